This design comes from an exercise in tuning for small area on the open sky130 flow, not from production work.
At most, simulation tests tie the RTL to the original design; equivalence was not proved.
The runs stand in the order in which they began. Some may have run side by side, so a run need not build on the results above it, and the first need not be the original design.
Some runs may be left out. An edit can pass the tests and still lose a function that they never use.
Only the layout flow was run in runs 3 to 8; the RTL was not checked for function there.

## config.mk

```make
export PLATFORM = sky130hd
export DESIGN_NAME = pusher_top
export DESIGN_NICKNAME = pusher_top
export VERILOG_FILES = /design/flow/design.v
export SDC_FILE = /design/flow/constraint.sdc
export NUM_CORES = 4
export LEC_CHECK = 0
export CAP_MARGIN = 20
export CORE_MARGIN = 2
export CORE_UTILIZATION = 40
export PLACE_DENSITY = 0.6
export SLEW_MARGIN = 20
```

## constraint.sdc

```tcl
create_clock -name core_clock -period 5.0 [get_ports {clk}]
set_input_delay 1.0000 -clock core_clock [delete_from_list [all_inputs] [get_ports {clk}]]
set_output_delay 1.0000 -clock core_clock [all_outputs]
set_load 0.01 [all_outputs]
```

## design.v

```verilog
`timescale 1ns/10ps
`default_nettype none
module gyro_stencil (
    input  logic          clk,
    input  logic          rst_ff,
    input  logic          valid,
    input  logic [47:0]   particle_in,
    output logic          valid_req,
    output logic [255:0]  raddr,
    output logic          valid_dec,
    output logic [47:0]   particle_dec
);
    logic [15:0]       gyroradius;
    logic [15:0]       gp_y [4];
    logic [15:0]       gp_x [4];
    logic              valid_gp;
    logic [47:0]       particle_gp;
    logic [15:0]       in_y;
    logic [15:0]       in_x;
    assign in_y = particle_in[47:32];
    assign in_x = particle_in[31:16];
    assign gyroradius = particle_in[15:0] >> 2;   
    always_ff @(posedge clk) begin
        if (rst_ff) begin
            valid_gp <= 1'b0;
        end else begin
            valid_gp <= valid;
        end
    end
    always_ff @(posedge clk) begin
        particle_gp <= particle_in;
        gp_y[0] <= in_y;
        gp_x[0] <= in_x - gyroradius;     
        gp_y[1] <= in_y;
        gp_x[1] <= in_x + gyroradius;     
        gp_y[2] <= in_y - gyroradius;     
        gp_x[2] <= in_x;
        gp_y[3] <= in_y + gyroradius;     
        gp_x[3] <= in_x;
    end
    always_ff @(posedge clk) begin
        if (rst_ff) begin
            valid_req <= 1'b0;
        end else begin
            valid_req <= valid_gp;
        end
    end
    always_ff @(posedge clk) begin
        particle_dec <= particle_gp;
        for (int g = 0; g < 4; g++) begin
            raddr[(g*4+0)*16 +: 16] <= {gp_y[g][15:8] + 8'd1, gp_x[g][15:8]};
            raddr[(g*4+1)*16 +: 16] <= {gp_y[g][15:8] - 8'd1, gp_x[g][15:8]};
            raddr[(g*4+2)*16 +: 16] <= {gp_y[g][15:8], gp_x[g][15:8] + 8'd1};
            raddr[(g*4+3)*16 +: 16] <= {gp_y[g][15:8], gp_x[g][15:8] - 8'd1};
        end
    end
    assign valid_dec = valid_req;   
endmodule
`default_nettype wire
`timescale 1ns/10ps
`default_nettype none
module efield_diff (
    input  logic          clk,
    input  logic          rst_ff,
    input  logic          valid_dec,
    input  logic [47:0]   particle_dec,
    input  logic [191:0]  phi_in,
    output logic          field_valid,
    output logic [47:0]   field_particle,
    output logic [51:0]   field_efield_y,
    output logic [51:0]   field_efield_x
);
    logic [2-1:0]  valid_dly;
    logic [47:0]         particle_dly [2];
    logic                cap_valid;
    logic [191:0]        phi_cap;
    logic [47:0]         particle_cap;
    function automatic logic signed [12:0] half_diff(input logic signed [12-1:0] hi,
                                                         input logic signed [12-1:0] lo);
        logic signed [12:0] hi_ext;
        logic signed [12:0] lo_ext;
        logic signed [12:0] d;
        hi_ext = {hi[12-1], hi};
        lo_ext = {lo[12-1], lo};
        d = hi_ext - lo_ext;
        half_diff = d >>> 1;
    endfunction
    always_ff @(posedge clk) begin
        if (rst_ff) begin
            valid_dly <= '0;
            cap_valid <= 1'b0;
        end else begin
            valid_dly[0] <= valid_dec;
            for (int k = 1; k < 2; k++) begin
                valid_dly[k] <= valid_dly[k-1];
            end
            cap_valid <= valid_dly[2-1];
        end
    end
    always_ff @(posedge clk) begin
        particle_dly[0] <= particle_dec;
        for (int k = 1; k < 2; k++) begin
            particle_dly[k] <= particle_dly[k-1];
        end
        if (valid_dly[2-1]) begin
            phi_cap      <= phi_in;    
            particle_cap <= particle_dly[2-1];
        end
    end
    always_ff @(posedge clk) begin
        if (rst_ff) begin
            field_valid <= 1'b0;
        end else begin
            field_valid <= cap_valid;
        end
    end
    always_ff @(posedge clk) begin
        if (cap_valid) begin
            field_particle <= particle_cap;
            for (int g = 0; g < 4; g++) begin
                field_efield_y[g*13 +: 13] <= half_diff(phi_cap[(g*4+0)*12 +: 12],
                                                        phi_cap[(g*4+1)*12 +: 12]);
                field_efield_x[g*13 +: 13] <= half_diff(phi_cap[(g*4+2)*12 +: 12],
                                                        phi_cap[(g*4+3)*12 +: 12]);
            end
        end
    end
endmodule
`default_nettype wire
`timescale 1ns/10ps
`default_nettype none
module drift_update (
    input  logic          clk,
    input  logic          rst_ff,
    input  logic          noop,
    input  logic          field_valid,
    input  logic [47:0]   field_particle,
    input  logic [51:0]   field_efield_y,
    input  logic [51:0]   field_efield_x,
    output logic          valid_out,
    output logic [47:0]   particle_out,
    output logic          done
);
    localparam int CNT_W = $clog2(16);
    logic                       valid_pair;
    logic                       valid_push;
    logic signed [12+1:0]   pair_y [2];
    logic signed [12+1:0]   pair_x [2];
    logic signed [12:0]     ey [4];
    logic signed [12:0]     ex [4];
    logic [47:0]                particle_pair;
    logic [47:0]                particle_push;
    logic signed [12+2:0]   sum_y;
    logic signed [12+2:0]   sum_x;
    logic signed [12+2:0]   avg_y;
    logic signed [12+2:0]   avg_x;
    logic signed [15:0]         step_y;
    logic signed [15:0]         step_x;
    logic [CNT_W-1:0]           cnt;
    always_comb begin
        for (int g = 0; g < 4; g++) begin
            ey[g] = field_efield_y[g*13 +: 13];
            ex[g] = field_efield_x[g*13 +: 13];
        end
    end
    always_ff @(posedge clk) begin
        if (rst_ff) begin
            valid_pair <= 1'b0;
            valid_push <= 1'b0;
            valid_out  <= 1'b0;
        end else begin
            valid_pair <= field_valid;
            valid_push <= valid_pair;
            valid_out  <= valid_push;
        end
    end
    always_ff @(posedge clk) begin
        particle_pair <= field_particle;
        pair_y[0] <= ey[0] + ey[1];
        pair_y[1] <= ey[2] + ey[3];
        pair_x[0] <= ex[0] + ex[1];
        pair_x[1] <= ex[2] + ex[3];
    end
    assign sum_y = pair_y[0] + pair_y[1];
    assign sum_x = pair_x[0] + pair_x[1];
    assign avg_y = sum_y >>> 2;    
    assign avg_x = sum_x >>> 2;
    assign step_y = avg_x >>> 3;
    assign step_x = -(avg_y >>> 3);
    always_ff @(posedge clk) begin
        particle_push[15:0] <= particle_pair[15:0];
        if (noop) begin
            particle_push[47:16] <= particle_pair[47:16];
        end else begin
            particle_push[47:32] <= particle_pair[47:32] + step_y;
            particle_push[31:16] <= particle_pair[31:16] + step_x;
        end
    end
    always_ff @(posedge clk) begin
        particle_out <= particle_push;
    end
    always_ff @(posedge clk) begin
        if (rst_ff) begin
            cnt <= '0;
        end else if (valid_out) begin
            cnt <= (cnt == CNT_W'(16 - 1)) ? '0 : cnt + 1'b1;
        end
    end
    assign done = (cnt == CNT_W'(16 - 1));
endmodule
`default_nettype wire
`timescale 1ns/10ps
`default_nettype none
module pusher_top (
    input  logic          clk,
    input  logic          rst_ff,
    input  logic          valid,
    input  logic          noop,
    input  logic [47:0]   particle_in,
    input  logic [191:0]  phi_in,
    output logic          valid_req,
    output logic [255:0]  raddr,
    output logic          valid_out,
    output logic [47:0]   particle_out,
    output logic          done
);
    logic          valid_dec;
    logic [47:0]   particle_dec;
    logic          field_valid;
    logic [47:0]   field_particle;
    logic [51:0]   field_efield_y;
    logic [51:0]   field_efield_x;
    gyro_stencil i_stencil (
        .clk          (clk),
        .rst_ff       (rst_ff),
        .valid        (valid),
        .particle_in  (particle_in),
        .valid_req    (valid_req),
        .raddr        (raddr),
        .valid_dec    (valid_dec),
        .particle_dec (particle_dec)
    );
    efield_diff i_efield (
        .clk            (clk),
        .rst_ff         (rst_ff),
        .valid_dec      (valid_dec),
        .particle_dec   (particle_dec),
        .phi_in         (phi_in),
        .field_valid    (field_valid),
        .field_particle (field_particle),
        .field_efield_y (field_efield_y),
        .field_efield_x (field_efield_x)
    );
    drift_update i_drift (
        .clk            (clk),
        .rst_ff         (rst_ff),
        .noop           (noop),
        .field_valid    (field_valid),
        .field_particle (field_particle),
        .field_efield_y (field_efield_y),
        .field_efield_x (field_efield_x),
        .valid_out      (valid_out),
        .particle_out   (particle_out),
        .done           (done)
    );
endmodule
`default_nettype wire
```

## run.sh

```bash
#!/bin/bash
# synth_recipe.tcl (not shown) runs the flow's synth.tcl, then flattens the netlist and writes it again
# the make line also repeats each setting of config.mk as NAME=value (left out here)
make -C /OpenROAD-flow-scripts/flow DESIGN_CONFIG=/design/flow/config.mk WORK_HOME=/design/flow/orfs CLKGATE_MAP_FILE= SYNTH_SCRIPT=/design/flow/synth_recipe.tcl finish
```

==> summary.md, run 1 <==
| Metric | Value |
|---|---|
| Reg2reg end | i_drift.particle_push[46] |
| Crit path launch type | register |
| Hpwl dp | around 63000 um |
| Placement Rows | between 100 and 150 |
| Min-Delay Path Class | register to register |
| Synth area leaders | edfxtp_1 33%, dfxtp_1 32%, ha_1 9.0% |
| WHS Endpoint | i_drift.particle_out[30] |
| Critical-path top delay cell | or4_1 |
| Input/output buffers | 550 |
| Hold Startpoint | i_drift.particle_push[30] |
| CP Data Required Time | about 5.5 ns |
| Worst-path clk slew | 0.06 ns |
| Clock buffer depth | 3 |
| Avg Cell Area, Syn | approximately 13 um2 |
| Fillers | 7443 |
| Final Cycle Share | 0.828 |
| # Max-Cap Violations | 0 |
| Area Overhead vs Synth | 26.9% |
| Crit end category | register |
| Ys async rst share | 0 |
| Relative slew slack | 0.417 |
| Top-area cell type share of the netlist area | 0.327 |
| # resized after CTS | 0 |
| Critical path type | register to register |
| TritonRoute pass-1 iters | 5 |
| Setup violators final | 0 |
| Per-cell routed wire length | 18.7 um |
| Core region area | roughly 0.087 mm2 |
| Slew @ Worst Pin | a little under 0.9 ns |
| Area of the multi-input gates | 0.0106 mm2 |
| Clk root buf | clkbuf_16 |
| TritonCTS buffer count | 100 |
| Total GRT Usage | 0.183 |
| Postcts setup bufs | 0 |
| CP max FO | 3 |
| DRC errors left | 0 |
| Yosys top cell by area | edfxtp_1 |
| Hold_buf cts | 0 |
| Crit path DAT | 4.63 ns |
| Syn nets | 3255 |
| Number of flops mapped to enable cells by yosys | 384 |
| Gpl congestion | 0.855 |
| Cells after synthesis | 2743 |
| Top FF cell, synth | dfxtp_1 |
| Synth warnings | 10 |
| Status | timing/DRC/antenna clean |
| Routed wire length | 83900 um |
| Largest net degree at the start of global routing | around 120 |
| Share of post-route cells with drive strength above 1 | 0.0637 |
| CTS tree | done |
| Post-Place Cells | 4295 |
| Non-filler cells, final | between 4000 and 5000 |
| Vias per cell | ~4.7 |
| Commonest cells in the netlist | 559 x dfxtp_1, 384 x edfxtp_1, 254 x ha_1, 239 x inv_1, 156 x xnor2_1 |
| Hold path depth | 0 |
| H-tree depth | 3 |
| Setup TNS | 0 ns |
| Highest Clock Rate | 0.242 GHz |
| Top-count cell post-synth | dfxtp_1 |
| Minimum clock period | approximately 4.1 ns |
| Sequential fraction of the synthesis area | 0.644 |
| Hold Vio Cnt, Final | 0 |
| Post-route ant nets | 0 |
| Worst-path cell chain | ha_1 -> a21oi_1 -> a21oi_1 -> or4_1 -> a31oi_1 -> o21ai_1 -> a21oi_1 -> ha_1 -> o21ai_1 -> nand2b_1 -> and3_1 -> a221oi_1 -> o21ai_0 -> a31oi_1 -> xor2_1 -> o21ai_1 |
| Number of global-route vias before repair | about 22000 |
| Final #Nets | ~3800 |
| Die Y | 301 um |
| Count of different cell masters after synthesis | 62 |
| DIE WIDTH | about 300 um |
| Grt ovf | 0 |
| Number of clock sinks | 943 |
| Initial antenna violation count | 2 |
| Insertion delay to the later sink of the worst-skew pair | between 0.6 and 0.7 ns |
| # IOs | around 550 |
| Reg2Reg Depth | 16 |
| Register bit total from synthesis | around 940 |
| Total number of vias | approximately 21000 |
| Register-to-register setup slack | 0.86 ns |
| Fin util | 0.514 |
| Post-Syn Area | approximately 0.035 mm2 |
| Die area | 0.0906 mm2 |
| FF+latch area | between 0.02 and 0.025 mm2 |
| Reg-to-Reg Start | i_drift.pair_x[1][2] |
| RSZ-0062 raised after global routing | no |
| First-pass GRT wire length | 127000 um |
| Slew Limit Fails | 0 |
| DRT iter0 DRCs | about 950 |
| Max incr delay on CP | between 0.5 and 0.6 ns |
| Starting density of the core | 0.405 |
| Clk_skew | 0.0203 ns |
## critical path: cells and delay by family (launching register included)
kind | cells | cell delay, ns
simple gates | 3 | 0.87
compound gates | 10 | 2.04
fa+ha+maj | 2 | 0.60
xor+xnor | 1 | 0.19
flops | 1 | 0.31
## worst max-delay path by stage
stage | startpoint | to | slack (ns) | cells past startpoint
3_5_place_dp | particle_in[4] | i_stencil.gp_x[1][14] | 0.57 | 11
6_report | i_drift.pair_x[1][2] | i_drift.particle_push[46] | 0.86 | 16
3_3_place_gp | particle_in[4] | i_stencil.gp_x[1][14] | 0.67 | 11
5_1_grt | i_drift.pair_x[1][2] | i_drift.particle_push[46] | 0.49 | 17
2_1_floorplan | i_efield.cap_valid | i_efield.field_efield_x[0] | 1.05 | 0
4_1_cts | i_drift.pair_x[1][2] | i_drift.particle_push[46] | 0.86 | 16
## cell usage in the layout (no fill, tap or decap), types with 10 or more instances in the layout
master | synthesis | final
dfxtp_1 | 559 | 557
clkdlybuf4s50_1 | 0 | 549
edfxtp_1 | 384 | 384
ha_1 | 254 | 254
inv_1 | 239 | 239
xnor2_1 | 156 | 156
nor2_1 | 131 | 131
clkbuf_16 | 0 | 112
o21ai_0 | 105 | 105
nand2_1 | 105 | 105
a21oi_1 | 105 | 105
xor2_1 | 82 | 82
nor3_1 | 67 | 67
nor2b_1 | 50 | 50
nand3_1 | 33 | 33
nand2b_1 | 27 | 27
a31oi_1 | 25 | 25
o21bai_1 | 24 | 24
o21a_1 | 22 | 22
a21o_1 | 21 | 21
clkinv_2 | 0 | 20
a21boi_0 | 15 | 15
a211oi_1 | 14 | 14
or3_1 | 14 | 14
fa_1 | 14 | 14
and3_1 | 13 | 13
o41ai_1 | 11 | 11
a31o_2 | 10 | 10
clkbuf_1 | 21 | 10
bufinv_16 | 0 | 10
## flip-flops by register name, indices dropped and copies added (netlist names), 2 cells and up
register	cells
i_efield.field_efield_x	48
i_efield.valid_dly	2
i_drift.cnt	4
i_efield.field_particle	48
i_drift.particle_push	48
i_stencil.particle_gp	48
i_efield.particle_dly	96
i_drift.particle_out	48
i_stencil.raddr	138
i_stencil.particle_dec	32
i_drift.pair_x	28
i_drift.particle_pair	48
i_efield.field_efield_y	48
i_efield.phi_cap	192
i_stencil.gp_x	16
i_efield.particle_cap	48
i_drift.pair_y	28
i_stencil.gp_y	16
## metrics by stage
stage	hold slack (ns)	worst slack (ns)	cell area, um2
after floorplan	0.310	1.05	35300
after global placement	0.310	0.665	41200
after detailed placement	0.312	0.574	41200
after CTS	0.325	0.862	44800
after global routing	0.327	0.491	44800
final	0.323	0.860	44800
## logic make-up after synthesis
kind of cell	share of synthesized area
flops	0.644
simple gates	0.0669
compound gates	0.0742
buf+inv	0.0563
fa+ha+maj	0.0980
xor+xnor	0.0591
mux	0.00177
## area by class of cell
| class | instances | share of cell area |
|---|---|---|
| Timing Repair Buffer | 553 | 0.124 |
| Inverter | 239 | 0.0200 |
| Clock inverter | 59 | 0.0141 |
| Multi-Input combinational cell | 1405 | 0.236 |
| Clock buffer | 130 | 0.0658 |
| Antenna cell | 2 | 0.000112 |
| Tap cell | 1155 | 0.0323 |
| Sequential cell | 943 | 0.507 |
## metal layers
layer	vias up	routed length, um	share of wire	track usage
met5	-	0	0	0
met4	0	2690	0.032	0.0612
met3	148	4880	0.058	0.0464
met2	560	44500	0.53	0.346
met1	10100	31900	0.38	0.196
li1	10400	-	-	-
Power of run 1 is not shown: the default activity estimate is doubtful for this run.
==> inputs of run 2 (changes only) <==
==> design.v (replaced) <==
`timescale 1ns/10ps
`default_nettype none
module pusher_top (
    input  logic          clk,
    input  logic          rst_ff,
    input  logic          valid,
    input  logic          noop,
    input  logic [47:0]   particle_in,
    input  logic [191:0]  phi_in,
    output logic          valid_req,
    output logic [255:0]  raddr,
    output logic          valid_out,
    output logic [47:0]   particle_out,
    output logic          done
);
    logic [9:1]  v;
    logic [47:0] p1, p2, p3, p4, p5, p6, p7, p8, p9;
    logic [8:0]  sy5, sy6, sy7;    
    logic [8:0]  sx5, sx6, sx7;    
    logic [3:0]  cnt;
    always_ff @(posedge clk) begin
        v[1] <= valid & ~rst_ff;
        for (int k = 2; k <= 9; k++) v[k] <= v[k-1] & ~rst_ff;
    end
    assign valid_req = v[2];
    assign valid_out = v[9];
    always_ff @(posedge clk) begin
        if (rst_ff)    cnt <= '0;
        else if (v[9]) cnt <= cnt + 4'd1;
    end
    assign done = &cnt;
    logic [15:0] py, px, r;
    logic [7:0]  yw, xw, x0, x1, y2, y3;
    assign py = p2[47:32];
    assign px = p2[31:16];
    assign r  = {2'b00, p2[15:2]};
    assign yw = py[15:8];
    assign xw = px[15:8];
    assign x0 = 8'((px - r) >> 8);
    assign x1 = 8'((px + r) >> 8);
    assign y2 = 8'((py - r) >> 8);
    assign y3 = 8'((py + r) >> 8);
    logic [7:0] gy [4];
    logic [7:0] gx [4];
    assign gy[0] = yw; assign gx[0] = x0;
    assign gy[1] = yw; assign gx[1] = x1;
    assign gy[2] = y2; assign gx[2] = xw;
    assign gy[3] = y3; assign gx[3] = xw;
    always_comb begin
        for (int g = 0; g < 4; g++) begin
            raddr[(g*4+0)*16 +: 16] = {gy[g] + 8'd1, gx[g]};
            raddr[(g*4+1)*16 +: 16] = {gy[g] - 8'd1, gx[g]};
            raddr[(g*4+2)*16 +: 16] = {gy[g], gx[g] + 8'd1};
            raddr[(g*4+3)*16 +: 16] = {gy[g], gx[g] - 8'd1};
        end
    end
    function automatic logic [13:0] half_sum(input logic [191:0] ph, input int n0);
        logic [13:0] s;
        logic [12:0] d;
        s = '0;
        for (int g = 0; g < 4; g++) begin
            d = {ph[(g*4+n0)*12 + 11], ph[(g*4+n0)*12 +: 12]}
              - {ph[(g*4+n0+1)*12 + 11], ph[(g*4+n0+1)*12 +: 12]};
            s = s + {{2{d[12]}}, d[12:1]};
        end
        half_sum = s;
    endfunction
    logic [13:0] sum_y, sum_x;
    assign sum_y = half_sum(phi_in, 0);
    assign sum_x = half_sum(phi_in, 2);
    logic [15:0] dy, dx;
    assign dy = noop ? 16'd0 : {{7{sy7[8]}}, sy7};
    assign dx = noop ? 16'd0 : {{7{sx7[8]}}, sx7};
    always_ff @(posedge clk) begin
        p1 <= particle_in;
        p2 <= p1;
        p3 <= p2;
        p4 <= p3;
        p5 <= p4;
        p6 <= p5;
        p7 <= p6;
        p8 <= {p7[47:32] + dy, p7[31:16] - dx, p7[15:0]};
        p9 <= p8;
        sy5 <= sum_x[13:5];
        sx5 <= sum_y[13:5];
        sy6 <= sy5;
        sx6 <= sx5;
        sy7 <= sy6;
        sx7 <= sx6;
    end
    assign particle_out = p9;
endmodule
`default_nettype wire
==> run 2 against run 1 <==
Compared with the run above: largest cell class is now multi-input gates; non-clock buffer count is 236 higher; design area is 30% lower; sequential share of layout area is 19 points lower; count of clock-buffer cells in the layout is 72 lower; worst setup slack worse by 0.77 ns; synthesized cell count is 23% lower; fmax is 16% lower; routed wire length is 29% lower; still clean; highest routed layer is now met5; die area is 37% lower; global-route usage is 2.4 points higher.
==> summary.md, run 2 <==
| Metric | Value |
|---|---|
| CTS tree | done |
| Count of different cell masters after synthesis | 75 (+21%) |
| Total GRT Usage | 0.207 (+0.0243) |
| Fillers | 4627 (-38%) |
| Slew Limit Fails | 0 (unchanged) |
| Gpl congestion | 0.869 (+1.6%) |
| Top FF cell, synth | dfxtp_1 |
| DP Area | 0.0287 mm2 (-30%) |
| Clock buffer depth | 3 (unchanged) |
| Initial antenna violation count | 4 (+2) |
| Number of global-route vias before repair | 17300 (-23%) |
| Top-count cell post-synth | dfxtp_1 |
| Sequential fraction of the synthesis area | 0.455 (-0.189) |
| Top-area cell type share of the netlist area | 0.455 (+0.128) |
| Per-cell routed wire length | 16.9 um (-9.6%) |
| Worst-path cell chain | inv_1 -> ha_1 -> and4bb_2 -> o31ai_2 -> a31o_2 -> o2bb2ai_2 -> o41ai_2 -> xnor2_1 -> buf_4 -> nor3_1 -> and4b_1 -> xnor2_1 -> clkdlybuf4s50_1 |
| Post-Syn Area | 0.0219 mm2 (-38%) |
| Commonest cells after routing, fill and taps aside | 495 x dfxtp_1, 483 x clkdlybuf4s50_1, 276 x inv_1 |
| Highest Clock Rate | 0.203 GHz (-16%) |
| Input/output buffers | 550 (unchanged) |
| DRT iter0 DRCs | 638 (-33%) |
| Final Cycle Share | 0.983 (+0.155) |
| Status | timing/DRC/antenna clean |
| Final #Nets | 3315 (-12%) |
| Area Overhead vs Synth | 43.6% |
| Vias per cell | 4.59 (-3.0%) |
| Synth warnings | 3 (-7) |
| CP max FO | 5 (+2) |
| Routed wire length | 59800 um (-29%) |
| Setup TNS | 0 ns (unchanged) |
| Share of post-route cells with drive strength above 1 | 0.179 (+0.115) |
| Starting density of the core | 0.406 (+0.00130) |
| Total number of vias | 16200 (-23%) |
| Grt ovf | 0 (unchanged) |
| Critical-path top delay cell | clkdlybuf4s50_1 |
| Register bit total from synthesis | 499 (-47%) |
| RSZ-0062 raised after global routing | yes |
| Post-synthesis xor/xnor area fraction | 0.0880 (+0.0290) |
| Insertion delay to the later sink of the worst-skew pair | 0.58 ns (-0.07 ns) |
| Post-synthesis simple-gate area fraction | 0.0957 (+0.0287) |
| Minimum clock period | 4.91 ns (+0.775 ns) |
| Die area | 0.0568 mm2 (-37%) |
| H-tree depth | 2 (-1) |
| Mux cell area share after synthesis | 0.00239 (+0.000622) |
| # IOs | 551 (unchanged) |
| Area of the multi-input gates | 0.0106 mm2 (about the same) |
| TritonCTS buffer count | 48 (-52%) |
| Crit path DAT | 3.91 ns (-0.72 ns) |
| Post-synthesis compound-gate area fraction | 0.0877 (+0.0135) |
| First-pass GRT wire length | 91800 um (-28%) |
| Core region area | 0.0540 mm2 (-38%) |
| FF+latch area | 0.00999 mm2 (-56%) |
| Placement Rows | 85 (-21%) |
| Die Y | 238 um (-21%) |
| Relative slew slack | 0.362 (-0.0557) |
| Commonest non-fill, non-tap cell in the layout | dfxtp_1 |
| Post-route ant nets | 0 (unchanged) |
| Slew @ Worst Pin | 0.956 ns (+0.0822 ns) |
| Clk root buf | clkbuf_16 |
| Hold Slack | 0.303 ns (-0.0199 ns) |
| Syn nets | 2628 (-19%) |
| Crit path top cell by count | xnor2_1 |
| CP Data Required Time | 4.00 ns (-1.49 ns) |
| Hpwl dp | 47800 um (-25%) |
| Synth area leaders | dfxtp_1 46%, ha_1 12%, xnor2_1 6.1% |
| Avg Cell Area, Syn | 10.4 um2 (-19%) |
| Hold Vio Cnt, Final | 0 (unchanged) |
| Number of clock sinks | 499 (-47%) |
| Largest net degree at the start of global routing | 18 (-85%) |
| TritonRoute pass-1 iters | 5 (unchanged) |
| Largest family of logic cells by synthesized area | adder cells |
| DIE WIDTH | 238 um (-21%) |
| Critical path type | register to output pin |
| Ys async rst share | 0 (unchanged) |
| Max incr delay on CP | 0.56 ns (-0.02 ns) |
| Commonest cells in the netlist | 499 x dfxtp_1, 289 x inv_1, 209 x ha_1, 154 x xnor2_1, 135 x buf_4 |
| Crit path launch type | register |
| Worst-path clk slew | 0.06 ns (about the same) |
| Crit end category | output pin |
| Cells after synthesis | 2117 (-23%) |
| Number of flops mapped to enable cells by yosys | 0 (-100%) |
| Yosys top cell by area | dfxtp_1 |
| DRC errors left | 0 (unchanged) |
| Final Cell Area | 0.0315 mm2 (-30%) |
| Min-Delay Path Class | register to register |
| Clk_skew | 0.0290 ns (+0.00871 ns) |
| Setup violators final | 0 (unchanged) |
| # Max-Cap Violations | 0 (unchanged) |
| Adder-cell share of the synthesized area | 0.172 (+0.0741) |
[run 2: changes by cell type after synthesis, moves of 10 or more]
| cell | previous run | this run |
|---|---|---|
| nand2_1 | 105 | 69 |
| xor2_1 | 82 | 61 |
| o21ai_0 | 105 | 49 |
| nor2_1 | 131 | 106 |
| o21a_1 | 22 | 10 |
| clkbuf_1 | 21 | 11 |
| nor3_1 | 67 | 48 |
| a21oi_1 | 105 | 83 |
| inv_1 | 239 | 289 |
| fa_1 | 14 | 58 |
| dfxtp_1 | 559 | 499 |
| a31oi_1 | 25 | 7 |
| ha_1 | 254 | 209 |
| edfxtp_1 | 384 | 0 |
[run 2: area by class of cell]
| type | instances | area share |
|---|---|---|
| clock buffer | 58 | 0.0412 |
| multi-input combinational | 1177 | 0.336 |
| antenna | 3 | 0.000238 |
| tap | 696 | 0.0276 |
| inverter | 289 | 0.0344 |
| timing repair buffer | 789 | 0.231 |
| sequential | 499 | 0.317 |
| clock inverter | 27 | 0.0118 |
[run 2: final timing paths]
kind	startpoint	end	slack (ns)	depth (start not counted)
max	p2[4]	raddr[207]	0.09	13
min	p5[40]	p6[40]	0.30	0
max reg2reg	sx7[0]	p8[30]	1.88	12
min reg2reg	p5[40]	p6[40]	0.30	0
[run 2: stage by stage]
stage,cells,setup WS (ns),util
after floorplan,2117,-0.121,-
after global placement,3397,-1.02,0.531
after detailed placement,3397,-1.06,0.531
after CTS,3524,0.000191,0.574
after global routing,3537,-0.131,0.583
final,3538,0.0857,0.583
[run 2: worst max-delay path, delay by kind of cell (launching register included)]
| kind | cells | cell delay, ns |
|---|---|---|
| and+or+nand+nor | 3 | 0.81 |
| buffers and inverters | 3 | 0.80 |
| AOI/OAI and AO/OA | 4 | 0.77 |
| adders and majority gates | 1 | 0.36 |
| DFF | 1 | 0.34 |
| xor gates and xnor gates | 2 | 0.25 |
[run 2: kinds of logic (layout without fill, tap and decap cells)]
kind of cell / Yosys count / in the layout
fa+ha+maj: 267 / 267
other cells: 0 / 3
mux: 5 / 5
xor+xnor: 218 / 218
compound gates: 282 / 282
buf+inv: 441 / 1163
flops: 499 / 499
simple gates: 405 / 405
[run 2: what timing repair did]
item / CTS / global route
gates resized for setup: 150 / 102
setup buffers: 43 / 11
pin swaps: 98 / 85
endpoints found under the hold margin: 0 / 0
hold buffers: 0 / 0
endpoints found under the setup margin: 54 / 42
[run 2: routing by layer]
| metal | share of wire | wire (um) | track usage | vias to the layer above |
|---|---|---|---|---|
| met5 | 0.00017 | 10 | 0 | - |
| met4 | 0.027 | 1620 | 0.0689 | 2 |
| met3 | 0.059 | 3520 | 0.0419 | 91 |
| met2 | 0.50 | 30100 | 0.377 | 452 |
| met1 | 0.41 | 24600 | 0.241 | 7550 |
| li1 | - | - | - | 8130 |
Power of run 2 is not shown: the default activity estimate is doubtful for this run.
==> inputs of run 3 (changes only) <==
==> design.v (replaced) <==
`timescale 1ns/10ps
`default_nettype none
module pusher_top (
    input  logic          clk,
    input  logic          rst_ff,
    input  logic          valid,
    input  logic          noop,
    input  logic [47:0]   particle_in,
    input  logic [191:0]  phi_in,
    output logic          valid_req,
    output logic [255:0]  raddr,
    output logic          valid_out,
    output logic [47:0]   particle_out,
    output logic          done
);
    logic [9:1]  v;
    logic [47:0] p1, p2, p3, p4, p5, p6, p7, p8, p9;
    logic [3:0]  cnt;
    always_ff @(posedge clk) begin
        v[1] <= valid & ~rst_ff;
        for (int k = 2; k <= 9; k++) v[k] <= v[k-1] & ~rst_ff;
    end
    assign valid_req = v[2];
    assign valid_out = v[9];
    always_ff @(posedge clk) begin
        if (rst_ff)    cnt <= '0;
        else if (v[9]) cnt <= cnt + 4'd1;
    end
    assign done = &cnt;
    logic [7:0] in_pyf, in_pxf, in_rf;
    assign in_pyf = particle_in[39:32];
    assign in_pxf = particle_in[23:16];
    assign in_rf  = particle_in[9:2];
    logic [8:0] k_x0, k_x1, k_y2, k_y3;
    always_comb begin
        k_x0[0] = 1'b1;    
        k_x1[0] = 1'b0;    
        k_y2[0] = 1'b1;
        k_y3[0] = 1'b0;
        for (int i = 0; i < 8; i++) begin
            k_x0[i+1] = (in_pxf[i] & ~in_rf[i]) | (in_pxf[i] & k_x0[i]) | (~in_rf[i] & k_x0[i]);
            k_x1[i+1] = (in_pxf[i] &  in_rf[i]) | (in_pxf[i] & k_x1[i]) | ( in_rf[i] & k_x1[i]);
            k_y2[i+1] = (in_pyf[i] & ~in_rf[i]) | (in_pyf[i] & k_y2[i]) | (~in_rf[i] & k_y2[i]);
            k_y3[i+1] = (in_pyf[i] &  in_rf[i]) | (in_pyf[i] & k_y3[i]) | ( in_rf[i] & k_y3[i]);
        end
    end
    logic c1_x0, c1_x1, c1_y2, c1_y3;
    always_ff @(posedge clk) begin
        c1_x0 <= k_x0[8];
        c1_x1 <= k_x1[8];
        c1_y2 <= k_y2[8];
        c1_y3 <= k_y3[8];
    end
    logic [7:0] p1_py, p1_px, p1_rw, p1_nrw;
    assign p1_py  = p1[47:40];
    assign p1_px  = p1[31:24];
    assign p1_rw  = {2'b00, p1[15:10]};
    assign p1_nrw = {2'b11, ~p1[15:10]};
    logic [7:0] s_x0, s_x1, s_y2, s_y3;
    logic [8:0] q_x0, q_x1, q_y2, q_y3;
    always_comb begin
        q_x0[0] = c1_x0;
        q_x1[0] = c1_x1;
        q_y2[0] = c1_y2;
        q_y3[0] = c1_y3;
        for (int i = 0; i < 8; i++) begin
            s_x0[i]   = p1_px[i] ^ p1_nrw[i] ^ q_x0[i];
            q_x0[i+1] = (p1_px[i] & p1_nrw[i]) | (p1_px[i] & q_x0[i]) | (p1_nrw[i] & q_x0[i]);
            s_x1[i]   = p1_px[i] ^ p1_rw[i] ^ q_x1[i];
            q_x1[i+1] = (p1_px[i] & p1_rw[i]) | (p1_px[i] & q_x1[i]) | (p1_rw[i] & q_x1[i]);
            s_y2[i]   = p1_py[i] ^ p1_nrw[i] ^ q_y2[i];
            q_y2[i+1] = (p1_py[i] & p1_nrw[i]) | (p1_py[i] & q_y2[i]) | (p1_nrw[i] & q_y2[i]);
            s_y3[i]   = p1_py[i] ^ p1_rw[i] ^ q_y3[i];
            q_y3[i+1] = (p1_py[i] & p1_rw[i]) | (p1_py[i] & q_y3[i]) | (p1_rw[i] & q_y3[i]);
        end
    end
    logic [7:0] w_x0, w_x1, w_y2, w_y3;
    always_ff @(posedge clk) begin
        w_x0 <= s_x0;
        w_x1 <= s_x1;
        w_y2 <= s_y2;
        w_y3 <= s_y3;
    end
    logic [7:0] gy [4];
    logic [7:0] gx [4];
    assign gy[0] = p2[47:40]; assign gx[0] = w_x0;
    assign gy[1] = p2[47:40]; assign gx[1] = w_x1;
    assign gy[2] = w_y2;      assign gx[2] = p2[31:24];
    assign gy[3] = w_y3;      assign gx[3] = p2[31:24];
    always_comb begin
        for (int g = 0; g < 4; g++) begin
            raddr[(g*4+0)*16 +: 16] = {gy[g] + 8'd1, gx[g]};
            raddr[(g*4+1)*16 +: 16] = {gy[g] - 8'd1, gx[g]};
            raddr[(g*4+2)*16 +: 16] = {gy[g], gx[g] + 8'd1};
            raddr[(g*4+3)*16 +: 16] = {gy[g], gx[g] - 8'd1};
        end
    end
    logic fy_s1, fy_c2, fy_s3, fy_c4, fy_s5, fy_c6, fy_s7, fy_c8, fy_s9, fy_c10, fy_s11, fy_c12, fy_s13, fy_c14, fy_s15, fy_c16, fy_s17, fy_c18, fy_s19, fy_c20, fy_s21, fy_c22, fy_s23, fy_c24, fy_s25, fy_c26, fy_s27, fy_c28, fy_s29, fy_c30, fy_s31, fy_c32, fy_s33, fy_c34, fy_s35, fy_c36, fy_s37, fy_c38, fy_s39, fy_c40, fy_s41, fy_c42, fy_s43, fy_c44, fy_s45, fy_c46, fy_s47, fy_c48, fy_s49, fy_c50, fy_s51, fy_c52, fy_s53, fy_c54, fy_s55, fy_c56, fy_s57, fy_c58, fy_s59, fy_c60, fy_s61, fy_c62, fy_s63, fy_c64, fy_s65, fy_c66, fy_s67, fy_c68, fy_s69, fy_c70, fy_s71, fy_c72, fy_s73, fy_c74, fy_s75, fy_c76, fy_s77, fy_c78, fy_s79, fy_c80, fy_s81, fy_c82, fy_s83, fy_c84, fy_s85, fy_c86, fy_s87, fy_c88, fy_s89, fy_c90, fy_s91, fy_c92, fy_s93, fy_c94, fy_s95, fy_c96, fy_s97, fy_c98, fy_s99, fy_c100, fy_s101, fy_c102, fy_s103, fy_c104, fy_s105, fy_c106, fy_s107, fy_c108, fy_s109, fy_c110, fy_s111, fy_c112, fy_s113, fy_c114, fy_s115, fy_c116, fy_s117, fy_c118, fy_s119, fy_c120, fy_s121, fy_c122, fy_s123, fy_c124, fy_s125, fy_c126, fy_s127, fy_c128, fy_s129, fy_c130, fy_s131, fy_c132, fy_s133, fy_c134, fy_s135, fy_c136, fy_s137, fy_c138, fy_s139, fy_c140, fy_s141, fy_c142, fy_s143, fy_c144, fy_s145, fy_c146, fy_s147, fy_c148, fy_s149, fy_c150, fy_s151, fy_c152, fy_s153, fy_c154, fy_s155, fy_c156, fy_s157, fy_c158, fy_s159, fy_c160, fy_s161, fy_c162, fy_s163, fy_c164, fy_k165, fy_k166, fy_k167, fy_k168;
    assign fy_s1 = phi_in[1] ^ phi_in[49] ^ phi_in[97];
    assign fy_c2 = (phi_in[1] & phi_in[49]) | (phi_in[1] & phi_in[97]) | (phi_in[49] & phi_in[97]);
    assign fy_s3 = phi_in[145] ^ ~phi_in[13];
    assign fy_c4 = phi_in[145] & ~phi_in[13];
    assign fy_s5 = phi_in[2] ^ phi_in[50];
    assign fy_c6 = phi_in[2] & phi_in[50];
    assign fy_s7 = ~phi_in[61] ^ ~phi_in[109] ^ ~phi_in[157];
    assign fy_c8 = (~phi_in[61] & ~phi_in[109]) | (~phi_in[61] & ~phi_in[157]) | (~phi_in[109] & ~phi_in[157]);
    assign fy_s9 = (phi_in[0] | ~phi_in[12]) ^ (phi_in[48] | ~phi_in[60]);
    assign fy_c10 = (phi_in[0] | ~phi_in[12]) & (phi_in[48] | ~phi_in[60]);
    assign fy_s11 = phi_in[98] ^ phi_in[146] ^ ~phi_in[14];
    assign fy_c12 = (phi_in[98] & phi_in[146]) | (phi_in[98] & ~phi_in[14]) | (phi_in[146] & ~phi_in[14]);
    assign fy_s13 = ~phi_in[62] ^ ~phi_in[110] ^ ~phi_in[158];
    assign fy_c14 = (~phi_in[62] & ~phi_in[110]) | (~phi_in[62] & ~phi_in[158]) | (~phi_in[110] & ~phi_in[158]);
    assign fy_s15 = fy_c4 ^ fy_s5;
    assign fy_c16 = fy_c4 & fy_s5;
    assign fy_s17 = phi_in[3] ^ phi_in[51] ^ phi_in[99];
    assign fy_c18 = (phi_in[3] & phi_in[51]) | (phi_in[3] & phi_in[99]) | (phi_in[51] & phi_in[99]);
    assign fy_s19 = phi_in[147] ^ ~phi_in[15] ^ ~phi_in[63];
    assign fy_c20 = (phi_in[147] & ~phi_in[15]) | (phi_in[147] & ~phi_in[63]) | (~phi_in[15] & ~phi_in[63]);
    assign fy_s21 = ~phi_in[111] ^ ~phi_in[159] ^ fy_c6;
    assign fy_c22 = (~phi_in[111] & ~phi_in[159]) | (~phi_in[111] & fy_c6) | (~phi_in[159] & fy_c6);
    assign fy_s23 = phi_in[4] ^ phi_in[52] ^ phi_in[100];
    assign fy_c24 = (phi_in[4] & phi_in[52]) | (phi_in[4] & phi_in[100]) | (phi_in[52] & phi_in[100]);
    assign fy_s25 = phi_in[148] ^ ~phi_in[16] ^ ~phi_in[64];
    assign fy_c26 = (phi_in[148] & ~phi_in[16]) | (phi_in[148] & ~phi_in[64]) | (~phi_in[16] & ~phi_in[64]);
    assign fy_s27 = ~phi_in[112] ^ ~phi_in[160];
    assign fy_c28 = ~phi_in[112] & ~phi_in[160];
    assign fy_s29 = phi_in[5] ^ phi_in[53] ^ phi_in[101];
    assign fy_c30 = (phi_in[5] & phi_in[53]) | (phi_in[5] & phi_in[101]) | (phi_in[53] & phi_in[101]);
    assign fy_s31 = phi_in[149] ^ ~phi_in[17] ^ ~phi_in[65];
    assign fy_c32 = (phi_in[149] & ~phi_in[17]) | (phi_in[149] & ~phi_in[65]) | (~phi_in[17] & ~phi_in[65]);
    assign fy_s33 = ~phi_in[113] ^ ~phi_in[161];
    assign fy_c34 = ~phi_in[113] & ~phi_in[161];
    assign fy_s35 = phi_in[6] ^ phi_in[54] ^ phi_in[102];
    assign fy_c36 = (phi_in[6] & phi_in[54]) | (phi_in[6] & phi_in[102]) | (phi_in[54] & phi_in[102]);
    assign fy_s37 = phi_in[150] ^ ~phi_in[18] ^ ~phi_in[66];
    assign fy_c38 = (phi_in[150] & ~phi_in[18]) | (phi_in[150] & ~phi_in[66]) | (~phi_in[18] & ~phi_in[66]);
    assign fy_s39 = ~phi_in[114] ^ ~phi_in[162];
    assign fy_c40 = ~phi_in[114] & ~phi_in[162];
    assign fy_s41 = phi_in[7] ^ phi_in[55] ^ phi_in[103];
    assign fy_c42 = (phi_in[7] & phi_in[55]) | (phi_in[7] & phi_in[103]) | (phi_in[55] & phi_in[103]);
    assign fy_s43 = phi_in[151] ^ ~phi_in[19] ^ ~phi_in[67];
    assign fy_c44 = (phi_in[151] & ~phi_in[19]) | (phi_in[151] & ~phi_in[67]) | (~phi_in[19] & ~phi_in[67]);
    assign fy_s45 = ~phi_in[115] ^ ~phi_in[163];
    assign fy_c46 = ~phi_in[115] & ~phi_in[163];
    assign fy_s47 = phi_in[8] ^ phi_in[56] ^ phi_in[104];
    assign fy_c48 = (phi_in[8] & phi_in[56]) | (phi_in[8] & phi_in[104]) | (phi_in[56] & phi_in[104]);
    assign fy_s49 = phi_in[152] ^ ~phi_in[20] ^ ~phi_in[68];
    assign fy_c50 = (phi_in[152] & ~phi_in[20]) | (phi_in[152] & ~phi_in[68]) | (~phi_in[20] & ~phi_in[68]);
    assign fy_s51 = ~phi_in[116] ^ ~phi_in[164];
    assign fy_c52 = ~phi_in[116] & ~phi_in[164];
    assign fy_s53 = phi_in[9] ^ phi_in[57] ^ phi_in[105];
    assign fy_c54 = (phi_in[9] & phi_in[57]) | (phi_in[9] & phi_in[105]) | (phi_in[57] & phi_in[105]);
    assign fy_s55 = phi_in[153] ^ ~phi_in[21] ^ ~phi_in[69];
    assign fy_c56 = (phi_in[153] & ~phi_in[21]) | (phi_in[153] & ~phi_in[69]) | (~phi_in[21] & ~phi_in[69]);
    assign fy_s57 = ~phi_in[117] ^ ~phi_in[165];
    assign fy_c58 = ~phi_in[117] & ~phi_in[165];
    assign fy_s59 = phi_in[10] ^ phi_in[58] ^ phi_in[106];
    assign fy_c60 = (phi_in[10] & phi_in[58]) | (phi_in[10] & phi_in[106]) | (phi_in[58] & phi_in[106]);
    assign fy_s61 = phi_in[154] ^ ~phi_in[22] ^ ~phi_in[70];
    assign fy_c62 = (phi_in[154] & ~phi_in[22]) | (phi_in[154] & ~phi_in[70]) | (~phi_in[22] & ~phi_in[70]);
    assign fy_s63 = ~phi_in[118] ^ ~phi_in[166];
    assign fy_c64 = ~phi_in[118] & ~phi_in[166];
    assign fy_s65 = phi_in[23] ^ phi_in[71] ^ phi_in[119];
    assign fy_c66 = (phi_in[23] & phi_in[71]) | (phi_in[23] & phi_in[119]) | (phi_in[71] & phi_in[119]);
    assign fy_s67 = phi_in[167] ^ ~phi_in[11] ^ ~phi_in[59];
    assign fy_c68 = (phi_in[167] & ~phi_in[11]) | (phi_in[167] & ~phi_in[59]) | (~phi_in[11] & ~phi_in[59]);
    assign fy_s69 = ~phi_in[107] ^ ~phi_in[155];
    assign fy_c70 = ~phi_in[107] & ~phi_in[155];
    assign fy_s71 = (phi_in[96] | ~phi_in[108]) ^ (phi_in[144] | ~phi_in[156]) ^ fy_s3;
    assign fy_c72 = ((phi_in[96] | ~phi_in[108]) & (phi_in[144] | ~phi_in[156])) | ((phi_in[96] | ~phi_in[108]) & fy_s3) | ((phi_in[144] | ~phi_in[156]) & fy_s3);
    assign fy_s73 = fy_c10 ^ fy_c2 ^ fy_c8;
    assign fy_c74 = (fy_c10 & fy_c2) | (fy_c10 & fy_c8) | (fy_c2 & fy_c8);
    assign fy_s75 = fy_s11 ^ fy_s13;
    assign fy_c76 = fy_s11 & fy_s13;
    assign fy_s77 = fy_c12 ^ fy_c14 ^ fy_s17;
    assign fy_c78 = (fy_c12 & fy_c14) | (fy_c12 & fy_s17) | (fy_c14 & fy_s17);
    assign fy_s79 = fy_c16 ^ fy_s19 ^ fy_s21;
    assign fy_c80 = (fy_c16 & fy_s19) | (fy_c16 & fy_s21) | (fy_s19 & fy_s21);
    assign fy_s81 = fy_s27 ^ fy_c18 ^ fy_c20;
    assign fy_c82 = (fy_s27 & fy_c18) | (fy_s27 & fy_c20) | (fy_c18 & fy_c20);
    assign fy_s83 = fy_s23 ^ fy_s25 ^ fy_c22;
    assign fy_c84 = (fy_s23 & fy_s25) | (fy_s23 & fy_c22) | (fy_s25 & fy_c22);
    assign fy_s85 = fy_c28 ^ fy_s33 ^ fy_c24;
    assign fy_c86 = (fy_c28 & fy_s33) | (fy_c28 & fy_c24) | (fy_s33 & fy_c24);
    assign fy_s87 = fy_c26 ^ fy_s29 ^ fy_s31;
    assign fy_c88 = (fy_c26 & fy_s29) | (fy_c26 & fy_s31) | (fy_s29 & fy_s31);
    assign fy_s89 = fy_c34 ^ fy_s39 ^ fy_c30;
    assign fy_c90 = (fy_c34 & fy_s39) | (fy_c34 & fy_c30) | (fy_s39 & fy_c30);
    assign fy_s91 = fy_c32 ^ fy_s35 ^ fy_s37;
    assign fy_c92 = (fy_c32 & fy_s35) | (fy_c32 & fy_s37) | (fy_s35 & fy_s37);
    assign fy_s93 = fy_c40 ^ fy_s45 ^ fy_c36;
    assign fy_c94 = (fy_c40 & fy_s45) | (fy_c40 & fy_c36) | (fy_s45 & fy_c36);
    assign fy_s95 = fy_c38 ^ fy_s41 ^ fy_s43;
    assign fy_c96 = (fy_c38 & fy_s41) | (fy_c38 & fy_s43) | (fy_s41 & fy_s43);
    assign fy_s97 = fy_c46 ^ fy_s51 ^ fy_c42;
    assign fy_c98 = (fy_c46 & fy_s51) | (fy_c46 & fy_c42) | (fy_s51 & fy_c42);
    assign fy_s99 = fy_c44 ^ fy_s47 ^ fy_s49;
    assign fy_c100 = (fy_c44 & fy_s47) | (fy_c44 & fy_s49) | (fy_s47 & fy_s49);
    assign fy_s101 = fy_c52 ^ fy_s57 ^ fy_c48;
    assign fy_c102 = (fy_c52 & fy_s57) | (fy_c52 & fy_c48) | (fy_s57 & fy_c48);
    assign fy_s103 = fy_c50 ^ fy_s53 ^ fy_s55;
    assign fy_c104 = (fy_c50 & fy_s53) | (fy_c50 & fy_s55) | (fy_s53 & fy_s55);
    assign fy_s105 = fy_c58 ^ fy_s63 ^ fy_c54;
    assign fy_c106 = (fy_c58 & fy_s63) | (fy_c58 & fy_c54) | (fy_s63 & fy_c54);
    assign fy_s107 = fy_c56 ^ fy_s59 ^ fy_s61;
    assign fy_c108 = (fy_c56 & fy_s59) | (fy_c56 & fy_s61) | (fy_s59 & fy_s61);
    assign fy_s109 = fy_c64 ^ fy_s69 ^ fy_c60;
    assign fy_c110 = (fy_c64 & fy_s69) | (fy_c64 & fy_c60) | (fy_s69 & fy_c60);
    assign fy_s111 = fy_c62 ^ fy_s65 ^ fy_s67;
    assign fy_c112 = (fy_c62 & fy_s65) | (fy_c62 & fy_s67) | (fy_s65 & fy_s67);
    assign fy_s113 = fy_c70 ^ fy_c66;
    assign fy_c114 = fy_c70 & fy_c66;
    assign fy_s115 = fy_s9 ^ fy_s1;
    assign fy_c116 = fy_s9 & fy_s1;
    assign fy_s117 = fy_s15 ^ fy_c72 ^ fy_s75;
    assign fy_c118 = (fy_s15 & fy_c72) | (fy_s15 & fy_s75) | (fy_c72 & fy_s75);
    assign fy_s119 = fy_c76 ^ fy_c74 ^ fy_s77;
    assign fy_c120 = (fy_c76 & fy_c74) | (fy_c76 & fy_s77) | (fy_c74 & fy_s77);
    assign fy_s121 = fy_c78 ^ fy_s81 ^ fy_c80;
    assign fy_c122 = (fy_c78 & fy_s81) | (fy_c78 & fy_c80) | (fy_s81 & fy_c80);
    assign fy_s123 = fy_c82 ^ fy_s85 ^ fy_s87;
    assign fy_c124 = (fy_c82 & fy_s85) | (fy_c82 & fy_s87) | (fy_s85 & fy_s87);
    assign fy_s125 = fy_c86 ^ fy_s89 ^ fy_c88;
    assign fy_c126 = (fy_c86 & fy_s89) | (fy_c86 & fy_c88) | (fy_s89 & fy_c88);
    assign fy_s127 = fy_c90 ^ fy_s93 ^ fy_c92;
    assign fy_c128 = (fy_c90 & fy_s93) | (fy_c90 & fy_c92) | (fy_s93 & fy_c92);
    assign fy_s129 = fy_c94 ^ fy_s97 ^ fy_c96;
    assign fy_c130 = (fy_c94 & fy_s97) | (fy_c94 & fy_c96) | (fy_s97 & fy_c96);
    assign fy_s131 = fy_c98 ^ fy_s101 ^ fy_c100;
    assign fy_c132 = (fy_c98 & fy_s101) | (fy_c98 & fy_c100) | (fy_s101 & fy_c100);
    assign fy_s133 = fy_c102 ^ fy_s105 ^ fy_c104;
    assign fy_c134 = (fy_c102 & fy_s105) | (fy_c102 & fy_c104) | (fy_s105 & fy_c104);
    assign fy_s135 = fy_c106 ^ fy_s109 ^ fy_c108;
    assign fy_c136 = (fy_c106 & fy_s109) | (fy_c106 & fy_c108) | (fy_s109 & fy_c108);
    assign fy_s137 = fy_c68 ^ fy_s113 ^ fy_c110;
    assign fy_c138 = (fy_c68 & fy_s113) | (fy_c68 & fy_c110) | (fy_s113 & fy_c110);
    assign fy_s139 = fy_s7 ^ fy_s115;
    assign fy_c140 = fy_s7 & fy_s115;
    assign fy_s141 = fy_c116 ^ fy_s73 ^ fy_s117;
    assign fy_c142 = (fy_c116 & fy_s73) | (fy_c116 & fy_s117) | (fy_s73 & fy_s117);
    assign fy_s143 = fy_s79 ^ fy_c118 ^ fy_s119;
    assign fy_c144 = (fy_s79 & fy_c118) | (fy_s79 & fy_s119) | (fy_c118 & fy_s119);
    assign fy_s145 = fy_s83 ^ fy_c120 ^ fy_s121;
    assign fy_c146 = (fy_s83 & fy_c120) | (fy_s83 & fy_s121) | (fy_c120 & fy_s121);
    assign fy_s147 = fy_c84 ^ fy_s123 ^ fy_c122;
    assign fy_c148 = (fy_c84 & fy_s123) | (fy_c84 & fy_c122) | (fy_s123 & fy_c122);
    assign fy_s149 = fy_s91 ^ fy_c124 ^ fy_s125;
    assign fy_c150 = (fy_s91 & fy_c124) | (fy_s91 & fy_s125) | (fy_c124 & fy_s125);
    assign fy_s151 = fy_s95 ^ fy_c126 ^ fy_s127;
    assign fy_c152 = (fy_s95 & fy_c126) | (fy_s95 & fy_s127) | (fy_c126 & fy_s127);
    assign fy_s153 = fy_s99 ^ fy_c128 ^ fy_s129;
    assign fy_c154 = (fy_s99 & fy_c128) | (fy_s99 & fy_s129) | (fy_c128 & fy_s129);
    assign fy_s155 = fy_s103 ^ fy_c130 ^ fy_s131;
    assign fy_c156 = (fy_s103 & fy_c130) | (fy_s103 & fy_s131) | (fy_c130 & fy_s131);
    assign fy_s157 = fy_s107 ^ fy_c132 ^ fy_s133;
    assign fy_c158 = (fy_s107 & fy_c132) | (fy_s107 & fy_s133) | (fy_c132 & fy_s133);
    assign fy_s159 = fy_s111 ^ fy_c134 ^ fy_s135;
    assign fy_c160 = (fy_s111 & fy_c134) | (fy_s111 & fy_s135) | (fy_c134 & fy_s135);
    assign fy_s161 = fy_c112 ^ fy_s137 ^ fy_c136;
    assign fy_c162 = (fy_c112 & fy_s137) | (fy_c112 & fy_c136) | (fy_s137 & fy_c136);
    assign fy_s163 = fy_c114 ^ fy_c138;
    assign fy_c164 = fy_c114 & fy_c138;
    assign fy_k165 = fy_s139 & fy_s71;
    assign fy_k166 = (fy_c140 & fy_s141) | (fy_c140 & fy_k165) | (fy_s141 & fy_k165);
    assign fy_k167 = (fy_c142 & fy_s143) | (fy_c142 & fy_k166) | (fy_s143 & fy_k166);
    assign fy_k168 = (fy_c144 & fy_s145) | (fy_c144 & fy_k167) | (fy_s145 & fy_k167);
    logic [9:0] fy_r0, fy_r1;
    logic fy_ci;
    assign fy_ci = fy_k168;
    assign fy_r0 = {fy_c164, fy_c162, fy_c160, fy_c158, fy_c156, fy_c154, fy_c152, fy_c150, fy_c148, fy_c146};
    assign fy_r1 = {1'b0, fy_s163, fy_s161, fy_s159, fy_s157, fy_s155, fy_s153, fy_s151, fy_s149, fy_s147};
    logic fx_s1, fx_c2, fx_s3, fx_c4, fx_s5, fx_c6, fx_s7, fx_c8, fx_s9, fx_c10, fx_s11, fx_c12, fx_s13, fx_c14, fx_s15, fx_c16, fx_s17, fx_c18, fx_s19, fx_c20, fx_s21, fx_c22, fx_s23, fx_c24, fx_s25, fx_c26, fx_s27, fx_c28, fx_s29, fx_c30, fx_s31, fx_c32, fx_s33, fx_c34, fx_s35, fx_c36, fx_s37, fx_c38, fx_s39, fx_c40, fx_s41, fx_c42, fx_s43, fx_c44, fx_s45, fx_c46, fx_s47, fx_c48, fx_s49, fx_c50, fx_s51, fx_c52, fx_s53, fx_c54, fx_s55, fx_c56, fx_s57, fx_c58, fx_s59, fx_c60, fx_s61, fx_c62, fx_s63, fx_c64, fx_s65, fx_c66, fx_s67, fx_c68, fx_s69, fx_c70, fx_s71, fx_c72, fx_s73, fx_c74, fx_s75, fx_c76, fx_s77, fx_c78, fx_s79, fx_c80, fx_s81, fx_c82, fx_s83, fx_c84, fx_s85, fx_c86, fx_s87, fx_c88, fx_s89, fx_c90, fx_s91, fx_c92, fx_s93, fx_c94, fx_s95, fx_c96, fx_s97, fx_c98, fx_s99, fx_c100, fx_s101, fx_c102, fx_s103, fx_c104, fx_s105, fx_c106, fx_s107, fx_c108, fx_s109, fx_c110, fx_s111, fx_c112, fx_s113, fx_c114, fx_s115, fx_c116, fx_s117, fx_c118, fx_s119, fx_c120, fx_s121, fx_c122, fx_s123, fx_c124, fx_s125, fx_c126, fx_s127, fx_c128, fx_s129, fx_c130, fx_s131, fx_c132, fx_s133, fx_c134, fx_s135, fx_c136, fx_s137, fx_c138, fx_s139, fx_c140, fx_s141, fx_c142, fx_s143, fx_c144, fx_s145, fx_c146, fx_s147, fx_c148, fx_s149, fx_c150, fx_s151, fx_c152, fx_s153, fx_c154, fx_s155, fx_c156, fx_s157, fx_c158, fx_s159, fx_c160, fx_s161, fx_c162, fx_s163, fx_c164, fx_k165, fx_k166, fx_k167, fx_k168;
    assign fx_s1 = phi_in[25] ^ phi_in[73] ^ phi_in[121];
    assign fx_c2 = (phi_in[25] & phi_in[73]) | (phi_in[25] & phi_in[121]) | (phi_in[73] & phi_in[121]);
    assign fx_s3 = phi_in[169] ^ ~phi_in[37];
    assign fx_c4 = phi_in[169] & ~phi_in[37];
    assign fx_s5 = phi_in[26] ^ phi_in[74];
    assign fx_c6 = phi_in[26] & phi_in[74];
    assign fx_s7 = ~phi_in[85] ^ ~phi_in[133] ^ ~phi_in[181];
    assign fx_c8 = (~phi_in[85] & ~phi_in[133]) | (~phi_in[85] & ~phi_in[181]) | (~phi_in[133] & ~phi_in[181]);
    assign fx_s9 = (phi_in[24] | ~phi_in[36]) ^ (phi_in[72] | ~phi_in[84]);
    assign fx_c10 = (phi_in[24] | ~phi_in[36]) & (phi_in[72] | ~phi_in[84]);
    assign fx_s11 = phi_in[122] ^ phi_in[170] ^ ~phi_in[38];
    assign fx_c12 = (phi_in[122] & phi_in[170]) | (phi_in[122] & ~phi_in[38]) | (phi_in[170] & ~phi_in[38]);
    assign fx_s13 = ~phi_in[86] ^ ~phi_in[134] ^ ~phi_in[182];
    assign fx_c14 = (~phi_in[86] & ~phi_in[134]) | (~phi_in[86] & ~phi_in[182]) | (~phi_in[134] & ~phi_in[182]);
    assign fx_s15 = fx_c4 ^ fx_s5;
    assign fx_c16 = fx_c4 & fx_s5;
    assign fx_s17 = phi_in[27] ^ phi_in[75] ^ phi_in[123];
    assign fx_c18 = (phi_in[27] & phi_in[75]) | (phi_in[27] & phi_in[123]) | (phi_in[75] & phi_in[123]);
    assign fx_s19 = phi_in[171] ^ ~phi_in[39] ^ ~phi_in[87];
    assign fx_c20 = (phi_in[171] & ~phi_in[39]) | (phi_in[171] & ~phi_in[87]) | (~phi_in[39] & ~phi_in[87]);
    assign fx_s21 = ~phi_in[135] ^ ~phi_in[183] ^ fx_c6;
    assign fx_c22 = (~phi_in[135] & ~phi_in[183]) | (~phi_in[135] & fx_c6) | (~phi_in[183] & fx_c6);
    assign fx_s23 = phi_in[28] ^ phi_in[76] ^ phi_in[124];
    assign fx_c24 = (phi_in[28] & phi_in[76]) | (phi_in[28] & phi_in[124]) | (phi_in[76] & phi_in[124]);
    assign fx_s25 = phi_in[172] ^ ~phi_in[40] ^ ~phi_in[88];
    assign fx_c26 = (phi_in[172] & ~phi_in[40]) | (phi_in[172] & ~phi_in[88]) | (~phi_in[40] & ~phi_in[88]);
    assign fx_s27 = ~phi_in[136] ^ ~phi_in[184];
    assign fx_c28 = ~phi_in[136] & ~phi_in[184];
    assign fx_s29 = phi_in[29] ^ phi_in[77] ^ phi_in[125];
    assign fx_c30 = (phi_in[29] & phi_in[77]) | (phi_in[29] & phi_in[125]) | (phi_in[77] & phi_in[125]);
    assign fx_s31 = phi_in[173] ^ ~phi_in[41] ^ ~phi_in[89];
    assign fx_c32 = (phi_in[173] & ~phi_in[41]) | (phi_in[173] & ~phi_in[89]) | (~phi_in[41] & ~phi_in[89]);
    assign fx_s33 = ~phi_in[137] ^ ~phi_in[185];
    assign fx_c34 = ~phi_in[137] & ~phi_in[185];
    assign fx_s35 = phi_in[30] ^ phi_in[78] ^ phi_in[126];
    assign fx_c36 = (phi_in[30] & phi_in[78]) | (phi_in[30] & phi_in[126]) | (phi_in[78] & phi_in[126]);
    assign fx_s37 = phi_in[174] ^ ~phi_in[42] ^ ~phi_in[90];
    assign fx_c38 = (phi_in[174] & ~phi_in[42]) | (phi_in[174] & ~phi_in[90]) | (~phi_in[42] & ~phi_in[90]);
    assign fx_s39 = ~phi_in[138] ^ ~phi_in[186];
    assign fx_c40 = ~phi_in[138] & ~phi_in[186];
    assign fx_s41 = phi_in[31] ^ phi_in[79] ^ phi_in[127];
    assign fx_c42 = (phi_in[31] & phi_in[79]) | (phi_in[31] & phi_in[127]) | (phi_in[79] & phi_in[127]);
    assign fx_s43 = phi_in[175] ^ ~phi_in[43] ^ ~phi_in[91];
    assign fx_c44 = (phi_in[175] & ~phi_in[43]) | (phi_in[175] & ~phi_in[91]) | (~phi_in[43] & ~phi_in[91]);
    assign fx_s45 = ~phi_in[139] ^ ~phi_in[187];
    assign fx_c46 = ~phi_in[139] & ~phi_in[187];
    assign fx_s47 = phi_in[32] ^ phi_in[80] ^ phi_in[128];
    assign fx_c48 = (phi_in[32] & phi_in[80]) | (phi_in[32] & phi_in[128]) | (phi_in[80] & phi_in[128]);
    assign fx_s49 = phi_in[176] ^ ~phi_in[44] ^ ~phi_in[92];
    assign fx_c50 = (phi_in[176] & ~phi_in[44]) | (phi_in[176] & ~phi_in[92]) | (~phi_in[44] & ~phi_in[92]);
    assign fx_s51 = ~phi_in[140] ^ ~phi_in[188];
    assign fx_c52 = ~phi_in[140] & ~phi_in[188];
    assign fx_s53 = phi_in[33] ^ phi_in[81] ^ phi_in[129];
    assign fx_c54 = (phi_in[33] & phi_in[81]) | (phi_in[33] & phi_in[129]) | (phi_in[81] & phi_in[129]);
    assign fx_s55 = phi_in[177] ^ ~phi_in[45] ^ ~phi_in[93];
    assign fx_c56 = (phi_in[177] & ~phi_in[45]) | (phi_in[177] & ~phi_in[93]) | (~phi_in[45] & ~phi_in[93]);
    assign fx_s57 = ~phi_in[141] ^ ~phi_in[189];
    assign fx_c58 = ~phi_in[141] & ~phi_in[189];
    assign fx_s59 = phi_in[34] ^ phi_in[82] ^ phi_in[130];
    assign fx_c60 = (phi_in[34] & phi_in[82]) | (phi_in[34] & phi_in[130]) | (phi_in[82] & phi_in[130]);
    assign fx_s61 = phi_in[178] ^ ~phi_in[46] ^ ~phi_in[94];
    assign fx_c62 = (phi_in[178] & ~phi_in[46]) | (phi_in[178] & ~phi_in[94]) | (~phi_in[46] & ~phi_in[94]);
    assign fx_s63 = ~phi_in[142] ^ ~phi_in[190];
    assign fx_c64 = ~phi_in[142] & ~phi_in[190];
    assign fx_s65 = phi_in[47] ^ phi_in[95] ^ phi_in[143];
    assign fx_c66 = (phi_in[47] & phi_in[95]) | (phi_in[47] & phi_in[143]) | (phi_in[95] & phi_in[143]);
    assign fx_s67 = phi_in[191] ^ ~phi_in[35] ^ ~phi_in[83];
    assign fx_c68 = (phi_in[191] & ~phi_in[35]) | (phi_in[191] & ~phi_in[83]) | (~phi_in[35] & ~phi_in[83]);
    assign fx_s69 = ~phi_in[131] ^ ~phi_in[179];
    assign fx_c70 = ~phi_in[131] & ~phi_in[179];
    assign fx_s71 = (phi_in[120] | ~phi_in[132]) ^ (phi_in[168] | ~phi_in[180]) ^ fx_s3;
    assign fx_c72 = ((phi_in[120] | ~phi_in[132]) & (phi_in[168] | ~phi_in[180])) | ((phi_in[120] | ~phi_in[132]) & fx_s3) | ((phi_in[168] | ~phi_in[180]) & fx_s3);
    assign fx_s73 = fx_c10 ^ fx_c2 ^ fx_c8;
    assign fx_c74 = (fx_c10 & fx_c2) | (fx_c10 & fx_c8) | (fx_c2 & fx_c8);
    assign fx_s75 = fx_s11 ^ fx_s13;
    assign fx_c76 = fx_s11 & fx_s13;
    assign fx_s77 = fx_c12 ^ fx_c14 ^ fx_s17;
    assign fx_c78 = (fx_c12 & fx_c14) | (fx_c12 & fx_s17) | (fx_c14 & fx_s17);
    assign fx_s79 = fx_c16 ^ fx_s19 ^ fx_s21;
    assign fx_c80 = (fx_c16 & fx_s19) | (fx_c16 & fx_s21) | (fx_s19 & fx_s21);
    assign fx_s81 = fx_s27 ^ fx_c18 ^ fx_c20;
    assign fx_c82 = (fx_s27 & fx_c18) | (fx_s27 & fx_c20) | (fx_c18 & fx_c20);
    assign fx_s83 = fx_s23 ^ fx_s25 ^ fx_c22;
    assign fx_c84 = (fx_s23 & fx_s25) | (fx_s23 & fx_c22) | (fx_s25 & fx_c22);
    assign fx_s85 = fx_c28 ^ fx_s33 ^ fx_c24;
    assign fx_c86 = (fx_c28 & fx_s33) | (fx_c28 & fx_c24) | (fx_s33 & fx_c24);
    assign fx_s87 = fx_c26 ^ fx_s29 ^ fx_s31;
    assign fx_c88 = (fx_c26 & fx_s29) | (fx_c26 & fx_s31) | (fx_s29 & fx_s31);
    assign fx_s89 = fx_c34 ^ fx_s39 ^ fx_c30;
    assign fx_c90 = (fx_c34 & fx_s39) | (fx_c34 & fx_c30) | (fx_s39 & fx_c30);
    assign fx_s91 = fx_c32 ^ fx_s35 ^ fx_s37;
    assign fx_c92 = (fx_c32 & fx_s35) | (fx_c32 & fx_s37) | (fx_s35 & fx_s37);
    assign fx_s93 = fx_c40 ^ fx_s45 ^ fx_c36;
    assign fx_c94 = (fx_c40 & fx_s45) | (fx_c40 & fx_c36) | (fx_s45 & fx_c36);
    assign fx_s95 = fx_c38 ^ fx_s41 ^ fx_s43;
    assign fx_c96 = (fx_c38 & fx_s41) | (fx_c38 & fx_s43) | (fx_s41 & fx_s43);
    assign fx_s97 = fx_c46 ^ fx_s51 ^ fx_c42;
    assign fx_c98 = (fx_c46 & fx_s51) | (fx_c46 & fx_c42) | (fx_s51 & fx_c42);
    assign fx_s99 = fx_c44 ^ fx_s47 ^ fx_s49;
    assign fx_c100 = (fx_c44 & fx_s47) | (fx_c44 & fx_s49) | (fx_s47 & fx_s49);
    assign fx_s101 = fx_c52 ^ fx_s57 ^ fx_c48;
    assign fx_c102 = (fx_c52 & fx_s57) | (fx_c52 & fx_c48) | (fx_s57 & fx_c48);
    assign fx_s103 = fx_c50 ^ fx_s53 ^ fx_s55;
    assign fx_c104 = (fx_c50 & fx_s53) | (fx_c50 & fx_s55) | (fx_s53 & fx_s55);
    assign fx_s105 = fx_c58 ^ fx_s63 ^ fx_c54;
    assign fx_c106 = (fx_c58 & fx_s63) | (fx_c58 & fx_c54) | (fx_s63 & fx_c54);
    assign fx_s107 = fx_c56 ^ fx_s59 ^ fx_s61;
    assign fx_c108 = (fx_c56 & fx_s59) | (fx_c56 & fx_s61) | (fx_s59 & fx_s61);
    assign fx_s109 = fx_c64 ^ fx_s69 ^ fx_c60;
    assign fx_c110 = (fx_c64 & fx_s69) | (fx_c64 & fx_c60) | (fx_s69 & fx_c60);
    assign fx_s111 = fx_c62 ^ fx_s65 ^ fx_s67;
    assign fx_c112 = (fx_c62 & fx_s65) | (fx_c62 & fx_s67) | (fx_s65 & fx_s67);
    assign fx_s113 = fx_c70 ^ fx_c66;
    assign fx_c114 = fx_c70 & fx_c66;
    assign fx_s115 = fx_s9 ^ fx_s1;
    assign fx_c116 = fx_s9 & fx_s1;
    assign fx_s117 = fx_s15 ^ fx_c72 ^ fx_s75;
    assign fx_c118 = (fx_s15 & fx_c72) | (fx_s15 & fx_s75) | (fx_c72 & fx_s75);
    assign fx_s119 = fx_c76 ^ fx_c74 ^ fx_s77;
    assign fx_c120 = (fx_c76 & fx_c74) | (fx_c76 & fx_s77) | (fx_c74 & fx_s77);
    assign fx_s121 = fx_c78 ^ fx_s81 ^ fx_c80;
    assign fx_c122 = (fx_c78 & fx_s81) | (fx_c78 & fx_c80) | (fx_s81 & fx_c80);
    assign fx_s123 = fx_c82 ^ fx_s85 ^ fx_s87;
    assign fx_c124 = (fx_c82 & fx_s85) | (fx_c82 & fx_s87) | (fx_s85 & fx_s87);
    assign fx_s125 = fx_c86 ^ fx_s89 ^ fx_c88;
    assign fx_c126 = (fx_c86 & fx_s89) | (fx_c86 & fx_c88) | (fx_s89 & fx_c88);
    assign fx_s127 = fx_c90 ^ fx_s93 ^ fx_c92;
    assign fx_c128 = (fx_c90 & fx_s93) | (fx_c90 & fx_c92) | (fx_s93 & fx_c92);
    assign fx_s129 = fx_c94 ^ fx_s97 ^ fx_c96;
    assign fx_c130 = (fx_c94 & fx_s97) | (fx_c94 & fx_c96) | (fx_s97 & fx_c96);
    assign fx_s131 = fx_c98 ^ fx_s101 ^ fx_c100;
    assign fx_c132 = (fx_c98 & fx_s101) | (fx_c98 & fx_c100) | (fx_s101 & fx_c100);
    assign fx_s133 = fx_c102 ^ fx_s105 ^ fx_c104;
    assign fx_c134 = (fx_c102 & fx_s105) | (fx_c102 & fx_c104) | (fx_s105 & fx_c104);
    assign fx_s135 = fx_c106 ^ fx_s109 ^ fx_c108;
    assign fx_c136 = (fx_c106 & fx_s109) | (fx_c106 & fx_c108) | (fx_s109 & fx_c108);
    assign fx_s137 = fx_c68 ^ fx_s113 ^ fx_c110;
    assign fx_c138 = (fx_c68 & fx_s113) | (fx_c68 & fx_c110) | (fx_s113 & fx_c110);
    assign fx_s139 = fx_s7 ^ fx_s115;
    assign fx_c140 = fx_s7 & fx_s115;
    assign fx_s141 = fx_c116 ^ fx_s73 ^ fx_s117;
    assign fx_c142 = (fx_c116 & fx_s73) | (fx_c116 & fx_s117) | (fx_s73 & fx_s117);
    assign fx_s143 = fx_s79 ^ fx_c118 ^ fx_s119;
    assign fx_c144 = (fx_s79 & fx_c118) | (fx_s79 & fx_s119) | (fx_c118 & fx_s119);
    assign fx_s145 = fx_s83 ^ fx_c120 ^ fx_s121;
    assign fx_c146 = (fx_s83 & fx_c120) | (fx_s83 & fx_s121) | (fx_c120 & fx_s121);
    assign fx_s147 = fx_c84 ^ fx_s123 ^ fx_c122;
    assign fx_c148 = (fx_c84 & fx_s123) | (fx_c84 & fx_c122) | (fx_s123 & fx_c122);
    assign fx_s149 = fx_s91 ^ fx_c124 ^ fx_s125;
    assign fx_c150 = (fx_s91 & fx_c124) | (fx_s91 & fx_s125) | (fx_c124 & fx_s125);
    assign fx_s151 = fx_s95 ^ fx_c126 ^ fx_s127;
    assign fx_c152 = (fx_s95 & fx_c126) | (fx_s95 & fx_s127) | (fx_c126 & fx_s127);
    assign fx_s153 = fx_s99 ^ fx_c128 ^ fx_s129;
    assign fx_c154 = (fx_s99 & fx_c128) | (fx_s99 & fx_s129) | (fx_c128 & fx_s129);
    assign fx_s155 = fx_s103 ^ fx_c130 ^ fx_s131;
    assign fx_c156 = (fx_s103 & fx_c130) | (fx_s103 & fx_s131) | (fx_c130 & fx_s131);
    assign fx_s157 = fx_s107 ^ fx_c132 ^ fx_s133;
    assign fx_c158 = (fx_s107 & fx_c132) | (fx_s107 & fx_s133) | (fx_c132 & fx_s133);
    assign fx_s159 = fx_s111 ^ fx_c134 ^ fx_s135;
    assign fx_c160 = (fx_s111 & fx_c134) | (fx_s111 & fx_s135) | (fx_c134 & fx_s135);
    assign fx_s161 = fx_c112 ^ fx_s137 ^ fx_c136;
    assign fx_c162 = (fx_c112 & fx_s137) | (fx_c112 & fx_c136) | (fx_s137 & fx_c136);
    assign fx_s163 = fx_c114 ^ fx_c138;
    assign fx_c164 = fx_c114 & fx_c138;
    assign fx_k165 = fx_s139 & fx_s71;
    assign fx_k166 = (fx_c140 & fx_s141) | (fx_c140 & fx_k165) | (fx_s141 & fx_k165);
    assign fx_k167 = (fx_c142 & fx_s143) | (fx_c142 & fx_k166) | (fx_s143 & fx_k166);
    assign fx_k168 = (fx_c144 & fx_s145) | (fx_c144 & fx_k167) | (fx_s145 & fx_k167);
    logic [9:0] fx_r0, fx_r1;
    logic fx_ci;
    assign fx_ci = fx_k168;
    assign fx_r0 = {fx_c164, fx_c162, fx_c160, fx_c158, fx_c156, fx_c154, fx_c152, fx_c150, fx_c148, fx_c146};
    assign fx_r1 = {1'b0, fx_s163, fx_s161, fx_s159, fx_s157, fx_s155, fx_s153, fx_s151, fx_s149, fx_s147};
    logic [9:0] fy5_r0, fy5_r1, fx5_r0, fx5_r1;
    logic       fy5_ci, fx5_ci;
    always_ff @(posedge clk) begin
        fy5_r0 <= fy_r0;
        fy5_r1 <= fy_r1;
        fy5_ci <= fy_ci;
        fx5_r0 <= fx_r0;
        fx5_r1 <= fx_r1;
        fx5_ci <= fx_ci;
    end
    logic [9:0] sm_x, sm_y;
    logic [10:0] k_sx, k_sy;
    logic [8:0] st_x, st_y;
    always_comb begin
        k_sx[0] = fy5_ci;
        k_sy[0] = fx5_ci;
        for (int i = 0; i <= 9; i++) begin
            sm_x[i]   = fy5_r0[i] ^ fy5_r1[i] ^ k_sx[i];
            k_sx[i+1] = (fy5_r0[i] & fy5_r1[i]) | (fy5_r0[i] & k_sx[i]) | (fy5_r1[i] & k_sx[i]);
            sm_y[i]   = fx5_r0[i] ^ fx5_r1[i] ^ k_sy[i];
            k_sy[i+1] = (fx5_r0[i] & fx5_r1[i]) | (fx5_r0[i] & k_sy[i]) | (fx5_r1[i] & k_sy[i]);
        end
    end
    assign st_x = sm_x[9:1];
    assign st_y = sm_y[9:1];
    logic [8:0] step_x6, step_y6;
    always_ff @(posedge clk) begin
        step_x6 <= {~st_x[8], st_x[7:0]};
        step_y6 <= {~st_y[8], st_y[7:0]};
    end
    logic [8:0] ly, lx, nsx;
    logic [9:0] k_ly, k_lx;
    assign nsx = ~step_x6;
    always_comb begin
        k_ly[0] = 1'b0;
        k_lx[0] = 1'b1;
        for (int i = 0; i < 9; i++) begin
            ly[i]     = p6[32+i] ^ step_y6[i] ^ k_ly[i];
            k_ly[i+1] = (p6[32+i] & step_y6[i]) | (p6[32+i] & k_ly[i]) | (step_y6[i] & k_ly[i]);
            lx[i]     = p6[16+i] ^ nsx[i] ^ k_lx[i];
            k_lx[i+1] = (p6[16+i] & nsx[i]) | (p6[16+i] & k_lx[i]) | (nsx[i] & k_lx[i]);
        end
    end
    logic [8:0] ly7, lx7;
    logic       iy7, dy7, ix7, dx7;
    always_ff @(posedge clk) begin
        ly7 <= ly;
        lx7 <= lx;
        iy7 <=  k_ly[9] & ~step_y6[8];
        dy7 <= ~k_ly[9] &  step_y6[8];
        ix7 <=  k_lx[9] &  step_x6[8];
        dx7 <= ~k_lx[9] & ~step_x6[8];
    end
    logic [6:0] hy, hx, ny, nx;
    logic       iy, dy, ix, dx;
    assign hy = p7[47:41];
    assign hx = p7[31:25];
    assign iy = iy7 & ~noop;
    assign dy = dy7 & ~noop;
    assign ix = ix7 & ~noop;
    assign dx = dx7 & ~noop;
    always_comb begin
        for (int i = 0; i < 7; i++) begin
            ny[i] = hy[i] ^ ((iy & (&(hy | ~7'((1 << i) - 1))))
                           | (dy & ~(|(hy & 7'((1 << i) - 1)))));
            nx[i] = hx[i] ^ ((ix & (&(hx | ~7'((1 << i) - 1))))
                           | (dx & ~(|(hx & 7'((1 << i) - 1)))));
        end
    end
    always_ff @(posedge clk) begin
        p1 <= particle_in;
        p2 <= p1;
        p3 <= p2;
        p4 <= p3;
        p5 <= p4;
        p6 <= p5;
        p7 <= p6;
        p8 <= {ny, noop ? p7[40:32] : ly7, nx, noop ? p7[24:16] : lx7, p7[15:0]};
        p9 <= p8;
    end
    assign particle_out = p9;
endmodule
`default_nettype wire
==> run 3 against run 2 <==
Compared with the run above: synthesized area is 8.9% lower; register-to-register slack worse by 0.96 ns; core utilization is 3.1 points lower; count of clock-buffer cells in the layout is 22 higher; cell count is 23% lower; routed wire length is 21% lower.
==> summary.md, run 3 <==
| Metric | Value |
|---|---|
| Status | timing/DRC/antenna clean |
| Clk root buf | clkbuf_16 |
| Fin util | 0.552 (-0.0313) |
| Ys async rst share | 0 (unchanged) |
| TritonRoute pass-1 iters | 4 (-1) |
| CTS tree | done |
| Slew Limit Fails | 0 (unchanged) |
| Die Y | 228 um (-4.5%) |
| Crit path launch type | register |
| CP max FO | 1 (-4) |
| Final #Nets | 2502 (-25%) |
| Starting density of the core | 0.407 (+0.000595) |
| Die area | 0.0518 mm2 (-8.7%) |
| Minimum clock period | 4.08 ns (-0.834 ns) |
| Post-route ant nets | 0 (unchanged) |
| Placement Rows | 81 (-4.7%) |
| Synth area leaders | dfxtp_1 56%, fa_1 19%, inv_1 5.7% |
| DIE WIDTH | 228 um (-4.5%) |
| Total GRT Usage | 0.181 (-0.0258) |
| Postcts setup bufs | 0 (-100%) |
| Syn nets | 2051 (-22%) |
| Post-Syn Area | 0.0200 mm2 (-8.9%) |
| Per-cell routed wire length | 17.3 um (+2.5%) |
| Avg Cell Area, Syn | 12.8 um2 (+23%) |
| Input/output buffers | 550 (unchanged) |
| # IOs | 551 (unchanged) |
| Top-area cell type share of the netlist area | 0.560 (+0.104) |
| First-pass GRT wire length | 69300 um (-25%) |
| Largest net degree at the start of global routing | 23 (+5) |
| Clock buffer depth | 3 (unchanged) |
| Crit path DAT | 4.55 ns (+0.64 ns) |
| Highest Clock Rate | 0.245 GHz (+20%) |
| CP Data Required Time | 5.47 ns (+1.47 ns) |
| Min-Delay Path Class | register to register |
| TritonCTS buffer count | 54 (+13%) |
| Hold_buf cts | 0 (unchanged) |
| RSZ-0062 raised after global routing | no |
| Insertion delay to the later sink of the worst-skew pair | 0.59 ns (about the same) |
| Top-count cell post-synth | dfxtp_1 |
| Share of post-route cells with drive strength above 1 | 0.0549 (-0.124) |
| Total number of vias | 11300 (-30%) |
| Final Cycle Share | 0.816 (-0.167) |
| Commonest cells in the netlist | 559 x dfxtp_1, 302 x inv_1, 186 x fa_1, 134 x buf_4, 55 x ha_1 |
| Hpwl dp | 38000 um (-20%) |
| H-tree depth | 2 (unchanged) |
| DRT iter0 DRCs | 340 (-47%) |
| Commonest non-fill, non-tap cell in the layout | dfxtp_1 |
| Count of different cell masters after synthesis | 42 (-44%) |
| Register bit total from synthesis | 559 (+12%) |
| Vias per cell | 4.15 (-9.4%) |
| Number of global-route vias before repair | 12200 (-30%) |
| Gpl congestion | 0.888 (+2.2%) |
| Area Overhead vs Synth | 35.7% |
| Slew @ Worst Pin | 0.676 ns (-0.280 ns) |
| Core region area | 0.0492 mm2 (-9.0%) |
| Top FF cell, synth | dfxtp_1 |
| Critical path type | register to register |
| Crit end category | register |
| Setup violators final | 0 (unchanged) |
| Routed wire length | 47200 um (-21%) |
| DRC errors left | 0 (unchanged) |
| Synth warnings | 3 (unchanged) |
| Setup TNS | 0 ns (unchanged) |
| Grt ovf | 0 (unchanged) |
| # resized after CTS | 0 (-100%) |
| Cells after synthesis | 1566 (-26%) |
| Yosys top cell by area | dfxtp_1 |
| Hold Vio Cnt, Final | 0 (unchanged) |
| # Max-Cap Violations | 0 (unchanged) |
| Sequential fraction of the synthesis area | 0.560 (+0.104) |
| Relative slew slack | 0.549 (+0.187) |
| Number of clock sinks | 559 (+12%) |
| Clk_skew | 0.0186 ns (-0.0103 ns) |
| Worst-path clk slew | 0.07 ns (about the same) |
| Initial antenna violation count | 4 (unchanged) |
| Commonest cells after routing, fill and taps aside | 559 x dfxtp_1, 549 x clkdlybuf4s50_1, 302 x inv_1 |
| Number of flops mapped to enable cells by yosys | 0 (unchanged) |
run 3: changes by cell type after synthesis, sizes merged, moves of 60 or more:
cell	change
xnor2	-118
fa	+128
a21oi	-78
dfxtp	+60
ha	-154
nor2	-77
run 3: critical path, cell delays in order, from the launching register on:
cell and delay, ns:
dfxtp_1 0.32, maj3_1 0.37, fa_1 0.40, fa_1 0.39
fa_1 0.39, fa_1 0.40, fa_1 0.41, fa_1 0.39
fa_1 0.38, fa_1 0.38, xnor2_1 0.13
run 3: layout make-up:
class / count / area [um2]
Tap cell: 664 / 831
Sequential cell: 559 / 11200
Fill cell: 4221 / 22000
Clock buffer: 80 / 1590
Multi-Input combinational cell: 548 / 6580
Clock inverter: 17 / 294
Inverter: 302 / 1130
Timing Repair Buffer: 552 / 5520
Antenna cell: 1 / 2.50
run 3: logic make-up (layout without fill, tap and decap cells):
family | Yosys count | after routing | synth area share
buffers and inverters | 459 | 951 | 0.111
and+or+nand+nor | 143 | 143 | 0.0374
other | 0 | 1 | 0
AOI/OAI and AO/OA | 47 | 47 | 0.0168
xor gates and xnor gates | 89 | 89 | 0.0390
muxes | 19 | 19 | 0.0106
adders and majority gates | 250 | 250 | 0.225
DFF | 559 | 559 | 0.560
run 3: path summary, 6_finish.rpt:
path         cells past startpoint          to  slack (ns)   start
min                              0      p7[41]        0.31  p6[41]
min reg2reg                      0      p7[41]        0.31  p6[41]
max reg2reg                     10  step_y6[8]        0.92  fx5_ci
max                             10  step_y6[8]        0.92  fx5_ci
run 3: per-layer routing:
layer  track usage  routed length [um]
met1         0.203               18200
met5             0                  54
met3        0.0547                3500
met4        0.0392                 634
met2         0.337               24900
run 3: stage by stage:
step / hold slack [ns] / std cells / worst slack (ns) / instance area [um2]
6_report: 0.313 / 2723 / 0.919 / 27100
5_1_grt: 0.325 / 2722 / 0.790 / 27100
4_1_cts: 0.318 / 2722 / 0.898 / 27100
3_5_place_dp: 0.312 / 2625 / 0.588 / 25200
3_3_place_gp: 0.310 / 2625 / 0.571 / 25200
2_1_floorplan: 0.310 / 1566 / 1.09 / 20000
Power of run 3 is not shown: the default activity estimate is doubtful for this run.
==> inputs of run 4 (changes only) <==
==> flow/run.sh (new file) <==
#!/bin/bash
# Standard layout, with the smallest buffer on the ports.
set -euo pipefail
export BUFFER_PORTS_ARGS="-buffer_cell sky130_fd_sc_hd__buf_1"
bash standard.sh > make_finish.log 2>&1
==> standard.sh (new file) <==
#!/bin/bash
# synth_recipe.tcl (not shown) runs the flow's synth.tcl, then flattens the netlist and writes it again
# the make line also repeats each setting of config.mk as NAME=value (left out here)
make -C /OpenROAD-flow-scripts/flow DESIGN_CONFIG=/design/flow/config.mk WORK_HOME=/design/flow/orfs CLKGATE_MAP_FILE= SYNTH_SCRIPT=/design/flow/synth_recipe.tcl "${@:-finish}"
--- a/config.mk
+++ b/config.mk
@@ -8,5 +8,6 @@
 export CAP_MARGIN = 20
 export CORE_MARGIN = 2
-export CORE_UTILIZATION = 40
-export PLACE_DENSITY = 0.6
+export CORE_UTILIZATION = 55
+export CTS_BUF_LIST = sky130_fd_sc_hd__clkbuf_4 sky130_fd_sc_hd__clkbuf_8
+export PLACE_DENSITY = 0.65
 export SLEW_MARGIN = 20
removed: run.sh
==> run 4 against run 3 <==
Compared with the run above: global-route usage increased by 2.2 points; first-iteration DRC count is 11% lower; sequential share of layout area up 6.5 points; fmax grew 1.5%; via count increased by 1.3%; core utilization grew 11 points; synthesized area stayed put; largest cell class unchanged; clock skew grew 0.016 ns; routed wire length is 19% lower; worst setup slack better by 0.060 ns; register-to-register slack better by 0.06 ns.
==> summary.md, run 4 <==
| Metric | Value |
|---|---|
| First-pass GRT wire length | 59400 um (-14%) |
| Clk root buf | clkbuf_8 |
| Worst-path clk slew | 0.06 ns (about the same) |
| RSZ-0062 raised after global routing | no |
| Core region area | 0.0357 mm2 (-27%) |
| Register bit total from synthesis | 559 (unchanged) |
| Clk_skew | 0.0344 ns (+0.0157 ns) |
| Gpl congestion | 0.869 (-2.2%) |
| CP Data Required Time | 5.47 ns (about the same) |
| Total GRT Usage | 0.203 (+0.0216) |
| H-tree depth | 3 (+1) |
| Top-area cell type share of the netlist area | 0.560 (unchanged) |
| Final Cycle Share | 0.804 (-0.0121) |
| Ys async rst share | 0 (unchanged) |
| Count of different cell masters after synthesis | 42 (unchanged) |
| Setup violators final | 0 (unchanged) |
| TritonRoute pass-1 iters | 5 (+1) |
| Crit path DAT | 4.49 ns (-0.06 ns) |
| Crit path top cell by count | fa_1 |
| Commonest cells in the netlist | 559 x dfxtp_1, 302 x inv_1, 186 x fa_1, 134 x buf_4, 55 x ha_1 |
| # IOs | 551 (unchanged) |
| Avg Cell Area, Syn | 12.8 um2 (unchanged) |
| DP Area | 0.0216 mm2 (-15%) |
| Yosys top cell by area | dfxtp_1 |
| Per-cell routed wire length | 14.8 um (-14%) |
| Die area | 0.0379 mm2 (-27%) |
| Postcts setup bufs | 0 (unchanged) |
| Insertion delay to the later sink of the worst-skew pair | 0.59 ns (about the same) |
| Top-count cell post-synth | dfxtp_1 |
| CP max FO | 1 (unchanged) |
| Total number of vias | 11500 (+1.3%) |
| DIE WIDTH | 195 um (-14%) |
| Highest Clock Rate | 0.249 GHz (+1.5%) |
| Number of clock sinks | 559 (unchanged) |
| Slew @ Worst Pin | 0.715 ns (+0.0391 ns) |
| Area Overhead vs Synth | 17.3% |
| Critical-path top delay cell | fa_1 |
| Status | timing/DRC/antenna clean |
| DRC errors left | 0 (unchanged) |
| Placement Rows | 69 (-15%) |
| Final Cell Area | 0.0235 mm2 (-14%) |
| Max incr delay on CP | 0.40 ns (about the same) |
| Die Y | 195 um (-14%) |
| Post-Syn Area | 0.0200 mm2 (unchanged) |
| Cells after synthesis | 1566 (unchanged) |
| Minimum clock period | 4.02 ns (-0.0604 ns) |
| Fin worst setup slack | 0.980 ns (+0.0604 ns) |
| Syn nets | 2051 (unchanged) |
| CTS tree | done |
| Slew Limit Fails | 0 (unchanged) |
| Number of global-route vias before repair | 11800 (-2.9%) |
| DRT iter0 DRCs | 303 (-11%) |
| Synth warnings | 3 (unchanged) |
| Number of flops mapped to enable cells by yosys | 0 (unchanged) |
| Relative slew slack | 0.523 (-0.0261) |
| Grt ovf | 0 (unchanged) |
| Starting density of the core | 0.561 (+0.154) |
| Hold Vio Cnt, Final | 0 (unchanged) |
| Min-Delay Path Class | register to register |
| DP Worst Slack | 0.931 ns (+0.342 ns) |
| Routed wire length | 38200 um (-19%) |
| Commonest cells after routing, fill and taps aside | 559 x dfxtp_1, 549 x buf_1, 302 x inv_1 |
| Hpwl dp | 30200 um (-21%) |
| Fillers | 2729 (-35%) |
| Critical path type | register to register |
| Synth area leaders | dfxtp_1 56%, fa_1 19%, inv_1 5.7% |
| Crit path launch type | register |
| # resized after CTS | 0 (unchanged) |
| Input/output buffers | 550 (unchanged) |
| Worst-path cell chain | maj3_1 -> fa_1 -> fa_1 -> fa_1 -> fa_1 -> fa_1 -> fa_1 -> fa_1 -> fa_1 -> xnor2_1 |
| Crit end category | register |
| Sequential fraction of the synthesis area | 0.560 (unchanged) |
| Vias per cell | 4.45 (+7.1%) |
| Top FF cell, synth | dfxtp_1 |
| Initial antenna violation count | 2 (-2) |
| TritonCTS buffer count | 82 (+52%) |
| Commonest non-fill, non-tap cell in the layout | dfxtp_1 |
| Largest net degree at the start of global routing | 23 (unchanged) |
| Clock buffer depth | 3 (unchanged) |
| Hold_buf cts | 0 (unchanged) |
| Share of post-route cells with drive strength above 1 | 0.0848 (+0.0298) |
| Final #Nets | 2529 (+1.1%) |
| Setup TNS | 0 ns (unchanged) |
| # Max-Cap Violations | 0 (unchanged) |
| Post-route ant nets | 0 (unchanged) |
[run 4: path summary, 6_finish.rpt]
path	startpoint	end	slack, ns	depth (start not counted)
setup reg to reg	fx5_r0[0]	step_y6[8]	0.98	10
setup / recovery	fx5_r0[0]	step_y6[8]	0.98	10
hold reg to reg	p5[7]	p6[7]	0.31	0
hold / removal	p5[7]	p6[7]	0.31	0
[run 4: worst max-delay path: cells and delay by family (launching register included)]
family / cells / cell delay (ns)
adder cells (fa/ha/maj): 9 / 3.49
flip-flops: 1 / 0.30
XOR/XNOR: 1 / 0.13
[run 4: cells by family (layout without fill, tap and decap cells)]
family / Yosys count / count (layout) / synth area share
simple gates: 143 / 143 / 0.0374
other cells: 0 / 2 / 0
compound gates: 47 / 47 / 0.0168
flops: 559 / 559 / 0.560
fa+ha+maj: 250 / 250 / 0.225
mux: 19 / 19 / 0.0106
xor+xnor: 89 / 89 / 0.0390
buf+inv: 459 / 1005 / 0.111
[run 4: layout make-up]
cell class / instances / area (um2) / share of cell area
Antenna cell: 2 / 5.00 / 0.000213
Clock buffer: 137 / 1700 / 0.0726
Clock inverter: 15 / 201 / 0.00859
Inverter: 302 / 1130 / 0.0483
Multi-Input combinational cell: 548 / 6580 / 0.280
Sequential cell: 559 / 11200 / 0.477
Tap cell: 461 / 577 / 0.0246
Timing Repair Buffer: 551 / 2070 / 0.0884
[run 4: stage by stage]
| stage | std cells | utilization | hold WS (ns) |
|---|---|---|---|
| finish | 2575 | 0.658 | 0.305 |
| global route | 2574 | 0.658 | 0.310 |
| CTS | 2573 | 0.658 | 0.301 |
| detailed placement | 2421 | 0.604 | 0.312 |
| global placement | 2421 | 0.604 | 0.310 |
| floorplan | 1566 | - | 0.310 |
[run 4: routing by layer]
| layer | up-vias | share of wire | track usage |
|---|---|---|---|
| li1 | 5519 | - | - |
| met1 | 5466 | 0.38 | 0.224 |
| met2 | 394 | 0.53 | 0.373 |
| met3 | 81 | 0.054 | 0.0420 |
| met4 | 2 | 0.038 | 0.0957 |
| met5 | - | 0.00052 | 0 |
Power of run 4 is not shown: the default activity estimate is doubtful for this run.
==> inputs of run 5 (changes only) <==
==> design.v (replaced) <==
`timescale 1ns/10ps
`default_nettype none
module pusher_top (
    input  logic          clk,
    input  logic          rst_ff,
    input  logic          valid,
    input  logic          noop,
    input  logic [47:0]   particle_in,
    input  logic [191:0]  phi_in,
    output logic          valid_req,
    output logic [255:0]  raddr,
    output logic          valid_out,
    output logic [47:0]   particle_out,
    output logic          done
);
    logic [9:1]  v;
    logic [47:0] p1, p2, p3, p4, p5, p6, p7, p8, p9;
    logic [3:0]  cnt;
    always_ff @(posedge clk) begin
        v[1] <= valid & ~rst_ff;
        for (int k = 2; k <= 9; k++) v[k] <= v[k-1] & ~rst_ff;
    end
    assign valid_req = v[2];
    assign valid_out = v[9];
    always_ff @(posedge clk) begin
        if (rst_ff)    cnt <= '0;
        else if (v[9]) cnt <= cnt + 4'd1;
    end
    assign done = &cnt;
    logic [7:0] in_pyf, in_pxf, in_rf;
    assign in_pyf = particle_in[39:32];
    assign in_pxf = particle_in[23:16];
    assign in_rf  = particle_in[9:2];
    logic [8:0] k_x0, k_x1, k_y2, k_y3;
    always_comb begin
        k_x0[0] = 1'b1;    
        k_x1[0] = 1'b0;    
        k_y2[0] = 1'b1;
        k_y3[0] = 1'b0;
        for (int i = 0; i < 8; i++) begin
            k_x0[i+1] = (in_pxf[i] & ~in_rf[i]) | (in_pxf[i] & k_x0[i]) | (~in_rf[i] & k_x0[i]);
            k_x1[i+1] = (in_pxf[i] &  in_rf[i]) | (in_pxf[i] & k_x1[i]) | ( in_rf[i] & k_x1[i]);
            k_y2[i+1] = (in_pyf[i] & ~in_rf[i]) | (in_pyf[i] & k_y2[i]) | (~in_rf[i] & k_y2[i]);
            k_y3[i+1] = (in_pyf[i] &  in_rf[i]) | (in_pyf[i] & k_y3[i]) | ( in_rf[i] & k_y3[i]);
        end
    end
    logic c1_x0, c1_x1, c1_y2, c1_y3;
    always_ff @(posedge clk) begin
        c1_x0 <= k_x0[8];
        c1_x1 <= k_x1[8];
        c1_y2 <= k_y2[8];
        c1_y3 <= k_y3[8];
    end
    logic [7:0] w_x0, w_x1, w_y2, w_y3;
    logic [7:0] gy [4];
    logic [7:0] gx [4];
    assign gy[0] = p2[47:40]; assign gx[0] = w_x0;
    assign gy[1] = p2[47:40]; assign gx[1] = w_x1;
    assign gy[2] = w_y2;      assign gx[2] = p2[31:24];
    assign gy[3] = w_y3;      assign gx[3] = p2[31:24];
    logic [7:0] yp_i, yp_d, xp_i, xp_d, y2_i, y2_d, y3_i, y3_d, x0_i, x0_d, x1_i, x1_d;
    logic [7:0] gyi [4];
    logic [7:0] gyd [4];
    logic [7:0] gxi [4];
    logic [7:0] gxd [4];
    assign gyi[0] = yp_i; assign gyd[0] = yp_d; assign gxi[0] = x0_i; assign gxd[0] = x0_d;
    assign gyi[1] = yp_i; assign gyd[1] = yp_d; assign gxi[1] = x1_i; assign gxd[1] = x1_d;
    assign gyi[2] = y2_i; assign gyd[2] = y2_d; assign gxi[2] = xp_i; assign gxd[2] = xp_d;
    assign gyi[3] = y3_i; assign gyd[3] = y3_d; assign gxi[3] = xp_i; assign gxd[3] = xp_d;
    always_comb begin
        for (int g = 0; g < 4; g++) begin
            raddr[(g*4+0)*16 +: 16] = {gyi[g], gx[g]};
            raddr[(g*4+1)*16 +: 16] = {gyd[g], gx[g]};
            raddr[(g*4+2)*16 +: 16] = {gy[g], gxi[g]};
            raddr[(g*4+3)*16 +: 16] = {gy[g], gxd[g]};
        end
    end
    logic       iy7, dy7, ix7, dx7;
    logic [8:0] ly7v, lx7v;
    logic n1s;
    logic n1c;
    logic n2s;
    logic n2c;
    logic n3s;
    logic n3c;
    logic n4s;
    logic n4c;
    logic n5s;
    logic n5c;
    logic n6s;
    logic n6c;
    logic n7x;
    logic n8;
    logic n9x;
    logic n10;
    logic n11;
    logic n12;
    logic n13s;
    logic n13c;
    logic n14s;
    logic n14c;
    logic n15s;
    logic n15c;
    logic n16s;
    logic n16c;
    logic n17s;
    logic n17c;
    logic n18s;
    logic n18c;
    logic n19s;
    logic n19c;
    logic n20s;
    logic n20c;
    logic n21s;
    logic n21c;
    logic n22s;
    logic n22c;
    logic n23s;
    logic n23c;
    logic n24s;
    logic n24c;
    logic n25s;
    logic n25c;
    logic n26s;
    logic n26c;
    logic n27x;
    logic n28;
    logic n29x;
    logic n30;
    logic n31;
    logic n32;
    logic n33s;
    logic n33c;
    logic n34s;
    logic n34c;
    logic n35s;
    logic n35c;
    logic n36s;
    logic n36c;
    logic n37s;
    logic n37c;
    logic n38s;
    logic n38c;
    logic n39s;
    logic n39c;
    logic n40s;
    logic n40c;
    logic n41;
    logic n42s;
    logic n42c;
    logic n43s;
    logic n43c;
    logic n44s;
    logic n44c;
    logic n45s;
    logic n45c;
    logic n46s;
    logic n46c;
    logic n47s;
    logic n47c;
    logic n48x;
    logic n49x;
    logic n50;
    logic n51x;
    logic n52;
    logic n53x;
    logic n54;
    logic n55x;
    logic n56;
    logic n57x;
    logic n58;
    logic n59x;
    logic n60;
    logic n61x;
    logic n62;
    logic n63s;
    logic n63c;
    logic n64s;
    logic n64c;
    logic n65s;
    logic n65c;
    logic n66s;
    logic n66c;
    logic n67s;
    logic n67c;
    logic n68s;
    logic n68c;
    logic n69x;
    logic n70x;
    logic n71;
    logic n72x;
    logic n73;
    logic n74x;
    logic n75;
    logic n76x;
    logic n77;
    logic n78x;
    logic n79;
    logic n80x;
    logic n81;
    logic n82x;
    logic n83;
    logic n84s;
    logic n84c;
    logic n85s;
    logic n85c;
    logic n86s;
    logic n86c;
    logic n87s;
    logic n87c;
    logic n88s;
    logic n88c;
    logic n89s;
    logic n89c;
    logic n90x;
    logic n91x;
    logic n92;
    logic n93x;
    logic n94;
    logic n95x;
    logic n96;
    logic n97x;
    logic n98;
    logic n99x;
    logic n100;
    logic n101x;
    logic n102;
    logic n103x;
    logic n104;
    logic n105s;
    logic n105c;
    logic n106s;
    logic n106c;
    logic n107s;
    logic n107c;
    logic n108s;
    logic n108c;
    logic n109s;
    logic n109c;
    logic n110s;
    logic n110c;
    logic n111x;
    logic n112x;
    logic n113;
    logic n114x;
    logic n115;
    logic n116x;
    logic n117;
    logic n118x;
    logic n119;
    logic n120x;
    logic n121;
    logic n122x;
    logic n123;
    logic n124x;
    logic n125;
    logic n126s;
    logic n126c;
    logic n127s;
    logic n127c;
    logic n128s;
    logic n128c;
    logic n129s;
    logic n129c;
    logic n130s;
    logic n130c;
    logic n131s;
    logic n131c;
    logic n132x;
    logic n133x;
    logic n134;
    logic n135x;
    logic n136;
    logic n137x;
    logic n138;
    logic n139x;
    logic n140;
    logic n141x;
    logic n142;
    logic n143x;
    logic n144;
    logic n145x;
    logic n146;
    logic n147s;
    logic n147c;
    logic n148s;
    logic n148c;
    logic n149s;
    logic n149c;
    logic n150s;
    logic n150c;
    logic n151s;
    logic n151c;
    logic n152s;
    logic n152c;
    logic n153x;
    logic n154x;
    logic n155;
    logic n156x;
    logic n157;
    logic n158x;
    logic n159;
    logic n160x;
    logic n161;
    logic n162x;
    logic n163;
    logic n164x;
    logic n165;
    logic n166x;
    logic n167;
    logic n168;
    logic n169;
    logic n170;
    logic n171s;
    logic n171c;
    logic n172x;
    logic n173;
    logic n174s;
    logic n174c;
    logic n175s;
    logic n175c;
    logic n176x;
    logic n177;
    logic n178s;
    logic n178c;
    logic n179s;
    logic n179c;
    logic n180x;
    logic n181;
    logic n182s;
    logic n182c;
    logic n183s;
    logic n183c;
    logic n184s;
    logic n184c;
    logic n185s;
    logic n185c;
    logic n186s;
    logic n186c;
    logic n187x;
    logic n188;
    logic n189s;
    logic n189c;
    logic n190s;
    logic n190c;
    logic n191x;
    logic n192;
    logic n193s;
    logic n193c;
    logic n194s;
    logic n194c;
    logic n195x;
    logic n196;
    logic n197s;
    logic n197c;
    logic n198s;
    logic n198c;
    logic n199x;
    logic n200;
    logic n201s;
    logic n201c;
    logic n202s;
    logic n202c;
    logic n203x;
    logic n204;
    logic n205s;
    logic n205c;
    logic n206s;
    logic n206c;
    logic n207x;
    logic n208;
    logic n209s;
    logic n209c;
    logic n210s;
    logic n210c;
    logic n211x;
    logic n212;
    logic n213s;
    logic n213c;
    logic n214s;
    logic n214c;
    logic n215x;
    logic n216;
    logic n217s;
    logic n217c;
    logic n218s;
    logic n218c;
    logic n219x;
    logic n220;
    logic n221s;
    logic n221c;
    logic n222s;
    logic n222c;
    logic n223s;
    logic n223c;
    logic n224s;
    logic n224c;
    logic n225s;
    logic n225c;
    logic n226s;
    logic n226c;
    logic n227s;
    logic n227c;
    logic n228s;
    logic n228c;
    logic n229s;
    logic n229c;
    logic n230s;
    logic n230c;
    logic n231s;
    logic n231c;
    logic n232s;
    logic n232c;
    logic n233s;
    logic n233c;
    logic n234s;
    logic n234c;
    logic n235s;
    logic n235c;
    logic n236s;
    logic n236c;
    logic n237s;
    logic n237c;
    logic n238s;
    logic n238c;
    logic n239x;
    logic n240;
    logic n241s;
    logic n241c;
    logic n242s;
    logic n242c;
    logic n243s;
    logic n243c;
    logic n244s;
    logic n244c;
    logic n245s;
    logic n245c;
    logic n246s;
    logic n246c;
    logic n247s;
    logic n247c;
    logic n248s;
    logic n248c;
    logic n249s;
    logic n249c;
    logic n250s;
    logic n250c;
    logic n251s;
    logic n251c;
    logic n252s;
    logic n252c;
    logic n253x;
    logic n254;
    logic n255s;
    logic n255c;
    logic n256s;
    logic n256c;
    logic n257s;
    logic n257c;
    logic n258s;
    logic n258c;
    logic n259s;
    logic n259c;
    logic n260s;
    logic n260c;
    logic n261s;
    logic n261c;
    logic n262s;
    logic n262c;
    logic n263s;
    logic n263c;
    logic n264s;
    logic n264c;
    logic n265s;
    logic n265c;
    logic n266s;
    logic n266c;
    logic n267;
    logic n268;
    logic n269;
    logic n270;
    logic n271;
    logic n272;
    logic n273;
    logic n274;
    logic n275s;
    logic n275c;
    logic n276x;
    logic n277;
    logic n278s;
    logic n278c;
    logic n279s;
    logic n279c;
    logic n280x;
    logic n281;
    logic n282s;
    logic n282c;
    logic n283s;
    logic n283c;
    logic n284x;
    logic n285;
    logic n286s;
    logic n286c;
    logic n287s;
    logic n287c;
    logic n288s;
    logic n288c;
    logic n289s;
    logic n289c;
    logic n290s;
    logic n290c;
    logic n291x;
    logic n292;
    logic n293s;
    logic n293c;
    logic n294s;
    logic n294c;
    logic n295x;
    logic n296;
    logic n297s;
    logic n297c;
    logic n298s;
    logic n298c;
    logic n299x;
    logic n300;
    logic n301s;
    logic n301c;
    logic n302s;
    logic n302c;
    logic n303x;
    logic n304;
    logic n305s;
    logic n305c;
    logic n306s;
    logic n306c;
    logic n307x;
    logic n308;
    logic n309s;
    logic n309c;
    logic n310s;
    logic n310c;
    logic n311x;
    logic n312;
    logic n313s;
    logic n313c;
    logic n314s;
    logic n314c;
    logic n315x;
    logic n316;
    logic n317s;
    logic n317c;
    logic n318s;
    logic n318c;
    logic n319x;
    logic n320;
    logic n321s;
    logic n321c;
    logic n322s;
    logic n322c;
    logic n323x;
    logic n324;
    logic n325s;
    logic n325c;
    logic n326s;
    logic n326c;
    logic n327s;
    logic n327c;
    logic n328s;
    logic n328c;
    logic n329s;
    logic n329c;
    logic n330s;
    logic n330c;
    logic n331s;
    logic n331c;
    logic n332s;
    logic n332c;
    logic n333s;
    logic n333c;
    logic n334s;
    logic n334c;
    logic n335s;
    logic n335c;
    logic n336s;
    logic n336c;
    logic n337s;
    logic n337c;
    logic n338s;
    logic n338c;
    logic n339s;
    logic n339c;
    logic n340s;
    logic n340c;
    logic n341s;
    logic n341c;
    logic n342s;
    logic n342c;
    logic n343x;
    logic n344;
    logic n345s;
    logic n345c;
    logic n346s;
    logic n346c;
    logic n347s;
    logic n347c;
    logic n348s;
    logic n348c;
    logic n349s;
    logic n349c;
    logic n350s;
    logic n350c;
    logic n351s;
    logic n351c;
    logic n352s;
    logic n352c;
    logic n353s;
    logic n353c;
    logic n354s;
    logic n354c;
    logic n355s;
    logic n355c;
    logic n356s;
    logic n356c;
    logic n357x;
    logic n358;
    logic n359s;
    logic n359c;
    logic n360s;
    logic n360c;
    logic n361s;
    logic n361c;
    logic n362s;
    logic n362c;
    logic n363s;
    logic n363c;
    logic n364s;
    logic n364c;
    logic n365s;
    logic n365c;
    logic n366s;
    logic n366c;
    logic n367s;
    logic n367c;
    logic n368s;
    logic n368c;
    logic n369s;
    logic n369c;
    logic n370s;
    logic n370c;
    logic n371;
    logic n372;
    logic n373;
    logic n374;
    logic n375s;
    logic n375c;
    logic n376s;
    logic n376c;
    logic n377s;
    logic n377c;
    logic n378s;
    logic n378c;
    logic n379s;
    logic n379c;
    logic n380s;
    logic n380c;
    logic n381s;
    logic n381c;
    logic n382s;
    logic n382c;
    logic n383s;
    logic n383c;
    logic n384s;
    logic n384c;
    logic n385s;
    logic n385c;
    logic n386s;
    logic n386c;
    logic n387s;
    logic n387c;
    logic n388s;
    logic n388c;
    logic n389s;
    logic n389c;
    logic n390s;
    logic n390c;
    logic n391s;
    logic n391c;
    logic n392s;
    logic n392c;
    logic n393s;
    logic n393c;
    logic n394s;
    logic n394c;
    logic n395x;
    logic n396;
    logic n397s;
    logic n397c;
    logic n398s;
    logic n398c;
    logic n399s;
    logic n399c;
    logic n400s;
    logic n400c;
    logic n401s;
    logic n401c;
    logic n402s;
    logic n402c;
    logic n403s;
    logic n403c;
    logic n404s;
    logic n404c;
    logic n405x;
    logic n406;
    logic n407s;
    logic n407c;
    logic n408s;
    logic n408c;
    logic n409s;
    logic n409c;
    logic n410s;
    logic n410c;
    logic n411s;
    logic n411c;
    logic n412s;
    logic n412c;
    logic n413s;
    logic n413c;
    logic n414s;
    logic n414c;
    logic n415;
    logic n416;
    logic n417;
    logic n418;
    logic w_x0_0;
    logic w_x0_1;
    logic w_x0_2;
    logic w_x0_3;
    logic w_x0_4;
    logic w_x0_5;
    logic w_x0_6;
    logic w_x0_7;
    logic w_x1_0;
    logic w_x1_1;
    logic w_x1_2;
    logic w_x1_3;
    logic w_x1_4;
    logic w_x1_5;
    logic w_x1_6;
    logic w_x1_7;
    logic w_y2_0;
    logic w_y2_1;
    logic w_y2_2;
    logic w_y2_3;
    logic w_y2_4;
    logic w_y2_5;
    logic w_y2_6;
    logic w_y2_7;
    logic w_y3_0;
    logic w_y3_1;
    logic w_y3_2;
    logic w_y3_3;
    logic w_y3_4;
    logic w_y3_5;
    logic w_y3_6;
    logic w_y3_7;
    logic fy5_c0_0;
    logic fy5_c0_1;
    logic fy5_c1_0;
    logic fy5_c1_1;
    logic fy5_c2_0;
    logic fy5_c2_1;
    logic fy5_c3_0;
    logic fy5_c3_1;
    logic fy5_c4_0;
    logic fy5_c4_1;
    logic fy5_c5_0;
    logic fy5_c5_1;
    logic fy5_c6_0;
    logic fy5_c6_1;
    logic fy5_c7_0;
    logic fy5_c7_1;
    logic fy5_c8_0;
    logic fy5_c8_1;
    logic fy5_c9_0;
    logic fy5_ci_0;
    logic fx5_c0_0;
    logic fx5_c0_1;
    logic fx5_c1_0;
    logic fx5_c1_1;
    logic fx5_c2_0;
    logic fx5_c2_1;
    logic fx5_c3_0;
    logic fx5_c3_1;
    logic fx5_c4_0;
    logic fx5_c4_1;
    logic fx5_c5_0;
    logic fx5_c5_1;
    logic fx5_c6_0;
    logic fx5_c6_1;
    logic fx5_c7_0;
    logic fx5_c7_1;
    logic fx5_c8_0;
    logic fx5_c8_1;
    logic fx5_c9_0;
    logic fx5_ci_0;
    logic fy6_st_0;
    logic fy6_st_1;
    logic fy6_st_2;
    logic fy6_st_3;
    logic fy6_st_4;
    logic fy6_st_5;
    logic fy6_st_6;
    logic fy6_st_7;
    logic fy6_st_8;
    logic fx6_st_0;
    logic fx6_st_1;
    logic fx6_st_2;
    logic fx6_st_3;
    logic fx6_st_4;
    logic fx6_st_5;
    logic fx6_st_6;
    logic fx6_st_7;
    logic fx6_st_8;
    logic ly7_0;
    logic ly7_1;
    logic ly7_2;
    logic ly7_3;
    logic ly7_4;
    logic ly7_5;
    logic ly7_6;
    logic ly7_7;
    logic ly7_8;
    logic lx7_0;
    logic lx7_1;
    logic lx7_2;
    logic lx7_3;
    logic lx7_4;
    logic lx7_5;
    logic lx7_6;
    logic lx7_7;
    logic lx7_8;
    logic id7_0;
    logic id7_1;
    logic id7_2;
    logic id7_3;
    pz_fa u1 (.a(p1[24]), .b(~p1[10]), .c(c1_x0), .s(n1s), .co(n1c));
    pz_fa u2 (.a(p1[25]), .b(~p1[11]), .c(n1c), .s(n2s), .co(n2c));
    pz_fa u3 (.a(p1[26]), .b(~p1[12]), .c(n2c), .s(n3s), .co(n3c));
    pz_fa u4 (.a(p1[27]), .b(~p1[13]), .c(n3c), .s(n4s), .co(n4c));
    pz_fa u5 (.a(p1[28]), .b(~p1[14]), .c(n4c), .s(n5s), .co(n5c));
    pz_fa u6 (.a(p1[29]), .b(~p1[15]), .c(n5c), .s(n6s), .co(n6c));
    pz_x u7 (.a(p1[30]), .b(n6c), .s(n7x));
    assign n8 = p1[30] | n6c;
    pz_x u9 (.a(p1[31]), .b(n8), .s(n9x));
    assign n10 = p1[31] | n8;
    assign n11 = ~n7x;
    assign n12 = ~n9x;
    pz_fa u13 (.a(p1[24]), .b(p1[10]), .c(c1_x1), .s(n13s), .co(n13c));
    pz_fa u14 (.a(p1[25]), .b(p1[11]), .c(n13c), .s(n14s), .co(n14c));
    pz_fa u15 (.a(p1[26]), .b(p1[12]), .c(n14c), .s(n15s), .co(n15c));
    pz_fa u16 (.a(p1[27]), .b(p1[13]), .c(n15c), .s(n16s), .co(n16c));
    pz_fa u17 (.a(p1[28]), .b(p1[14]), .c(n16c), .s(n17s), .co(n17c));
    pz_fa u18 (.a(p1[29]), .b(p1[15]), .c(n17c), .s(n18s), .co(n18c));
    pz_ha u19 (.a(p1[30]), .b(n18c), .s(n19s), .co(n19c));
    pz_ha u20 (.a(p1[31]), .b(n19c), .s(n20s), .co(n20c));
    pz_fa u21 (.a(p1[40]), .b(~p1[10]), .c(c1_y2), .s(n21s), .co(n21c));
    pz_fa u22 (.a(p1[41]), .b(~p1[11]), .c(n21c), .s(n22s), .co(n22c));
    pz_fa u23 (.a(p1[42]), .b(~p1[12]), .c(n22c), .s(n23s), .co(n23c));
    pz_fa u24 (.a(p1[43]), .b(~p1[13]), .c(n23c), .s(n24s), .co(n24c));
    pz_fa u25 (.a(p1[44]), .b(~p1[14]), .c(n24c), .s(n25s), .co(n25c));
    pz_fa u26 (.a(p1[45]), .b(~p1[15]), .c(n25c), .s(n26s), .co(n26c));
    pz_x u27 (.a(p1[46]), .b(n26c), .s(n27x));
    assign n28 = p1[46] | n26c;
    pz_x u29 (.a(p1[47]), .b(n28), .s(n29x));
    assign n30 = p1[47] | n28;
    assign n31 = ~n27x;
    assign n32 = ~n29x;
    pz_fa u33 (.a(p1[40]), .b(p1[10]), .c(c1_y3), .s(n33s), .co(n33c));
    pz_fa u34 (.a(p1[41]), .b(p1[11]), .c(n33c), .s(n34s), .co(n34c));
    pz_fa u35 (.a(p1[42]), .b(p1[12]), .c(n34c), .s(n35s), .co(n35c));
    pz_fa u36 (.a(p1[43]), .b(p1[13]), .c(n35c), .s(n36s), .co(n36c));
    pz_fa u37 (.a(p1[44]), .b(p1[14]), .c(n36c), .s(n37s), .co(n37c));
    pz_fa u38 (.a(p1[45]), .b(p1[15]), .c(n37c), .s(n38s), .co(n38c));
    pz_ha u39 (.a(p1[46]), .b(n38c), .s(n39s), .co(n39c));
    pz_ha u40 (.a(p1[47]), .b(n39c), .s(n40s), .co(n40c));
    assign n41 = ~p2[40];
    pz_ha u42 (.a(p2[41]), .b(p2[40]), .s(n42s), .co(n42c));
    pz_ha u43 (.a(p2[42]), .b(n42c), .s(n43s), .co(n43c));
    pz_ha u44 (.a(p2[43]), .b(n43c), .s(n44s), .co(n44c));
    pz_ha u45 (.a(p2[44]), .b(n44c), .s(n45s), .co(n45c));
    pz_ha u46 (.a(p2[45]), .b(n45c), .s(n46s), .co(n46c));
    pz_ha u47 (.a(p2[46]), .b(n46c), .s(n47s), .co(n47c));
    pz_x u48 (.a(p2[47]), .b(n47c), .s(n48x));
    pz_xn u49 (.a(p2[41]), .b(p2[40]), .s(n49x));
    assign n50 = p2[41] | p2[40];
    pz_xn u51 (.a(p2[42]), .b(n50), .s(n51x));
    assign n52 = p2[42] | n50;
    pz_xn u53 (.a(p2[43]), .b(n52), .s(n53x));
    assign n54 = p2[43] | n52;
    pz_xn u55 (.a(p2[44]), .b(n54), .s(n55x));
    assign n56 = p2[44] | n54;
    pz_xn u57 (.a(p2[45]), .b(n56), .s(n57x));
    assign n58 = p2[45] | n56;
    pz_xn u59 (.a(p2[46]), .b(n58), .s(n59x));
    assign n60 = p2[46] | n58;
    pz_xn u61 (.a(p2[47]), .b(n60), .s(n61x));
    assign n62 = ~p2[24];
    pz_ha u63 (.a(p2[25]), .b(p2[24]), .s(n63s), .co(n63c));
    pz_ha u64 (.a(p2[26]), .b(n63c), .s(n64s), .co(n64c));
    pz_ha u65 (.a(p2[27]), .b(n64c), .s(n65s), .co(n65c));
    pz_ha u66 (.a(p2[28]), .b(n65c), .s(n66s), .co(n66c));
    pz_ha u67 (.a(p2[29]), .b(n66c), .s(n67s), .co(n67c));
    pz_ha u68 (.a(p2[30]), .b(n67c), .s(n68s), .co(n68c));
    pz_x u69 (.a(p2[31]), .b(n68c), .s(n69x));
    pz_xn u70 (.a(p2[25]), .b(p2[24]), .s(n70x));
    assign n71 = p2[25] | p2[24];
    pz_xn u72 (.a(p2[26]), .b(n71), .s(n72x));
    assign n73 = p2[26] | n71;
    pz_xn u74 (.a(p2[27]), .b(n73), .s(n74x));
    assign n75 = p2[27] | n73;
    pz_xn u76 (.a(p2[28]), .b(n75), .s(n76x));
    assign n77 = p2[28] | n75;
    pz_xn u78 (.a(p2[29]), .b(n77), .s(n78x));
    assign n79 = p2[29] | n77;
    pz_xn u80 (.a(p2[30]), .b(n79), .s(n80x));
    assign n81 = p2[30] | n79;
    pz_xn u82 (.a(p2[31]), .b(n81), .s(n82x));
    assign n83 = ~w_x0[0];
    pz_ha u84 (.a(w_x0[1]), .b(w_x0[0]), .s(n84s), .co(n84c));
    pz_ha u85 (.a(w_x0[2]), .b(n84c), .s(n85s), .co(n85c));
    pz_ha u86 (.a(w_x0[3]), .b(n85c), .s(n86s), .co(n86c));
    pz_ha u87 (.a(w_x0[4]), .b(n86c), .s(n87s), .co(n87c));
    pz_ha u88 (.a(w_x0[5]), .b(n87c), .s(n88s), .co(n88c));
    pz_ha u89 (.a(w_x0[6]), .b(n88c), .s(n89s), .co(n89c));
    pz_x u90 (.a(w_x0[7]), .b(n89c), .s(n90x));
    pz_xn u91 (.a(w_x0[1]), .b(w_x0[0]), .s(n91x));
    assign n92 = w_x0[1] | w_x0[0];
    pz_xn u93 (.a(w_x0[2]), .b(n92), .s(n93x));
    assign n94 = w_x0[2] | n92;
    pz_xn u95 (.a(w_x0[3]), .b(n94), .s(n95x));
    assign n96 = w_x0[3] | n94;
    pz_xn u97 (.a(w_x0[4]), .b(n96), .s(n97x));
    assign n98 = w_x0[4] | n96;
    pz_xn u99 (.a(w_x0[5]), .b(n98), .s(n99x));
    assign n100 = w_x0[5] | n98;
    pz_xn u101 (.a(w_x0[6]), .b(n100), .s(n101x));
    assign n102 = w_x0[6] | n100;
    pz_xn u103 (.a(w_x0[7]), .b(n102), .s(n103x));
    assign n104 = ~w_x1[0];
    pz_ha u105 (.a(w_x1[1]), .b(w_x1[0]), .s(n105s), .co(n105c));
    pz_ha u106 (.a(w_x1[2]), .b(n105c), .s(n106s), .co(n106c));
    pz_ha u107 (.a(w_x1[3]), .b(n106c), .s(n107s), .co(n107c));
    pz_ha u108 (.a(w_x1[4]), .b(n107c), .s(n108s), .co(n108c));
    pz_ha u109 (.a(w_x1[5]), .b(n108c), .s(n109s), .co(n109c));
    pz_ha u110 (.a(w_x1[6]), .b(n109c), .s(n110s), .co(n110c));
    pz_x u111 (.a(w_x1[7]), .b(n110c), .s(n111x));
    pz_xn u112 (.a(w_x1[1]), .b(w_x1[0]), .s(n112x));
    assign n113 = w_x1[1] | w_x1[0];
    pz_xn u114 (.a(w_x1[2]), .b(n113), .s(n114x));
    assign n115 = w_x1[2] | n113;
    pz_xn u116 (.a(w_x1[3]), .b(n115), .s(n116x));
    assign n117 = w_x1[3] | n115;
    pz_xn u118 (.a(w_x1[4]), .b(n117), .s(n118x));
    assign n119 = w_x1[4] | n117;
    pz_xn u120 (.a(w_x1[5]), .b(n119), .s(n120x));
    assign n121 = w_x1[5] | n119;
    pz_xn u122 (.a(w_x1[6]), .b(n121), .s(n122x));
    assign n123 = w_x1[6] | n121;
    pz_xn u124 (.a(w_x1[7]), .b(n123), .s(n124x));
    assign n125 = ~w_y2[0];
    pz_ha u126 (.a(w_y2[1]), .b(w_y2[0]), .s(n126s), .co(n126c));
    pz_ha u127 (.a(w_y2[2]), .b(n126c), .s(n127s), .co(n127c));
    pz_ha u128 (.a(w_y2[3]), .b(n127c), .s(n128s), .co(n128c));
    pz_ha u129 (.a(w_y2[4]), .b(n128c), .s(n129s), .co(n129c));
    pz_ha u130 (.a(w_y2[5]), .b(n129c), .s(n130s), .co(n130c));
    pz_ha u131 (.a(w_y2[6]), .b(n130c), .s(n131s), .co(n131c));
    pz_x u132 (.a(w_y2[7]), .b(n131c), .s(n132x));
    pz_xn u133 (.a(w_y2[1]), .b(w_y2[0]), .s(n133x));
    assign n134 = w_y2[1] | w_y2[0];
    pz_xn u135 (.a(w_y2[2]), .b(n134), .s(n135x));
    assign n136 = w_y2[2] | n134;
    pz_xn u137 (.a(w_y2[3]), .b(n136), .s(n137x));
    assign n138 = w_y2[3] | n136;
    pz_xn u139 (.a(w_y2[4]), .b(n138), .s(n139x));
    assign n140 = w_y2[4] | n138;
    pz_xn u141 (.a(w_y2[5]), .b(n140), .s(n141x));
    assign n142 = w_y2[5] | n140;
    pz_xn u143 (.a(w_y2[6]), .b(n142), .s(n143x));
    assign n144 = w_y2[6] | n142;
    pz_xn u145 (.a(w_y2[7]), .b(n144), .s(n145x));
    assign n146 = ~w_y3[0];
    pz_ha u147 (.a(w_y3[1]), .b(w_y3[0]), .s(n147s), .co(n147c));
    pz_ha u148 (.a(w_y3[2]), .b(n147c), .s(n148s), .co(n148c));
    pz_ha u149 (.a(w_y3[3]), .b(n148c), .s(n149s), .co(n149c));
    pz_ha u150 (.a(w_y3[4]), .b(n149c), .s(n150s), .co(n150c));
    pz_ha u151 (.a(w_y3[5]), .b(n150c), .s(n151s), .co(n151c));
    pz_ha u152 (.a(w_y3[6]), .b(n151c), .s(n152s), .co(n152c));
    pz_x u153 (.a(w_y3[7]), .b(n152c), .s(n153x));
    pz_xn u154 (.a(w_y3[1]), .b(w_y3[0]), .s(n154x));
    assign n155 = w_y3[1] | w_y3[0];
    pz_xn u156 (.a(w_y3[2]), .b(n155), .s(n156x));
    assign n157 = w_y3[2] | n155;
    pz_xn u158 (.a(w_y3[3]), .b(n157), .s(n158x));
    assign n159 = w_y3[3] | n157;
    pz_xn u160 (.a(w_y3[4]), .b(n159), .s(n160x));
    assign n161 = w_y3[4] | n159;
    pz_xn u162 (.a(w_y3[5]), .b(n161), .s(n162x));
    assign n163 = w_y3[5] | n161;
    pz_xn u164 (.a(w_y3[6]), .b(n163), .s(n164x));
    assign n165 = w_y3[6] | n163;
    pz_xn u166 (.a(w_y3[7]), .b(n165), .s(n166x));
    assign n167 = ~phi_in[0] & phi_in[12];
    assign n168 = ~phi_in[48] & phi_in[60];
    assign n169 = ~phi_in[96] & phi_in[108];
    assign n170 = ~phi_in[144] & phi_in[156];
    pz_fa u171 (.a(phi_in[1]), .b(phi_in[49]), .c(phi_in[97]), .s(n171s), .co(n171c));
    pz_x u172 (.a(phi_in[13]), .b(phi_in[61]), .s(n172x));
    assign n173 = phi_in[13] | phi_in[61];
    pz_ha u174 (.a(phi_in[2]), .b(phi_in[50]), .s(n174s), .co(n174c));
    pz_fa u175 (.a(phi_in[109]), .b(~phi_in[145]), .c(phi_in[157]), .s(n175s), .co(n175c));
    pz_x u176 (.a(n167), .b(n168), .s(n176x));
    assign n177 = n167 | n168;
    pz_fa u178 (.a(phi_in[14]), .b(phi_in[62]), .c(phi_in[110]), .s(n178s), .co(n178c));
    pz_fa u179 (.a(phi_in[98]), .b(phi_in[146]), .c(~phi_in[158]), .s(n179s), .co(n179c));
    pz_x u180 (.a(n173), .b(n174s), .s(n180x));
    assign n181 = ~n173 & n174s;
    pz_fa u182 (.a(phi_in[3]), .b(phi_in[51]), .c(phi_in[99]), .s(n182s), .co(n182c));
    pz_fa u183 (.a(phi_in[15]), .b(phi_in[63]), .c(phi_in[111]), .s(n183s), .co(n183c));
    pz_fa u184 (.a(phi_in[147]), .b(~phi_in[159]), .c(n174c), .s(n184s), .co(n184c));
    pz_fa u185 (.a(phi_in[4]), .b(phi_in[52]), .c(phi_in[100]), .s(n185s), .co(n185c));
    pz_fa u186 (.a(phi_in[16]), .b(phi_in[64]), .c(phi_in[112]), .s(n186s), .co(n186c));
    pz_x u187 (.a(phi_in[148]), .b(phi_in[160]), .s(n187x));
    assign n188 = phi_in[148] & ~phi_in[160];
    pz_fa u189 (.a(phi_in[5]), .b(phi_in[53]), .c(phi_in[101]), .s(n189s), .co(n189c));
    pz_fa u190 (.a(phi_in[17]), .b(phi_in[65]), .c(phi_in[113]), .s(n190s), .co(n190c));
    pz_x u191 (.a(phi_in[149]), .b(phi_in[161]), .s(n191x));
    assign n192 = phi_in[149] & ~phi_in[161];
    pz_fa u193 (.a(phi_in[6]), .b(phi_in[54]), .c(phi_in[102]), .s(n193s), .co(n193c));
    pz_fa u194 (.a(phi_in[18]), .b(phi_in[66]), .c(phi_in[114]), .s(n194s), .co(n194c));
    pz_x u195 (.a(phi_in[150]), .b(phi_in[162]), .s(n195x));
    assign n196 = phi_in[150] & ~phi_in[162];
    pz_fa u197 (.a(phi_in[7]), .b(phi_in[55]), .c(phi_in[103]), .s(n197s), .co(n197c));
    pz_fa u198 (.a(phi_in[19]), .b(phi_in[67]), .c(phi_in[115]), .s(n198s), .co(n198c));
    pz_x u199 (.a(phi_in[151]), .b(phi_in[163]), .s(n199x));
    assign n200 = phi_in[151] & ~phi_in[163];
    pz_fa u201 (.a(phi_in[8]), .b(phi_in[56]), .c(phi_in[104]), .s(n201s), .co(n201c));
    pz_fa u202 (.a(phi_in[20]), .b(phi_in[68]), .c(phi_in[116]), .s(n202s), .co(n202c));
    pz_x u203 (.a(phi_in[152]), .b(phi_in[164]), .s(n203x));
    assign n204 = phi_in[152] & ~phi_in[164];
    pz_fa u205 (.a(phi_in[9]), .b(phi_in[57]), .c(phi_in[105]), .s(n205s), .co(n205c));
    pz_fa u206 (.a(phi_in[21]), .b(phi_in[69]), .c(phi_in[117]), .s(n206s), .co(n206c));
    pz_x u207 (.a(phi_in[153]), .b(phi_in[165]), .s(n207x));
    assign n208 = phi_in[153] & ~phi_in[165];
    pz_fa u209 (.a(phi_in[10]), .b(phi_in[58]), .c(phi_in[106]), .s(n209s), .co(n209c));
    pz_fa u210 (.a(phi_in[22]), .b(phi_in[70]), .c(phi_in[118]), .s(n210s), .co(n210c));
    pz_x u211 (.a(phi_in[154]), .b(phi_in[166]), .s(n211x));
    assign n212 = phi_in[154] & ~phi_in[166];
    pz_fa u213 (.a(phi_in[11]), .b(phi_in[59]), .c(phi_in[107]), .s(n213s), .co(n213c));
    pz_fa u214 (.a(phi_in[23]), .b(phi_in[71]), .c(phi_in[119]), .s(n214s), .co(n214c));
    pz_x u215 (.a(phi_in[155]), .b(phi_in[167]), .s(n215x));
    assign n216 = ~phi_in[155] & phi_in[167];
    pz_fa u217 (.a(n169), .b(n170), .c(~n172x), .s(n217s), .co(n217c));
    pz_fa u218 (.a(n177), .b(~n171c), .c(n175c), .s(n218s), .co(n218c));
    pz_x u219 (.a(n178s), .b(n180x), .s(n219x));
    assign n220 = n178s | n180x;
    pz_fa u221 (.a(n179c), .b(n182s), .c(n181), .s(n221s), .co(n221c));
    pz_fa u222 (.a(n178c), .b(n183s), .c(~n184s), .s(n222s), .co(n222c));
    pz_fa u223 (.a(n187x), .b(~n182c), .c(n183c), .s(n223s), .co(n223c));
    pz_fa u224 (.a(n185s), .b(~n186s), .c(n184c), .s(n224s), .co(n224c));
    pz_fa u225 (.a(n188), .b(~n191x), .c(n185c), .s(n225s), .co(n225c));
    pz_fa u226 (.a(n186c), .b(~n189s), .c(n190s), .s(n226s), .co(n226c));
    pz_fa u227 (.a(n192), .b(~n195x), .c(n189c), .s(n227s), .co(n227c));
    pz_fa u228 (.a(n190c), .b(~n193s), .c(n194s), .s(n228s), .co(n228c));
    pz_fa u229 (.a(n196), .b(~n199x), .c(n193c), .s(n229s), .co(n229c));
    pz_fa u230 (.a(n194c), .b(~n197s), .c(n198s), .s(n230s), .co(n230c));
    pz_fa u231 (.a(n200), .b(~n203x), .c(n197c), .s(n231s), .co(n231c));
    pz_fa u232 (.a(n198c), .b(~n201s), .c(n202s), .s(n232s), .co(n232c));
    pz_fa u233 (.a(n204), .b(~n207x), .c(n201c), .s(n233s), .co(n233c));
    pz_fa u234 (.a(n202c), .b(~n205s), .c(n206s), .s(n234s), .co(n234c));
    pz_fa u235 (.a(n208), .b(~n211x), .c(n205c), .s(n235s), .co(n235c));
    pz_fa u236 (.a(n206c), .b(~n209s), .c(n210s), .s(n236s), .co(n236c));
    pz_fa u237 (.a(n212), .b(~n215x), .c(n209c), .s(n237s), .co(n237c));
    pz_fa u238 (.a(n210c), .b(n213s), .c(~n214s), .s(n238s), .co(n238c));
    pz_x u239 (.a(n216), .b(n213c), .s(n239x));
    assign n240 = n216 & ~n213c;
    pz_ha u241 (.a(n176x), .b(n171s), .s(n241s), .co(n241c));
    pz_fa u242 (.a(n179s), .b(~n217c), .c(n219x), .s(n242s), .co(n242c));
    pz_fa u243 (.a(n220), .b(n218c), .c(~n221s), .s(n243s), .co(n243c));
    pz_fa u244 (.a(~n221c), .b(n223s), .c(n222c), .s(n244s), .co(n244c));
    pz_fa u245 (.a(n223c), .b(~n225s), .c(n226s), .s(n245s), .co(n245c));
    pz_fa u246 (.a(n225c), .b(~n226c), .c(n227s), .s(n246s), .co(n246c));
    pz_fa u247 (.a(n227c), .b(~n228c), .c(n229s), .s(n247s), .co(n247c));
    pz_fa u248 (.a(n229c), .b(~n230c), .c(n231s), .s(n248s), .co(n248c));
    pz_fa u249 (.a(n231c), .b(~n232c), .c(n233s), .s(n249s), .co(n249c));
    pz_fa u250 (.a(n233c), .b(~n234c), .c(n235s), .s(n250s), .co(n250c));
    pz_fa u251 (.a(n235c), .b(~n236c), .c(n237s), .s(n251s), .co(n251c));
    pz_fa u252 (.a(n214c), .b(~n239x), .c(n237c), .s(n252s), .co(n252c));
    pz_x u253 (.a(n175s), .b(n241s), .s(n253x));
    assign n254 = ~n175s & n241s;
    pz_fa u255 (.a(n241c), .b(~n218s), .c(n242s), .s(n255s), .co(n255c));
    pz_fa u256 (.a(n222s), .b(~n242c), .c(n243s), .s(n256s), .co(n256c));
    pz_fa u257 (.a(~n224s), .b(n243c), .c(n244s), .s(n257s), .co(n257c));
    pz_fa u258 (.a(~n224c), .b(n245s), .c(n244c), .s(n258s), .co(n258c));
    pz_fa u259 (.a(n228s), .b(n245c), .c(~n246s), .s(n259s), .co(n259c));
    pz_fa u260 (.a(~n230s), .b(n246c), .c(n247s), .s(n260s), .co(n260c));
    pz_fa u261 (.a(~n232s), .b(n247c), .c(n248s), .s(n261s), .co(n261c));
    pz_fa u262 (.a(~n234s), .b(n248c), .c(n249s), .s(n262s), .co(n262c));
    pz_fa u263 (.a(~n236s), .b(n249c), .c(n250s), .s(n263s), .co(n263c));
    pz_fa u264 (.a(~n238s), .b(n250c), .c(n251s), .s(n264s), .co(n264c));
    pz_fa u265 (.a(~n238c), .b(n251c), .c(n252s), .s(n265s), .co(n265c));
    pz_ha u266 (.a(n240), .b(n252c), .s(n266s), .co(n266c));
    assign n267 = ~n253x & ~n217s;
    assign n268 = (n254 & n255s) | (n254 & n267) | (n255s & n267);
    assign n269 = (n255c & ~n256s) | (n255c & n268) | (~n256s & n268);
    assign n270 = (~n256c & ~n257s) | (~n256c & n269) | (~n257s & n269);
    assign n271 = ~phi_in[24] & phi_in[36];
    assign n272 = ~phi_in[72] & phi_in[84];
    assign n273 = ~phi_in[120] & phi_in[132];
    assign n274 = ~phi_in[168] & phi_in[180];
    pz_fa u275 (.a(phi_in[25]), .b(phi_in[73]), .c(phi_in[121]), .s(n275s), .co(n275c));
    pz_x u276 (.a(phi_in[37]), .b(phi_in[85]), .s(n276x));
    assign n277 = phi_in[37] | phi_in[85];
    pz_ha u278 (.a(phi_in[26]), .b(phi_in[74]), .s(n278s), .co(n278c));
    pz_fa u279 (.a(phi_in[133]), .b(~phi_in[169]), .c(phi_in[181]), .s(n279s), .co(n279c));
    pz_x u280 (.a(n271), .b(n272), .s(n280x));
    assign n281 = n271 | n272;
    pz_fa u282 (.a(phi_in[38]), .b(phi_in[86]), .c(phi_in[134]), .s(n282s), .co(n282c));
    pz_fa u283 (.a(phi_in[122]), .b(phi_in[170]), .c(~phi_in[182]), .s(n283s), .co(n283c));
    pz_x u284 (.a(n277), .b(n278s), .s(n284x));
    assign n285 = ~n277 & n278s;
    pz_fa u286 (.a(phi_in[27]), .b(phi_in[75]), .c(phi_in[123]), .s(n286s), .co(n286c));
    pz_fa u287 (.a(phi_in[39]), .b(phi_in[87]), .c(phi_in[135]), .s(n287s), .co(n287c));
    pz_fa u288 (.a(phi_in[171]), .b(~phi_in[183]), .c(n278c), .s(n288s), .co(n288c));
    pz_fa u289 (.a(phi_in[28]), .b(phi_in[76]), .c(phi_in[124]), .s(n289s), .co(n289c));
    pz_fa u290 (.a(phi_in[40]), .b(phi_in[88]), .c(phi_in[136]), .s(n290s), .co(n290c));
    pz_x u291 (.a(phi_in[172]), .b(phi_in[184]), .s(n291x));
    assign n292 = phi_in[172] & ~phi_in[184];
    pz_fa u293 (.a(phi_in[29]), .b(phi_in[77]), .c(phi_in[125]), .s(n293s), .co(n293c));
    pz_fa u294 (.a(phi_in[41]), .b(phi_in[89]), .c(phi_in[137]), .s(n294s), .co(n294c));
    pz_x u295 (.a(phi_in[173]), .b(phi_in[185]), .s(n295x));
    assign n296 = phi_in[173] & ~phi_in[185];
    pz_fa u297 (.a(phi_in[30]), .b(phi_in[78]), .c(phi_in[126]), .s(n297s), .co(n297c));
    pz_fa u298 (.a(phi_in[42]), .b(phi_in[90]), .c(phi_in[138]), .s(n298s), .co(n298c));
    pz_x u299 (.a(phi_in[174]), .b(phi_in[186]), .s(n299x));
    assign n300 = phi_in[174] & ~phi_in[186];
    pz_fa u301 (.a(phi_in[31]), .b(phi_in[79]), .c(phi_in[127]), .s(n301s), .co(n301c));
    pz_fa u302 (.a(phi_in[43]), .b(phi_in[91]), .c(phi_in[139]), .s(n302s), .co(n302c));
    pz_x u303 (.a(phi_in[175]), .b(phi_in[187]), .s(n303x));
    assign n304 = phi_in[175] & ~phi_in[187];
    pz_fa u305 (.a(phi_in[32]), .b(phi_in[80]), .c(phi_in[128]), .s(n305s), .co(n305c));
    pz_fa u306 (.a(phi_in[44]), .b(phi_in[92]), .c(phi_in[140]), .s(n306s), .co(n306c));
    pz_x u307 (.a(phi_in[176]), .b(phi_in[188]), .s(n307x));
    assign n308 = phi_in[176] & ~phi_in[188];
    pz_fa u309 (.a(phi_in[33]), .b(phi_in[81]), .c(phi_in[129]), .s(n309s), .co(n309c));
    pz_fa u310 (.a(phi_in[45]), .b(phi_in[93]), .c(phi_in[141]), .s(n310s), .co(n310c));
    pz_x u311 (.a(phi_in[177]), .b(phi_in[189]), .s(n311x));
    assign n312 = phi_in[177] & ~phi_in[189];
    pz_fa u313 (.a(phi_in[34]), .b(phi_in[82]), .c(phi_in[130]), .s(n313s), .co(n313c));
    pz_fa u314 (.a(phi_in[46]), .b(phi_in[94]), .c(phi_in[142]), .s(n314s), .co(n314c));
    pz_x u315 (.a(phi_in[178]), .b(phi_in[190]), .s(n315x));
    assign n316 = phi_in[178] & ~phi_in[190];
    pz_fa u317 (.a(phi_in[35]), .b(phi_in[83]), .c(phi_in[131]), .s(n317s), .co(n317c));
    pz_fa u318 (.a(phi_in[47]), .b(phi_in[95]), .c(phi_in[143]), .s(n318s), .co(n318c));
    pz_x u319 (.a(phi_in[179]), .b(phi_in[191]), .s(n319x));
    assign n320 = ~phi_in[179] & phi_in[191];
    pz_fa u321 (.a(n273), .b(n274), .c(~n276x), .s(n321s), .co(n321c));
    pz_fa u322 (.a(n281), .b(~n275c), .c(n279c), .s(n322s), .co(n322c));
    pz_x u323 (.a(n282s), .b(n284x), .s(n323x));
    assign n324 = n282s | n284x;
    pz_fa u325 (.a(n283c), .b(n286s), .c(n285), .s(n325s), .co(n325c));
    pz_fa u326 (.a(n282c), .b(n287s), .c(~n288s), .s(n326s), .co(n326c));
    pz_fa u327 (.a(n291x), .b(~n286c), .c(n287c), .s(n327s), .co(n327c));
    pz_fa u328 (.a(n289s), .b(~n290s), .c(n288c), .s(n328s), .co(n328c));
    pz_fa u329 (.a(n292), .b(~n295x), .c(n289c), .s(n329s), .co(n329c));
    pz_fa u330 (.a(n290c), .b(~n293s), .c(n294s), .s(n330s), .co(n330c));
    pz_fa u331 (.a(n296), .b(~n299x), .c(n293c), .s(n331s), .co(n331c));
    pz_fa u332 (.a(n294c), .b(~n297s), .c(n298s), .s(n332s), .co(n332c));
    pz_fa u333 (.a(n300), .b(~n303x), .c(n297c), .s(n333s), .co(n333c));
    pz_fa u334 (.a(n298c), .b(~n301s), .c(n302s), .s(n334s), .co(n334c));
    pz_fa u335 (.a(n304), .b(~n307x), .c(n301c), .s(n335s), .co(n335c));
    pz_fa u336 (.a(n302c), .b(~n305s), .c(n306s), .s(n336s), .co(n336c));
    pz_fa u337 (.a(n308), .b(~n311x), .c(n305c), .s(n337s), .co(n337c));
    pz_fa u338 (.a(n306c), .b(~n309s), .c(n310s), .s(n338s), .co(n338c));
    pz_fa u339 (.a(n312), .b(~n315x), .c(n309c), .s(n339s), .co(n339c));
    pz_fa u340 (.a(n310c), .b(~n313s), .c(n314s), .s(n340s), .co(n340c));
    pz_fa u341 (.a(n316), .b(~n319x), .c(n313c), .s(n341s), .co(n341c));
    pz_fa u342 (.a(n314c), .b(n317s), .c(~n318s), .s(n342s), .co(n342c));
    pz_x u343 (.a(n320), .b(n317c), .s(n343x));
    assign n344 = n320 & ~n317c;
    pz_ha u345 (.a(n280x), .b(n275s), .s(n345s), .co(n345c));
    pz_fa u346 (.a(n283s), .b(~n321c), .c(n323x), .s(n346s), .co(n346c));
    pz_fa u347 (.a(n324), .b(n322c), .c(~n325s), .s(n347s), .co(n347c));
    pz_fa u348 (.a(~n325c), .b(n327s), .c(n326c), .s(n348s), .co(n348c));
    pz_fa u349 (.a(n327c), .b(~n329s), .c(n330s), .s(n349s), .co(n349c));
    pz_fa u350 (.a(n329c), .b(~n330c), .c(n331s), .s(n350s), .co(n350c));
    pz_fa u351 (.a(n331c), .b(~n332c), .c(n333s), .s(n351s), .co(n351c));
    pz_fa u352 (.a(n333c), .b(~n334c), .c(n335s), .s(n352s), .co(n352c));
    pz_fa u353 (.a(n335c), .b(~n336c), .c(n337s), .s(n353s), .co(n353c));
    pz_fa u354 (.a(n337c), .b(~n338c), .c(n339s), .s(n354s), .co(n354c));
    pz_fa u355 (.a(n339c), .b(~n340c), .c(n341s), .s(n355s), .co(n355c));
    pz_fa u356 (.a(n318c), .b(~n343x), .c(n341c), .s(n356s), .co(n356c));
    pz_x u357 (.a(n279s), .b(n345s), .s(n357x));
    assign n358 = ~n279s & n345s;
    pz_fa u359 (.a(n345c), .b(~n322s), .c(n346s), .s(n359s), .co(n359c));
    pz_fa u360 (.a(n326s), .b(~n346c), .c(n347s), .s(n360s), .co(n360c));
    pz_fa u361 (.a(~n328s), .b(n347c), .c(n348s), .s(n361s), .co(n361c));
    pz_fa u362 (.a(~n328c), .b(n349s), .c(n348c), .s(n362s), .co(n362c));
    pz_fa u363 (.a(n332s), .b(n349c), .c(~n350s), .s(n363s), .co(n363c));
    pz_fa u364 (.a(~n334s), .b(n350c), .c(n351s), .s(n364s), .co(n364c));
    pz_fa u365 (.a(~n336s), .b(n351c), .c(n352s), .s(n365s), .co(n365c));
    pz_fa u366 (.a(~n338s), .b(n352c), .c(n353s), .s(n366s), .co(n366c));
    pz_fa u367 (.a(~n340s), .b(n353c), .c(n354s), .s(n367s), .co(n367c));
    pz_fa u368 (.a(~n342s), .b(n354c), .c(n355s), .s(n368s), .co(n368c));
    pz_fa u369 (.a(~n342c), .b(n355c), .c(n356s), .s(n369s), .co(n369c));
    pz_ha u370 (.a(n344), .b(n356c), .s(n370s), .co(n370c));
    assign n371 = ~n357x & ~n321s;
    assign n372 = (n358 & n359s) | (n358 & n371) | (n359s & n371);
    assign n373 = (n359c & ~n360s) | (n359c & n372) | (~n360s & n372);
    assign n374 = (~n360c & ~n361s) | (~n360c & n373) | (~n361s & n373);
    pz_fa u375 (.a(fy5_c0_0), .b(fy5_c0_1), .c(~fy5_ci_0), .s(n375s), .co(n375c));
    pz_fa u376 (.a(fy5_c1_0), .b(fy5_c1_1), .c(n375c), .s(n376s), .co(n376c));
    pz_fa u377 (.a(fy5_c2_0), .b(~fy5_c2_1), .c(n376c), .s(n377s), .co(n377c));
    pz_fa u378 (.a(fy5_c3_0), .b(fy5_c3_1), .c(~n377c), .s(n378s), .co(n378c));
    pz_fa u379 (.a(fy5_c4_0), .b(fy5_c4_1), .c(n378c), .s(n379s), .co(n379c));
    pz_fa u380 (.a(fy5_c5_0), .b(fy5_c5_1), .c(n379c), .s(n380s), .co(n380c));
    pz_fa u381 (.a(fy5_c6_0), .b(fy5_c6_1), .c(n380c), .s(n381s), .co(n381c));
    pz_fa u382 (.a(fy5_c7_0), .b(fy5_c7_1), .c(n381c), .s(n382s), .co(n382c));
    pz_fa u383 (.a(fy5_c8_0), .b(fy5_c8_1), .c(n382c), .s(n383s), .co(n383c));
    pz_ha u384 (.a(fy5_c9_0), .b(n383c), .s(n384s), .co(n384c));
    pz_fa u385 (.a(fx5_c0_0), .b(fx5_c0_1), .c(~fx5_ci_0), .s(n385s), .co(n385c));
    pz_fa u386 (.a(fx5_c1_0), .b(fx5_c1_1), .c(n385c), .s(n386s), .co(n386c));
    pz_fa u387 (.a(fx5_c2_0), .b(~fx5_c2_1), .c(n386c), .s(n387s), .co(n387c));
    pz_fa u388 (.a(fx5_c3_0), .b(fx5_c3_1), .c(~n387c), .s(n388s), .co(n388c));
    pz_fa u389 (.a(fx5_c4_0), .b(fx5_c4_1), .c(n388c), .s(n389s), .co(n389c));
    pz_fa u390 (.a(fx5_c5_0), .b(fx5_c5_1), .c(n389c), .s(n390s), .co(n390c));
    pz_fa u391 (.a(fx5_c6_0), .b(fx5_c6_1), .c(n390c), .s(n391s), .co(n391c));
    pz_fa u392 (.a(fx5_c7_0), .b(fx5_c7_1), .c(n391c), .s(n392s), .co(n392c));
    pz_fa u393 (.a(fx5_c8_0), .b(fx5_c8_1), .c(n392c), .s(n393s), .co(n393c));
    pz_ha u394 (.a(fx5_c9_0), .b(n393c), .s(n394s), .co(n394c));
    pz_x u395 (.a(p6[32]), .b(fx6_st_0), .s(n395x));
    assign n396 = p6[32] & ~fx6_st_0;
    pz_fa u397 (.a(p6[33]), .b(~fx6_st_1), .c(n396), .s(n397s), .co(n397c));
    pz_fa u398 (.a(p6[34]), .b(fx6_st_2), .c(n397c), .s(n398s), .co(n398c));
    pz_fa u399 (.a(p6[35]), .b(fx6_st_3), .c(n398c), .s(n399s), .co(n399c));
    pz_fa u400 (.a(p6[36]), .b(fx6_st_4), .c(n399c), .s(n400s), .co(n400c));
    pz_fa u401 (.a(p6[37]), .b(fx6_st_5), .c(n400c), .s(n401s), .co(n401c));
    pz_fa u402 (.a(p6[38]), .b(fx6_st_6), .c(n401c), .s(n402s), .co(n402c));
    pz_fa u403 (.a(p6[39]), .b(fx6_st_7), .c(n402c), .s(n403s), .co(n403c));
    pz_fa u404 (.a(p6[40]), .b(~fx6_st_8), .c(n403c), .s(n404s), .co(n404c));
    pz_x u405 (.a(p6[16]), .b(fy6_st_0), .s(n405x));
    assign n406 = p6[16] | fy6_st_0;
    pz_fa u407 (.a(p6[17]), .b(fy6_st_1), .c(n406), .s(n407s), .co(n407c));
    pz_fa u408 (.a(p6[18]), .b(~fy6_st_2), .c(n407c), .s(n408s), .co(n408c));
    pz_fa u409 (.a(p6[19]), .b(~fy6_st_3), .c(n408c), .s(n409s), .co(n409c));
    pz_fa u410 (.a(p6[20]), .b(~fy6_st_4), .c(n409c), .s(n410s), .co(n410c));
    pz_fa u411 (.a(p6[21]), .b(~fy6_st_5), .c(n410c), .s(n411s), .co(n411c));
    pz_fa u412 (.a(p6[22]), .b(~fy6_st_6), .c(n411c), .s(n412s), .co(n412c));
    pz_fa u413 (.a(p6[23]), .b(~fy6_st_7), .c(n412c), .s(n413s), .co(n413c));
    pz_fa u414 (.a(p6[24]), .b(fy6_st_8), .c(n413c), .s(n414s), .co(n414c));
    assign n415 = (n404c) & ~(~fx6_st_8);
    assign n416 = ~(n404c) & (~fx6_st_8);
    assign n417 = (n414c) & (~fy6_st_8);
    assign n418 = ~(n414c) & ~(~fy6_st_8);
    always_ff @(posedge clk) begin
        w_x0_0 <= n1s;
        w_x0_1 <= n2s;
        w_x0_2 <= n3s;
        w_x0_3 <= n4s;
        w_x0_4 <= n5s;
        w_x0_5 <= n6s;
        w_x0_6 <= n11;
        w_x0_7 <= n12;
        w_x1_0 <= n13s;
        w_x1_1 <= n14s;
        w_x1_2 <= n15s;
        w_x1_3 <= n16s;
        w_x1_4 <= n17s;
        w_x1_5 <= n18s;
        w_x1_6 <= n19s;
        w_x1_7 <= n20s;
        w_y2_0 <= n21s;
        w_y2_1 <= n22s;
        w_y2_2 <= n23s;
        w_y2_3 <= n24s;
        w_y2_4 <= n25s;
        w_y2_5 <= n26s;
        w_y2_6 <= n31;
        w_y2_7 <= n32;
        w_y3_0 <= n33s;
        w_y3_1 <= n34s;
        w_y3_2 <= n35s;
        w_y3_3 <= n36s;
        w_y3_4 <= n37s;
        w_y3_5 <= n38s;
        w_y3_6 <= n39s;
        w_y3_7 <= n40s;
        fy5_c0_0 <= n257c;
        fy5_c0_1 <= n258s;
        fy5_c1_0 <= n258c;
        fy5_c1_1 <= n259s;
        fy5_c2_0 <= n259c;
        fy5_c2_1 <= n260s;
        fy5_c3_0 <= n260c;
        fy5_c3_1 <= n261s;
        fy5_c4_0 <= n261c;
        fy5_c4_1 <= n262s;
        fy5_c5_0 <= n262c;
        fy5_c5_1 <= n263s;
        fy5_c6_0 <= n263c;
        fy5_c6_1 <= n264s;
        fy5_c7_0 <= n264c;
        fy5_c7_1 <= n265s;
        fy5_c8_0 <= n265c;
        fy5_c8_1 <= n266s;
        fy5_c9_0 <= n266c;
        fy5_ci_0 <= n270;
        fx5_c0_0 <= n361c;
        fx5_c0_1 <= n362s;
        fx5_c1_0 <= n362c;
        fx5_c1_1 <= n363s;
        fx5_c2_0 <= n363c;
        fx5_c2_1 <= n364s;
        fx5_c3_0 <= n364c;
        fx5_c3_1 <= n365s;
        fx5_c4_0 <= n365c;
        fx5_c4_1 <= n366s;
        fx5_c5_0 <= n366c;
        fx5_c5_1 <= n367s;
        fx5_c6_0 <= n367c;
        fx5_c6_1 <= n368s;
        fx5_c7_0 <= n368c;
        fx5_c7_1 <= n369s;
        fx5_c8_0 <= n369c;
        fx5_c8_1 <= n370s;
        fx5_c9_0 <= n370c;
        fx5_ci_0 <= n374;
        fy6_st_0 <= n376s;
        fy6_st_1 <= n377s;
        fy6_st_2 <= n378s;
        fy6_st_3 <= n379s;
        fy6_st_4 <= n380s;
        fy6_st_5 <= n381s;
        fy6_st_6 <= n382s;
        fy6_st_7 <= n383s;
        fy6_st_8 <= n384s;
        fx6_st_0 <= n386s;
        fx6_st_1 <= n387s;
        fx6_st_2 <= n388s;
        fx6_st_3 <= n389s;
        fx6_st_4 <= n390s;
        fx6_st_5 <= n391s;
        fx6_st_6 <= n392s;
        fx6_st_7 <= n393s;
        fx6_st_8 <= n394s;
        ly7_0 <= n395x;
        ly7_1 <= n397s;
        ly7_2 <= n398s;
        ly7_3 <= n399s;
        ly7_4 <= n400s;
        ly7_5 <= n401s;
        ly7_6 <= n402s;
        ly7_7 <= n403s;
        ly7_8 <= n404s;
        lx7_0 <= n405x;
        lx7_1 <= n407s;
        lx7_2 <= n408s;
        lx7_3 <= n409s;
        lx7_4 <= n410s;
        lx7_5 <= n411s;
        lx7_6 <= n412s;
        lx7_7 <= n413s;
        lx7_8 <= n414s;
        id7_0 <= n415;
        id7_1 <= n416;
        id7_2 <= n417;
        id7_3 <= n418;
    end
    assign w_x0 = {w_x0_7, w_x0_6, w_x0_5, w_x0_4, w_x0_3, w_x0_2, w_x0_1, w_x0_0};
    assign w_x1 = {w_x1_7, w_x1_6, w_x1_5, w_x1_4, w_x1_3, w_x1_2, w_x1_1, w_x1_0};
    assign w_y2 = {w_y2_7, w_y2_6, w_y2_5, w_y2_4, w_y2_3, w_y2_2, w_y2_1, w_y2_0};
    assign w_y3 = {w_y3_7, w_y3_6, w_y3_5, w_y3_4, w_y3_3, w_y3_2, w_y3_1, w_y3_0};
    assign yp_i = {n48x, n47s, n46s, n45s, n44s, n43s, n42s, n41};
    assign yp_d = {n61x, n59x, n57x, n55x, n53x, n51x, n49x, n41};
    assign xp_i = {n69x, n68s, n67s, n66s, n65s, n64s, n63s, n62};
    assign xp_d = {n82x, n80x, n78x, n76x, n74x, n72x, n70x, n62};
    assign x0_i = {n90x, n89s, n88s, n87s, n86s, n85s, n84s, n83};
    assign x0_d = {n103x, n101x, n99x, n97x, n95x, n93x, n91x, n83};
    assign x1_i = {n111x, n110s, n109s, n108s, n107s, n106s, n105s, n104};
    assign x1_d = {n124x, n122x, n120x, n118x, n116x, n114x, n112x, n104};
    assign y2_i = {n132x, n131s, n130s, n129s, n128s, n127s, n126s, n125};
    assign y2_d = {n145x, n143x, n141x, n139x, n137x, n135x, n133x, n125};
    assign y3_i = {n153x, n152s, n151s, n150s, n149s, n148s, n147s, n146};
    assign y3_d = {n166x, n164x, n162x, n160x, n158x, n156x, n154x, n146};
    assign iy7 = id7_0;
    assign dy7 = id7_1;
    assign ix7 = id7_2;
    assign dx7 = id7_3;
    assign ly7v = {ly7_8, ly7_7, ly7_6, ly7_5, ly7_4, ly7_3, ly7_2, ly7_1, ~ly7_0};
    assign lx7v = {lx7_8, lx7_7, lx7_6, lx7_5, lx7_4, lx7_3, lx7_2, lx7_1, ~lx7_0};
    logic [6:0] hy, hx, ny, nx;
    logic       iy, dy, ix, dx;
    assign hy = p7[47:41];
    assign hx = p7[31:25];
    assign iy = iy7 & ~noop;
    assign dy = dy7 & ~noop;
    assign ix = ix7 & ~noop;
    assign dx = dx7 & ~noop;
    always_comb begin
        for (int i = 0; i < 7; i++) begin
            ny[i] = hy[i] ^ ((iy & (&(hy | ~7'((1 << i) - 1))))
                           | (dy & ~(|(hy & 7'((1 << i) - 1)))));
            nx[i] = hx[i] ^ ((ix & (&(hx | ~7'((1 << i) - 1))))
                           | (dx & ~(|(hx & 7'((1 << i) - 1)))));
        end
    end
    always_ff @(posedge clk) begin
        p1 <= particle_in;
        p2 <= p1;
        p3 <= p2;
        p4 <= p3;
        p5 <= p4;
        p6 <= p5;
        p7 <= p6;
        p8 <= {ny, noop ? p7[40:32] : ly7v, nx, noop ? p7[24:16] : lx7v, p7[15:0]};
        p9 <= p8;
    end
    assign particle_out = p9;
endmodule
module pz_fa (
    input  logic a,
    input  logic b,
    input  logic c,
    output logic s,
    output logic co
);
    assign s  = a ^ b ^ c;
    assign co = (a & b) | (a & c) | (b & c);
endmodule
module pz_ha (
    input  logic a,
    input  logic b,
    output logic s,
    output logic co
);
    assign s  = a ^ b;
    assign co = a & b;
endmodule
module pz_x (
    input  logic a,
    input  logic b,
    output logic s
);
    assign s = a ^ b;
endmodule
module pz_xn (
    input  logic a,
    input  logic b,
    output logic s
);
    assign s = ~(a ^ b);
endmodule
`default_nettype wire
==> flow/run.sh (replaced) <==
#!/bin/bash
# The standard layout, with the smallest buffer on the ports and a clock tree of few, large buffers.
set -euo pipefail
export BUFFER_PORTS_ARGS="-buffer_cell sky130_fd_sc_hd__buf_1"
export CTS_ARGS="-sink_clustering_enable -repair_clock_nets -sink_clustering_size 20 -sink_clustering_max_diameter 50 -buf_list sky130_fd_sc_hd__clkbuf_16 -dont_use_dummy_load"
bash standard.sh > make_finish.log 2>&1
--- a/config.mk
+++ b/config.mk
@@ -8,6 +8,7 @@
 export CAP_MARGIN = 20
 export CORE_MARGIN = 2
-export CORE_UTILIZATION = 55
-export CTS_BUF_LIST = sky130_fd_sc_hd__clkbuf_4 sky130_fd_sc_hd__clkbuf_8
-export PLACE_DENSITY = 0.65
+export CORE_UTILIZATION = 65
+export PLACE_DENSITY = 0.75
 export SLEW_MARGIN = 20
+export SYNTH_HIERARCHICAL = 1
+export SYNTH_MINIMUM_KEEP_SIZE = 0
==> run 5 against run 4 <==
Compared with the run above: still clean on timing, DRC and antenna; clock skew rose by 0.024 ns; non-clock buffer count did not move; first-iteration DRC count rose by 53%; sequential cell count did not move; sequential share of layout area rose by 3.4 points; register-to-register slack improved by 0.14 ns; count of clock-buffer cells in the layout fell by 98; synthesized cell count fell by 4.3%; critical path type unchanged; critical endpoint is now id7_3.
==> summary.md, run 5 <==
| Metric | Value |
|---|---|
| Min-Delay Path Class | register to register |
| Highest Clock Rate | 0.258 GHz (+3.7%) |
| Gr busiest metal | met2 |
| Slew @ Worst Pin | 0.553 ns (-0.162 ns) |
| TritonCTS buffer count | 39 (-52%) |
| CP max FO | 2 (+1) |
| Die area | 0.0327 mm2 (-14%) |
| Worst-path cell chain | or2_2 -> fa_1 -> fa_1 -> fa_1 -> fa_1 -> fa_1 -> fa_1 -> fa_1 -> fa_1 -> nor2b_1 |
| Count of different cell masters after synthesis | 36 (-14%) |
| Post-synthesis simple-gate area fraction | 0.0414 (+0.00396) |
| Total GRT Usage | 0.212 (+0.00894) |
| # IOs | 551 (unchanged) |
| Clk_skew | 0.0580 ns (+0.0236 ns) |
| Crit end category | register |
| # Max-Cap Violations | 0 (unchanged) |
| Post-synthesis compound-gate area fraction | 0.0159 (-0.000883) |
| CP Data Required Time | 5.44 ns (-0.03 ns) |
| DIE WIDTH | 181 um (-7.1%) |
| # resized after CTS | 0 (unchanged) |
| Hold Vio Cnt, Final | 0 (unchanged) |
| RSZ-0062 raised after global routing | no |
| Area of the multi-input gates | 0.00665 mm2 (+1.1%) |
| Vias per cell | 4.64 (+4.2%) |
| Number of clock sinks | 559 (unchanged) |
| Synth area leaders | dfxtp_1 55%, fa_1 19%, buf_4 9.5% |
| Insertion delay to the later sink of the worst-skew pair | 0.53 ns (-0.06 ns) |
| DRT iter0 DRCs | 464 (+53%) |
| Largest net degree at the start of global routing | 22 (-4.3%) |
| FF+latch area | 0.0112 mm2 (unchanged) |
| Critical path type | register to register |
| Commonest non-fill, non-tap cell in the layout | dfxtp_1 |
| Share of post-route cells with drive strength above 1 | 0.0538 (-0.0310) |
| Post-synthesis xor/xnor area fraction | 0.0409 (+0.00197) |
| DP Worst Slack | 1.11 ns (+0.178 ns) |
| CTS tree | done |
| Met3 Usage GRT | 0.0393 (-0.00269) |
| Fillers | 2142 (-22%) |
| DRC errors left | 0 (unchanged) |
| Per-cell routed wire length | 15.6 um (+5.2%) |
| Routed wire length | 34600 um (-9.3%) |
| Number of flops mapped to enable cells by yosys | 0 (unchanged) |
| Starting density of the core | 0.663 (+0.102) |
| GRT met2 Usage | 0.371 (-0.00223) |
| Register bit total from synthesis | 559 (unchanged) |
| Relative slew slack | 0.631 (+0.108) |
| Sequential fraction of the synthesis area | 0.551 (-0.00889) |
| Adder-cell share of the synthesized area | 0.220 (-0.00555) |
| Slew Limit Fails | 0 (unchanged) |
| Yosys top cell by area | dfxtp_1 |
| Setup TNS | 0 ns (unchanged) |
| Postcts setup bufs | 0 (unchanged) |
| Minimum clock period | 3.88 ns (-0.142 ns) |
| TritonRoute pass-1 iters | 5 (unchanged) |
| Area Overhead vs Synth | 7.81% |
| Crit path DAT | 4.32 ns (-0.17 ns) |
| Placement Rows | 64 (-7.2%) |
| Grt ovf | 0 (unchanged) |
| Die Y | 181 um (-7.1%) |
| Clock buffer depth | 3 (unchanged) |
| Hpwl dp | 28100 um (-7.0%) |
| Non-filler cells, final | 2220 (-14%) |
| Input/output buffers | 550 (unchanged) |
| Largest family of logic cells by synthesized area | adder cells |
| Avg Cell Area, Syn | 13.6 um2 (+6.2%) |
| Max incr delay on CP | 0.39 ns (about the same) |
| Syn nets | 1982 (-3.4%) |
| Post-route ant nets | 0 (unchanged) |
| Setup violators final | 0 (unchanged) |
| First-pass GRT wire length | 54200 um (-8.7%) |
| Worst-path clk slew | 0.07 ns (about the same) |
| Post-Syn Area | 0.0203 mm2 (+1.6%) |
| CP Buf/Inv Count | 0 (unchanged) |
| Final Cycle Share | 0.776 (-0.0284) |
| Top FF cell, synth | dfxtp_1 |
| Hold_buf cts | 0 (unchanged) |
| Status | timing/DRC/antenna clean |
| Crit path launch type | register |
| Total number of vias | 10300 (-10%) |
| H-tree depth | 2 (-1) |
| Final #Nets | 2308 (-8.7%) |
| Commonest cells in the netlist | 559 x dfxtp_1, 256 x buf_4, 188 x fa_1, 139 x inv_1, 51 x ha_1 |
| Critical-path top delay cell | fa_1 |
| Fin worst setup slack | 1.12 ns (+0.142 ns) |
| Crit-path leading delay family | adder cells |
| Hold Slack | 0.292 ns (-0.0139 ns) |
| Core region area | 0.0307 mm2 (-14%) |
| Cells after synthesis | 1499 (-4.3%) |
| Clk root buf | clkbuf_16 |
| Ys async rst share | 0 (unchanged) |
| Top-count cell post-synth | dfxtp_1 |
| Crit path top cell by count | fa_1 |
| Synth warnings | 13 (+10) |
| Gpl congestion | 0.820 (-5.6%) |
| Met1 usage | 0.272 (+0.0482) |
| Number of global-route vias before repair | 10400 (-12%) |
| Top-area cell type share of the netlist area | 0.551 (-0.00889) |
| Initial antenna violation count | 1 (-1) |
| Commonest cells after routing, fill and taps aside | 559 x dfxtp_1, 549 x buf_1, 188 x fa_1 |
| Post-Place Cells | 2180 (-10%) |
| Mux cell area share after synthesis | 0.00936 (-0.00128) |
-- run 5: changes by cell type after synthesis, sizes merged, moves of 7 or more --
cell / change
buf: +116
clkbuf: -7
inv: -163
nand2: -15
nand3: -20
nor2: -10
nor2b: +24
nor3: -10
or2: +24
or3: +17
-- run 5: Yosys stat by module (local to each module, per instance) --
module | flip-flops and latches | cells inside | cell area, um2
pusher_top | 559 | 1181 | 15200
pz_fa | 0 | 1 | 20.0
pz_ha | 0 | 1 | 12.5
pz_x | 0 | 1 | 8.76
pz_xn | 0 | 1 | 8.76
-- run 5: logic make-up (layout without fill, tap and decap cells) --
logic type / after synthesis / in the layout
other cells: 0 / 1
xor+xnor: 95 / 95
fa+ha+maj: 245 / 245
simple gates: 132 / 132
flops: 559 / 559
compound gates: 46 / 46
buf+inv: 405 / 729
mux: 17 / 17
-- run 5: metal layers --
| layer | vias up | part of all wire |
|---|---|---|
| met4 | 0 | 0.020 |
| met2 | 357 | 0.51 |
| met1 | 4939 | 0.40 |
| li1 | 4951 | - |
| met3 | 50 | 0.065 |
| met5 | - | 0 |
-- run 5: per-stage QoR --
| stage | util | area [um2] |
|---|---|---|
| 2_1_floorplan | - | 20300 |
| 3_3_place_gp | 0.682 | 20900 |
| 3_5_place_dp | 0.682 | 20900 |
| 4_1_cts | 0.714 | 21900 |
| 5_1_grt | 0.714 | 21900 |
| 6_report | 0.714 | 21900 |
-- run 5: area by class of cell --
type,count,share of cell area
antenna,1,0.000114
sequential,559,0.511
timing repair buffer,551,0.0946
clock buffer,39,0.0445
multi-input combinational,535,0.303
inverter,139,0.0238
tap,396,0.0226
-- run 5: path summary, 6_finish.rpt --
path	start	end	slack, ns	depth (start not counted)
max	fy6_st_0	id7_3	1.12	10
min	p6[14]	p7[14]	0.29	0
max reg2reg	fy6_st_0	id7_3	1.12	10
min reg2reg	p6[14]	p7[14]	0.29	0
Power of run 5 is not shown: the default activity estimate is doubtful for this run.
==> inputs of run 6 (changes only) <==
==> flow/run.sh (replaced) <==
#!/bin/bash
# The standard layout, with the smallest buffer on the ports and a clock tree of few, large buffers.
set -euo pipefail
export BUFFER_PORTS_ARGS="-buffer_cell sky130_fd_sc_hd__buf_1"
export CTS_ARGS="-sink_clustering_enable -repair_clock_nets -sink_clustering_size 14 -sink_clustering_max_diameter 40 -buf_list sky130_fd_sc_hd__clkbuf_8 -dont_use_dummy_load"
bash standard.sh > make_finish.log 2>&1
==> run 6 against run 5 <==
Compared with the run above: sequential share of layout area rose by 0.58 points; worst setup slack got worse by 0.045 ns; cell count rose by 0.68%; design area down 1.1%; largest cell class unchanged; highest routed layer unchanged.
==> summary.md, run 6 <==
| Metric | Value |
|---|---|
| Status | timing/DRC/antenna clean |
| DIE WIDTH | 181 um (unchanged) |
| Count of different cell masters after synthesis | 36 (unchanged) |
| Post-synthesis compound-gate area fraction | 0.0159 (unchanged) |
| Cells after synthesis | 1499 (unchanged) |
| Share of post-route cells with drive strength above 1 | 0.0610 (+0.00721) |
| Hold Vio Cnt, Final | 0 (unchanged) |
| Largest net degree at the start of global routing | 22 (unchanged) |
| Setup violators final | 0 (unchanged) |
| Final #Nets | 2322 (+0.61%) |
| Die area | 0.0327 mm2 (unchanged) |
| Total number of vias | 10300 (+0.47%) |
| Relative slew slack | 0.624 (-0.00721) |
| Hpwl dp | 28100 um (unchanged) |
| Insertion delay to the later sink of the worst-skew pair | 0.59 ns (+0.06 ns) |
| Largest family of logic cells by synthesized area | adder cells |
| Post-synthesis xor/xnor area fraction | 0.0409 (unchanged) |
| CTS tree | done |
| Commonest cells after routing, fill and taps aside | 559 x dfxtp_1, 549 x buf_1, 188 x fa_1 |
| Final Cycle Share | 0.785 (+0.00909) |
| Crit-path leading delay family | adder cells |
| Slew Limit Fails | 0 (unchanged) |
| TritonCTS buffer count | 53 (+36%) |
| Post-route ant nets | 0 (unchanged) |
| Vias per cell | 4.63 (-0.21%) |
| Highest Clock Rate | 0.255 GHz (-1.2%) |
| Initial antenna violation count | 1 (unchanged) |
| Min-Delay Path Class | register to register |
| FF+latch area | 0.0112 mm2 (unchanged) |
| Number of clock sinks | 559 (unchanged) |
| Area of the multi-input gates | 0.00665 mm2 (unchanged) |
| Mux cell area share after synthesis | 0.00936 (unchanged) |
| Per-cell routed wire length | 15.5 um (-0.76%) |
| Routed wire length | 34600 um (about the same) |
| CP max FO | 2 (unchanged) |
| Top FF cell, synth | dfxtp_1 |
| Total GRT Usage | 0.212 (-0.000307) |
| Synth warnings | 13 (unchanged) |
| CP Data Required Time | 5.43 ns (about the same) |
| # resized after CTS | 0 (unchanged) |
| Crit end category | register |
| Area Overhead vs Synth | 6.61% |
| Synth area leaders | dfxtp_1 55%, fa_1 19%, buf_4 9.5% |
| Die Y | 181 um (unchanged) |
| TritonRoute pass-1 iters | 5 (unchanged) |
| Clock buffer depth | 3 (unchanged) |
| RSZ-0062 raised after global routing | no |
| Top-count cell post-synth | dfxtp_1 |
| First-pass GRT wire length | 54100 um (-0.25%) |
| Placement Rows | 64 (unchanged) |
| Adder-cell share of the synthesized area | 0.220 (unchanged) |
| Clk_skew | 0.0784 ns (+0.0204 ns) |
| Max incr delay on CP | 0.44 ns (+0.05 ns) |
| # IOs | 551 (unchanged) |
| Setup TNS | 0 ns (unchanged) |
| DRC errors left | 0 (unchanged) |
| Syn nets | 1982 (unchanged) |
| Crit path launch type | register |
| Postcts setup bufs | 0 (unchanged) |
| Hold_buf cts | 0 (unchanged) |
| Register-to-register setup slack | 1.08 ns (-0.05 ns) |
| # Max-Cap Violations | 0 (unchanged) |
| Critical path type | register to register |
| Post-Syn Area | 0.0203 mm2 (unchanged) |
| Number of global-route vias before repair | 10500 (+1.1%) |
| Critical-path top delay cell | fa_1 |
| H-tree depth | 2 (unchanged) |
| CP Buf/Inv Count | 0 (unchanged) |
| Grt ovf | 0 (unchanged) |
| Avg Cell Area, Syn | 13.6 um2 (unchanged) |
| Gpl congestion | 0.820 (unchanged) |
| Fillers | 2189 (+2.2%) |
| Starting density of the core | 0.663 (unchanged) |
| Ys async rst share | 0 (unchanged) |
| Worst-path clk slew | 0.08 ns (about the same) |
| Number of flops mapped to enable cells by yosys | 0 (unchanged) |
| Minimum clock period | 3.92 ns (+0.0454 ns) |
| Core region area | 0.0307 mm2 (unchanged) |
| Crit path top cell by count | fa_1 |
| Clk root buf | clkbuf_8 |
| Top-area cell type share of the netlist area | 0.551 (unchanged) |
| Worst-path cell chain | or2_2 -> fa_1 -> fa_1 -> fa_1 -> fa_1 -> fa_1 -> fa_1 -> fa_1 -> fa_1 |
| Yosys top cell by area | dfxtp_1 |
| DRT iter0 DRCs | 386 (-17%) |
| Input/output buffers | 550 (unchanged) |
| Crit path DAT | 4.35 ns (+0.03 ns) |
| Post-synthesis simple-gate area fraction | 0.0414 (unchanged) |
| Commonest cells in the netlist | 559 x dfxtp_1, 256 x buf_4, 188 x fa_1, 139 x inv_1, 51 x ha_1 |
| Register bit total from synthesis | 559 (unchanged) |
| Commonest non-fill, non-tap cell in the layout | dfxtp_1 |
| Slew @ Worst Pin | 0.564 ns (+0.0108 ns) |
| Sequential fraction of the synthesis area | 0.551 (unchanged) |
## run 6: cell count changes in the layout (fill, tap and decap cells not counted)
cell,before,now
clkbuf_16,39,0
clkbuf_8,0,53
diode_2,1,2
## run 6: area by class of cell
class / instances / area share
Sequential cell: 559 / 0.517
Tap cell: 396 / 0.0229
Antenna cell: 2 / 0.000231
Clock buffer: 53 / 0.0337
Inverter: 139 / 0.0241
Multi-Input combinational cell: 535 / 0.307
Timing Repair Buffer: 551 / 0.0957
## run 6: metal layers
layer,GRT usage,wire (um),up-vias
met2,0.364,17600,391
met5,0,0,-
met4,0.0710,793,0
met3,0.0427,2390,51
li1,-,-,4968
met1,0.268,13800,4935
## run 6: modules after synthesis (local to each module, per instance)
| module | flops+latches | cell area (um2) | cells inside |
|---|---|---|---|
| pusher_top | 559 | 15200 | 1181 |
| pz_xn | 0 | 8.76 | 1 |
| pz_x | 0 | 8.76 | 1 |
| pz_ha | 0 | 12.5 | 1 |
| pz_fa | 0 | 20.0 | 1 |
## run 6: kinds of logic (layout without fill, tap and decap cells)
kind of cell    after synthesis  after routing
flops                       559            559
buf+inv                     405            743
fa+ha+maj                   245            245
simple gates                132            132
xor+xnor                     95             95
compound gates               46             46
mux                          17             17
other cells                   0              2
## run 6: through the flow
step / util / hold slack, ns / instances / cell area, um2 / worst slack [ns]
after global placement: 0.682 / 0.310 / 2180 / 20900 / 1.17
after global routing: 0.706 / 0.277 / 2234 / 21700 / 0.952
after detailed placement: 0.682 / 0.312 / 2180 / 20900 / 1.11
after floorplan: - / 0.310 / 1499 / 20300 / 1.22
after CTS: 0.706 / 0.276 / 2233 / 21700 / 1.05
final: 0.706 / 0.277 / 2235 / 21700 / 1.08
## run 6: path summary, 6_finish.rpt
| check | endpoint | start | cells after the start |
|---|---|---|---|
| max | lx7_8 | fy6_st_0 | 9 |
| min | p7[14] | p6[14] | 0 |
| max reg2reg | lx7_8 | fy6_st_0 | 9 |
| min reg2reg | p7[14] | p6[14] | 0 |
Power of run 6 is not shown: the default activity estimate is doubtful for this run.
==> inputs of run 7 (changes only) <==
==> flow/run.sh (replaced) <==
#!/bin/bash
# The standard layout, with the smallest buffer on the ports and a clock tree of few, large buffers.
set -euo pipefail
export BUFFER_PORTS_ARGS="-buffer_cell sky130_fd_sc_hd__buf_1"
export CTS_ARGS="-sink_clustering_enable -repair_clock_nets -sink_clustering_size 18 -sink_clustering_max_diameter 50 -buf_list sky130_fd_sc_hd__clkbuf_8 -dont_use_dummy_load"
bash standard.sh > make_finish.log 2>&1
==> run 7 against run 6 <==
Compared with the run above: highest routed layer unchanged; clock skew decreased by 0.034 ns; worst setup slack better by 0.031 ns; register-to-register slack better by 0.03 ns; die area stayed put; global-route usage down 0.14 points; critical path type unchanged; routed wire length down 0.81%; synthesized cell count unchanged.
==> summary.md, run 7 <==
| Metric | Value |
|---|---|
| Status | timing/DRC/antenna clean |
| Slew Limit Fails | 0 (unchanged) |
| Vias per cell | 4.63 (about the same) |
| Setup violators final | 0 (unchanged) |
| Initial antenna violation count | 1 (unchanged) |
| Crit end category | register |
| CP Data Required Time | 5.47 ns (+0.04 ns) |
| Postcts setup bufs | 0 (unchanged) |
| Total GRT Usage | 0.210 (-0.00141) |
| Starting density of the core | 0.663 (unchanged) |
| Clock buffer depth | 3 (unchanged) |
| Relative slew slack | 0.608 (-0.0161) |
| Post-route ant nets | 0 (unchanged) |
| Hold Vio Cnt, Final | 0 (unchanged) |
| CTS tree | done |
| Reg2reg end | id7_3 |
| Highest Clock Rate | 0.257 GHz (+0.80%) |
| Number of global-route vias before repair | 10400 (-1.2%) |
| Hpwl dp | 28100 um (unchanged) |
| Max incr delay on CP | 0.39 ns (-0.05 ns) |
| Count of different cell masters after synthesis | 36 (unchanged) |
| Worst-path clk slew | 0.10 ns (+0.02 ns) |
| Crit path launch type | register |
| # Max-Cap Violations | 0 (unchanged) |
| Synth area leaders | dfxtp_1 55%, fa_1 19%, buf_4 9.5% |
| Commonest cells after routing, fill and taps aside | 559 x dfxtp_1, 549 x buf_1, 188 x fa_1 |
| Core region area | 0.0307 mm2 (unchanged) |
| Crit path top cell by count | fa_1 |
| Post-Syn Area | 0.0203 mm2 (unchanged) |
| Clk root buf | clkbuf_8 |
| Critical path type | register to register |
| Commonest non-fill, non-tap cell in the layout | dfxtp_1 |
| Top FF cell, synth | dfxtp_1 |
| Critical path endpoint | id7_3 |
| Yosys top cell by area | dfxtp_1 |
| Insertion delay to the later sink of the worst-skew pair | 0.56 ns (-0.03 ns) |
| RSZ-0062 raised after global routing | no |
| Final #Nets | 2310 (-0.52%) |
| Final Cycle Share | 0.779 (-0.00622) |
| Die Y | 181 um (unchanged) |
| Largest net degree at the start of global routing | 22 (unchanged) |
| Per-cell routed wire length | 15.4 um (-0.32%) |
| Reg-to-Reg Start | fy6_st_0 |
| Ys async rst share | 0 (unchanged) |
| # IOs | 551 (unchanged) |
| Fillers | 2198 (+0.41%) |
| DRT iter0 DRCs | 417 (+8.0%) |
| Min-Delay Path Class | register to register |
| Minimum clock period | 3.89 ns (-0.0311 ns) |
| Synth warnings | 13 (unchanged) |
| Clk_skew | 0.0446 ns (-0.0338 ns) |
| Register bit total from synthesis | 559 (unchanged) |
| Total number of vias | 10300 (-0.45%) |
| Number of clock sinks | 559 (unchanged) |
| Setup TNS | 0 ns (unchanged) |
| TritonCTS buffer count | 41 (-23%) |
| Routed wire length | 34300 um (-0.81%) |
| Syn nets | 1982 (unchanged) |
| Number of flops mapped to enable cells by yosys | 0 (unchanged) |
| Register-to-register setup slack | 1.11 ns (+0.03 ns) |
| Sequential fraction of the synthesis area | 0.551 (unchanged) |
| Gpl congestion | 0.820 (unchanged) |
| TritonRoute pass-1 iters | 5 (unchanged) |
| Avg Cell Area, Syn | 13.6 um2 (unchanged) |
| CP max FO | 2 (unchanged) |
| Top-area cell type share of the netlist area | 0.551 (unchanged) |
| Crit path DAT | 4.37 ns (+0.02 ns) |
| Placement Rows | 64 (unchanged) |
| Input/output buffers | 550 (unchanged) |
| Grt ovf | 0 (unchanged) |
| Commonest cells in the netlist | 559 x dfxtp_1, 256 x buf_4, 188 x fa_1, 139 x inv_1, 51 x ha_1 |
| # resized after CTS | 0 (unchanged) |
| Crit path from | fy6_st_0 |
| DIE WIDTH | 181 um (unchanged) |
| Reg2Reg Depth | 10 (+1) |
| Share of post-route cells with drive strength above 1 | 0.0548 (-0.00617) |
| Critical-path top delay cell | fa_1 |
| Die area | 0.0327 mm2 (unchanged) |
| Worst-path cell chain | or2_2 -> fa_1 -> fa_1 -> fa_1 -> fa_1 -> fa_1 -> fa_1 -> fa_1 -> fa_1 -> nor2b_1 |
| DRC errors left | 0 (unchanged) |
| Area Overhead vs Synth | 5.81% |
| H-tree depth | 2 (unchanged) |
| First-pass GRT wire length | 53700 um (-0.64%) |
| Slew @ Worst Pin | 0.588 ns (+0.0241 ns) |
| Top-count cell post-synth | dfxtp_1 |
| Cells after synthesis | 1499 (unchanged) |
| Hold_buf cts | 0 (unchanged) |
[run 7: cell types whose count changed in the layout (fill, tap and decap cells not counted), sizes merged]
cell,before,now
diode,2,3
clkbuf,54,42
[run 7: worst max-delay path: cells and delay by family, from the launching register on]
kind	cells	cell delay [ns]
adder cells (fa/ha/maj)	8	3.08
AND/OR/NAND/NOR	2	0.42
flip-flops	1	0.33
[run 7: worst min path at each step]
stage,cells past startpoint,endpoint,slack (ns),from
final,0,p7[14],0.28,p6[14]
after detailed placement,0,p9[11],0.31,p8[11]
after global placement,0,p4[25],0.31,p3[25]
after CTS,0,p7[14],0.29,p6[14]
after floorplan,0,p2[0],0.31,p1[0]
after global routing,0,p6[13],0.28,p5[13]
[run 7: cell families (layout without fill, tap and decap cells)]
group,count (synthesis),count (layout),share of synthesized area
buffers and inverters,405,731,0.122
XOR/XNOR,95,95,0.0409
adder cells (fa/ha/maj),245,245,0.220
AND/OR/NAND/NOR,132,132,0.0414
flip-flops,559,559,0.551
AO/OA/AOI/OAI,46,46,0.0159
other,0,3,0
multiplexers,17,17,0.00936
[run 7: area by class of cell]
class	count	area [um2]	share of cell area
flip-flops and latches	559	11200	0.520
inverters	139	522	0.0243
diodes	3	7.51	0.000349
clock buffers	41	564	0.0262
well taps	396	495	0.0230
repair buffers	551	2070	0.0964
multi-input cells	535	6650	0.309
[run 7: per-stage QoR]
| step | setup slack [ns] | hold WS (ns) | area, um2 | utilization | cells |
|---|---|---|---|---|---|
| after floorplan | 1.22 | 0.310 | 20300 | - | 1499 |
| after global placement | 1.17 | 0.310 | 20900 | 0.682 | 2180 |
| after detailed placement | 1.11 | 0.312 | 20900 | 0.682 | 2180 |
| after CTS | 1.08 | 0.285 | 21500 | 0.701 | 2221 |
| after global routing | 0.970 | 0.283 | 21500 | 0.701 | 2222 |
| final | 1.11 | 0.282 | 21500 | 0.701 | 2224 |
[run 7: routing by layer]
metal,GRT usage,up-vias,wire length [um]
li1,-,4946,-
met5,0,-,0
met2,0.360,378,17200
met1,0.269,4910,13700
met4,0.0719,0,1020
met3,0.0389,64,2340
[run 7: per-module statistics from Yosys (local to each module, per instance)]
module	cell area, um2	flops+latches
pz_x	8.76	0
pz_ha	12.5	0
pusher_top	15200	559
pz_fa	20.0	0
pz_xn	8.76	0
Power of run 7 is not shown: the default activity estimate is doubtful for this run.
==> inputs of run 8 (changes only) <==
==> flow/run.sh (replaced) <==
#!/bin/bash
# The standard layout, with the smallest buffer on the ports and a clock tree of few, large buffers.
set -euo pipefail
export BUFFER_PORTS_ARGS="-buffer_cell sky130_fd_sc_hd__buf_1"
export CTS_ARGS="-sink_clustering_enable -repair_clock_nets -sink_clustering_size 20 -sink_clustering_max_diameter 50 -buf_list sky130_fd_sc_hd__clkbuf_8 -dont_use_dummy_load"
bash standard.sh > make_finish.log 2>&1
--- a/config.mk
+++ b/config.mk
@@ -8,6 +8,6 @@
 export CAP_MARGIN = 20
 export CORE_MARGIN = 2
-export CORE_UTILIZATION = 65
-export PLACE_DENSITY = 0.75
+export CORE_UTILIZATION = 70
+export PLACE_DENSITY = 0.85
 export SLEW_MARGIN = 20
 export SYNTH_HIERARCHICAL = 1
==> run 8 against run 7 <==
Compared with the run above: register-to-register slack better by 0.03 ns; highest routed layer unchanged; synthesized cell count did not move; routed wire length grew 1.7%; count of clock-buffer cells in the layout is 2 lower; via count grew 2.1%.
==> summary.md, run 8 <==
| Metric | Value |
|---|---|
| Ys async rst share | 0 (unchanged) |
| Yosys top cell by area | dfxtp_1 |
| CP Data Required Time | 5.49 ns (+0.02 ns) |
| Die Y | 174 um (-3.6%) |
| Final Cycle Share | 0.773 (-0.00509) |
| Cells after synthesis | 1499 (unchanged) |
| Placement Rows | 62 (-3.1%) |
| Clk root buf | clkbuf_8 |
| Worst-path cell chain | or2_2 -> fa_1 -> fa_1 -> fa_1 -> fa_1 -> fa_1 -> fa_1 -> fa_1 -> fa_1 -> nor2b_1 |
| Number of flops mapped to enable cells by yosys | 0 (unchanged) |
| DP Worst Slack | 1.10 ns (-0.00906 ns) |
| Number of global-route vias before repair | 10800 (+3.5%) |
| Slew Limit Fails | 0 (unchanged) |
| TritonCTS buffer count | 39 (-4.9%) |
| Count of different cell masters after synthesis | 36 (unchanged) |
| Commonest non-fill, non-tap cell in the layout | dfxtp_1 |
| Initial antenna violation count | 1 (unchanged) |
| First-pass GRT wire length | 53500 um (-0.36%) |
| DRT iter0 DRCs | 378 (-9.4%) |
| CP max FO | 3 (+1) |
| Total number of vias | 10500 (+2.1%) |
| Core region area | 0.0286 mm2 (-6.7%) |
| # resized after CTS | 0 (unchanged) |
| Slew @ Worst Pin | 0.691 ns (+0.104 ns) |
| Setup violators final | 0 (unchanged) |
| Hold Slack | 0.271 ns (-0.0116 ns) |
| Crit path DAT | 4.36 ns (about the same) |
| Input/output buffers | 550 (unchanged) |
| Min-Delay Path Class | register to register |
| Vias per cell | 4.76 (+2.8%) |
| Avg Cell Area, Syn | 13.6 um2 (unchanged) |
| Critical path type | register to register |
| Top-count cell post-synth | dfxtp_1 |
| Clk_skew | 0.0755 ns (+0.0309 ns) |
| Grt ovf | 0 (unchanged) |
| Max incr delay on CP | 0.39 ns (about the same) |
| Crit path launch type | register |
| Die area | 0.0304 mm2 (-7.0%) |
| Sequential fraction of the synthesis area | 0.551 (unchanged) |
| Fin worst setup slack | 1.13 ns (+0.0255 ns) |
| DIE WIDTH | 174 um (-3.6%) |
| Per-cell routed wire length | 15.8 um (+2.4%) |
| Hpwl dp | 28200 um (+0.29%) |
| Crit path top cell by count | fa_1 |
| Largest net degree at the start of global routing | 25 (+14%) |
| Clock buffer depth | 3 (unchanged) |
| Hold Startpoint | p4[14] |
| # Max-Cap Violations | 0 (unchanged) |
| Final #Nets | 2308 (-0.087%) |
| Postcts setup bufs | 0 (unchanged) |
| Syn nets | 1982 (unchanged) |
| Non-filler cells, final | 2209 (-0.67%) |
| Status | timing/DRC/antenna clean |
| Crit-path leading delay family | adder cells |
| Top FF cell, synth | dfxtp_1 |
| Starting density of the core | 0.710 (+0.0473) |
| Hold Vio Cnt, Final | 0 (unchanged) |
| Crit path from | p6[16] |
| Setup TNS | 0 ns (unchanged) |
| Commonest cells in the netlist | 559 x dfxtp_1, 256 x buf_4, 188 x fa_1, 139 x inv_1, 51 x ha_1 |
| Total GRT Usage | 0.228 (+0.0174) |
| Synth warnings | 13 (unchanged) |
| Share of post-route cells with drive strength above 1 | 0.0538 (-0.00104) |
| DRC errors left | 0 (unchanged) |
| Gpl congestion | 0.877 (+6.9%) |
| Critical-path top delay cell | fa_1 |
| Number of clock sinks | 559 (unchanged) |
| Post-route ant nets | 0 (unchanged) |
| # IOs | 551 (unchanged) |
| Register bit total from synthesis | 559 (unchanged) |
| Minimum clock period | 3.87 ns (-0.0255 ns) |
| Commonest cells after routing, fill and taps aside | 559 x dfxtp_1, 549 x buf_1, 188 x fa_1 |
| Highest Clock Rate | 0.259 GHz (+0.66%) |
| Post-Place Cells | 2168 (-0.55%) |
| Routed wire length | 34900 um (+1.7%) |
| Insertion delay to the later sink of the worst-skew pair | 0.56 ns (about the same) |
| Top-area cell type share of the netlist area | 0.551 (unchanged) |
| CP Buf/Inv Count | 0 (unchanged) |
| Reg-to-Reg Start | p6[16] |
| Relative slew slack | 0.539 (-0.0685) |
| TritonRoute pass-1 iters | 5 (unchanged) |
| Post-Syn Area | 0.0203 mm2 (unchanged) |
| Area Overhead vs Synth | 5.59% |
| Worst-path clk slew | 0.11 ns (about the same) |
| Synth area leaders | dfxtp_1 55%, fa_1 19%, buf_4 9.5% |
| H-tree depth | 2 (unchanged) |
| Crit end category | register |
| CTS tree | done |
| Hold_buf cts | 0 (unchanged) |
| RSZ-0062 raised after global routing | no |
run 8: through the flow:
stage | area, um2 | util
6_report | 21500 | 0.750
5_1_grt | 21500 | 0.749
4_1_cts | 21500 | 0.749
3_5_place_dp | 20900 | 0.731
3_3_place_gp | 20900 | 0.731
2_1_floorplan | 20300 | -
run 8: layer usage:
layer / vias to the layer above / wire length, um / track usage
met3: 88 / 2050 / 0.0348
li1: 4946 / - / -
met5: - / 0 / 0
met4: 0 / 1130 / 0.0833
met2: 425 / 18000 / 0.402
met1: 5053 / 13700 / 0.285
run 8: worst paths after layout:
kind / to / slack, ns / cells after the start
min reg2reg: p5[14] / 0.27 / 0
max: id7_3 / 1.13 / 10
max reg2reg: id7_3 / 1.13 / 10
min: p5[14] / 0.27 / 0
run 8: area by class of cell:
class | instances | area [um2]
fill | 1785 | 7170
antenna | 2 | 5.00
inverter | 139 | 522
tap | 384 | 480
multi-input combinational | 535 | 6650
sequential | 559 | 11200
clock buffer | 39 | 537
timing repair buffer | 551 | 2070
run 8: cell families after synthesis:
kind of cell    count (synthesis)  share of synthesized area
buf+inv                       405                      0.122
xor+xnor                       95                     0.0409
simple gates                  132                     0.0414
mux                            17                    0.00936
flops                         559                      0.551
compound gates                 46                     0.0159
fa+ha+maj                     245                      0.220
run 8: modules after synthesis (local to each module, per instance):
module      flip-flops and latches  area (um2)  cells
pz_ha                            0        12.5      1
pz_fa                            0        20.0      1
pusher_top                     559       15200   1181
pz_x                             0        8.76      1
pz_xn                            0        8.76      1
Power of run 8 is not shown: the default activity estimate is doubtful for this run.
==> inputs of run 9 (changes only) <==
--- a/design.v
+++ b/design.v
@@ -481,89 +481,88 @@
     logic n270;
     logic n271;
-    logic n272;
-    logic n273;
+    logic n272s;
+    logic n272c;
+    logic n273s;
+    logic n273c;
     logic n274;
-    logic n275s;
-    logic n275c;
-    logic n276x;
+    logic n275;
+    logic n276;
     logic n277;
     logic n278s;
     logic n278c;
-    logic n279s;
-    logic n279c;
-    logic n280x;
-    logic n281;
+    logic n279x;
+    logic n280;
+    logic n281s;
+    logic n281c;
     logic n282s;
     logic n282c;
-    logic n283s;
-    logic n283c;
-    logic n284x;
-    logic n285;
+    logic n283x;
+    logic n284;
+    logic n285s;
+    logic n285c;
     logic n286s;
     logic n286c;
-    logic n287s;
-    logic n287c;
-    logic n288s;
-    logic n288c;
+    logic n287x;
+    logic n288;
     logic n289s;
     logic n289c;
     logic n290s;
     logic n290c;
-    logic n291x;
-    logic n292;
+    logic n291s;
+    logic n291c;
+    logic n292s;
+    logic n292c;
     logic n293s;
     logic n293c;
-    logic n294s;
-    logic n294c;
-    logic n295x;
-    logic n296;
+    logic n294x;
+    logic n295;
+    logic n296s;
+    logic n296c;
     logic n297s;
     logic n297c;
-    logic n298s;
-    logic n298c;
-    logic n299x;
-    logic n300;
+    logic n298x;
+    logic n299;
+    logic n300s;
+    logic n300c;
     logic n301s;
     logic n301c;
-    logic n302s;
-    logic n302c;
-    logic n303x;
-    logic n304;
+    logic n302x;
+    logic n303;
+    logic n304s;
+    logic n304c;
     logic n305s;
     logic n305c;
-    logic n306s;
-    logic n306c;
-    logic n307x;
-    logic n308;
+    logic n306x;
+    logic n307;
+    logic n308s;
+    logic n308c;
     logic n309s;
     logic n309c;
-    logic n310s;
-    logic n310c;
-    logic n311x;
-    logic n312;
+    logic n310x;
+    logic n311;
+    logic n312s;
+    logic n312c;
     logic n313s;
     logic n313c;
-    logic n314s;
-    logic n314c;
-    logic n315x;
-    logic n316;
+    logic n314x;
+    logic n315;
+    logic n316s;
+    logic n316c;
     logic n317s;
     logic n317c;
-    logic n318s;
-    logic n318c;
-    logic n319x;
-    logic n320;
+    logic n318x;
+    logic n319;
+    logic n320s;
+    logic n320c;
     logic n321s;
     logic n321c;
-    logic n322s;
-    logic n322c;
-    logic n323x;
-    logic n324;
+    logic n322x;
+    logic n323;
+    logic n324s;
+    logic n324c;
     logic n325s;
     logic n325c;
-    logic n326s;
-    logic n326c;
-    logic n327s;
-    logic n327c;
+    logic n326x;
+    logic n327;
     logic n328s;
     logic n328c;
@@ -596,12 +595,12 @@
     logic n342s;
     logic n342c;
-    logic n343x;
-    logic n344;
+    logic n343s;
+    logic n343c;
+    logic n344s;
+    logic n344c;
     logic n345s;
     logic n345c;
-    logic n346s;
-    logic n346c;
-    logic n347s;
-    logic n347c;
+    logic n346x;
+    logic n347;
     logic n348s;
     logic n348c;
@@ -622,12 +621,12 @@
     logic n356s;
     logic n356c;
-    logic n357x;
-    logic n358;
+    logic n357s;
+    logic n357c;
+    logic n358s;
+    logic n358c;
     logic n359s;
     logic n359c;
-    logic n360s;
-    logic n360c;
-    logic n361s;
-    logic n361c;
+    logic n360x;
+    logic n361;
     logic n362s;
     logic n362c;
@@ -648,16 +647,15 @@
     logic n370s;
     logic n370c;
-    logic n371;
-    logic n372;
-    logic n373;
+    logic n371s;
+    logic n371c;
+    logic n372s;
+    logic n372c;
+    logic n373s;
+    logic n373c;
     logic n374;
-    logic n375s;
-    logic n375c;
-    logic n376s;
-    logic n376c;
-    logic n377s;
-    logic n377c;
-    logic n378s;
-    logic n378c;
+    logic n375;
+    logic n376;
+    logic n377;
+    logic n378;
     logic n379s;
     logic n379c;
@@ -734,34 +732,14 @@
     logic w_x0_0;
     logic w_x0_1;
-    logic w_x0_2;
-    logic w_x0_3;
-    logic w_x0_4;
-    logic w_x0_5;
-    logic w_x0_6;
-    logic w_x0_7;
+    logic k_x0_0;
     logic w_x1_0;
     logic w_x1_1;
-    logic w_x1_2;
-    logic w_x1_3;
-    logic w_x1_4;
-    logic w_x1_5;
-    logic w_x1_6;
-    logic w_x1_7;
+    logic k_x1_0;
     logic w_y2_0;
     logic w_y2_1;
-    logic w_y2_2;
-    logic w_y2_3;
-    logic w_y2_4;
-    logic w_y2_5;
-    logic w_y2_6;
-    logic w_y2_7;
+    logic k_y2_0;
     logic w_y3_0;
     logic w_y3_1;
-    logic w_y3_2;
-    logic w_y3_3;
-    logic w_y3_4;
-    logic w_y3_5;
-    logic w_y3_6;
-    logic w_y3_7;
+    logic k_y3_0;
     logic fy5_c0_0;
     logic fy5_c0_1;
@@ -777,11 +755,7 @@
     logic fy5_c5_1;
     logic fy5_c6_0;
-    logic fy5_c6_1;
-    logic fy5_c7_0;
-    logic fy5_c7_1;
-    logic fy5_c8_0;
-    logic fy5_c8_1;
-    logic fy5_c9_0;
     logic fy5_ci_0;
+    logic fy5_r_0;
+    logic fy5_r_1;
     logic fx5_c0_0;
     logic fx5_c0_1;
@@ -797,11 +771,7 @@
     logic fx5_c5_1;
     logic fx5_c6_0;
-    logic fx5_c6_1;
-    logic fx5_c7_0;
-    logic fx5_c7_1;
-    logic fx5_c8_0;
-    logic fx5_c8_1;
-    logic fx5_c9_0;
     logic fx5_ci_0;
+    logic fx5_r_0;
+    logic fx5_r_1;
     logic fy6_st_0;
     logic fy6_st_1;
@@ -846,42 +816,42 @@
     pz_fa u1 (.a(p1[24]), .b(~p1[10]), .c(c1_x0), .s(n1s), .co(n1c));
     pz_fa u2 (.a(p1[25]), .b(~p1[11]), .c(n1c), .s(n2s), .co(n2c));
-    pz_fa u3 (.a(p1[26]), .b(~p1[12]), .c(n2c), .s(n3s), .co(n3c));
-    pz_fa u4 (.a(p1[27]), .b(~p1[13]), .c(n3c), .s(n4s), .co(n4c));
-    pz_fa u5 (.a(p1[28]), .b(~p1[14]), .c(n4c), .s(n5s), .co(n5c));
-    pz_fa u6 (.a(p1[29]), .b(~p1[15]), .c(n5c), .s(n6s), .co(n6c));
-    pz_x u7 (.a(p1[30]), .b(n6c), .s(n7x));
-    assign n8 = p1[30] | n6c;
-    pz_x u9 (.a(p1[31]), .b(n8), .s(n9x));
-    assign n10 = p1[31] | n8;
+    pz_fa u3 (.a(p2[26]), .b(~p2[12]), .c(k_x0_0), .s(n3s), .co(n3c));
+    pz_fa u4 (.a(p2[27]), .b(~p2[13]), .c(n3c), .s(n4s), .co(n4c));
+    pz_fa u5 (.a(p2[28]), .b(~p2[14]), .c(n4c), .s(n5s), .co(n5c));
+    pz_fa u6 (.a(p2[29]), .b(~p2[15]), .c(n5c), .s(n6s), .co(n6c));
+    pz_x u7 (.a(p2[30]), .b(n6c), .s(n7x));
+    assign n8 = p2[30] | n6c;
+    pz_x u9 (.a(p2[31]), .b(n8), .s(n9x));
+    assign n10 = p2[31] | n8;
     assign n11 = ~n7x;
     assign n12 = ~n9x;
     pz_fa u13 (.a(p1[24]), .b(p1[10]), .c(c1_x1), .s(n13s), .co(n13c));
     pz_fa u14 (.a(p1[25]), .b(p1[11]), .c(n13c), .s(n14s), .co(n14c));
-    pz_fa u15 (.a(p1[26]), .b(p1[12]), .c(n14c), .s(n15s), .co(n15c));
-    pz_fa u16 (.a(p1[27]), .b(p1[13]), .c(n15c), .s(n16s), .co(n16c));
-    pz_fa u17 (.a(p1[28]), .b(p1[14]), .c(n16c), .s(n17s), .co(n17c));
-    pz_fa u18 (.a(p1[29]), .b(p1[15]), .c(n17c), .s(n18s), .co(n18c));
-    pz_ha u19 (.a(p1[30]), .b(n18c), .s(n19s), .co(n19c));
-    pz_ha u20 (.a(p1[31]), .b(n19c), .s(n20s), .co(n20c));
+    pz_fa u15 (.a(p2[26]), .b(p2[12]), .c(k_x1_0), .s(n15s), .co(n15c));
+    pz_fa u16 (.a(p2[27]), .b(p2[13]), .c(n15c), .s(n16s), .co(n16c));
+    pz_fa u17 (.a(p2[28]), .b(p2[14]), .c(n16c), .s(n17s), .co(n17c));
+    pz_fa u18 (.a(p2[29]), .b(p2[15]), .c(n17c), .s(n18s), .co(n18c));
+    pz_ha u19 (.a(p2[30]), .b(n18c), .s(n19s), .co(n19c));
+    pz_ha u20 (.a(p2[31]), .b(n19c), .s(n20s), .co(n20c));
     pz_fa u21 (.a(p1[40]), .b(~p1[10]), .c(c1_y2), .s(n21s), .co(n21c));
     pz_fa u22 (.a(p1[41]), .b(~p1[11]), .c(n21c), .s(n22s), .co(n22c));
-    pz_fa u23 (.a(p1[42]), .b(~p1[12]), .c(n22c), .s(n23s), .co(n23c));
-    pz_fa u24 (.a(p1[43]), .b(~p1[13]), .c(n23c), .s(n24s), .co(n24c));
-    pz_fa u25 (.a(p1[44]), .b(~p1[14]), .c(n24c), .s(n25s), .co(n25c));
-    pz_fa u26 (.a(p1[45]), .b(~p1[15]), .c(n25c), .s(n26s), .co(n26c));
-    pz_x u27 (.a(p1[46]), .b(n26c), .s(n27x));
-    assign n28 = p1[46] | n26c;
-    pz_x u29 (.a(p1[47]), .b(n28), .s(n29x));
-    assign n30 = p1[47] | n28;
+    pz_fa u23 (.a(p2[42]), .b(~p2[12]), .c(k_y2_0), .s(n23s), .co(n23c));
+    pz_fa u24 (.a(p2[43]), .b(~p2[13]), .c(n23c), .s(n24s), .co(n24c));
+    pz_fa u25 (.a(p2[44]), .b(~p2[14]), .c(n24c), .s(n25s), .co(n25c));
+    pz_fa u26 (.a(p2[45]), .b(~p2[15]), .c(n25c), .s(n26s), .co(n26c));
+    pz_x u27 (.a(p2[46]), .b(n26c), .s(n27x));
+    assign n28 = p2[46] | n26c;
+    pz_x u29 (.a(p2[47]), .b(n28), .s(n29x));
+    assign n30 = p2[47] | n28;
     assign n31 = ~n27x;
     assign n32 = ~n29x;
     pz_fa u33 (.a(p1[40]), .b(p1[10]), .c(c1_y3), .s(n33s), .co(n33c));
     pz_fa u34 (.a(p1[41]), .b(p1[11]), .c(n33c), .s(n34s), .co(n34c));
-    pz_fa u35 (.a(p1[42]), .b(p1[12]), .c(n34c), .s(n35s), .co(n35c));
-    pz_fa u36 (.a(p1[43]), .b(p1[13]), .c(n35c), .s(n36s), .co(n36c));
-    pz_fa u37 (.a(p1[44]), .b(p1[14]), .c(n36c), .s(n37s), .co(n37c));
-    pz_fa u38 (.a(p1[45]), .b(p1[15]), .c(n37c), .s(n38s), .co(n38c));
-    pz_ha u39 (.a(p1[46]), .b(n38c), .s(n39s), .co(n39c));
-    pz_ha u40 (.a(p1[47]), .b(n39c), .s(n40s), .co(n40c));
+    pz_fa u35 (.a(p2[42]), .b(p2[12]), .c(k_y3_0), .s(n35s), .co(n35c));
+    pz_fa u36 (.a(p2[43]), .b(p2[13]), .c(n35c), .s(n36s), .co(n36c));
+    pz_fa u37 (.a(p2[44]), .b(p2[14]), .c(n36c), .s(n37s), .co(n37c));
+    pz_fa u38 (.a(p2[45]), .b(p2[15]), .c(n37c), .s(n38s), .co(n38c));
+    pz_ha u39 (.a(p2[46]), .b(n38c), .s(n39s), .co(n39c));
+    pz_ha u40 (.a(p2[47]), .b(n39c), .s(n40s), .co(n40c));
     assign n41 = ~p2[40];
     pz_ha u42 (.a(p2[41]), .b(p2[40]), .s(n42s), .co(n42c));
@@ -1114,128 +1084,128 @@
     assign n269 = (n255c & ~n256s) | (n255c & n268) | (~n256s & n268);
     assign n270 = (~n256c & ~n257s) | (~n256c & n269) | (~n257s & n269);
-    assign n271 = ~phi_in[24] & phi_in[36];
-    assign n272 = ~phi_in[72] & phi_in[84];
-    assign n273 = ~phi_in[120] & phi_in[132];
-    assign n274 = ~phi_in[168] & phi_in[180];
-    pz_fa u275 (.a(phi_in[25]), .b(phi_in[73]), .c(phi_in[121]), .s(n275s), .co(n275c));
-    pz_x u276 (.a(phi_in[37]), .b(phi_in[85]), .s(n276x));
-    assign n277 = phi_in[37] | phi_in[85];
-    pz_ha u278 (.a(phi_in[26]), .b(phi_in[74]), .s(n278s), .co(n278c));
-    pz_fa u279 (.a(phi_in[133]), .b(~phi_in[169]), .c(phi_in[181]), .s(n279s), .co(n279c));
-    pz_x u280 (.a(n271), .b(n272), .s(n280x));
-    assign n281 = n271 | n272;
-    pz_fa u282 (.a(phi_in[38]), .b(phi_in[86]), .c(phi_in[134]), .s(n282s), .co(n282c));
-    pz_fa u283 (.a(phi_in[122]), .b(phi_in[170]), .c(~phi_in[182]), .s(n283s), .co(n283c));
-    pz_x u284 (.a(n277), .b(n278s), .s(n284x));
-    assign n285 = ~n277 & n278s;
-    pz_fa u286 (.a(phi_in[27]), .b(phi_in[75]), .c(phi_in[123]), .s(n286s), .co(n286c));
-    pz_fa u287 (.a(phi_in[39]), .b(phi_in[87]), .c(phi_in[135]), .s(n287s), .co(n287c));
-    pz_fa u288 (.a(phi_in[171]), .b(~phi_in[183]), .c(n278c), .s(n288s), .co(n288c));
-    pz_fa u289 (.a(phi_in[28]), .b(phi_in[76]), .c(phi_in[124]), .s(n289s), .co(n289c));
-    pz_fa u290 (.a(phi_in[40]), .b(phi_in[88]), .c(phi_in[136]), .s(n290s), .co(n290c));
-    pz_x u291 (.a(phi_in[172]), .b(phi_in[184]), .s(n291x));
-    assign n292 = phi_in[172] & ~phi_in[184];
-    pz_fa u293 (.a(phi_in[29]), .b(phi_in[77]), .c(phi_in[125]), .s(n293s), .co(n293c));
-    pz_fa u294 (.a(phi_in[41]), .b(phi_in[89]), .c(phi_in[137]), .s(n294s), .co(n294c));
-    pz_x u295 (.a(phi_in[173]), .b(phi_in[185]), .s(n295x));
-    assign n296 = phi_in[173] & ~phi_in[185];
-    pz_fa u297 (.a(phi_in[30]), .b(phi_in[78]), .c(phi_in[126]), .s(n297s), .co(n297c));
-    pz_fa u298 (.a(phi_in[42]), .b(phi_in[90]), .c(phi_in[138]), .s(n298s), .co(n298c));
-    pz_x u299 (.a(phi_in[174]), .b(phi_in[186]), .s(n299x));
-    assign n300 = phi_in[174] & ~phi_in[186];
-    pz_fa u301 (.a(phi_in[31]), .b(phi_in[79]), .c(phi_in[127]), .s(n301s), .co(n301c));
-    pz_fa u302 (.a(phi_in[43]), .b(phi_in[91]), .c(phi_in[139]), .s(n302s), .co(n302c));
-    pz_x u303 (.a(phi_in[175]), .b(phi_in[187]), .s(n303x));
-    assign n304 = phi_in[175] & ~phi_in[187];
-    pz_fa u305 (.a(phi_in[32]), .b(phi_in[80]), .c(phi_in[128]), .s(n305s), .co(n305c));
-    pz_fa u306 (.a(phi_in[44]), .b(phi_in[92]), .c(phi_in[140]), .s(n306s), .co(n306c));
-    pz_x u307 (.a(phi_in[176]), .b(phi_in[188]), .s(n307x));
-    assign n308 = phi_in[176] & ~phi_in[188];
-    pz_fa u309 (.a(phi_in[33]), .b(phi_in[81]), .c(phi_in[129]), .s(n309s), .co(n309c));
-    pz_fa u310 (.a(phi_in[45]), .b(phi_in[93]), .c(phi_in[141]), .s(n310s), .co(n310c));
-    pz_x u311 (.a(phi_in[177]), .b(phi_in[189]), .s(n311x));
-    assign n312 = phi_in[177] & ~phi_in[189];
-    pz_fa u313 (.a(phi_in[34]), .b(phi_in[82]), .c(phi_in[130]), .s(n313s), .co(n313c));
-    pz_fa u314 (.a(phi_in[46]), .b(phi_in[94]), .c(phi_in[142]), .s(n314s), .co(n314c));
-    pz_x u315 (.a(phi_in[178]), .b(phi_in[190]), .s(n315x));
-    assign n316 = phi_in[178] & ~phi_in[190];
-    pz_fa u317 (.a(phi_in[35]), .b(phi_in[83]), .c(phi_in[131]), .s(n317s), .co(n317c));
-    pz_fa u318 (.a(phi_in[47]), .b(phi_in[95]), .c(phi_in[143]), .s(n318s), .co(n318c));
-    pz_x u319 (.a(phi_in[179]), .b(phi_in[191]), .s(n319x));
-    assign n320 = ~phi_in[179] & phi_in[191];
-    pz_fa u321 (.a(n273), .b(n274), .c(~n276x), .s(n321s), .co(n321c));
-    pz_fa u322 (.a(n281), .b(~n275c), .c(n279c), .s(n322s), .co(n322c));
-    pz_x u323 (.a(n282s), .b(n284x), .s(n323x));
-    assign n324 = n282s | n284x;
-    pz_fa u325 (.a(n283c), .b(n286s), .c(n285), .s(n325s), .co(n325c));
-    pz_fa u326 (.a(n282c), .b(n287s), .c(~n288s), .s(n326s), .co(n326c));
-    pz_fa u327 (.a(n291x), .b(~n286c), .c(n287c), .s(n327s), .co(n327c));
-    pz_fa u328 (.a(n289s), .b(~n290s), .c(n288c), .s(n328s), .co(n328c));
-    pz_fa u329 (.a(n292), .b(~n295x), .c(n289c), .s(n329s), .co(n329c));
-    pz_fa u330 (.a(n290c), .b(~n293s), .c(n294s), .s(n330s), .co(n330c));
-    pz_fa u331 (.a(n296), .b(~n299x), .c(n293c), .s(n331s), .co(n331c));
-    pz_fa u332 (.a(n294c), .b(~n297s), .c(n298s), .s(n332s), .co(n332c));
-    pz_fa u333 (.a(n300), .b(~n303x), .c(n297c), .s(n333s), .co(n333c));
-    pz_fa u334 (.a(n298c), .b(~n301s), .c(n302s), .s(n334s), .co(n334c));
-    pz_fa u335 (.a(n304), .b(~n307x), .c(n301c), .s(n335s), .co(n335c));
-    pz_fa u336 (.a(n302c), .b(~n305s), .c(n306s), .s(n336s), .co(n336c));
-    pz_fa u337 (.a(n308), .b(~n311x), .c(n305c), .s(n337s), .co(n337c));
-    pz_fa u338 (.a(n306c), .b(~n309s), .c(n310s), .s(n338s), .co(n338c));
-    pz_fa u339 (.a(n312), .b(~n315x), .c(n309c), .s(n339s), .co(n339c));
-    pz_fa u340 (.a(n310c), .b(~n313s), .c(n314s), .s(n340s), .co(n340c));
-    pz_fa u341 (.a(n316), .b(~n319x), .c(n313c), .s(n341s), .co(n341c));
-    pz_fa u342 (.a(n314c), .b(n317s), .c(~n318s), .s(n342s), .co(n342c));
-    pz_x u343 (.a(n320), .b(n317c), .s(n343x));
-    assign n344 = n320 & ~n317c;
-    pz_ha u345 (.a(n280x), .b(n275s), .s(n345s), .co(n345c));
-    pz_fa u346 (.a(n283s), .b(~n321c), .c(n323x), .s(n346s), .co(n346c));
-    pz_fa u347 (.a(n324), .b(n322c), .c(~n325s), .s(n347s), .co(n347c));
-    pz_fa u348 (.a(~n325c), .b(n327s), .c(n326c), .s(n348s), .co(n348c));
-    pz_fa u349 (.a(n327c), .b(~n329s), .c(n330s), .s(n349s), .co(n349c));
-    pz_fa u350 (.a(n329c), .b(~n330c), .c(n331s), .s(n350s), .co(n350c));
-    pz_fa u351 (.a(n331c), .b(~n332c), .c(n333s), .s(n351s), .co(n351c));
-    pz_fa u352 (.a(n333c), .b(~n334c), .c(n335s), .s(n352s), .co(n352c));
-    pz_fa u353 (.a(n335c), .b(~n336c), .c(n337s), .s(n353s), .co(n353c));
-    pz_fa u354 (.a(n337c), .b(~n338c), .c(n339s), .s(n354s), .co(n354c));
-    pz_fa u355 (.a(n339c), .b(~n340c), .c(n341s), .s(n355s), .co(n355c));
-    pz_fa u356 (.a(n318c), .b(~n343x), .c(n341c), .s(n356s), .co(n356c));
-    pz_x u357 (.a(n279s), .b(n345s), .s(n357x));
-    assign n358 = ~n279s & n345s;
-    pz_fa u359 (.a(n345c), .b(~n322s), .c(n346s), .s(n359s), .co(n359c));
-    pz_fa u360 (.a(n326s), .b(~n346c), .c(n347s), .s(n360s), .co(n360c));
-    pz_fa u361 (.a(~n328s), .b(n347c), .c(n348s), .s(n361s), .co(n361c));
-    pz_fa u362 (.a(~n328c), .b(n349s), .c(n348c), .s(n362s), .co(n362c));
-    pz_fa u363 (.a(n332s), .b(n349c), .c(~n350s), .s(n363s), .co(n363c));
-    pz_fa u364 (.a(~n334s), .b(n350c), .c(n351s), .s(n364s), .co(n364c));
-    pz_fa u365 (.a(~n336s), .b(n351c), .c(n352s), .s(n365s), .co(n365c));
-    pz_fa u366 (.a(~n338s), .b(n352c), .c(n353s), .s(n366s), .co(n366c));
-    pz_fa u367 (.a(~n340s), .b(n353c), .c(n354s), .s(n367s), .co(n367c));
-    pz_fa u368 (.a(~n342s), .b(n354c), .c(n355s), .s(n368s), .co(n368c));
-    pz_fa u369 (.a(~n342c), .b(n355c), .c(n356s), .s(n369s), .co(n369c));
-    pz_ha u370 (.a(n344), .b(n356c), .s(n370s), .co(n370c));
-    assign n371 = ~n357x & ~n321s;
-    assign n372 = (n358 & n359s) | (n358 & n371) | (n359s & n371);
-    assign n373 = (n359c & ~n360s) | (n359c & n372) | (~n360s & n372);
-    assign n374 = (~n360c & ~n361s) | (~n360c & n373) | (~n361s & n373);
-    pz_fa u375 (.a(fy5_c0_0), .b(fy5_c0_1), .c(~fy5_ci_0), .s(n375s), .co(n375c));
-    pz_fa u376 (.a(fy5_c1_0), .b(fy5_c1_1), .c(n375c), .s(n376s), .co(n376c));
-    pz_fa u377 (.a(fy5_c2_0), .b(~fy5_c2_1), .c(n376c), .s(n377s), .co(n377c));
-    pz_fa u378 (.a(fy5_c3_0), .b(fy5_c3_1), .c(~n377c), .s(n378s), .co(n378c));
-    pz_fa u379 (.a(fy5_c4_0), .b(fy5_c4_1), .c(n378c), .s(n379s), .co(n379c));
-    pz_fa u380 (.a(fy5_c5_0), .b(fy5_c5_1), .c(n379c), .s(n380s), .co(n380c));
-    pz_fa u381 (.a(fy5_c6_0), .b(fy5_c6_1), .c(n380c), .s(n381s), .co(n381c));
-    pz_fa u382 (.a(fy5_c7_0), .b(fy5_c7_1), .c(n381c), .s(n382s), .co(n382c));
-    pz_fa u383 (.a(fy5_c8_0), .b(fy5_c8_1), .c(n382c), .s(n383s), .co(n383c));
-    pz_ha u384 (.a(fy5_c9_0), .b(n383c), .s(n384s), .co(n384c));
-    pz_fa u385 (.a(fx5_c0_0), .b(fx5_c0_1), .c(~fx5_ci_0), .s(n385s), .co(n385c));
-    pz_fa u386 (.a(fx5_c1_0), .b(fx5_c1_1), .c(n385c), .s(n386s), .co(n386c));
-    pz_fa u387 (.a(fx5_c2_0), .b(~fx5_c2_1), .c(n386c), .s(n387s), .co(n387c));
-    pz_fa u388 (.a(fx5_c3_0), .b(fx5_c3_1), .c(~n387c), .s(n388s), .co(n388c));
-    pz_fa u389 (.a(fx5_c4_0), .b(fx5_c4_1), .c(n388c), .s(n389s), .co(n389c));
-    pz_fa u390 (.a(fx5_c5_0), .b(fx5_c5_1), .c(n389c), .s(n390s), .co(n390c));
-    pz_fa u391 (.a(fx5_c6_0), .b(fx5_c6_1), .c(n390c), .s(n391s), .co(n391c));
-    pz_fa u392 (.a(fx5_c7_0), .b(fx5_c7_1), .c(n391c), .s(n392s), .co(n392c));
-    pz_fa u393 (.a(fx5_c8_0), .b(fx5_c8_1), .c(n392c), .s(n393s), .co(n393c));
-    pz_ha u394 (.a(fx5_c9_0), .b(n393c), .s(n394s), .co(n394c));
+    assign n271 = (~n257c & ~n258s) | (~n257c & n270) | (~n258s & n270);
+    pz_fa u272 (.a(n258c), .b(n259s), .c(~n271), .s(n272s), .co(n272c));
+    pz_fa u273 (.a(n259c), .b(~n260s), .c(n272c), .s(n273s), .co(n273c));
+    assign n274 = ~phi_in[24] & phi_in[36];
+    assign n275 = ~phi_in[72] & phi_in[84];
+    assign n276 = ~phi_in[120] & phi_in[132];
+    assign n277 = ~phi_in[168] & phi_in[180];
+    pz_fa u278 (.a(phi_in[25]), .b(phi_in[73]), .c(phi_in[121]), .s(n278s), .co(n278c));
+    pz_x u279 (.a(phi_in[37]), .b(phi_in[85]), .s(n279x));
+    assign n280 = phi_in[37] | phi_in[85];
+    pz_ha u281 (.a(phi_in[26]), .b(phi_in[74]), .s(n281s), .co(n281c));
+    pz_fa u282 (.a(phi_in[133]), .b(~phi_in[169]), .c(phi_in[181]), .s(n282s), .co(n282c));
+    pz_x u283 (.a(n274), .b(n275), .s(n283x));
+    assign n284 = n274 | n275;
+    pz_fa u285 (.a(phi_in[38]), .b(phi_in[86]), .c(phi_in[134]), .s(n285s), .co(n285c));
+    pz_fa u286 (.a(phi_in[122]), .b(phi_in[170]), .c(~phi_in[182]), .s(n286s), .co(n286c));
+    pz_x u287 (.a(n280), .b(n281s), .s(n287x));
+    assign n288 = ~n280 & n281s;
+    pz_fa u289 (.a(phi_in[27]), .b(phi_in[75]), .c(phi_in[123]), .s(n289s), .co(n289c));
+    pz_fa u290 (.a(phi_in[39]), .b(phi_in[87]), .c(phi_in[135]), .s(n290s), .co(n290c));
+    pz_fa u291 (.a(phi_in[171]), .b(~phi_in[183]), .c(n281c), .s(n291s), .co(n291c));
+    pz_fa u292 (.a(phi_in[28]), .b(phi_in[76]), .c(phi_in[124]), .s(n292s), .co(n292c));
+    pz_fa u293 (.a(phi_in[40]), .b(phi_in[88]), .c(phi_in[136]), .s(n293s), .co(n293c));
+    pz_x u294 (.a(phi_in[172]), .b(phi_in[184]), .s(n294x));
+    assign n295 = phi_in[172] & ~phi_in[184];
+    pz_fa u296 (.a(phi_in[29]), .b(phi_in[77]), .c(phi_in[125]), .s(n296s), .co(n296c));
+    pz_fa u297 (.a(phi_in[41]), .b(phi_in[89]), .c(phi_in[137]), .s(n297s), .co(n297c));
+    pz_x u298 (.a(phi_in[173]), .b(phi_in[185]), .s(n298x));
+    assign n299 = phi_in[173] & ~phi_in[185];
+    pz_fa u300 (.a(phi_in[30]), .b(phi_in[78]), .c(phi_in[126]), .s(n300s), .co(n300c));
+    pz_fa u301 (.a(phi_in[42]), .b(phi_in[90]), .c(phi_in[138]), .s(n301s), .co(n301c));
+    pz_x u302 (.a(phi_in[174]), .b(phi_in[186]), .s(n302x));
+    assign n303 = phi_in[174] & ~phi_in[186];
+    pz_fa u304 (.a(phi_in[31]), .b(phi_in[79]), .c(phi_in[127]), .s(n304s), .co(n304c));
+    pz_fa u305 (.a(phi_in[43]), .b(phi_in[91]), .c(phi_in[139]), .s(n305s), .co(n305c));
+    pz_x u306 (.a(phi_in[175]), .b(phi_in[187]), .s(n306x));
+    assign n307 = phi_in[175] & ~phi_in[187];
+    pz_fa u308 (.a(phi_in[32]), .b(phi_in[80]), .c(phi_in[128]), .s(n308s), .co(n308c));
+    pz_fa u309 (.a(phi_in[44]), .b(phi_in[92]), .c(phi_in[140]), .s(n309s), .co(n309c));
+    pz_x u310 (.a(phi_in[176]), .b(phi_in[188]), .s(n310x));
+    assign n311 = phi_in[176] & ~phi_in[188];
+    pz_fa u312 (.a(phi_in[33]), .b(phi_in[81]), .c(phi_in[129]), .s(n312s), .co(n312c));
+    pz_fa u313 (.a(phi_in[45]), .b(phi_in[93]), .c(phi_in[141]), .s(n313s), .co(n313c));
+    pz_x u314 (.a(phi_in[177]), .b(phi_in[189]), .s(n314x));
+    assign n315 = phi_in[177] & ~phi_in[189];
+    pz_fa u316 (.a(phi_in[34]), .b(phi_in[82]), .c(phi_in[130]), .s(n316s), .co(n316c));
+    pz_fa u317 (.a(phi_in[46]), .b(phi_in[94]), .c(phi_in[142]), .s(n317s), .co(n317c));
+    pz_x u318 (.a(phi_in[178]), .b(phi_in[190]), .s(n318x));
+    assign n319 = phi_in[178] & ~phi_in[190];
+    pz_fa u320 (.a(phi_in[35]), .b(phi_in[83]), .c(phi_in[131]), .s(n320s), .co(n320c));
+    pz_fa u321 (.a(phi_in[47]), .b(phi_in[95]), .c(phi_in[143]), .s(n321s), .co(n321c));
+    pz_x u322 (.a(phi_in[179]), .b(phi_in[191]), .s(n322x));
+    assign n323 = ~phi_in[179] & phi_in[191];
+    pz_fa u324 (.a(n276), .b(n277), .c(~n279x), .s(n324s), .co(n324c));
+    pz_fa u325 (.a(n284), .b(~n278c), .c(n282c), .s(n325s), .co(n325c));
+    pz_x u326 (.a(n285s), .b(n287x), .s(n326x));
+    assign n327 = n285s | n287x;
+    pz_fa u328 (.a(n286c), .b(n289s), .c(n288), .s(n328s), .co(n328c));
+    pz_fa u329 (.a(n285c), .b(n290s), .c(~n291s), .s(n329s), .co(n329c));
+    pz_fa u330 (.a(n294x), .b(~n289c), .c(n290c), .s(n330s), .co(n330c));
+    pz_fa u331 (.a(n292s), .b(~n293s), .c(n291c), .s(n331s), .co(n331c));
+    pz_fa u332 (.a(n295), .b(~n298x), .c(n292c), .s(n332s), .co(n332c));
+    pz_fa u333 (.a(n293c), .b(~n296s), .c(n297s), .s(n333s), .co(n333c));
+    pz_fa u334 (.a(n299), .b(~n302x), .c(n296c), .s(n334s), .co(n334c));
+    pz_fa u335 (.a(n297c), .b(~n300s), .c(n301s), .s(n335s), .co(n335c));
+    pz_fa u336 (.a(n303), .b(~n306x), .c(n300c), .s(n336s), .co(n336c));
+    pz_fa u337 (.a(n301c), .b(~n304s), .c(n305s), .s(n337s), .co(n337c));
+    pz_fa u338 (.a(n307), .b(~n310x), .c(n304c), .s(n338s), .co(n338c));
+    pz_fa u339 (.a(n305c), .b(~n308s), .c(n309s), .s(n339s), .co(n339c));
+    pz_fa u340 (.a(n311), .b(~n314x), .c(n308c), .s(n340s), .co(n340c));
+    pz_fa u341 (.a(n309c), .b(~n312s), .c(n313s), .s(n341s), .co(n341c));
+    pz_fa u342 (.a(n315), .b(~n318x), .c(n312c), .s(n342s), .co(n342c));
+    pz_fa u343 (.a(n313c), .b(~n316s), .c(n317s), .s(n343s), .co(n343c));
+    pz_fa u344 (.a(n319), .b(~n322x), .c(n316c), .s(n344s), .co(n344c));
+    pz_fa u345 (.a(n317c), .b(n320s), .c(~n321s), .s(n345s), .co(n345c));
+    pz_x u346 (.a(n323), .b(n320c), .s(n346x));
+    assign n347 = n323 & ~n320c;
+    pz_ha u348 (.a(n283x), .b(n278s), .s(n348s), .co(n348c));
+    pz_fa u349 (.a(n286s), .b(~n324c), .c(n326x), .s(n349s), .co(n349c));
+    pz_fa u350 (.a(n327), .b(n325c), .c(~n328s), .s(n350s), .co(n350c));
+    pz_fa u351 (.a(~n328c), .b(n330s), .c(n329c), .s(n351s), .co(n351c));
+    pz_fa u352 (.a(n330c), .b(~n332s), .c(n333s), .s(n352s), .co(n352c));
+    pz_fa u353 (.a(n332c), .b(~n333c), .c(n334s), .s(n353s), .co(n353c));
+    pz_fa u354 (.a(n334c), .b(~n335c), .c(n336s), .s(n354s), .co(n354c));
+    pz_fa u355 (.a(n336c), .b(~n337c), .c(n338s), .s(n355s), .co(n355c));
+    pz_fa u356 (.a(n338c), .b(~n339c), .c(n340s), .s(n356s), .co(n356c));
+    pz_fa u357 (.a(n340c), .b(~n341c), .c(n342s), .s(n357s), .co(n357c));
+    pz_fa u358 (.a(n342c), .b(~n343c), .c(n344s), .s(n358s), .co(n358c));
+    pz_fa u359 (.a(n321c), .b(~n346x), .c(n344c), .s(n359s), .co(n359c));
+    pz_x u360 (.a(n282s), .b(n348s), .s(n360x));
+    assign n361 = ~n282s & n348s;
+    pz_fa u362 (.a(n348c), .b(~n325s), .c(n349s), .s(n362s), .co(n362c));
+    pz_fa u363 (.a(n329s), .b(~n349c), .c(n350s), .s(n363s), .co(n363c));
+    pz_fa u364 (.a(~n331s), .b(n350c), .c(n351s), .s(n364s), .co(n364c));
+    pz_fa u365 (.a(~n331c), .b(n352s), .c(n351c), .s(n365s), .co(n365c));
+    pz_fa u366 (.a(n335s), .b(n352c), .c(~n353s), .s(n366s), .co(n366c));
+    pz_fa u367 (.a(~n337s), .b(n353c), .c(n354s), .s(n367s), .co(n367c));
+    pz_fa u368 (.a(~n339s), .b(n354c), .c(n355s), .s(n368s), .co(n368c));
+    pz_fa u369 (.a(~n341s), .b(n355c), .c(n356s), .s(n369s), .co(n369c));
+    pz_fa u370 (.a(~n343s), .b(n356c), .c(n357s), .s(n370s), .co(n370c));
+    pz_fa u371 (.a(~n345s), .b(n357c), .c(n358s), .s(n371s), .co(n371c));
+    pz_fa u372 (.a(~n345c), .b(n358c), .c(n359s), .s(n372s), .co(n372c));
+    pz_ha u373 (.a(n347), .b(n359c), .s(n373s), .co(n373c));
+    assign n374 = ~n360x & ~n324s;
+    assign n375 = (n361 & n362s) | (n361 & n374) | (n362s & n374);
+    assign n376 = (n362c & ~n363s) | (n362c & n375) | (~n363s & n375);
+    assign n377 = (~n363c & ~n364s) | (~n363c & n376) | (~n364s & n376);
+    assign n378 = (~n364c & ~n365s) | (~n364c & n377) | (~n365s & n377);
+    pz_fa u379 (.a(n365c), .b(n366s), .c(~n378), .s(n379s), .co(n379c));
+    pz_fa u380 (.a(n366c), .b(~n367s), .c(n379c), .s(n380s), .co(n380c));
+    pz_fa u381 (.a(fy5_c0_0), .b(fy5_c0_1), .c(~fy5_ci_0), .s(n381s), .co(n381c));
+    pz_fa u382 (.a(fy5_c1_0), .b(fy5_c1_1), .c(n381c), .s(n382s), .co(n382c));
+    pz_fa u383 (.a(fy5_c2_0), .b(fy5_c2_1), .c(n382c), .s(n383s), .co(n383c));
+    pz_fa u384 (.a(fy5_c3_0), .b(fy5_c3_1), .c(n383c), .s(n384s), .co(n384c));
+    pz_fa u385 (.a(fy5_c4_0), .b(fy5_c4_1), .c(n384c), .s(n385s), .co(n385c));
+    pz_fa u386 (.a(fy5_c5_0), .b(fy5_c5_1), .c(n385c), .s(n386s), .co(n386c));
+    pz_ha u387 (.a(fy5_c6_0), .b(n386c), .s(n387s), .co(n387c));
+    pz_fa u388 (.a(fx5_c0_0), .b(fx5_c0_1), .c(~fx5_ci_0), .s(n388s), .co(n388c));
+    pz_fa u389 (.a(fx5_c1_0), .b(fx5_c1_1), .c(n388c), .s(n389s), .co(n389c));
+    pz_fa u390 (.a(fx5_c2_0), .b(fx5_c2_1), .c(n389c), .s(n390s), .co(n390c));
+    pz_fa u391 (.a(fx5_c3_0), .b(fx5_c3_1), .c(n390c), .s(n391s), .co(n391c));
+    pz_fa u392 (.a(fx5_c4_0), .b(fx5_c4_1), .c(n391c), .s(n392s), .co(n392c));
+    pz_fa u393 (.a(fx5_c5_0), .b(fx5_c5_1), .c(n392c), .s(n393s), .co(n393c));
+    pz_ha u394 (.a(fx5_c6_0), .b(n393c), .s(n394s), .co(n394c));
     pz_x u395 (.a(p6[32]), .b(fx6_st_0), .s(n395x));
     assign n396 = p6[32] & ~fx6_st_0;
@@ -1265,85 +1235,57 @@
         w_x0_0 <= n1s;
         w_x0_1 <= n2s;
-        w_x0_2 <= n3s;
-        w_x0_3 <= n4s;
-        w_x0_4 <= n5s;
-        w_x0_5 <= n6s;
-        w_x0_6 <= n11;
-        w_x0_7 <= n12;
+        k_x0_0 <= n2c;
         w_x1_0 <= n13s;
         w_x1_1 <= n14s;
-        w_x1_2 <= n15s;
-        w_x1_3 <= n16s;
-        w_x1_4 <= n17s;
-        w_x1_5 <= n18s;
-        w_x1_6 <= n19s;
-        w_x1_7 <= n20s;
+        k_x1_0 <= n14c;
         w_y2_0 <= n21s;
         w_y2_1 <= n22s;
-        w_y2_2 <= n23s;
-        w_y2_3 <= n24s;
-        w_y2_4 <= n25s;
-        w_y2_5 <= n26s;
-        w_y2_6 <= n31;
-        w_y2_7 <= n32;
+        k_y2_0 <= n22c;
         w_y3_0 <= n33s;
         w_y3_1 <= n34s;
-        w_y3_2 <= n35s;
-        w_y3_3 <= n36s;
-        w_y3_4 <= n37s;
-        w_y3_5 <= n38s;
-        w_y3_6 <= n39s;
-        w_y3_7 <= n40s;
-        fy5_c0_0 <= n257c;
-        fy5_c0_1 <= n258s;
-        fy5_c1_0 <= n258c;
-        fy5_c1_1 <= n259s;
-        fy5_c2_0 <= n259c;
-        fy5_c2_1 <= n260s;
-        fy5_c3_0 <= n260c;
-        fy5_c3_1 <= n261s;
-        fy5_c4_0 <= n261c;
-        fy5_c4_1 <= n262s;
-        fy5_c5_0 <= n262c;
-        fy5_c5_1 <= n263s;
-        fy5_c6_0 <= n263c;
-        fy5_c6_1 <= n264s;
-        fy5_c7_0 <= n264c;
-        fy5_c7_1 <= n265s;
-        fy5_c8_0 <= n265c;
-        fy5_c8_1 <= n266s;
-        fy5_c9_0 <= n266c;
-        fy5_ci_0 <= n270;
-        fx5_c0_0 <= n361c;
-        fx5_c0_1 <= n362s;
-        fx5_c1_0 <= n362c;
-        fx5_c1_1 <= n363s;
-        fx5_c2_0 <= n363c;
-        fx5_c2_1 <= n364s;
-        fx5_c3_0 <= n364c;
-        fx5_c3_1 <= n365s;
-        fx5_c4_0 <= n365c;
-        fx5_c4_1 <= n366s;
-        fx5_c5_0 <= n366c;
-        fx5_c5_1 <= n367s;
-        fx5_c6_0 <= n367c;
-        fx5_c6_1 <= n368s;
-        fx5_c7_0 <= n368c;
-        fx5_c7_1 <= n369s;
-        fx5_c8_0 <= n369c;
-        fx5_c8_1 <= n370s;
-        fx5_c9_0 <= n370c;
-        fx5_ci_0 <= n374;
-        fy6_st_0 <= n376s;
-        fy6_st_1 <= n377s;
-        fy6_st_2 <= n378s;
-        fy6_st_3 <= n379s;
-        fy6_st_4 <= n380s;
-        fy6_st_5 <= n381s;
-        fy6_st_6 <= n382s;
-        fy6_st_7 <= n383s;
-        fy6_st_8 <= n384s;
-        fx6_st_0 <= n386s;
-        fx6_st_1 <= n387s;
+        k_y3_0 <= n34c;
+        fy5_c0_0 <= n260c;
+        fy5_c0_1 <= n261s;
+        fy5_c1_0 <= n261c;
+        fy5_c1_1 <= n262s;
+        fy5_c2_0 <= n262c;
+        fy5_c2_1 <= n263s;
+        fy5_c3_0 <= n263c;
+        fy5_c3_1 <= n264s;
+        fy5_c4_0 <= n264c;
+        fy5_c4_1 <= n265s;
+        fy5_c5_0 <= n265c;
+        fy5_c5_1 <= n266s;
+        fy5_c6_0 <= n266c;
+        fy5_ci_0 <= n273c;
+        fy5_r_0 <= n272s;
+        fy5_r_1 <= n273s;
+        fx5_c0_0 <= n367c;
+        fx5_c0_1 <= n368s;
+        fx5_c1_0 <= n368c;
+        fx5_c1_1 <= n369s;
+        fx5_c2_0 <= n369c;
+        fx5_c2_1 <= n370s;
+        fx5_c3_0 <= n370c;
+        fx5_c3_1 <= n371s;
+        fx5_c4_0 <= n371c;
+        fx5_c4_1 <= n372s;
+        fx5_c5_0 <= n372c;
+        fx5_c5_1 <= n373s;
+        fx5_c6_0 <= n373c;
+        fx5_ci_0 <= n380c;
+        fx5_r_0 <= n379s;
+        fx5_r_1 <= n380s;
+        fy6_st_0 <= fy5_r_0;
+        fy6_st_1 <= fy5_r_1;
+        fy6_st_2 <= n381s;
+        fy6_st_3 <= n382s;
+        fy6_st_4 <= n383s;
+        fy6_st_5 <= n384s;
+        fy6_st_6 <= n385s;
+        fy6_st_7 <= n386s;
+        fy6_st_8 <= n387s;
+        fx6_st_0 <= fx5_r_0;
+        fx6_st_1 <= fx5_r_1;
         fx6_st_2 <= n388s;
         fx6_st_3 <= n389s;
@@ -1376,8 +1318,8 @@
         id7_3 <= n418;
     end
-    assign w_x0 = {w_x0_7, w_x0_6, w_x0_5, w_x0_4, w_x0_3, w_x0_2, w_x0_1, w_x0_0};
-    assign w_x1 = {w_x1_7, w_x1_6, w_x1_5, w_x1_4, w_x1_3, w_x1_2, w_x1_1, w_x1_0};
-    assign w_y2 = {w_y2_7, w_y2_6, w_y2_5, w_y2_4, w_y2_3, w_y2_2, w_y2_1, w_y2_0};
-    assign w_y3 = {w_y3_7, w_y3_6, w_y3_5, w_y3_4, w_y3_3, w_y3_2, w_y3_1, w_y3_0};
+    assign w_x0 = {n12, n11, n6s, n5s, n4s, n3s, w_x0_1, w_x0_0};
+    assign w_x1 = {n20s, n19s, n18s, n17s, n16s, n15s, w_x1_1, w_x1_0};
+    assign w_y2 = {n32, n31, n26s, n25s, n24s, n23s, w_y2_1, w_y2_0};
+    assign w_y3 = {n40s, n39s, n38s, n37s, n36s, n35s, w_y3_1, w_y3_0};
     assign yp_i = {n48x, n47s, n46s, n45s, n44s, n43s, n42s, n41};
     assign yp_d = {n61x, n59x, n57x, n55x, n53x, n51x, n49x, n41};
@@ -1406,12 +1348,18 @@
     assign ix = ix7 & ~noop;
     assign dx = dx7 & ~noop;
-    always_comb begin
-        for (int i = 0; i < 7; i++) begin
-            ny[i] = hy[i] ^ ((iy & (&(hy | ~7'((1 << i) - 1))))
-                           | (dy & ~(|(hy & 7'((1 << i) - 1)))));
-            nx[i] = hx[i] ^ ((ix & (&(hx | ~7'((1 << i) - 1))))
-                           | (dx & ~(|(hx & 7'((1 << i) - 1)))));
-        end
-    end
+    assign ny[0] = hy[0] ^ (iy | dy);
+    assign ny[1] = hy[1] ^ ((iy & hy[0]) | (dy & ~(hy[0])));
+    assign ny[2] = hy[2] ^ ((iy & hy[0] & hy[1]) | (dy & ~(hy[0] | hy[1])));
+    assign ny[3] = hy[3] ^ ((iy & hy[0] & hy[1] & hy[2]) | (dy & ~(hy[0] | hy[1] | hy[2])));
+    assign ny[4] = hy[4] ^ ((iy & hy[0] & hy[1] & hy[2] & hy[3]) | (dy & ~(hy[0] | hy[1] | hy[2] | hy[3])));
+    assign ny[5] = hy[5] ^ ((iy & hy[0] & hy[1] & hy[2] & hy[3] & hy[4]) | (dy & ~(hy[0] | hy[1] | hy[2] | hy[3] | hy[4])));
+    assign ny[6] = hy[6] ^ ((iy & hy[0] & hy[1] & hy[2] & hy[3] & hy[4] & hy[5]) | (dy & ~(hy[0] | hy[1] | hy[2] | hy[3] | hy[4] | hy[5])));
+    assign nx[0] = hx[0] ^ (ix | dx);
+    assign nx[1] = hx[1] ^ ((ix & hx[0]) | (dx & ~(hx[0])));
+    assign nx[2] = hx[2] ^ ((ix & hx[0] & hx[1]) | (dx & ~(hx[0] | hx[1])));
+    assign nx[3] = hx[3] ^ ((ix & hx[0] & hx[1] & hx[2]) | (dx & ~(hx[0] | hx[1] | hx[2])));
+    assign nx[4] = hx[4] ^ ((ix & hx[0] & hx[1] & hx[2] & hx[3]) | (dx & ~(hx[0] | hx[1] | hx[2] | hx[3])));
+    assign nx[5] = hx[5] ^ ((ix & hx[0] & hx[1] & hx[2] & hx[3] & hx[4]) | (dx & ~(hx[0] | hx[1] | hx[2] | hx[3] | hx[4])));
+    assign nx[6] = hx[6] ^ ((ix & hx[0] & hx[1] & hx[2] & hx[3] & hx[4] & hx[5]) | (dx & ~(hx[0] | hx[1] | hx[2] | hx[3] | hx[4] | hx[5])));
     always_ff @(posedge clk) begin
         p1 <= particle_in;
==> run 9 against run 8 <==
Compared with the run above: still clean on timing, DRC and antenna; via count is 0.28% higher; routed wire length is 11% higher; fmax is 20% lower; die area decreased by 2.7%; worst setup slack got worse by 0.96 ns; clock skew increased by 0.012 ns; cell count decreased by 0.95%; critical path depth shrank 2; non-clock buffer count up 3; sequential share of layout area fell by 1.2 points; sequential cell count decreased by 26; register-to-register slack worse by 0.18 ns; critical path type is now register to output pin; critical endpoint is now raddr[159]; largest cell class unchanged.
==> summary.md, run 9 <==
| Metric | Value |
|---|---|
| Status | timing/DRC/antenna clean |
| First-pass GRT wire length | 56700 um (+5.9%) |
| Slew @ Worst Pin | 0.762 ns (+0.0710 ns) |
| Commonest cells after routing, fill and taps aside | 549 x buf_1, 532 x dfxtp_1, 184 x fa_1 |
| Ys async rst share | 0 (unchanged) |
| Register bit total from synthesis | 533 (-4.7%) |
| H-tree depth | 2 (unchanged) |
| # IOs | 551 (unchanged) |
| Hold Startpoint | p3[43] |
| Clock buffer depth | 3 (unchanged) |
| WHS Endpoint | p4[43] |
| Core region area | 0.0278 mm2 (-2.9%) |
| Largest family of logic cells by synthesized area | adder cells |
| DIE WIDTH | 172 um (-1.3%) |
| Hpwl dp | 31900 um (+13%) |
| Max incr delay on CP | 0.47 ns (+0.08 ns) |
| Reg2Reg Depth | 10 (unchanged) |
| Setup violators final | 0 (unchanged) |
| Clk_skew | 0.0873 ns (+0.0118 ns) |
| Post-synthesis compound-gate area fraction | 0.0130 (-0.00297) |
| Crit path top cell by count | fa_1 |
| Register-to-register setup slack | 0.95 ns (-0.18 ns) |
| Number of global-route vias before repair | 10600 (-1.5%) |
| Fillers | 1700 (-4.8%) |
| RSZ-0062 raised after global routing | no |
| Share of post-route cells with drive strength above 1 | 0.0354 (-0.0184) |
| Critical path type | register to output pin |
| Post-synthesis xor/xnor area fraction | 0.0439 (+0.00292) |
| Number of flops mapped to enable cells by yosys | 0 (unchanged) |
| Final Cycle Share | 0.966 (+0.192) |
| Grt ovf | 0 (unchanged) |
| Sequential fraction of the synthesis area | 0.540 (-0.0109) |
| Area Overhead vs Synth | 5.93% |
| Input/output buffers | 550 (unchanged) |
| Largest net degree at the start of global routing | 31 (+24%) |
| Per-cell routed wire length | 17.8 um (+13%) |
| Slew Limit Fails | 0 (unchanged) |
| Gpl congestion | 0.946 (+7.9%) |
| Initial antenna violation count | 0 (-1) |
| DRT iter0 DRCs | 510 (+35%) |
| Top-count cell post-synth | dfxtp_1 |
| Hold Vio Cnt, Final | 0 (unchanged) |
| Post-route ant nets | 0 (unchanged) |
| Final #Nets | 2290 (-0.78%) |
| Total GRT Usage | 0.260 (+0.0327) |
| TritonRoute pass-1 iters | 5 (unchanged) |
| Count of different cell masters after synthesis | 44 (+22%) |
| CP max FO | 5 (+2) |
| Mux cell area share after synthesis | 0.0106 (+0.00127) |
| Die Y | 172 um (-1.3%) |
| Avg Cell Area, Syn | 13.4 um2 (-1.3%) |
| Total number of vias | 10500 (+0.28%) |
| Clk root buf | clkbuf_8 |
| CTS tree | done |
| Post-synthesis simple-gate area fraction | 0.0410 (-0.000362) |
| Worst-path clk slew | 0.11 ns (about the same) |
| Setup TNS | 0 ns (unchanged) |
| Min-Delay Path Class | register to register |
| Routed wire length | 38900 um (+11%) |
| Crit end category | output pin |
| Yosys top cell by area | dfxtp_1 |
| Cells after synthesis | 1477 (-1.5%) |
| Reg2reg end | id7_2 |
| # resized after CTS | 0 (unchanged) |
| Hold path depth | 0 (unchanged) |
| Crit path launch type | register |
| Relative slew slack | 0.492 (-0.0473) |
| Top-area cell type share of the netlist area | 0.540 (-0.0109) |
| Hold Slack | 0.226 ns (-0.0447 ns) |
| Adder-cell share of the synthesized area | 0.228 (+0.00848) |
| Hold_buf cts | 0 (unchanged) |
| Vias per cell | 4.82 (+1.2%) |
| Placement Rows | 61 (-1.6%) |
| Synth area leaders | dfxtp_1 54%, fa_1 19%, buf_4 9.7% |
| TritonCTS buffer count | 39 (unchanged) |
| Minimum clock period | 4.83 ns (+0.961 ns) |
| FF+latch area | 0.0107 mm2 (-4.6%) |
| Synth warnings | 13 (unchanged) |
| Syn nets | 1956 (-1.3%) |
| Post-Syn Area | 0.0198 mm2 (-2.7%) |
| Starting density of the core | 0.712 (+0.00164) |
| Die area | 0.0296 mm2 (-2.7%) |
| # Max-Cap Violations | 0 (unchanged) |
| Top FF cell, synth | dfxtp_1 |
| DRC errors left | 0 (unchanged) |
| CP Data Required Time | 4.00 ns (-1.49 ns) |
| Commonest non-fill, non-tap cell in the layout | buf_1 |
| Crit path DAT | 3.83 ns (-0.53 ns) |
| Reg-to-Reg Start | fy6_st_0 |
| Worst-path cell chain | fa_1 -> fa_1 -> fa_1 -> fa_1 -> or3_1 -> or2_1 -> xnor2_1 -> buf_1 |
| Highest Clock Rate | 0.207 GHz (-20%) |
| Area of the multi-input gates | 0.00666 mm2 (+0.13%) |
| Number of clock sinks | 533 (-4.7%) |
| Commonest cells in the netlist | 533 x dfxtp_1, 256 x buf_4, 186 x fa_1, 133 x inv_1, 51 x xnor2_1 |
| Postcts setup bufs | 0 (unchanged) |
| Critical-path top delay cell | fa_1 |
| Insertion delay to the later sink of the worst-skew pair | 0.57 ns (about the same) |
[run 9: changes by cell type after synthesis, sizes merged, moves of 6 or more]
cell    before  now
xnor2       45   51
nor2        20   26
dfxtp      559  533
a21oi        6   12
o211ai       6    0
a31oi        2    9
nand2       13    5
maj3         6   17
[run 9: metal layers]
metal	global-route usage	vias up	wire, um
li1	-	4917	-
met1	0.296	5093	14200
met2	0.467	447	20200
met3	0.0684	84	3000
met4	0.106	0	1550
met5	0	-	0
[run 9: area by class of cell]
class                   count  share of cell area
diodes                      1            0.000120
clock buffers              39              0.0256
inverters                 134              0.0240
multi-input cells         549               0.318
flip-flops and latches    533               0.510
well taps                 378              0.0226
repair buffers            554               0.100
[run 9: how the worst max path moves through the flow]
| stage | start | end | slack, ns | cells past startpoint |
|---|---|---|---|---|
| 2_1_floorplan | phi_in[27] | fx5_r_1 | 0.68 | 11 |
| 3_3_place_gp | phi_in[3] | fy5_r_1 | 0.46 | 12 |
| 3_5_place_dp | phi_in[27] | fx5_r_1 | 0.38 | 12 |
| 4_1_cts | p2[12] | raddr[55] | 0.04 | 9 |
| 5_1_grt | p2[42] | raddr[159] | 0.001 | 8 |
| 6_report | p2[42] | raddr[159] | 0.17 | 8 |
[run 9: critical path: cells and delay by family, from the launching register on]
kind | cells | cell delay (ns)
adder cells (fa/ha/maj) | 4 | 1.75
AND/OR/NAND/NOR | 2 | 0.71
flip-flops | 1 | 0.42
buffers and inverters | 1 | 0.20
XOR/XNOR | 1 | 0.18
[run 9: modules after synthesis, one instance, submodules excluded]
| module | flops+latches | copies in the design | cell area (um2) |
|---|---|---|---|
| pusher_top | 533 | 1 | 14700 |
| pz_fa | 0 | 186 | 20.0 |
| pz_ha | 0 | 48 | 12.5 |
| pz_x | 0 | 40 | 8.76 |
| pz_xn | 0 | 42 | 8.76 |
[run 9: logic make-up after synthesis]
group | count (synthesis)
flip-flops | 533
multiplexers | 19
buffers and inverters | 395
XOR/XNOR | 99
AND/OR/NAND/NOR | 139
adder cells (fa/ha/maj) | 252
AO/OA/AOI/OAI | 40
[run 9: per-stage QoR]
| stage | instance area (um2) | setup slack, ns | util | instances |
|---|---|---|---|---|
| after floorplan | 19800 | 0.680 | - | 1477 |
| after global placement | 20400 | 0.458 | 0.734 | 2148 |
| after detailed placement | 20400 | 0.379 | 0.734 | 2148 |
| after CTS | 20900 | 0.0401 | 0.753 | 2187 |
| after global routing | 20900 | 0.00127 | 0.754 | 2187 |
| final | 20900 | 0.172 | 0.754 | 2188 |
Power of run 9 is not shown: the default activity estimate is doubtful for this run.
==> inputs of run 10 (changes only) <==
--- a/design.v
+++ b/design.v
@@ -424,6 +424,8 @@
     logic n238s;
     logic n238c;
-    logic n239x;
-    logic n240;
+    logic n239s;
+    logic n239c;
+    logic n240s;
+    logic n240c;
     logic n241s;
     logic n241c;
@@ -448,8 +450,8 @@
     logic n251s;
     logic n251c;
-    logic n252s;
-    logic n252c;
-    logic n253x;
-    logic n254;
+    logic n252x;
+    logic n253;
+    logic n254s;
+    logic n254c;
     logic n255s;
     logic n255c;
@@ -474,11 +476,11 @@
     logic n265s;
     logic n265c;
-    logic n266s;
-    logic n266c;
+    logic n266;
     logic n267;
     logic n268;
     logic n269;
     logic n270;
-    logic n271;
+    logic n271s;
+    logic n271c;
     logic n272s;
     logic n272c;
@@ -601,6 +603,8 @@
     logic n345s;
     logic n345c;
-    logic n346x;
-    logic n347;
+    logic n346s;
+    logic n346c;
+    logic n347s;
+    logic n347c;
     logic n348s;
     logic n348c;
@@ -625,8 +629,8 @@
     logic n358s;
     logic n358c;
-    logic n359s;
-    logic n359c;
-    logic n360x;
-    logic n361;
+    logic n359x;
+    logic n360;
+    logic n361s;
+    logic n361c;
     logic n362s;
     logic n362c;
@@ -651,11 +655,11 @@
     logic n372s;
     logic n372c;
-    logic n373s;
-    logic n373c;
+    logic n373;
     logic n374;
     logic n375;
     logic n376;
     logic n377;
-    logic n378;
+    logic n378s;
+    logic n378c;
     logic n379s;
     logic n379c;
@@ -686,10 +690,10 @@
     logic n392s;
     logic n392c;
-    logic n393s;
-    logic n393c;
-    logic n394s;
-    logic n394c;
-    logic n395x;
-    logic n396;
+    logic n393x;
+    logic n394;
+    logic n395s;
+    logic n395c;
+    logic n396s;
+    logic n396c;
     logic n397s;
     logic n397c;
@@ -704,10 +708,10 @@
     logic n402s;
     logic n402c;
-    logic n403s;
-    logic n403c;
-    logic n404s;
-    logic n404c;
-    logic n405x;
-    logic n406;
+    logic n403x;
+    logic n404;
+    logic n405s;
+    logic n405c;
+    logic n406s;
+    logic n406c;
     logic n407s;
     logic n407c;
@@ -722,12 +726,8 @@
     logic n412s;
     logic n412c;
-    logic n413s;
-    logic n413c;
-    logic n414s;
-    logic n414c;
+    logic n413;
+    logic n414;
     logic n415;
     logic n416;
-    logic n417;
-    logic n418;
     logic w_x0_0;
     logic w_x0_1;
@@ -753,9 +753,8 @@
     logic fy5_c4_1;
     logic fy5_c5_0;
-    logic fy5_c5_1;
-    logic fy5_c6_0;
     logic fy5_ci_0;
     logic fy5_r_0;
     logic fy5_r_1;
+    logic fy5_r_2;
     logic fx5_c0_0;
     logic fx5_c0_1;
@@ -769,9 +768,8 @@
     logic fx5_c4_1;
     logic fx5_c5_0;
-    logic fx5_c5_1;
-    logic fx5_c6_0;
     logic fx5_ci_0;
     logic fx5_r_0;
     logic fx5_r_1;
+    logic fx5_r_2;
     logic fy6_st_0;
     logic fy6_st_1;
@@ -988,11 +986,11 @@
     assign n173 = phi_in[13] | phi_in[61];
     pz_ha u174 (.a(phi_in[2]), .b(phi_in[50]), .s(n174s), .co(n174c));
-    pz_fa u175 (.a(phi_in[109]), .b(~phi_in[145]), .c(phi_in[157]), .s(n175s), .co(n175c));
-    pz_x u176 (.a(n167), .b(n168), .s(n176x));
-    assign n177 = n167 | n168;
+    pz_fa u175 (.a(phi_in[109]), .b(phi_in[157]), .c(n167), .s(n175s), .co(n175c));
+    pz_x u176 (.a(phi_in[145]), .b(n168), .s(n176x));
+    assign n177 = phi_in[145] & ~n168;
     pz_fa u178 (.a(phi_in[14]), .b(phi_in[62]), .c(phi_in[110]), .s(n178s), .co(n178c));
-    pz_fa u179 (.a(phi_in[98]), .b(phi_in[146]), .c(~phi_in[158]), .s(n179s), .co(n179c));
-    pz_x u180 (.a(n173), .b(n174s), .s(n180x));
-    assign n181 = ~n173 & n174s;
+    pz_fa u179 (.a(phi_in[98]), .b(phi_in[146]), .c(n174s), .s(n179s), .co(n179c));
+    pz_x u180 (.a(phi_in[158]), .b(n173), .s(n180x));
+    assign n181 = phi_in[158] | n173;
     pz_fa u182 (.a(phi_in[3]), .b(phi_in[51]), .c(phi_in[99]), .s(n182s), .co(n182c));
     pz_fa u183 (.a(phi_in[15]), .b(phi_in[63]), .c(phi_in[111]), .s(n183s), .co(n183c));
@@ -1026,65 +1024,65 @@
     pz_x u211 (.a(phi_in[154]), .b(phi_in[166]), .s(n211x));
     assign n212 = phi_in[154] & ~phi_in[166];
-    pz_fa u213 (.a(phi_in[11]), .b(phi_in[59]), .c(phi_in[107]), .s(n213s), .co(n213c));
-    pz_fa u214 (.a(phi_in[23]), .b(phi_in[71]), .c(phi_in[119]), .s(n214s), .co(n214c));
+    pz_fa u213 (.a(phi_in[23]), .b(phi_in[71]), .c(phi_in[119]), .s(n213s), .co(n213c));
+    pz_fa u214 (.a(phi_in[11]), .b(phi_in[59]), .c(phi_in[107]), .s(n214s), .co(n214c));
     pz_x u215 (.a(phi_in[155]), .b(phi_in[167]), .s(n215x));
     assign n216 = ~phi_in[155] & phi_in[167];
-    pz_fa u217 (.a(n169), .b(n170), .c(~n172x), .s(n217s), .co(n217c));
-    pz_fa u218 (.a(n177), .b(~n171c), .c(n175c), .s(n218s), .co(n218c));
-    pz_x u219 (.a(n178s), .b(n180x), .s(n219x));
-    assign n220 = n178s | n180x;
-    pz_fa u221 (.a(n179c), .b(n182s), .c(n181), .s(n221s), .co(n221c));
-    pz_fa u222 (.a(n178c), .b(n183s), .c(~n184s), .s(n222s), .co(n222c));
-    pz_fa u223 (.a(n187x), .b(~n182c), .c(n183c), .s(n223s), .co(n223c));
-    pz_fa u224 (.a(n185s), .b(~n186s), .c(n184c), .s(n224s), .co(n224c));
-    pz_fa u225 (.a(n188), .b(~n191x), .c(n185c), .s(n225s), .co(n225c));
-    pz_fa u226 (.a(n186c), .b(~n189s), .c(n190s), .s(n226s), .co(n226c));
-    pz_fa u227 (.a(n192), .b(~n195x), .c(n189c), .s(n227s), .co(n227c));
-    pz_fa u228 (.a(n190c), .b(~n193s), .c(n194s), .s(n228s), .co(n228c));
-    pz_fa u229 (.a(n196), .b(~n199x), .c(n193c), .s(n229s), .co(n229c));
-    pz_fa u230 (.a(n194c), .b(~n197s), .c(n198s), .s(n230s), .co(n230c));
-    pz_fa u231 (.a(n200), .b(~n203x), .c(n197c), .s(n231s), .co(n231c));
-    pz_fa u232 (.a(n198c), .b(~n201s), .c(n202s), .s(n232s), .co(n232c));
-    pz_fa u233 (.a(n204), .b(~n207x), .c(n201c), .s(n233s), .co(n233c));
-    pz_fa u234 (.a(n202c), .b(~n205s), .c(n206s), .s(n234s), .co(n234c));
-    pz_fa u235 (.a(n208), .b(~n211x), .c(n205c), .s(n235s), .co(n235c));
-    pz_fa u236 (.a(n206c), .b(~n209s), .c(n210s), .s(n236s), .co(n236c));
-    pz_fa u237 (.a(n212), .b(~n215x), .c(n209c), .s(n237s), .co(n237c));
-    pz_fa u238 (.a(n210c), .b(n213s), .c(~n214s), .s(n238s), .co(n238c));
-    pz_x u239 (.a(n216), .b(n213c), .s(n239x));
-    assign n240 = n216 & ~n213c;
-    pz_ha u241 (.a(n176x), .b(n171s), .s(n241s), .co(n241c));
-    pz_fa u242 (.a(n179s), .b(~n217c), .c(n219x), .s(n242s), .co(n242c));
-    pz_fa u243 (.a(n220), .b(n218c), .c(~n221s), .s(n243s), .co(n243c));
-    pz_fa u244 (.a(~n221c), .b(n223s), .c(n222c), .s(n244s), .co(n244c));
-    pz_fa u245 (.a(n223c), .b(~n225s), .c(n226s), .s(n245s), .co(n245c));
-    pz_fa u246 (.a(n225c), .b(~n226c), .c(n227s), .s(n246s), .co(n246c));
-    pz_fa u247 (.a(n227c), .b(~n228c), .c(n229s), .s(n247s), .co(n247c));
-    pz_fa u248 (.a(n229c), .b(~n230c), .c(n231s), .s(n248s), .co(n248c));
-    pz_fa u249 (.a(n231c), .b(~n232c), .c(n233s), .s(n249s), .co(n249c));
-    pz_fa u250 (.a(n233c), .b(~n234c), .c(n235s), .s(n250s), .co(n250c));
-    pz_fa u251 (.a(n235c), .b(~n236c), .c(n237s), .s(n251s), .co(n251c));
-    pz_fa u252 (.a(n214c), .b(~n239x), .c(n237c), .s(n252s), .co(n252c));
-    pz_x u253 (.a(n175s), .b(n241s), .s(n253x));
-    assign n254 = ~n175s & n241s;
-    pz_fa u255 (.a(n241c), .b(~n218s), .c(n242s), .s(n255s), .co(n255c));
-    pz_fa u256 (.a(n222s), .b(~n242c), .c(n243s), .s(n256s), .co(n256c));
-    pz_fa u257 (.a(~n224s), .b(n243c), .c(n244s), .s(n257s), .co(n257c));
-    pz_fa u258 (.a(~n224c), .b(n245s), .c(n244c), .s(n258s), .co(n258c));
-    pz_fa u259 (.a(n228s), .b(n245c), .c(~n246s), .s(n259s), .co(n259c));
-    pz_fa u260 (.a(~n230s), .b(n246c), .c(n247s), .s(n260s), .co(n260c));
-    pz_fa u261 (.a(~n232s), .b(n247c), .c(n248s), .s(n261s), .co(n261c));
-    pz_fa u262 (.a(~n234s), .b(n248c), .c(n249s), .s(n262s), .co(n262c));
-    pz_fa u263 (.a(~n236s), .b(n249c), .c(n250s), .s(n263s), .co(n263c));
-    pz_fa u264 (.a(~n238s), .b(n250c), .c(n251s), .s(n264s), .co(n264c));
-    pz_fa u265 (.a(~n238c), .b(n251c), .c(n252s), .s(n265s), .co(n265c));
-    pz_ha u266 (.a(n240), .b(n252c), .s(n266s), .co(n266c));
-    assign n267 = ~n253x & ~n217s;
-    assign n268 = (n254 & n255s) | (n254 & n267) | (n255s & n267);
+    pz_fa u217 (.a(n169), .b(n170), .c(n176x), .s(n217s), .co(n217c));
+    pz_fa u218 (.a(n177), .b(n171c), .c(n180x), .s(n218s), .co(n218c));
+    pz_x u219 (.a(n178s), .b(n175c), .s(n219x));
+    assign n220 = n178s | n175c;
+    pz_fa u221 (.a(n178c), .b(n181), .c(n183s), .s(n221s), .co(n221c));
+    pz_fa u222 (.a(n182s), .b(n179c), .c(n184s), .s(n222s), .co(n222c));
+    pz_fa u223 (.a(n187x), .b(n183c), .c(n186s), .s(n223s), .co(n223c));
+    pz_fa u224 (.a(n182c), .b(n185s), .c(n184c), .s(n224s), .co(n224c));
+    pz_fa u225 (.a(n188), .b(n185c), .c(n189s), .s(n225s), .co(n225c));
+    pz_fa u226 (.a(n191x), .b(n186c), .c(n190s), .s(n226s), .co(n226c));
+    pz_fa u227 (.a(n192), .b(n189c), .c(n193s), .s(n227s), .co(n227c));
+    pz_fa u228 (.a(n195x), .b(n190c), .c(n194s), .s(n228s), .co(n228c));
+    pz_fa u229 (.a(n196), .b(n193c), .c(n197s), .s(n229s), .co(n229c));
+    pz_fa u230 (.a(n199x), .b(n194c), .c(n198s), .s(n230s), .co(n230c));
+    pz_fa u231 (.a(n200), .b(n197c), .c(n201s), .s(n231s), .co(n231c));
+    pz_fa u232 (.a(n203x), .b(n198c), .c(n202s), .s(n232s), .co(n232c));
+    pz_fa u233 (.a(n204), .b(n201c), .c(n205s), .s(n233s), .co(n233c));
+    pz_fa u234 (.a(n207x), .b(n202c), .c(n206s), .s(n234s), .co(n234c));
+    pz_fa u235 (.a(n208), .b(n205c), .c(n209s), .s(n235s), .co(n235c));
+    pz_fa u236 (.a(n211x), .b(n206c), .c(n210s), .s(n236s), .co(n236c));
+    pz_fa u237 (.a(n212), .b(n209c), .c(n213s), .s(n237s), .co(n237c));
+    pz_fa u238 (.a(n215x), .b(n210c), .c(n214s), .s(n238s), .co(n238c));
+    pz_ha u239 (.a(n216), .b(n213c), .s(n239s), .co(n239c));
+    pz_ha u240 (.a(n172x), .b(n171s), .s(n240s), .co(n240c));
+    pz_fa u241 (.a(n179s), .b(n219x), .c(n218s), .s(n241s), .co(n241c));
+    pz_fa u242 (.a(n220), .b(~n218c), .c(n221s), .s(n242s), .co(n242c));
+    pz_fa u243 (.a(n221c), .b(n223s), .c(~n222c), .s(n243s), .co(n243c));
+    pz_fa u244 (.a(n223c), .b(~n225s), .c(n226s), .s(n244s), .co(n244c));
+    pz_fa u245 (.a(n225c), .b(~n226c), .c(n227s), .s(n245s), .co(n245c));
+    pz_fa u246 (.a(n227c), .b(~n228c), .c(n229s), .s(n246s), .co(n246c));
+    pz_fa u247 (.a(n229c), .b(~n230c), .c(n231s), .s(n247s), .co(n247c));
+    pz_fa u248 (.a(n231c), .b(~n232c), .c(n233s), .s(n248s), .co(n248c));
+    pz_fa u249 (.a(n233c), .b(~n234c), .c(n235s), .s(n249s), .co(n249c));
+    pz_fa u250 (.a(n235c), .b(~n236c), .c(n237s), .s(n250s), .co(n250c));
+    pz_fa u251 (.a(~n214c), .b(n239s), .c(n237c), .s(n251s), .co(n251c));
+    pz_x u252 (.a(n175s), .b(n240s), .s(n252x));
+    assign n253 = ~n175s & n240s;
+    pz_fa u254 (.a(n240c), .b(~n217c), .c(n241s), .s(n254s), .co(n254c));
+    pz_fa u255 (.a(n222s), .b(n241c), .c(~n242s), .s(n255s), .co(n255c));
+    pz_fa u256 (.a(~n224s), .b(n242c), .c(n243s), .s(n256s), .co(n256c));
+    pz_fa u257 (.a(~n224c), .b(n244s), .c(n243c), .s(n257s), .co(n257c));
+    pz_fa u258 (.a(n228s), .b(n244c), .c(~n245s), .s(n258s), .co(n258c));
+    pz_fa u259 (.a(~n230s), .b(n245c), .c(n246s), .s(n259s), .co(n259c));
+    pz_fa u260 (.a(~n232s), .b(n246c), .c(n247s), .s(n260s), .co(n260c));
+    pz_fa u261 (.a(~n234s), .b(n247c), .c(n248s), .s(n261s), .co(n261c));
+    pz_fa u262 (.a(~n236s), .b(n248c), .c(n249s), .s(n262s), .co(n262c));
+    pz_fa u263 (.a(~n238s), .b(n249c), .c(n250s), .s(n263s), .co(n263c));
+    pz_fa u264 (.a(~n238c), .b(n250c), .c(n251s), .s(n264s), .co(n264c));
+    pz_ha u265 (.a(n239c), .b(n251c), .s(n265s), .co(n265c));
+    assign n266 = ~n252x & ~n217s;
+    assign n267 = (n253 & n254s) | (n253 & n266) | (n254s & n266);
+    assign n268 = (n254c & n255s) | (n254c & n267) | (n255s & n267);
     assign n269 = (n255c & ~n256s) | (n255c & n268) | (~n256s & n268);
     assign n270 = (~n256c & ~n257s) | (~n256c & n269) | (~n257s & n269);
-    assign n271 = (~n257c & ~n258s) | (~n257c & n270) | (~n258s & n270);
-    pz_fa u272 (.a(n258c), .b(n259s), .c(~n271), .s(n272s), .co(n272c));
-    pz_fa u273 (.a(n259c), .b(~n260s), .c(n272c), .s(n273s), .co(n273c));
+    pz_fa u271 (.a(n257c), .b(n258s), .c(~n270), .s(n271s), .co(n271c));
+    pz_fa u272 (.a(n258c), .b(~n259s), .c(n271c), .s(n272s), .co(n272c));
+    pz_fa u273 (.a(n259c), .b(n260s), .c(~n272c), .s(n273s), .co(n273c));
     assign n274 = ~phi_in[24] & phi_in[36];
     assign n275 = ~phi_in[72] & phi_in[84];
@@ -1095,11 +1093,11 @@
     assign n280 = phi_in[37] | phi_in[85];
     pz_ha u281 (.a(phi_in[26]), .b(phi_in[74]), .s(n281s), .co(n281c));
-    pz_fa u282 (.a(phi_in[133]), .b(~phi_in[169]), .c(phi_in[181]), .s(n282s), .co(n282c));
-    pz_x u283 (.a(n274), .b(n275), .s(n283x));
-    assign n284 = n274 | n275;
+    pz_fa u282 (.a(phi_in[133]), .b(phi_in[181]), .c(n274), .s(n282s), .co(n282c));
+    pz_x u283 (.a(phi_in[169]), .b(n275), .s(n283x));
+    assign n284 = phi_in[169] & ~n275;
     pz_fa u285 (.a(phi_in[38]), .b(phi_in[86]), .c(phi_in[134]), .s(n285s), .co(n285c));
-    pz_fa u286 (.a(phi_in[122]), .b(phi_in[170]), .c(~phi_in[182]), .s(n286s), .co(n286c));
-    pz_x u287 (.a(n280), .b(n281s), .s(n287x));
-    assign n288 = ~n280 & n281s;
+    pz_fa u286 (.a(phi_in[122]), .b(phi_in[170]), .c(n281s), .s(n286s), .co(n286c));
+    pz_x u287 (.a(phi_in[182]), .b(n280), .s(n287x));
+    assign n288 = phi_in[182] | n280;
     pz_fa u289 (.a(phi_in[27]), .b(phi_in[75]), .c(phi_in[123]), .s(n289s), .co(n289c));
     pz_fa u290 (.a(phi_in[39]), .b(phi_in[87]), .c(phi_in[135]), .s(n290s), .co(n290c));
@@ -1133,103 +1131,101 @@
     pz_x u318 (.a(phi_in[178]), .b(phi_in[190]), .s(n318x));
     assign n319 = phi_in[178] & ~phi_in[190];
-    pz_fa u320 (.a(phi_in[35]), .b(phi_in[83]), .c(phi_in[131]), .s(n320s), .co(n320c));
-    pz_fa u321 (.a(phi_in[47]), .b(phi_in[95]), .c(phi_in[143]), .s(n321s), .co(n321c));
+    pz_fa u320 (.a(phi_in[47]), .b(phi_in[95]), .c(phi_in[143]), .s(n320s), .co(n320c));
+    pz_fa u321 (.a(phi_in[35]), .b(phi_in[83]), .c(phi_in[131]), .s(n321s), .co(n321c));
     pz_x u322 (.a(phi_in[179]), .b(phi_in[191]), .s(n322x));
     assign n323 = ~phi_in[179] & phi_in[191];
-    pz_fa u324 (.a(n276), .b(n277), .c(~n279x), .s(n324s), .co(n324c));
-    pz_fa u325 (.a(n284), .b(~n278c), .c(n282c), .s(n325s), .co(n325c));
-    pz_x u326 (.a(n285s), .b(n287x), .s(n326x));
-    assign n327 = n285s | n287x;
-    pz_fa u328 (.a(n286c), .b(n289s), .c(n288), .s(n328s), .co(n328c));
-    pz_fa u329 (.a(n285c), .b(n290s), .c(~n291s), .s(n329s), .co(n329c));
-    pz_fa u330 (.a(n294x), .b(~n289c), .c(n290c), .s(n330s), .co(n330c));
-    pz_fa u331 (.a(n292s), .b(~n293s), .c(n291c), .s(n331s), .co(n331c));
-    pz_fa u332 (.a(n295), .b(~n298x), .c(n292c), .s(n332s), .co(n332c));
-    pz_fa u333 (.a(n293c), .b(~n296s), .c(n297s), .s(n333s), .co(n333c));
-    pz_fa u334 (.a(n299), .b(~n302x), .c(n296c), .s(n334s), .co(n334c));
-    pz_fa u335 (.a(n297c), .b(~n300s), .c(n301s), .s(n335s), .co(n335c));
-    pz_fa u336 (.a(n303), .b(~n306x), .c(n300c), .s(n336s), .co(n336c));
-    pz_fa u337 (.a(n301c), .b(~n304s), .c(n305s), .s(n337s), .co(n337c));
-    pz_fa u338 (.a(n307), .b(~n310x), .c(n304c), .s(n338s), .co(n338c));
-    pz_fa u339 (.a(n305c), .b(~n308s), .c(n309s), .s(n339s), .co(n339c));
-    pz_fa u340 (.a(n311), .b(~n314x), .c(n308c), .s(n340s), .co(n340c));
-    pz_fa u341 (.a(n309c), .b(~n312s), .c(n313s), .s(n341s), .co(n341c));
-    pz_fa u342 (.a(n315), .b(~n318x), .c(n312c), .s(n342s), .co(n342c));
-    pz_fa u343 (.a(n313c), .b(~n316s), .c(n317s), .s(n343s), .co(n343c));
-    pz_fa u344 (.a(n319), .b(~n322x), .c(n316c), .s(n344s), .co(n344c));
-    pz_fa u345 (.a(n317c), .b(n320s), .c(~n321s), .s(n345s), .co(n345c));
-    pz_x u346 (.a(n323), .b(n320c), .s(n346x));
-    assign n347 = n323 & ~n320c;
-    pz_ha u348 (.a(n283x), .b(n278s), .s(n348s), .co(n348c));
-    pz_fa u349 (.a(n286s), .b(~n324c), .c(n326x), .s(n349s), .co(n349c));
-    pz_fa u350 (.a(n327), .b(n325c), .c(~n328s), .s(n350s), .co(n350c));
-    pz_fa u351 (.a(~n328c), .b(n330s), .c(n329c), .s(n351s), .co(n351c));
-    pz_fa u352 (.a(n330c), .b(~n332s), .c(n333s), .s(n352s), .co(n352c));
-    pz_fa u353 (.a(n332c), .b(~n333c), .c(n334s), .s(n353s), .co(n353c));
-    pz_fa u354 (.a(n334c), .b(~n335c), .c(n336s), .s(n354s), .co(n354c));
-    pz_fa u355 (.a(n336c), .b(~n337c), .c(n338s), .s(n355s), .co(n355c));
-    pz_fa u356 (.a(n338c), .b(~n339c), .c(n340s), .s(n356s), .co(n356c));
-    pz_fa u357 (.a(n340c), .b(~n341c), .c(n342s), .s(n357s), .co(n357c));
-    pz_fa u358 (.a(n342c), .b(~n343c), .c(n344s), .s(n358s), .co(n358c));
-    pz_fa u359 (.a(n321c), .b(~n346x), .c(n344c), .s(n359s), .co(n359c));
-    pz_x u360 (.a(n282s), .b(n348s), .s(n360x));
-    assign n361 = ~n282s & n348s;
-    pz_fa u362 (.a(n348c), .b(~n325s), .c(n349s), .s(n362s), .co(n362c));
-    pz_fa u363 (.a(n329s), .b(~n349c), .c(n350s), .s(n363s), .co(n363c));
-    pz_fa u364 (.a(~n331s), .b(n350c), .c(n351s), .s(n364s), .co(n364c));
-    pz_fa u365 (.a(~n331c), .b(n352s), .c(n351c), .s(n365s), .co(n365c));
-    pz_fa u366 (.a(n335s), .b(n352c), .c(~n353s), .s(n366s), .co(n366c));
-    pz_fa u367 (.a(~n337s), .b(n353c), .c(n354s), .s(n367s), .co(n367c));
-    pz_fa u368 (.a(~n339s), .b(n354c), .c(n355s), .s(n368s), .co(n368c));
-    pz_fa u369 (.a(~n341s), .b(n355c), .c(n356s), .s(n369s), .co(n369c));
-    pz_fa u370 (.a(~n343s), .b(n356c), .c(n357s), .s(n370s), .co(n370c));
-    pz_fa u371 (.a(~n345s), .b(n357c), .c(n358s), .s(n371s), .co(n371c));
-    pz_fa u372 (.a(~n345c), .b(n358c), .c(n359s), .s(n372s), .co(n372c));
-    pz_ha u373 (.a(n347), .b(n359c), .s(n373s), .co(n373c));
-    assign n374 = ~n360x & ~n324s;
-    assign n375 = (n361 & n362s) | (n361 & n374) | (n362s & n374);
+    pz_fa u324 (.a(n276), .b(n277), .c(n283x), .s(n324s), .co(n324c));
+    pz_fa u325 (.a(n284), .b(n278c), .c(n287x), .s(n325s), .co(n325c));
+    pz_x u326 (.a(n285s), .b(n282c), .s(n326x));
+    assign n327 = n285s | n282c;
+    pz_fa u328 (.a(n285c), .b(n288), .c(n290s), .s(n328s), .co(n328c));
+    pz_fa u329 (.a(n289s), .b(n286c), .c(n291s), .s(n329s), .co(n329c));
+    pz_fa u330 (.a(n294x), .b(n290c), .c(n293s), .s(n330s), .co(n330c));
+    pz_fa u331 (.a(n289c), .b(n292s), .c(n291c), .s(n331s), .co(n331c));
+    pz_fa u332 (.a(n295), .b(n292c), .c(n296s), .s(n332s), .co(n332c));
+    pz_fa u333 (.a(n298x), .b(n293c), .c(n297s), .s(n333s), .co(n333c));
+    pz_fa u334 (.a(n299), .b(n296c), .c(n300s), .s(n334s), .co(n334c));
+    pz_fa u335 (.a(n302x), .b(n297c), .c(n301s), .s(n335s), .co(n335c));
+    pz_fa u336 (.a(n303), .b(n300c), .c(n304s), .s(n336s), .co(n336c));
+    pz_fa u337 (.a(n306x), .b(n301c), .c(n305s), .s(n337s), .co(n337c));
+    pz_fa u338 (.a(n307), .b(n304c), .c(n308s), .s(n338s), .co(n338c));
+    pz_fa u339 (.a(n310x), .b(n305c), .c(n309s), .s(n339s), .co(n339c));
+    pz_fa u340 (.a(n311), .b(n308c), .c(n312s), .s(n340s), .co(n340c));
+    pz_fa u341 (.a(n314x), .b(n309c), .c(n313s), .s(n341s), .co(n341c));
+    pz_fa u342 (.a(n315), .b(n312c), .c(n316s), .s(n342s), .co(n342c));
+    pz_fa u343 (.a(n318x), .b(n313c), .c(n317s), .s(n343s), .co(n343c));
+    pz_fa u344 (.a(n319), .b(n316c), .c(n320s), .s(n344s), .co(n344c));
+    pz_fa u345 (.a(n322x), .b(n317c), .c(n321s), .s(n345s), .co(n345c));
+    pz_ha u346 (.a(n323), .b(n320c), .s(n346s), .co(n346c));
+    pz_ha u347 (.a(n279x), .b(n278s), .s(n347s), .co(n347c));
+    pz_fa u348 (.a(n286s), .b(n326x), .c(n325s), .s(n348s), .co(n348c));
+    pz_fa u349 (.a(n327), .b(~n325c), .c(n328s), .s(n349s), .co(n349c));
+    pz_fa u350 (.a(n328c), .b(n330s), .c(~n329c), .s(n350s), .co(n350c));
+    pz_fa u351 (.a(n330c), .b(~n332s), .c(n333s), .s(n351s), .co(n351c));
+    pz_fa u352 (.a(n332c), .b(~n333c), .c(n334s), .s(n352s), .co(n352c));
+    pz_fa u353 (.a(n334c), .b(~n335c), .c(n336s), .s(n353s), .co(n353c));
+    pz_fa u354 (.a(n336c), .b(~n337c), .c(n338s), .s(n354s), .co(n354c));
+    pz_fa u355 (.a(n338c), .b(~n339c), .c(n340s), .s(n355s), .co(n355c));
+    pz_fa u356 (.a(n340c), .b(~n341c), .c(n342s), .s(n356s), .co(n356c));
+    pz_fa u357 (.a(n342c), .b(~n343c), .c(n344s), .s(n357s), .co(n357c));
+    pz_fa u358 (.a(~n321c), .b(n346s), .c(n344c), .s(n358s), .co(n358c));
+    pz_x u359 (.a(n282s), .b(n347s), .s(n359x));
+    assign n360 = ~n282s & n347s;
+    pz_fa u361 (.a(n347c), .b(~n324c), .c(n348s), .s(n361s), .co(n361c));
+    pz_fa u362 (.a(n329s), .b(n348c), .c(~n349s), .s(n362s), .co(n362c));
+    pz_fa u363 (.a(~n331s), .b(n349c), .c(n350s), .s(n363s), .co(n363c));
+    pz_fa u364 (.a(~n331c), .b(n351s), .c(n350c), .s(n364s), .co(n364c));
+    pz_fa u365 (.a(n335s), .b(n351c), .c(~n352s), .s(n365s), .co(n365c));
+    pz_fa u366 (.a(~n337s), .b(n352c), .c(n353s), .s(n366s), .co(n366c));
+    pz_fa u367 (.a(~n339s), .b(n353c), .c(n354s), .s(n367s), .co(n367c));
+    pz_fa u368 (.a(~n341s), .b(n354c), .c(n355s), .s(n368s), .co(n368c));
+    pz_fa u369 (.a(~n343s), .b(n355c), .c(n356s), .s(n369s), .co(n369c));
+    pz_fa u370 (.a(~n345s), .b(n356c), .c(n357s), .s(n370s), .co(n370c));
+    pz_fa u371 (.a(~n345c), .b(n357c), .c(n358s), .s(n371s), .co(n371c));
+    pz_ha u372 (.a(n346c), .b(n358c), .s(n372s), .co(n372c));
+    assign n373 = ~n359x & ~n324s;
+    assign n374 = (n360 & n361s) | (n360 & n373) | (n361s & n373);
+    assign n375 = (n361c & n362s) | (n361c & n374) | (n362s & n374);
     assign n376 = (n362c & ~n363s) | (n362c & n375) | (~n363s & n375);
     assign n377 = (~n363c & ~n364s) | (~n363c & n376) | (~n364s & n376);
-    assign n378 = (~n364c & ~n365s) | (~n364c & n377) | (~n365s & n377);
-    pz_fa u379 (.a(n365c), .b(n366s), .c(~n378), .s(n379s), .co(n379c));
-    pz_fa u380 (.a(n366c), .b(~n367s), .c(n379c), .s(n380s), .co(n380c));
-    pz_fa u381 (.a(fy5_c0_0), .b(fy5_c0_1), .c(~fy5_ci_0), .s(n381s), .co(n381c));
+    pz_fa u378 (.a(n364c), .b(n365s), .c(~n377), .s(n378s), .co(n378c));
+    pz_fa u379 (.a(n365c), .b(~n366s), .c(n378c), .s(n379s), .co(n379c));
+    pz_fa u380 (.a(n366c), .b(n367s), .c(~n379c), .s(n380s), .co(n380c));
+    pz_fa u381 (.a(fy5_c0_0), .b(fy5_c0_1), .c(fy5_ci_0), .s(n381s), .co(n381c));
     pz_fa u382 (.a(fy5_c1_0), .b(fy5_c1_1), .c(n381c), .s(n382s), .co(n382c));
     pz_fa u383 (.a(fy5_c2_0), .b(fy5_c2_1), .c(n382c), .s(n383s), .co(n383c));
     pz_fa u384 (.a(fy5_c3_0), .b(fy5_c3_1), .c(n383c), .s(n384s), .co(n384c));
     pz_fa u385 (.a(fy5_c4_0), .b(fy5_c4_1), .c(n384c), .s(n385s), .co(n385c));
-    pz_fa u386 (.a(fy5_c5_0), .b(fy5_c5_1), .c(n385c), .s(n386s), .co(n386c));
-    pz_ha u387 (.a(fy5_c6_0), .b(n386c), .s(n387s), .co(n387c));
-    pz_fa u388 (.a(fx5_c0_0), .b(fx5_c0_1), .c(~fx5_ci_0), .s(n388s), .co(n388c));
-    pz_fa u389 (.a(fx5_c1_0), .b(fx5_c1_1), .c(n388c), .s(n389s), .co(n389c));
-    pz_fa u390 (.a(fx5_c2_0), .b(fx5_c2_1), .c(n389c), .s(n390s), .co(n390c));
-    pz_fa u391 (.a(fx5_c3_0), .b(fx5_c3_1), .c(n390c), .s(n391s), .co(n391c));
-    pz_fa u392 (.a(fx5_c4_0), .b(fx5_c4_1), .c(n391c), .s(n392s), .co(n392c));
-    pz_fa u393 (.a(fx5_c5_0), .b(fx5_c5_1), .c(n392c), .s(n393s), .co(n393c));
-    pz_ha u394 (.a(fx5_c6_0), .b(n393c), .s(n394s), .co(n394c));
-    pz_x u395 (.a(p6[32]), .b(fx6_st_0), .s(n395x));
-    assign n396 = p6[32] & ~fx6_st_0;
-    pz_fa u397 (.a(p6[33]), .b(~fx6_st_1), .c(n396), .s(n397s), .co(n397c));
-    pz_fa u398 (.a(p6[34]), .b(fx6_st_2), .c(n397c), .s(n398s), .co(n398c));
-    pz_fa u399 (.a(p6[35]), .b(fx6_st_3), .c(n398c), .s(n399s), .co(n399c));
-    pz_fa u400 (.a(p6[36]), .b(fx6_st_4), .c(n399c), .s(n400s), .co(n400c));
-    pz_fa u401 (.a(p6[37]), .b(fx6_st_5), .c(n400c), .s(n401s), .co(n401c));
-    pz_fa u402 (.a(p6[38]), .b(fx6_st_6), .c(n401c), .s(n402s), .co(n402c));
-    pz_fa u403 (.a(p6[39]), .b(fx6_st_7), .c(n402c), .s(n403s), .co(n403c));
-    pz_fa u404 (.a(p6[40]), .b(~fx6_st_8), .c(n403c), .s(n404s), .co(n404c));
-    pz_x u405 (.a(p6[16]), .b(fy6_st_0), .s(n405x));
-    assign n406 = p6[16] | fy6_st_0;
-    pz_fa u407 (.a(p6[17]), .b(fy6_st_1), .c(n406), .s(n407s), .co(n407c));
-    pz_fa u408 (.a(p6[18]), .b(~fy6_st_2), .c(n407c), .s(n408s), .co(n408c));
-    pz_fa u409 (.a(p6[19]), .b(~fy6_st_3), .c(n408c), .s(n409s), .co(n409c));
-    pz_fa u410 (.a(p6[20]), .b(~fy6_st_4), .c(n409c), .s(n410s), .co(n410c));
-    pz_fa u411 (.a(p6[21]), .b(~fy6_st_5), .c(n410c), .s(n411s), .co(n411c));
-    pz_fa u412 (.a(p6[22]), .b(~fy6_st_6), .c(n411c), .s(n412s), .co(n412c));
-    pz_fa u413 (.a(p6[23]), .b(~fy6_st_7), .c(n412c), .s(n413s), .co(n413c));
-    pz_fa u414 (.a(p6[24]), .b(fy6_st_8), .c(n413c), .s(n414s), .co(n414c));
-    assign n415 = (n404c) & ~(~fx6_st_8);
-    assign n416 = ~(n404c) & (~fx6_st_8);
-    assign n417 = (n414c) & (~fy6_st_8);
-    assign n418 = ~(n414c) & ~(~fy6_st_8);
+    pz_ha u386 (.a(fy5_c5_0), .b(n385c), .s(n386s), .co(n386c));
+    pz_fa u387 (.a(fx5_c0_0), .b(fx5_c0_1), .c(fx5_ci_0), .s(n387s), .co(n387c));
+    pz_fa u388 (.a(fx5_c1_0), .b(fx5_c1_1), .c(n387c), .s(n388s), .co(n388c));
+    pz_fa u389 (.a(fx5_c2_0), .b(fx5_c2_1), .c(n388c), .s(n389s), .co(n389c));
+    pz_fa u390 (.a(fx5_c3_0), .b(fx5_c3_1), .c(n389c), .s(n390s), .co(n390c));
+    pz_fa u391 (.a(fx5_c4_0), .b(fx5_c4_1), .c(n390c), .s(n391s), .co(n391c));
+    pz_ha u392 (.a(fx5_c5_0), .b(n391c), .s(n392s), .co(n392c));
+    pz_x u393 (.a(p6[32]), .b(fx6_st_0), .s(n393x));
+    assign n394 = p6[32] & ~fx6_st_0;
+    pz_fa u395 (.a(p6[33]), .b(~fx6_st_1), .c(n394), .s(n395s), .co(n395c));
+    pz_fa u396 (.a(p6[34]), .b(fx6_st_2), .c(n395c), .s(n396s), .co(n396c));
+    pz_fa u397 (.a(p6[35]), .b(fx6_st_3), .c(n396c), .s(n397s), .co(n397c));
+    pz_fa u398 (.a(p6[36]), .b(fx6_st_4), .c(n397c), .s(n398s), .co(n398c));
+    pz_fa u399 (.a(p6[37]), .b(fx6_st_5), .c(n398c), .s(n399s), .co(n399c));
+    pz_fa u400 (.a(p6[38]), .b(fx6_st_6), .c(n399c), .s(n400s), .co(n400c));
+    pz_fa u401 (.a(p6[39]), .b(fx6_st_7), .c(n400c), .s(n401s), .co(n401c));
+    pz_fa u402 (.a(p6[40]), .b(~fx6_st_8), .c(n401c), .s(n402s), .co(n402c));
+    pz_x u403 (.a(p6[16]), .b(fy6_st_0), .s(n403x));
+    assign n404 = p6[16] | fy6_st_0;
+    pz_fa u405 (.a(p6[17]), .b(fy6_st_1), .c(n404), .s(n405s), .co(n405c));
+    pz_fa u406 (.a(p6[18]), .b(~fy6_st_2), .c(n405c), .s(n406s), .co(n406c));
+    pz_fa u407 (.a(p6[19]), .b(~fy6_st_3), .c(n406c), .s(n407s), .co(n407c));
+    pz_fa u408 (.a(p6[20]), .b(~fy6_st_4), .c(n407c), .s(n408s), .co(n408c));
+    pz_fa u409 (.a(p6[21]), .b(~fy6_st_5), .c(n408c), .s(n409s), .co(n409c));
+    pz_fa u410 (.a(p6[22]), .b(~fy6_st_6), .c(n409c), .s(n410s), .co(n410c));
+    pz_fa u411 (.a(p6[23]), .b(~fy6_st_7), .c(n410c), .s(n411s), .co(n411c));
+    pz_fa u412 (.a(p6[24]), .b(fy6_st_8), .c(n411c), .s(n412s), .co(n412c));
+    assign n413 = (n402c) & ~(~fx6_st_8);
+    assign n414 = ~(n402c) & (~fx6_st_8);
+    assign n415 = (n412c) & (~fy6_st_8);
+    assign n416 = ~(n412c) & ~(~fy6_st_8);
     always_ff @(posedge clk) begin
         w_x0_0 <= n1s;
@@ -1256,9 +1252,8 @@
         fy5_c4_1 <= n265s;
         fy5_c5_0 <= n265c;
-        fy5_c5_1 <= n266s;
-        fy5_c6_0 <= n266c;
         fy5_ci_0 <= n273c;
-        fy5_r_0 <= n272s;
-        fy5_r_1 <= n273s;
+        fy5_r_0 <= n271s;
+        fy5_r_1 <= n272s;
+        fy5_r_2 <= n273s;
         fx5_c0_0 <= n367c;
         fx5_c0_1 <= n368s;
@@ -1272,49 +1267,48 @@
         fx5_c4_1 <= n372s;
         fx5_c5_0 <= n372c;
-        fx5_c5_1 <= n373s;
-        fx5_c6_0 <= n373c;
         fx5_ci_0 <= n380c;
-        fx5_r_0 <= n379s;
-        fx5_r_1 <= n380s;
+        fx5_r_0 <= n378s;
+        fx5_r_1 <= n379s;
+        fx5_r_2 <= n380s;
         fy6_st_0 <= fy5_r_0;
         fy6_st_1 <= fy5_r_1;
-        fy6_st_2 <= n381s;
-        fy6_st_3 <= n382s;
-        fy6_st_4 <= n383s;
-        fy6_st_5 <= n384s;
-        fy6_st_6 <= n385s;
-        fy6_st_7 <= n386s;
-        fy6_st_8 <= n387s;
+        fy6_st_2 <= fy5_r_2;
+        fy6_st_3 <= n381s;
+        fy6_st_4 <= n382s;
+        fy6_st_5 <= n383s;
+        fy6_st_6 <= n384s;
+        fy6_st_7 <= n385s;
+        fy6_st_8 <= n386s;
         fx6_st_0 <= fx5_r_0;
         fx6_st_1 <= fx5_r_1;
-        fx6_st_2 <= n388s;
-        fx6_st_3 <= n389s;
-        fx6_st_4 <= n390s;
-        fx6_st_5 <= n391s;
-        fx6_st_6 <= n392s;
-        fx6_st_7 <= n393s;
-        fx6_st_8 <= n394s;
-        ly7_0 <= n395x;
-        ly7_1 <= n397s;
-        ly7_2 <= n398s;
-        ly7_3 <= n399s;
-        ly7_4 <= n400s;
-        ly7_5 <= n401s;
-        ly7_6 <= n402s;
-        ly7_7 <= n403s;
-        ly7_8 <= n404s;
-        lx7_0 <= n405x;
-        lx7_1 <= n407s;
-        lx7_2 <= n408s;
-        lx7_3 <= n409s;
-        lx7_4 <= n410s;
-        lx7_5 <= n411s;
-        lx7_6 <= n412s;
-        lx7_7 <= n413s;
-        lx7_8 <= n414s;
-        id7_0 <= n415;
-        id7_1 <= n416;
-        id7_2 <= n417;
-        id7_3 <= n418;
+        fx6_st_2 <= fx5_r_2;
+        fx6_st_3 <= n387s;
+        fx6_st_4 <= n388s;
+        fx6_st_5 <= n389s;
+        fx6_st_6 <= n390s;
+        fx6_st_7 <= n391s;
+        fx6_st_8 <= n392s;
+        ly7_0 <= n393x;
+        ly7_1 <= n395s;
+        ly7_2 <= n396s;
+        ly7_3 <= n397s;
+        ly7_4 <= n398s;
+        ly7_5 <= n399s;
+        ly7_6 <= n400s;
+        ly7_7 <= n401s;
+        ly7_8 <= n402s;
+        lx7_0 <= n403x;
+        lx7_1 <= n405s;
+        lx7_2 <= n406s;
+        lx7_3 <= n407s;
+        lx7_4 <= n408s;
+        lx7_5 <= n409s;
+        lx7_6 <= n410s;
+        lx7_7 <= n411s;
+        lx7_8 <= n412s;
+        id7_0 <= n413;
+        id7_1 <= n414;
+        id7_2 <= n415;
+        id7_3 <= n416;
     end
     assign w_x0 = {n12, n11, n6s, n5s, n4s, n3s, w_x0_1, w_x0_0};
==> run 10 against run 9 <==
Compared with the run above: worst setup slack got worse by 0.013 ns; synthesized area is 1.0% lower; design area fell by 0.88%; sequential share of layout area grew 0.25 points; routed wire length fell by 6.3%; cell count shrank 2.1%; clock skew down 0.011 ns; sequential cell count shrank 2; largest cell class unchanged; count of clock-buffer cells in the layout decreased by 1; global-route usage down 1.7 points; critical path depth is 1 higher.
==> summary.md, run 10 <==
| Metric | Value |
|---|---|
| Relative slew slack | 0.449 (-0.0425) |
| Yosys top cell by area | dfxtp_1 |
| Crit path DAT | 3.84 ns (about the same) |
| # Max-Cap Violations | 0 (unchanged) |
| Die area | 0.0293 mm2 (-1.0%) |
| Vias per cell | 4.79 (-0.50%) |
| Ys async rst share | 0 (unchanged) |
| First-pass GRT wire length | 53400 um (-5.8%) |
| Final #Nets | 2245 (-2.0%) |
| Number of flops mapped to enable cells by yosys | 0 (unchanged) |
| Setup TNS | 0 ns (unchanged) |
| Area Overhead vs Synth | 6.09% |
| CP max FO | 5 (unchanged) |
| Critical-path top delay cell | fa_2 |
| Commonest cells in the netlist | 531 x dfxtp_1, 256 x buf_4, 186 x fa_1, 88 x inv_1, 51 x ha_1 |
| TritonCTS buffer count | 38 (-2.6%) |
| Syn nets | 1910 (-2.4%) |
| Top-count cell post-synth | dfxtp_1 |
| CP Data Required Time | 4.00 ns (about the same) |
| Hpwl dp | 30200 um (-5.5%) |
| Hold Vio Cnt, Final | 0 (unchanged) |
| Clock buffer depth | 3 (unchanged) |
| Minimum clock period | 4.84 ns (+0.0126 ns) |
| Slew @ Worst Pin | 0.826 ns (+0.0637 ns) |
| Synth area leaders | dfxtp_1 54%, fa_1 19%, buf_4 9.8% |
| DIE WIDTH | 171 um (-0.50%) |
| Avg Cell Area, Syn | 13.7 um2 (+2.3%) |
| Commonest non-fill, non-tap cell in the layout | buf_1 |
| Top FF cell, synth | dfxtp_1 |
| Clk root buf | clkbuf_8 |
| DRC errors left | 0 (unchanged) |
| Fin worst setup slack | 0.159 ns (-0.0126 ns) |
| Final Cell Area | 0.0208 mm2 (-0.88%) |
| DP Area | 0.0202 mm2 (-0.94%) |
| Core region area | 0.0276 mm2 (-0.55%) |
| Cells after synthesis | 1429 (-3.2%) |
| Sequential fraction of the synthesis area | 0.543 (+0.00355) |
| Post-Syn Area | 0.0196 mm2 (-1.0%) |
| Status | timing/DRC/antenna clean |
| DP Worst Slack | -0.0488 ns (-0.428 ns) |
| DRT iter0 DRCs | 424 (-17%) |
| Critical path type | register to output pin |
| Total GRT Usage | 0.243 (-0.0168) |
| Insertion delay to the later sink of the worst-skew pair | 0.56 ns (about the same) |
| Per-cell routed wire length | 17.0 um (-4.3%) |
| # IOs | 551 (unchanged) |
| Count of different cell masters after synthesis | 42 (-4.5%) |
| Hold_buf cts | 0 (unchanged) |
| Postcts setup bufs | 0 (unchanged) |
| TritonRoute pass-1 iters | 5 (unchanged) |
| Initial antenna violation count | 0 (unchanged) |
| Register bit total from synthesis | 531 (-0.38%) |
| Hold Slack | 0.269 ns (+0.0425 ns) |
| Gpl congestion | 0.920 (-2.7%) |
| Slew Limit Fails | 0 (unchanged) |
| Number of clock sinks | 531 (-0.38%) |
| Min-Delay Path Class | register to register |
| Die Y | 171 um (-0.50%) |
| Highest Clock Rate | 0.207 GHz (-0.26%) |
| Input/output buffers | 550 (unchanged) |
| Post-route ant nets | 0 (unchanged) |
| Grt ovf | 0 (unchanged) |
| Clk_skew | 0.0760 ns (-0.0114 ns) |
| Starting density of the core | 0.708 (-0.00341) |
| Crit end category | output pin |
| Max incr delay on CP | 0.49 ns (+0.02 ns) |
| Synth warnings | 13 (unchanged) |
| Total number of vias | 10300 (-2.5%) |
| RSZ-0062 raised after global routing | no |
| Routed wire length | 36500 um (-6.3%) |
| Placement Rows | 61 (unchanged) |
| Crit path launch type | register |
| Worst-path cell chain | inv_1 -> fa_1 -> fa_2 -> fa_1 -> fa_2 -> or3_1 -> or2_1 -> xnor2_2 -> clkbuf_2 |
| Top-area cell type share of the netlist area | 0.543 (+0.00355) |
| CTS tree | done |
| Worst-path clk slew | 0.11 ns (about the same) |
| Setup violators final | 0 (unchanged) |
| Final Cycle Share | 0.968 (+0.00252) |
| Commonest cells after routing, fill and taps aside | 547 x buf_1, 531 x dfxtp_1, 181 x fa_1 |
| Largest net degree at the start of global routing | 33 (+6.5%) |
| Share of post-route cells with drive strength above 1 | 0.0460 (+0.0106) |
| Number of global-route vias before repair | 10400 (-1.8%) |
| H-tree depth | 2 (unchanged) |
## run 10: area by class of cell
cell class                 count  area [um2]
inverter                      88         330
clock buffer                  38         523
timing repair buffer         555        2110
fill                        1745        6870
sequential                   531       10600
tap                          378         473
antenna                        3        7.51
multi-input combinational    550        6690
## run 10: timing repair
action                     in CTS  in global routing
resized for setup               3                  5
pin swaps                       0                  1
setup endpoints to repair       2                  4
## run 10: critical path: cells and delay by family, from the launching register on
family	cells	cell delay, ns
xor gates and xnor gates	1	0.24
DFF	1	0.38
and+or+nand+nor	2	0.66
buffers and inverters	2	0.29
adders and majority gates	4	1.71
## run 10: cell families after synthesis
kind of cell | count (synthesis) | synth area share
AOI/OAI and AO/OA | 47 | 0.0154
adders and majority gates | 252 | 0.231
muxes | 17 | 0.00972
DFF | 531 | 0.543
xor gates and xnor gates | 97 | 0.0434
buffers and inverters | 348 | 0.116
and+or+nand+nor | 137 | 0.0415
## run 10: routing by layer
metal,GRT usage,vias to the layer above,part of all wire
met4,0.0862,0,0.030
met3,0.0601,72,0.070
met2,0.449,397,0.54
met5,0,-,0
li1,-,4830,-
met1,0.274,4974,0.36
## run 10: final timing paths
path	from	endpoint	slack [ns]	cells after the start
max	p2[12]	raddr[55]	0.16	9
max reg2reg	fy6_st_0	id7_2	0.96	10
min	p3[43]	p4[43]	0.27	0
min reg2reg	p3[43]	p4[43]	0.27	0
## run 10: stage by stage
step / instances / util
CTS: 2140 / 0.751
detailed placement: 2102 / 0.731
finish: 2143 / 0.751
floorplan: 1429 / -
global route: 2140 / 0.751
global placement: 2102 / 0.731
## run 10: Yosys stat by module (local to each module, per instance)
module / copies in the design / cell area (um2) / cells inside
pusher_top: 1 / 14500 / 1113
pz_fa: 186 / 20.0 / 1
pz_ha: 50 / 12.5 / 1
pz_x: 38 / 8.76 / 1
pz_xn: 42 / 8.76 / 1
Power of run 10 is not shown: the default activity estimate is doubtful for this run.
==> inputs of run 11 (changes only) <==
--- a/design.v
+++ b/design.v
@@ -29,7 +29,7 @@
     assign done = &cnt;
     logic [7:0] in_pyf, in_pxf, in_rf;
-    assign in_pyf = particle_in[39:32];
-    assign in_pxf = particle_in[23:16];
-    assign in_rf  = particle_in[9:2];
+    assign in_pyf = p1[39:32];
+    assign in_pxf = p1[23:16];
+    assign in_rf  = p1[9:2];
     logic [8:0] k_x0, k_x1, k_y2, k_y3;
     always_comb begin
@@ -46,10 +46,8 @@
     end
     logic c1_x0, c1_x1, c1_y2, c1_y3;
-    always_ff @(posedge clk) begin
-        c1_x0 <= k_x0[8];
-        c1_x1 <= k_x1[8];
-        c1_y2 <= k_y2[8];
-        c1_y3 <= k_y3[8];
-    end
+    assign c1_x0 = k_x0[8];
+    assign c1_x1 = k_x1[8];
+    assign c1_y2 = k_y2[8];
+    assign c1_y3 = k_y3[8];
     logic [7:0] w_x0, w_x1, w_y2, w_y3;
     logic [7:0] gy [4];
==> flow/run.sh (replaced) <==
#!/bin/bash
# The standard layout, with the smallest buffer on the ports and a clock tree of few, large buffers.
set -euo pipefail
export BUFFER_PORTS_ARGS="-buffer_cell sky130_fd_sc_hd__buf_1"
export CTS_ARGS="-sink_clustering_enable -repair_clock_nets -sink_clustering_size 22 -sink_clustering_max_diameter 40 -buf_list sky130_fd_sc_hd__clkbuf_8 -dont_use_dummy_load"
bash standard.sh > make_finish.log 2>&1
==> run 11 against run 10 <==
Compared with the run above: design area shrank 0.17%; clock skew increased by 0.029 ns; synthesized cell count decreased by 0.28%; non-clock buffer count fell by 1; critical endpoint is now raddr[159]; count of clock-buffer cells in the layout grew 4; die area down 0.40%; worst setup slack got worse by 0.023 ns.
==> summary.md, run 11 <==
| Metric | Value |
|---|---|
| Worst-path clk slew | 0.11 ns (about the same) |
| Die Y | 171 um (-0.20%) |
| Crit path launch type | register |
| Cells after synthesis | 1425 (-0.28%) |
| Status | timing/DRC/antenna clean |
| First-pass GRT wire length | 58000 um (+8.6%) |
| Hold Vio Cnt, Final | 0 (unchanged) |
| TritonRoute pass-1 iters | 5 (unchanged) |
| Hold Slack | 0.212 ns (-0.0562 ns) |
| Critical path type | register to output pin |
| Area Overhead vs Synth | 6.34% |
| Highest Clock Rate | 0.206 GHz (-0.46%) |
| Crit end category | output pin |
| Avg Cell Area, Syn | 13.7 um2 (-0.13%) |
| DRC errors left | 0 (unchanged) |
| Die area | 0.0292 mm2 (-0.40%) |
| Syn nets | 1906 (-0.21%) |
| Commonest cells in the netlist | 527 x dfxtp_1, 256 x buf_4, 186 x fa_1, 88 x inv_1, 51 x ha_1 |
| Number of flops mapped to enable cells by yosys | 0 (unchanged) |
| Post-synthesis compound-gate area fraction | 0.0155 (+0.0000633) |
| Insertion delay to the later sink of the worst-skew pair | 0.58 ns (+0.02 ns) |
| Largest net degree at the start of global routing | 33 (unchanged) |
| CP Data Required Time | 4.00 ns (about the same) |
| Relative slew slack | 0.437 (-0.0120) |
| Routed wire length | 39900 um (+9.4%) |
| Commonest non-fill, non-tap cell in the layout | buf_1 |
| Initial antenna violation count | 3 (+3) |
| Number of clock sinks | 527 (-0.75%) |
| # Max-Cap Violations | 0 (unchanged) |
| Synth area leaders | dfxtp_1 54%, fa_1 19%, buf_4 9.9% |
| Hold_buf cts | 0 (unchanged) |
| Post-route ant nets | 0 (unchanged) |
| Hpwl dp | 33100 um (+9.6%) |
| Adder-cell share of the synthesized area | 0.232 (+0.000948) |
| Placement Rows | 61 (unchanged) |
| RSZ-0062 raised after global routing | no |
| Post-synthesis simple-gate area fraction | 0.0417 (+0.000171) |
| Mux cell area share after synthesis | 0.00976 (+0.0000399) |
| Count of different cell masters after synthesis | 42 (unchanged) |
| Synth warnings | 13 (unchanged) |
| Clk root buf | clkbuf_8 |
| Hold path depth | 0 (unchanged) |
| Slew @ Worst Pin | 0.844 ns (+0.0180 ns) |
| Reg2Reg Depth | 10 (unchanged) |
| Sequential fraction of the synthesis area | 0.541 (-0.00188) |
| Gpl congestion | 0.931 (+1.2%) |
| Top-area cell type share of the netlist area | 0.541 (-0.00188) |
| DRT iter0 DRCs | 497 (+17%) |
| Setup TNS | 0 ns (unchanged) |
| Crit path DAT | 3.86 ns (+0.02 ns) |
| CP max FO | 5 (unchanged) |
| Final Cycle Share | 0.973 (+0.00452) |
| Minimum clock period | 4.86 ns (+0.0226 ns) |
| Clock buffer depth | 3 (unchanged) |
| TritonCTS buffer count | 42 (+11%) |
| Post-Syn Area | 0.0195 mm2 (-0.41%) |
| DIE WIDTH | 171 um (-0.20%) |
| Number of global-route vias before repair | 10600 (+2.0%) |
| Input/output buffers | 550 (unchanged) |
| Yosys top cell by area | dfxtp_1 |
| Core region area | 0.0276 mm2 (unchanged) |
| Post-synthesis xor/xnor area fraction | 0.0436 (+0.000178) |
| Per-cell routed wire length | 18.6 um (+9.4%) |
| Slew Limit Fails | 0 (unchanged) |
| Top-count cell post-synth | dfxtp_1 |
| Final #Nets | 2244 (-0.045%) |
| Total GRT Usage | 0.270 (+0.0263) |
| Total number of vias | 10400 (+0.80%) |
| Starting density of the core | 0.705 (-0.00290) |
| Clk_skew | 0.105 ns (+0.0291 ns) |
| Ys async rst share | 0 (unchanged) |
| Setup violators final | 0 (unchanged) |
| Commonest cells after routing, fill and taps aside | 549 x buf_1, 526 x dfxtp_1, 185 x fa_1 |
| CTS tree | done |
| Share of post-route cells with drive strength above 1 | 0.0454 (-0.000542) |
| Top FF cell, synth | dfxtp_1 |
| Min-Delay Path Class | register to register |
| Grt ovf | 0 (unchanged) |
| H-tree depth | 2 (unchanged) |
| # IOs | 551 (unchanged) |
| Largest family of logic cells by synthesized area | adder cells |
| Vias per cell | 4.83 (+0.80%) |
| Register bit total from synthesis | 527 (-0.75%) |
[run 11: changes by cell type after synthesis, sizes merged]
cell,change
dfxtp,-4
[run 11: layer usage]
layer | up-vias | wire (um) | global-route usage
met5 | - | 0 | 0
li1 | 4828 | - | -
met2 | 409 | 20800 | 0.486
met3 | 87 | 2730 | 0.0608
met4 | 0 | 1130 | 0.0888
met1 | 5031 | 15300 | 0.321
[run 11: kinds of logic (layout without fill, tap and decap cells)]
family                   count (synthesis)  in the layout
adder cells (fa/ha/maj)                252            252
multiplexers                            17             17
other                                    0              4
AO/OA/AOI/OAI                           47             47
XOR/XNOR                                97             97
flip-flops                             527            527
AND/OR/NAND/NOR                        137            137
buffers and inverters                  348            684
[run 11: cell type report]
class	instances	area, um2
Sequential cell	527	10600
Fill cell	1742	6910
Multi-Input combinational cell	550	6680
Timing Repair Buffer	554	2100
Clock buffer	42	578
Tap cell	378	473
Inverter	88	330
Antenna cell	4	10.0
[run 11: modules after synthesis (local to each module, per instance)]
module      flops+latches  cell area (um2)  cells
pz_x                    0             8.76      1
pusher_top            527            14400   1109
pz_xn                   0             8.76      1
pz_ha                   0             12.5      1
pz_fa                   0             20.0      1
[run 11: metrics by stage]
stage	utilization	std cells	setup WS [ns]	instance area (um2)
after floorplan	-	1425	0.253	19500
after global routing	0.750	2142	0.0130	20700
final	0.750	2143	0.137	20700
after global placement	0.728	2097	0.0593	20100
after CTS	0.749	2139	0.00219	20700
after detailed placement	0.728	2097	-0.117	20100
[run 11: path summary, 6_finish.rpt]
kind           from    endpoint  slack (ns)
max          p2[42]  raddr[159]        0.14
min          p6[12]      p7[12]        0.21
max reg2reg  p6[16]       id7_2        0.99
min reg2reg  p6[12]      p7[12]        0.21
[run 11: worst max-delay path, cell delays in order (launching register included)]
cell and delay, ns:
dfxtp_1 0.38, fa_1 0.48, fa_1 0.43, fa_1 0.40
fa_1 0.57, or3_1 0.46, or2_1 0.25, xnor2_1 0.15
buf_1 0.17
[run 11: what timing repair did]
| action | CTS | global route |
|---|---|---|
| setup buffers | 0 | 0 |
| endpoints found under the hold margin | 0 | 0 |
| resized for setup | 0 | 4 |
| setup endpoints to repair | 0 | 3 |
Power of run 11 is not shown: the default activity estimate is doubtful for this run.
==> inputs of run 12 (changes only) <==
==> flow/run.sh (replaced) <==
#!/bin/bash
# The standard layout, with the smallest buffer on the ports and a clock tree of few, large buffers.
set -euo pipefail
export BUFFER_PORTS_ARGS="-buffer_cell sky130_fd_sc_hd__buf_1"
export CTS_ARGS="-sink_clustering_enable -repair_clock_nets -sink_clustering_size 20 -sink_clustering_max_diameter 50 -buf_list sky130_fd_sc_hd__clkbuf_8 -dont_use_dummy_load"
bash standard.sh > make_finish.log 2>&1
==> run 12 against run 11 <==
Compared with the run above: still clean on timing, DRC and antenna; sequential share of layout area grew 0.16 points; cell count shrank 0.23%; fmax grew 0.16%; worst setup slack gained 0.0077 ns; sequential cell count is the same; count of clock-buffer cells in the layout shrank 5; synthesized area is the same; design area shrank 0.32%; worst hold slack gained 0.053 ns; first-iteration DRC count grew 20%; critical path depth is the same; global-route usage is essentially flat; largest cell class unchanged; highest routed layer unchanged.
==> summary.md, run 12 <==
| Metric | Value |
|---|---|
| Status | timing/DRC/antenna clean |
| Top FF cell, synth | dfxtp_1 |
| Critical-path top delay cell | fa_1 |
| Setup TNS | 0 ns (unchanged) |
| DIE WIDTH | 171 um (unchanged) |
| RSZ-0062 raised after global routing | no |
| Placement Rows | 61 (unchanged) |
| CP Buf/Inv Count | 1 (unchanged) |
| Input/output buffers | 550 (unchanged) |
| Top-area cell type share of the netlist area | 0.541 (unchanged) |
| Commonest non-fill, non-tap cell in the layout | buf_1 |
| Final #Nets | 2239 (-0.22%) |
| Area of the multi-input gates | 0.00668 mm2 (about the same) |
| Area Overhead vs Synth | 6.00% |
| Syn nets | 1906 (unchanged) |
| DRC errors left | 0 (unchanged) |
| FF+latch area | 0.0106 mm2 (unchanged) |
| Synth area leaders | dfxtp_1 54%, fa_1 19%, buf_4 9.9% |
| Post-route ant nets | 0 (unchanged) |
| Critical path type | register to output pin |
| Crit-path leading delay family | adder cells |
| Cells after synthesis | 1425 (unchanged) |
| # Max-Cap Violations | 0 (unchanged) |
| Minimum clock period | 4.86 ns (-0.00770 ns) |
| Highest Clock Rate | 0.206 GHz (+0.16%) |
| Insertion delay to the later sink of the worst-skew pair | 0.58 ns (about the same) |
| Worst-path cell chain | fa_1 -> fa_1 -> fa_1 -> fa_2 -> or3_1 -> or2_1 -> xnor2_2 -> buf_1 |
| Min-Delay Path Class | register to register |
| Synth warnings | 13 (unchanged) |
| Crit path top cell by count | fa_1 |
| Max incr delay on CP | 0.49 ns (-0.08 ns) |
| Slew @ Worst Pin | 0.845 ns (+0.000576 ns) |
| Total GRT Usage | 0.270 (+0.000492) |
| Non-filler cells, final | 2138 (-0.23%) |
| Post-Syn Area | 0.0195 mm2 (unchanged) |
| DRT iter0 DRCs | 597 (+20%) |
| Commonest cells in the netlist | 527 x dfxtp_1, 256 x buf_4, 186 x fa_1, 88 x inv_1, 51 x ha_1 |
| Core region area | 0.0276 mm2 (unchanged) |
| First-pass GRT wire length | 58000 um (about the same) |
| # IOs | 551 (unchanged) |
| Sequential fraction of the synthesis area | 0.541 (unchanged) |
| Routed wire length | 39800 um (-0.16%) |
| TritonCTS buffer count | 37 (-12%) |
| Avg Cell Area, Syn | 13.7 um2 (unchanged) |
| Clock buffer depth | 3 (unchanged) |
| Setup violators final | 0 (unchanged) |
| Grt ovf | 0 (unchanged) |
| Die area | 0.0292 mm2 (unchanged) |
| Total number of vias | 10400 (+0.39%) |
| Count of different cell masters after synthesis | 42 (unchanged) |
| Vias per cell | 4.86 (+0.62%) |
| Share of post-route cells with drive strength above 1 | 0.0433 (-0.00215) |
| Hpwl dp | 33100 um (unchanged) |
| Hold Vio Cnt, Final | 0 (unchanged) |
| Yosys top cell by area | dfxtp_1 |
| Final Cycle Share | 0.971 (-0.00154) |
| Die Y | 171 um (unchanged) |
| Largest net degree at the start of global routing | 33 (unchanged) |
| Number of flops mapped to enable cells by yosys | 0 (unchanged) |
| CP max FO | 5 (unchanged) |
| Crit path DAT | 3.86 ns (about the same) |
| H-tree depth | 2 (unchanged) |
| Top-count cell post-synth | dfxtp_1 |
| Hold Slack | 0.266 ns (+0.0534 ns) |
| Clk root buf | clkbuf_8 |
| Relative slew slack | 0.437 (about the same) |
| Slew Limit Fails | 0 (unchanged) |
| Post-Place Cells | 2097 (unchanged) |
| CTS tree | done |
| Crit end category | output pin |
| CP Data Required Time | 4.00 ns (about the same) |
| Ys async rst share | 0 (unchanged) |
| Clk_skew | 0.0809 ns (-0.0242 ns) |
| Per-cell routed wire length | 18.6 um (about the same) |
| Gpl congestion | 0.931 (unchanged) |
| TritonRoute pass-1 iters | 6 (+1) |
| Crit path launch type | register |
| Number of clock sinks | 527 (unchanged) |
| Worst-path clk slew | 0.11 ns (about the same) |
| Starting density of the core | 0.705 (unchanged) |
| Register bit total from synthesis | 527 (unchanged) |
| Number of global-route vias before repair | 10600 (+0.038%) |
| Initial antenna violation count | 3 (unchanged) |
| Commonest cells after routing, fill and taps aside | 549 x buf_1, 526 x dfxtp_1, 184 x fa_1 |
| Postcts setup bufs | 0 (unchanged) |
| Fillers | 1746 (+0.23%) |
-- run 12: area by class of cell --
class | count | area share
diodes | 4 | 0.000485
inverters | 88 | 0.0160
flip-flops and latches | 527 | 0.511
multi-input cells | 550 | 0.324
clock buffers | 37 | 0.0247
repair buffers | 554 | 0.101
well taps | 378 | 0.0229
-- run 12: through the flow --
step,area (um2),setup slack [ns],utilization
global route,20700,0.0285,0.747
global placement,20100,0.0593,0.728
finish,20700,0.144,0.748
detailed placement,20100,-0.117,0.728
floorplan,19500,0.253,-
CTS,20600,0.0362,0.747
-- run 12: path summary, 6_finish.rpt --
kind / startpoint / end / slack [ns] / cells past startpoint
max reg2reg: fy6_st_0 / id7_2 / 0.99 / 10
min: p6[12] / p7[12] / 0.27 / 0
max: p2[26] / raddr[119] / 0.14 / 8
min reg2reg: p6[12] / p7[12] / 0.27 / 0
-- run 12: metal layers --
layer	track usage	share of wire	vias to the layer above
met5	0	0	-
met3	0.0597	0.067	81
met4	0.0921	0.027	0
met2	0.486	0.52	407
li1	-	-	4814
met1	0.322	0.38	5093
-- run 12: cells by family (layout without fill, tap and decap cells) --
group                    after synthesis  after routing  synth area share
AO/OA/AOI/OAI                         47             47            0.0155
XOR/XNOR                              97             97            0.0436
other                                  0              4                 0
buffers and inverters                348            679             0.116
flip-flops                           527            527             0.541
AND/OR/NAND/NOR                      137            137            0.0417
adder cells (fa/ha/maj)              252            252             0.232
multiplexers                          17             17           0.00976
-- run 12: what timing repair did --
item	CTS	global route
pin swaps	0	0
setup endpoints to repair	3	3
hold endpoints to repair	0	0
hold buffers	0	0
gates resized for setup	3	2
-- run 12: modules after synthesis, one instance, submodules excluded --
module      cell area, um2  cells
pz_fa                 20.0      1
pz_xn                 8.76      1
pz_x                  8.76      1
pz_ha                 12.5      1
pusher_top           14400   1109
-- run 12: worst register-to-register path, cell delays in order, from the launching register on --
cell and delay (ns):
dfxtp_1 0.34, or2_2 0.31, fa_1 0.39, fa_1 0.39, fa_1 0.38, fa_1 0.39
fa_1 0.39, fa_1 0.41, fa_1 0.39, fa_1 0.40, nor2b_1 0.14
Power of run 12 is not shown: the default activity estimate is doubtful for this run.
==> inputs of run 13 (changes only) <==
==> flow/run.sh (replaced) <==
#!/bin/bash
# The standard layout, with the smallest buffer on the ports and a clock tree of few, large buffers.
set -euo pipefail
export BUFFER_PORTS_ARGS="-buffer_cell sky130_fd_sc_hd__buf_1"
export CTS_ARGS="-sink_clustering_enable -repair_clock_nets -sink_clustering_size 20 -sink_clustering_max_diameter 50 -buf_list {sky130_fd_sc_hd__clkbuf_4 sky130_fd_sc_hd__clkbuf_8} -dont_use_dummy_load"
bash standard.sh > make_finish.log 2>&1
==> run 13 against run 12 <==
Compared with the run above: sequential cell count is the same; clock skew did not move; worst setup slack unchanged; highest routed layer unchanged; critical path type unchanged.
==> summary.md, run 13 <==
| Metric | Value |
|---|---|
| Status | timing/DRC/antenna clean |
| Yosys top cell by area | dfxtp_1 |
| Gpl congestion | 0.931 (unchanged) |
| Ys async rst share | 0 (unchanged) |
| Sequential fraction of the synthesis area | 0.541 (unchanged) |
| Mux cell area share after synthesis | 0.00976 (unchanged) |
| Starting density of the core | 0.705 (unchanged) |
| Relative slew slack | 0.437 (unchanged) |
| TritonCTS buffer count | 37 (unchanged) |
| Post-synthesis xor/xnor area fraction | 0.0436 (unchanged) |
| Syn nets | 1906 (unchanged) |
| Grt ovf | 0 (unchanged) |
| H-tree depth | 2 (unchanged) |
| Post-synthesis compound-gate area fraction | 0.0155 (unchanged) |
| Crit path DAT | 3.86 ns (about the same) |
| Min-Delay Path Class | register to register |
| Final #Nets | 2239 (unchanged) |
| CTS tree | done |
| Final Cycle Share | 0.971 (unchanged) |
| Minimum clock period | 4.86 ns (unchanged) |
| Die Y | 171 um (unchanged) |
| Postcts setup bufs | 0 (unchanged) |
| Area Overhead vs Synth | 6.00% (unchanged) |
| Hold Slack | 0.266 ns (unchanged) |
| Cells after synthesis | 1425 (unchanged) |
| Post-synthesis simple-gate area fraction | 0.0417 (unchanged) |
| Register bit total from synthesis | 527 (unchanged) |
| Largest net degree at the start of global routing | 33 (unchanged) |
| Avg Cell Area, Syn | 13.7 um2 (unchanged) |
| Slew @ Worst Pin | 0.845 ns (unchanged) |
| Count of different cell masters after synthesis | 42 (unchanged) |
| Largest family of logic cells by synthesized area | adder cells |
| Top FF cell, synth | dfxtp_1 |
| First-pass GRT wire length | 58000 um (unchanged) |
| TritonRoute pass-1 iters | 6 (unchanged) |
| Crit end category | output pin |
| Top-area cell type share of the netlist area | 0.541 (unchanged) |
| Share of post-route cells with drive strength above 1 | 0.0433 (unchanged) |
| Number of clock sinks | 527 (unchanged) |
| Post-Syn Area | 0.0195 mm2 (unchanged) |
| Vias per cell | 4.86 (unchanged) |
| Hold Vio Cnt, Final | 0 (unchanged) |
| Setup violators final | 0 (unchanged) |
| CP Data Required Time | 4.00 ns (about the same) |
| # Max-Cap Violations | 0 (unchanged) |
| CP max FO | 5 (unchanged) |
| Hold Startpoint | p6[12] |
| Hpwl dp | 33100 um (unchanged) |
| # IOs | 551 (unchanged) |
| Commonest non-fill, non-tap cell in the layout | buf_1 |
| DRT iter0 DRCs | 597 (unchanged) |
| Critical path type | register to output pin |
| DIE WIDTH | 171 um (unchanged) |
| Slew Limit Fails | 0 (unchanged) |
| Die area | 0.0292 mm2 (unchanged) |
| Total GRT Usage | 0.270 (unchanged) |
| Input/output buffers | 550 (unchanged) |
| Reg-to-Reg Start | fy6_st_0 |
| Commonest cells in the netlist | 527 x dfxtp_1, 256 x buf_4, 186 x fa_1, 88 x inv_1, 51 x ha_1 |
| Hold_buf cts | 0 (unchanged) |
| Highest Clock Rate | 0.206 GHz (unchanged) |
| Crit path launch type | register |
| Number of global-route vias before repair | 10600 (unchanged) |
| Synth warnings | 13 (unchanged) |
| Per-cell routed wire length | 18.6 um (unchanged) |
| Clk_skew | 0.0809 ns (unchanged) |
| Core region area | 0.0276 mm2 (unchanged) |
| Crit path from | p2[26] |
| Number of flops mapped to enable cells by yosys | 0 (unchanged) |
| Initial antenna violation count | 3 (unchanged) |
| Clk root buf | clkbuf_8 |
| Synth area leaders | dfxtp_1 54%, fa_1 19%, buf_4 9.9% |
| RSZ-0062 raised after global routing | no |
| Post-route ant nets | 0 (unchanged) |
| Total number of vias | 10400 (unchanged) |
| DRC errors left | 0 (unchanged) |
| Commonest cells after routing, fill and taps aside | 549 x buf_1, 526 x dfxtp_1, 184 x fa_1 |
| Clock buffer depth | 3 (unchanged) |
| Adder-cell share of the synthesized area | 0.232 (unchanged) |
| Top-count cell post-synth | dfxtp_1 |
| Routed wire length | 39800 um (unchanged) |
| Insertion delay to the later sink of the worst-skew pair | 0.58 ns (about the same) |
| Worst-path clk slew | 0.11 ns (about the same) |
| Placement Rows | 61 (unchanged) |
[run 13: cell counts in the layout (fill, tap and decap cells not counted)]
Identical to the previous run, type by type.
[run 13: what timing repair did]
| action | CTS | global route |
|---|---|---|
| pin swaps | 0 | 0 |
| resized for setup | 3 | 2 |
| setup endpoints to repair | 3 | 3 |
[run 13: worst paths after layout]
kind | endpoint | cells past startpoint | slack [ns]
setup reg to reg | id7_2 | 10 | 0.99
setup / recovery | raddr[119] | 8 | 0.14
hold / removal | p7[12] | 0 | 0.27
hold reg to reg | p7[12] | 0 | 0.27
[run 13: critical path, stage by stage (launching register included)]
cell,delay [ns]
dfxtp_1,0.39
fa_1,0.49
fa_1,0.41
fa_1,0.40
fa_2,0.49
or3_1,0.40
or2_1,0.26
xnor2_2,0.28
buf_1,0.20
[run 13: per-layer routing]
metal / global-route usage / up-vias / wire [um]
li1: - / 4814 / -
met1: 0.322 / 5093 / 15200
met2: 0.486 / 407 / 20900
met3: 0.0597 / 81 / 2680
met4: 0.0921 / 0 / 1060
met5: 0 / - / 0
[run 13: kinds of logic after synthesis]
family          Yosys count
flops                   527
buf+inv                 348
fa+ha+maj               252
simple gates            137
xor+xnor                 97
compound gates           47
mux                      17
[run 13: metrics by stage]
| stage | utilization | area [um2] | worst slack (ns) | TNS (ns) | std cells |
|---|---|---|---|---|---|
| floorplan | - | 19500 | 0.253 | 0 | 1425 |
| global placement | 0.728 | 20100 | 0.0593 | 0 | 2097 |
| detailed placement | 0.728 | 20100 | -0.117 | -0.119 | 2097 |
| CTS | 0.747 | 20600 | 0.0362 | 0 | 2134 |
| global route | 0.747 | 20700 | 0.0285 | 0 | 2137 |
| finish | 0.748 | 20700 | 0.144 | 0 | 2138 |
[run 13: layout make-up]
| cell class | count | area (um2) |
|---|---|---|
| clock buffers | 37 | 509 |
| inverters | 88 | 330 |
| multi-input cells | 550 | 6680 |
| repair buffers | 554 | 2100 |
| flip-flops and latches | 527 | 10600 |
| fillers | 1746 | 6980 |
| diodes | 4 | 10.0 |
| well taps | 378 | 473 |
[run 13: modules after synthesis (local to each module, per instance)]
module | cell area, um2 | cells
pz_x | 8.76 | 1
pz_fa | 20.0 | 1
pz_ha | 12.5 | 1
pusher_top | 14400 | 1109
pz_xn | 8.76 | 1
Power of run 13 is not shown: the default activity estimate is doubtful for this run.
==> inputs of run 14 (changes only) <==
==> flow/run.sh (replaced) <==
#!/bin/bash
# The standard layout, with the smallest buffer on the ports and a clock tree of few, large buffers.
set -euo pipefail
export BUFFER_PORTS_ARGS="-buffer_cell sky130_fd_sc_hd__buf_1"
export CTS_ARGS="-sink_clustering_enable -repair_clock_nets -sink_clustering_size 20 -sink_clustering_max_diameter 60 -buf_list sky130_fd_sc_hd__clkbuf_8 -dont_use_dummy_load"
bash standard.sh > make_finish.log 2>&1
==> run 14 against run 13 <==
Compared with the run above: non-clock buffer count unchanged; routed wire length down 0.74%; clock skew down 0.015 ns; critical endpoint is now raddr[55].
==> summary.md, run 14 <==
| Metric | Value |
|---|---|
| Ys async rst share | 0 (unchanged) |
| Cells after synthesis | 1425 (unchanged) |
| Yosys top cell by area | dfxtp_1 |
| Gpl congestion | 0.931 (unchanged) |
| Mux cell area share after synthesis | 0.00976 (unchanged) |
| Total number of vias | 10300 (-0.92%) |
| Crit path top cell by count | fa_1 |
| CTS tree | done |
| Top-count cell post-synth | dfxtp_1 |
| # Max-Cap Violations | 0 (unchanged) |
| Crit end category | output pin |
| WL met2 | 20600 um (-1.4%) |
| Input/output buffers | 550 (unchanged) |
| Post-synthesis simple-gate area fraction | 0.0417 (unchanged) |
| Crit path DAT | 3.84 ns (-0.02 ns) |
| Commonest cells after routing, fill and taps aside | 549 x buf_1, 526 x dfxtp_1, 184 x fa_1 |
| Hold Vio Cnt, Final | 0 (unchanged) |
| Routed met1 length | 15200 um (about the same) |
| Commonest non-fill, non-tap cell in the layout | buf_1 |
| Crit path launch type | register |
| Max incr delay on CP | 0.56 ns (+0.07 ns) |
| Area of the multi-input gates | 0.00668 mm2 (unchanged) |
| Share of post-route cells with drive strength above 1 | 0.0416 (-0.00164) |
| Die Y | 171 um (unchanged) |
| Postcts setup bufs | 0 (unchanged) |
| Hold_buf cts | 0 (unchanged) |
| Post-route ant nets | 0 (unchanged) |
| Syn nets | 1906 (unchanged) |
| RSZ-0062 raised after global routing | no |
| Largest family of logic cells by synthesized area | adder cells |
| Vias per cell | 4.82 (-0.78%) |
| Register bit total from synthesis | 527 (unchanged) |
| Routed wire length | 39500 um (-0.74%) |
| Number of global-route vias before repair | 10500 (-1.4%) |
| Top-area cell type share of the netlist area | 0.541 (unchanged) |
| Count of different cell masters after synthesis | 42 (unchanged) |
| Status | timing/DRC/antenna clean |
| Slew Limit Fails | 0 (unchanged) |
| CP max FO | 5 (unchanged) |
| H-tree depth | 2 (unchanged) |
| TritonRoute pass-1 iters | 6 (unchanged) |
| DIE WIDTH | 171 um (unchanged) |
| # IOs | 551 (unchanged) |
| Core region area | 0.0276 mm2 (unchanged) |
| Avg Cell Area, Syn | 13.7 um2 (unchanged) |
| Post-synthesis xor/xnor area fraction | 0.0436 (unchanged) |
| Worst-path cell chain | inv_1 -> fa_1 -> fa_1 -> fa_1 -> fa_1 -> or3_4 -> or2_1 -> xnor2_1 -> buf_1 |
| Adder-cell share of the synthesized area | 0.232 (unchanged) |
| Largest net degree at the start of global routing | 33 (unchanged) |
| DRT iter0 DRCs | 552 (-7.5%) |
| Final Cycle Share | 0.967 (-0.00411) |
| Fin worst setup slack | 0.165 ns (+0.0205 ns) |
| Setup violators final | 0 (unchanged) |
| TritonCTS buffer count | 34 (-8.1%) |
| Synth area leaders | dfxtp_1 54%, fa_1 19%, buf_4 9.9% |
| Clk_skew | 0.0660 ns (-0.0149 ns) |
| CP Data Required Time | 4.00 ns (about the same) |
| Grt ovf | 0 (unchanged) |
| Fillers | 1750 (+0.23%) |
| FF+latch area | 0.0106 mm2 (unchanged) |
| Number of clock sinks | 527 (unchanged) |
| Commonest cells in the netlist | 527 x dfxtp_1, 256 x buf_4, 186 x fa_1, 88 x inv_1, 51 x ha_1 |
| First-pass GRT wire length | 57500 um (-0.88%) |
| Fin util | 0.746 (-0.00150) |
| Min-Delay Path Class | register to register |
| DRC errors left | 0 (unchanged) |
| Die area | 0.0292 mm2 (unchanged) |
| Number of flops mapped to enable cells by yosys | 0 (unchanged) |
| Insertion delay to the later sink of the worst-skew pair | 0.57 ns (about the same) |
| Hpwl dp | 33100 um (unchanged) |
| Max layer used | met4 |
| Critical-path top delay cell | fa_1 |
| Final #Nets | 2236 (-0.13%) |
| Placement Rows | 61 (unchanged) |
| Minimum clock period | 4.84 ns (-0.0205 ns) |
| Final Cell Area | 0.0206 mm2 (-0.20%) |
| Synth warnings | 13 (unchanged) |
| Slew @ Worst Pin | 0.852 ns (+0.00740 ns) |
| Clk root buf | clkbuf_8 |
| Clock buffer depth | 3 (unchanged) |
| DP Worst Slack | -0.117 ns (unchanged) |
| Post-synthesis compound-gate area fraction | 0.0155 (unchanged) |
| Highest Clock Rate | 0.207 GHz (+0.42%) |
| Worst-path clk slew | 0.11 ns (about the same) |
| Initial antenna violation count | 3 (unchanged) |
| Area Overhead vs Synth | 5.79% |
| Relative slew slack | 0.432 (-0.00493) |
| Top FF cell, synth | dfxtp_1 |
| Total GRT Usage | 0.267 (-0.00289) |
| Critical path type | register to output pin |
| Sequential fraction of the synthesis area | 0.541 (unchanged) |
| Met3 Wirelength | 2690 um (+0.60%) |
| Post-Syn Area | 0.0195 mm2 (unchanged) |
| Starting density of the core | 0.705 (unchanged) |
| Per-cell routed wire length | 18.5 um (-0.60%) |
| DP Area | 0.0201 mm2 (unchanged) |
## run 14: cell counts after synthesis
Identical to the previous run, type by type.
## run 14: per-stage QoR
stage	instances	hold WS, ns	setup TNS, ns
global placement	2097	0.310	0
CTS	2131	0.264	0
global route	2134	0.257	0
floorplan	1425	0.310	0
detailed placement	2097	0.312	-0.119
finish	2135	0.266	0
## run 14: layer usage
layer  global-route usage  vias up
li1                     -     4807
met1                0.322     5016
met2                0.482      396
met3               0.0581       80
met4               0.0822        0
met5                    0        -
## run 14: per-module statistics from Yosys, one instance, submodules excluded
module,copies in the design,flip-flops and latches
pusher_top,1,527
pz_xn,42,0
pz_ha,50,0
pz_fa,186,0
pz_x,38,0
## run 14: cell families after synthesis
| family | Yosys count |
|---|---|
| AOI/OAI and AO/OA | 47 |
| adders and majority gates | 252 |
| muxes | 17 |
| buffers and inverters | 348 |
| and+or+nand+nor | 137 |
| DFF | 527 |
| xor gates and xnor gates | 97 |
## run 14: what timing repair did
action,CTS,global route
gates resized for setup,2,3
setup endpoints to repair,2,2
gates cloned,0,0
## run 14: final timing paths
kind             from         to  slack, ns  cells past startpoint
max            p2[12]  raddr[55]       0.16                      9
min            p5[14]     p6[14]       0.27                      0
max reg2reg  fy6_st_0      id7_2       0.95                     10
min reg2reg    p5[14]     p6[14]       0.27                      0
## run 14: cell type report
cell class / count / share of cell area
flip-flops and latches: 527 / 0.512
clock buffers: 34 / 0.0227
repair buffers: 554 / 0.102
well taps: 378 / 0.0229
diodes: 4 / 0.000486
multi-input cells: 550 / 0.324
inverters: 88 / 0.0160
## run 14: critical path, delay by kind of cell, from the launching register on
kind,cells,cell delay (ns)
flops,1,0.40
xor+xnor,1,0.15
fa+ha+maj,4,1.81
buf+inv,2,0.28
simple gates,2,0.68
Power of run 14 is not shown: the default activity estimate is doubtful for this run.

## static timing again, ports no longer ideal
No port has a modelled driver above. Below, the same layouts with a new extraction and two added sets of constraints. Step 1: set_driving_cell puts a clkbuf_16 on clk and a buf_2 on each other input, an assumption about the parent block. Step 2, shift: input delay + t, output delay - t, t = (earliest + latest rising clock arrival at the registers) / 2. This alone moves slack from input paths to output paths. Three values: no drivers, after step 1, after step 2; two values: the first two.
run | t (ns) | setup WS [ns] | hold WS [ns] | slew at the worst register clock pin (ns) | worst data-port slew with drivers (ns)
run 1 | 0.704 | 0.860 / 0.860 / 0.559 | 0.323 / 0.323 / 0.323 | 0.06 / 0.06 | 0.17
run 2 | 0.618 | 0.086 / 0.032 / -0.461 | 0.303 / 0.303 / 0.303 | 0.07 / 0.07 | 0.11
run 3 | 0.635 | 0.919 / 0.919 / 0.572 | 0.313 / 0.313 / 0.313 | 0.07 / 0.07 | 0.11
run 4 | 0.624 | 0.980 / 0.980 / 0.918 | 0.305 / 0.305 / 0.305 | 0.07 / 0.07 | 0.10
run 5 | 0.552 | 1.122 / 1.122 / 1.102 | 0.292 / 0.292 / 0.292 | 0.08 / 0.08 | 0.09
run 6 | 0.597 | 1.076 / 1.076 / 1.076 | 0.277 / 0.277 / 0.277 | 0.09 / 0.09 | 0.08
run 7 | 0.585 | 1.107 / 1.107 / 1.107 | 0.282 / 0.282 / 0.282 | 0.10 / 0.10 | 0.10
run 8 | 0.565 | 1.133 / 1.133 / 1.119 | 0.271 / 0.271 / 0.271 | 0.11 / 0.11 | 0.09
run 9 | 0.574 | 0.172 / 0.129 / 0.369 | 0.226 / 0.226 / 0.226 | 0.11 / 0.11 | 0.08
run 10 | 0.559 | 0.159 / 0.113 / -0.044 | 0.269 / 0.269 / 0.269 | 0.11 / 0.11 | 0.08
run 11 | 0.576 | 0.137 / 0.091 / -0.076 | 0.212 / 0.212 / 0.212 | 0.12 / 0.12 | 0.10
run 12 | 0.569 | 0.144 / 0.100 / -0.070 | 0.266 / 0.266 / 0.266 | 0.11 / 0.11 | 0.10
run 13 | 0.569 | 0.144 / 0.100 / -0.070 | 0.266 / 0.266 / 0.266 | 0.11 / 0.11 | 0.10
run 14 | 0.552 | 0.165 / 0.118 / -0.063 | 0.266 / 0.266 / 0.266 | 0.11 / 0.11 | 0.10
With both steps, setup timing fails in 6 of these runs, where it was met with ideal ports. The setup slack of run 2, which loses most, moves by -0.054 ns with the drivers and by -0.547 ns with both steps.
